Source: an optimization exercise on an open RTL-to-GDS flow (aim: small area and a short achievable clock period). Production flows keep margins and buffers that such runs may drop.
Where RTL was checked, it was by simulation tests only, not by an equivalence proof against the original.
The runs stand in the order in which they began. Some may have run side by side, so a run need not build on the results above it, and the first need not be the original design.
The series may have gaps, and a smaller design here may also do less where the tests do not look.
No functional check of the RTL was part of runs 7, 8, 10 to 12, 16, 26, 27, 29, 30 and 36.
Power is estimated from default activity; no workload was simulated.

==> design/flow/design.v <==
package tile_cfg_pkg;
  localparam int unsigned WB_ADDR_W = 32;
  localparam int unsigned WB_DATA_W = 32;
  localparam logic [WB_ADDR_W-1:0] REG_CTRL   = 32'h0;
  localparam logic [WB_ADDR_W-1:0] REG_OPND   = 32'h4;
  localparam logic [WB_ADDR_W-1:0] REG_RESULT = 32'h8;
  localparam logic [WB_ADDR_W-1:0] REG_STATUS = 32'hC;
  localparam int unsigned REG_SEL_LSB = 2;
  localparam int unsigned REG_SEL_W   = 2;
  localparam int unsigned CTRL_OP_LSB  = 0;
  localparam int unsigned CTRL_OP_W    = 2;
  localparam int unsigned CTRL_LEN_LSB = 8;
  localparam int unsigned CTRL_LEN_W   = 8;
  localparam int unsigned STAT_EVT_BIT    = 0;
  localparam int unsigned STAT_RVALID_BIT = 1;
  localparam int unsigned STAT_OFULL_BIT  = 2;
  localparam int unsigned STAT_CNT_LSB    = 8;
endpackage
package hwpe_pkg;
  localparam int unsigned OPERAND_W = 16;
  localparam int unsigned RESULT_W  = 32;
  typedef enum logic [1:0] {
    OP_ADD = 2'd0,
    OP_MUL = 2'd1,
    OP_MAC = 2'd2
  } opcode_e;
  typedef struct packed {
    logic [OPERAND_W-1:0] b;
    logic [OPERAND_W-1:0] a;
  } operand_pair_t;
  typedef logic [RESULT_W-1:0] result_t;
endpackage
module hwpe_stream_fifo #(
  parameter int unsigned Depth     = 4,
  parameter int unsigned Width     = 32
) (
  input  logic     clk_i,
  input  logic     rst_n_i,
  input  logic     in_valid_i,
  output logic     in_ready_o,
  input  logic [Width-1:0] in_data_i,
  output logic     out_valid_o,
  input  logic     out_ready_i,
  output logic [Width-1:0] out_data_o
);
  localparam int unsigned PTR_W = (Depth > 1) ? $clog2(Depth) : 1;
  localparam int unsigned CNT_W = $clog2(Depth + 1);
  localparam logic [PTR_W-1:0] LAST = PTR_W'(Depth - 1);
  logic [Width-1:0] mem_q [Depth];
  logic [PTR_W-1:0] wr_ptr_q;
  logic [PTR_W-1:0] rd_ptr_q;
  logic [CNT_W-1:0] count_q;
  logic             push;
  logic             pop;
  assign in_ready_o  = (count_q != CNT_W'(Depth));
  assign out_valid_o = (count_q != '0);
  assign out_data_o  = mem_q[rd_ptr_q];
  assign push = in_valid_i & in_ready_o;
  assign pop  = out_valid_o & out_ready_i;
  always_ff @(posedge clk_i or negedge rst_n_i) begin
    if (!rst_n_i) begin
      wr_ptr_q <= '0;
      rd_ptr_q <= '0;
      count_q  <= '0;
    end else begin
      if (push) begin
        wr_ptr_q <= (wr_ptr_q == LAST) ? '0 : wr_ptr_q + 1'b1;
      end
      if (pop) begin
        rd_ptr_q <= (rd_ptr_q == LAST) ? '0 : rd_ptr_q + 1'b1;
      end
      if (push && !pop) begin
        count_q <= count_q + 1'b1;
      end else if (pop && !push) begin
        count_q <= count_q - 1'b1;
      end
    end
  end
  always_ff @(posedge clk_i) begin
    if (push) begin
      mem_q[wr_ptr_q] <= in_data_i;
    end
  end
endmodule
module hwpe_ctrl_decode (
  input  logic                                      clk_i,
  input  logic                                      rst_n_i,
  input  logic                                      wb_cyc_i,
  input  logic                                      wb_stb_i,
  input  logic                                      wb_we_i,
  input  logic [tile_cfg_pkg::WB_ADDR_W-1:0]        wb_adr_i,
  input  logic [tile_cfg_pkg::WB_DATA_W-1:0]        wb_dat_i,
  output logic [tile_cfg_pkg::WB_DATA_W-1:0]        wb_dat_o,
  output logic                                      wb_ack_o,
  output logic                                      wb_err_o,
  output logic                                      opnd_valid_o,
  input  logic                                      opnd_ready_i,
  output hwpe_pkg::operand_pair_t                   opnd_data_o,
  output logic                                      start_o,
  output hwpe_pkg::opcode_e                         opcode_o,
  output logic [tile_cfg_pkg::CTRL_LEN_W-1:0]       job_len_o,
  input  logic                                      res_valid_i,
  input  hwpe_pkg::result_t                         res_data_i,
  input  logic [tile_cfg_pkg::CTRL_LEN_W-1:0]       consumed_i,
  input  logic                                      evt_i,
  output logic                                      res_pop_o
);
  localparam logic [1:0] SEL_CTRL =
    2'(tile_cfg_pkg::REG_CTRL >> tile_cfg_pkg::REG_SEL_LSB);
  localparam logic [1:0] SEL_OPND =
    2'(tile_cfg_pkg::REG_OPND >> tile_cfg_pkg::REG_SEL_LSB);
  localparam logic [1:0] SEL_RESULT =
    2'(tile_cfg_pkg::REG_RESULT >> tile_cfg_pkg::REG_SEL_LSB);
  logic [tile_cfg_pkg::REG_SEL_W-1:0] reg_sel;
  logic                               req;
  logic [tile_cfg_pkg::WB_DATA_W-1:0] ctrl_q;
  logic [tile_cfg_pkg::WB_DATA_W-1:0] status_word;
  logic [tile_cfg_pkg::WB_DATA_W-1:0] rdata_d;
  logic                               ack_d;
  logic                               err_d;
  assign req     = wb_cyc_i & wb_stb_i & ~wb_ack_o & ~wb_err_o;
  assign reg_sel = wb_adr_i[tile_cfg_pkg::REG_SEL_LSB +: tile_cfg_pkg::REG_SEL_W];
  assign opnd_valid_o = req & wb_we_i & (reg_sel == SEL_OPND);
  assign opnd_data_o  = hwpe_pkg::operand_pair_t'(wb_dat_i);
  assign res_pop_o = req & ~wb_we_i & (reg_sel == SEL_RESULT) & res_valid_i;
  assign opcode_o  = hwpe_pkg::opcode_e'(
    ctrl_q[tile_cfg_pkg::CTRL_OP_LSB +: tile_cfg_pkg::CTRL_OP_W]);
  assign job_len_o = ctrl_q[tile_cfg_pkg::CTRL_LEN_LSB +: tile_cfg_pkg::CTRL_LEN_W];
  always_comb begin
    status_word = '0;
    status_word[tile_cfg_pkg::STAT_EVT_BIT]    = evt_i;
    status_word[tile_cfg_pkg::STAT_RVALID_BIT] = res_valid_i;
    status_word[tile_cfg_pkg::STAT_OFULL_BIT]  = ~opnd_ready_i;
    status_word[tile_cfg_pkg::STAT_CNT_LSB +: tile_cfg_pkg::CTRL_LEN_W] = consumed_i;
  end
  always_comb begin
    ack_d   = 1'b0;
    err_d   = 1'b0;
    rdata_d = '0;
    if (req) begin
      case (reg_sel)
        SEL_CTRL: begin
          ack_d   = 1'b1;
          rdata_d = ctrl_q;
        end
        SEL_OPND: begin
          ack_d = ~wb_we_i | opnd_ready_i;
        end
        SEL_RESULT: begin
          if (wb_we_i || res_valid_i) begin
            ack_d   = 1'b1;
            rdata_d = res_data_i;
          end else begin
            err_d = 1'b1;
          end
        end
        default: begin
          ack_d   = 1'b1;
          rdata_d = status_word;
        end
      endcase
    end
  end
  always_ff @(posedge clk_i or negedge rst_n_i) begin
    if (!rst_n_i) begin
      wb_ack_o <= 1'b0;
      wb_err_o <= 1'b0;
      start_o  <= 1'b0;
      ctrl_q   <= '0;
    end else begin
      wb_ack_o <= ack_d;
      wb_err_o <= err_d;
      start_o  <= req & wb_we_i & (reg_sel == SEL_CTRL);
      if (req && wb_we_i && (reg_sel == SEL_CTRL)) begin
        ctrl_q <= wb_dat_i;
      end
    end
  end
  always_ff @(posedge clk_i) begin
    wb_dat_o <= rdata_d;
  end
endmodule
module hwpe_mac_engine (
  input  logic                    clk_i,
  input  logic                    rst_n_i,
  input  logic                    start_i,
  input  hwpe_pkg::opcode_e       opcode_i,
  input  logic                    opnd_valid_i,
  output logic                    opnd_ready_o,
  input  hwpe_pkg::operand_pair_t opnd_data_i,
  output logic                    res_valid_o,
  input  logic                    res_ready_i,
  output hwpe_pkg::result_t       res_data_o
);
  hwpe_pkg::opcode_e op_q;
  hwpe_pkg::result_t acc_q;
  hwpe_pkg::result_t res_q;
  hwpe_pkg::result_t sum;
  hwpe_pkg::result_t prod;
  hwpe_pkg::result_t mac;
  hwpe_pkg::result_t res_d;
  logic              valid_q;
  logic              fire;
  assign opnd_ready_o = ~valid_q | res_ready_i;
  assign fire         = opnd_valid_i & opnd_ready_o;
  assign sum  = hwpe_pkg::result_t'(opnd_data_i.a) + hwpe_pkg::result_t'(opnd_data_i.b);
  assign prod = hwpe_pkg::result_t'(opnd_data_i.a) * hwpe_pkg::result_t'(opnd_data_i.b);
  assign mac  = acc_q + prod;
  always_comb begin
    case (op_q)
      hwpe_pkg::OP_MUL: res_d = prod;
      hwpe_pkg::OP_MAC: res_d = mac;
      default:          res_d = sum;
    endcase
  end
  always_ff @(posedge clk_i or negedge rst_n_i) begin
    if (!rst_n_i) begin
      op_q    <= hwpe_pkg::OP_ADD;
      acc_q   <= '0;
      valid_q <= 1'b0;
    end else begin
      if (start_i) begin
        op_q  <= opcode_i;
        acc_q <= '0;
      end else if (fire && (op_q == hwpe_pkg::OP_MAC)) begin
        acc_q <= mac;
      end
      if (fire) begin
        valid_q <= 1'b1;
      end else if (res_ready_i) begin
        valid_q <= 1'b0;
      end
    end
  end
  always_ff @(posedge clk_i) begin
    if (fire) begin
      res_q <= res_d;
    end
  end
  assign res_valid_o = valid_q;
  assign res_data_o  = res_q;
endmodule
module hwpe_result_unit (
  input  logic                                clk_i,
  input  logic                                rst_n_i,
  input  logic                                start_i,
  input  logic [tile_cfg_pkg::CTRL_LEN_W-1:0] job_len_i,
  input  logic                                res_valid_i,
  output logic                                res_ready_o,
  input  hwpe_pkg::result_t                   res_data_i,
  input  logic                                pop_i,
  output logic                                head_valid_o,
  output hwpe_pkg::result_t                   head_data_o,
  output logic [tile_cfg_pkg::CTRL_LEN_W-1:0] consumed_o,
  output logic                                evt_o
);
  logic [tile_cfg_pkg::CTRL_LEN_W-1:0] len_q;
  logic [tile_cfg_pkg::CTRL_LEN_W-1:0] count_q;
  logic [tile_cfg_pkg::CTRL_LEN_W-1:0] count_inc;
  hwpe_pkg::result_t                   head_q;
  logic                                head_valid_q;
  logic                                evt_q;
  logic                                load;
  assign res_ready_o = ~head_valid_q | pop_i;
  assign load        = res_valid_i & res_ready_o;
  assign count_inc   = count_q + 1'b1;
  always_ff @(posedge clk_i or negedge rst_n_i) begin
    if (!rst_n_i) begin
      head_valid_q <= 1'b0;
      len_q        <= '0;
      count_q      <= '0;
      evt_q        <= 1'b0;
    end else begin
      if (load) begin
        head_valid_q <= 1'b1;
      end else if (pop_i) begin
        head_valid_q <= 1'b0;
      end
      if (start_i) begin
        len_q   <= job_len_i;
        count_q <= '0;
        evt_q   <= 1'b0;
      end else if (pop_i) begin
        count_q <= count_inc;
        if ((count_inc == len_q) && (len_q != '0)) begin
          evt_q <= 1'b1;
        end
      end
    end
  end
  always_ff @(posedge clk_i) begin
    if (load) begin
      head_q <= res_data_i;
    end
  end
  assign head_valid_o = head_valid_q;
  assign head_data_o  = head_q;
  assign consumed_o   = count_q;
  assign evt_o        = evt_q;
endmodule
module cluster_hwpe_tile #(
  parameter int unsigned OpndDepth = 4,
  parameter int unsigned ResDepth  = 4
) (
  input  logic                               clk_i,
  input  logic                               rst_n_i,
  input  logic                               wb_cyc_i,
  input  logic                               wb_stb_i,
  input  logic                               wb_we_i,
  input  logic [tile_cfg_pkg::WB_ADDR_W-1:0] wb_adr_i,
  input  logic [tile_cfg_pkg::WB_DATA_W-1:0] wb_dat_i,
  output logic [tile_cfg_pkg::WB_DATA_W-1:0] wb_dat_o,
  output logic                               wb_ack_o,
  output logic                               wb_err_o,
  output logic                               evt_o
);
  logic                                opnd_valid;
  logic                                opnd_ready;
  hwpe_pkg::operand_pair_t             opnd_data;
  logic                                eng_in_valid;
  logic                                eng_in_ready;
  hwpe_pkg::operand_pair_t             eng_in_data;
  logic                                eng_out_valid;
  logic                                eng_out_ready;
  hwpe_pkg::result_t                   eng_out_data;
  logic                                rf_valid;
  logic                                rf_ready;
  hwpe_pkg::result_t                   rf_data;
  logic                                head_valid;
  hwpe_pkg::result_t                   head_data;
  logic [tile_cfg_pkg::CTRL_LEN_W-1:0] consumed;
  logic [tile_cfg_pkg::CTRL_LEN_W-1:0] job_len;
  hwpe_pkg::opcode_e                   opcode;
  logic                                start;
  logic                                res_pop;
  hwpe_ctrl_decode i_decode (
    .clk_i        (clk_i),
    .rst_n_i      (rst_n_i),
    .wb_cyc_i     (wb_cyc_i),
    .wb_stb_i     (wb_stb_i),
    .wb_we_i      (wb_we_i),
    .wb_adr_i     (wb_adr_i),
    .wb_dat_i     (wb_dat_i),
    .wb_dat_o     (wb_dat_o),
    .wb_ack_o     (wb_ack_o),
    .wb_err_o     (wb_err_o),
    .opnd_valid_o (opnd_valid),
    .opnd_ready_i (opnd_ready),
    .opnd_data_o  (opnd_data),
    .start_o      (start),
    .opcode_o     (opcode),
    .job_len_o    (job_len),
    .res_valid_i  (head_valid),
    .res_data_i   (head_data),
    .consumed_i   (consumed),
    .evt_i        (evt_o),
    .res_pop_o    (res_pop)
  );
  hwpe_stream_fifo #(
    .Depth    (OpndDepth),
    .Width    (2 * hwpe_pkg::OPERAND_W)
  ) i_opnd_fifo (
    .clk_i      (clk_i),
    .rst_n_i    (rst_n_i),
    .in_valid_i (opnd_valid),
    .in_ready_o (opnd_ready),
    .in_data_i  (opnd_data),
    .out_valid_o(eng_in_valid),
    .out_ready_i(eng_in_ready),
    .out_data_o (eng_in_data)
  );
  hwpe_mac_engine i_engine (
    .clk_i       (clk_i),
    .rst_n_i     (rst_n_i),
    .start_i     (start),
    .opcode_i    (opcode),
    .opnd_valid_i(eng_in_valid),
    .opnd_ready_o(eng_in_ready),
    .opnd_data_i (eng_in_data),
    .res_valid_o (eng_out_valid),
    .res_ready_i (eng_out_ready),
    .res_data_o  (eng_out_data)
  );
  hwpe_stream_fifo #(
    .Depth    (ResDepth),
    .Width    (hwpe_pkg::RESULT_W)
  ) i_res_fifo (
    .clk_i      (clk_i),
    .rst_n_i    (rst_n_i),
    .in_valid_i (eng_out_valid),
    .in_ready_o (eng_out_ready),
    .in_data_i  (eng_out_data),
    .out_valid_o(rf_valid),
    .out_ready_i(rf_ready),
    .out_data_o (rf_data)
  );
  hwpe_result_unit i_result (
    .clk_i       (clk_i),
    .rst_n_i     (rst_n_i),
    .start_i     (start),
    .job_len_i   (job_len),
    .res_valid_i (rf_valid),
    .res_ready_o (rf_ready),
    .res_data_i  (rf_data),
    .pop_i       (res_pop),
    .head_valid_o(head_valid),
    .head_data_o (head_data),
    .consumed_o  (consumed),
    .evt_o       (evt_o)
  );
endmodule
==> design/flow/run.sh <==
#!/bin/bash
# synth_recipe.tcl (not shown) runs the flow's synth.tcl, then flattens the netlist and writes it again
# the make line also repeats each setting of config.mk as NAME=value (left out here)
make -C /OpenROAD-flow-scripts/flow DESIGN_CONFIG=/design/flow/config.mk WORK_HOME=/design/flow/orfs CLKGATE_MAP_FILE= SYNTH_SCRIPT=/design/flow/synth_recipe.tcl finish
==> design/flow/config.mk <==
export PLATFORM = sky130hd
export DESIGN_NAME = cluster_hwpe_tile
export DESIGN_NICKNAME = cluster_hwpe_tile
export VERILOG_FILES = /design/flow/design.v
export SDC_FILE = /design/flow/constraint.sdc
export NUM_CORES = 4
export LEC_CHECK = 0
export CAP_MARGIN = 20
export CORE_MARGIN = 2
export CORE_UTILIZATION = 40
export SLEW_MARGIN = 20
==> design/flow/constraint.sdc <==
create_clock -name core_clock -period 10.0 [get_ports {clk_i}]
set_input_delay 2.0000 -clock core_clock [delete_from_list [all_inputs] [get_ports {clk_i}]]
set_output_delay 2.0000 -clock core_clock [all_outputs]
set_load 0.01 [all_outputs]
==> notes.md, run 1 <==
gr ovfl total 0; Chip Height 270 um; Final Non-Filler Cells 3495; Initial DRT Pass Iterations 5; DR vias/cell 5.27; WL/cell 20.4 um; Setup violations, final 0; P&R area growth vs syn 12.8%; Top FF cell, synth edfxtp_1; Distinct cells, synth 84; crit path from i_opnd_fifo.rd_ptr_q[0]$_DFFE_PN0P_; Cell Area, Synth 28200 um^2; Final Slew Violations 0; Arr. time, crit path 10.01 ns; share of layout cells above drive strength 1 0.100; Post-synth EDFFs 320; gr usage total 0.200; Final period util 0.951; CP max stage delay 0.59 ns; commonest cells after routing, fill and taps aside nand2_1, edfxtp_1, inv_1; final hold vios 0; DRC violations left 0; Setup TNS 0 ns; Mapped Cells 2421; first-pass GRT wire length 112000 um; shortest period the worst path allows 9.51 ns; Seq/Total Area, Yosys 0.454; RePlAce Congestion 0.872; MaxCap Viol Count 0; Detail Route Antenna Nets 0; slowest cell on the critical path dfrtp_4; CP Capture Type flip-flop; clk slew on worst S/H paths 0.06 ns; status no timing/DRC/antenna violations; largest net degree at the start of global routing 53; critical path type flip-flop to flip-flop; Starting Density 0.403; Hold Buf Count CTS 0; Num Clock Sinks 454; Via Count 18400; Core ar. 69900 um^2; Fillers 6398; CTS root buf clkbuf_16; crit-path max FO 12; Hold Crit Class flip-flop to flip-flop; # nets final 2955; Rel. slew slack 0.363; synthesized flop and latch total 454; clk buf depth 3; Starting DRT DRC Count 1304; RSZ-0062 raised after global routing no; initial antenna violation count 2; slew at the pin with the worst max-slew slack 0.955 ns; vias in the first global route 19300; Inserted Clock Buffers 46; startpoint types flip-flop; placed instance count 3403; WP data required 10.50 ns; die width 270 um; worst skew pair latency 0.59 ns; Post-DP HPWL 52300 um; most common cell after layout, fill and taps aside nand2_1; yosys warns 4; clk_skew 0.0225 ns; CTS tree done; I/O pin cnt 104; H-Tree Depth 2; Worst R2R Start i_opnd_fifo.rd_ptr_q[0]$_DFFE_PN0P_; row cnt 97; Post-synth ARST share 0.225; syn avg cell area 11.6 um^2; fmax 105 MHz; most used cell, CP fa_1; Syn Nets 2858; final wirelength 71300 um; full die area 72700 um^2; Port Buf Inserts 73; Hold Crit Start i_result.head_q[3]$_DFFE_PP_; antenna cells 0
[through the flow]
stage               hold slack (ns)  area (um^2)  worst slack, ns  utilization
CTS                           0.483        31700            0.349        0.454
detailed placement            0.467        30200            0.370        0.432
finish                        0.482        31800            0.486        0.455
floorplan                     0.446        28200            0.557            -
global route                  0.508        31800         0.000676        0.455
global placement              0.465        30200            0.414        0.432
[worst paths after layout]
kind	endpoint	slack, ns	cells after the start
setup / recovery	i_engine.acc_q[24]$_DFFE_PN0P_	0.49	34
hold / removal	i_decode.wb_dat_o[3]$_SDFF_PN0_	0.48	2
setup reg to reg	i_engine.acc_q[24]$_DFFE_PN0P_	0.49	34
hold reg to reg	i_decode.wb_dat_o[3]$_SDFF_PN0_	0.48	2
max in group asynchronous	i_opnd_fifo.rd_ptr_q[1]$_DFFE_PN0P_	7.26	2
min in group asynchronous	i_opnd_fifo.wr_ptr_q[1]$_DFFE_PN0P_	1.46	1
[Yosys cell counts (13+ instances only)]
| cell type | count | area, um^2 |
|---|---|---|
| o21a_1 | 19 | 143 |
| o21ai_0 | 51 | 255 |
| dfrtp_1 | 102 | 2550 |
| a221oi_1 | 14 | 123 |
| mux4_2 | 56 | 1260 |
| edfxtp_1 | 320 | 9610 |
| mux2_2 | 20 | 225 |
| nand2_1 | 341 | 1280 |
| nand3_1 | 27 | 135 |
| nor2_1 | 155 | 582 |
| a21o_1 | 40 | 300 |
| xnor2_1 | 52 | 455 |
| or3_1 | 13 | 81.3 |
| nor3_1 | 26 | 130 |
| clkbuf_1 | 76 | 285 |
| a22oi_1 | 37 | 278 |
| buf_1 | 13 | 48.8 |
| a21oi_1 | 96 | 480 |
| xor2_1 | 27 | 236 |
| ha_1 | 170 | 2130 |
| and2_1 | 73 | 457 |
| inv_1 | 290 | 1090 |
| dfxtp_1 | 32 | 641 |
| fa_1 | 198 | 3960 |
[area by class of cell]
cell class	instances	area (um^2)	share of cell area
sequential	454	12800	0.403
tap	940	1180	0.0370
clock buffer	55	1220	0.0382
inverter	292	1100	0.0345
timing repair buffer	147	1300	0.0409
clock inverter	30	338	0.0106
multi-input combinational	1577	13900	0.436
[what timing repair did]
item                       4_1_cts  5_1_grt
setup endpoints to repair        0       15
gates resized for setup          0        4
setup buffers                    0        7
[kinds of logic (layout without fill, tap and decap cells)]
group / count (synthesis) / count (layout) / synth area share
flip-flops: 454 / 454 / 0.454
multiplexers: 89 / 89 / 0.0574
AO/OA/AOI/OAI: 349 / 349 / 0.0844
XOR/XNOR: 79 / 79 / 0.0245
AND/OR/NAND/NOR: 692 / 692 / 0.109
buffers and inverters: 390 / 524 / 0.0553
adder cells (fa/ha/maj): 368 / 368 / 0.216
[sequential cells by signal (all words and copies together), names as in the netlist, 3 cells and up]
name	flops
i_opnd_fifo.mem_q	128
i_res_fifo.mem_q	128
i_decode.ctrl_q	32
i_decode.wb_dat_o	32
i_engine.acc_q	32
i_engine.res_q	32
i_result.head_q	32
i_result.count_q	8
i_result.len_q	8
i_opnd_fifo.count_q	3
i_res_fifo.count_q	3
[critical path, delay by kind of cell, from the launching register on]
family / cells / cell delay, ns
adder cells (fa/ha/maj): 9 / 3.71
AO/OA/AOI/OAI: 11 / 2.70
AND/OR/NAND/NOR: 6 / 1.39
buffers and inverters: 8 / 1.06
flip-flops: 1 / 0.59
[layer usage]
layer  routed length, um  GRT usage  part of all wire  up-vias
met5                   0          0                 0        -
met4                3020     0.0795             0.042        0
met2               34200      0.330              0.48      550
met1               29900      0.261              0.42     9265
li1                    -          -                 -     8473
met3                4270     0.0370             0.060      140
Power of run 1 is left out: the tool's default activity adds up to more than one toggle a clock period on the data nets, which glitch-free logic cannot reach.
==> run 2: changes to the inputs <==
--- a/design/flow/design.v
+++ b/design/flow/design.v
@@ -82,6 +82,47 @@
     end
   end
 endmodule
+module hwpe_shift_fifo #(
+  parameter int unsigned Depth     = 4,
+  parameter int unsigned Width     = 32
+) (
+  input  logic     clk_i,
+  input  logic     rst_n_i,
+  input  logic     in_valid_i,
+  output logic     in_ready_o,
+  input  logic [Width-1:0] in_data_i,
+  output logic     out_valid_o,
+  input  logic     out_ready_i,
+  output logic [Width-1:0] out_data_o
+);
+  logic [Width-1:0] mem_q [Depth];
+  logic [Depth-1:0] occ_q;
+  logic             push;
+  logic             pop;
+  assign in_ready_o  = ~occ_q[Depth-1];
+  assign out_valid_o = occ_q[0];
+  assign out_data_o  = mem_q[0];
+  assign push = in_valid_i & in_ready_o;
+  assign pop  = out_valid_o & out_ready_i;
+  always_ff @(posedge clk_i or negedge rst_n_i) begin
+    if (!rst_n_i) begin
+      occ_q <= '0;
+    end else if (push && !pop) begin
+      occ_q <= {occ_q[Depth-2:0], 1'b1};
+    end else if (pop && !push) begin
+      occ_q <= {1'b0, occ_q[Depth-1:1]};
+    end
+  end
+  always_ff @(posedge clk_i) begin
+    for (int unsigned i = 0; i < Depth; i++) begin
+      if (i + 1 < Depth && pop && occ_q[(i + 1) % Depth]) begin
+        mem_q[i] <= mem_q[(i + 1) % Depth];
+      end else if (pop || !occ_q[i]) begin
+        mem_q[i] <= in_data_i;
+      end
+    end
+  end
+endmodule
 module hwpe_ctrl_decode (
   input  logic                                      clk_i,
   input  logic                                      rst_n_i,
@@ -134,33 +175,27 @@
     status_word[tile_cfg_pkg::STAT_CNT_LSB +: tile_cfg_pkg::CTRL_LEN_W] = consumed_i;
   end
   always_comb begin
-    ack_d   = 1'b0;
-    err_d   = 1'b0;
-    rdata_d = '0;
+    ack_d = 1'b0;
+    err_d = 1'b0;
     if (req) begin
       case (reg_sel)
-        SEL_CTRL: begin
-          ack_d   = 1'b1;
-          rdata_d = ctrl_q;
-        end
-        SEL_OPND: begin
-          ack_d = ~wb_we_i | opnd_ready_i;
-        end
+        SEL_OPND:   ack_d = ~wb_we_i | opnd_ready_i;
         SEL_RESULT: begin
-          if (wb_we_i || res_valid_i) begin
-            ack_d   = 1'b1;
-            rdata_d = res_data_i;
-          end else begin
-            err_d = 1'b1;
-          end
-        end
-        default: begin
-          ack_d   = 1'b1;
-          rdata_d = status_word;
+          ack_d = wb_we_i | res_valid_i;
+          err_d = ~wb_we_i & ~res_valid_i;
         end
+        default:    ack_d = 1'b1;
       endcase
     end
   end
+  always_comb begin
+    case (reg_sel)
+      SEL_CTRL:   rdata_d = ctrl_q;
+      SEL_OPND:   rdata_d = '0;
+      SEL_RESULT: rdata_d = res_data_i;
+      default:    rdata_d = status_word;
+    endcase
+  end
   always_ff @(posedge clk_i or negedge rst_n_i) begin
     if (!rst_n_i) begin
       wb_ack_o <= 1'b0;
@@ -192,38 +227,928 @@
   input  logic                    res_ready_i,
   output hwpe_pkg::result_t       res_data_o
 );
-  hwpe_pkg::opcode_e op_q;
-  hwpe_pkg::result_t acc_q;
-  hwpe_pkg::result_t res_q;
-  hwpe_pkg::result_t sum;
-  hwpe_pkg::result_t prod;
-  hwpe_pkg::result_t mac;
-  hwpe_pkg::result_t res_d;
-  logic              valid_q;
-  logic              fire;
+  logic        is_add_q;     
+  logic        is_mac_q;     
+  logic        acc_zero_q;   
+  logic        valid_q;
+  logic        fire;
+  logic        acc_en;
+  logic [31:0] s_q;
+  logic [31:0] c_q;
+  logic [15:0] a;
+  logic [15:0] b;
+  logic [15:0] g;
+  logic [15:0] pp [16];
+  logic [31:0] x1;
+  logic [31:0] x2;
+  logic [31:0] tree_s;
+  logic [31:0] tree_c;
   assign opnd_ready_o = ~valid_q | res_ready_i;
   assign fire         = opnd_valid_i & opnd_ready_o;
-  assign sum  = hwpe_pkg::result_t'(opnd_data_i.a) + hwpe_pkg::result_t'(opnd_data_i.b);
-  assign prod = hwpe_pkg::result_t'(opnd_data_i.a) * hwpe_pkg::result_t'(opnd_data_i.b);
-  assign mac  = acc_q + prod;
+  assign a = opnd_data_i.a;
+  assign b = opnd_data_i.b;
+  assign acc_en = is_mac_q & ~acc_zero_q;
   always_comb begin
-    case (op_q)
-      hwpe_pkg::OP_MUL: res_d = prod;
-      hwpe_pkg::OP_MAC: res_d = mac;
-      default:          res_d = sum;
-    endcase
+    g[0] = b[0] | is_add_q;
+    for (int unsigned i = 1; i < 16; i++) g[i] = b[i] & ~is_add_q;
+    for (int unsigned i = 0; i < 16; i++) pp[i] = a & {16{g[i]}};
+    x1 = s_q & {32{acc_en}};
+    x1[15:0] = x1[15:0] | (b & {16{is_add_q}});
+    x2 = c_q & {32{acc_en}};
   end
+  logic hs0, hc0;
+  assign hs0 = pp[0][11] ^ pp[1][10];
+  assign hc0 = pp[0][11] & pp[1][10];
+  logic fs0, fc0;
+  assign fs0 = pp[0][12] ^ pp[1][11] ^ pp[2][10];
+  assign fc0 = (pp[0][12] & pp[1][11]) | (pp[0][12] & pp[2][10]) | (pp[1][11] & pp[2][10]);
+  logic hs1, hc1;
+  assign hs1 = pp[3][9] ^ pp[4][8];
+  assign hc1 = pp[3][9] & pp[4][8];
+  logic fs1, fc1;
+  assign fs1 = pp[0][13] ^ pp[1][12] ^ pp[2][11];
+  assign fc1 = (pp[0][13] & pp[1][12]) | (pp[0][13] & pp[2][11]) | (pp[1][12] & pp[2][11]);
+  logic fs2, fc2;
+  assign fs2 = pp[3][10] ^ pp[4][9] ^ pp[5][8];
+  assign fc2 = (pp[3][10] & pp[4][9]) | (pp[3][10] & pp[5][8]) | (pp[4][9] & pp[5][8]);
+  logic hs2, hc2;
+  assign hs2 = pp[6][7] ^ pp[7][6];
+  assign hc2 = pp[6][7] & pp[7][6];
+  logic fs3, fc3;
+  assign fs3 = pp[0][14] ^ pp[1][13] ^ pp[2][12];
+  assign fc3 = (pp[0][14] & pp[1][13]) | (pp[0][14] & pp[2][12]) | (pp[1][13] & pp[2][12]);
+  logic fs4, fc4;
+  assign fs4 = pp[3][11] ^ pp[4][10] ^ pp[5][9];
+  assign fc4 = (pp[3][11] & pp[4][10]) | (pp[3][11] & pp[5][9]) | (pp[4][10] & pp[5][9]);
+  logic fs5, fc5;
+  assign fs5 = pp[6][8] ^ pp[7][7] ^ pp[8][6];
+  assign fc5 = (pp[6][8] & pp[7][7]) | (pp[6][8] & pp[8][6]) | (pp[7][7] & pp[8][6]);
+  logic hs3, hc3;
+  assign hs3 = pp[9][5] ^ pp[10][4];
+  assign hc3 = pp[9][5] & pp[10][4];
+  logic fs6, fc6;
+  assign fs6 = pp[0][15] ^ pp[1][14] ^ pp[2][13];
+  assign fc6 = (pp[0][15] & pp[1][14]) | (pp[0][15] & pp[2][13]) | (pp[1][14] & pp[2][13]);
+  logic fs7, fc7;
+  assign fs7 = pp[3][12] ^ pp[4][11] ^ pp[5][10];
+  assign fc7 = (pp[3][12] & pp[4][11]) | (pp[3][12] & pp[5][10]) | (pp[4][11] & pp[5][10]);
+  logic fs8, fc8;
+  assign fs8 = pp[6][9] ^ pp[7][8] ^ pp[8][7];
+  assign fc8 = (pp[6][9] & pp[7][8]) | (pp[6][9] & pp[8][7]) | (pp[7][8] & pp[8][7]);
+  logic fs9, fc9;
+  assign fs9 = pp[9][6] ^ pp[10][5] ^ pp[11][4];
+  assign fc9 = (pp[9][6] & pp[10][5]) | (pp[9][6] & pp[11][4]) | (pp[10][5] & pp[11][4]);
+  logic hs4, hc4;
+  assign hs4 = pp[12][3] ^ pp[13][2];
+  assign hc4 = pp[12][3] & pp[13][2];
+  logic fs10, fc10;
+  assign fs10 = pp[1][15] ^ pp[2][14] ^ pp[3][13];
+  assign fc10 = (pp[1][15] & pp[2][14]) | (pp[1][15] & pp[3][13]) | (pp[2][14] & pp[3][13]);
+  logic fs11, fc11;
+  assign fs11 = pp[4][12] ^ pp[5][11] ^ pp[6][10];
+  assign fc11 = (pp[4][12] & pp[5][11]) | (pp[4][12] & pp[6][10]) | (pp[5][11] & pp[6][10]);
+  logic fs12, fc12;
+  assign fs12 = pp[7][9] ^ pp[8][8] ^ pp[9][7];
+  assign fc12 = (pp[7][9] & pp[8][8]) | (pp[7][9] & pp[9][7]) | (pp[8][8] & pp[9][7]);
+  logic fs13, fc13;
+  assign fs13 = pp[10][6] ^ pp[11][5] ^ pp[12][4];
+  assign fc13 = (pp[10][6] & pp[11][5]) | (pp[10][6] & pp[12][4]) | (pp[11][5] & pp[12][4]);
+  logic hs5, hc5;
+  assign hs5 = pp[13][3] ^ pp[14][2];
+  assign hc5 = pp[13][3] & pp[14][2];
+  logic fs14, fc14;
+  assign fs14 = pp[2][15] ^ pp[3][14] ^ pp[4][13];
+  assign fc14 = (pp[2][15] & pp[3][14]) | (pp[2][15] & pp[4][13]) | (pp[3][14] & pp[4][13]);
+  logic fs15, fc15;
+  assign fs15 = pp[5][12] ^ pp[6][11] ^ pp[7][10];
+  assign fc15 = (pp[5][12] & pp[6][11]) | (pp[5][12] & pp[7][10]) | (pp[6][11] & pp[7][10]);
+  logic fs16, fc16;
+  assign fs16 = pp[8][9] ^ pp[9][8] ^ pp[10][7];
+  assign fc16 = (pp[8][9] & pp[9][8]) | (pp[8][9] & pp[10][7]) | (pp[9][8] & pp[10][7]);
+  logic fs17, fc17;
+  assign fs17 = pp[11][6] ^ pp[12][5] ^ pp[13][4];
+  assign fc17 = (pp[11][6] & pp[12][5]) | (pp[11][6] & pp[13][4]) | (pp[12][5] & pp[13][4]);
+  logic fs18, fc18;
+  assign fs18 = pp[3][15] ^ pp[4][14] ^ pp[5][13];
+  assign fc18 = (pp[3][15] & pp[4][14]) | (pp[3][15] & pp[5][13]) | (pp[4][14] & pp[5][13]);
+  logic fs19, fc19;
+  assign fs19 = pp[6][12] ^ pp[7][11] ^ pp[8][10];
+  assign fc19 = (pp[6][12] & pp[7][11]) | (pp[6][12] & pp[8][10]) | (pp[7][11] & pp[8][10]);
+  logic fs20, fc20;
+  assign fs20 = pp[9][9] ^ pp[10][8] ^ pp[11][7];
+  assign fc20 = (pp[9][9] & pp[10][8]) | (pp[9][9] & pp[11][7]) | (pp[10][8] & pp[11][7]);
+  logic fs21, fc21;
+  assign fs21 = pp[4][15] ^ pp[5][14] ^ pp[6][13];
+  assign fc21 = (pp[4][15] & pp[5][14]) | (pp[4][15] & pp[6][13]) | (pp[5][14] & pp[6][13]);
+  logic fs22, fc22;
+  assign fs22 = pp[7][12] ^ pp[8][11] ^ pp[9][10];
+  assign fc22 = (pp[7][12] & pp[8][11]) | (pp[7][12] & pp[9][10]) | (pp[8][11] & pp[9][10]);
+  logic fs23, fc23;
+  assign fs23 = pp[5][15] ^ pp[6][14] ^ pp[7][13];
+  assign fc23 = (pp[5][15] & pp[6][14]) | (pp[5][15] & pp[7][13]) | (pp[6][14] & pp[7][13]);
+  logic hs6, hc6;
+  assign hs6 = pp[0][7] ^ pp[1][6];
+  assign hc6 = pp[0][7] & pp[1][6];
+  logic fs24, fc24;
+  assign fs24 = pp[0][8] ^ pp[1][7] ^ pp[2][6];
+  assign fc24 = (pp[0][8] & pp[1][7]) | (pp[0][8] & pp[2][6]) | (pp[1][7] & pp[2][6]);
+  logic hs7, hc7;
+  assign hs7 = pp[3][5] ^ pp[4][4];
+  assign hc7 = pp[3][5] & pp[4][4];
+  logic fs25, fc25;
+  assign fs25 = pp[0][9] ^ pp[1][8] ^ pp[2][7];
+  assign fc25 = (pp[0][9] & pp[1][8]) | (pp[0][9] & pp[2][7]) | (pp[1][8] & pp[2][7]);
+  logic fs26, fc26;
+  assign fs26 = pp[3][6] ^ pp[4][5] ^ pp[5][4];
+  assign fc26 = (pp[3][6] & pp[4][5]) | (pp[3][6] & pp[5][4]) | (pp[4][5] & pp[5][4]);
+  logic hs8, hc8;
+  assign hs8 = pp[6][3] ^ pp[7][2];
+  assign hc8 = pp[6][3] & pp[7][2];
+  logic fs27, fc27;
+  assign fs27 = pp[0][10] ^ pp[1][9] ^ pp[2][8];
+  assign fc27 = (pp[0][10] & pp[1][9]) | (pp[0][10] & pp[2][8]) | (pp[1][9] & pp[2][8]);
+  logic fs28, fc28;
+  assign fs28 = pp[3][7] ^ pp[4][6] ^ pp[5][5];
+  assign fc28 = (pp[3][7] & pp[4][6]) | (pp[3][7] & pp[5][5]) | (pp[4][6] & pp[5][5]);
+  logic fs29, fc29;
+  assign fs29 = pp[6][4] ^ pp[7][3] ^ pp[8][2];
+  assign fc29 = (pp[6][4] & pp[7][3]) | (pp[6][4] & pp[8][2]) | (pp[7][3] & pp[8][2]);
+  logic hs9, hc9;
+  assign hs9 = pp[9][1] ^ pp[10][0];
+  assign hc9 = pp[9][1] & pp[10][0];
+  logic fs30, fc30;
+  assign fs30 = pp[2][9] ^ pp[3][8] ^ pp[4][7];
+  assign fc30 = (pp[2][9] & pp[3][8]) | (pp[2][9] & pp[4][7]) | (pp[3][8] & pp[4][7]);
+  logic fs31, fc31;
+  assign fs31 = pp[5][6] ^ pp[6][5] ^ pp[7][4];
+  assign fc31 = (pp[5][6] & pp[6][5]) | (pp[5][6] & pp[7][4]) | (pp[6][5] & pp[7][4]);
+  logic fs32, fc32;
+  assign fs32 = pp[8][3] ^ pp[9][2] ^ pp[10][1];
+  assign fc32 = (pp[8][3] & pp[9][2]) | (pp[8][3] & pp[10][1]) | (pp[9][2] & pp[10][1]);
+  logic fs33, fc33;
+  assign fs33 = pp[11][0] ^ x1[11] ^ x2[11];
+  assign fc33 = (pp[11][0] & x1[11]) | (pp[11][0] & x2[11]) | (x1[11] & x2[11]);
+  logic fs34, fc34;
+  assign fs34 = pp[5][7] ^ pp[6][6] ^ pp[7][5];
+  assign fc34 = (pp[5][7] & pp[6][6]) | (pp[5][7] & pp[7][5]) | (pp[6][6] & pp[7][5]);
+  logic fs35, fc35;
+  assign fs35 = pp[8][4] ^ pp[9][3] ^ pp[10][2];
+  assign fc35 = (pp[8][4] & pp[9][3]) | (pp[8][4] & pp[10][2]) | (pp[9][3] & pp[10][2]);
+  logic fs36, fc36;
+  assign fs36 = pp[11][1] ^ pp[12][0] ^ x1[12];
+  assign fc36 = (pp[11][1] & pp[12][0]) | (pp[11][1] & x1[12]) | (pp[12][0] & x1[12]);
+  logic fs37, fc37;
+  assign fs37 = x2[12] ^ hc0 ^ fs0;
+  assign fc37 = (x2[12] & hc0) | (x2[12] & fs0) | (hc0 & fs0);
+  logic fs38, fc38;
+  assign fs38 = pp[8][5] ^ pp[9][4] ^ pp[10][3];
+  assign fc38 = (pp[8][5] & pp[9][4]) | (pp[8][5] & pp[10][3]) | (pp[9][4] & pp[10][3]);
+  logic fs39, fc39;
+  assign fs39 = pp[11][2] ^ pp[12][1] ^ pp[13][0];
+  assign fc39 = (pp[11][2] & pp[12][1]) | (pp[11][2] & pp[13][0]) | (pp[12][1] & pp[13][0]);
+  logic fs40, fc40;
+  assign fs40 = x1[13] ^ x2[13] ^ fc0;
+  assign fc40 = (x1[13] & x2[13]) | (x1[13] & fc0) | (x2[13] & fc0);
+  logic fs41, fc41;
+  assign fs41 = hc1 ^ fs1 ^ fs2;
+  assign fc41 = (hc1 & fs1) | (hc1 & fs2) | (fs1 & fs2);
+  logic fs42, fc42;
+  assign fs42 = pp[11][3] ^ pp[12][2] ^ pp[13][1];
+  assign fc42 = (pp[11][3] & pp[12][2]) | (pp[11][3] & pp[13][1]) | (pp[12][2] & pp[13][1]);
+  logic fs43, fc43;
+  assign fs43 = pp[14][0] ^ x1[14] ^ x2[14];
+  assign fc43 = (pp[14][0] & x1[14]) | (pp[14][0] & x2[14]) | (x1[14] & x2[14]);
+  logic fs44, fc44;
+  assign fs44 = fc1 ^ fc2 ^ hc2;
+  assign fc44 = (fc1 & fc2) | (fc1 & hc2) | (fc2 & hc2);
+  logic fs45, fc45;
+  assign fs45 = fs3 ^ fs4 ^ fs5;
+  assign fc45 = (fs3 & fs4) | (fs3 & fs5) | (fs4 & fs5);
+  logic fs46, fc46;
+  assign fs46 = pp[14][1] ^ pp[15][0] ^ x1[15];
+  assign fc46 = (pp[14][1] & pp[15][0]) | (pp[14][1] & x1[15]) | (pp[15][0] & x1[15]);
+  logic fs47, fc47;
+  assign fs47 = x2[15] ^ fc3 ^ fc4;
+  assign fc47 = (x2[15] & fc3) | (x2[15] & fc4) | (fc3 & fc4);
+  logic fs48, fc48;
+  assign fs48 = fc5 ^ hc3 ^ fs6;
+  assign fc48 = (fc5 & hc3) | (fc5 & fs6) | (hc3 & fs6);
+  logic fs49, fc49;
+  assign fs49 = fs7 ^ fs8 ^ fs9;
+  assign fc49 = (fs7 & fs8) | (fs7 & fs9) | (fs8 & fs9);
+  logic fs50, fc50;
+  assign fs50 = pp[15][1] ^ x1[16] ^ x2[16];
+  assign fc50 = (pp[15][1] & x1[16]) | (pp[15][1] & x2[16]) | (x1[16] & x2[16]);
+  logic fs51, fc51;
+  assign fs51 = fc6 ^ fc7 ^ fc8;
+  assign fc51 = (fc6 & fc7) | (fc6 & fc8) | (fc7 & fc8);
+  logic fs52, fc52;
+  assign fs52 = fc9 ^ hc4 ^ fs10;
+  assign fc52 = (fc9 & hc4) | (fc9 & fs10) | (hc4 & fs10);
+  logic fs53, fc53;
+  assign fs53 = fs11 ^ fs12 ^ fs13;
+  assign fc53 = (fs11 & fs12) | (fs11 & fs13) | (fs12 & fs13);
+  logic fs54, fc54;
+  assign fs54 = pp[14][3] ^ pp[15][2] ^ x1[17];
+  assign fc54 = (pp[14][3] & pp[15][2]) | (pp[14][3] & x1[17]) | (pp[15][2] & x1[17]);
+  logic fs55, fc55;
+  assign fs55 = x2[17] ^ fc10 ^ fc11;
+  assign fc55 = (x2[17] & fc10) | (x2[17] & fc11) | (fc10 & fc11);
+  logic fs56, fc56;
+  assign fs56 = fc12 ^ fc13 ^ hc5;
+  assign fc56 = (fc12 & fc13) | (fc12 & hc5) | (fc13 & hc5);
+  logic fs57, fc57;
+  assign fs57 = fs14 ^ fs15 ^ fs16;
+  assign fc57 = (fs14 & fs15) | (fs14 & fs16) | (fs15 & fs16);
+  logic fs58, fc58;
+  assign fs58 = pp[12][6] ^ pp[13][5] ^ pp[14][4];
+  assign fc58 = (pp[12][6] & pp[13][5]) | (pp[12][6] & pp[14][4]) | (pp[13][5] & pp[14][4]);
+  logic fs59, fc59;
+  assign fs59 = pp[15][3] ^ x1[18] ^ x2[18];
+  assign fc59 = (pp[15][3] & x1[18]) | (pp[15][3] & x2[18]) | (x1[18] & x2[18]);
+  logic fs60, fc60;
+  assign fs60 = fc14 ^ fc15 ^ fc16;
+  assign fc60 = (fc14 & fc15) | (fc14 & fc16) | (fc15 & fc16);
+  logic fs61, fc61;
+  assign fs61 = fc17 ^ fs18 ^ fs19;
+  assign fc61 = (fc17 & fs18) | (fc17 & fs19) | (fs18 & fs19);
+  logic fs62, fc62;
+  assign fs62 = pp[10][9] ^ pp[11][8] ^ pp[12][7];
+  assign fc62 = (pp[10][9] & pp[11][8]) | (pp[10][9] & pp[12][7]) | (pp[11][8] & pp[12][7]);
+  logic fs63, fc63;
+  assign fs63 = pp[13][6] ^ pp[14][5] ^ pp[15][4];
+  assign fc63 = (pp[13][6] & pp[14][5]) | (pp[13][6] & pp[15][4]) | (pp[14][5] & pp[15][4]);
+  logic fs64, fc64;
+  assign fs64 = x1[19] ^ x2[19] ^ fc18;
+  assign fc64 = (x1[19] & x2[19]) | (x1[19] & fc18) | (x2[19] & fc18);
+  logic fs65, fc65;
+  assign fs65 = fc19 ^ fc20 ^ fs21;
+  assign fc65 = (fc19 & fc20) | (fc19 & fs21) | (fc20 & fs21);
+  logic fs66, fc66;
+  assign fs66 = pp[8][12] ^ pp[9][11] ^ pp[10][10];
+  assign fc66 = (pp[8][12] & pp[9][11]) | (pp[8][12] & pp[10][10]) | (pp[9][11] & pp[10][10]);
+  logic fs67, fc67;
+  assign fs67 = pp[11][9] ^ pp[12][8] ^ pp[13][7];
+  assign fc67 = (pp[11][9] & pp[12][8]) | (pp[11][9] & pp[13][7]) | (pp[12][8] & pp[13][7]);
+  logic fs68, fc68;
+  assign fs68 = pp[14][6] ^ pp[15][5] ^ x1[20];
+  assign fc68 = (pp[14][6] & pp[15][5]) | (pp[14][6] & x1[20]) | (pp[15][5] & x1[20]);
+  logic fs69, fc69;
+  assign fs69 = x2[20] ^ fc21 ^ fc22;
+  assign fc69 = (x2[20] & fc21) | (x2[20] & fc22) | (fc21 & fc22);
+  logic fs70, fc70;
+  assign fs70 = pp[6][15] ^ pp[7][14] ^ pp[8][13];
+  assign fc70 = (pp[6][15] & pp[7][14]) | (pp[6][15] & pp[8][13]) | (pp[7][14] & pp[8][13]);
+  logic fs71, fc71;
+  assign fs71 = pp[9][12] ^ pp[10][11] ^ pp[11][10];
+  assign fc71 = (pp[9][12] & pp[10][11]) | (pp[9][12] & pp[11][10]) | (pp[10][11] & pp[11][10]);
+  logic fs72, fc72;
+  assign fs72 = pp[12][9] ^ pp[13][8] ^ pp[14][7];
+  assign fc72 = (pp[12][9] & pp[13][8]) | (pp[12][9] & pp[14][7]) | (pp[13][8] & pp[14][7]);
+  logic fs73, fc73;
+  assign fs73 = pp[15][6] ^ x1[21] ^ x2[21];
+  assign fc73 = (pp[15][6] & x1[21]) | (pp[15][6] & x2[21]) | (x1[21] & x2[21]);
+  logic fs74, fc74;
+  assign fs74 = pp[7][15] ^ pp[8][14] ^ pp[9][13];
+  assign fc74 = (pp[7][15] & pp[8][14]) | (pp[7][15] & pp[9][13]) | (pp[8][14] & pp[9][13]);
+  logic fs75, fc75;
+  assign fs75 = pp[10][12] ^ pp[11][11] ^ pp[12][10];
+  assign fc75 = (pp[10][12] & pp[11][11]) | (pp[10][12] & pp[12][10]) | (pp[11][11] & pp[12][10]);
+  logic fs76, fc76;
+  assign fs76 = pp[13][9] ^ pp[14][8] ^ pp[15][7];
+  assign fc76 = (pp[13][9] & pp[14][8]) | (pp[13][9] & pp[15][7]) | (pp[14][8] & pp[15][7]);
+  logic fs77, fc77;
+  assign fs77 = pp[8][15] ^ pp[9][14] ^ pp[10][13];
+  assign fc77 = (pp[8][15] & pp[9][14]) | (pp[8][15] & pp[10][13]) | (pp[9][14] & pp[10][13]);
+  logic fs78, fc78;
+  assign fs78 = pp[11][12] ^ pp[12][11] ^ pp[13][10];
+  assign fc78 = (pp[11][12] & pp[12][11]) | (pp[11][12] & pp[13][10]) | (pp[12][11] & pp[13][10]);
+  logic fs79, fc79;
+  assign fs79 = pp[9][15] ^ pp[10][14] ^ pp[11][13];
+  assign fc79 = (pp[9][15] & pp[10][14]) | (pp[9][15] & pp[11][13]) | (pp[10][14] & pp[11][13]);
+  logic hs10, hc10;
+  assign hs10 = pp[0][4] ^ pp[1][3];
+  assign hc10 = pp[0][4] & pp[1][3];
+  logic fs80, fc80;
+  assign fs80 = pp[0][5] ^ pp[1][4] ^ pp[2][3];
+  assign fc80 = (pp[0][5] & pp[1][4]) | (pp[0][5] & pp[2][3]) | (pp[1][4] & pp[2][3]);
+  logic hs11, hc11;
+  assign hs11 = pp[3][2] ^ pp[4][1];
+  assign hc11 = pp[3][2] & pp[4][1];
+  logic fs81, fc81;
+  assign fs81 = pp[0][6] ^ pp[1][5] ^ pp[2][4];
+  assign fc81 = (pp[0][6] & pp[1][5]) | (pp[0][6] & pp[2][4]) | (pp[1][5] & pp[2][4]);
+  logic fs82, fc82;
+  assign fs82 = pp[3][3] ^ pp[4][2] ^ pp[5][1];
+  assign fc82 = (pp[3][3] & pp[4][2]) | (pp[3][3] & pp[5][1]) | (pp[4][2] & pp[5][1]);
+  logic hs12, hc12;
+  assign hs12 = pp[6][0] ^ x1[6];
+  assign hc12 = pp[6][0] & x1[6];
+  logic fs83, fc83;
+  assign fs83 = pp[2][5] ^ pp[3][4] ^ pp[4][3];
+  assign fc83 = (pp[2][5] & pp[3][4]) | (pp[2][5] & pp[4][3]) | (pp[3][4] & pp[4][3]);
+  logic fs84, fc84;
+  assign fs84 = pp[5][2] ^ pp[6][1] ^ pp[7][0];
+  assign fc84 = (pp[5][2] & pp[6][1]) | (pp[5][2] & pp[7][0]) | (pp[6][1] & pp[7][0]);
+  logic fs85, fc85;
+  assign fs85 = x1[7] ^ x2[7] ^ hs6;
+  assign fc85 = (x1[7] & x2[7]) | (x1[7] & hs6) | (x2[7] & hs6);
+  logic fs86, fc86;
+  assign fs86 = pp[5][3] ^ pp[6][2] ^ pp[7][1];
+  assign fc86 = (pp[5][3] & pp[6][2]) | (pp[5][3] & pp[7][1]) | (pp[6][2] & pp[7][1]);
+  logic fs87, fc87;
+  assign fs87 = pp[8][0] ^ x1[8] ^ x2[8];
+  assign fc87 = (pp[8][0] & x1[8]) | (pp[8][0] & x2[8]) | (x1[8] & x2[8]);
+  logic fs88, fc88;
+  assign fs88 = hc6 ^ fs24 ^ hs7;
+  assign fc88 = (hc6 & fs24) | (hc6 & hs7) | (fs24 & hs7);
+  logic fs89, fc89;
+  assign fs89 = pp[8][1] ^ pp[9][0] ^ x1[9];
+  assign fc89 = (pp[8][1] & pp[9][0]) | (pp[8][1] & x1[9]) | (pp[9][0] & x1[9]);
+  logic fs90, fc90;
+  assign fs90 = x2[9] ^ fc24 ^ hc7;
+  assign fc90 = (x2[9] & fc24) | (x2[9] & hc7) | (fc24 & hc7);
+  logic fs91, fc91;
+  assign fs91 = fs25 ^ fs26 ^ hs8;
+  assign fc91 = (fs25 & fs26) | (fs25 & hs8) | (fs26 & hs8);
+  logic fs92, fc92;
+  assign fs92 = x1[10] ^ x2[10] ^ fc25;
+  assign fc92 = (x1[10] & x2[10]) | (x1[10] & fc25) | (x2[10] & fc25);
+  logic fs93, fc93;
+  assign fs93 = fc26 ^ hc8 ^ fs27;
+  assign fc93 = (fc26 & hc8) | (fc26 & fs27) | (hc8 & fs27);
+  logic fs94, fc94;
+  assign fs94 = fs28 ^ fs29 ^ hs9;
+  assign fc94 = (fs28 & fs29) | (fs28 & hs9) | (fs29 & hs9);
+  logic fs95, fc95;
+  assign fs95 = hs0 ^ fc27 ^ fc28;
+  assign fc95 = (hs0 & fc27) | (hs0 & fc28) | (fc27 & fc28);
+  logic fs96, fc96;
+  assign fs96 = fc29 ^ hc9 ^ fs30;
+  assign fc96 = (fc29 & hc9) | (fc29 & fs30) | (hc9 & fs30);
+  logic fs97, fc97;
+  assign fs97 = fs31 ^ fs32 ^ fs33;
+  assign fc97 = (fs31 & fs32) | (fs31 & fs33) | (fs32 & fs33);
+  logic fs98, fc98;
+  assign fs98 = hs1 ^ fc30 ^ fc31;
+  assign fc98 = (hs1 & fc30) | (hs1 & fc31) | (fc30 & fc31);
+  logic fs99, fc99;
+  assign fs99 = fc32 ^ fc33 ^ fs34;
+  assign fc99 = (fc32 & fc33) | (fc32 & fs34) | (fc33 & fs34);
+  logic fs100, fc100;
+  assign fs100 = fs35 ^ fs36 ^ fs37;
+  assign fc100 = (fs35 & fs36) | (fs35 & fs37) | (fs36 & fs37);
+  logic fs101, fc101;
+  assign fs101 = hs2 ^ fc34 ^ fc35;
+  assign fc101 = (hs2 & fc34) | (hs2 & fc35) | (fc34 & fc35);
+  logic fs102, fc102;
+  assign fs102 = fc36 ^ fc37 ^ fs38;
+  assign fc102 = (fc36 & fc37) | (fc36 & fs38) | (fc37 & fs38);
+  logic fs103, fc103;
+  assign fs103 = fs39 ^ fs40 ^ fs41;
+  assign fc103 = (fs39 & fs40) | (fs39 & fs41) | (fs40 & fs41);
+  logic fs104, fc104;
+  assign fs104 = hs3 ^ fc38 ^ fc39;
+  assign fc104 = (hs3 & fc38) | (hs3 & fc39) | (fc38 & fc39);
+  logic fs105, fc105;
+  assign fs105 = fc40 ^ fc41 ^ fs42;
+  assign fc105 = (fc40 & fc41) | (fc40 & fs42) | (fc41 & fs42);
+  logic fs106, fc106;
+  assign fs106 = fs43 ^ fs44 ^ fs45;
+  assign fc106 = (fs43 & fs44) | (fs43 & fs45) | (fs44 & fs45);
+  logic fs107, fc107;
+  assign fs107 = hs4 ^ fc42 ^ fc43;
+  assign fc107 = (hs4 & fc42) | (hs4 & fc43) | (fc42 & fc43);
+  logic fs108, fc108;
+  assign fs108 = fc44 ^ fc45 ^ fs46;
+  assign fc108 = (fc44 & fc45) | (fc44 & fs46) | (fc45 & fs46);
+  logic fs109, fc109;
+  assign fs109 = fs47 ^ fs48 ^ fs49;
+  assign fc109 = (fs47 & fs48) | (fs47 & fs49) | (fs48 & fs49);
+  logic fs110, fc110;
+  assign fs110 = hs5 ^ fc46 ^ fc47;
+  assign fc110 = (hs5 & fc46) | (hs5 & fc47) | (fc46 & fc47);
+  logic fs111, fc111;
+  assign fs111 = fc48 ^ fc49 ^ fs50;
+  assign fc111 = (fc48 & fc49) | (fc48 & fs50) | (fc49 & fs50);
+  logic fs112, fc112;
+  assign fs112 = fs51 ^ fs52 ^ fs53;
+  assign fc112 = (fs51 & fs52) | (fs51 & fs53) | (fs52 & fs53);
+  logic fs113, fc113;
+  assign fs113 = fs17 ^ fc50 ^ fc51;
+  assign fc113 = (fs17 & fc50) | (fs17 & fc51) | (fc50 & fc51);
+  logic fs114, fc114;
+  assign fs114 = fc52 ^ fc53 ^ fs54;
+  assign fc114 = (fc52 & fc53) | (fc52 & fs54) | (fc53 & fs54);
+  logic fs115, fc115;
+  assign fs115 = fs55 ^ fs56 ^ fs57;
+  assign fc115 = (fs55 & fs56) | (fs55 & fs57) | (fs56 & fs57);
+  logic fs116, fc116;
+  assign fs116 = fs20 ^ fc54 ^ fc55;
+  assign fc116 = (fs20 & fc54) | (fs20 & fc55) | (fc54 & fc55);
+  logic fs117, fc117;
+  assign fs117 = fc56 ^ fc57 ^ fs58;
+  assign fc117 = (fc56 & fc57) | (fc56 & fs58) | (fc57 & fs58);
+  logic fs118, fc118;
+  assign fs118 = fs59 ^ fs60 ^ fs61;
+  assign fc118 = (fs59 & fs60) | (fs59 & fs61) | (fs60 & fs61);
+  logic fs119, fc119;
+  assign fs119 = fs22 ^ fc58 ^ fc59;
+  assign fc119 = (fs22 & fc58) | (fs22 & fc59) | (fc58 & fc59);
+  logic fs120, fc120;
+  assign fs120 = fc60 ^ fc61 ^ fs62;
+  assign fc120 = (fc60 & fc61) | (fc60 & fs62) | (fc61 & fs62);
+  logic fs121, fc121;
+  assign fs121 = fs63 ^ fs64 ^ fs65;
+  assign fc121 = (fs63 & fs64) | (fs63 & fs65) | (fs64 & fs65);
+  logic fs122, fc122;
+  assign fs122 = fs23 ^ fc62 ^ fc63;
+  assign fc122 = (fs23 & fc62) | (fs23 & fc63) | (fc62 & fc63);
+  logic fs123, fc123;
+  assign fs123 = fc64 ^ fc65 ^ fs66;
+  assign fc123 = (fc64 & fc65) | (fc64 & fs66) | (fc65 & fs66);
+  logic fs124, fc124;
+  assign fs124 = fs67 ^ fs68 ^ fs69;
+  assign fc124 = (fs67 & fs68) | (fs67 & fs69) | (fs68 & fs69);
+  logic fs125, fc125;
+  assign fs125 = fc23 ^ fc66 ^ fc67;
+  assign fc125 = (fc23 & fc66) | (fc23 & fc67) | (fc66 & fc67);
+  logic fs126, fc126;
+  assign fs126 = fc68 ^ fc69 ^ fs70;
+  assign fc126 = (fc68 & fc69) | (fc68 & fs70) | (fc69 & fs70);
+  logic fs127, fc127;
+  assign fs127 = fs71 ^ fs72 ^ fs73;
+  assign fc127 = (fs71 & fs72) | (fs71 & fs73) | (fs72 & fs73);
+  logic fs128, fc128;
+  assign fs128 = x1[22] ^ x2[22] ^ fc70;
+  assign fc128 = (x1[22] & x2[22]) | (x1[22] & fc70) | (x2[22] & fc70);
+  logic fs129, fc129;
+  assign fs129 = fc71 ^ fc72 ^ fc73;
+  assign fc129 = (fc71 & fc72) | (fc71 & fc73) | (fc72 & fc73);
+  logic fs130, fc130;
+  assign fs130 = fs74 ^ fs75 ^ fs76;
+  assign fc130 = (fs74 & fs75) | (fs74 & fs76) | (fs75 & fs76);
+  logic fs131, fc131;
+  assign fs131 = pp[14][9] ^ pp[15][8] ^ x1[23];
+  assign fc131 = (pp[14][9] & pp[15][8]) | (pp[14][9] & x1[23]) | (pp[15][8] & x1[23]);
+  logic fs132, fc132;
+  assign fs132 = x2[23] ^ fc74 ^ fc75;
+  assign fc132 = (x2[23] & fc74) | (x2[23] & fc75) | (fc74 & fc75);
+  logic fs133, fc133;
+  assign fs133 = fc76 ^ fs77 ^ fs78;
+  assign fc133 = (fc76 & fs77) | (fc76 & fs78) | (fs77 & fs78);
+  logic fs134, fc134;
+  assign fs134 = pp[12][12] ^ pp[13][11] ^ pp[14][10];
+  assign fc134 = (pp[12][12] & pp[13][11]) | (pp[12][12] & pp[14][10]) | (pp[13][11] & pp[14][10]);
+  logic fs135, fc135;
+  assign fs135 = pp[15][9] ^ x1[24] ^ x2[24];
+  assign fc135 = (pp[15][9] & x1[24]) | (pp[15][9] & x2[24]) | (x1[24] & x2[24]);
+  logic fs136, fc136;
+  assign fs136 = fc77 ^ fc78 ^ fs79;
+  assign fc136 = (fc77 & fc78) | (fc77 & fs79) | (fc78 & fs79);
+  logic fs137, fc137;
+  assign fs137 = pp[10][15] ^ pp[11][14] ^ pp[12][13];
+  assign fc137 = (pp[10][15] & pp[11][14]) | (pp[10][15] & pp[12][13]) | (pp[11][14] & pp[12][13]);
+  logic fs138, fc138;
+  assign fs138 = pp[13][12] ^ pp[14][11] ^ pp[15][10];
+  assign fc138 = (pp[13][12] & pp[14][11]) | (pp[13][12] & pp[15][10]) | (pp[14][11] & pp[15][10]);
+  logic fs139, fc139;
+  assign fs139 = x1[25] ^ x2[25] ^ fc79;
+  assign fc139 = (x1[25] & x2[25]) | (x1[25] & fc79) | (x2[25] & fc79);
+  logic fs140, fc140;
+  assign fs140 = pp[11][15] ^ pp[12][14] ^ pp[13][13];
+  assign fc140 = (pp[11][15] & pp[12][14]) | (pp[11][15] & pp[13][13]) | (pp[12][14] & pp[13][13]);
+  logic fs141, fc141;
+  assign fs141 = pp[14][12] ^ pp[15][11] ^ x1[26];
+  assign fc141 = (pp[14][12] & pp[15][11]) | (pp[14][12] & x1[26]) | (pp[15][11] & x1[26]);
+  logic fs142, fc142;
+  assign fs142 = pp[12][15] ^ pp[13][14] ^ pp[14][13];
+  assign fc142 = (pp[12][15] & pp[13][14]) | (pp[12][15] & pp[14][13]) | (pp[13][14] & pp[14][13]);
+  logic hs13, hc13;
+  assign hs13 = pp[0][2] ^ pp[1][1];
+  assign hc13 = pp[0][2] & pp[1][1];
+  logic fs143, fc143;
+  assign fs143 = pp[0][3] ^ pp[1][2] ^ pp[2][1];
+  assign fc143 = (pp[0][3] & pp[1][2]) | (pp[0][3] & pp[2][1]) | (pp[1][2] & pp[2][1]);
+  logic hs14, hc14;
+  assign hs14 = pp[3][0] ^ x1[3];
+  assign hc14 = pp[3][0] & x1[3];
+  logic fs144, fc144;
+  assign fs144 = pp[2][2] ^ pp[3][1] ^ pp[4][0];
+  assign fc144 = (pp[2][2] & pp[3][1]) | (pp[2][2] & pp[4][0]) | (pp[3][1] & pp[4][0]);
+  logic fs145, fc145;
+  assign fs145 = x1[4] ^ x2[4] ^ hs10;
+  assign fc145 = (x1[4] & x2[4]) | (x1[4] & hs10) | (x2[4] & hs10);
+  logic fs146, fc146;
+  assign fs146 = pp[5][0] ^ x1[5] ^ x2[5];
+  assign fc146 = (pp[5][0] & x1[5]) | (pp[5][0] & x2[5]) | (x1[5] & x2[5]);
+  logic fs147, fc147;
+  assign fs147 = hc10 ^ fs80 ^ hs11;
+  assign fc147 = (hc10 & fs80) | (hc10 & hs11) | (fs80 & hs11);
+  logic fs148, fc148;
+  assign fs148 = x2[6] ^ fc80 ^ hc11;
+  assign fc148 = (x2[6] & fc80) | (x2[6] & hc11) | (fc80 & hc11);
+  logic fs149, fc149;
+  assign fs149 = fs81 ^ fs82 ^ hs12;
+  assign fc149 = (fs81 & fs82) | (fs81 & hs12) | (fs82 & hs12);
+  logic fs150, fc150;
+  assign fs150 = fc81 ^ fc82 ^ hc12;
+  assign fc150 = (fc81 & fc82) | (fc81 & hc12) | (fc82 & hc12);
+  logic fs151, fc151;
+  assign fs151 = fs83 ^ fs84 ^ fs85;
+  assign fc151 = (fs83 & fs84) | (fs83 & fs85) | (fs84 & fs85);
+  logic fs152, fc152;
+  assign fs152 = fc83 ^ fc84 ^ fc85;
+  assign fc152 = (fc83 & fc84) | (fc83 & fc85) | (fc84 & fc85);
+  logic fs153, fc153;
+  assign fs153 = fs86 ^ fs87 ^ fs88;
+  assign fc153 = (fs86 & fs87) | (fs86 & fs88) | (fs87 & fs88);
+  logic fs154, fc154;
+  assign fs154 = fc86 ^ fc87 ^ fc88;
+  assign fc154 = (fc86 & fc87) | (fc86 & fc88) | (fc87 & fc88);
+  logic fs155, fc155;
+  assign fs155 = fs89 ^ fs90 ^ fs91;
+  assign fc155 = (fs89 & fs90) | (fs89 & fs91) | (fs90 & fs91);
+  logic fs156, fc156;
+  assign fs156 = fc89 ^ fc90 ^ fc91;
+  assign fc156 = (fc89 & fc90) | (fc89 & fc91) | (fc90 & fc91);
+  logic fs157, fc157;
+  assign fs157 = fs92 ^ fs93 ^ fs94;
+  assign fc157 = (fs92 & fs93) | (fs92 & fs94) | (fs93 & fs94);
+  logic fs158, fc158;
+  assign fs158 = fc92 ^ fc93 ^ fc94;
+  assign fc158 = (fc92 & fc93) | (fc92 & fc94) | (fc93 & fc94);
+  logic fs159, fc159;
+  assign fs159 = fs95 ^ fs96 ^ fs97;
+  assign fc159 = (fs95 & fs96) | (fs95 & fs97) | (fs96 & fs97);
+  logic fs160, fc160;
+  assign fs160 = fc95 ^ fc96 ^ fc97;
+  assign fc160 = (fc95 & fc96) | (fc95 & fc97) | (fc96 & fc97);
+  logic fs161, fc161;
+  assign fs161 = fs98 ^ fs99 ^ fs100;
+  assign fc161 = (fs98 & fs99) | (fs98 & fs100) | (fs99 & fs100);
+  logic fs162, fc162;
+  assign fs162 = fc98 ^ fc99 ^ fc100;
+  assign fc162 = (fc98 & fc99) | (fc98 & fc100) | (fc99 & fc100);
+  logic fs163, fc163;
+  assign fs163 = fs101 ^ fs102 ^ fs103;
+  assign fc163 = (fs101 & fs102) | (fs101 & fs103) | (fs102 & fs103);
+  logic fs164, fc164;
+  assign fs164 = fc101 ^ fc102 ^ fc103;
+  assign fc164 = (fc101 & fc102) | (fc101 & fc103) | (fc102 & fc103);
+  logic fs165, fc165;
+  assign fs165 = fs104 ^ fs105 ^ fs106;
+  assign fc165 = (fs104 & fs105) | (fs104 & fs106) | (fs105 & fs106);
+  logic fs166, fc166;
+  assign fs166 = fc104 ^ fc105 ^ fc106;
+  assign fc166 = (fc104 & fc105) | (fc104 & fc106) | (fc105 & fc106);
+  logic fs167, fc167;
+  assign fs167 = fs107 ^ fs108 ^ fs109;
+  assign fc167 = (fs107 & fs108) | (fs107 & fs109) | (fs108 & fs109);
+  logic fs168, fc168;
+  assign fs168 = fc107 ^ fc108 ^ fc109;
+  assign fc168 = (fc107 & fc108) | (fc107 & fc109) | (fc108 & fc109);
+  logic fs169, fc169;
+  assign fs169 = fs110 ^ fs111 ^ fs112;
+  assign fc169 = (fs110 & fs111) | (fs110 & fs112) | (fs111 & fs112);
+  logic fs170, fc170;
+  assign fs170 = fc110 ^ fc111 ^ fc112;
+  assign fc170 = (fc110 & fc111) | (fc110 & fc112) | (fc111 & fc112);
+  logic fs171, fc171;
+  assign fs171 = fs113 ^ fs114 ^ fs115;
+  assign fc171 = (fs113 & fs114) | (fs113 & fs115) | (fs114 & fs115);
+  logic fs172, fc172;
+  assign fs172 = fc113 ^ fc114 ^ fc115;
+  assign fc172 = (fc113 & fc114) | (fc113 & fc115) | (fc114 & fc115);
+  logic fs173, fc173;
+  assign fs173 = fs116 ^ fs117 ^ fs118;
+  assign fc173 = (fs116 & fs117) | (fs116 & fs118) | (fs117 & fs118);
+  logic fs174, fc174;
+  assign fs174 = fc116 ^ fc117 ^ fc118;
+  assign fc174 = (fc116 & fc117) | (fc116 & fc118) | (fc117 & fc118);
+  logic fs175, fc175;
+  assign fs175 = fs119 ^ fs120 ^ fs121;
+  assign fc175 = (fs119 & fs120) | (fs119 & fs121) | (fs120 & fs121);
+  logic fs176, fc176;
+  assign fs176 = fc119 ^ fc120 ^ fc121;
+  assign fc176 = (fc119 & fc120) | (fc119 & fc121) | (fc120 & fc121);
+  logic fs177, fc177;
+  assign fs177 = fs122 ^ fs123 ^ fs124;
+  assign fc177 = (fs122 & fs123) | (fs122 & fs124) | (fs123 & fs124);
+  logic fs178, fc178;
+  assign fs178 = fc122 ^ fc123 ^ fc124;
+  assign fc178 = (fc122 & fc123) | (fc122 & fc124) | (fc123 & fc124);
+  logic fs179, fc179;
+  assign fs179 = fs125 ^ fs126 ^ fs127;
+  assign fc179 = (fs125 & fs126) | (fs125 & fs127) | (fs126 & fs127);
+  logic fs180, fc180;
+  assign fs180 = fc125 ^ fc126 ^ fc127;
+  assign fc180 = (fc125 & fc126) | (fc125 & fc127) | (fc126 & fc127);
+  logic fs181, fc181;
+  assign fs181 = fs128 ^ fs129 ^ fs130;
+  assign fc181 = (fs128 & fs129) | (fs128 & fs130) | (fs129 & fs130);
+  logic fs182, fc182;
+  assign fs182 = fc128 ^ fc129 ^ fc130;
+  assign fc182 = (fc128 & fc129) | (fc128 & fc130) | (fc129 & fc130);
+  logic fs183, fc183;
+  assign fs183 = fs131 ^ fs132 ^ fs133;
+  assign fc183 = (fs131 & fs132) | (fs131 & fs133) | (fs132 & fs133);
+  logic fs184, fc184;
+  assign fs184 = fc131 ^ fc132 ^ fc133;
+  assign fc184 = (fc131 & fc132) | (fc131 & fc133) | (fc132 & fc133);
+  logic fs185, fc185;
+  assign fs185 = fs134 ^ fs135 ^ fs136;
+  assign fc185 = (fs134 & fs135) | (fs134 & fs136) | (fs135 & fs136);
+  logic fs186, fc186;
+  assign fs186 = fc134 ^ fc135 ^ fc136;
+  assign fc186 = (fc134 & fc135) | (fc134 & fc136) | (fc135 & fc136);
+  logic fs187, fc187;
+  assign fs187 = fs137 ^ fs138 ^ fs139;
+  assign fc187 = (fs137 & fs138) | (fs137 & fs139) | (fs138 & fs139);
+  logic fs188, fc188;
+  assign fs188 = x2[26] ^ fc137 ^ fc138;
+  assign fc188 = (x2[26] & fc137) | (x2[26] & fc138) | (fc137 & fc138);
+  logic fs189, fc189;
+  assign fs189 = fc139 ^ fs140 ^ fs141;
+  assign fc189 = (fc139 & fs140) | (fc139 & fs141) | (fs140 & fs141);
+  logic fs190, fc190;
+  assign fs190 = pp[15][12] ^ x1[27] ^ x2[27];
+  assign fc190 = (pp[15][12] & x1[27]) | (pp[15][12] & x2[27]) | (x1[27] & x2[27]);
+  logic fs191, fc191;
+  assign fs191 = fc140 ^ fc141 ^ fs142;
+  assign fc191 = (fc140 & fc141) | (fc140 & fs142) | (fc141 & fs142);
+  logic fs192, fc192;
+  assign fs192 = pp[13][15] ^ pp[14][14] ^ pp[15][13];
+  assign fc192 = (pp[13][15] & pp[14][14]) | (pp[13][15] & pp[15][13]) | (pp[14][14] & pp[15][13]);
+  logic fs193, fc193;
+  assign fs193 = x1[28] ^ x2[28] ^ fc142;
+  assign fc193 = (x1[28] & x2[28]) | (x1[28] & fc142) | (x2[28] & fc142);
+  logic fs194, fc194;
+  assign fs194 = pp[14][15] ^ pp[15][14] ^ x1[29];
+  assign fc194 = (pp[14][15] & pp[15][14]) | (pp[14][15] & x1[29]) | (pp[15][14] & x1[29]);
+  logic hs15, hc15;
+  assign hs15 = pp[0][1] ^ pp[1][0];
+  assign hc15 = pp[0][1] & pp[1][0];
+  logic fs195, fc195;
+  assign fs195 = pp[2][0] ^ x1[2] ^ x2[2];
+  assign fc195 = (pp[2][0] & x1[2]) | (pp[2][0] & x2[2]) | (x1[2] & x2[2]);
+  logic fs196, fc196;
+  assign fs196 = x2[3] ^ hc13 ^ fs143;
+  assign fc196 = (x2[3] & hc13) | (x2[3] & fs143) | (hc13 & fs143);
+  logic fs197, fc197;
+  assign fs197 = fc143 ^ hc14 ^ fs144;
+  assign fc197 = (fc143 & hc14) | (fc143 & fs144) | (hc14 & fs144);
+  logic fs198, fc198;
+  assign fs198 = fc144 ^ fc145 ^ fs146;
+  assign fc198 = (fc144 & fc145) | (fc144 & fs146) | (fc145 & fs146);
+  logic fs199, fc199;
+  assign fs199 = fc146 ^ fc147 ^ fs148;
+  assign fc199 = (fc146 & fc147) | (fc146 & fs148) | (fc147 & fs148);
+  logic fs200, fc200;
+  assign fs200 = fc148 ^ fc149 ^ fs150;
+  assign fc200 = (fc148 & fc149) | (fc148 & fs150) | (fc149 & fs150);
+  logic fs201, fc201;
+  assign fs201 = fc150 ^ fc151 ^ fs152;
+  assign fc201 = (fc150 & fc151) | (fc150 & fs152) | (fc151 & fs152);
+  logic fs202, fc202;
+  assign fs202 = fc152 ^ fc153 ^ fs154;
+  assign fc202 = (fc152 & fc153) | (fc152 & fs154) | (fc153 & fs154);
+  logic fs203, fc203;
+  assign fs203 = fc154 ^ fc155 ^ fs156;
+  assign fc203 = (fc154 & fc155) | (fc154 & fs156) | (fc155 & fs156);
+  logic fs204, fc204;
+  assign fs204 = fc156 ^ fc157 ^ fs158;
+  assign fc204 = (fc156 & fc157) | (fc156 & fs158) | (fc157 & fs158);
+  logic fs205, fc205;
+  assign fs205 = fc158 ^ fc159 ^ fs160;
+  assign fc205 = (fc158 & fc159) | (fc158 & fs160) | (fc159 & fs160);
+  logic fs206, fc206;
+  assign fs206 = fc160 ^ fc161 ^ fs162;
+  assign fc206 = (fc160 & fc161) | (fc160 & fs162) | (fc161 & fs162);
+  logic fs207, fc207;
+  assign fs207 = fc162 ^ fc163 ^ fs164;
+  assign fc207 = (fc162 & fc163) | (fc162 & fs164) | (fc163 & fs164);
+  logic fs208, fc208;
+  assign fs208 = fc164 ^ fc165 ^ fs166;
+  assign fc208 = (fc164 & fc165) | (fc164 & fs166) | (fc165 & fs166);
+  logic fs209, fc209;
+  assign fs209 = fc166 ^ fc167 ^ fs168;
+  assign fc209 = (fc166 & fc167) | (fc166 & fs168) | (fc167 & fs168);
+  logic fs210, fc210;
+  assign fs210 = fc168 ^ fc169 ^ fs170;
+  assign fc210 = (fc168 & fc169) | (fc168 & fs170) | (fc169 & fs170);
+  logic fs211, fc211;
+  assign fs211 = fc170 ^ fc171 ^ fs172;
+  assign fc211 = (fc170 & fc171) | (fc170 & fs172) | (fc171 & fs172);
+  logic fs212, fc212;
+  assign fs212 = fc172 ^ fc173 ^ fs174;
+  assign fc212 = (fc172 & fc173) | (fc172 & fs174) | (fc173 & fs174);
+  logic fs213, fc213;
+  assign fs213 = fc174 ^ fc175 ^ fs176;
+  assign fc213 = (fc174 & fc175) | (fc174 & fs176) | (fc175 & fs176);
+  logic fs214, fc214;
+  assign fs214 = fc176 ^ fc177 ^ fs178;
+  assign fc214 = (fc176 & fc177) | (fc176 & fs178) | (fc177 & fs178);
+  logic fs215, fc215;
+  assign fs215 = fc178 ^ fc179 ^ fs180;
+  assign fc215 = (fc178 & fc179) | (fc178 & fs180) | (fc179 & fs180);
+  logic fs216, fc216;
+  assign fs216 = fc180 ^ fc181 ^ fs182;
+  assign fc216 = (fc180 & fc181) | (fc180 & fs182) | (fc181 & fs182);
+  logic fs217, fc217;
+  assign fs217 = fc182 ^ fc183 ^ fs184;
+  assign fc217 = (fc182 & fc183) | (fc182 & fs184) | (fc183 & fs184);
+  logic fs218, fc218;
+  assign fs218 = fc184 ^ fc185 ^ fs186;
+  assign fc218 = (fc184 & fc185) | (fc184 & fs186) | (fc185 & fs186);
+  logic fs219, fc219;
+  assign fs219 = fc186 ^ fc187 ^ fs188;
+  assign fc219 = (fc186 & fc187) | (fc186 & fs188) | (fc187 & fs188);
+  logic fs220, fc220;
+  assign fs220 = fc188 ^ fc189 ^ fs190;
+  assign fc220 = (fc188 & fc189) | (fc188 & fs190) | (fc189 & fs190);
+  logic fs221, fc221;
+  assign fs221 = fc190 ^ fc191 ^ fs192;
+  assign fc221 = (fc190 & fc191) | (fc190 & fs192) | (fc191 & fs192);
+  logic fs222, fc222;
+  assign fs222 = x2[29] ^ fc192 ^ fc193;
+  assign fc222 = (x2[29] & fc192) | (x2[29] & fc193) | (fc192 & fc193);
+  logic fs223, fc223;
+  assign fs223 = pp[15][15] ^ x1[30] ^ x2[30];
+  assign fc223 = (pp[15][15] & x1[30]) | (pp[15][15] & x2[30]) | (x1[30] & x2[30]);
+  logic hs16, hc16;
+  assign hs16 = pp[0][0] ^ x1[0];
+  assign hc16 = pp[0][0] & x1[0];
+  logic fs224, fc224;
+  assign fs224 = x1[1] ^ x2[1] ^ hs15;
+  assign fc224 = (x1[1] & x2[1]) | (x1[1] & hs15) | (x2[1] & hs15);
+  logic fs225, fc225;
+  assign fs225 = hs13 ^ hc15 ^ fs195;
+  assign fc225 = (hs13 & hc15) | (hs13 & fs195) | (hc15 & fs195);
+  logic fs226, fc226;
+  assign fs226 = hs14 ^ fc195 ^ fs196;
+  assign fc226 = (hs14 & fc195) | (hs14 & fs196) | (fc195 & fs196);
+  logic fs227, fc227;
+  assign fs227 = fs145 ^ fc196 ^ fs197;
+  assign fc227 = (fs145 & fc196) | (fs145 & fs197) | (fc196 & fs197);
+  logic fs228, fc228;
+  assign fs228 = fs147 ^ fc197 ^ fs198;
+  assign fc228 = (fs147 & fc197) | (fs147 & fs198) | (fc197 & fs198);
+  logic fs229, fc229;
+  assign fs229 = fs149 ^ fc198 ^ fs199;
+  assign fc229 = (fs149 & fc198) | (fs149 & fs199) | (fc198 & fs199);
+  logic fs230, fc230;
+  assign fs230 = fs151 ^ fc199 ^ fs200;
+  assign fc230 = (fs151 & fc199) | (fs151 & fs200) | (fc199 & fs200);
+  logic fs231, fc231;
+  assign fs231 = fs153 ^ fc200 ^ fs201;
+  assign fc231 = (fs153 & fc200) | (fs153 & fs201) | (fc200 & fs201);
+  logic fs232, fc232;
+  assign fs232 = fs155 ^ fc201 ^ fs202;
+  assign fc232 = (fs155 & fc201) | (fs155 & fs202) | (fc201 & fs202);
+  logic fs233, fc233;
+  assign fs233 = fs157 ^ fc202 ^ fs203;
+  assign fc233 = (fs157 & fc202) | (fs157 & fs203) | (fc202 & fs203);
+  logic fs234, fc234;
+  assign fs234 = fs159 ^ fc203 ^ fs204;
+  assign fc234 = (fs159 & fc203) | (fs159 & fs204) | (fc203 & fs204);
+  logic fs235, fc235;
+  assign fs235 = fs161 ^ fc204 ^ fs205;
+  assign fc235 = (fs161 & fc204) | (fs161 & fs205) | (fc204 & fs205);
+  logic fs236, fc236;
+  assign fs236 = fs163 ^ fc205 ^ fs206;
+  assign fc236 = (fs163 & fc205) | (fs163 & fs206) | (fc205 & fs206);
+  logic fs237, fc237;
+  assign fs237 = fs165 ^ fc206 ^ fs207;
+  assign fc237 = (fs165 & fc206) | (fs165 & fs207) | (fc206 & fs207);
+  logic fs238, fc238;
+  assign fs238 = fs167 ^ fc207 ^ fs208;
+  assign fc238 = (fs167 & fc207) | (fs167 & fs208) | (fc207 & fs208);
+  logic fs239, fc239;
+  assign fs239 = fs169 ^ fc208 ^ fs209;
+  assign fc239 = (fs169 & fc208) | (fs169 & fs209) | (fc208 & fs209);
+  logic fs240, fc240;
+  assign fs240 = fs171 ^ fc209 ^ fs210;
+  assign fc240 = (fs171 & fc209) | (fs171 & fs210) | (fc209 & fs210);
+  logic fs241, fc241;
+  assign fs241 = fs173 ^ fc210 ^ fs211;
+  assign fc241 = (fs173 & fc210) | (fs173 & fs211) | (fc210 & fs211);
+  logic fs242, fc242;
+  assign fs242 = fs175 ^ fc211 ^ fs212;
+  assign fc242 = (fs175 & fc211) | (fs175 & fs212) | (fc211 & fs212);
+  logic fs243, fc243;
+  assign fs243 = fs177 ^ fc212 ^ fs213;
+  assign fc243 = (fs177 & fc212) | (fs177 & fs213) | (fc212 & fs213);
+  logic fs244, fc244;
+  assign fs244 = fs179 ^ fc213 ^ fs214;
+  assign fc244 = (fs179 & fc213) | (fs179 & fs214) | (fc213 & fs214);
+  logic fs245, fc245;
+  assign fs245 = fs181 ^ fc214 ^ fs215;
+  assign fc245 = (fs181 & fc214) | (fs181 & fs215) | (fc214 & fs215);
+  logic fs246, fc246;
+  assign fs246 = fs183 ^ fc215 ^ fs216;
+  assign fc246 = (fs183 & fc215) | (fs183 & fs216) | (fc215 & fs216);
+  logic fs247, fc247;
+  assign fs247 = fs185 ^ fc216 ^ fs217;
+  assign fc247 = (fs185 & fc216) | (fs185 & fs217) | (fc216 & fs217);
+  logic fs248, fc248;
+  assign fs248 = fs187 ^ fc217 ^ fs218;
+  assign fc248 = (fs187 & fc217) | (fs187 & fs218) | (fc217 & fs218);
+  logic fs249, fc249;
+  assign fs249 = fs189 ^ fc218 ^ fs219;
+  assign fc249 = (fs189 & fc218) | (fs189 & fs219) | (fc218 & fs219);
+  logic fs250, fc250;
+  assign fs250 = fs191 ^ fc219 ^ fs220;
+  assign fc250 = (fs191 & fc219) | (fs191 & fs220) | (fc219 & fs220);
+  logic fs251, fc251;
+  assign fs251 = fs193 ^ fc220 ^ fs221;
+  assign fc251 = (fs193 & fc220) | (fs193 & fs221) | (fc220 & fs221);
+  logic fs252, fc252;
+  assign fs252 = fs194 ^ fc221 ^ fs222;
+  assign fc252 = (fs194 & fc221) | (fs194 & fs222) | (fc221 & fs222);
+  logic fs253, fc253;
+  assign fs253 = fc194 ^ fc222 ^ fs223;
+  assign fc253 = (fc194 & fc222) | (fc194 & fs223) | (fc222 & fs223);
+  logic fs254, fc254;
+  assign fs254 = x1[31] ^ x2[31] ^ fc223;
+  assign fc254 = (x1[31] & x2[31]) | (x1[31] & fc223) | (x2[31] & fc223);
+  assign tree_s[0] = x2[0];
+  assign tree_c[0] = hs16;
+  assign tree_s[1] = hc16;
+  assign tree_c[1] = fs224;
+  assign tree_s[2] = fc224;
+  assign tree_c[2] = fs225;
+  assign tree_s[3] = fc225;
+  assign tree_c[3] = fs226;
+  assign tree_s[4] = fc226;
+  assign tree_c[4] = fs227;
+  assign tree_s[5] = fc227;
+  assign tree_c[5] = fs228;
+  assign tree_s[6] = fc228;
+  assign tree_c[6] = fs229;
+  assign tree_s[7] = fc229;
+  assign tree_c[7] = fs230;
+  assign tree_s[8] = fc230;
+  assign tree_c[8] = fs231;
+  assign tree_s[9] = fc231;
+  assign tree_c[9] = fs232;
+  assign tree_s[10] = fc232;
+  assign tree_c[10] = fs233;
+  assign tree_s[11] = fc233;
+  assign tree_c[11] = fs234;
+  assign tree_s[12] = fc234;
+  assign tree_c[12] = fs235;
+  assign tree_s[13] = fc235;
+  assign tree_c[13] = fs236;
+  assign tree_s[14] = fc236;
+  assign tree_c[14] = fs237;
+  assign tree_s[15] = fc237;
+  assign tree_c[15] = fs238;
+  assign tree_s[16] = fc238;
+  assign tree_c[16] = fs239;
+  assign tree_s[17] = fc239;
+  assign tree_c[17] = fs240;
+  assign tree_s[18] = fc240;
+  assign tree_c[18] = fs241;
+  assign tree_s[19] = fc241;
+  assign tree_c[19] = fs242;
+  assign tree_s[20] = fc242;
+  assign tree_c[20] = fs243;
+  assign tree_s[21] = fc243;
+  assign tree_c[21] = fs244;
+  assign tree_s[22] = fc244;
+  assign tree_c[22] = fs245;
+  assign tree_s[23] = fc245;
+  assign tree_c[23] = fs246;
+  assign tree_s[24] = fc246;
+  assign tree_c[24] = fs247;
+  assign tree_s[25] = fc247;
+  assign tree_c[25] = fs248;
+  assign tree_s[26] = fc248;
+  assign tree_c[26] = fs249;
+  assign tree_s[27] = fc249;
+  assign tree_c[27] = fs250;
+  assign tree_s[28] = fc250;
+  assign tree_c[28] = fs251;
+  assign tree_s[29] = fc251;
+  assign tree_c[29] = fs252;
+  assign tree_s[30] = fc252;
+  assign tree_c[30] = fs253;
+  assign tree_s[31] = fc253;
+  assign tree_c[31] = fs254;
   always_ff @(posedge clk_i or negedge rst_n_i) begin
     if (!rst_n_i) begin
-      op_q    <= hwpe_pkg::OP_ADD;
-      acc_q   <= '0;
-      valid_q <= 1'b0;
+      is_add_q   <= 1'b1;
+      is_mac_q   <= 1'b0;
+      acc_zero_q <= 1'b1;
+      valid_q    <= 1'b0;
     end else begin
       if (start_i) begin
-        op_q  <= opcode_i;
-        acc_q <= '0;
-      end else if (fire && (op_q == hwpe_pkg::OP_MAC)) begin
-        acc_q <= mac;
+        is_add_q   <= (opcode_i != hwpe_pkg::OP_MUL) && (opcode_i != hwpe_pkg::OP_MAC);
+        is_mac_q   <= (opcode_i == hwpe_pkg::OP_MAC);
+        acc_zero_q <= 1'b1;
+      end else if (fire) begin
+        acc_zero_q <= 1'b0;
       end
       if (fire) begin
         valid_q <= 1'b1;
@@ -234,11 +1159,12 @@
   end
   always_ff @(posedge clk_i) begin
     if (fire) begin
-      res_q <= res_d;
+      s_q <= tree_s;
+      c_q <= tree_c;
     end
   end
   assign res_valid_o = valid_q;
-  assign res_data_o  = res_q;
+  assign res_data_o  = s_q + c_q;
 endmodule
 module hwpe_result_unit (
   input  logic                                clk_i,
@@ -254,7 +1180,6 @@
   output logic [tile_cfg_pkg::CTRL_LEN_W-1:0] consumed_o,
   output logic                                evt_o
 );
-  logic [tile_cfg_pkg::CTRL_LEN_W-1:0] len_q;
   logic [tile_cfg_pkg::CTRL_LEN_W-1:0] count_q;
   logic [tile_cfg_pkg::CTRL_LEN_W-1:0] count_inc;
   hwpe_pkg::result_t                   head_q;
@@ -267,7 +1192,6 @@
   always_ff @(posedge clk_i or negedge rst_n_i) begin
     if (!rst_n_i) begin
       head_valid_q <= 1'b0;
-      len_q        <= '0;
       count_q      <= '0;
       evt_q        <= 1'b0;
     end else begin
@@ -277,12 +1201,11 @@
         head_valid_q <= 1'b0;
       end
       if (start_i) begin
-        len_q   <= job_len_i;
         count_q <= '0;
         evt_q   <= 1'b0;
       end else if (pop_i) begin
         count_q <= count_inc;
-        if ((count_inc == len_q) && (len_q != '0)) begin
+        if ((count_inc == job_len_i) && (job_len_i != '0)) begin
           evt_q <= 1'b1;
         end
       end
@@ -356,7 +1279,7 @@
     .evt_i        (evt_o),
     .res_pop_o    (res_pop)
   );
-  hwpe_stream_fifo #(
+  hwpe_shift_fifo #(
     .Depth    (OpndDepth),
     .Width    (2 * hwpe_pkg::OPERAND_W)
   ) i_opnd_fifo (
==> notes.md, run 2 <==
WP data required 10.32 ns (-0.18 ns); Starting Density 0.406 (+0.00224); top-count cell post-synth edfxtp_1; Cell Area, Synth 26200 um^2 (-6.9%); Port Buf Inserts 73 (unchanged); P per Cell Area 246 nW/um^2; Largest regs i_opnd_fifo.mem_q: 128 flops, i_res_fifo.mem_q: 128 flops; slew at the pin with the worst max-slew slack 1.04 ns (+0.0887 ns); critical path type flip-flop to flip-flop; worst skew pair latency 0.59 ns (about the same); fmax 201 MHz (+91%); largest net degree at the start of global routing 68 (+28%); H-Tree Depth 2 (unchanged); Setup violations, final 0 (unchanged); final instance area 29600 um^2 (-6.9%); WL/cell 21.2 um (+3.8%); Core ar. 64700 um^2 (-7.5%); I/O pin cnt 104 (unchanged); Fillers 5833 (-8.8%); Reg-to-Reg End i_engine.c_q[16]$_DFFE_PP_; post-synth top area share 0.403 (+0.0620); Chip Height 260 um (-3.5%); Final Slew Violations 0 (unchanged); most common cell after layout, fill and taps aside edfxtp_1; CTS tree done; final hold vios 0 (unchanged); Hold Crit Class flip-flop to flip-flop; CTS-repair resized insts 0 (unchanged); Final period util 0.499 (-0.453); commonest cells after routing, fill and taps aside edfxtp_1, nand2_1, fa_1; CTS root buf clkbuf_16; Placement Setup Slack 5.03 ns (+4.66 ns); gr ovfl total 0 (unchanged); Detail Route Antenna Nets 0 (unchanged); # nets final 2497 (-15%); final core utilization 0.458 (+0.00270); Starting DRT DRC Count 1234 (-5.4%); Arr. time, crit path 5.31 ns (-4.70 ns); P&R area growth vs syn 12.8% (about the same); Hold Crit Start i_decode.ctrl_q[17]$_DFFE_PN0P_; Synth area leaders edfxtp_1, fa_1, dfrtp_1; placed instance area 27900 um^2 (-7.4%); Via Count 15600 (-15%); peak supply drop 0.000130 V; RePlAce Congestion 0.829 (-4.9%); Inserted Clock Buffers 48 (+4.3%); full die area 67700 um^2 (-6.8%); final wirelength 63700 um (-11%); Syn Nets 2435 (-15%); startpoint types flip-flop; P_leak 11.5 nW; MaxCap Viol Count 0 (unchanged); share of layout cells above drive strength 1 0.0889 (-0.0113); Seq/Total Area, Yosys 0.484 (+0.0305); gr usage total 0.193 (-0.00686); post-route setup slack 5.01 ns (+4.53 ns); Distinct cells, synth 64 (-24%); syn avg cell area 12.8 um^2 (+10%); row cnt 93 (-4.1%); Num Clock Sinks 444 (-2.2%); Post-CTS Repair Setup Buffers 0 (unchanged); clk slew on worst S/H paths 0.06 ns (about the same); CP Capture Type flip-flop; Post-synth ARST share 0.135 (-0.0895); placed instance count 2916 (-14%); clk_skew 0.0222 ns (-0.000394 ns); first-pass GRT wire length 98500 um (-12%); DRC violations left 0 (unchanged); status no timing/DRC/antenna violations; Final Non-Filler Cells 3006 (-14%); biggest area consumer among synthesized cells edfxtp_1; Initial DRT Pass Iterations 5 (unchanged); shortest period the worst path allows 4.99 ns (-4.53 ns); most frequent cells after synthesis edfxtp_1, nand2_1, fa_1, inv_1, and2_1; hold path depth 2 (unchanged); Worst Hold End i_decode.ctrl_q[17]$_DFFE_PN0P_; DR vias/cell 5.20 (-1.4%); crit-path max FO 33 (+21); Mapped Cells 2049 (-15%); Post-DP HPWL 44000 um (-16%); yosys warns 7 (+3); FF-to-FF path depth 12 (-65%); Worst R2R Start i_engine.is_add_q$_DFFE_PN1P_; synthesized flop and latch total 444 (-2.2%); initial antenna violation count 2 (unchanged); R2R setup slack 5.01 ns (+4.53 ns); RSZ-0062 raised after global routing no; Top FF cell, synth edfxtp_1; Post-synth EDFFs 352 (+10%); Setup TNS 0 ns (unchanged); vias in the first global route 16500 (-14%); Hold Buf Count CTS 0 (unchanged); die width 260 um (-3.5%); clk buf depth 3 (unchanged); Rel. slew slack 0.301 (-0.0623)
## run 2: per-layer routing
| layer | part of all wire | track usage |
|---|---|---|
| met1 | 0.45 | 0.268 |
| met5 | 0 | 0 |
| met4 | 0.032 | 0.0659 |
| met2 | 0.47 | 0.310 |
| met3 | 0.054 | 0.0297 |
## run 2: power breakdown
| group | switching [mW] | leakage (nW) | internal [mW] |
|---|---|---|---|
| registers | 0.160 | 4.41 | 2.43 |
| clock network | 0.741 | 0.818 | 1.11 |
| logic | 1.62 | 6.29 | 1.21 |
## run 2: cell families after synthesis
kind of cell	count (synthesis)	synth area share
simple gates	589	0.108
flops	444	0.484
buf+inv	338	0.0490
fa+ha+maj	317	0.224
compound gates	177	0.0462
mux	135	0.0715
xor+xnor	49	0.0164
## run 2: worst max path at each step
stage | start | to | slack, ns | depth (start not counted)
finish | i_engine.is_add_q$_DFFE_PN1P_ | i_engine.c_q[16]$_DFFE_PP_ | 5.01 | 12
detailed placement | i_engine.is_add_q$_DFFE_PN1P_ | i_engine.c_q[16]$_DFFE_PP_ | 5.03 | 13
floorplan | i_engine.is_add_q$_DFFE_PN1P_ | i_engine.c_q[18]$_DFFE_PP_ | 5.47 | 14
CTS | i_engine.is_add_q$_DFFE_PN1P_ | i_engine.c_q[16]$_DFFE_PP_ | 5.01 | 13
global route | i_engine.is_add_q$_DFFE_PN1P_ | i_engine.c_q[16]$_DFFE_PP_ | 4.84 | 13
global placement | i_engine.is_add_q$_DFFE_PN1P_ | i_engine.c_q[16]$_DFFE_PP_ | 5.07 | 13
## run 2: per-stage QoR
step           hold slack (ns)  power (mW)
3_5_place_dp             0.464        5.47
2_1_floorplan            0.447        4.61
4_1_cts                  0.478        7.33
6_report                 0.475        7.27
3_3_place_gp             0.460        5.36
5_1_grt                  0.496        7.84
## run 2: layout make-up
type / count / area [um^2] / share of cell area
well taps: 855 / 1070 / 0.0361
inverters: 244 / 916 / 0.0309
repair buffers: 106 / 973 / 0.0329
flip-flops and latches: 444 / 12700 / 0.429
multi-input cells: 1267 / 12300 / 0.414
diodes: 2 / 5.00 / 0.000169
clock inverters: 22 / 299 / 0.0101
clock buffers: 66 / 1370 / 0.0461
## run 2: worst max-delay path, cell delays in order, from the launching register on
cell and delay, ns:
dfstp_2 0.97, nor2b_2 0.39, and2_1 0.30, fa_1 0.54, inv_1 0.06, fa_1 0.54
fa_1 0.51, inv_1 0.05, fa_1 0.35, inv_1 0.08, fa_1 0.42, inv_1 0.08
fa_1 0.40
==> run 3: changes to the inputs <==
--- a/design/flow/config.mk
+++ b/design/flow/config.mk
@@ -5,7 +5,9 @@
 export SDC_FILE = /design/flow/constraint.sdc
 export NUM_CORES = 4
 export LEC_CHECK = 0
+export ABC_CLOCK_PERIOD_IN_PS = 3500
 export CAP_MARGIN = 20
 export CORE_MARGIN = 2
 export CORE_UTILIZATION = 40
+export SETUP_SLACK_MARGIN = 5
 export SLEW_MARGIN = 20
==> notes.md, run 3 <==
clk slew on worst S/H paths 0.06 ns (about the same); Setup violations, final 0 (unchanged); vias in the first global route 16500 (unchanged); most common cell after layout, fill and taps aside edfxtp_1; Top FF cell, synth edfxtp_1; final wirelength 63600 um (-0.11%); critical path type flip-flop to flip-flop; yosys warns 7 (unchanged); synthesized flop and latch total 444 (unchanged); gr usage total 0.193 (unchanged); DRC violations left 0 (unchanged); Detail Route Antenna Nets 0 (unchanged); Initial DRT Pass Iterations 5 (unchanged); syn avg cell area 12.8 um^2 (unchanged); share of layout cells above drive strength 1 0.0889 (unchanged); Inserted Clock Buffers 48 (unchanged); Synth area leaders edfxtp_1, fa_1, dfrtp_1; Seq/Total Area, Yosys 0.484 (unchanged); Hold Buf Count CTS 0 (unchanged); Final Slew Violations 0 (unchanged); Rel. slew slack 0.330 (+0.0293); full die area 67700 um^2 (unchanged); biggest area consumer among synthesized cells edfxtp_1; critical-path cell list or2_2 -> nand2_1 -> fa_1 -> inv_1 -> fa_1 -> inv_1 -> fa_1 -> inv_1 -> fa_1 -> inv_1 -> fa_1 -> inv_1 -> fa_1; Arr. time, crit path 5.15 ns (-0.16 ns); largest net degree at the start of global routing 68 (unchanged); Chip Height 260 um (unchanged); gr ovfl total 0 (unchanged); FF-to-FF path depth 13 (+1); most used cell, CP fa_1; CTS root buf clkbuf_16; Setup TNS 0 ns (unchanged); WL/cell 21.2 um (about the same); worst skew pair latency 0.59 ns (about the same); Compound-Gate Fraction of Synth Area 0.0462 (unchanged); P per Cell Area 246 nW/um^2 (about the same); Cell Area, Synth 26200 um^2 (unchanged); Largest regs i_opnd_fifo.mem_q: 128 flops, i_res_fifo.mem_q: 128 flops; Post-DP HPWL 44000 um (unchanged); slowest cell on the critical path dfstp_4; shortest period the worst path allows 4.83 ns (-0.157 ns); final core utilization 0.458 (about the same); # nets final 2497 (unchanged); Hold Crit Class flip-flop to flip-flop; hold path depth 2 (unchanged); Reg-to-Reg End i_engine.c_q[16]$_DFFE_PP_; DR vias/cell 5.20 (about the same); CTS tree done; Distinct cells, synth 64 (unchanged); Core ar. 64700 um^2 (unchanged); xor/xnor cell area share of the yosys netlist 0.0164 (unchanged); Port Buf Inserts 73 (unchanged); Syn Nets 2435 (unchanged); Post-CTS Repair Setup Buffers 0 (unchanged); CP max stage delay 0.86 ns (-0.11 ns); Fillers 5830 (-0.051%); initial antenna violation count 2 (unchanged); adder-cell share of the synthesized area 0.224 (unchanged); simple-gate portion of the synthesized area 0.108 (unchanged); CP Capture Type flip-flop; P&R area growth vs syn 12.9% (about the same); final instance area 29600 um^2 (about the same); fmax 207 MHz (+3.3%); H-Tree Depth 2 (unchanged); row cnt 93 (unchanged); post-synth top area share 0.403 (unchanged); crit-path max FO 33 (unchanged); Via Count 15600 (+0.032%); MaxCap Viol Count 0 (unchanged); P_leak 11.5 nW (about the same); R2R setup slack 5.17 ns (+0.16 ns); RePlAce Congestion 0.829 (unchanged); die width 260 um (unchanged); Starting Density 0.406 (unchanged); placed instance area 27900 um^2 (unchanged); commonest cells after routing, fill and taps aside edfxtp_1, nand2_1, fa_1; Post-synth EDFFs 352 (unchanged); Final period util 0.483 (-0.0157); startpoint types flip-flop; RSZ-0062 raised after global routing no; Worst Hold End i_decode.ctrl_q[17]$_DFFE_PN0P_; Worst R2R Start i_engine.is_add_q$_DFFE_PN1P_; slew at the pin with the worst max-slew slack 1.00 ns (-0.0392 ns); peak supply drop 0.000130 V (-0.12%); CP Buf/Inv Count 5 (+1); Num Clock Sinks 444 (unchanged); final hold vios 0 (unchanged); status no timing/DRC/antenna violations; WP data required 10.32 ns (about the same); largest family of logic cells by synthesized area adder cells; Mapped Cells 2049 (unchanged); Post-synth ARST share 0.135 (unchanged); Hold Crit Start i_decode.ctrl_q[17]$_DFFE_PN0P_; first-pass GRT wire length 98500 um (unchanged); top-count cell post-synth edfxtp_1; Starting DRT DRC Count 1191 (-3.5%); Crit path max-delay family adder cells; I/O pin cnt 104 (unchanged); most frequent cells after synthesis edfxtp_1, nand2_1, fa_1, inv_1, and2_1; post-synthesis mux area share 0.0715 (unchanged); clk_skew 0.0239 ns (+0.00179 ns); clk buf depth 3 (unchanged)
[run 3: changes by cell type in the layout (fill, tap and decap cells not counted), sizes merged]
cell   change
diode      -1
[run 3: cell families (layout without fill, tap and decap cells)]
| kind of cell | after synthesis | after routing |
|---|---|---|
| and+or+nand+nor | 589 | 589 |
| DFF | 444 | 444 |
| buffers and inverters | 338 | 438 |
| adders and majority gates | 317 | 317 |
| AOI/OAI and AO/OA | 177 | 177 |
| muxes | 135 | 135 |
| xor gates and xnor gates | 49 | 49 |
| other | 0 | 1 |
[run 3: timing repair]
action | in CTS | in global routing
gates resized for setup | 0 | 3
hold endpoints to repair | 0 | 0
endpoints found under the setup margin | 0 | 13
[run 3: cell type report]
| type | instances | area [um^2] | area share |
|---|---|---|---|
| multi-input cells | 1267 | 12300 | 0.414 |
| clock inverters | 22 | 299 | 0.0101 |
| clock buffers | 66 | 1370 | 0.0461 |
| diodes | 1 | 2.50 | 0.0000845 |
| well taps | 855 | 1070 | 0.0361 |
| repair buffers | 106 | 973 | 0.0329 |
| flip-flops and latches | 444 | 12700 | 0.429 |
| inverters | 244 | 916 | 0.0309 |
[run 3: per-layer routing]
layer  GRT usage  routed length, um
met3      0.0297               3650
met2       0.310              29700
met4      0.0659               2010
met5           0                  0
met1       0.268              28200
[run 3: power breakdown]
group	internal, mW	total, mW	switching [mW]
clock network	1.11	1.86	0.742
registers	2.43	2.59	0.161
logic	1.21	2.83	1.62
[run 3: worst max path at each step]
stage | start | endpoint | slack (ns) | depth (start not counted)
after floorplan | i_engine.is_add_q$_DFFE_PN1P_ | i_engine.c_q[18]$_DFFE_PP_ | 5.47 | 14
after CTS | i_engine.is_add_q$_DFFE_PN1P_ | i_engine.c_q[16]$_DFFE_PP_ | 5.01 | 13
after detailed placement | i_engine.is_add_q$_DFFE_PN1P_ | i_engine.c_q[16]$_DFFE_PP_ | 5.03 | 13
after global placement | i_engine.is_add_q$_DFFE_PN1P_ | i_engine.c_q[16]$_DFFE_PP_ | 5.07 | 13
after global routing | i_engine.is_add_q$_DFFE_PN1P_ | i_engine.c_q[16]$_DFFE_PP_ | 5.03 | 13
final | i_engine.is_add_q$_DFFE_PN1P_ | i_engine.c_q[16]$_DFFE_PP_ | 5.17 | 13
[run 3: worst register-to-register path: stages, from the launching register on]
cell and delay [ns]:
dfstp_4 0.86, or2_2 0.48, nand2_1 0.16, fa_1 0.58, inv_1 0.06, fa_1 0.48
inv_1 0.05, fa_1 0.50, inv_1 0.05, fa_1 0.35, inv_1 0.08, fa_1 0.42
inv_1 0.09, fa_1 0.41
[run 3: metrics by stage]
| stage | setup slack (ns) | power (mW) | hold WS (ns) | instances |
|---|---|---|---|---|
| global placement | 5.07 | 5.36 | 0.460 | 2916 |
| finish | 5.17 | 7.28 | 0.473 | 3005 |
| global route | 5.03 | 7.84 | 0.496 | 3004 |
| floorplan | 5.47 | 4.61 | 0.447 | 2049 |
| CTS | 5.01 | 7.33 | 0.478 | 3004 |
| detailed placement | 5.03 | 5.47 | 0.464 | 2916 |
==> run 4: changes to the inputs <==
==> design/flow/config.mk (replaced) <==
export PLATFORM = sky130hd
export DESIGN_NAME = cluster_hwpe_tile
export DESIGN_NICKNAME = cluster_hwpe_tile
export VERILOG_FILES = /design/flow/design.v
export SDC_FILE = /design/flow/constraint.sdc
export NUM_CORES = 4
export LEC_CHECK = 0
export CAP_MARGIN = 20
export CORE_MARGIN = 2
export CORE_UTILIZATION = 60
export CTS_BUF_LIST = sky130_fd_sc_hd__clkbuf_4 sky130_fd_sc_hd__clkbuf_8
export SLEW_MARGIN = 20
==> notes.md, run 4 <==
Reg-to-Reg End i_engine.c_q[16]$_DFFE_PP_; RePlAce Congestion 0.873 (+5.3%); Mapped Cells 2049 (unchanged); CTS root buf clkbuf_8; first-pass GRT wire length 95600 um (-3.0%); Final Slew Violations 0 (unchanged); CTS-repair resized insts 0 (unchanged); Switching Share 0.357 (+0.00992); Final period util 0.503 (+0.0204); combinational power share 0.412 (+0.023); # nets final 2528 (+1.2%); Num Clock Sinks 444 (unchanged); Starting Density 0.608 (+0.202); startpoint types flip-flop; I/O pin cnt 104 (unchanged); row cnt 76 (-18%); Setup violations, final 0 (unchanged); Sequential Area 12700 um^2 (about the same); final core utilization 0.674 (+0.216); hold path depth 2 (unchanged); Distinct cells, synth 64 (unchanged); full die area 45400 um^2 (-33%); Post-DP HPWL 43600 um (-0.76%); Int Pwr 4.53 mW (-4.6%); Synth area leaders edfxtp_1, fa_1, dfrtp_1; WP data required 10.36 ns (+0.04 ns); DRC violations left 0 (unchanged); antenna cells 0 (-1); clk slew on worst S/H paths 0.06 ns (about the same); vias in the first global route 16300 (-1.5%); P_sw 2.52 mW (-0.36%); final wirelength 61700 um (-3.1%); Hold Crit Start i_decode.ctrl_q[31]$_DFFE_PN0P_; Post-synth ARST share 0.135 (unchanged); Initial DRT Pass Iterations 5 (unchanged); critical-path cell list or2_2 -> nand2_1 -> fa_1 -> inv_1 -> fa_1 -> inv_1 -> fa_1 -> inv_1 -> fa_1 -> inv_1 -> fa_1 -> inv_1 -> fa_1; CTS tree done; Seq/Total Area, Yosys 0.484 (unchanged); critical path type flip-flop to flip-flop; Worst R2R Start i_engine.is_add_q$_DFFE_PN1P_; crit-path max FO 33 (unchanged); Detail Route Antenna Nets 0 (unchanged); P_leak 11.5 nW (-0.23%); most frequent cells after synthesis edfxtp_1, nand2_1, fa_1, inv_1, and2_1; Chip Height 213 um (-18%); syn avg cell area 12.8 um^2 (unchanged); gr usage total 0.287 (+0.0939); H-Tree Depth 3 (+1); gr ovfl total 0 (unchanged); CP Capture Type flip-flop; Fillers 3337 (-43%); RSZ-0062 raised after global routing no; Setup TNS 0 ns (unchanged); Inserted Clock Buffers 76 (+58%); Via Count 15800 (+0.83%); Worst Hold End i_decode.ctrl_q[31]$_DFFE_PN0P_; Post-CTS Repair Setup Buffers 0 (unchanged); shortest period the worst path allows 5.03 ns (+0.204 ns); Core ar. 43200 um^2 (-33%); fmax 199 MHz (-4.0%); share of layout cells above drive strength 1 0.110 (+0.0213); worst skew pair latency 0.65 ns (+0.06 ns); status no timing/DRC/antenna violations; top-count cell post-synth edfxtp_1; clk_skew 0.0341 ns (+0.0102 ns); R2R setup slack 4.97 ns (-0.20 ns); Top FF cell, synth edfxtp_1; Arr. time, crit path 5.39 ns (+0.24 ns); Rel. slew slack 0.357 (+0.0272); Largest regs i_opnd_fifo.mem_q: 128 flops, i_res_fifo.mem_q: 128 flops; WL/cell 22.2 um (+4.7%); Syn Nets 2435 (unchanged); Starting DRT DRC Count 1223 (+2.7%); final hold vios 0 (unchanged); MaxCap Viol Count 0 (unchanged); sequential share of power 0.364 (+0.008); Hold Buf Count CTS 0 (unchanged); die width 213 um (-18%); Post-synth EDFFs 352 (unchanged); CP max stage delay 0.99 ns (+0.13 ns); DR vias/cell 5.66 (+8.9%); post-synth top area share 0.403 (unchanged); clk buf depth 3 (unchanged); clock share of power 0.224 (-0.031); commonest cells after routing, fill and taps aside edfxtp_1, nand2_1, fa_1; slew at the pin with the worst max-slew slack 0.964 ns (-0.0408 ns); slowest cell on the critical path dfstp_2; largest net degree at the start of global routing 68 (unchanged); P&R area growth vs syn 10.8%; initial antenna violation count 0 (-2); P per Cell Area 242 nW/um^2 (-1.4%); peak supply drop 0.000193 V (+48%); yosys warns 7 (unchanged); Min Hold Slack 0.482 ns (+0.00959 ns); most used cell, CP fa_1; FF-to-FF path depth 13 (unchanged); Port Buf Inserts 73 (unchanged); synthesized flop and latch total 444 (unchanged); biggest area consumer among synthesized cells edfxtp_1; most common cell after layout, fill and taps aside edfxtp_1; multi-input logic area 12300 um^2 (about the same); Cell Area, Synth 26200 um^2 (unchanged); Hold Crit Class flip-flop to flip-flop
-- run 4: how the worst max path moves through the flow --
stage / from / end / depth (start not counted)
after floorplan: i_engine.is_add_q$_DFFE_PN1P_ / i_engine.c_q[18]$_DFFE_PP_ / 14
after global placement: i_engine.is_add_q$_DFFE_PN1P_ / i_engine.c_q[16]$_DFFE_PP_ / 13
after detailed placement: i_engine.is_add_q$_DFFE_PN1P_ / i_engine.c_q[16]$_DFFE_PP_ / 13
after CTS: i_engine.is_add_q$_DFFE_PN1P_ / i_engine.c_q[16]$_DFFE_PP_ / 13
after global routing: i_engine.is_add_q$_DFFE_PN1P_ / i_engine.c_q[16]$_DFFE_PP_ / 13
final: i_engine.is_add_q$_DFFE_PN1P_ / i_engine.c_q[16]$_DFFE_PP_ / 13
-- run 4: logic make-up (layout without fill, tap and decap cells) --
| family | Yosys count | after routing | synth area share |
|---|---|---|---|
| AND/OR/NAND/NOR | 589 | 589 | 0.108 |
| flip-flops | 444 | 444 | 0.484 |
| buffers and inverters | 338 | 486 | 0.0490 |
| adder cells (fa/ha/maj) | 317 | 317 | 0.224 |
| AO/OA/AOI/OAI | 177 | 177 | 0.0462 |
| multiplexers | 135 | 135 | 0.0715 |
| XOR/XNOR | 49 | 49 | 0.0164 |
-- run 4: critical path: cells and delay by family, from the launching register on --
kind	cells	cell delay, ns
and+or+nand+nor	2	0.66
buffers and inverters	5	0.33
DFF	1	0.99
adders and majority gates	6	2.75
-- run 4: power by group through the flow --
stage	combinational (mW)	sequential, mW	clock (mW)
2_1_floorplan	2.08	2.52	0
3_3_place_gp	2.81	2.60	0
3_5_place_dp	2.92	2.60	0
4_1_cts	2.93	2.56	1.62
5_1_grt	3.35	2.58	1.70
6_report	2.91	2.57	1.58
-- run 4: cell type report --
class / count / area share
Inverter: 244 / 0.0315
Tap cell: 585 / 0.0252
Clock buffer: 108 / 0.0451
Timing Repair Buffer: 109 / 0.0342
Multi-Input combinational cell: 1267 / 0.422
Sequential cell: 444 / 0.437
Clock inverter: 25 / 0.00529
-- run 4: through the flow --
stage          power [mW]  setup WS [ns]  cells  cell area [um^2]
2_1_floorplan        4.61           5.47   2049             26200
3_3_place_gp         5.40           5.04   2649             27600
3_5_place_dp         5.52           4.99   2649             27600
4_1_cts              7.11           4.97   2782             29100
5_1_grt              7.63           4.76   2782             29100
6_report             7.05           4.97   2782             29100
-- run 4: routing by layer --
| layer | up-vias | part of all wire | GRT usage | wire length, um |
|---|---|---|---|---|
| li1 | 7024 | - | - | - |
| met1 | 8137 | 0.45 | 0.424 | 27800 |
| met2 | 495 | 0.46 | 0.434 | 28200 |
| met3 | 101 | 0.062 | 0.0527 | 3800 |
| met4 | 0 | 0.030 | 0.0955 | 1860 |
| met5 | - | 0 | 0 | 0 |
==> run 5: too many edits to list; what changed since run 4 <==
design/flow/design.v: 1334 -> 1165 lines; modules unchanged: 3
  hwpe_shift_fifo: edited, 41 -> 51 lines, not shown
  hwpe_mac_engine: edited, 951 -> 769 lines, shown in part
  cluster_hwpe_tile: edited, 111 -> 114 lines, not shown
==> module hwpe_mac_engine, changes in run 5, first 14 of 1456 lines <==
@@ -6,6 +6,7 @@
   input  logic                    opnd_valid_i,
   output logic                    opnd_ready_o,
   input  hwpe_pkg::operand_pair_t opnd_data_i,
+  input  hwpe_pkg::operand_pair_t opnd_next_i,
   output logic                    res_valid_o,
   input  logic                    res_ready_i,
   output hwpe_pkg::result_t       res_data_o
@@ -16,909 +17,726 @@
   logic        valid_q;
   logic        fire;
   logic        acc_en;
+  logic        is_add_d;
   logic [31:0] s_q;
==> design/flow/config.mk (replaced) <==
export PLATFORM = sky130hd
export DESIGN_NAME = cluster_hwpe_tile
export DESIGN_NICKNAME = cluster_hwpe_tile
export VERILOG_FILES = /design/flow/design.v
export SDC_FILE = /design/flow/constraint.sdc
export NUM_CORES = 4
export LEC_CHECK = 0
export ABC_CLOCK_PERIOD_IN_PS = 3500
export CAP_MARGIN = 20
export CORE_MARGIN = 2
export CORE_UTILIZATION = 40
export SETUP_SLACK_MARGIN = 5
export SLEW_MARGIN = 20
==> notes.md, run 5 <==
biggest area consumer among synthesized cells edfxtp_1; Largest regs i_opnd_fifo.mem_q: 128 flops, i_res_fifo.mem_q: 128 flops; P&R area growth vs syn 12.1%; Detail Route Antenna Nets 0 (unchanged); post-synth top area share 0.384 (-0.0183); full die area 67700 um^2 (+49%); slowest cell on the critical path dfxtp_1; Cell Area, Synth 26300 um^2 (about the same); xor/xnor cell area share of the yosys netlist 0.0634 (+0.0470); largest net degree at the start of global routing 65 (-4.4%); CTS root buf clkbuf_16; initial antenna violation count 3 (+3); # nets final 2453 (-3.0%); Fillers 5903 (+77%); Distinct cells, synth 67 (+4.7%); shortest period the worst path allows 4.28 ns (-0.750 ns); Starting DRT DRC Count 1289 (+5.4%); MaxCap Viol Count 0 (unchanged); Crit path max-delay family adder cells; first-pass GRT wire length 102000 um (+6.8%); I/O pin cnt 104 (unchanged); WP data required 10.31 ns (-0.05 ns); Final period util 0.428 (-0.0750); final wirelength 66100 um (+7.2%); commonest cells after routing, fill and taps aside edfxtp_1, nand2_1, inv_1; gr ovfl total 0 (unchanged); critical path type flip-flop to flip-flop; fmax 234 MHz (+18%); CTS-repair resized insts 0 (unchanged); Setup violations, final 0 (unchanged); most common cell after layout, fill and taps aside edfxtp_1; final instance area 29400 um^2 (+1.2%); DRC violations left 0 (unchanged); clk slew on worst S/H paths 0.06 ns (about the same); RSZ-0062 raised after global routing no; CP Capture Type flip-flop; P_leak 11.3 nW (-2.0%); Starting Density 0.406 (-0.202); Via Count 16300 (+3.4%); row cnt 93 (+22%); clk_skew 0.0471 ns (+0.0130 ns); Chip Height 260 um (+22%); startpoint types flip-flop; final hold vios 0 (unchanged); syn avg cell area 12.4 um^2 (-3.1%); Post-CTS Repair Setup Buffers 0 (unchanged); Num Clock Sinks 469 (+5.6%); simple-gate portion of the synthesized area 0.0733 (-0.0349); Hold Buf Count CTS 0 (unchanged); Initial DRT Pass Iterations 5 (unchanged); top-count cell post-synth edfxtp_1; status no timing/DRC/antenna violations; Final Non-Filler Cells 3038 (+9.2%); gr usage total 0.198 (-0.0886); synthesized flop and latch total 469 (+5.6%); peak supply drop 0.000327 V (+70%); Post-DP HPWL 46800 um (+7.4%); yosys warns 7 (unchanged); Syn Nets 2428 (-0.29%); most used cell, CP fa_1; most frequent cells after synthesis edfxtp_1, nand2_1, inv_1, fa_1, a22oi_1; WL/cell 21.8 um (-1.8%); placed instance area 27800 um^2 (+0.48%); Hold Crit Class flip-flop to flip-flop; Core ar. 64700 um^2 (+50%); post-synthesis mux area share 0.0704 (-0.00101); Compound-Gate Fraction of Synth Area 0.0816 (+0.0354); Top FF cell, synth edfxtp_1; DR vias/cell 5.37 (-5.3%); Post-synth EDFFs 336 (-4.5%); worst skew pair latency 0.61 ns (-0.04 ns); clk buf depth 3 (unchanged); placed instance count 2942 (+11%); RePlAce Congestion 0.857 (-1.8%); Tot Pwr 8.94 mW (+27%); CTS tree done; Setup TNS 0 ns (unchanged); die width 260 um (+22%); slew at the pin with the worst max-slew slack 0.964 ns (+0.000354 ns); share of layout cells above drive strength 1 0.118 (+0.00814); Inserted Clock Buffers 50 (-34%); CP max stage delay 0.87 ns (-0.12 ns); H-Tree Depth 2 (-1); Arr. time, crit path 4.59 ns (-0.80 ns); P per Cell Area 304 nW/um^2 (+25%); Final Slew Violations 0 (unchanged); largest family of logic cells by synthesized area adder cells; Post-synth ARST share 0.128 (-0.00720); vias in the first global route 16700 (+2.2%); crit-path max FO 12 (-64%); Min Hold Slack 0.481 ns (-0.00148 ns); Seq/Total Area, Yosys 0.497 (+0.0129); Mapped Cells 2115 (+3.2%); Rel. slew slack 0.357 (about the same); Port Buf Inserts 73 (unchanged); CP Buf/Inv Count 2 (-3); critical-path cell list inv_2 -> xnor2_1 -> fa_1 -> fa_1 -> fa_1 -> fa_1 -> inv_1 -> fa_1; Synth area leaders edfxtp_1, fa_1, dfxtp_1; adder-cell share of the synthesized area 0.163 (-0.0611)
run 5: cell types whose count changed after synthesis, sizes merged, moves of 16 or more:
cell / change
a22oi: +124
and2: -130
clkbuf: +31
dfxtp: +41
edfxtp: -16
fa: -92
ha: +19
inv: -36
nand2: -39
nand3: +16
xnor2: +122
xor2: +19
run 5: area by class of cell:
type	instances	area, um^2	area share
tap	855	1070	0.0363
inverter	209	785	0.0266
clock inverter	24	229	0.00778
clock buffer	69	1420	0.0482
antenna	2	5.00	0.000170
timing repair buffer	107	1000	0.0340
sequential	469	13100	0.444
multi-input combinational	1303	11900	0.403
run 5: routing by layer:
metal | wire length, um | GRT usage
met5 | 0 | 0
met4 | 1980 | 0.0675
met3 | 3760 | 0.0231
met2 | 31200 | 0.316
met1 | 29200 | 0.282
run 5: worst register-to-register path: stages (launching register included):
cell and delay (ns):
dfxtp_1 0.87, inv_2 0.34, xnor2_1 0.34, fa_1 0.49
fa_1 0.48, fa_1 0.42, fa_1 0.54, inv_1 0.06
fa_1 0.45
run 5: through the flow:
stage | setup WS (ns) | util
floorplan | 6.00 | -
global placement | 4.66 | 0.429
global route | 5.60 | 0.455
CTS | 5.54 | 0.455
detailed placement | 4.92 | 0.429
finish | 5.72 | 0.455
run 5: cells by family after synthesis:
family | after synthesis
AO/OA/AOI/OAI | 308
XOR/XNOR | 190
adder cells (fa/ha/maj) | 244
buffers and inverters | 343
flip-flops | 469
multiplexers | 132
AND/OR/NAND/NOR | 429
run 5: where the power goes:
part / switching, mW / internal (mW)
clock network: 0.794 / 1.03
logic: 2.33 / 1.76
registers: 0.287 / 2.74
run 5: worst paths after layout:
| check | startpoint | to | slack, ns | cells after the start |
|---|---|---|---|---|
| max | i_engine.neg_q[1]$_SDFF_PP0_ | i_engine.c_q[16]$_DFFE_PP_ | 5.72 | 8 |
| min | i_decode.ctrl_q[30]$_DFFE_PN0P_ | i_decode.ctrl_q[30]$_DFFE_PN0P_ | 0.48 | 2 |
| max reg2reg | i_engine.neg_q[1]$_SDFF_PP0_ | i_engine.c_q[16]$_DFFE_PP_ | 5.72 | 8 |
| min reg2reg | i_decode.ctrl_q[30]$_DFFE_PN0P_ | i_decode.ctrl_q[30]$_DFFE_PN0P_ | 0.48 | 2 |
| max in group asynchronous | rst_n_i | i_res_fifo.rd_ptr_q[1]$_DFFE_PN0P_ | 7.86 | 2 |
| min in group asynchronous | rst_n_i | i_res_fifo.count_q[1]$_DFFE_PN0P_ | 1.57 | 2 |
==> run 6: changes to the inputs <==
--- a/design/flow/config.mk
+++ b/design/flow/config.mk
@@ -5,9 +5,10 @@
 export SDC_FILE = /design/flow/constraint.sdc
 export NUM_CORES = 4
 export LEC_CHECK = 0
-export ABC_CLOCK_PERIOD_IN_PS = 3500
+export ABC_CLOCK_PERIOD_IN_PS = 3000
 export CAP_MARGIN = 20
 export CORE_MARGIN = 2
-export CORE_UTILIZATION = 40
+export CORE_UTILIZATION = 60
+export CTS_BUF_LIST = sky130_fd_sc_hd__clkbuf_4 sky130_fd_sc_hd__clkbuf_8
 export SETUP_SLACK_MARGIN = 5
 export SLEW_MARGIN = 20
==> notes.md, run 6 <==
Final period util 0.429 (+0.00132); Cell Area, Synth 26300 um^2 (unchanged); critical-path cell list inv_2 -> xnor2_1 -> fa_1 -> fa_1 -> inv_1 -> fa_1 -> inv_1 -> fa_1 -> inv_1 -> fa_1; Rel. slew slack 0.292 (-0.0651); Setup TNS 0 ns (unchanged); Port Buf Inserts 73 (unchanged); sequential share of power 0.340 (+0.002); slew at the pin with the worst max-slew slack 1.06 ns (+0.0977 ns); RePlAce Congestion 0.886 (+3.4%); I/O pin cnt 104 (unchanged); Largest regs i_opnd_fifo.mem_q: 128 flops, i_res_fifo.mem_q: 128 flops; Tot Pwr 8.94 mW (about the same); yosys warns 7 (unchanged); Core ar. 43200 um^2 (-33%); P_leak 11.4 nW (+0.75%); hold path depth 2 (unchanged); Detail Route Antenna Nets 0 (unchanged); fmax 233 MHz (-0.31%); Switching Share 0.377 (-0.00389); full die area 45400 um^2 (-33%); synthesized flop and latch total 469 (unchanged); FF-to-FF path depth 10 (+2); Starting Density 0.608 (+0.202); commonest cells after routing, fill and taps aside edfxtp_1, nand2_1, inv_1; Mapped Cells 2115 (unchanged); startpoint types flip-flop; Synth area leaders edfxtp_1, fa_1, dfxtp_1; Inserted Clock Buffers 79 (+58%); clk buf depth 3 (unchanged); Hold Buf Count CTS 0 (unchanged); Top FF cell, synth edfxtp_1; gr usage total 0.305 (+0.107); Arr. time, crit path 4.69 ns (+0.10 ns); WL/cell 23.7 um (+9.0%); syn avg cell area 12.4 um^2 (unchanged); Chip Height 213 um (-18%); CP Capture Type flip-flop; DRC violations left 0 (unchanged); die width 213 um (-18%); Sequential Area 13100 um^2 (unchanged); Post-synth ARST share 0.128 (unchanged); Setup violations, final 0 (unchanged); CP max stage delay 0.91 ns (+0.04 ns); Crit path max-delay family adder cells; antenna cells 0 (-2); Post-synth EDFFs 336 (unchanged); clk_skew 0.0330 ns (-0.0141 ns); Seq/Total Area, Yosys 0.497 (unchanged); most used cell, CP fa_1; MaxCap Viol Count 0 (unchanged); vias in the first global route 16900 (+1.6%); Syn Nets 2428 (unchanged); post-synth top area share 0.384 (unchanged); # nets final 2476 (+0.94%); clk slew on worst S/H paths 0.06 ns (about the same); most common cell after layout, fill and taps aside edfxtp_1; DR vias/cell 5.90 (+9.9%); CP Buf/Inv Count 4 (+2); Hold Crit Class flip-flop to flip-flop; share of layout cells above drive strength 1 0.141 (+0.0226); CTS-repair resized insts 0 (unchanged); peak supply drop 0.000405 V (+24%); shortest period the worst path allows 4.29 ns (+0.0132 ns); biggest area consumer among synthesized cells edfxtp_1; slowest cell on the critical path dfxtp_1; WP data required 10.40 ns (+0.09 ns); Fillers 3339 (-43%); CTS tree done; P_sw 3.37 mW (-1.0%); final core utilization 0.674 (+0.219); combinational power share 0.455 (-0.002); clock share of power 0.205 (about the same); largest net degree at the start of global routing 69 (+6.2%); P&R area growth vs syn 10.9%; crit-path max FO 12 (unchanged); top-count cell post-synth edfxtp_1; Int Pwr 5.57 mW (+0.64%); Post-CTS Repair Setup Buffers 0 (unchanged); critical path type flip-flop to flip-flop; most frequent cells after synthesis edfxtp_1, nand2_1, inv_1, fa_1, a22oi_1; multi-input logic area 11900 um^2 (about the same); row cnt 76 (-18%); Initial DRT Pass Iterations 5 (unchanged); Final Slew Violations 0 (unchanged); status no timing/DRC/antenna violations; CTS root buf clkbuf_8; RSZ-0062 raised after global routing no; Min Hold Slack 0.476 ns (-0.00506 ns); initial antenna violation count 1 (-2); H-Tree Depth 3 (+1); final wirelength 66700 um (+0.89%); gr ovfl total 0 (unchanged); Distinct cells, synth 67 (unchanged); first-pass GRT wire length 101000 um (-0.96%); Post-DP HPWL 45500 um (-2.8%); Num Clock Sinks 469 (unchanged); Crit path depth 10 (+2); worst skew pair latency 0.66 ns (+0.05 ns); P per Cell Area 307 nW/um^2 (+1.1%); Starting DRT DRC Count 1464 (+14%); Via Count 16600 (+1.8%); final hold vios 0 (unchanged)
[run 6: changes by cell type in the layout (fill, tap and decap cells not counted), sizes merged]
cell / previous run / this run
clkbuf: 69 / 129
clkinv: 18 / 10
buf: 35 / 29
bufinv: 1 / 4
clkinvlp: 4 / 2
diode: 2 / 0
[run 6: logic make-up after synthesis]
kind of cell    Yosys count  synth area share
flops                   469             0.497
simple gates            429            0.0733
buf+inv                 343            0.0508
compound gates          308            0.0816
fa+ha+maj               244             0.163
xor+xnor                190            0.0634
mux                     132            0.0704
[run 6: final cells by class]
type	instances	area share
Tap cell	585	0.0251
Timing Repair Buffer	101	0.0322
Inverter	209	0.0270
Sequential cell	469	0.449
Multi-Input combinational cell	1303	0.408
Clock inverter	17	0.00701
Clock buffer	129	0.0522
[run 6: worst min-delay path, delay by kind of cell, from the launching register on]
kind          cells  cell delay [ns]
flops             1             0.34
simple gates      2             0.10
[run 6: stage by stage]
step	area, um^2	instances	worst slack [ns]
after global routing	29100	2813	5.55
after CTS	29100	2813	5.70
final	29100	2813	5.71
after floorplan	26300	2115	6.00
after detailed placement	27400	2667	5.07
after global placement	27400	2667	5.11
[run 6: final timing paths]
kind,startpoint,end,slack [ns]
max,i_engine.neg_q[1]$_SDFF_PP0_,i_engine.c_q[19]$_DFFE_PP_,5.71
min,i_decode.ctrl_q[19]$_DFFE_PN0P_,i_decode.ctrl_q[19]$_DFFE_PN0P_,0.48
max reg2reg,i_engine.neg_q[1]$_SDFF_PP0_,i_engine.c_q[19]$_DFFE_PP_,5.71
min reg2reg,i_decode.ctrl_q[19]$_DFFE_PN0P_,i_decode.ctrl_q[19]$_DFFE_PN0P_,0.48
max in group asynchronous,rst_n_i,i_res_fifo.rd_ptr_q[1]$_DFFE_PN0P_,7.92
min in group asynchronous,rst_n_i,i_decode.wb_ack_o$_DFF_PN0_,1.51
[run 6: power by group through the flow]
stage                     Combinational, mW  Sequential [mW]  Clock [mW]
after global placement                 3.98             3.07           0
after CTS                              4.16             3.04        1.88
after floorplan                        3.08             2.85           0
after global routing                   4.76             3.06        1.95
after detailed placement               4.12             3.07           0
final                                  4.07             3.04        1.84
[run 6: routing by layer]
metal | GRT usage | vias up | wire length, um
met5 | 0 | - | 0
li1 | - | 7389 | -
met1 | 0.410 | 8401 | 27300
met2 | 0.481 | 642 | 31600
met4 | 0.153 | 0 | 3350
met3 | 0.0572 | 158 | 4440
==> run 7: changes to the inputs <==
--- a/design/flow/design.v
+++ b/design/flow/design.v
@@ -44,16 +44,15 @@
   output logic [Width-1:0] out_data_o
 );
   localparam int unsigned PTR_W = (Depth > 1) ? $clog2(Depth) : 1;
-  localparam int unsigned CNT_W = $clog2(Depth + 1);
   localparam logic [PTR_W-1:0] LAST = PTR_W'(Depth - 1);
   logic [Width-1:0] mem_q [Depth];
   logic [PTR_W-1:0] wr_ptr_q;
   logic [PTR_W-1:0] rd_ptr_q;
-  logic [CNT_W-1:0] count_q;
+  logic [Depth-1:0] occ_q;
   logic             push;
   logic             pop;
-  assign in_ready_o  = (count_q != CNT_W'(Depth));
-  assign out_valid_o = (count_q != '0);
+  assign in_ready_o  = ~occ_q[Depth-1];
+  assign out_valid_o = occ_q[0];
   assign out_data_o  = mem_q[rd_ptr_q];
   assign push = in_valid_i & in_ready_o;
   assign pop  = out_valid_o & out_ready_i;
@@ -61,7 +60,7 @@
     if (!rst_n_i) begin
       wr_ptr_q <= '0;
       rd_ptr_q <= '0;
-      count_q  <= '0;
+      occ_q    <= '0;
     end else begin
       if (push) begin
         wr_ptr_q <= (wr_ptr_q == LAST) ? '0 : wr_ptr_q + 1'b1;
@@ -70,9 +69,9 @@
         rd_ptr_q <= (rd_ptr_q == LAST) ? '0 : rd_ptr_q + 1'b1;
       end
       if (push && !pop) begin
-        count_q <= count_q + 1'b1;
+        occ_q <= {occ_q[Depth-2:0], 1'b1};
       end else if (pop && !push) begin
-        count_q <= count_q - 1'b1;
+        occ_q <= {1'b0, occ_q[Depth-1:1]};
       end
     end
   end
@@ -165,6 +164,8 @@
   logic [tile_cfg_pkg::REG_SEL_W-1:0] reg_sel;
   logic                               req;
   logic [tile_cfg_pkg::WB_DATA_W-1:0] ctrl_q;
+  logic                               ctrl_set_q;   
+  logic                               ctrl_we;
   logic [tile_cfg_pkg::WB_DATA_W-1:0] status_word;
   logic [tile_cfg_pkg::WB_DATA_W-1:0] rdata_d;
   logic                               ack_d;
@@ -173,10 +174,12 @@
   assign reg_sel = wb_adr_i[tile_cfg_pkg::REG_SEL_LSB +: tile_cfg_pkg::REG_SEL_W];
   assign opnd_valid_o = req & wb_we_i & (reg_sel == SEL_OPND);
   assign opnd_data_o  = hwpe_pkg::operand_pair_t'(wb_dat_i);
+  assign ctrl_we = req & wb_we_i & (reg_sel == SEL_CTRL);
   assign res_pop_o = req & ~wb_we_i & (reg_sel == SEL_RESULT) & res_valid_i;
   assign opcode_o  = hwpe_pkg::opcode_e'(
     ctrl_q[tile_cfg_pkg::CTRL_OP_LSB +: tile_cfg_pkg::CTRL_OP_W]);
-  assign job_len_o = ctrl_q[tile_cfg_pkg::CTRL_LEN_LSB +: tile_cfg_pkg::CTRL_LEN_W];
+  assign job_len_o = ctrl_q[tile_cfg_pkg::CTRL_LEN_LSB +: tile_cfg_pkg::CTRL_LEN_W]
+                   & {tile_cfg_pkg::CTRL_LEN_W{ctrl_set_q}};
   always_comb begin
     status_word = '0;
     status_word[tile_cfg_pkg::STAT_EVT_BIT]    = evt_i;
@@ -200,7 +203,7 @@
   end
   always_comb begin
     case (reg_sel)
-      SEL_CTRL:   rdata_d = ctrl_q;
+      SEL_CTRL:   rdata_d = ctrl_set_q ? ctrl_q : '0;
       SEL_OPND:   rdata_d = '0;
       SEL_RESULT: rdata_d = res_data_i;
       default:    rdata_d = status_word;
@@ -208,20 +211,23 @@
   end
   always_ff @(posedge clk_i or negedge rst_n_i) begin
     if (!rst_n_i) begin
-      wb_ack_o <= 1'b0;
-      wb_err_o <= 1'b0;
-      start_o  <= 1'b0;
-      ctrl_q   <= '0;
+      wb_ack_o   <= 1'b0;
+      wb_err_o   <= 1'b0;
+      start_o    <= 1'b0;
+      ctrl_set_q <= 1'b0;
     end else begin
       wb_ack_o <= ack_d;
       wb_err_o <= err_d;
-      start_o  <= req & wb_we_i & (reg_sel == SEL_CTRL);
-      if (req && wb_we_i && (reg_sel == SEL_CTRL)) begin
-        ctrl_q <= wb_dat_i;
+      start_o  <= ctrl_we;
+      if (ctrl_we) begin
+        ctrl_set_q <= 1'b1;
       end
     end
   end
   always_ff @(posedge clk_i) begin
+    if (ctrl_we) begin
+      ctrl_q <= wb_dat_i;
+    end
     wb_dat_o <= rdata_d;
   end
 endmodule
@@ -250,9 +256,9 @@
   logic [15:0] a;
   logic [15:0] b;
   logic [17:0] bn;           
-  logic [8:0]  one_d, one_q;
-  logic [7:0]  two_d, two_q;
-  logic [7:0]  neg_d, neg_q;
+  logic [8:0]  one_d, one_q, one_n_q;
+  logic [7:0]  two_d, two_q, two_n_q;
+  logic [7:0]  neg_d, neg_q, neg_n_q;
   logic [31:0] x1;
   logic [31:0] x2;
   logic [31:0] tree_s;
@@ -287,9 +293,12 @@
     end
   end
   always_ff @(posedge clk_i) begin
-    one_q <= one_d;
-    two_q <= two_d;
-    neg_q <= neg_d;
+    one_q   <= one_d;
+    two_q   <= two_d;
+    neg_q   <= neg_d;
+    one_n_q <= ~one_d;
+    two_n_q <= ~two_d;
+    neg_n_q <= ~neg_d;
   end
   assign acc_en = is_mac_q & ~acc_zero_q;
   always_comb begin
@@ -297,15 +306,23 @@
     x1[15:0] = x1[15:0] | (b & {16{is_add_q}});
     x2 = c_q & {32{acc_en}};
   end
-  assign bp0 = (({1'b0, a} & {17{one_q[0]}}) | ({a, 1'b0} & {17{two_q[0]}})) ^ {17{neg_q[0]}};
-  assign bp1 = (({1'b0, a} & {17{one_q[1]}}) | ({a, 1'b0} & {17{two_q[1]}})) ^ {17{neg_q[1]}};
-  assign bp2 = (({1'b0, a} & {17{one_q[2]}}) | ({a, 1'b0} & {17{two_q[2]}})) ^ {17{neg_q[2]}};
-  assign bp3 = (({1'b0, a} & {17{one_q[3]}}) | ({a, 1'b0} & {17{two_q[3]}})) ^ {17{neg_q[3]}};
-  assign bp4 = (({1'b0, a} & {17{one_q[4]}}) | ({a, 1'b0} & {17{two_q[4]}})) ^ {17{neg_q[4]}};
-  assign bp5 = (({1'b0, a} & {17{one_q[5]}}) | ({a, 1'b0} & {17{two_q[5]}})) ^ {17{neg_q[5]}};
-  assign bp6 = (({1'b0, a} & {17{one_q[6]}}) | ({a, 1'b0} & {17{two_q[6]}})) ^ {17{neg_q[6]}};
-  assign bp7 = (({1'b0, a} & {17{one_q[7]}}) | ({a, 1'b0} & {17{two_q[7]}})) ^ {17{neg_q[7]}};
-  assign bp8 = a & {16{one_q[8]}};
+  assign bp0[8:0] = ((a[8:0] & {9{one_q[0]}}) | ({a[7:0], 1'b0} & {9{two_q[0]}})) ^ {9{neg_q[0]}};
+  assign bp0[16:9] = (({1'b0, a[15:9]} & {8{~one_n_q[0]}}) | (a[15:8] & {8{~two_n_q[0]}})) ^ {8{~neg_n_q[0]}};
+  assign bp1[8:0] = ((a[8:0] & {9{one_q[1]}}) | ({a[7:0], 1'b0} & {9{two_q[1]}})) ^ {9{neg_q[1]}};
+  assign bp1[16:9] = (({1'b0, a[15:9]} & {8{~one_n_q[1]}}) | (a[15:8] & {8{~two_n_q[1]}})) ^ {8{~neg_n_q[1]}};
+  assign bp2[8:0] = ((a[8:0] & {9{one_q[2]}}) | ({a[7:0], 1'b0} & {9{two_q[2]}})) ^ {9{neg_q[2]}};
+  assign bp2[16:9] = (({1'b0, a[15:9]} & {8{~one_n_q[2]}}) | (a[15:8] & {8{~two_n_q[2]}})) ^ {8{~neg_n_q[2]}};
+  assign bp3[8:0] = ((a[8:0] & {9{one_q[3]}}) | ({a[7:0], 1'b0} & {9{two_q[3]}})) ^ {9{neg_q[3]}};
+  assign bp3[16:9] = (({1'b0, a[15:9]} & {8{~one_n_q[3]}}) | (a[15:8] & {8{~two_n_q[3]}})) ^ {8{~neg_n_q[3]}};
+  assign bp4[8:0] = ((a[8:0] & {9{one_q[4]}}) | ({a[7:0], 1'b0} & {9{two_q[4]}})) ^ {9{neg_q[4]}};
+  assign bp4[16:9] = (({1'b0, a[15:9]} & {8{~one_n_q[4]}}) | (a[15:8] & {8{~two_n_q[4]}})) ^ {8{~neg_n_q[4]}};
+  assign bp5[8:0] = ((a[8:0] & {9{one_q[5]}}) | ({a[7:0], 1'b0} & {9{two_q[5]}})) ^ {9{neg_q[5]}};
+  assign bp5[16:9] = (({1'b0, a[15:9]} & {8{~one_n_q[5]}}) | (a[15:8] & {8{~two_n_q[5]}})) ^ {8{~neg_n_q[5]}};
+  assign bp6[8:0] = ((a[8:0] & {9{one_q[6]}}) | ({a[7:0], 1'b0} & {9{two_q[6]}})) ^ {9{neg_q[6]}};
+  assign bp6[16:9] = (({1'b0, a[15:9]} & {8{~one_n_q[6]}}) | (a[15:8] & {8{~two_n_q[6]}})) ^ {8{~neg_n_q[6]}};
+  assign bp7[8:0] = ((a[8:0] & {9{one_q[7]}}) | ({a[7:0], 1'b0} & {9{two_q[7]}})) ^ {9{neg_q[7]}};
+  assign bp7[16:9] = (({1'b0, a[15:9]} & {8{~one_n_q[7]}}) | (a[15:8] & {8{~two_n_q[7]}})) ^ {8{~neg_n_q[7]}};
+  assign bp8 = a & {{8{~one_n_q[8]}}, {8{one_q[8]}}};
   logic hs0, hc0;
   assign hs0 = bp0[12] ^ bp1[10];
   assign hc0 = bp0[12] & bp1[10];
@@ -331,8 +348,8 @@
   assign fs3 = bp3[10] ^ bp4[8] ^ bp5[6];
   assign fc3 = (bp3[10] & bp4[8]) | (bp3[10] & bp5[6]) | (bp4[8] & bp5[6]);
   logic fs4, fc4;
-  assign fs4 = ~neg_q[0] ^ bp1[15] ^ bp2[13];
-  assign fc4 = (~neg_q[0] & bp1[15]) | (~neg_q[0] & bp2[13]) | (bp1[15] & bp2[13]);
+  assign fs4 = neg_n_q[0] ^ bp1[15] ^ bp2[13];
+  assign fc4 = (neg_n_q[0] & bp1[15]) | (neg_n_q[0] & bp2[13]) | (bp1[15] & bp2[13]);
   logic fs5, fc5;
   assign fs5 = bp3[11] ^ bp4[9] ^ bp5[7];
   assign fc5 = (bp3[11] & bp4[9]) | (bp3[11] & bp5[7]) | (bp4[9] & bp5[7]);
@@ -349,8 +366,8 @@
   assign hs5 = bp7[4] ^ bp8[2];
   assign hc5 = bp7[4] & bp8[2];
   logic fs8, fc8;
-  assign fs8 = ~neg_q[1] ^ bp2[15] ^ bp3[13];
-  assign fc8 = (~neg_q[1] & bp2[15]) | (~neg_q[1] & bp3[13]) | (bp2[15] & bp3[13]);
+  assign fs8 = neg_n_q[1] ^ bp2[15] ^ bp3[13];
+  assign fc8 = (neg_n_q[1] & bp2[15]) | (neg_n_q[1] & bp3[13]) | (bp2[15] & bp3[13]);
   logic fs9, fc9;
   assign fs9 = bp4[11] ^ bp5[9] ^ bp6[7];
   assign fc9 = (bp4[11] & bp5[9]) | (bp4[11] & bp6[7]) | (bp5[9] & bp6[7]);
@@ -361,8 +378,8 @@
   assign hs6 = bp5[10] ^ bp6[8];
   assign hc6 = bp5[10] & bp6[8];
   logic fs11, fc11;
-  assign fs11 = ~neg_q[2] ^ bp3[15] ^ bp4[13];
-  assign fc11 = (~neg_q[2] & bp3[15]) | (~neg_q[2] & bp4[13]) | (bp3[15] & bp4[13]);
+  assign fs11 = neg_n_q[2] ^ bp3[15] ^ bp4[13];
+  assign fc11 = (neg_n_q[2] & bp3[15]) | (neg_n_q[2] & bp4[13]) | (bp3[15] & bp4[13]);
   logic hs7, hc7;
   assign hs7 = bp3[16] ^ bp4[14];
   assign hc7 = bp3[16] & bp4[14];
@@ -502,8 +519,8 @@
   assign fs50 = 1'b1 ^ fc11 ^ hs7;
   assign fc50 = (1'b1 & fc11) | (1'b1 & hs7) | (fc11 & hs7);
   logic fs51, fc51;
-  assign fs51 = ~neg_q[3] ^ bp4[15] ^ bp5[13];
-  assign fc51 = (~neg_q[3] & bp4[15]) | (~neg_q[3] & bp5[13]) | (bp4[15] & bp5[13]);
+  assign fs51 = neg_n_q[3] ^ bp4[15] ^ bp5[13];
+  assign fc51 = (neg_n_q[3] & bp4[15]) | (neg_n_q[3] & bp5[13]) | (bp4[15] & bp5[13]);
   logic fs52, fc52;
   assign fs52 = bp6[11] ^ bp7[9] ^ bp8[7];
   assign fc52 = (bp6[11] & bp7[9]) | (bp6[11] & bp8[7]) | (bp7[9] & bp8[7]);
@@ -520,8 +537,8 @@
   assign hs14 = x2[24] ^ 1'b1;
   assign hc14 = x2[24] & 1'b1;
   logic fs56, fc56;
-  assign fs56 = ~neg_q[4] ^ bp5[15] ^ bp6[13];
-  assign fc56 = (~neg_q[4] & bp5[15]) | (~neg_q[4] & bp6[13]) | (bp5[15] & bp6[13]);
+  assign fs56 = neg_n_q[4] ^ bp5[15] ^ bp6[13];
+  assign fc56 = (neg_n_q[4] & bp5[15]) | (neg_n_q[4] & bp6[13]) | (bp5[15] & bp6[13]);
   logic fs57, fc57;
   assign fs57 = bp7[11] ^ bp8[9] ^ x1[25];
   assign fc57 = (bp7[11] & bp8[9]) | (bp7[11] & x1[25]) | (bp8[9] & x1[25]);
@@ -532,8 +549,8 @@
   assign hs15 = bp8[10] ^ x1[26];
   assign hc15 = bp8[10] & x1[26];
   logic fs59, fc59;
-  assign fs59 = ~neg_q[5] ^ bp6[15] ^ bp7[13];
-  assign fc59 = (~neg_q[5] & bp6[15]) | (~neg_q[5] & bp7[13]) | (bp6[15] & bp7[13]);
+  assign fs59 = neg_n_q[5] ^ bp6[15] ^ bp7[13];
+  assign fc59 = (neg_n_q[5] & bp6[15]) | (neg_n_q[5] & bp7[13]) | (bp6[15] & bp7[13]);
   logic hs16, hc16;
   assign hs16 = bp6[16] ^ bp7[14];
   assign hc16 = bp6[16] & bp7[14];
@@ -694,8 +711,8 @@
   assign fs107 = 1'b1 ^ fc59 ^ hs16;
   assign fc107 = (1'b1 & fc59) | (1'b1 & hs16) | (fc59 & hs16);
   logic fs108, fc108;
-  assign fs108 = ~neg_q[6] ^ bp7[15] ^ bp8[13];
-  assign fc108 = (~neg_q[6] & bp7[15]) | (~neg_q[6] & bp8[13]) | (bp7[15] & bp8[13]);
+  assign fs108 = neg_n_q[6] ^ bp7[15] ^ bp8[13];
+  assign fc108 = (neg_n_q[6] & bp7[15]) | (neg_n_q[6] & bp8[13]) | (bp7[15] & bp8[13]);
   logic fs109, fc109;
   assign fs109 = x1[29] ^ x2[29] ^ hc16;
   assign fc109 = (x1[29] & x2[29]) | (x1[29] & hc16) | (x2[29] & hc16);
@@ -706,8 +723,8 @@
   assign hs21 = x2[30] ^ 1'b1;
   assign hc21 = x2[30] & 1'b1;
   logic fs111, fc111;
-  assign fs111 = ~neg_q[7] ^ bp8[15] ^ x1[31];
-  assign fc111 = (~neg_q[7] & bp8[15]) | (~neg_q[7] & x1[31]) | (bp8[15] & x1[31]);
+  assign fs111 = neg_n_q[7] ^ bp8[15] ^ x1[31];
+  assign fc111 = (neg_n_q[7] & bp8[15]) | (neg_n_q[7] & x1[31]) | (bp8[15] & x1[31]);
   logic hs22, hc22;
   assign hs22 = bp0[0] ^ neg_q[0];
   assign hc22 = bp0[0] & neg_q[0];
==> design/flow/flow/run.sh (new file) <==
#!/bin/bash
# Standard synthesis, then the standard layout with a tighter setup
# target for repair_timing (the clock and constraints are unchanged).
set -euo pipefail
MARGIN=${MARGIN:-6.5}
bash standard.sh synth > synth.log 2>&1
bash standard.sh SETUP_SLACK_MARGIN=$MARGIN finish > layout.log 2>&1
==> design/flow/standard.sh (new file) <==
#!/bin/bash
# synth_recipe.tcl (not shown) runs the flow's synth.tcl, then flattens the netlist and writes it again
# the make line also repeats each setting of config.mk as NAME=value (left out here)
make -C /OpenROAD-flow-scripts/flow DESIGN_CONFIG=/design/flow/config.mk WORK_HOME=/design/flow/orfs CLKGATE_MAP_FILE= SYNTH_SCRIPT=/design/flow/synth_recipe.tcl "${@:-finish}"
==> design/flow/config.mk (replaced) <==
export PLATFORM = sky130hd
export DESIGN_NAME = cluster_hwpe_tile
export DESIGN_NICKNAME = cluster_hwpe_tile
export VERILOG_FILES = /design/flow/design.v
export SDC_FILE = /design/flow/constraint.sdc
export NUM_CORES = 4
export LEC_CHECK = 0
export ABC_CLOCK_PERIOD_IN_PS = 3500
export CAP_MARGIN = 20
export CORE_MARGIN = 2
export CORE_UTILIZATION = 40
export SLEW_MARGIN = 20
removed: design/flow/run.sh
==> notes.md, run 7 <==
Initial DRT Pass Iterations 6 (+1); commonest cells after routing, fill and taps aside edfxtp_1, inv_1, nand2_1; WL/cell 21.7 um (-8.5%); initial antenna violation count 4 (+3); critical path type flip-flop to flip-flop; full die area 68600 um^2 (+51%); I/O pin cnt 104 (unchanged); CP max stage delay 0.65 ns (-0.26 ns); status no timing/DRC/antenna violations; MaxCap Viol Count 0 (unchanged); P per Cell Area 227 nW/um^2 (-26%); shortest period the worst path allows 3.76 ns (-0.539 ns); Post-synth ARST share 0.0605 (-0.0674); RSZ-0062 raised after global routing yes; Rel. slew slack 0.433 (+0.141); Largest regs i_opnd_fifo.mem_q: 128 flops, i_res_fifo.mem_q: 128 flops; WP data required 10.36 ns (-0.04 ns); clk slew on worst S/H paths 0.06 ns (about the same); DR vias/cell 5.28 (-10%); Post-synth EDFFs 368 (+9.5%); first-pass GRT wire length 102000 um (+1.3%); die width 262 um (+23%); Port Buf Inserts 73 (unchanged); Syn Nets 2393 (-1.4%); RePlAce Congestion 0.885 (-0.12%); peak supply drop 0.000153 V (-62%); syn avg cell area 12.8 um^2 (+2.9%); row cnt 94 (+24%); Arr. time, crit path 4.11 ns (-0.58 ns); gr ovfl total 0 (unchanged); Via Count 16300 (-1.7%); biggest area consumer among synthesized cells edfxtp_1; Core ar. 65700 um^2 (+52%); Chip Height 262 um (+23%); Distinct cells, synth 70 (+4.5%); most used cell, CP fa_2; Hold Crit Class flip-flop to flip-flop; # nets final 2489 (+0.53%); synthesized flop and latch total 496 (+5.8%); yosys warns 7 (unchanged); H-Tree Depth 2 (-1); slowest cell on the critical path dfxtp_1; Min Hold Slack 0.480 ns (+0.00394 ns); clk_skew 0.0270 ns (-0.00604 ns); P&R area growth vs syn 18.2%; post-synth top area share 0.415 (+0.0311); Seq/Total Area, Yosys 0.518 (+0.0202); top-count cell post-synth edfxtp_1; DRC violations left 0 (unchanged); CP Capture Type flip-flop; Hold Buf Count CTS 0 (unchanged); Setup TNS 0 ns (unchanged); largest net degree at the start of global routing 68 (-1.4%); Num Clock Sinks 496 (+5.8%); final wirelength 66900 um (+0.35%); Inserted Clock Buffers 53 (-33%); critical-path cell list o22ai_1 -> xnor2_1 -> fa_1 -> fa_2 -> fa_2 -> fa_1 -> inv_2 -> fa_2; final instance area 31400 um^2 (+8.0%); worst skew pair latency 0.62 ns (-0.04 ns); fmax 266 MHz (+14%); Detail Route Antenna Nets 0 (unchanged); Fillers 5651 (+69%); P_leak 12.2 nW (+7.2%); placed instance area 28100 um^2 (+2.7%); CTS tree done; slew at the pin with the worst max-slew slack 0.851 ns (-0.211 ns); gr usage total 0.198 (-0.107); Mapped Cells 2082 (-1.6%); share of layout cells above drive strength 1 0.206 (+0.0647); Starting DRT DRC Count 1280 (-13%); Post-DP HPWL 45600 um (+0.10%); vias in the first global route 16700 (-1.4%); crit-path max FO 7 (-5); Final Slew Violations 0 (unchanged); Synth area leaders edfxtp_1, fa_1, dfxtp_1; clk buf depth 3 (unchanged); Setup violations, final 0 (unchanged); Final period util 0.376 (-0.0539); Cell Area, Synth 26600 um^2 (+1.3%); CTS root buf clkbuf_16; Starting Density 0.405 (-0.203); antenna cells 0 (unchanged); Top FF cell, synth edfxtp_1; most frequent cells after synthesis edfxtp_1, inv_1, fa_1, nand2_1, xnor2_1; most common cell after layout, fill and taps aside edfxtp_1; final hold vios 0 (unchanged); startpoint types flip-flop
==> run 7: cell types whose count changed in the layout (fill, tap and decap cells not counted), sizes merged, moves of 16 or more <==
cell and change:
edfxtp +32, nand2 -84, clkdlybuf4s50 -16, a22oi -60, clkbuf -60, clkinv +18
buf +53, dfxtp +25, dfrtp -30, inv +30, o22ai +56, o21ai +20
mux2 -22
==> run 7: metal layers <==
metal  track usage  routed length (um)
met4        0.0540                1790
met3        0.0288                3790
met2         0.319               31800
met1         0.280               29500
met5             0                   0
==> run 7: layout make-up <==
class	instances	area [um^2]	area share
clock inverter	31	398	0.0127
timing repair buffer	155	1560	0.0497
tap	864	1080	0.0344
sequential	496	13800	0.438
timing repair inverter	4	31.3	0.000995
multi-input combinational	1222	12100	0.385
inverter	246	992	0.0316
clock buffer	68	1480	0.0470
==> run 7: through the flow <==
step / util / std cells / power [mW] / setup slack, ns
floorplan: - / 2082 / 4.22 / 6.49
global placement: 0.428 / 2918 / 4.76 / 5.28
detailed placement: 0.428 / 2918 / 4.88 / 5.24
CTS: 0.470 / 3076 / 7.11 / 6.25
global route: 0.478 / 3086 / 7.63 / 6.15
finish: 0.478 / 3086 / 7.12 / 6.24
==> run 7: logic make-up (layout without fill, tap and decap cells) <==
group,Yosys count,count (layout),share of synthesized area
buffers and inverters,365,504,0.0529
DFF,496,496,0.518
adders and majority gates,242,242,0.160
AOI/OAI and AO/OA,331,331,0.0839
xor gates and xnor gates,191,191,0.0632
muxes,123,123,0.0645
and+or+nand+nor,334,335,0.0582
==> run 7: path summary, 6_finish.rpt <==
| check | slack (ns) | start | cells past startpoint | to |
|---|---|---|---|---|
| max in group asynchronous | 7.98 | rst_n_i | 1 | i_res_fifo.rd_ptr_q[0]$_DFFE_PN0P_ |
| hold reg to reg | 0.48 | i_decode.ctrl_q[31]$_DFFE_PP_ | 2 | i_decode.wb_dat_o[31]$_DFF_P_ |
| setup reg to reg | 6.24 | i_engine.one_n_q[4]$_DFF_P_ | 8 | i_engine.c_q[18]$_DFFE_PP_ |
| setup / recovery | 6.24 | i_engine.one_n_q[4]$_DFF_P_ | 8 | i_engine.c_q[18]$_DFFE_PP_ |
| min in group asynchronous | 1.47 | rst_n_i | 1 | i_result.count_q[4]$_DFFE_PN0P_ |
| hold / removal | 0.48 | i_decode.ctrl_q[31]$_DFFE_PP_ | 2 | i_decode.wb_dat_o[31]$_DFF_P_ |
==> run 7: repair_timing <==
item	4_1_cts	5_1_grt
endpoints found under the setup margin	105	81
cloned	5	0
setup buffers	54	10
resized for setup	97	104
pin swaps	51	44
==> run 7: worst max-delay path, delay by kind of cell (launching register included) <==
| family | cells | cell delay (ns) |
|---|---|---|
| compound gates | 1 | 0.17 |
| xor+xnor | 1 | 0.29 |
| fa+ha+maj | 5 | 2.30 |
| buf+inv | 1 | 0.08 |
| flops | 1 | 0.65 |
==> run 7: power breakdown <==
group          leakage [nW]  internal [mW]  total (mW)  switching (mW)
combinational          6.54           1.01        2.31            1.30
clock                 0.918           1.26        2.10           0.842
sequential             4.71           2.56        2.71           0.151
total                  12.2           4.83        7.12            2.29
==> run 8: changes to the inputs <==
==> design/flow/flow/run.sh (replaced) <==
#!/bin/bash
# Standard synthesis, then the standard layout with a tighter setup
# target for repair_timing (the clock and constraints are unchanged).
set -euo pipefail
MARGIN=${MARGIN:-7}
bash standard.sh synth > synth.log 2>&1
bash standard.sh SETUP_SLACK_MARGIN=$MARGIN "BUFFER_PORTS_ARGS=-buffer_cell sky130_fd_sc_hd__buf_2" finish > layout.log 2>&1
==> notes.md, run 8 <==
CTS tree done; startpoint types flip-flop; H-Tree Depth 2 (unchanged); Setup TNS 0 ns (unchanged); die width 262 um (unchanged); Largest regs i_opnd_fifo.mem_q: 128 flops, i_res_fifo.mem_q: 128 flops; CTS root buf clkbuf_16; P per Cell Area 224 nW/um^2 (-1.0%); fmax 266 MHz (about the same); worst skew pair latency 0.63 ns (about the same); crit-path max FO 4 (-3); slowest cell on the critical path fa_2; CP Capture Type flip-flop; Inserted Clock Buffers 52 (-1.9%); yosys warns 7 (unchanged); post-synthesis mux area share 0.0645 (unchanged); clk slew on worst S/H paths 0.06 ns (about the same); P_leak 12.3 nW (+0.74%); final wirelength 67100 um (+0.30%); simple-gate portion of the synthesized area 0.0582 (unchanged); MaxCap Viol Count 0 (unchanged); largest family of logic cells by synthesized area adder cells; Min Hold Slack 0.479 ns (-0.000286 ns); Core ar. 65700 um^2 (unchanged); status no timing/DRC/antenna violations; Synth area leaders edfxtp_1, fa_1, dfxtp_1; Starting Density 0.405 (unchanged); Cell Area, Synth 26600 um^2 (unchanged); clk buf depth 3 (unchanged); slew at the pin with the worst max-slew slack 0.931 ns (+0.0797 ns); P&R area growth vs syn 20.3%; Starting DRT DRC Count 1299 (+1.5%); CP max stage delay 0.56 ns (-0.09 ns); Mapped Cells 2082 (unchanged); Distinct cells, synth 70 (unchanged); row cnt 94 (unchanged); share of layout cells above drive strength 1 0.299 (+0.0935); biggest area consumer among synthesized cells edfxtp_1; Port Buf Inserts 73 (unchanged); WL/cell 21.6 um (-0.18%); final core utilization 0.487 (+0.00843); Initial DRT Pass Iterations 5 (-1); shortest period the worst path allows 3.75 ns (-0.00234 ns); Top FF cell, synth edfxtp_1; commonest cells after routing, fill and taps aside edfxtp_1, inv_1, nand2_1; critical path type flip-flop to flip-flop; clk_skew 0.0286 ns (+0.00161 ns); critical-path cell list buf_12 -> buf_8 -> a22oi_2 -> xor2_1 -> fa_1 -> fa_2 -> inv_2 -> fa_2 -> inv_2 -> fa_1 -> inv_2 -> fa_1; most frequent cells after synthesis edfxtp_1, inv_1, fa_1, nand2_1, xnor2_1; RSZ-0062 raised after global routing yes; Post-DP HPWL 45900 um (+0.60%); Seq/Total Area, Yosys 0.518 (unchanged); full die area 68600 um^2 (unchanged); gr usage total 0.197 (-0.000399); Rel. slew slack 0.380 (-0.0531); synthesized flop and latch total 496 (unchanged); vias in the first global route 16900 (+1.2%); gr ovfl total 0 (unchanged); Final Slew Violations 0 (unchanged); WP data required 10.34 ns (-0.02 ns); initial antenna violation count 0 (-4); RePlAce Congestion 0.869 (-1.7%); top-count cell post-synth edfxtp_1; Via Count 16500 (+1.2%); # nets final 2504 (+0.60%); Setup violations, final 0 (unchanged); CP Buf/Inv Count 5 (+4); DR vias/cell 5.32 (+0.70%); Post-synth EDFFs 368 (unchanged); Compound-Gate Fraction of Synth Area 0.0839 (unchanged); Hold Buf Count CTS 0 (unchanged); Post-synth ARST share 0.0605 (unchanged); final hold vios 0 (unchanged); Detail Route Antenna Nets 0 (unchanged); Num Clock Sinks 496 (unchanged); Arr. time, crit path 4.09 ns (-0.02 ns); Syn Nets 2393 (unchanged); first-pass GRT wire length 102000 um (-0.15%); Crit path max-delay family adder cells; post-synth top area share 0.415 (unchanged); largest net degree at the start of global routing 68 (unchanged); adder-cell share of the synthesized area 0.160 (unchanged); DRC violations left 0 (unchanged); I/O pin cnt 104 (unchanged); peak supply drop 0.000133 V (-13%); most common cell after layout, fill and taps aside edfxtp_1; xor/xnor cell area share of the yosys netlist 0.0632 (unchanged); syn avg cell area 12.8 um^2 (unchanged); Chip Height 262 um (unchanged); Final period util 0.375 (about the same); Hold Crit Class flip-flop to flip-flop
-- run 8: cell counts after synthesis --
Identical to the previous run, type by type.
-- run 8: cells by family after synthesis --
kind of cell             Yosys count
AND/OR/NAND/NOR                  334
AO/OA/AOI/OAI                    331
XOR/XNOR                         191
buffers and inverters            365
adder cells (fa/ha/maj)          242
flip-flops                       496
multiplexers                     123
-- run 8: through the flow --
step                      total power, mW  worst slack, ns  cell area (um^2)  cells
after global routing                 7.67             6.19             32000   3100
final                                7.17             6.25             32000   3101
after global placement               4.80             5.80             28000   2922
after detailed placement             4.91             5.75             28000   2922
after floorplan                      4.29             6.51             27100   2082
after CTS                            7.17             6.27             31300   3083
-- run 8: cell type report --
class,instances,area [um^2]
fill,5558,33800
sequential,496,13800
multi-input combinational,1221,12600
clock buffer,69,1530
timing repair buffer,170,1500
tap,864,1080
inverter,246,1050
clock inverter,28,360
timing repair inverter,6,76.3
antenna,1,2.50
-- run 8: final timing paths --
path | start | to | slack [ns] | cells past startpoint
max | i_opnd_fifo.mem_q[0][8]$_DFFE_PP_ | i_engine.c_q[19]$_DFFE_PP_ | 6.25 | 12
max reg2reg | i_opnd_fifo.mem_q[0][8]$_DFFE_PP_ | i_engine.c_q[19]$_DFFE_PP_ | 6.25 | 12
min in group asynchronous | rst_n_i | i_result.count_q[1]$_DFFE_PN0P_ | 1.47 | 1
max in group asynchronous | rst_n_i | i_res_fifo.rd_ptr_q[0]$_DFFE_PN0P_ | 7.96 | 1
min | i_decode.ctrl_q[31]$_DFFE_PP_ | i_decode.wb_dat_o[31]$_DFF_P_ | 0.48 | 2
min reg2reg | i_decode.ctrl_q[31]$_DFFE_PP_ | i_decode.wb_dat_o[31]$_DFF_P_ | 0.48 | 2
-- run 8: worst register-to-register path, stage by stage, from the launching register on --
cell and delay, ns:
edfxtp_1 0.42, buf_12 0.16, buf_8 0.13, a22oi_2 0.17, xor2_1 0.22, fa_1 0.50, fa_2 0.56, inv_2 0.04
fa_2 0.32, inv_2 0.06, fa_1 0.41, inv_2 0.07, fa_1 0.42
-- run 8: timing repair --
item | in CTS | in global routing
endpoints found under the setup margin | 200 | 122
setup buffers | 59 | 16
gates resized for setup | 195 | 113
pin swaps | 90 | 72
cloned | 5 | 1
-- run 8: power breakdown --
part           internal [mW]  total [mW]  switching [mW]  leakage, nW
combinational           1.06        2.38            1.32         6.63
sequential              2.56        2.71           0.150         4.71
clock                   1.24        2.08           0.843        0.915
total                   4.86        7.17            2.32         12.3
-- run 8: per-layer routing --
| metal | up-vias | global-route usage | share of wire |
|---|---|---|---|
| met1 | 8506 | 0.275 | 0.44 |
| li1 | 7449 | - | - |
| met4 | 0 | 0.0601 | 0.026 |
| met3 | 104 | 0.0279 | 0.054 |
| met2 | 439 | 0.322 | 0.48 |
| met5 | - | 0 | 0 |
==> run 9: changes to the inputs <==
==> design/flow/design.v: back to that of run 5 <==
==> design/flow/flow/run.sh (replaced) <==
#!/bin/bash
# Standard synthesis, then the standard layout with a tighter setup
# target for repair_timing (the clock and constraints are unchanged).
set -euo pipefail
MARGIN=${MARGIN:-6.5}
bash standard.sh synth > synth.log 2>&1
bash standard.sh SETUP_SLACK_MARGIN=$MARGIN finish > layout.log 2>&1
==> notes.md, run 9 <==
status no timing/DRC/antenna violations; MaxCap Viol Count 0 (unchanged); Final period util 0.367 (-0.00859); die width 260 um (-0.65%); Cell Area, Synth 26300 um^2 (-1.3%); Seq/Total Area, Yosys 0.497 (-0.0202); I/O pin cnt 104 (unchanged); gr usage total 0.206 (+0.00861); Rel. slew slack 0.387 (+0.00790); Hold Crit Class flip-flop to flip-flop; most frequent cells after synthesis edfxtp_1, nand2_1, inv_1, fa_1, a22oi_1; Post-synth ARST share 0.128 (+0.0674); most common cell after layout, fill and taps aside edfxtp_1; Tot Pwr 9.26 mW (+29%); Via Count 16500 (+0.29%); Sequential Area 13100 um^2 (-5.1%); placed instance count 2947 (+0.86%); WP data required 10.33 ns (about the same); Chip Height 260 um (-0.65%); Detail Route Antenna Nets 0 (unchanged); Min Hold Slack 0.490 ns (+0.0107 ns); clk buf depth 3 (unchanged); Setup TNS 0 ns (unchanged); RePlAce Congestion 0.864 (-0.67%); synthesized flop and latch total 469 (-5.4%); clk_skew 0.0578 ns (+0.0292 ns); full die area 67700 um^2 (-1.3%); fmax 273 MHz (+2.3%); commonest cells after routing, fill and taps aside edfxtp_1, nand2_1, inv_1; post-route setup slack 6.33 ns (+0.0859 ns); Distinct cells, synth 67 (-4.3%); Top FF cell, synth edfxtp_1; Mapped Cells 2115 (+1.6%); top-count cell post-synth edfxtp_1; WL/cell 22.4 um (+3.7%); biggest area consumer among synthesized cells edfxtp_1; critical-path cell list buf_6 -> buf_12 -> a22oi_2 -> xnor2_1 -> fa_1 -> inv_2 -> fa_2 -> fa_2 -> fa_1 -> inv_2 -> fa_2; syn avg cell area 12.4 um^2 (-2.9%); Placement Setup Slack 4.86 ns (-0.892 ns); Num Clock Sinks 469 (-5.4%); yosys warns 7 (unchanged); DR vias/cell 5.36 (+0.81%); shortest period the worst path allows 3.67 ns (-0.0859 ns); P&R area growth vs syn 16.3%; DRC violations left 0 (unchanged); H-Tree Depth 2 (unchanged); startpoint types flip-flop; share of layout cells above drive strength 1 0.194 (-0.105); antenna cells 0 (-1); row cnt 93 (-1.1%); final wirelength 69200 um (+3.1%); Synth area leaders edfxtp_1, fa_1, dfxtp_1; Final Slew Violations 0 (unchanged); worst skew pair latency 0.64 ns (about the same); RSZ-0062 raised after global routing yes; Crit path max-delay family adder cells; CP Buf/Inv Count 4 (-1); post-synth top area share 0.384 (-0.0311); Setup violations, final 0 (unchanged); # nets final 2501 (-0.12%); clk slew on worst S/H paths 0.07 ns (about the same); P_leak 11.9 nW (-3.1%); peak supply drop 0.000253 V (+91%); Fillers 5770 (+3.8%); Final Non-Filler Cells 3085 (-0.52%); CP Capture Type flip-flop; P per Cell Area 304 nW/um^2 (+35%); Starting Density 0.406 (+0.00116); CTS tree done; Arr. time, crit path 4.00 ns (-0.09 ns); initial antenna violation count 2 (+2); gr ovfl total 0 (unchanged); final hold vios 0 (unchanged); slew at the pin with the worst max-slew slack 0.919 ns (-0.0119 ns); crit-path max FO 6 (+2); CP max stage delay 0.55 ns (about the same); slowest cell on the critical path fa_2; first-pass GRT wire length 106000 um (+3.3%); multi-input logic area 12300 um^2 (-2.3%); critical path type flip-flop to flip-flop; largest net degree at the start of global routing 65 (-4.4%); Core ar. 64700 um^2 (-1.6%); Inserted Clock Buffers 50 (-3.8%); Initial DRT Pass Iterations 6 (+1); Post-synth EDFFs 336 (-8.7%); Largest regs i_opnd_fifo.mem_q: 128 flops, i_res_fifo.mem_q: 128 flops; Starting DRT DRC Count 1367 (+5.2%); CTS root buf clkbuf_16; Post-DP HPWL 46900 um (+2.3%); Port Buf Inserts 73 (unchanged); Syn Nets 2428 (+1.5%); vias in the first global route 17100 (+1.2%); most used cell, CP fa_2
[run 9: where the power goes]
part           switching [mW]  leakage (nW)  internal, mW  total (mW)
Sequential              0.244          4.59          2.74        2.99
Clock                   0.817         0.810          1.05        1.86
Combinational            2.49          6.47          1.92        4.41
[run 9: worst min-delay path: cells and delay by family, from the launching register on]
| family | cells | cell delay, ns |
|---|---|---|
| flops | 1 | 0.35 |
| simple gates | 2 | 0.11 |
[run 9: area by class of cell]
type                       count  area share
multi-input combinational   1303       0.403
tap                          855      0.0351
sequential                   469       0.429
timing repair buffer         155      0.0511
clock buffer                  68      0.0469
inverter                     209      0.0267
clock inverter                26     0.00849
[run 9: through the flow]
stage | utilization | instance area, um^2
final | 0.472 | 30500
after global routing | 0.472 | 30500
after CTS | 0.468 | 30300
after detailed placement | 0.432 | 28000
after global placement | 0.432 | 28000
after floorplan | - | 26700
[run 9: kinds of logic (layout without fill, tap and decap cells)]
family                     Yosys count  after routing  synth area share
muxes                              132            132            0.0704
DFF                                469            469             0.497
xor gates and xnor gates           190            190            0.0634
buffers and inverters              343            458            0.0508
and+or+nand+nor                    429            429            0.0733
adders and majority gates          244            244             0.163
AOI/OAI and AO/OA                  308            308            0.0816
[run 9: routing by layer]
layer | GRT usage | wire [um] | vias up
met5 | 0 | 0 | -
met4 | 0.0811 | 2750 | 0
met3 | 0.0290 | 4380 | 128
met2 | 0.327 | 32400 | 577
met1 | 0.286 | 29700 | 8409
li1 | - | - | 7432
[run 9: final timing paths]
kind,cells past startpoint,startpoint,slack (ns),end
hold reg to reg,2,i_decode.ctrl_q[30]$_DFFE_PN0P_,0.49,i_decode.ctrl_q[30]$_DFFE_PN0P_
min in group asynchronous,2,rst_n_i,1.57,i_res_fifo.count_q[2]$_DFFE_PN0P_
hold / removal,2,i_decode.ctrl_q[30]$_DFFE_PN0P_,0.49,i_decode.ctrl_q[30]$_DFFE_PN0P_
setup / recovery,11,i_opnd_fifo.mem_q[0][6]$_DFFE_PP_,6.33,i_engine.c_q[17]$_DFFE_PP_
max in group asynchronous,2,rst_n_i,7.85,i_res_fifo.rd_ptr_q[0]$_DFFE_PN0P_
setup reg to reg,11,i_opnd_fifo.mem_q[0][6]$_DFFE_PP_,6.33,i_engine.c_q[17]$_DFFE_PP_
[run 9: timing repair]
action,4_1_cts,5_1_grt
endpoints found under the setup margin,138,92
gates resized for setup,97,59
hold buffers,0,0
pin swaps,35,44
gates cloned,1,0
hold endpoints to repair,0,0
setup buffers,40,3
## Run 10: large edit since run 9, in outline
design/flow/design.v: 1165 -> 1182 lines; modules unchanged: 3
  hwpe_stream_fifo: edited, 52 -> 51 lines, not shown
  hwpe_ctrl_decode: edited, 92 -> 99 lines, not shown
  hwpe_mac_engine: edited, 769 -> 780 lines, not shown
==> design/flow/flow/run.sh (replaced) <==
#!/bin/bash
# Standard synthesis, then the standard layout with a tighter setup
# target for repair_timing (the clock and constraints are unchanged).
set -euo pipefail
MARGIN=${MARGIN:-7}
bash standard.sh synth > synth.log 2>&1
bash standard.sh SETUP_SLACK_MARGIN=$MARGIN "BUFFER_PORTS_ARGS=-buffer_cell sky130_fd_sc_hd__buf_2" finish > layout.log 2>&1
==> notes.md, run 10 <==
status no timing/DRC/antenna violations; Starting DRT DRC Count 1448 (+5.9%); hold path depth 2 (unchanged); crit path from i_opnd_fifo.mem_q[0][9]$_DFFE_PP_; die width 266 um (+2.2%); Hold Crit Class flip-flop to flip-flop; adder-cell share of the synthesized area 0.0762 (-0.0870); Placement Setup Slack 5.70 ns (+0.838 ns); Final Non-Filler Cells 3437 (+11%); WP data required 10.35 ns (+0.02 ns); largest family of logic cells by synthesized area XOR/XNOR gates; biggest area consumer among synthesized cells edfxtp_1; Inserted Clock Buffers 53 (+6.0%); placed instance area 28700 um^2 (+2.5%); Final period util 0.327 (-0.0399); DR vias/cell 5.44 (+1.4%); routed metal-1 wirelength 32600 um (+9.7%); Mapped Cells 2360 (+12%); largest net degree at the start of global routing 65 (unchanged); Top FF cell, synth edfxtp_1; most frequent cells after synthesis edfxtp_1, xnor2_1, nand2_1, nor2_1, xor2_1; first-pass GRT wire length 110000 um (+4.2%); Min Hold Slack 0.483 ns (-0.00720 ns); Hold Crit Start i_decode.ctrl_q[29]$_DFFE_PP_; Post-synth ARST share 0.0605 (-0.0674); post-route setup slack 6.73 ns (+0.399 ns); P&R area growth vs syn 20.0%; commonest cells after routing, fill and taps aside edfxtp_1, xnor2_1, nand2_1; CP Capture Type flip-flop; Tot Pwr 8.17 mW (-12%); FF-to-FF path depth 11 (unchanged); Worst R2R Start i_opnd_fifo.mem_q[0][9]$_DFFE_PP_; post-synthesis mux area share 0.0621 (-0.00835); Final Slew Violations 0 (unchanged); met3 wire length 3520 um (-20%); top sig layer met4; Starting Density 0.406 (+0.000431); full die area 70700 um^2 (+4.4%); I/O pin cnt 104 (unchanged); R2R setup slack 6.73 ns (+0.40 ns); critical path type flip-flop to flip-flop; Seq/Total Area, Yosys 0.502 (+0.00465); P per Cell Area 248 nW/um^2 (-18%); CTS root buf clkbuf_16; Setup TNS 0 ns (unchanged); Reg-to-Reg End i_engine.s_q[17]$_DFFE_PP_; fmax 306 MHz (+12%); Largest regs i_opnd_fifo.mem_q: 128 flops, i_res_fifo.mem_q: 128 flops; Chip Height 266 um (+2.2%); final hold vios 0 (unchanged); final core utilization 0.487 (+0.0157); Via Count 18700 (+13%); Arr. time, crit path 3.62 ns (-0.38 ns); Syn Nets 2518 (+3.7%); simple-gate portion of the synthesized area 0.0728 (-0.000488); Post-synth EDFFs 368 (+9.5%); Hold Buf Count CTS 0 (unchanged); Num Clock Sinks 496 (+5.8%); yosys warns 7 (unchanged); Post-DP HPWL 48800 um (+4.1%); slew at the pin with the worst max-slew slack 0.883 ns (-0.0355 ns); clk_skew 0.0261 ns (-0.0317 ns); P_leak 12.3 nW (+3.4%); Detail Route Antenna Nets 0 (unchanged); Distinct cells, synth 66 (-1.5%); Setup violations, final 0 (unchanged); gr usage total 0.202 (-0.00435); peak supply drop 0.000159 V (-37%); final instance area 32900 um^2 (+7.8%); Initial DRT Pass Iterations 5 (-1); xor/xnor cell area share of the yosys netlist 0.156 (+0.0928); CTS tree done; synthesized flop and latch total 496 (+5.8%); final wirelength 72700 um (+5.0%); antenna cells 0 (unchanged); # nets final 2677 (+7.0%); top-count cell post-synth edfxtp_1; startpoint types flip-flop; placed instance count 3209 (+8.9%); row cnt 95 (+2.2%); share of layout cells above drive strength 1 0.270 (+0.0753); shortest period the worst path allows 3.27 ns (-0.399 ns); H-Tree Depth 2 (unchanged); met2 WL 34900 um (+7.7%); initial antenna violation count 4 (+2); Port Buf Inserts 73 (unchanged); clk slew on worst S/H paths 0.06 ns (about the same); Rel. slew slack 0.405 (+0.0175); crit-path max FO 7 (+1); syn avg cell area 11.6 um^2 (-6.4%); vias in the first global route 18600 (+9.1%); Synth area leaders edfxtp_1, xnor2_1, dfxtp_1; clk buf depth 3 (unchanged); RSZ-0062 raised after global routing yes; worst skew pair latency 0.62 ns (-0.02 ns); RePlAce Congestion 0.853 (-1.3%); Compound-Gate Fraction of Synth Area 0.0990 (+0.0175); Core ar. 67500 um^2 (+4.4%); WL/cell 21.1 um (-5.7%); post-synth top area share 0.403 (+0.0186); Cell Area, Synth 27400 um^2 (+4.5%); Worst Hold End i_decode.wb_dat_o[29]$_DFF_P_; gr ovfl total 0 (unchanged); DRC violations left 0 (unchanged); MaxCap Viol Count 0 (unchanged); most common cell after layout, fill and taps aside edfxtp_1
==> run 10: cell count changes after synthesis, moves of 31 or more <==
| cell | change |
|---|---|
| maj3_1 | +72 |
| a22oi_1 | -59 |
| xnor2_1 | +185 |
| fa_1 | -154 |
| clkbuf_1 | -56 |
| nor2_1 | +73 |
| a21oi_1 | +31 |
| inv_1 | -120 |
| o22ai_1 | +51 |
| o21ai_0 | +57 |
| xor2_1 | +76 |
| buf_2 | +42 |
| edfxtp_1 | +32 |
==> run 10: how the worst max path moves through the flow <==
stage	endpoint	slack [ns]	cells after the start
floorplan	i_result.head_q[0]$_DFFE_PP_	6.52	7
global placement	i_result.head_q[27]$_DFFE_PP_	5.74	7
detailed placement	i_result.head_q[24]$_DFFE_PP_	5.70	7
CTS	i_engine.c_q[17]$_DFFE_PP_	6.72	11
global route	i_engine.s_q[17]$_DFFE_PP_	6.61	12
finish	i_engine.s_q[17]$_DFFE_PP_	6.73	11
==> run 10: cell families (layout without fill, tap and decap cells) <==
logic type      Yosys count  in the layout
compound gates          422            422
buf+inv                 211            415
simple gates            463            463
mux                     122            122
flops                   496            496
xor+xnor                469            469
fa+ha+maj               177            177
==> run 10: layout make-up <==
cell class / instances / area, um^2
sequential: 496 / 13800
clock inverter: 23 / 277
fill: 5942 / 34600
tap: 873 / 1090
clock buffer: 77 / 1540
timing repair inverter: 1 / 7.51
inverter: 92 / 403
timing repair buffer: 222 / 1810
multi-input combinational: 1653 / 14000
==> run 10: metal layers <==
| metal | up-vias | global-route usage |
|---|---|---|
| met2 | 469 | 0.335 |
| met5 | - | 0 |
| met1 | 9401 | 0.278 |
| li1 | 8722 | - |
| met3 | 104 | 0.0252 |
| met4 | 0 | 0.0560 |
==> run 10: where the power goes <==
| part | internal (mW) | switching (mW) |
|---|---|---|
| registers | 2.55 | 0.162 |
| logic | 1.71 | 1.73 |
| clock network | 1.18 | 0.833 |
| total | 5.45 | 2.72 |
==> run 10: what timing repair did <==
item                                    4_1_cts  5_1_grt
endpoints found under the setup margin      211      152
cloned                                        1        0
gates resized for setup                     157      146
pin swaps                                    80       86
setup buffers                                93       34
==> run 10: critical path, stage by stage, from the launching register on <==
cell and delay [ns]:
edfxtp_1 0.47, inv_4 0.15, buf_6 0.16, o22ai_1 0.11, xnor2_1 0.17, ha_1 0.36, maj3_2 0.36, xnor2_1 0.21
xnor2_1 0.11, fa_1 0.52, inv_2 0.05, maj3_1 0.34
==> run 11: changes to the inputs <==
--- a/design/flow/config.mk
+++ b/design/flow/config.mk
@@ -10,3 +10,4 @@
 export CORE_MARGIN = 2
 export CORE_UTILIZATION = 40
 export SLEW_MARGIN = 20
+export TNS_END_PERCENT = 5
==> notes.md, run 11 <==
Hold Crit Class flip-flop to flip-flop; DR vias/cell 5.42 (-0.30%); critical path type flip-flop to flip-flop; met3 usage 0.0338 (+0.00860); Hold Buf Count CTS 0 (unchanged); largest net degree at the start of global routing 65 (unchanged); slowest cell on the critical path fa_1; antenna cells 0 (unchanged); post-route setup slack 6.63 ns (-0.103 ns); clk_skew 0.0224 ns (-0.00375 ns); Tot Pwr 7.73 mW (-5.4%); Cell Area, Synth 27400 um^2 (unchanged); Placement Setup Slack 5.67 ns (-0.0214 ns); shortest period the worst path allows 3.37 ns (+0.103 ns); Via Count 18400 (-1.8%); Synth area leaders edfxtp_1, xnor2_1, dfxtp_1; # nets final 2628 (-1.8%); MaxCap Viol Count 0 (unchanged); gr usage total 0.196 (-0.00543); Post-synth ARST share 0.0605 (unchanged); die width 266 um (unchanged); I/O pin cnt 104 (unchanged); Syn Nets 2518 (unchanged); fmax 297 MHz (-3.0%); critical-path cell list clkinv_4 -> o22ai_2 -> xor2_1 -> buf_4 -> maj3_2 -> inv_1 -> maj3_2 -> nand2_1 -> fa_1 -> fa_1 -> xor2_1 -> xnor2_1; Seq/Total Area, Yosys 0.502 (unchanged); row cnt 95 (unchanged); R2R setup slack 6.63 ns (-0.10 ns); Final Non-Filler Cells 3387 (-1.5%); status no timing/DRC/antenna violations; Final period util 0.337 (+0.0103); Final Slew Violations 0 (unchanged); RSZ-0062 raised after global routing yes; Post-DP HPWL 48400 um (-0.96%); Arr. time, crit path 3.72 ns (+0.10 ns); CTS root buf clkbuf_16; Setup TNS 0 ns (unchanged); final core utilization 0.465 (-0.0224); Num Clock Sinks 496 (unchanged); first-pass GRT wire length 107000 um (-3.0%); most common cell after layout, fill and taps aside edfxtp_1; combinational power share 0.400 (-0.021); biggest area consumer among synthesized cells edfxtp_1; yosys warns 7 (unchanged); Inserted Clock Buffers 52 (-1.9%); Initial DRT Pass Iterations 6 (+1); Detail Route Antenna Nets 0 (unchanged); top-count cell post-synth edfxtp_1; clock share of power 0.250 (+0.003); Switching Share 0.333 (-0.000697); gr ovfl total 0 (unchanged); Int Pwr 5.16 mW (-5.3%); Starting DRT DRC Count 1554 (+7.3%); Port Buf Inserts 73 (unchanged); startpoint types flip-flop; CTS tree done; clk slew on worst S/H paths 0.06 ns (about the same); CP Capture Type flip-flop; crit-path max FO 5 (-2); post-synth top area share 0.403 (unchanged); CP max stage delay 0.56 ns (+0.04 ns); most frequent cells after synthesis edfxtp_1, xnor2_1, nand2_1, nor2_1, xor2_1; final instance area 31400 um^2 (-4.6%); final hold vios 0 (unchanged); commonest cells after routing, fill and taps aside edfxtp_1, xnor2_1, nand2_1; WL/cell 20.8 um (-1.5%); clk buf depth 3 (unchanged); final wirelength 70600 um (-2.9%); synthesized flop and latch total 496 (unchanged); Largest regs i_opnd_fifo.mem_q: 128 flops, i_res_fifo.mem_q: 128 flops; worst skew pair latency 0.61 ns (about the same); Starting Density 0.406 (unchanged); RePlAce Congestion 0.872 (+2.2%); initial antenna violation count 2 (-2); Top FF cell, synth edfxtp_1; GR peak layer met2; Chip Height 266 um (unchanged); syn avg cell area 11.6 um^2 (unchanged); Core ar. 67500 um^2 (unchanged); P_sw 2.57 mW (-5.6%); P per Cell Area 246 nW/um^2 (-0.80%); met1 GRT Util 0.268 (-0.00979); Min Hold Slack 0.476 ns (-0.00655 ns); Mapped Cells 2360 (unchanged); H-Tree Depth 2 (unchanged); DRC violations left 0 (unchanged); met2 GRT Util 0.317 (-0.0183); peak supply drop 0.000139 V (-13%); full die area 70700 um^2 (unchanged); slew at the pin with the worst max-slew slack 0.979 ns (+0.0961 ns); WP data required 10.34 ns (about the same); vias in the first global route 18200 (-2.3%); Setup violations, final 0 (unchanged); Rel. slew slack 0.347 (-0.0578); placed instance count 3210 (+0.031%); placed instance area 28600 um^2 (-0.34%); P&R area growth vs syn 14.5%; Distinct cells, synth 66 (unchanged); Post-synth EDFFs 368 (unchanged); P_leak 11.6 nW (-5.2%); sequential share of power 0.350 (+0.018); share of layout cells above drive strength 1 0.189 (-0.0802)
==> run 11: cell counts after synthesis <==
No cell type changed its count.
==> run 11: path summary, 6_finish.rpt <==
path / endpoint / startpoint / cells after the start
worst max-delay path: i_engine.c_q[17]$_DFFE_PP_ / i_opnd_fifo.mem_q[0][11]$_DFFE_PP_ / 12
worst min-delay path: i_decode.wb_dat_o[29]$_DFF_P_ / i_decode.ctrl_q[29]$_DFFE_PP_ / 2
worst max register to register: i_engine.c_q[17]$_DFFE_PP_ / i_opnd_fifo.mem_q[0][11]$_DFFE_PP_ / 12
worst min register to register: i_decode.wb_dat_o[29]$_DFF_P_ / i_decode.ctrl_q[29]$_DFFE_PP_ / 2
max in group asynchronous: i_res_fifo.rd_ptr_q[0]$_DFFE_PN0P_ / rst_n_i / 1
min in group asynchronous: i_res_fifo.wr_ptr_q[0]$_DFFE_PN0P_ / rst_n_i / 1
==> run 11: cell type report <==
class | count | area, um^2
Tap cell | 873 | 1090
Timing Repair Buffer | 174 | 1250
Clock buffer | 82 | 1530
Clock inverter | 16 | 186
Multi-Input combinational cell | 1653 | 13200
Inverter | 92 | 402
Timing Repair inverter | 1 | 7.51
Fill cell | 6006 | 36100
Sequential cell | 496 | 13800
==> run 11: logic make-up after synthesis <==
kind of cell,share of synthesized area
simple gates,0.0728
fa+ha+maj,0.0762
buf+inv,0.0317
flops,0.502
mux,0.0621
xor+xnor,0.156
compound gates,0.0990
==> run 11: timing repair <==
action	CTS	global route
pin swaps	27	37
setup endpoints to repair	210	203
setup buffers	46	32
resized for setup	68	40
gates cloned	1	0
==> run 11: per-layer routing <==
metal | wire, um | up-vias | part of all wire
met5 | 16 | - | 0.00023
met4 | 1960 | 2 | 0.028
met3 | 4240 | 111 | 0.060
met2 | 32800 | 553 | 0.46
met1 | 31500 | 9090 | 0.45
li1 | - | 8612 | -
==> run 11: critical path, delay by kind of cell, from the launching register on <==
| kind | cells | cell delay, ns |
|---|---|---|
| adders and majority gates | 4 | 1.52 |
| xor gates and xnor gates | 3 | 0.50 |
| DFF | 1 | 0.42 |
| buffers and inverters | 3 | 0.35 |
| AOI/OAI and AO/OA | 1 | 0.24 |
| and+or+nand+nor | 1 | 0.09 |
==> run 11: power by group through the flow <==
stage | combinational [mW] | sequential (mW) | clock, mW
3_3_place_gp | 2.84 | 2.74 | 0
3_5_place_dp | 2.92 | 2.75 | 0
4_1_cts | 3.03 | 2.70 | 1.98
2_1_floorplan | 2.49 | 2.64 | 0
6_report | 3.09 | 2.71 | 1.93
5_1_grt | 3.41 | 2.72 | 2.05
==> run 12: changes to the inputs <==
==> design/flow/flow/run.sh (replaced) <==
#!/bin/bash
# Standard synthesis, then the standard layout with a tighter setup
# target for repair_timing (the clock and constraints are unchanged).
set -euo pipefail
MARGIN=${MARGIN:-6.8}
bash standard.sh synth > synth.log 2>&1
bash standard.sh SETUP_SLACK_MARGIN=$MARGIN "BUFFER_PORTS_ARGS=-buffer_cell sky130_fd_sc_hd__buf_2" finish > layout.log 2>&1
--- a/design/flow/config.mk
+++ b/design/flow/config.mk
@@ -10,4 +10,3 @@
 export CORE_MARGIN = 2
 export CORE_UTILIZATION = 40
 export SLEW_MARGIN = 20
-export TNS_END_PERCENT = 5
==> notes.md, run 12 <==
status no timing/DRC/antenna violations; Distinct cells, synth 66 (unchanged); # nets final 2657 (+1.1%); synthesized flop and latch total 496 (unchanged); Starting Density 0.406 (unchanged); Chip Height 266 um (unchanged); I/O pin cnt 104 (unchanged); Final period util 0.330 (-0.00703); Largest regs i_opnd_fifo.mem_q: 128 flops, i_res_fifo.mem_q: 128 flops; largest net degree at the start of global routing 65 (unchanged); multi-input logic area 13600 um^2 (+3.5%); die width 266 um (unchanged); row cnt 95 (unchanged); Mapped Cells 2360 (unchanged); Syn Nets 2518 (unchanged); RePlAce Congestion 0.882 (+1.1%); CP Capture Type flip-flop; Inserted Clock Buffers 52 (unchanged); shortest period the worst path allows 3.30 ns (-0.0703 ns); Cell Area, Synth 27400 um^2 (unchanged); CTS root buf clkbuf_16; P_leak 12.0 nW (+3.0%); DR vias/cell 5.45 (+0.51%); full die area 70700 um^2 (unchanged); RSZ-0062 raised after global routing yes; final hold vios 0 (unchanged); most common cell after layout, fill and taps aside edfxtp_1; Core ar. 67500 um^2 (unchanged); Min Hold Slack 0.483 ns (+0.00649 ns); P&R area growth vs syn 17.2%; clk buf depth 3 (unchanged); yosys warns 7 (unchanged); Setup TNS 0 ns (unchanged); P per Cell Area 249 nW/um^2 (+1.1%); MaxCap Viol Count 0 (unchanged); crit-path max FO 7 (+2); peak supply drop 0.000133 V (-3.7%); clk slew on worst S/H paths 0.07 ns (about the same); WP data required 10.35 ns (about the same); Starting DRT DRC Count 1544 (-0.64%); clk_skew 0.0213 ns (-0.00109 ns); top-count cell post-synth edfxtp_1; final wirelength 72900 um (+3.3%); vias in the first global route 18600 (+2.1%); Num Clock Sinks 496 (unchanged); WL/cell 21.3 um (+2.4%); Top FF cell, synth edfxtp_1; Synth area leaders edfxtp_1, xnor2_1, dfxtp_1; slew at the pin with the worst max-slew slack 0.854 ns (-0.125 ns); Final Slew Violations 0 (unchanged); placed instance area 28600 um^2 (about the same); Seq/Total Area, Yosys 0.502 (unchanged); commonest cells after routing, fill and taps aside edfxtp_1, xnor2_1, nand2_1; critical-path cell list o22ai_1 -> xor2_1 -> fa_1 -> nand2_1 -> o21ai_2 -> fa_1 -> fa_2 -> xor2_2 -> xnor2_1; first-pass GRT wire length 110000 um (+3.3%); gr ovfl total 0 (unchanged); DRC violations left 0 (unchanged); critical path type flip-flop to flip-flop; Sequential Area 13800 um^2 (+0.11%); share of layout cells above drive strength 1 0.237 (+0.0478); Post-DP HPWL 49100 um (+1.6%); syn avg cell area 11.6 um^2 (unchanged); Post-synth EDFFs 368 (unchanged); Initial DRT Pass Iterations 5 (-1); Detail Route Antenna Nets 0 (unchanged); gr usage total 0.203 (+0.00671); Hold Crit Class flip-flop to flip-flop; post-synth top area share 0.403 (unchanged); CTS tree done; most used cell, CP fa_1; Port Buf Inserts 73 (unchanged); Setup violations, final 0 (unchanged); worst skew pair latency 0.62 ns (about the same); startpoint types flip-flop; biggest area consumer among synthesized cells edfxtp_1; initial antenna violation count 4 (+2); fmax 303 MHz (+2.1%); final instance area 32100 um^2 (+2.3%); Fillers 5955 (-0.85%); Rel. slew slack 0.425 (+0.0774); Hold Buf Count CTS 0 (unchanged); Tot Pwr 8.00 mW (+3.5%); CP max stage delay 0.64 ns (+0.08 ns); H-Tree Depth 2 (unchanged); Post-synth ARST share 0.0605 (unchanged); Via Count 18600 (+1.4%); slowest cell on the critical path fa_2; most frequent cells after synthesis edfxtp_1, xnor2_1, nand2_1, nor2_1, xor2_1; Arr. time, crit path 3.65 ns (-0.07 ns)
## run 12: cell counts after synthesis
No cell type changed its count.
## run 12: repair_timing
item,4_1_cts,5_1_grt
gates cloned,1,0
setup buffers,67,42
pin swaps,17,70
endpoints found under the setup margin,119,76
resized for setup,71,135
## run 12: power by group
part	internal, mW	leakage [nW]	switching (mW)
combinational	1.66	6.42	1.70
sequential	2.55	4.71	0.160
clock	1.09	0.852	0.838
## run 12: worst paths after layout
kind / from / slack [ns] / endpoint / cells past startpoint
setup / recovery: i_engine.one_n_q[1]$_DFF_P_ / 6.70 / i_engine.c_q[17]$_DFFE_PP_ / 9
hold / removal: i_decode.ctrl_q[21]$_DFFE_PP_ / 0.48 / i_decode.wb_dat_o[21]$_DFF_P_ / 2
setup reg to reg: i_engine.one_n_q[1]$_DFF_P_ / 6.70 / i_engine.c_q[17]$_DFFE_PP_ / 9
hold reg to reg: i_decode.ctrl_q[21]$_DFFE_PP_ / 0.48 / i_decode.wb_dat_o[21]$_DFF_P_ / 2
max in group asynchronous: rst_n_i / 7.95 / i_res_fifo.rd_ptr_q[0]$_DFFE_PN0P_ / 1
min in group asynchronous: rst_n_i / 1.47 / i_res_fifo.wr_ptr_q[1]$_DFFE_PN0P_ / 1
## run 12: cells by family (layout without fill, tap and decap cells)
group                      count (synthesis)  in the layout  share of synthesized area
AOI/OAI and AO/OA                        422            422                     0.0990
xor gates and xnor gates                 469            469                      0.156
adders and majority gates                177            177                     0.0762
buffers and inverters                    211            394                     0.0317
DFF                                      496            496                      0.502
muxes                                    122            122                     0.0621
other                                      0              1                          0
and+or+nand+nor                          463            463                     0.0728
## run 12: per-layer routing
metal | global-route usage | wire length [um]
met1 | 0.276 | 32600
met2 | 0.333 | 34300
met3 | 0.0278 | 3690
met4 | 0.0700 | 2390
met5 | 0 | 0
## run 12: final cells by class
type,instances,share of cell area
multi-input combinational,1653,0.424
antenna,1,0.0000779
inverter,92,0.0124
timing repair inverter,1,0.000234
clock buffer,76,0.0484
clock inverter,22,0.00561
timing repair buffer,203,0.0464
sequential,496,0.429
tap,873,0.0340
## run 12: critical path, delay by kind of cell (launching register included)
kind                       cells  cell delay, ns
adders and majority gates      3            1.71
DFF                            1            0.60
xor gates and xnor gates       3            0.41
AOI/OAI and AO/OA              2            0.22
and+or+nand+nor                1            0.09
## run 12: per-stage QoR
step                setup slack (ns)  utilization  cells
floorplan                       6.52            -   2360
global placement                5.66        0.423   3208
detailed placement              5.65        0.423   3208
CTS                             6.69        0.461   3374
global route                    6.58        0.476   3416
finish                          6.70        0.476   3417
## Run 13: large edit since run 12, in outline
design/flow/design.v: 1182 -> 1184 lines; modules unchanged: 5
  hwpe_mac_engine: edited, 780 -> 782 lines, shown in part
==> module hwpe_mac_engine, changes in run 13, first 20 of 437 lines <==
@@ -13,10 +13,10 @@
 );
   logic        is_add_q;     
   logic        is_mac_q;     
-  logic        acc_zero_q;   
+  logic        acc_en_q;     
+  logic        acc_dis_q;    
   logic        valid_q;
   logic        fire;
-  logic        acc_en;
   logic        is_add_d;
   logic [31:0] s_q;
   logic [31:0] c_q;
@@ -67,11 +67,10 @@
     two_n_q <= ~two_d;
     neg_n_q <= ~neg_d;
   end
-  assign acc_en = is_mac_q & ~acc_zero_q;
   always_comb begin
-    x1 = s_q & {32{acc_en}};
==> design/flow/flow/run.sh (replaced) <==
#!/bin/bash
# Standard synthesis, then the standard layout with a tighter setup
# target for repair_timing (the clock and constraints are unchanged).
set -euo pipefail
MARGIN=${MARGIN:-6.9}
bash standard.sh synth > synth.log 2>&1
bash standard.sh SETUP_SLACK_MARGIN=$MARGIN "BUFFER_PORTS_ARGS=-buffer_cell sky130_fd_sc_hd__buf_2" finish > layout.log 2>&1
--- a/design/flow/config.mk
+++ b/design/flow/config.mk
@@ -10,3 +10,4 @@
 export CORE_MARGIN = 2
 export CORE_UTILIZATION = 40
 export SLEW_MARGIN = 20
+export TNS_END_PERCENT = 20
==> notes.md, run 13 <==
crit-path max FO 8 (+1); Chip Height 263 um (-0.90%); antenna cells 0 (-1); final instance area 31400 um^2 (-2.3%); Setup TNS 0 ns (unchanged); most frequent cells after synthesis edfxtp_1, xnor2_1, nand2_1, inv_1, a22oi_1; peak supply drop 0.000138 V (+3.7%); # nets final 2522 (-5.1%); post-synthesis mux area share 0.0633 (+0.00124); Switching Share 0.336 (-0.000940); Num Clock Sinks 497 (+0.20%); GR peak layer met2; Hold Crit Class flip-flop to flip-flop; simple-gate portion of the synthesized area 0.0624 (-0.0105); top-count cell post-synth edfxtp_1; Rel. slew slack 0.336 (-0.0883); placed instance count 3038 (-5.3%); sequential share of power 0.332 (-0.007); Final period util 0.333 (+0.00285); met1 GRT Util 0.265 (-0.0112); startpoint types flip-flop; post-synth top area share 0.410 (+0.00743); syn avg cell area 12.3 um^2 (+6.1%); WP data required 10.33 ns (-0.02 ns); DRC violations left 0 (unchanged); Placement Setup Slack 5.64 ns (-0.0156 ns); WL/cell 21.3 um (-0.29%); clk_skew 0.0572 ns (+0.0359 ns); Inserted Clock Buffers 53 (+1.9%); met3 usage 0.0292 (+0.00136); gr usage total 0.194 (-0.00916); Compound-Gate Fraction of Synth Area 0.0882 (-0.0108); Hold Buf Count CTS 0 (unchanged); slew at the pin with the worst max-slew slack 0.996 ns (+0.141 ns); P_leak 11.9 nW (-0.96%); Post-synth EDFFs 368 (unchanged); CP Capture Type flip-flop; Post-synth ARST share 0.0624 (+0.00189); Tot Pwr 8.30 mW (+3.7%); Core ar. 66900 um^2 (-0.88%); Starting Density 0.402 (-0.00382); post-route setup slack 6.67 ns (-0.0285 ns); biggest area consumer among synthesized cells edfxtp_1; largest family of logic cells by synthesized area XOR/XNOR gates; vias in the first global route 17400 (-6.2%); first-pass GRT wire length 103000 um (-6.2%); met2 GRT Util 0.321 (-0.0128); Initial DRT Pass Iterations 6 (+1); clk slew on worst S/H paths 0.06 ns (about the same); RSZ-0062 raised after global routing yes; worst skew pair latency 0.64 ns (+0.02 ns); Seq/Total Area, Yosys 0.512 (+0.0102); RePlAce Congestion 0.863 (-2.1%); Fillers 5879 (-1.3%); MaxCap Viol Count 0 (unchanged); final wirelength 68700 um (-5.9%); adder-cell share of the synthesized area 0.110 (+0.0334); clk buf depth 3 (unchanged); die width 263 um (-0.90%); H-Tree Depth 2 (unchanged); row cnt 95 (unchanged); DR vias/cell 5.37 (-1.4%); P&R area growth vs syn 16.6%; status no timing/DRC/antenna violations; initial antenna violation count 2 (-2); commonest cells after routing, fill and taps aside edfxtp_1, xnor2_1, nand2_1; largest net degree at the start of global routing 67 (+3.1%); Detail Route Antenna Nets 0 (unchanged); share of layout cells above drive strength 1 0.233 (-0.00380); Final Slew Violations 0 (unchanged); combinational power share 0.440 (+0.020); Starting DRT DRC Count 1191 (-23%); Final Non-Filler Cells 3226 (-5.6%); Min Hold Slack 0.487 ns (+0.00439 ns); Port Buf Inserts 73 (unchanged); Top FF cell, synth edfxtp_1; yosys warns 7 (unchanged); xor/xnor cell area share of the yosys netlist 0.127 (-0.0289); final core utilization 0.469 (-0.00664); Sequential Area 13800 um^2 (+0.12%); fmax 300 MHz (-0.86%); Int Pwr 5.51 mW (+3.9%); CTS tree done; Cell Area, Synth 26900 um^2 (-1.8%); clock share of power 0.228 (-0.013); critical path type flip-flop to flip-flop; most common cell after layout, fill and taps aside edfxtp_1; Largest regs i_opnd_fifo.mem_q: 128 flops, i_res_fifo.mem_q: 128 flops; Distinct cells, synth 69 (+4.5%); multi-input logic area 12900 um^2 (-5.3%); shortest period the worst path allows 3.33 ns (+0.0285 ns); CTS root buf clkbuf_16; placed instance area 28100 um^2 (-1.7%); I/O pin cnt 104 (unchanged); final hold vios 0 (unchanged); synthesized flop and latch total 497 (+0.20%); Synth area leaders edfxtp_1, xnor2_1, dfxtp_1; Post-DP HPWL 46600 um (-5.0%); Arr. time, crit path 3.66 ns (about the same); Via Count 17300 (-6.9%); Mapped Cells 2184 (-7.5%); P_sw 2.79 mW (+3.4%); Syn Nets 2398 (-4.8%); full die area 69400 um^2 (-1.8%); Setup violations, final 0 (unchanged); P per Cell Area 264 nW/um^2 (+6.1%); gr ovfl total 0 (unchanged)
-- run 13: power by group through the flow --
| stage | Sequential, mW | Combinational (mW) | Clock [mW] |
|---|---|---|---|
| after floorplan | 2.68 | 2.61 | 0 |
| after global placement | 2.79 | 3.00 | 0 |
| after detailed placement | 2.80 | 3.09 | 0 |
| after CTS | 2.75 | 3.27 | 1.93 |
| after global routing | 2.77 | 4.00 | 2.02 |
| final | 2.75 | 3.65 | 1.89 |
-- run 13: kinds of logic after synthesis --
| group | after synthesis |
|---|---|
| flip-flops | 497 |
| XOR/XNOR | 373 |
| AND/OR/NAND/NOR | 372 |
| AO/OA/AOI/OAI | 367 |
| buffers and inverters | 245 |
| adder cells (fa/ha/maj) | 208 |
| multiplexers | 122 |
-- run 13: path summary, 6_finish.rpt --
kind / startpoint / end / slack [ns] / depth (start not counted)
max: i_engine.two_n_q[0]$_DFF_P_ / i_engine.c_q[17]$_DFFE_PP_ / 6.67 / 9
min: i_decode.ctrl_q[5]$_DFFE_PP_ / i_decode.wb_dat_o[5]$_DFF_P_ / 0.49 / 2
max reg2reg: i_engine.two_n_q[0]$_DFF_P_ / i_engine.c_q[17]$_DFFE_PP_ / 6.67 / 9
min reg2reg: i_decode.ctrl_q[5]$_DFFE_PP_ / i_decode.wb_dat_o[5]$_DFF_P_ / 0.49 / 2
max in group asynchronous: rst_n_i / i_res_fifo.rd_ptr_q[0]$_DFFE_PN0P_ / 8.02 / 1
min in group asynchronous: rst_n_i / i_result.count_q[0]$_DFFE_PN0P_ / 1.44 / 1
-- run 13: area by class of cell --
cell class / instances / area share
Inverter: 131 / 0.0181
Clock buffer: 80 / 0.0480
Sequential cell: 497 / 0.440
Tap cell: 873 / 0.0348
Multi-Input combinational cell: 1442 / 0.411
Timing Repair inverter: 3 / 0.000677
Timing Repair Buffer: 180 / 0.0426
Clock inverter: 20 / 0.00550
-- run 13: routing by layer --
layer  vias up  wire length [um]  share of wire
met5         -                 0              0
met4         0              1480          0.022
met3       101              3920          0.057
met2       550             33200           0.48
met1      8704             30000           0.44
li1       7977                 -              -
-- run 13: timing repair --
action	in CTS	in global routing
setup endpoints to repair	158	165
resized for setup	89	115
cloned	3	0
setup buffers	67	18
pin swaps	36	59
-- run 13: worst max-delay path, stage by stage, from the launching register on --
cell and delay, ns:
dfxtp_1 0.60, o22ai_2 0.18, xor2_2 0.19, buf_4 0.15, maj3_2 0.31, maj3_2 0.31, fa_1 0.54, fa_2 0.48
xnor2_2 0.16, xnor2_1 0.12
==> run 14: changes to the inputs <==
==> design/flow/flow/run.sh (replaced) <==
#!/bin/bash
# Standard synthesis, then the standard layout with a tighter setup
# target for repair_timing (the clock and constraints are unchanged).
set -euo pipefail
MARGIN=${MARGIN:-6.8}
bash standard.sh synth > synth.log 2>&1
bash standard.sh SETUP_SLACK_MARGIN=$MARGIN "BUFFER_PORTS_ARGS=-buffer_cell sky130_fd_sc_hd__buf_2" finish > layout.log 2>&1
--- a/design/flow/config.mk
+++ b/design/flow/config.mk
@@ -10,4 +10,3 @@
 export CORE_MARGIN = 2
 export CORE_UTILIZATION = 40
 export SLEW_MARGIN = 20
-export TNS_END_PERCENT = 20
==> notes.md, run 14 <==
Final Slew Violations 0 (unchanged); RSZ-0062 raised after global routing yes; P_sw 2.76 mW (-1.0%); post-synth top area share 0.410 (unchanged); fmax 305 MHz (+1.5%); clk buf depth 3 (unchanged); hold path depth 2 (unchanged); gr ovfl total 0 (unchanged); P per Cell Area 262 nW/um^2 (-0.73%); CTS root buf clkbuf_16; most frequent cells after synthesis edfxtp_1, xnor2_1, nand2_1, inv_1, a22oi_1; Chip Height 263 um (unchanged); full die area 69400 um^2 (unchanged); critical path type flip-flop to flip-flop; Seq/Total Area, Yosys 0.512 (unchanged); sequential share of power 0.333 (about the same); top-count cell post-synth edfxtp_1; most common cell after layout, fill and taps aside edfxtp_1; clock share of power 0.238 (+0.010); Post-DP HPWL 46600 um (-0.17%); CP Capture Type flip-flop; Min Hold Slack 0.489 ns (+0.00146 ns); Final Non-Filler Cells 3227 (+0.031%); vias in the first global route 17200 (-1.4%); MaxCap Viol Count 0 (unchanged); Synth area leaders edfxtp_1, xnor2_1, dfxtp_1; DRC violations left 0 (unchanged); Largest regs i_opnd_fifo.mem_q: 128 flops, i_res_fifo.mem_q: 128 flops; share of layout cells above drive strength 1 0.239 (+0.00520); Num Clock Sinks 497 (unchanged); P&R area growth vs syn 17.0%; WL/cell 21.1 um (-0.78%); initial antenna violation count 0 (-2); placed instance count 3037 (-0.033%); Tot Pwr 8.27 mW (-0.38%); WP data required 10.34 ns (about the same); final hold vios 0 (unchanged); worst skew pair latency 0.64 ns (about the same); placed instance area 28100 um^2 (about the same); synthesized flop and latch total 497 (unchanged); crit-path max FO 5 (-3); slew at the pin with the worst max-slew slack 1.02 ns (+0.0218 ns); I/O pin cnt 104 (unchanged); Starting Density 0.402 (unchanged); combinational power share 0.429 (-0.011); Mapped Cells 2184 (unchanged); Core ar. 66900 um^2 (unchanged); row cnt 95 (unchanged); peak supply drop 0.000154 V (+12%); Arr. time, crit path 3.62 ns (-0.04 ns); largest net degree at the start of global routing 69 (+3.0%); syn avg cell area 12.3 um^2 (unchanged); startpoint types flip-flop; Starting DRT DRC Count 1337 (+12%); status no timing/DRC/antenna violations; clk_skew 0.0415 ns (-0.0157 ns); CTS tree done; clk slew on worst S/H paths 0.06 ns (about the same); Via Count 17300 (-0.40%); Initial DRT Pass Iterations 5 (-1); first-pass GRT wire length 103000 um (-0.70%); Switching Share 0.334 (-0.00226); Setup TNS 0 ns (unchanged); commonest cells after routing, fill and taps aside edfxtp_1, xnor2_1, nand2_1; Hold Crit Class flip-flop to flip-flop; final wirelength 68100 um (-0.75%); H-Tree Depth 2 (unchanged); DR vias/cell 5.35 (-0.43%); yosys warns 7 (unchanged); final instance area 31500 um^2 (+0.36%); Detail Route Antenna Nets 0 (unchanged); Distinct cells, synth 69 (unchanged); Inserted Clock Buffers 52 (-1.9%); FF-to-FF path depth 11 (+2); # nets final 2522 (unchanged); Post-synth ARST share 0.0624 (unchanged); Port Buf Inserts 73 (unchanged); Top FF cell, synth edfxtp_1; gr usage total 0.193 (-0.000669); Final period util 0.328 (-0.00478); Syn Nets 2398 (unchanged); biggest area consumer among synthesized cells edfxtp_1; Rel. slew slack 0.322 (-0.0145); RePlAce Congestion 0.850 (-1.6%); Post-synth EDFFs 368 (unchanged); die width 263 um (unchanged); Setup violations, final 0 (unchanged); shortest period the worst path allows 3.28 ns (-0.0478 ns); Cell Area, Synth 26900 um^2 (unchanged); P_leak 11.9 nW (+0.47%); Int Pwr 5.51 mW (about the same)
run 14: critical path, stage by stage (launching register included):
cell and delay [ns]:
edfxtp_1 0.38, buf_12 0.16, clkinvlp_4 0.19, buf_4 0.19, o22ai_1 0.23, xnor2_1 0.11, maj3_2 0.35, maj3_2 0.35
nand2_1 0.07, o21ai_1 0.14, xor3_2 0.45, maj3_1 0.36
run 14: through the flow:
step,setup WS (ns),util
after floorplan,6.57,-
after global placement,5.76,0.420
after detailed placement,5.71,0.420
after CTS,6.69,0.461
after global routing,6.60,0.471
final,6.72,0.471
run 14: metal layers:
metal	share of wire	vias to the layer above	GRT usage
met5	0	-	0
met3	0.061	115	0.0326
li1	-	7970	-
met4	0.032	0	0.0644
met1	0.44	8608	0.266
met2	0.47	570	0.310
run 14: layout make-up:
type / instances / area [um^2]
Multi-Input combinational cell: 1442 / 12900
Tap cell: 873 / 1090
Inverter: 131 / 568
Clock inverter: 24 / 259
Sequential cell: 497 / 13800
Antenna cell: 2 / 5.00
Timing Repair inverter: 4 / 28.8
Fill cell: 5914 / 35400
Clock buffer: 74 / 1520
Timing Repair Buffer: 180 / 1340
run 14: what timing repair did:
item	4_1_cts	5_1_grt
setup endpoints to repair	135	107
resized for setup	95	108
pin swaps	39	57
cloned	4	0
hold buffers	0	0
setup buffers	63	23
run 14: kinds of logic after synthesis:
logic type                 share of synthesized area
DFF                                            0.512
xor gates and xnor gates                       0.127
and+or+nand+nor                               0.0624
adders and majority gates                      0.110
AOI/OAI and AO/OA                             0.0882
muxes                                         0.0633
buffers and inverters                         0.0369
run 14: path summary, 6_finish.rpt:
kind | from | slack [ns] | endpoint
max | i_opnd_fifo.mem_q[0][12]$_DFFE_PP_ | 6.72 | i_engine.s_q[21]$_DFFE_PP_
min | i_decode.ctrl_q[30]$_DFFE_PP_ | 0.49 | i_decode.wb_dat_o[30]$_DFF_P_
max reg2reg | i_opnd_fifo.mem_q[0][12]$_DFFE_PP_ | 6.72 | i_engine.s_q[21]$_DFFE_PP_
min reg2reg | i_decode.ctrl_q[30]$_DFFE_PP_ | 0.49 | i_decode.wb_dat_o[30]$_DFF_P_
max in group asynchronous | rst_n_i | 8.00 | i_res_fifo.rd_ptr_q[0]$_DFFE_PN0P_
min in group asynchronous | rst_n_i | 1.45 | i_result.count_q[2]$_DFFE_PN0P_
run 14: power by group through the flow:
stage,Clock (mW),Sequential [mW],Combinational [mW]
CTS,2.01,2.75,3.34
floorplan,0,2.68,2.61
detailed placement,0,2.80,3.10
finish,1.97,2.76,3.54
global placement,0,2.79,3.00
global route,2.08,2.77,3.89
==> run 15: changes to the inputs <==
==> design/flow/flow/run.sh (replaced) <==
#!/bin/bash
# Standard synthesis, then the standard layout with a tighter setup
# target for repair_timing and plain buffers on the ports; each step logs
# to its own file here (the ORFS logs are under orfs/logs).
# The clock and constraints are unchanged.
set -euo pipefail
MARGIN=${MARGIN:-6.8}
bash standard.sh synth > synth.log 2>&1
bash standard.sh SETUP_SLACK_MARGIN=$MARGIN "BUFFER_PORTS_ARGS=-buffer_cell sky130_fd_sc_hd__buf_2" finish > layout.log 2>&1
==> notes.md, run 15 <==
gr usage total 0.193 (unchanged); met3 usage 0.0326 (unchanged); P&R area growth vs syn 17.0% (unchanged); critical-path cell list buf_12 -> clkinvlp_4 -> buf_4 -> o22ai_1 -> xnor2_1 -> maj3_2 -> maj3_2 -> nand2_1 -> o21ai_1 -> xor3_2 -> maj3_1; Via Count 17300 (unchanged); Synth area leaders edfxtp_1, xnor2_1, dfxtp_1; FF-to-FF path depth 11 (unchanged); Mapped Cells 2184 (unchanged); DR vias/cell 5.35 (unchanged); most frequent cells after synthesis edfxtp_1, xnor2_1, nand2_1, inv_1, a22oi_1; Chip Height 263 um (unchanged); CTS root buf clkbuf_16; startpoint types flip-flop; row cnt 95 (unchanged); Placement Setup Slack 5.71 ns (unchanged); final hold vios 0 (unchanged); status no timing/DRC/antenna violations; Crit path max-delay family adder cells; Detail Route Antenna Nets 0 (unchanged); biggest area consumer among synthesized cells edfxtp_1; clk buf depth 3 (unchanged); Initial DRT Pass Iterations 5 (unchanged); Cell Area, Synth 26900 um^2 (unchanged); P_leak 11.9 nW (unchanged); commonest cells after routing, fill and taps aside edfxtp_1, xnor2_1, nand2_1; Final period util 0.328 (unchanged); Switching Share 0.334 (unchanged); clock share of power 0.238 (about the same); slew at the pin with the worst max-slew slack 1.02 ns (unchanged); gr ovfl total 0 (unchanged); Worst Hold End i_decode.wb_dat_o[30]$_DFF_P_; Seq/Total Area, Yosys 0.512 (unchanged); share of layout cells above drive strength 1 0.239 (unchanged); Setup TNS 0 ns (unchanged); Starting Density 0.402 (unchanged); MaxCap Viol Count 0 (unchanged); largest net degree at the start of global routing 69 (unchanged); shortest period the worst path allows 3.28 ns (unchanged); CP max stage delay 0.45 ns (about the same); met2 GRT Util 0.310 (unchanged); die width 263 um (unchanged); Rel. slew slack 0.322 (unchanged); Distinct cells, synth 69 (unchanged); worst skew pair latency 0.64 ns (about the same); Worst R2R Start i_opnd_fifo.mem_q[0][12]$_DFFE_PP_; CP Capture Type flip-flop; Arr. time, crit path 3.62 ns (about the same); P_sw 2.76 mW (unchanged); most common cell after layout, fill and taps aside edfxtp_1; Post-DP HPWL 46600 um (unchanged); CTS tree done; Largest regs i_opnd_fifo.mem_q: 128 flops, i_res_fifo.mem_q: 128 flops; first-pass GRT wire length 103000 um (unchanged); post-synth top area share 0.410 (unchanged); Starting DRT DRC Count 1337 (unchanged); Setup violations, final 0 (unchanged); Hold Buf Count CTS 0 (unchanged); I/O pin cnt 104 (unchanged); vias in the first global route 17200 (unchanged); CP Buf/Inv Count 3 (unchanged); Num Clock Sinks 497 (unchanged); initial antenna violation count 0 (unchanged); WL/cell 21.1 um (unchanged); sequential share of power 0.333 (about the same); synthesized flop and latch total 497 (unchanged); DRC violations left 0 (unchanged); fmax 305 MHz (unchanged); RSZ-0062 raised after global routing yes; Syn Nets 2398 (unchanged); crit-path max FO 5 (unchanged); clk slew on worst S/H paths 0.06 ns (about the same); GR peak layer met2; Core ar. 66900 um^2 (unchanged); R2R setup slack 6.72 ns (about the same); final wirelength 68100 um (unchanged); Post-synth ARST share 0.0624 (unchanged); Final Slew Violations 0 (unchanged); hold path depth 2 (unchanged); WP data required 10.34 ns (about the same); Reg-to-Reg End i_engine.s_q[21]$_DFFE_PP_; clk_skew 0.0415 ns (unchanged); P per Cell Area 262 nW/um^2 (unchanged); H-Tree Depth 2 (unchanged); yosys warns 7 (unchanged); top-count cell post-synth edfxtp_1; syn avg cell area 12.3 um^2 (unchanged); critical path type flip-flop to flip-flop; Inserted Clock Buffers 52 (unchanged); Top FF cell, synth edfxtp_1; combinational power share 0.429 (about the same); slowest cell on the critical path xor3_2; full die area 69400 um^2 (unchanged); Hold Crit Class flip-flop to flip-flop; Min Hold Slack 0.489 ns (unchanged); Int Pwr 5.51 mW (unchanged); post-route setup slack 6.72 ns (unchanged); peak supply drop 0.000154 V (unchanged); met1 GRT Util 0.266 (unchanged); Port Buf Inserts 73 (unchanged); # nets final 2522 (unchanged); RePlAce Congestion 0.850 (unchanged); Post-synth EDFFs 368 (unchanged); Hold Crit Start i_decode.ctrl_q[30]$_DFFE_PP_; most used cell, CP maj3_2; final core utilization 0.471 (unchanged)
==> run 15: cell counts after synthesis <==
No cell type changed its count.
==> run 15: stage by stage <==
stage / std cells / cell area (um^2) / total power [mW]
2_1_floorplan: 2184 / 27000 / 5.29
3_3_place_gp: 3037 / 28100 / 5.80
6_report: 3227 / 31500 / 8.27
4_1_cts: 3202 / 30800 / 8.10
3_5_place_dp: 3037 / 28100 / 5.90
5_1_grt: 3225 / 31500 / 8.74
==> run 15: worst max path at each step <==
stage | startpoint | endpoint | slack, ns | depth (start not counted)
2_1_floorplan | wb_adr_i[2] | i_result.head_q[0]$_DFFE_PP_ | 6.57 | 7
3_3_place_gp | wb_adr_i[2] | i_result.head_q[26]$_DFFE_PP_ | 5.76 | 7
3_5_place_dp | wb_adr_i[2] | i_result.head_q[31]$_DFFE_PP_ | 5.71 | 7
4_1_cts | i_opnd_fifo.mem_q[0][15]$_DFFE_PP_ | i_engine.c_q[17]$_DFFE_PP_ | 6.69 | 9
5_1_grt | i_opnd_fifo.mem_q[0][12]$_DFFE_PP_ | i_engine.c_q[17]$_DFFE_PP_ | 6.60 | 11
6_report | i_opnd_fifo.mem_q[0][12]$_DFFE_PP_ | i_engine.s_q[21]$_DFFE_PP_ | 6.72 | 11
==> run 15: cell type report <==
| type | count | area [um^2] |
|---|---|---|
| Inverter | 131 | 568 |
| Clock inverter | 24 | 259 |
| Timing Repair Buffer | 180 | 1340 |
| Multi-Input combinational cell | 1442 | 12900 |
| Fill cell | 5914 | 35400 |
| Clock buffer | 74 | 1520 |
| Antenna cell | 2 | 5.00 |
| Tap cell | 873 | 1090 |
| Timing Repair inverter | 4 | 28.8 |
| Sequential cell | 497 | 13800 |
==> run 15: kinds of logic (layout without fill, tap and decap cells) <==
family,Yosys count,in the layout,synth area share
DFF,497,497,0.512
xor gates and xnor gates,373,373,0.127
and+or+nand+nor,372,372,0.0624
AOI/OAI and AO/OA,367,367,0.0882
buffers and inverters,245,413,0.0369
adders and majority gates,208,208,0.110
muxes,122,122,0.0633
other,0,2,0
==> run 15: power by group through the flow <==
stage	clock, mW	combinational (mW)	sequential [mW]
floorplan	0	2.61	2.68
global placement	0	3.00	2.79
detailed placement	0	3.10	2.80
CTS	2.01	3.34	2.75
global route	2.08	3.89	2.77
finish	1.97	3.54	2.76
==> run 15: repair_timing <==
action	in CTS	in global routing
gates cloned	4	0
setup buffers	63	23
pin swaps	39	57
setup endpoints to repair	135	107
resized for setup	95	108
==> run 15: worst register-to-register path: cells and delay by family, from the launching register on <==
kind	cells	cell delay (ns)
XOR/XNOR	2	0.56
buffers and inverters	3	0.54
AND/OR/NAND/NOR	1	0.07
adder cells (fa/ha/maj)	3	1.06
AO/OA/AOI/OAI	2	0.37
flip-flops	1	0.38
==> run 15: layer usage <==
metal | vias to the layer above | wire length (um) | share of wire
li1 | 7970 | - | -
met5 | - | 0 | 0
met4 | 0 | 2160 | 0.032
met1 | 8608 | 30000 | 0.44
met2 | 570 | 31800 | 0.47
met3 | 115 | 4170 | 0.061
==> run 16: changes to the inputs <==
--- a/design/flow/design.v
+++ b/design/flow/design.v
@@ -256,9 +256,9 @@
   logic [15:0] a;
   logic [15:0] b;
   logic [17:0] bn;           
-  logic [8:0]  one_d, one_q, one_n_q;
-  logic [7:0]  two_d, two_q, two_n_q;
-  logic [7:0]  neg_d, neg_q, neg_n_q;
+  logic [8:0]  one_d, one_q;
+  logic [7:0]  two_d, two_q;
+  logic [7:0]  neg_d, neg_q;
   logic [31:0] x1;
   logic [31:0] x2;
   logic [31:0] tree_s;
@@ -293,35 +293,24 @@
     end
   end
   always_ff @(posedge clk_i) begin
-    one_q   <= one_d;
-    two_q   <= two_d;
-    neg_q   <= neg_d;
-    one_n_q <= ~one_d;
-    two_n_q <= ~two_d;
-    neg_n_q <= ~neg_d;
+    one_q <= one_d;
+    two_q <= two_d;
+    neg_q <= neg_d;
   end
   always_comb begin
     x1 = s_q & {32{acc_en_q}};
     x1[15:0] = x1[15:0] | (b & {16{is_add_q}});
     x2 = c_q & {32{~acc_dis_q}};
   end
-  assign bp0[8:0] = ((a[8:0] & {9{one_q[0]}}) | ({a[7:0], 1'b0} & {9{two_q[0]}})) ^ {9{neg_q[0]}};
-  assign bp0[16:9] = (({1'b0, a[15:9]} & {8{~one_n_q[0]}}) | (a[15:8] & {8{~two_n_q[0]}})) ^ {8{~neg_n_q[0]}};
-  assign bp1[8:0] = ((a[8:0] & {9{one_q[1]}}) | ({a[7:0], 1'b0} & {9{two_q[1]}})) ^ {9{neg_q[1]}};
-  assign bp1[16:9] = (({1'b0, a[15:9]} & {8{~one_n_q[1]}}) | (a[15:8] & {8{~two_n_q[1]}})) ^ {8{~neg_n_q[1]}};
-  assign bp2[8:0] = ((a[8:0] & {9{one_q[2]}}) | ({a[7:0], 1'b0} & {9{two_q[2]}})) ^ {9{neg_q[2]}};
-  assign bp2[16:9] = (({1'b0, a[15:9]} & {8{~one_n_q[2]}}) | (a[15:8] & {8{~two_n_q[2]}})) ^ {8{~neg_n_q[2]}};
-  assign bp3[8:0] = ((a[8:0] & {9{one_q[3]}}) | ({a[7:0], 1'b0} & {9{two_q[3]}})) ^ {9{neg_q[3]}};
-  assign bp3[16:9] = (({1'b0, a[15:9]} & {8{~one_n_q[3]}}) | (a[15:8] & {8{~two_n_q[3]}})) ^ {8{~neg_n_q[3]}};
-  assign bp4[8:0] = ((a[8:0] & {9{one_q[4]}}) | ({a[7:0], 1'b0} & {9{two_q[4]}})) ^ {9{neg_q[4]}};
-  assign bp4[16:9] = (({1'b0, a[15:9]} & {8{~one_n_q[4]}}) | (a[15:8] & {8{~two_n_q[4]}})) ^ {8{~neg_n_q[4]}};
-  assign bp5[8:0] = ((a[8:0] & {9{one_q[5]}}) | ({a[7:0], 1'b0} & {9{two_q[5]}})) ^ {9{neg_q[5]}};
-  assign bp5[16:9] = (({1'b0, a[15:9]} & {8{~one_n_q[5]}}) | (a[15:8] & {8{~two_n_q[5]}})) ^ {8{~neg_n_q[5]}};
-  assign bp6[8:0] = ((a[8:0] & {9{one_q[6]}}) | ({a[7:0], 1'b0} & {9{two_q[6]}})) ^ {9{neg_q[6]}};
-  assign bp6[16:9] = (({1'b0, a[15:9]} & {8{~one_n_q[6]}}) | (a[15:8] & {8{~two_n_q[6]}})) ^ {8{~neg_n_q[6]}};
-  assign bp7[8:0] = ((a[8:0] & {9{one_q[7]}}) | ({a[7:0], 1'b0} & {9{two_q[7]}})) ^ {9{neg_q[7]}};
-  assign bp7[16:9] = (({1'b0, a[15:9]} & {8{~one_n_q[7]}}) | (a[15:8] & {8{~two_n_q[7]}})) ^ {8{~neg_n_q[7]}};
-  assign bp8 = a & {{8{~one_n_q[8]}}, {8{one_q[8]}}};
+  assign bp0 = (({1'b0, a} & {17{one_q[0]}}) | ({a, 1'b0} & {17{two_q[0]}})) ^ {17{neg_q[0]}};
+  assign bp1 = (({1'b0, a} & {17{one_q[1]}}) | ({a, 1'b0} & {17{two_q[1]}})) ^ {17{neg_q[1]}};
+  assign bp2 = (({1'b0, a} & {17{one_q[2]}}) | ({a, 1'b0} & {17{two_q[2]}})) ^ {17{neg_q[2]}};
+  assign bp3 = (({1'b0, a} & {17{one_q[3]}}) | ({a, 1'b0} & {17{two_q[3]}})) ^ {17{neg_q[3]}};
+  assign bp4 = (({1'b0, a} & {17{one_q[4]}}) | ({a, 1'b0} & {17{two_q[4]}})) ^ {17{neg_q[4]}};
+  assign bp5 = (({1'b0, a} & {17{one_q[5]}}) | ({a, 1'b0} & {17{two_q[5]}})) ^ {17{neg_q[5]}};
+  assign bp6 = (({1'b0, a} & {17{one_q[6]}}) | ({a, 1'b0} & {17{two_q[6]}})) ^ {17{neg_q[6]}};
+  assign bp7 = (({1'b0, a} & {17{one_q[7]}}) | ({a, 1'b0} & {17{two_q[7]}})) ^ {17{neg_q[7]}};
+  assign bp8 = a & {16{one_q[8]}};
   logic hs0, hc0;
   assign hs0 = bp0[12] ^ bp1[10];
   assign hc0 = bp0[12] & bp1[10];
@@ -347,8 +336,8 @@
   assign fs3 = bp3[10] ^ bp4[8] ^ bp5[6];
   assign fc3 = (bp3[10] ^ bp4[8]) ? bp5[6] : bp3[10];
   logic fs4, fc4;
-  assign fs4 = neg_n_q[0] ^ bp1[15] ^ bp2[13];
-  assign fc4 = (neg_n_q[0] ^ bp1[15]) ? bp2[13] : neg_n_q[0];
+  assign fs4 = ~neg_q[0] ^ bp1[15] ^ bp2[13];
+  assign fc4 = (~neg_q[0] ^ bp1[15]) ? bp2[13] : ~neg_q[0];
   logic fs5, fc5;
   assign fs5 = bp3[11] ^ bp4[9] ^ bp5[7];
   assign fc5 = (bp3[11] ^ bp4[9]) ? bp5[7] : bp3[11];
@@ -365,8 +354,8 @@
   assign hs5 = bp7[4] ^ bp8[2];
   assign hc5 = bp7[4] & bp8[2];
   logic fs8, fc8;
-  assign fs8 = neg_n_q[1] ^ bp2[15] ^ bp3[13];
-  assign fc8 = (neg_n_q[1] ^ bp2[15]) ? bp3[13] : neg_n_q[1];
+  assign fs8 = ~neg_q[1] ^ bp2[15] ^ bp3[13];
+  assign fc8 = (~neg_q[1] ^ bp2[15]) ? bp3[13] : ~neg_q[1];
   logic fs9, fc9;
   assign fs9 = bp4[11] ^ bp5[9] ^ bp6[7];
   assign fc9 = (bp4[11] ^ bp5[9]) ? bp6[7] : bp4[11];
@@ -377,8 +366,8 @@
   assign hs6 = bp5[10] ^ bp6[8];
   assign hc6 = bp5[10] & bp6[8];
   logic fs11, fc11;
-  assign fs11 = neg_n_q[2] ^ bp3[15] ^ bp4[13];
-  assign fc11 = (neg_n_q[2] ^ bp3[15]) ? bp4[13] : neg_n_q[2];
+  assign fs11 = ~neg_q[2] ^ bp3[15] ^ bp4[13];
+  assign fc11 = (~neg_q[2] ^ bp3[15]) ? bp4[13] : ~neg_q[2];
   logic hs7, hc7;
   assign hs7 = bp3[16] ^ bp4[14];
   assign hc7 = bp3[16] & bp4[14];
@@ -518,8 +507,8 @@
   assign fs50 = 1'b1 ^ fc11 ^ hs7;
   assign fc50 = (1'b1 ^ fc11) ? hs7 : 1'b1;
   logic fs51, fc51;
-  assign fs51 = neg_n_q[3] ^ bp4[15] ^ bp5[13];
-  assign fc51 = (neg_n_q[3] & bp4[15]) | (neg_n_q[3] & bp5[13]) | (bp4[15] & bp5[13]);
+  assign fs51 = ~neg_q[3] ^ bp4[15] ^ bp5[13];
+  assign fc51 = (~neg_q[3] & bp4[15]) | (~neg_q[3] & bp5[13]) | (bp4[15] & bp5[13]);
   logic fs52, fc52;
   assign fs52 = bp6[11] ^ bp7[9] ^ bp8[7];
   assign fc52 = (bp6[11] & bp7[9]) | (bp6[11] & bp8[7]) | (bp7[9] & bp8[7]);
@@ -536,8 +525,8 @@
   assign hs14 = x2[24] ^ 1'b1;
   assign hc14 = x2[24] & 1'b1;
   logic fs56, fc56;
-  assign fs56 = neg_n_q[4] ^ bp5[15] ^ bp6[13];
-  assign fc56 = (neg_n_q[4] & bp5[15]) | (neg_n_q[4] & bp6[13]) | (bp5[15] & bp6[13]);
+  assign fs56 = ~neg_q[4] ^ bp5[15] ^ bp6[13];
+  assign fc56 = (~neg_q[4] & bp5[15]) | (~neg_q[4] & bp6[13]) | (bp5[15] & bp6[13]);
   logic fs57, fc57;
   assign fs57 = bp7[11] ^ bp8[9] ^ x1[25];
   assign fc57 = (bp7[11] & bp8[9]) | (bp7[11] & x1[25]) | (bp8[9] & x1[25]);
@@ -548,8 +537,8 @@
   assign hs15 = bp8[10] ^ x1[26];
   assign hc15 = bp8[10] & x1[26];
   logic fs59, fc59;
-  assign fs59 = neg_n_q[5] ^ bp6[15] ^ bp7[13];
-  assign fc59 = (neg_n_q[5] ^ bp6[15]) ? bp7[13] : neg_n_q[5];
+  assign fs59 = ~neg_q[5] ^ bp6[15] ^ bp7[13];
+  assign fc59 = (~neg_q[5] ^ bp6[15]) ? bp7[13] : ~neg_q[5];
   logic hs16, hc16;
   assign hs16 = bp6[16] ^ bp7[14];
   assign hc16 = bp6[16] & bp7[14];
@@ -710,8 +699,8 @@
   assign fs107 = 1'b1 ^ fc59 ^ hs16;
   assign fc107 = (1'b1 & fc59) | (1'b1 & hs16) | (fc59 & hs16);
   logic fs108, fc108;
-  assign fs108 = neg_n_q[6] ^ bp7[15] ^ bp8[13];
-  assign fc108 = (neg_n_q[6] & bp7[15]) | (neg_n_q[6] & bp8[13]) | (bp7[15] & bp8[13]);
+  assign fs108 = ~neg_q[6] ^ bp7[15] ^ bp8[13];
+  assign fc108 = (~neg_q[6] & bp7[15]) | (~neg_q[6] & bp8[13]) | (bp7[15] & bp8[13]);
   logic fs109, fc109;
   assign fs109 = x1[29] ^ x2[29] ^ hc16;
   assign fc109 = (x1[29] & x2[29]) | (x1[29] & hc16) | (x2[29] & hc16);
@@ -722,8 +711,8 @@
   assign hs21 = x2[30] ^ 1'b1;
   assign hc21 = x2[30] & 1'b1;
   logic fs111, fc111;
-  assign fs111 = neg_n_q[7] ^ bp8[15] ^ x1[31];
-  assign fc111 = (neg_n_q[7] & bp8[15]) | (neg_n_q[7] & x1[31]) | (bp8[15] & x1[31]);
+  assign fs111 = ~neg_q[7] ^ bp8[15] ^ x1[31];
+  assign fc111 = (~neg_q[7] & bp8[15]) | (~neg_q[7] & x1[31]) | (bp8[15] & x1[31]);
   logic hs22, hc22;
   assign hs22 = bp0[0] ^ neg_q[0];
   assign hc22 = bp0[0] & neg_q[0];
==> design/flow/flow/run.sh (replaced) <==
#!/bin/bash
# Standard synthesis, then the standard layout with a tighter setup
# target for repair_timing (the clock and constraints are unchanged).
set -euo pipefail
MARGIN=${MARGIN:-6.8}
bash standard.sh synth > synth.log 2>&1
bash standard.sh SETUP_SLACK_MARGIN=$MARGIN "BUFFER_PORTS_ARGS=-buffer_cell sky130_fd_sc_hd__buf_2" finish > layout.log 2>&1
--- a/design/flow/config.mk
+++ b/design/flow/config.mk
@@ -9,4 +9,6 @@
 export CAP_MARGIN = 20
 export CORE_MARGIN = 2
 export CORE_UTILIZATION = 40
+export CTS_CLUSTER_DIAMETER = 120
+export CTS_CLUSTER_SIZE = 24
 export SLEW_MARGIN = 20
==> notes.md, run 16 <==
Starting Density 0.404 (+0.00169); slew at the pin with the worst max-slew slack 0.937 ns (-0.0801 ns); Min Hold Slack 0.498 ns (+0.00926 ns); Detail Route Antenna Nets 0 (unchanged); row cnt 94 (-1.1%); CP Capture Type flip-flop; Final period util 0.341 (+0.0126); Crit path max-delay family compound AO/OA/AOI/OAI gates; top-count cell post-synth edfxtp_1; yosys warns 7 (unchanged); # nets final 2453 (-2.7%); biggest area consumer among synthesized cells edfxtp_1; clk buf depth 3 (unchanged); Distinct cells, synth 75 (+8.7%); slowest cell on the critical path or4b_4; Cell Area, Synth 26600 um^2 (-1.2%); clk_skew 0.0314 ns (-0.0101 ns); P_leak 11.1 nW (-6.9%); DRC violations left 0 (unchanged); Setup violations, final 0 (unchanged); placed instance count 3004 (-1.1%); worst skew pair latency 0.59 ns (-0.05 ns); startpoint types flip-flop; Post-synth EDFFs 368 (unchanged); P&R area growth vs syn 13.3%; Largest regs i_opnd_fifo.mem_q: 128 flops, i_res_fifo.mem_q: 128 flops; Starting DRT DRC Count 1357 (+1.5%); synthesized flop and latch total 472 (-5.0%); Seq/Total Area, Yosys 0.499 (-0.0128); CTS tree done; die width 262 um (-0.58%); first-pass GRT wire length 106000 um (+3.6%); commonest cells after routing, fill and taps aside edfxtp_1, xnor2_1, nand2_1; RePlAce Congestion 0.831 (-2.2%); Port Buf Inserts 73 (unchanged); Num Clock Sinks 472 (-5.0%); Arr. time, crit path 3.79 ns (+0.17 ns); crit-path max FO 4 (-1); Post-synth ARST share 0.0657 (+0.00330); Setup TNS 0 ns (unchanged); most common cell after layout, fill and taps aside edfxtp_1; most frequent cells after synthesis edfxtp_1, xnor2_1, nand2_1, a22oi_1, nor2_1; Tot Pwr 7.29 mW (-12%); Inserted Clock Buffers 24 (-54%); CP Buf/Inv Count 1 (-2); CTS root buf clkbuf_16; vias in the first global route 17000 (-1.1%); antenna cells 0 (-2); Hold Crit Class flip-flop to flip-flop; MaxCap Viol Count 0 (unchanged); CP max stage delay 0.48 ns (+0.03 ns); status no timing/DRC/antenna violations; DR vias/cell 5.53 (+3.3%); Syn Nets 2372 (-1.1%); Post-DP HPWL 46500 um (about the same); peak supply drop 0.000145 V (-6.0%); Chip Height 262 um (-0.58%); shortest period the worst path allows 3.41 ns (+0.126 ns); Fillers 5937 (+0.39%); P per Cell Area 242 nW/um^2 (-7.8%); WL/cell 22.9 um (+8.7%); Final Slew Violations 0 (unchanged); final hold vios 0 (unchanged); most used cell, CP o211ai_1; critical path type flip-flop to flip-flop; syn avg cell area 12.3 um^2 (about the same); largest net degree at the start of global routing 65 (-5.8%); Synth area leaders edfxtp_1, xnor2_1, dfxtp_1; Mapped Cells 2157 (-1.2%); WP data required 10.38 ns (+0.04 ns); Initial DRT Pass Iterations 5 (unchanged); critical-path cell list ha_2 -> fa_2 -> a21o_1 -> a21oi_2 -> o21bai_2 -> a2111oi_4 -> nor4b_4 -> o211ai_1 -> buf_4 -> a21oi_4 -> o21ai_2 -> or4b_4 -> o211ai_1; Rel. slew slack 0.375 (+0.0534); share of layout cells above drive strength 1 0.236 (-0.00226); Via Count 17200 (-0.093%); gr ovfl total 0 (unchanged); I/O pin cnt 104 (unchanged); final wirelength 71600 um (+5.1%); Top FF cell, synth edfxtp_1; initial antenna violation count 3 (+3); post-synth top area share 0.415 (+0.00484); clk slew on worst S/H paths 0.09 ns (+0.03 ns); final core utilization 0.458 (-0.0133); Final Non-Filler Cells 3120 (-3.3%); gr usage total 0.206 (+0.0131); Core ar. 65900 um^2 (-1.6%); H-Tree Depth 1 (-1); RSZ-0062 raised after global routing yes; fmax 293 MHz (-3.7%); full die area 68600 um^2 (-1.2%)
-- run 16: layout make-up --
class	count	area [um^2]	share of cell area
Sequential cell	472	13300	0.442
Clock buffer	41	664	0.0220
Clock inverter	3	52.6	0.00174
Multi-Input combinational cell	1467	13200	0.439
Timing Repair Buffer	186	1420	0.0472
Tap cell	864	1080	0.0359
Timing Repair inverter	1	7.51	0.000249
Inverter	86	347	0.0115
-- run 16: final timing paths --
kind                                                from                                  to  slack [ns]  depth (start not counted)
setup / recovery               i_engine.c_q[0]$_DFFE_PP_   i_res_fifo.mem_q[1][30]$_DFFE_PP_        6.59                         13
hold reg to reg            i_decode.ctrl_q[28]$_DFFE_PP_       i_decode.wb_dat_o[28]$_DFF_P_        0.50                          2
max in group asynchronous                        rst_n_i  i_res_fifo.rd_ptr_q[0]$_DFFE_PN0P_        7.93                          1
hold / removal             i_decode.ctrl_q[28]$_DFFE_PP_       i_decode.wb_dat_o[28]$_DFF_P_        0.50                          2
setup reg to reg               i_engine.c_q[0]$_DFFE_PP_   i_res_fifo.mem_q[1][30]$_DFFE_PP_        6.59                         13
min in group asynchronous                        rst_n_i          i_result.evt_q$_DFFE_PN0P_        1.49                          1
-- run 16: repair_timing --
action	CTS	global route
endpoints found under the hold margin	0	0
setup buffers	57	14
endpoints found under the setup margin	137	93
pin swaps	45	94
gates resized for setup	98	130
hold buffers	0	0
cloned	1	0
-- run 16: worst reg2reg max path, cell delays in order (launching register included) --
cell       delay, ns
edfxtp_1        0.40
ha_2            0.21
fa_2            0.34
a21o_1          0.19
a21oi_2         0.17
o21bai_2        0.10
a2111oi_4       0.41
nor4b_4         0.10
o211ai_1        0.18
buf_4           0.17
a21oi_4         0.06
o21ai_2         0.20
or4b_4          0.48
o211ai_1        0.19
-- run 16: power by group --
part,leakage (nW),total [mW],switching (mW),internal (mW)
clock,0.339,1.10,0.637,0.467
combinational,6.24,3.59,1.82,1.77
sequential,4.52,2.60,0.123,2.47
total,11.1,7.29,2.58,4.71
-- run 16: cell families after synthesis --
kind of cell,count (synthesis),synth area share
AO/OA/AOI/OAI,364,0.0953
multiplexers,122,0.0641
AND/OR/NAND/NOR,401,0.0693
adder cells (fa/ha/maj),206,0.110
buffers and inverters,218,0.0346
XOR/XNOR,374,0.127
flip-flops,472,0.499
-- run 16: layer usage --
| metal | up-vias | wire length (um) | global-route usage |
|---|---|---|---|
| met5 | - | 0 | 0 |
| met2 | 595 | 33700 | 0.336 |
| met1 | 8724 | 30800 | 0.288 |
| li1 | 7823 | - | - |
| met3 | 105 | 5190 | 0.0310 |
| met4 | 0 | 1850 | 0.0543 |
-- run 16: metrics by stage --
step / cell area, um^2 / setup WS [ns]
global placement: 27900 / 5.71
global route: 30100 / 6.39
floorplan: 26700 / 6.53
CTS: 29500 / 6.57
finish: 30100 / 6.59
detailed placement: 27900 / 5.73
==> run 17: changes to the inputs <==
==> design/flow/design.v: back to that of run 13 <==
==> notes.md, run 17 <==
synthesized flop and latch total 497 (+5.3%); adder-cell share of the synthesized area 0.110 (-0.000588); crit-path max FO 3 (-1); Post-DP HPWL 46600 um (about the same); DR vias/cell 5.37 (-2.9%); crit path from i_opnd_fifo.mem_q[0][15]$_DFFE_PP_; clk buf depth 3 (unchanged); RSZ-0062 raised after global routing yes; Initial DRT Pass Iterations 6 (+1); Reg-to-Reg End i_engine.s_q[23]$_DFFE_PP_; Via Count 17100 (-1.0%); most frequent cells after synthesis edfxtp_1, xnor2_1, nand2_1, inv_1, a22oi_1; full die area 69400 um^2 (+1.2%); Final period util 0.333 (-0.00737); gr usage total 0.190 (-0.0162); top-count cell post-synth edfxtp_1; Chip Height 263 um (+0.58%); Post-synth EDFFs 368 (unchanged); shortest period the worst path allows 3.33 ns (-0.0737 ns); Compound-Gate Fraction of Synth Area 0.0882 (-0.00706); commonest cells after routing, fill and taps aside edfxtp_1, xnor2_1, nand2_1; Distinct cells, synth 69 (-8.0%); MaxCap Viol Count 0 (unchanged); Post-synth ARST share 0.0624 (-0.00330); Core ar. 66900 um^2 (+1.6%); startpoint types flip-flop; Arr. time, crit path 3.70 ns (-0.09 ns); CP max stage delay 0.51 ns (+0.03 ns); CTS root buf clkbuf_16; Mapped Cells 2184 (+1.3%); CTS tree done; final hold vios 0 (unchanged); die width 263 um (+0.58%); Top FF cell, synth edfxtp_1; largest net degree at the start of global routing 69 (+6.2%); yosys warns 7 (unchanged); initial antenna violation count 0 (-3); row cnt 95 (+1.1%); Syn Nets 2398 (+1.1%); critical-path cell list clkinvlp_4 -> buf_6 -> buf_4 -> nor2_4 -> xnor2_2 -> xnor2_2 -> buf_4 -> buf_4 -> xnor3_1 -> xnor2_2 -> maj3_2 -> maj3_1 -> maj3_2; P_leak 11.6 nW (+4.1%); Setup violations, final 0 (unchanged); WP data required 10.36 ns (-0.02 ns); peak supply drop 0.000140 V (-3.2%); H-Tree Depth 1 (unchanged); Hold Crit Class flip-flop to flip-flop; syn avg cell area 12.3 um^2 (about the same); Largest regs i_opnd_fifo.mem_q: 128 flops, i_res_fifo.mem_q: 128 flops; xor/xnor cell area share of the yosys netlist 0.127 (+0.000142); DRC violations left 0 (unchanged); simple-gate portion of the synthesized area 0.0624 (-0.00690); clk slew on worst S/H paths 0.10 ns (about the same); P per Cell Area 248 nW/um^2 (+2.7%); Starting Density 0.402 (-0.00169); most common cell after layout, fill and taps aside edfxtp_1; Rel. slew slack 0.314 (-0.0616); Setup TNS 0 ns (unchanged); Num Clock Sinks 497 (+5.3%); fmax 300 MHz (+2.2%); critical path type flip-flop to flip-flop; biggest area consumer among synthesized cells edfxtp_1; Worst R2R Start i_opnd_fifo.mem_q[0][15]$_DFFE_PP_; Seq/Total Area, Yosys 0.512 (+0.0128); worst setup path end i_engine.s_q[23]$_DFFE_PP_; Final Slew Violations 0 (unchanged); CP Capture Type flip-flop; FF-to-FF path depth 13 (unchanged); status no timing/DRC/antenna violations; RePlAce Congestion 0.850 (+2.3%); Starting DRT DRC Count 1330 (-2.0%); share of layout cells above drive strength 1 0.240 (+0.00421); post-synth top area share 0.410 (-0.00484); gr ovfl total 0 (unchanged); Inserted Clock Buffers 25 (+4.2%); largest family of logic cells by synthesized area XOR/XNOR gates; P&R area growth vs syn 14.6%; Hold Buf Count CTS 0 (unchanged); Min Hold Slack 0.490 ns (-0.00773 ns); Port Buf Inserts 73 (unchanged); clk_skew 0.0294 ns (-0.00202 ns); Detail Route Antenna Nets 0 (unchanged); slew at the pin with the worst max-slew slack 1.03 ns (+0.0923 ns); slowest cell on the critical path edfxtp_1; first-pass GRT wire length 102000 um (-4.4%); Fillers 5955 (+0.30%); R2R setup slack 6.67 ns (+0.07 ns); WL/cell 21.4 um (-6.9%); Cell Area, Synth 26900 um^2 (+1.2%); post-synthesis mux area share 0.0633 (-0.000747); vias in the first global route 16900 (-0.38%); worst skew pair latency 0.61 ns (+0.02 ns); # nets final 2503 (+2.0%); I/O pin cnt 104 (unchanged); final wirelength 68000 um (-5.1%); Synth area leaders edfxtp_1, xnor2_1, dfxtp_1
-- run 17: cell count changes after synthesis, moves of 8 or more --
cell	before	now
o22ai_1	1	58
a22oi_1	147	102
inv_1	84	120
dfxtp_1	73	98
a21o_1	32	16
nor3_1	23	7
buf_1	26	13
buf_4	13	0
o21ai_0	74	85
and2_1	24	15
inv_2	1	9
xor2_1	70	62
-- run 17: worst max-delay path: cells and delay by family (launching register included) --
| family | cells | cell delay, ns |
|---|---|---|
| adders and majority gates | 3 | 1.07 |
| xor gates and xnor gates | 4 | 0.70 |
| DFF | 1 | 0.51 |
| buffers and inverters | 5 | 0.67 |
| and+or+nand+nor | 1 | 0.13 |
-- run 17: layer usage --
layer  wire [um]  vias up  track usage
li1            -     7895            -
met1       30500     8582        0.269
met2       32000      487        0.311
met3        3480      110       0.0191
met4        1990        0       0.0544
met5           0        -            0
-- run 17: timing repair --
item / 4_1_cts / 5_1_grt
pin swaps: 47 / 70
setup endpoints to repair: 144 / 83
gates cloned: 4 / 1
gates resized for setup: 121 / 132
setup buffers: 58 / 35
endpoints found under the hold margin: 0 / 0
-- run 17: logic make-up after synthesis --
| group | count (synthesis) |
|---|---|
| adders and majority gates | 208 |
| xor gates and xnor gates | 373 |
| and+or+nand+nor | 372 |
| DFF | 497 |
| AOI/OAI and AO/OA | 367 |
| buffers and inverters | 245 |
| muxes | 122 |
-- run 17: stage by stage --
| step | instance area (um^2) | cells | setup slack [ns] | utilization | power [mW] |
|---|---|---|---|---|---|
| 2_1_floorplan | 27000 | 2184 | 6.57 | - | 5.29 |
| 3_3_place_gp | 28100 | 3037 | 5.76 | 0.420 | 5.80 |
| 3_5_place_dp | 28100 | 3037 | 5.71 | 0.420 | 5.90 |
| 4_1_cts | 29900 | 3145 | 6.65 | 0.447 | 7.29 |
| 5_1_grt | 30800 | 3181 | 6.55 | 0.461 | 8.13 |
| 6_report | 30900 | 3182 | 6.67 | 0.461 | 7.66 |
-- run 17: final cells by class --
| type | count | area (um^2) | area share |
|---|---|---|---|
| Timing Repair Buffer | 187 | 1430 | 0.0465 |
| Inverter | 131 | 557 | 0.0180 |
| Timing Repair inverter | 5 | 35.0 | 0.00114 |
| Tap cell | 873 | 1090 | 0.0354 |
| Sequential cell | 497 | 13800 | 0.448 |
| Clock buffer | 42 | 689 | 0.0223 |
| Multi-Input combinational cell | 1442 | 13200 | 0.427 |
| Clock inverter | 4 | 57.6 | 0.00187 |
| Antenna cell | 1 | 2.50 | 0.0000811 |
-- run 17: report_power, final --
part	total [mW]	internal [mW]	switching, mW
Sequential	2.76	2.59	0.167
Clock	1.16	0.487	0.673
Combinational	3.75	1.92	1.83
Total	7.66	5.00	2.67
-- run 17: worst min path at each step --
stage	start	endpoint	depth (start not counted)
detailed placement	i_decode.ctrl_q[5]$_DFFE_PP_	i_decode.wb_dat_o[5]$_DFF_P_	2
finish	i_decode.ctrl_q[30]$_DFFE_PP_	i_decode.wb_dat_o[30]$_DFF_P_	2
CTS	i_decode.ctrl_q[30]$_DFFE_PP_	i_decode.wb_dat_o[30]$_DFF_P_	2
floorplan	i_opnd_fifo.mem_q[1][16]$_DFFE_PP_	i_opnd_fifo.mem_q[0][16]$_DFF_P_	2
global placement	i_decode.ctrl_q[22]$_DFFE_PP_	i_decode.wb_dat_o[22]$_DFF_P_	2
global route	i_decode.ctrl_q[30]$_DFFE_PP_	i_decode.wb_dat_o[30]$_DFF_P_	2
## Run 18: large edit since run 17, in outline
design/flow/design.v: 1184 -> 1447 lines; modules unchanged: 5
  hwpe_mac_engine: edited, 782 -> 1045 lines, shown in part
==> module hwpe_mac_engine, changes in run 18, first 33 of 430 lines <==
@@ -23,9 +23,9 @@
   logic [15:0] a;
   logic [15:0] b;
   logic [17:0] bn;           
-  logic [8:0]  one_d, one_q, one_n_q;
-  logic [7:0]  two_d, two_q, two_n_q;
-  logic [7:0]  neg_d, neg_q, neg_n_q;
+  logic [8:0]  one_d, one_q;
+  logic [7:0]  two_d, two_q;
+  logic [7:0]  neg_d, neg_q;
   logic [31:0] x1;
   logic [31:0] x2;
   logic [31:0] tree_s;
@@ -60,35 +60,24 @@
     end
   end
   always_ff @(posedge clk_i) begin
-    one_q   <= one_d;
-    two_q   <= two_d;
-    neg_q   <= neg_d;
-    one_n_q <= ~one_d;
-    two_n_q <= ~two_d;
-    neg_n_q <= ~neg_d;
+    one_q <= one_d;
+    two_q <= two_d;
+    neg_q <= neg_d;
   end
   always_comb begin
     x1 = s_q & {32{acc_en_q}};
     x1[15:0] = x1[15:0] | (b & {16{is_add_q}});
     x2 = c_q & {32{~acc_dis_q}};
   end
-  assign bp0[8:0] = ((a[8:0] & {9{one_q[0]}}) | ({a[7:0], 1'b0} & {9{two_q[0]}})) ^ {9{neg_q[0]}};
==> notes.md, run 18 <==
Crit path max-delay family adder cells; synthesized flop and latch total 472 (-5.0%); multi-input logic area 12700 um^2 (-3.8%); crit-path max FO 4 (+1); Post-synth EDFFs 368 (unchanged); most used cell, CP fa_1; fmax 292 MHz (-2.5%); Synth area leaders edfxtp_1, xnor2_1, dfxtp_1; most frequent cells after synthesis edfxtp_1, xnor2_1, nand2_1, a22oi_1, inv_1; P&R area growth vs syn 12.0%; Hold Crit Start i_decode.ctrl_q[31]$_DFFE_PP_; Worst R2R Start i_opnd_fifo.mem_q[0][14]$_DFFE_PP_; CTS root buf clkbuf_16; clk buf depth 3 (unchanged); Inserted Clock Buffers 24 (-4.0%); Rel. slew slack 0.316 (+0.00293); Chip Height 261 um (-1.1%); largest net degree at the start of global routing 67 (-2.9%); WP data required 10.34 ns (-0.02 ns); Post-DP HPWL 45200 um (-2.9%); yosys warns 7 (unchanged); Hold Crit Class flip-flop to flip-flop; final wirelength 68300 um (+0.42%); post-synth top area share 0.420 (+0.00938); DR vias/cell 5.45 (+1.5%); clk_skew 0.0292 ns (-0.000209 ns); WL/cell 22.3 um (+4.2%); DRC violations left 0 (unchanged); Starting Density 0.402 (-0.000526); critical path type flip-flop to flip-flop; Syn Nets 2333 (-2.7%); Final Non-Filler Cells 3066 (-3.6%); share of layout cells above drive strength 1 0.206 (-0.0342); Post-synth ARST share 0.0657 (+0.00330); top-count cell post-synth edfxtp_1; die width 261 um (-1.1%); Setup TNS 0 ns (unchanged); Tot Pwr 7.14 mW (-6.8%); slew at the pin with the worst max-slew slack 1.03 ns (-0.00439 ns); commonest cells after routing, fill and taps aside edfxtp_1, xnor2_1, nand2_1; Cell Area, Synth 26300 um^2 (-2.2%); full die area 67900 um^2 (-2.2%); row cnt 94 (-1.1%); Port Buf Inserts 73 (unchanged); shortest period the worst path allows 3.42 ns (+0.0855 ns); first-pass GRT wire length 103000 um (+1.2%); most common cell after layout, fill and taps aside edfxtp_1; syn avg cell area 12.4 um^2 (+0.95%); # nets final 2401 (-4.1%); vias in the first global route 16700 (-1.2%); RePlAce Congestion 0.854 (+0.49%); Starting DRT DRC Count 1340 (+0.75%); critical-path cell list buf_12 -> buf_8 -> a22oi_2 -> xnor2_2 -> fa_1 -> maj3_2 -> fa_1 -> fa_2 -> xor2_1 -> xnor2_1; I/O pin cnt 104 (unchanged); peak supply drop 0.000128 V (-8.5%); H-Tree Depth 1 (unchanged); Hold Buf Count CTS 0 (unchanged); final hold vios 0 (unchanged); P per Cell Area 242 nW/um^2 (-2.5%); worst skew pair latency 0.61 ns (about the same); Sequential Area 13300 um^2 (-3.6%); slowest cell on the critical path fa_2; gr ovfl total 0 (unchanged); Initial DRT Pass Iterations 5 (-1); RSZ-0062 raised after global routing yes; Distinct cells, synth 65 (-5.8%); status no timing/DRC/antenna violations; CP Buf/Inv Count 2 (-3); gr usage total 0.200 (+0.0102); Via Count 16700 (-2.2%); Final Slew Violations 0 (unchanged); Detail Route Antenna Nets 0 (unchanged); CP max stage delay 0.58 ns (+0.07 ns); placed instance count 2967 (-2.3%); CP Capture Type flip-flop; Seq/Total Area, Yosys 0.505 (-0.00730); P_leak 10.8 nW (-6.7%); Top FF cell, synth edfxtp_1; initial antenna violation count 1 (+1); Core ar. 65500 um^2 (-2.1%); clk slew on worst S/H paths 0.09 ns (about the same); Setup violations, final 0 (unchanged); startpoint types flip-flop; biggest area consumer among synthesized cells edfxtp_1; Final period util 0.342 (+0.00855); CTS tree done; Fillers 5872 (-1.4%); Num Clock Sinks 472 (-5.0%); final instance area 29500 um^2 (-4.4%); Arr. time, crit path 3.76 ns (+0.06 ns); MaxCap Viol Count 0 (unchanged); crit path from i_opnd_fifo.mem_q[0][14]$_DFFE_PP_; Largest regs i_opnd_fifo.mem_q: 128 flops, i_res_fifo.mem_q: 128 flops; final core utilization 0.450 (-0.0110); Mapped Cells 2115 (-3.2%); placed instance area 27600 um^2 (-1.6%)
run 18: changes by cell type in the layout (fill, tap and decap cells not counted), moves of 10 or more:
| cell | delta |
|---|---|
| buf_4 | -20 |
| dfxtp_1 | -26 |
| maj3_2 | -18 |
| o22ai_1 | -36 |
| buf_6 | +10 |
| maj3_1 | +21 |
| o21ai_0 | -10 |
| xnor2_1 | +38 |
| xnor2_2 | -28 |
| a22oi_1 | +35 |
| inv_1 | -21 |
| a22oi_2 | +19 |
| o22ai_2 | -16 |
run 18: path summary, 6_finish.rpt:
| check | endpoint | slack [ns] | cells after the start |
|---|---|---|---|
| max | i_engine.c_q[17]$_DFFE_PP_ | 6.58 | 10 |
| min reg2reg | i_decode.wb_dat_o[31]$_DFF_P_ | 0.50 | 2 |
| min | i_decode.wb_dat_o[31]$_DFF_P_ | 0.50 | 2 |
| max reg2reg | i_engine.c_q[17]$_DFFE_PP_ | 6.58 | 10 |
| max in group asynchronous | i_res_fifo.rd_ptr_q[0]$_DFFE_PN0P_ | 7.94 | 1 |
| min in group asynchronous | i_res_fifo.wr_ptr_q[0]$_DFFE_PN0P_ | 1.50 | 1 |
run 18: report_power, final:
part,total (mW),internal (mW),switching (mW)
registers,2.56,2.47,0.0926
logic,3.47,1.70,1.77
clock network,1.11,0.467,0.644
run 18: repair_timing:
item / in CTS / in global routing
setup buffers: 46 / 7
pin swaps: 42 / 38
resized for setup: 80 / 63
hold endpoints to repair: 0 / 0
endpoints found under the setup margin: 163 / 104
gates cloned: 1 / 0
run 18: cell type report:
type / count / area share
Clock inverter: 4 / 0.00182
Timing Repair inverter: 1 / 0.000255
Timing Repair Buffer: 171 / 0.0435
Tap cell: 864 / 0.0367
Antenna cell: 1 / 0.0000849
Sequential cell: 472 / 0.452
Clock buffer: 40 / 0.0224
Inverter: 103 / 0.0138
Multi-Input combinational cell: 1410 / 0.430
run 18: tightest hold or removal path: cells and delay by family (launching register included):
family / cells / cell delay, ns
flip-flops: 1 / 0.33
AND/OR/NAND/NOR: 1 / 0.08
AO/OA/AOI/OAI: 1 / 0.06
run 18: stage by stage:
step	hold slack, ns	setup WS (ns)
after floorplan	0.437	6.52
after global placement	0.470	5.66
after detailed placement	0.471	5.63
after CTS	0.498	6.56
after global routing	0.533	6.44
final	0.503	6.58
run 18: per-layer routing:
layer	share of wire	GRT usage	vias up
li1	-	-	7582
met1	0.44	0.275	8544
met2	0.48	0.334	486
met3	0.061	0.0305	86
met4	0.022	0.0465	0
met5	0	0	-
run 18: kinds of logic (layout without fill, tap and decap cells):
group,after synthesis,after routing,share of synthesized area
buf+inv,233,319,0.0358
compound gates,327,327,0.0858
fa+ha+maj,214,214,0.116
xor+xnor,373,373,0.129
flops,472,472,0.505
other cells,0,1,0
simple gates,374,374,0.0641
mux,122,122,0.0647
==> run 19: changes to the inputs <==
--- a/design/flow/config.mk
+++ b/design/flow/config.mk
@@ -9,6 +9,6 @@
 export CAP_MARGIN = 20
 export CORE_MARGIN = 2
 export CORE_UTILIZATION = 40
-export CTS_CLUSTER_DIAMETER = 120
-export CTS_CLUSTER_SIZE = 24
+export CTS_CLUSTER_DIAMETER = 130
+export CTS_CLUSTER_SIZE = 27
 export SLEW_MARGIN = 20
==> notes.md, run 19 <==
status no timing/DRC/antenna violations; final hold vios 0 (unchanged); P per Cell Area 241 nW/um^2 (-0.38%); most common cell after layout, fill and taps aside edfxtp_1; Inserted Clock Buffers 22 (-8.3%); most used cell, CP fa_1; Cell Area, Synth 26300 um^2 (unchanged); Initial DRT Pass Iterations 5 (unchanged); Mapped Cells 2115 (unchanged); Setup TNS 0 ns (unchanged); WL/cell 22.3 um (+0.13%); initial antenna violation count 1 (unchanged); RePlAce Congestion 0.854 (unchanged); P&R area growth vs syn 12.1%; startpoint types flip-flop; CP Capture Type flip-flop; yosys warns 7 (unchanged); critical-path cell list buf_12 -> buf_8 -> a22oi_2 -> xnor2_2 -> fa_1 -> maj3_2 -> fa_1 -> fa_2 -> xor2_1 -> xnor2_1; sequential share of power 0.359 (about the same); Worst Hold End i_decode.wb_dat_o[24]$_DFF_P_; placed instance count 2967 (unchanged); WP data required 10.33 ns (about the same); CTS tree done; clock share of power 0.150 (-0.005); crit-path max FO 4 (unchanged); Distinct cells, synth 65 (unchanged); H-Tree Depth 1 (unchanged); critical path type flip-flop to flip-flop; Post-synth EDFFs 368 (unchanged); synthesized flop and latch total 472 (unchanged); Starting Density 0.402 (unchanged); Worst R2R Start i_opnd_fifo.mem_q[0][14]$_DFFE_PP_; worst skew pair latency 0.59 ns (-0.02 ns); Largest regs i_opnd_fifo.mem_q: 128 flops, i_res_fifo.mem_q: 128 flops; hold path depth 2 (unchanged); clk slew on worst S/H paths 0.10 ns (about the same); Top FF cell, synth edfxtp_1; slew at the pin with the worst max-slew slack 1.03 ns (+0.00426 ns); clk_skew 0.0226 ns (-0.00658 ns); combinational power share 0.491 (+0.005); gr usage total 0.200 (+0.000207); commonest cells after routing, fill and taps aside edfxtp_1, xnor2_1, nand2_1; gr ovfl total 0 (unchanged); Core ar. 65500 um^2 (unchanged); post-synth top area share 0.420 (unchanged); most frequent cells after synthesis edfxtp_1, xnor2_1, nand2_1, a22oi_1, inv_1; Hold Crit Start i_decode.ctrl_q[24]$_DFFE_PP_; Port Buf Inserts 73 (unchanged); DRC violations left 0 (unchanged); MaxCap Viol Count 0 (unchanged); Final Non-Filler Cells 3066 (unchanged); Starting DRT DRC Count 1422 (+6.1%); share of layout cells above drive strength 1 0.210 (+0.00354); R2R setup slack 6.56 ns (-0.02 ns); RSZ-0062 raised after global routing yes; top-count cell post-synth edfxtp_1; Hold Buf Count CTS 0 (unchanged); Rel. slew slack 0.314 (-0.00284); Setup violations, final 0 (unchanged); full die area 67900 um^2 (unchanged); syn avg cell area 12.4 um^2 (unchanged); shortest period the worst path allows 3.44 ns (+0.0180 ns); Final Slew Violations 0 (unchanged); peak supply drop 0.000151 V (+17%); first-pass GRT wire length 103000 um (+0.15%); Num Clock Sinks 472 (unchanged); slowest cell on the critical path fa_2; Switching Share 0.353 (+0.00174); Syn Nets 2333 (unchanged); FF-to-FF path depth 10 (unchanged); Post-DP HPWL 45200 um (unchanged); final wirelength 68400 um (+0.13%); Int Pwr 4.61 mW (-0.51%); Tot Pwr 7.13 mW (-0.24%); P_sw 2.51 mW (+0.25%); Via Count 16700 (-0.25%); I/O pin cnt 104 (unchanged); # nets final 2404 (+0.12%); Arr. time, crit path 3.76 ns (about the same); biggest area consumer among synthesized cells edfxtp_1; Detail Route Antenna Nets 0 (unchanged); fmax 291 MHz (-0.52%); CP max stage delay 0.58 ns (about the same); P_leak 10.8 nW (+0.32%); Final period util 0.344 (+0.00180); clk buf depth 3 (unchanged); DR vias/cell 5.43 (-0.25%); antenna cells 0 (-1); row cnt 94 (unchanged); die width 261 um (unchanged); vias in the first global route 16800 (+0.084%); CTS root buf clkbuf_16; Hold Crit Class flip-flop to flip-flop; Seq/Total Area, Yosys 0.505 (unchanged); Reg-to-Reg End i_engine.c_q[17]$_DFFE_PP_; largest net degree at the start of global routing 67 (unchanged); Post-synth ARST share 0.0657 (unchanged); Chip Height 261 um (unchanged); Synth area leaders edfxtp_1, xnor2_1, dfxtp_1
run 19: cell counts after synthesis:
No cell type changed its count.
run 19: critical path: cells and delay by family, from the launching register on:
family | cells | cell delay, ns
compound gates | 1 | 0.21
xor+xnor | 3 | 0.41
fa+ha+maj | 4 | 1.85
buf+inv | 2 | 0.28
flops | 1 | 0.43
run 19: final cells by class:
class	count	area, um^2
Clock buffer	36	603
Clock inverter	4	71.3
Fill cell	5862	36000
Inverter	103	407
Multi-Input combinational cell	1411	12700
Sequential cell	472	13300
Tap cell	864	1080
Timing Repair Buffer	175	1320
Timing Repair inverter	1	7.51
run 19: stage by stage:
stage	hold slack (ns)	setup WS (ns)	util	area [um^2]
finish	0.499	6.56	0.451	29500
global route	0.535	6.43	0.451	29500
CTS	0.499	6.56	0.444	29100
detailed placement	0.471	5.63	0.422	27600
global placement	0.470	5.66	0.422	27600
floorplan	0.437	6.52	-	26400
run 19: power by group through the flow:
stage	combinational, mW	clock, mW	sequential [mW]
final	3.50	1.07	2.56
after global routing	3.83	1.16	2.57
after CTS	3.32	1.10	2.56
after detailed placement	3.15	0	2.61
after global placement	3.05	0	2.61
after floorplan	2.61	0	2.55
run 19: worst max-delay path by stage:
stage                                       start                       endpoint  slack, ns
2_1_floorplan                         wb_adr_i[2]   i_result.head_q[0]$_DFFE_PP_       6.52
3_3_place_gp                          wb_adr_i[2]   i_result.head_q[1]$_DFFE_PP_       5.66
3_5_place_dp                          wb_adr_i[2]  i_result.head_q[25]$_DFFE_PP_       5.63
4_1_cts        i_opnd_fifo.mem_q[0][14]$_DFFE_PP_     i_engine.c_q[17]$_DFFE_PP_       6.56
5_1_grt        i_opnd_fifo.mem_q[0][14]$_DFFE_PP_     i_engine.c_q[17]$_DFFE_PP_       6.43
6_report       i_opnd_fifo.mem_q[0][14]$_DFFE_PP_     i_engine.c_q[17]$_DFFE_PP_       6.56
run 19: routing by layer:
metal | global-route usage | share of wire
met5 | 0 | 0
met4 | 0.0381 | 0.015
met3 | 0.0301 | 0.058
met2 | 0.337 | 0.49
met1 | 0.277 | 0.44
run 19: cell families (layout without fill, tap and decap cells):
family,count (synthesis),in the layout,share of synthesized area
xor gates and xnor gates,373,373,0.129
AOI/OAI and AO/OA,327,328,0.0858
and+or+nand+nor,374,374,0.0641
muxes,122,122,0.0647
DFF,472,472,0.505
buffers and inverters,233,319,0.0358
adders and majority gates,214,214,0.116
run 19: what timing repair did:
item / CTS / global route
setup buffers: 45 / 12
gates cloned: 2 / 0
endpoints found under the setup margin: 163 / 100
pin swaps: 41 / 36
hold endpoints to repair: 0 / 0
gates resized for setup: 80 / 70
==> run 20: changes to the inputs <==
==> design/flow/flow/run.sh (replaced) <==
#!/bin/bash
# Standard synthesis, then the standard layout with a tighter setup
# target for repair_timing and plain buffers on the ports; each step logs
# to its own file here (the ORFS logs are under orfs/logs).
# The clock and constraints are unchanged.
set -euo pipefail
MARGIN=${MARGIN:-6.8}
bash standard.sh synth > synth.log 2>&1
bash standard.sh SETUP_SLACK_MARGIN=$MARGIN "BUFFER_PORTS_ARGS=-buffer_cell sky130_fd_sc_hd__buf_2" finish > layout.log 2>&1
--- a/design/flow/config.mk
+++ b/design/flow/config.mk
@@ -9,6 +9,6 @@
 export CAP_MARGIN = 20
 export CORE_MARGIN = 2
 export CORE_UTILIZATION = 40
-export CTS_CLUSTER_DIAMETER = 130
-export CTS_CLUSTER_SIZE = 27
+export CTS_CLUSTER_DIAMETER = 120
+export CTS_CLUSTER_SIZE = 24
 export SLEW_MARGIN = 20
==> notes.md, run 20 <==
clk_skew 0.0292 ns (+0.00658 ns); Post-synth ARST share 0.0657 (unchanged); crit-path max FO 4 (unchanged); Seq/Total Area, Yosys 0.505 (unchanged); CTS tree done; critical path type flip-flop to flip-flop; Setup TNS 0 ns (unchanged); final wirelength 68300 um (-0.13%); slowest cell on the critical path fa_2; fmax 292 MHz (+0.53%); Fillers 5872 (+0.17%); Syn Nets 2333 (unchanged); Largest regs i_opnd_fifo.mem_q: 128 flops, i_res_fifo.mem_q: 128 flops; largest net degree at the start of global routing 67 (unchanged); Rel. slew slack 0.316 (+0.00284); Initial DRT Pass Iterations 5 (unchanged); startpoint types flip-flop; Starting DRT DRC Count 1340 (-5.8%); # nets final 2401 (-0.12%); full die area 67900 um^2 (unchanged); initial antenna violation count 1 (unchanged); post-synth top area share 0.420 (unchanged); WP data required 10.34 ns (about the same); biggest area consumer among synthesized cells edfxtp_1; first-pass GRT wire length 103000 um (-0.15%); MaxCap Viol Count 0 (unchanged); Mapped Cells 2115 (unchanged); row cnt 94 (unchanged); Top FF cell, synth edfxtp_1; Final Slew Violations 0 (unchanged); peak supply drop 0.000128 V (-15%); Post-synth EDFFs 368 (unchanged); yosys warns 7 (unchanged); clk buf depth 3 (unchanged); Final period util 0.342 (-0.00180); Starting Density 0.402 (unchanged); top-count cell post-synth edfxtp_1; status no timing/DRC/antenna violations; H-Tree Depth 1 (unchanged); Hold Crit Class flip-flop to flip-flop; shortest period the worst path allows 3.42 ns (-0.0180 ns); Inserted Clock Buffers 24 (+9.1%); Hold Buf Count CTS 0 (unchanged); Post-DP HPWL 45200 um (unchanged); gr usage total 0.200 (-0.000207); DR vias/cell 5.45 (+0.25%); Via Count 16700 (+0.25%); WL/cell 22.3 um (-0.13%); CP Buf/Inv Count 2 (unchanged); I/O pin cnt 104 (unchanged); CP Capture Type flip-flop; Setup violations, final 0 (unchanged); die width 261 um (unchanged); final hold vios 0 (unchanged); synthesized flop and latch total 472 (unchanged); Port Buf Inserts 73 (unchanged); Placement Setup Slack 5.63 ns (unchanged); Core ar. 65500 um^2 (unchanged); gr ovfl total 0 (unchanged); critical-path cell list buf_12 -> buf_8 -> a22oi_2 -> xnor2_2 -> fa_1 -> maj3_2 -> fa_1 -> fa_2 -> xor2_1 -> xnor2_1; Sequential Area 13300 um^2 (unchanged); share of layout cells above drive strength 1 0.206 (-0.00354); Arr. time, crit path 3.76 ns (about the same); Chip Height 261 um (unchanged); worst skew pair latency 0.61 ns (+0.02 ns); P per Cell Area 242 nW/um^2 (+0.38%); Synth area leaders edfxtp_1, xnor2_1, dfxtp_1; Crit path max-delay family adder cells; Detail Route Antenna Nets 0 (unchanged); CTS root buf clkbuf_16; P&R area growth vs syn 12.0%; Distinct cells, synth 65 (unchanged); post-route setup slack 6.58 ns (+0.0180 ns); clk slew on worst S/H paths 0.09 ns (about the same); DRC violations left 0 (unchanged); Tot Pwr 7.14 mW (+0.24%); P_leak 10.8 nW (-0.32%); Cell Area, Synth 26300 um^2 (unchanged); slew at the pin with the worst max-slew slack 1.03 ns (-0.00426 ns); multi-input logic area 12700 um^2 (-0.33%); vias in the first global route 16700 (-0.084%); most common cell after layout, fill and taps aside edfxtp_1; RePlAce Congestion 0.854 (unchanged); most used cell, CP fa_1; RSZ-0062 raised after global routing yes; commonest cells after routing, fill and taps aside edfxtp_1, xnor2_1, nand2_1; most frequent cells after synthesis edfxtp_1, xnor2_1, nand2_1, a22oi_1, inv_1; CP max stage delay 0.58 ns (about the same); syn avg cell area 12.4 um^2 (unchanged); Num Clock Sinks 472 (unchanged)
[run 20: cell counts after synthesis]
Identical to the previous run, type by type.
[run 20: path summary, 6_finish.rpt]
check	startpoint	end	slack (ns)	depth (start not counted)
max	i_opnd_fifo.mem_q[0][14]$_DFFE_PP_	i_engine.c_q[17]$_DFFE_PP_	6.58	10
max in group asynchronous	rst_n_i	i_res_fifo.rd_ptr_q[0]$_DFFE_PN0P_	7.94	1
min	i_decode.ctrl_q[31]$_DFFE_PP_	i_decode.wb_dat_o[31]$_DFF_P_	0.50	2
min in group asynchronous	rst_n_i	i_res_fifo.wr_ptr_q[0]$_DFFE_PN0P_	1.50	1
max reg2reg	i_opnd_fifo.mem_q[0][14]$_DFFE_PP_	i_engine.c_q[17]$_DFFE_PP_	6.58	10
min reg2reg	i_decode.ctrl_q[31]$_DFFE_PP_	i_decode.wb_dat_o[31]$_DFF_P_	0.50	2
[run 20: kinds of logic after synthesis]
family,Yosys count,share of synthesized area
simple gates,374,0.0641
buf+inv,233,0.0358
flops,472,0.505
xor+xnor,373,0.129
mux,122,0.0647
compound gates,327,0.0858
fa+ha+maj,214,0.116
[run 20: worst min-delay path: stages, from the launching register on]
cell and delay (ns):
edfxtp_1 0.33, a22oi_1 0.06, nor2_1 0.08
[run 20: power by group]
| group | internal [mW] | switching, mW |
|---|---|---|
| Clock | 0.467 | 0.644 |
| Combinational | 1.70 | 1.77 |
| Sequential | 2.47 | 0.0926 |
[run 20: routing by layer]
| layer | GRT usage | share of wire | vias up |
|---|---|---|---|
| li1 | - | - | 7582 |
| met3 | 0.0305 | 0.061 | 86 |
| met2 | 0.334 | 0.48 | 486 |
| met4 | 0.0465 | 0.022 | 0 |
| met1 | 0.275 | 0.44 | 8544 |
| met5 | 0 | 0 | - |
[run 20: layout make-up]
type / count / area share
multi-input cells: 1410 / 0.430
repair buffers: 171 / 0.0435
clock buffers: 40 / 0.0224
inverters: 103 / 0.0138
flip-flops and latches: 472 / 0.452
repair inverters: 1 / 0.000255
clock inverters: 4 / 0.00182
well taps: 864 / 0.0367
diodes: 1 / 0.0000849
[run 20: metrics by stage]
| stage | hold slack, ns | area, um^2 | instances | utilization |
|---|---|---|---|---|
| 2_1_floorplan | 0.437 | 26400 | 2115 | - |
| 3_3_place_gp | 0.470 | 27600 | 2967 | 0.422 |
| 3_5_place_dp | 0.471 | 27600 | 2967 | 0.422 |
| 4_1_cts | 0.498 | 29100 | 3058 | 0.444 |
| 5_1_grt | 0.533 | 29500 | 3065 | 0.450 |
| 6_report | 0.503 | 29500 | 3066 | 0.450 |
[run 20: timing repair]
action,4_1_cts,5_1_grt
endpoints found under the setup margin,163,104
setup buffers,46,7
cloned,1,0
gates resized for setup,80,63
pin swaps,42,38
==> run 21: changes to the inputs <==
==> design/flow/flow/run.sh (replaced) <==
#!/bin/bash
# Standard synthesis, then the standard layout with a tighter setup
# target for repair_timing (the clock and constraints are unchanged).
set -euo pipefail
MARGIN=${MARGIN:-6.8}
bash standard.sh synth > synth.log 2>&1
bash standard.sh SETUP_SLACK_MARGIN=$MARGIN "BUFFER_PORTS_ARGS=-buffer_cell sky130_fd_sc_hd__buf_2" finish > layout.log 2>&1
--- a/design/flow/config.mk
+++ b/design/flow/config.mk
@@ -8,7 +8,7 @@
 export ABC_CLOCK_PERIOD_IN_PS = 3500
 export CAP_MARGIN = 20
 export CORE_MARGIN = 2
-export CORE_UTILIZATION = 40
+export CORE_UTILIZATION = 55
 export CTS_CLUSTER_DIAMETER = 120
 export CTS_CLUSTER_SIZE = 24
 export SLEW_MARGIN = 20
==> notes.md, run 21 <==
status no timing/DRC/antenna violations; startpoint types flip-flop; Final period util 0.346 (+0.00446); worst skew pair latency 0.62 ns (about the same); Mapped Cells 2115 (unchanged); met3 usage 0.0421 (+0.0116); Post-DP HPWL 44600 um (-1.3%); peak supply drop 0.000338 V (+160%); post-synth top area share 0.420 (unchanged); final wirelength 66600 um (-2.4%); fmax 289 MHz (-1.3%); slew at the pin with the worst max-slew slack 1.15 ns (+0.121 ns); slowest cell on the critical path fa_2; vias in the first global route 16200 (-3.0%); most frequent cells after synthesis edfxtp_1, xnor2_1, nand2_1, a22oi_1, inv_1; largest net degree at the start of global routing 69 (+3.0%); Distinct cells, synth 65 (unchanged); gr ovfl total 0 (unchanged); clk_skew 0.0388 ns (+0.00961 ns); CP Capture Type flip-flop; DR vias/cell 5.84 (+7.1%); synthesized flop and latch total 472 (unchanged); # nets final 2427 (+1.1%); met2 GRT Util 0.422 (+0.0879); met1 GRT Util 0.367 (+0.0914); Largest regs i_opnd_fifo.mem_q: 128 flops, i_res_fifo.mem_q: 128 flops; Cell Area, Synth 26300 um^2 (unchanged); WL/cell 23.4 um (+5.2%); CP Buf/Inv Count 1 (-1); Crit path depth 9 (-1); RePlAce Congestion 0.892 (+4.4%); initial antenna violation count 4 (+3); Post-synth ARST share 0.0657 (unchanged); first-pass GRT wire length 99200 um (-3.6%); yosys warns 7 (unchanged); CP max stage delay 0.57 ns (about the same); final core utilization 0.623 (+0.173); top-count cell post-synth edfxtp_1; clk slew on worst S/H paths 0.10 ns (about the same); commonest cells after routing, fill and taps aside edfxtp_1, xnor2_1, nand2_1; hold path depth 2 (unchanged); most used cell, CP fa_2; Top FF cell, synth edfxtp_1; crit-path max FO 4 (unchanged); full die area 49600 um^2 (-27%); Arr. time, crit path 3.81 ns (+0.05 ns); Fillers 3783 (-36%); Seq/Total Area, Yosys 0.505 (unchanged); Starting DRT DRC Count 1237 (-7.7%); I/O pin cnt 104 (unchanged); row cnt 80 (-15%); DRC violations left 0 (unchanged); MaxCap Viol Count 0 (unchanged); Starting Density 0.555 (+0.153); most common cell after layout, fill and taps aside edfxtp_1; Syn Nets 2333 (unchanged); Num Clock Sinks 472 (unchanged); Final Slew Violations 0 (unchanged); P_leak 11.0 nW (+1.9%); CTS tree done; Port Buf Inserts 73 (unchanged); FF-to-FF path depth 9 (-1); critical path type flip-flop to flip-flop; Synth area leaders edfxtp_1, xnor2_1, dfxtp_1; share of layout cells above drive strength 1 0.226 (+0.0199); Core ar. 47400 um^2 (-28%); Hold Crit Class flip-flop to flip-flop; CTS root buf clkbuf_16; Rel. slew slack 0.214 (-0.103); P&R area growth vs syn 12.2%; Setup TNS 0 ns (unchanged); syn avg cell area 12.4 um^2 (unchanged); die width 223 um (-14%); Via Count 16600 (-0.61%); Min Hold Slack 0.490 ns (-0.0128 ns); Crit path max-delay family adder cells; Initial DRT Pass Iterations 5 (unchanged); clk buf depth 3 (unchanged); gr usage total 0.267 (+0.0663); Detail Route Antenna Nets 0 (unchanged); WP data required 10.34 ns (about the same); critical-path cell list buf_6 -> a22oi_2 -> xnor2_2 -> fa_2 -> maj3_2 -> fa_1 -> fa_2 -> xor2_1 -> xnor2_1; P per Cell Area 246 nW/um^2 (+1.4%); GR peak layer met2; H-Tree Depth 1 (unchanged); Chip Height 223 um (-14%); biggest area consumer among synthesized cells edfxtp_1; Setup violations, final 0 (unchanged); Inserted Clock Buffers 25 (+4.2%); RSZ-0062 raised after global routing yes; shortest period the worst path allows 3.46 ns (+0.0446 ns); final hold vios 0 (unchanged); Post-synth EDFFs 368 (unchanged)
-- run 21: cell counts after synthesis --
No cell type changed its count.
-- run 21: final timing paths --
path / start / endpoint / slack [ns]
hold reg to reg: i_decode.ctrl_q[22]$_DFFE_PP_ / i_decode.wb_dat_o[22]$_DFF_P_ / 0.49
hold / removal: i_decode.ctrl_q[22]$_DFFE_PP_ / i_decode.wb_dat_o[22]$_DFF_P_ / 0.49
min in group asynchronous: rst_n_i / i_res_fifo.wr_ptr_q[0]$_DFFE_PN0P_ / 1.45
setup reg to reg: i_opnd_fifo.mem_q[0][14]$_DFFE_PP_ / i_engine.c_q[17]$_DFFE_PP_ / 6.54
max in group asynchronous: rst_n_i / i_res_fifo.rd_ptr_q[0]$_DFFE_PN0P_ / 8.03
setup / recovery: i_opnd_fifo.mem_q[0][14]$_DFFE_PP_ / i_engine.c_q[17]$_DFFE_PP_ / 6.54
-- run 21: metal layers --
metal	routed length, um	vias up
met3	3720	126
met4	3000	2
li1	-	7646
met5	87	-
met2	30900	426
met1	28900	8396
-- run 21: report_power, final --
group | switching [mW] | internal (mW)
combinational | 1.81 | 1.74
sequential | 0.0790 | 2.47
clock | 0.669 | 0.493
total | 2.56 | 4.70
-- run 21: cell families after synthesis --
group / after synthesis / share of synthesized area
DFF: 472 / 0.505
and+or+nand+nor: 374 / 0.0641
buffers and inverters: 233 / 0.0358
muxes: 122 / 0.0647
AOI/OAI and AO/OA: 327 / 0.0858
xor gates and xnor gates: 373 / 0.129
adders and majority gates: 214 / 0.116
-- run 21: through the flow --
step / total power, mW / area [um^2] / worst slack, ns / std cells
global placement: 5.67 / 27300 / 5.52 / 2714
floorplan: 5.16 / 26400 / 6.52 / 2115
CTS: 7.05 / 29000 / 6.56 / 2819
global route: 7.71 / 29500 / 6.42 / 2843
detailed placement: 5.75 / 27300 / 5.46 / 2714
finish: 7.26 / 29500 / 6.54 / 2844
-- run 21: area by class of cell --
cell class              count  area, um^2  area share
clock buffers              41         686      0.0232
inverters                 103         414      0.0140
repair buffers            196        1470      0.0499
flip-flops and latches    472       13300       0.450
multi-input cells        1410       12800       0.433
diodes                      1        2.50   0.0000847
well taps                 615         769      0.0260
clock inverters             5        91.3     0.00309
repair inverters            1        7.51    0.000254
-- run 21: what timing repair did --
item	CTS	global route
pin swaps	36	58
resized for setup	87	91
cloned	1	0
endpoints found under the setup margin	154	95
hold buffers	0	0
setup buffers	58	24
-- run 21: worst register-to-register path: stages (launching register included) --
cell,delay (ns)
edfxtp_1,0.50
buf_6,0.19
a22oi_2,0.21
xnor2_2,0.15
fa_2,0.51
maj3_2,0.35
fa_1,0.46
fa_2,0.57
xor2_1,0.18
xnor2_1,0.08
==> run 22: changes to the inputs <==
==> design/flow/flow/run.sh (replaced) <==
#!/bin/bash
# Standard synthesis, then the standard layout with a tighter setup
# target for repair_timing (the clock and constraints are unchanged).
set -euo pipefail
MARGIN=${MARGIN:-6.6}
bash standard.sh synth > synth.log 2>&1
bash standard.sh SETUP_SLACK_MARGIN=$MARGIN "BUFFER_PORTS_ARGS=-buffer_cell sky130_fd_sc_hd__buf_2" finish > layout.log 2>&1
--- a/design/flow/config.mk
+++ b/design/flow/config.mk
@@ -8,7 +8,7 @@
 export ABC_CLOCK_PERIOD_IN_PS = 3500
 export CAP_MARGIN = 20
 export CORE_MARGIN = 2
-export CORE_UTILIZATION = 55
+export CORE_UTILIZATION = 40
 export CTS_CLUSTER_DIAMETER = 120
 export CTS_CLUSTER_SIZE = 24
 export SLEW_MARGIN = 20
==> notes.md, run 22 <==
status no timing/DRC/antenna violations; full die area 67900 um^2 (+37%); Num Clock Sinks 472 (unchanged); Seq/Total Area, Yosys 0.505 (unchanged); R2R setup slack 6.57 ns (+0.03 ns); Top FF cell, synth edfxtp_1; Hold Crit Class flip-flop to flip-flop; CTS tree done; CP Capture Type flip-flop; Arr. time, crit path 3.77 ns (-0.04 ns); worst setup path end i_engine.c_q[17]$_DFFE_PP_; commonest cells after routing, fill and taps aside edfxtp_1, xnor2_1, nand2_1; post-route setup slack 6.57 ns (+0.0347 ns); share of layout cells above drive strength 1 0.165 (-0.0612); Final period util 0.343 (-0.00347); Worst R2R Start i_opnd_fifo.mem_q[0][5]$_DFFE_PP_; WL/cell 22.2 um (-5.1%); post-synthesis mux area share 0.0647 (unchanged); worst skew pair latency 0.59 ns (-0.03 ns); DRC violations left 0 (unchanged); crit path from i_opnd_fifo.mem_q[0][5]$_DFFE_PP_; largest family of logic cells by synthesized area XOR/XNOR gates; gr usage total 0.196 (-0.0708); Detail Route Antenna Nets 0 (unchanged); WP data required 10.34 ns (about the same); die width 261 um (+17%); clk slew on worst S/H paths 0.11 ns (about the same); Mapped Cells 2115 (unchanged); simple-gate portion of the synthesized area 0.0641 (unchanged); H-Tree Depth 1 (unchanged); syn avg cell area 12.4 um^2 (unchanged); Syn Nets 2333 (unchanged); fmax 292 MHz (+1.0%); Compound-Gate Fraction of Synth Area 0.0858 (unchanged); RePlAce Congestion 0.843 (-5.5%); Reg-to-Reg End i_engine.c_q[17]$_DFFE_PP_; P&R area growth vs syn 9.60%; adder-cell share of the synthesized area 0.116 (unchanged); Setup TNS 0 ns (unchanged); top-count cell post-synth edfxtp_1; Starting Density 0.402 (-0.153); crit-path max FO 17 (+13); FF-to-FF path depth 10 (+1); Distinct cells, synth 65 (unchanged); Chip Height 261 um (+17%); clk buf depth 3 (unchanged); Setup violations, final 0 (unchanged); MaxCap Viol Count 0 (unchanged); clk_skew 0.0258 ns (-0.0130 ns); Post-synth EDFFs 368 (unchanged); Rel. slew slack 0.337 (+0.123); peak supply drop 0.000153 V (-55%); synthesized flop and latch total 472 (unchanged); final instance area 28900 um^2 (-2.4%); vias in the first global route 16000 (-1.4%); Largest regs i_opnd_fifo.mem_q: 128 flops, i_res_fifo.mem_q: 128 flops; gr ovfl total 0 (unchanged); final hold vios 0 (unchanged); shortest period the worst path allows 3.43 ns (-0.0347 ns); Core ar. 65500 um^2 (+38%); biggest area consumer among synthesized cells edfxtp_1; slew at the pin with the worst max-slew slack 0.994 ns (-0.152 ns); antenna cells 0 (-1); DR vias/cell 5.40 (-7.4%); Min Hold Slack 0.502 ns (+0.0116 ns); Fillers 5931 (+57%); Port Buf Inserts 73 (unchanged); post-synth top area share 0.420 (unchanged); Hold Buf Count CTS 0 (unchanged); first-pass GRT wire length 101000 um (+1.4%); P per Cell Area 239 nW/um^2 (-2.6%); P_leak 10.5 nW (-4.5%); critical path type flip-flop to flip-flop; initial antenna violation count 1 (-3); Synth area leaders edfxtp_1, xnor2_1, dfxtp_1; most common cell after layout, fill and taps aside edfxtp_1; placed instance area 27600 um^2 (+1.2%); Final Slew Violations 0 (unchanged); Placement Setup Slack 5.59 ns (+0.136 ns); yosys warns 7 (unchanged); Starting DRT DRC Count 1615 (+31%); final wirelength 67400 um (+1.2%); CTS root buf clkbuf_16; Post-synth ARST share 0.0657 (unchanged); xor/xnor cell area share of the yosys netlist 0.129 (unchanged); Initial DRT Pass Iterations 5 (unchanged); # nets final 2369 (-2.4%); most frequent cells after synthesis edfxtp_1, xnor2_1, nand2_1, a22oi_1, inv_1; Via Count 16400 (-1.2%); startpoint types flip-flop; I/O pin cnt 104 (unchanged); Cell Area, Synth 26300 um^2 (unchanged); RSZ-0062 raised after global routing yes; Post-DP HPWL 45200 um (+1.3%); Inserted Clock Buffers 24 (-4.0%); row cnt 94 (+18%); largest net degree at the start of global routing 67 (-2.9%)
[run 22: logic make-up (layout without fill, tap and decap cells)]
group	after synthesis	in the layout
flip-flops	472	472
AND/OR/NAND/NOR	374	374
buffers and inverters	233	287
XOR/XNOR	373	373
AO/OA/AOI/OAI	327	327
adder cells (fa/ha/maj)	214	214
multiplexers	122	122
[run 22: cell type report]
cell class / count / area, um^2 / area share
timing repair buffer: 139 / 998 / 0.0346
clock inverter: 4 / 52.6 / 0.00182
tap: 864 / 1080 / 0.0375
sequential: 472 / 13300 / 0.462
inverter: 103 / 407 / 0.0141
multi-input combinational: 1410 / 12300 / 0.427
timing repair inverter: 1 / 7.51 / 0.000260
clock buffer: 40 / 661 / 0.0229
[run 22: report_power, final]
part / switching (mW) / internal (mW)
sequential: 0.106 / 2.47
combinational: 1.67 / 1.56
clock: 0.644 / 0.466
[run 22: worst min path at each step]
| stage | start | end | slack, ns | cells past startpoint |
|---|---|---|---|---|
| after global placement | i_decode.ctrl_q[27]$_DFFE_PP_ | i_decode.wb_dat_o[27]$_DFF_P_ | 0.48 | 2 |
| after floorplan | i_opnd_fifo.mem_q[1][16]$_DFFE_PP_ | i_opnd_fifo.mem_q[0][16]$_DFF_P_ | 0.44 | 2 |
| after CTS | i_decode.ctrl_q[25]$_DFFE_PP_ | i_decode.wb_dat_o[25]$_DFF_P_ | 0.50 | 2 |
| after detailed placement | i_decode.ctrl_q[31]$_DFFE_PP_ | i_decode.wb_dat_o[31]$_DFF_P_ | 0.48 | 2 |
| after global routing | i_decode.ctrl_q[31]$_DFFE_PP_ | i_decode.wb_dat_o[31]$_DFF_P_ | 0.53 | 2 |
| final | i_decode.ctrl_q[25]$_DFFE_PP_ | i_decode.wb_dat_o[25]$_DFF_P_ | 0.50 | 2 |
[run 22: stage by stage]
step / cells / total power, mW / utilization
after floorplan: 2115 / 5.14 / -
after global placement: 2970 / 5.64 / 0.422
after detailed placement: 2970 / 5.73 / 0.422
after CTS: 3020 / 6.88 / 0.435
after global routing: 3033 / 7.35 / 0.440
final: 3033 / 6.91 / 0.440
[run 22: timing repair]
item | CTS | global route
pin swaps | 6 | 22
cloned | 1 | 1
endpoints found under the setup margin | 122 | 90
gates resized for setup | 32 | 44
setup buffers | 5 | 12
[run 22: metal layers]
layer	vias to the layer above	GRT usage	wire (um)
li1	7509	-	-
met1	8377	0.277	30500
met2	443	0.327	32200
met3	64	0.0253	3610
met4	0	0.0329	1090
met5	-	0	0
[run 22: worst max-delay path, stage by stage, from the launching register on]
cell,delay [ns]
edfxtp_1,0.38
buf_4,0.23
a22oi_1,0.21
xor2_1,0.28
xor2_1,0.28
xnor2_2,0.14
maj3_2,0.34
fa_1,0.47
fa_2,0.60
xor2_1,0.17
xnor2_1,0.07
==> run 23: changes to the inputs <==
==> design/flow/flow/run.sh (replaced) <==
#!/bin/bash
# Standard synthesis, then the standard layout with a tighter setup
# target for repair_timing (the clock and constraints are unchanged).
set -euo pipefail
MARGIN=${MARGIN:-6.4}
bash standard.sh synth > synth.log 2>&1
bash standard.sh SETUP_SLACK_MARGIN=$MARGIN "BUFFER_PORTS_ARGS=-buffer_cell sky130_fd_sc_hd__buf_2" finish > layout.log 2>&1
==> notes.md, run 23 <==
clk buf depth 3 (unchanged); hold path depth 2 (unchanged); most frequent cells after synthesis edfxtp_1, xnor2_1, nand2_1, a22oi_1, inv_1; Final Slew Violations 0 (unchanged); RSZ-0062 raised after global routing no; Synth area leaders edfxtp_1, xnor2_1, dfxtp_1; P_sw 2.41 mW (about the same); top-count cell post-synth edfxtp_1; Reg-to-Reg End i_engine.c_q[17]$_DFFE_PP_; Starting DRT DRC Count 1299 (-20%); multi-input logic area 12300 um^2 (-0.40%); fmax 286 MHz (-1.8%); biggest area consumer among synthesized cells edfxtp_1; DRC violations left 0 (unchanged); status no timing/DRC/antenna violations; Arr. time, crit path 3.83 ns (+0.06 ns); first-pass GRT wire length 101000 um (+0.81%); Fillers 5894 (-0.62%); Post-DP HPWL 45500 um (+0.61%); Detail Route Antenna Nets 0 (unchanged); Starting Density 0.402 (unchanged); Setup TNS 0 ns (unchanged); clk slew on worst S/H paths 0.10 ns (about the same); Hold Crit Class flip-flop to flip-flop; FF-to-FF path depth 9 (-1); Via Count 16400 (+0.26%); CTS tree done; yosys warns 7 (unchanged); combinational power share 0.470 (+0.004); Worst R2R Start i_opnd_fifo.mem_q[0][14]$_DFFE_PP_; P_leak 10.5 nW (+0.16%); share of layout cells above drive strength 1 0.160 (-0.00544); Final period util 0.349 (+0.00646); final wirelength 67600 um (+0.26%); Post-synth ARST share 0.0657 (unchanged); largest net degree at the start of global routing 69 (+3.0%); crit-path max FO 17 (unchanged); R2R setup slack 6.51 ns (-0.06 ns); final hold vios 0 (unchanged); most common cell after layout, fill and taps aside edfxtp_1; synthesized flop and latch total 472 (unchanged); Setup violations, final 0 (unchanged); Num Clock Sinks 472 (unchanged); post-synth top area share 0.420 (unchanged); antenna cells 0 (unchanged); clk_skew 0.0200 ns (-0.00584 ns); Initial DRT Pass Iterations 5 (unchanged); Seq/Total Area, Yosys 0.505 (unchanged); Min Hold Slack 0.490 ns (-0.0124 ns); commonest cells after routing, fill and taps aside edfxtp_1, xnor2_1, nand2_1; Rel. slew slack 0.316 (-0.0209); worst skew pair latency 0.59 ns (about the same); Switching Share 0.351 (+0.00122); # nets final 2374 (+0.21%); WP data required 10.33 ns (about the same); P&R area growth vs syn 9.41%; die width 261 um (unchanged); syn avg cell area 12.4 um^2 (unchanged); DR vias/cell 5.41 (about the same); Cell Area, Synth 26300 um^2 (unchanged); P per Cell Area 239 nW/um^2 (-0.25%); Largest regs i_opnd_fifo.mem_q: 128 flops, i_res_fifo.mem_q: 128 flops; slew at the pin with the worst max-slew slack 1.03 ns (+0.0313 ns); Top FF cell, synth edfxtp_1; full die area 67900 um^2 (unchanged); Sequential Area 13300 um^2 (about the same); shortest period the worst path allows 3.49 ns (+0.0646 ns); Int Pwr 4.46 mW (-0.61%); Core ar. 65500 um^2 (unchanged); Mapped Cells 2115 (unchanged); gr ovfl total 0 (unchanged); Inserted Clock Buffers 24 (unchanged); crit path from i_opnd_fifo.mem_q[0][14]$_DFFE_PP_; RePlAce Congestion 0.889 (+5.5%); Distinct cells, synth 65 (unchanged); I/O pin cnt 104 (unchanged); CTS root buf clkbuf_16; H-Tree Depth 1 (unchanged); Port Buf Inserts 73 (unchanged); WL/cell 22.3 um (about the same); clock share of power 0.160 (about the same); startpoint types flip-flop; Syn Nets 2333 (unchanged); peak supply drop 0.000144 V (-5.6%); sequential share of power 0.370 (-0.003); critical path type flip-flop to flip-flop; Hold Buf Count CTS 0 (unchanged); MaxCap Viol Count 0 (unchanged); CP Capture Type flip-flop; Post-synth EDFFs 368 (unchanged); gr usage total 0.198 (+0.00203); worst setup path end i_engine.c_q[17]$_DFFE_PP_; initial antenna violation count 2 (+1); Chip Height 261 um (unchanged); row cnt 94 (unchanged); vias in the first global route 16400 (+2.5%); Tot Pwr 6.88 mW (-0.43%)
[run 23: cell counts after synthesis]
Identical to the previous run, type by type.
[run 23: per-layer routing]
| layer | vias up | GRT usage | routed length (um) | share of wire |
|---|---|---|---|---|
| met3 | 86 | 0.0343 | 4460 | 0.066 |
| met4 | 0 | 0.0487 | 1640 | 0.024 |
| li1 | 7527 | - | - | - |
| met2 | 497 | 0.322 | 31600 | 0.47 |
| met5 | - | 0 | 0 | 0 |
| met1 | 8325 | 0.275 | 29800 | 0.44 |
[run 23: cells by family after synthesis]
logic type / share of synthesized area
xor gates and xnor gates: 0.129
DFF: 0.505
adders and majority gates: 0.116
buffers and inverters: 0.0358
AOI/OAI and AO/OA: 0.0858
muxes: 0.0647
and+or+nand+nor: 0.0641
[run 23: layout make-up]
class | count | share of cell area
timing repair inverter | 1 | 0.000261
sequential | 472 | 0.462
timing repair buffer | 144 | 0.0353
tap | 864 | 0.0375
clock inverter | 4 | 0.00187
clock buffer | 40 | 0.0229
inverter | 103 | 0.0138
multi-input combinational | 1410 | 0.426
[run 23: per-stage QoR]
stage,cell area (um^2),util,cells,setup slack (ns)
after floorplan,26300,-,2115,6.41
after global placement,27600,0.422,2977,5.64
after detailed placement,27600,0.422,2977,5.57
after CTS,28500,0.435,3027,6.40
after global routing,28800,0.440,3038,6.35
final,28800,0.440,3038,6.51
[run 23: how the worst min path moves through the flow]
stage,endpoint,slack (ns),startpoint
detailed placement,i_decode.wb_dat_o[28]$_DFF_P_,0.47,i_decode.ctrl_q[28]$_DFFE_PP_
floorplan,i_opnd_fifo.mem_q[0][16]$_DFF_P_,0.44,i_opnd_fifo.mem_q[1][16]$_DFFE_PP_
CTS,i_decode.wb_dat_o[28]$_DFF_P_,0.49,i_decode.ctrl_q[28]$_DFFE_PP_
global route,i_decode.wb_err_o$_DFF_PN0_,0.53,i_result.head_valid_q$_DFFE_PN0P_
finish,i_decode.wb_dat_o[28]$_DFF_P_,0.49,i_decode.ctrl_q[28]$_DFFE_PP_
global placement,i_decode.wb_dat_o[30]$_DFF_P_,0.48,i_decode.ctrl_q[30]$_DFFE_PP_
[run 23: power groups by stage]
stage               sequential, mW  combinational [mW]  clock, mW
finish                        2.54                3.23       1.10
global route                  2.55                3.59       1.19
detailed placement            2.59                3.17          0
floorplan                     2.55                2.59          0
CTS                           2.54                3.21       1.13
global placement              2.59                3.06          0
[run 23: timing repair]
item	CTS	global route
cloned	1	0
pin swaps	0	11
resized for setup	16	42
setup buffers	5	11
endpoints found under the setup margin	104	96
[run 23: critical path: stages, from the launching register on]
cell,delay (ns)
edfxtp_1,0.41
buf_6,0.19
a22oi_1,0.29
xnor2_2,0.15
fa_1,0.48
maj3_2,0.34
fa_1,0.48
fa_1,0.61
xor2_1,0.19
xnor2_1,0.09
==> run 24: changes to the inputs <==
==> design/flow/flow/run.sh (replaced) <==
#!/bin/bash
# Standard synthesis, then the standard layout with a tighter setup
# target for repair_timing (the clock and constraints are unchanged).
set -euo pipefail
MARGIN=${MARGIN:-6.6}
bash standard.sh synth > synth.log 2>&1
bash standard.sh SETUP_SLACK_MARGIN=$MARGIN "BUFFER_PORTS_ARGS=-buffer_cell sky130_fd_sc_hd__buf_2" finish > layout.log 2>&1
--- a/design/flow/config.mk
+++ b/design/flow/config.mk
@@ -6,9 +6,9 @@
 export NUM_CORES = 4
 export LEC_CHECK = 0
 export ABC_CLOCK_PERIOD_IN_PS = 3500
-export CAP_MARGIN = 20
+export CAP_MARGIN = 0
 export CORE_MARGIN = 2
 export CORE_UTILIZATION = 40
 export CTS_CLUSTER_DIAMETER = 120
 export CTS_CLUSTER_SIZE = 24
-export SLEW_MARGIN = 20
+export SLEW_MARGIN = 0
==> notes.md, run 24 <==
status no timing/DRC/antenna violations; Port Buf Inserts 73 (unchanged); # nets final 2369 (-0.21%); Num Clock Sinks 472 (unchanged); clk slew on worst S/H paths 0.11 ns (about the same); crit-path max FO 17 (unchanged); critical path type flip-flop to flip-flop; Mapped Cells 2115 (unchanged); gr usage total 0.196 (-0.00203); fmax 292 MHz (+1.9%); MaxCap Viol Count 0 (unchanged); WP data required 10.34 ns (about the same); commonest cells after routing, fill and taps aside edfxtp_1, xnor2_1, nand2_1; CP Capture Type flip-flop; Final period util 0.343 (-0.00646); Final Slew Violations 0 (unchanged); Setup violations, final 0 (unchanged); Initial DRT Pass Iterations 5 (unchanged); Seq/Total Area, Yosys 0.505 (unchanged); share of layout cells above drive strength 1 0.165 (+0.00544); Worst Hold End i_decode.wb_dat_o[25]$_DFF_P_; Starting Density 0.402 (unchanged); Detail Route Antenna Nets 0 (unchanged); die width 261 um (unchanged); vias in the first global route 16000 (-2.4%); P per Cell Area 239 nW/um^2 (+0.25%); slew at the pin with the worst max-slew slack 0.994 ns (-0.0313 ns); CTS root buf clkbuf_16; yosys warns 7 (unchanged); Core ar. 65500 um^2 (unchanged); Starting DRT DRC Count 1615 (+24%); FF-to-FF path depth 10 (+1); Reg-to-Reg End i_engine.c_q[17]$_DFFE_PP_; most common cell after layout, fill and taps aside edfxtp_1; biggest area consumer among synthesized cells edfxtp_1; antenna cells 0 (unchanged); Hold Buf Count CTS 0 (unchanged); Hold Crit Class flip-flop to flip-flop; startpoint types flip-flop; I/O pin cnt 104 (unchanged); Distinct cells, synth 65 (unchanged); DRC violations left 0 (unchanged); shortest period the worst path allows 3.43 ns (-0.0646 ns); Synth area leaders edfxtp_1, xnor2_1, dfxtp_1; Inserted Clock Buffers 24 (unchanged); worst skew pair latency 0.59 ns (about the same); syn avg cell area 12.4 um^2 (unchanged); RePlAce Congestion 0.843 (-5.3%); clk buf depth 3 (unchanged); row cnt 94 (unchanged); Via Count 16400 (-0.26%); most frequent cells after synthesis edfxtp_1, xnor2_1, nand2_1, a22oi_1, inv_1; clk_skew 0.0258 ns (+0.00584 ns); Chip Height 261 um (unchanged); gr ovfl total 0 (unchanged); Post-synth ARST share 0.0657 (unchanged); top-count cell post-synth edfxtp_1; Rel. slew slack 0.337 (+0.0209); Hold Crit Start i_decode.ctrl_q[25]$_DFFE_PP_; Top FF cell, synth edfxtp_1; Post-synth EDFFs 368 (unchanged); initial antenna violation count 1 (-1); RSZ-0062 raised after global routing yes; Setup TNS 0 ns (unchanged); post-synth top area share 0.420 (unchanged); WL/cell 22.2 um (about the same); Cell Area, Synth 26300 um^2 (unchanged); Arr. time, crit path 3.77 ns (-0.06 ns); Worst R2R Start i_opnd_fifo.mem_q[0][5]$_DFFE_PP_; synthesized flop and latch total 472 (unchanged); first-pass GRT wire length 101000 um (-0.80%); final hold vios 0 (unchanged); P&R area growth vs syn 9.60%; hold path depth 2 (unchanged); placed instance area 27600 um^2 (about the same); R2R setup slack 6.57 ns (+0.06 ns); Post-DP HPWL 45200 um (-0.60%); Syn Nets 2333 (unchanged); peak supply drop 0.000153 V (+5.9%); largest net degree at the start of global routing 67 (-2.9%); CTS tree done; P_leak 10.5 nW (-0.16%); final wirelength 67400 um (-0.26%); Largest regs i_opnd_fifo.mem_q: 128 flops, i_res_fifo.mem_q: 128 flops; H-Tree Depth 1 (unchanged); final instance area 28900 um^2 (+0.17%); full die area 67900 um^2 (unchanged); DR vias/cell 5.40 (about the same)
-- run 24: how the worst max path moves through the flow --
stage	start	end	cells after the start
2_1_floorplan	wb_adr_i[2]	i_result.head_q[0]$_DFFE_PP_	7
3_3_place_gp	wb_adr_i[2]	i_result.head_q[0]$_DFFE_PP_	7
3_5_place_dp	wb_adr_i[2]	i_result.head_q[0]$_DFFE_PP_	7
4_1_cts	i_opnd_fifo.mem_q[0][12]$_DFFE_PP_	i_engine.c_q[17]$_DFFE_PP_	9
5_1_grt	i_opnd_fifo.mem_q[0][8]$_DFFE_PP_	i_engine.s_q[20]$_DFFE_PP_	14
6_report	i_opnd_fifo.mem_q[0][5]$_DFFE_PP_	i_engine.c_q[17]$_DFFE_PP_	10
-- run 24: repair_timing --
item,4_1_cts,5_1_grt
pin swaps,6,22
gates cloned,1,1
gates resized for setup,32,44
setup endpoints to repair,122,90
setup buffers,5,12
-- run 24: cell families (layout without fill, tap and decap cells) --
| family | Yosys count | in the layout | synth area share |
|---|---|---|---|
| buffers and inverters | 233 | 287 | 0.0358 |
| XOR/XNOR | 373 | 373 | 0.129 |
| adder cells (fa/ha/maj) | 214 | 214 | 0.116 |
| flip-flops | 472 | 472 | 0.505 |
| multiplexers | 122 | 122 | 0.0647 |
| AO/OA/AOI/OAI | 327 | 327 | 0.0858 |
| AND/OR/NAND/NOR | 374 | 374 | 0.0641 |
-- run 24: power breakdown --
group	switching [mW]	internal, mW	leakage [nW]
sequential	0.106	2.47	4.52
clock	0.644	0.466	0.336
combinational	1.67	1.56	5.64
total	2.42	4.49	10.5
-- run 24: routing by layer --
metal	GRT usage	vias up	wire (um)
li1	-	7509	-
met4	0.0329	0	1090
met1	0.277	8377	30500
met2	0.327	443	32200
met3	0.0253	64	3610
met5	0	-	0
-- run 24: area by class of cell --
cell class / instances / area [um^2]
flip-flops and latches: 472 / 13300
clock inverters: 4 / 52.6
inverters: 103 / 407
multi-input cells: 1410 / 12300
fillers: 5931 / 36700
repair inverters: 1 / 7.51
well taps: 864 / 1080
repair buffers: 139 / 998
clock buffers: 40 / 661
-- run 24: critical path, cell delays in order (launching register included) --
cell	delay, ns
edfxtp_1	0.38
buf_4	0.23
a22oi_1	0.21
xor2_1	0.28
xor2_1	0.28
xnor2_2	0.14
maj3_2	0.34
fa_1	0.47
fa_2	0.60
xor2_1	0.17
xnor2_1	0.07
-- run 24: stage by stage --
step | utilization | instances | worst slack (ns) | total power [mW] | hold slack, ns
CTS | 0.435 | 3020 | 6.60 | 6.88 | 0.502
global placement | 0.422 | 2970 | 5.64 | 5.64 | 0.481
detailed placement | 0.422 | 2970 | 5.59 | 5.73 | 0.483
global route | 0.440 | 3033 | 6.39 | 7.35 | 0.529
floorplan | - | 2115 | 6.52 | 5.14 | 0.437
finish | 0.440 | 3033 | 6.57 | 6.91 | 0.502
==> run 25: changes to the inputs <==
==> design/flow/flow/run.sh (replaced) <==
#!/bin/bash
# Standard synthesis, then the standard layout with a tighter setup
# target for repair_timing and plain buffers on the ports; each step logs
# to its own file here (the ORFS logs are under orfs/logs).
# The clock and constraints are unchanged.
set -euo pipefail
MARGIN=${MARGIN:-6.6}
bash standard.sh synth > synth.log 2>&1
bash standard.sh SETUP_SLACK_MARGIN=$MARGIN "BUFFER_PORTS_ARGS=-buffer_cell sky130_fd_sc_hd__buf_2" finish > layout.log 2>&1
--- a/design/flow/config.mk
+++ b/design/flow/config.mk
@@ -6,9 +6,9 @@
 export NUM_CORES = 4
 export LEC_CHECK = 0
 export ABC_CLOCK_PERIOD_IN_PS = 3500
-export CAP_MARGIN = 0
+export CAP_MARGIN = 20
 export CORE_MARGIN = 2
 export CORE_UTILIZATION = 40
 export CTS_CLUSTER_DIAMETER = 120
 export CTS_CLUSTER_SIZE = 24
-export SLEW_MARGIN = 0
+export SLEW_MARGIN = 20
==> notes.md, run 25 <==
worst skew pair latency 0.59 ns (about the same); met1 GRT Util 0.277 (unchanged); gr usage total 0.196 (unchanged); post-synth top area share 0.420 (unchanged); met3 usage 0.0253 (unchanged); Initial DRT Pass Iterations 5 (unchanged); row cnt 94 (unchanged); Detail Route Antenna Nets 0 (unchanged); CP max stage delay 0.60 ns (about the same); Synth area leaders edfxtp_1, xnor2_1, dfxtp_1; Arr. time, crit path 3.77 ns (about the same); most used cell, CP xor2_1; commonest cells after routing, fill and taps aside edfxtp_1, xnor2_1, nand2_1; most common cell after layout, fill and taps aside edfxtp_1; DRC violations left 0 (unchanged); Inserted Clock Buffers 24 (unchanged); P&R area growth vs syn 9.60% (unchanged); Largest regs i_opnd_fifo.mem_q: 128 flops, i_res_fifo.mem_q: 128 flops; Num Clock Sinks 472 (unchanged); Hold Buf Count CTS 0 (unchanged); most frequent cells after synthesis edfxtp_1, xnor2_1, nand2_1, a22oi_1, inv_1; largest net degree at the start of global routing 67 (unchanged); CP Capture Type flip-flop; Distinct cells, synth 65 (unchanged); P per Cell Area 239 nW/um^2 (unchanged); yosys warns 7 (unchanged); Starting Density 0.402 (unchanged); share of layout cells above drive strength 1 0.165 (unchanged); RSZ-0062 raised after global routing yes; Final Slew Violations 0 (unchanged); startpoint types flip-flop; Setup violations, final 0 (unchanged); CP Buf/Inv Count 1 (unchanged); Setup TNS 0 ns (unchanged); post-route setup slack 6.57 ns (unchanged); DR vias/cell 5.40 (unchanged); placed instance count 2970 (unchanged); H-Tree Depth 1 (unchanged); Cell Area, Synth 26300 um^2 (unchanged); Chip Height 261 um (unchanged); final instance area 28900 um^2 (unchanged); Hold Crit Class flip-flop to flip-flop; Post-synth ARST share 0.0657 (unchanged); Seq/Total Area, Yosys 0.505 (unchanged); final core utilization 0.440 (unchanged); P_leak 10.5 nW (unchanged); CTS root buf clkbuf_16; RePlAce Congestion 0.843 (unchanged); CTS tree done; Crit path max-delay family adder cells; Min Hold Slack 0.502 ns (unchanged); final hold vios 0 (unchanged); met2 GRT Util 0.327 (unchanged); antenna cells 0 (unchanged); full die area 67900 um^2 (unchanged); I/O pin cnt 104 (unchanged); clk_skew 0.0258 ns (unchanged); Placement Setup Slack 5.59 ns (unchanged); WL/cell 22.2 um (unchanged); placed instance area 27600 um^2 (unchanged); die width 261 um (unchanged); Final Non-Filler Cells 3033 (unchanged); Post-synth EDFFs 368 (unchanged); gr ovfl total 0 (unchanged); critical path type flip-flop to flip-flop; crit-path max FO 17 (unchanged); peak supply drop 0.000153 V (unchanged); Mapped Cells 2115 (unchanged); WP data required 10.34 ns (about the same); critical-path cell list buf_4 -> a22oi_1 -> xor2_1 -> xor2_1 -> xnor2_2 -> maj3_2 -> fa_1 -> fa_2 -> xor2_1 -> xnor2_1; slew at the pin with the worst max-slew slack 0.994 ns (unchanged); Port Buf Inserts 73 (unchanged); MaxCap Viol Count 0 (unchanged); Syn Nets 2333 (unchanged); clk buf depth 3 (unchanged); synthesized flop and latch total 472 (unchanged); status no timing/DRC/antenna violations; clk slew on worst S/H paths 0.11 ns (about the same); fmax 292 MHz (unchanged); first-pass GRT wire length 101000 um (unchanged); syn avg cell area 12.4 um^2 (unchanged); Tot Pwr 6.91 mW (unchanged); Starting DRT DRC Count 1615 (unchanged); Post-DP HPWL 45200 um (unchanged); Rel. slew slack 0.337 (unchanged); Core ar. 65500 um^2 (unchanged); vias in the first global route 16000 (unchanged); Top FF cell, synth edfxtp_1; biggest area consumer among synthesized cells edfxtp_1; Via Count 16400 (unchanged); top-count cell post-synth edfxtp_1; slowest cell on the critical path fa_2; final wirelength 67400 um (unchanged); Final period util 0.343 (unchanged); GR peak layer met2; initial antenna violation count 1 (unchanged); shortest period the worst path allows 3.43 ns (unchanged); # nets final 2369 (unchanged)
[run 25: cell counts after synthesis]
Identical to the previous run, type by type.
[run 25: worst paths after layout]
kind	from	to	slack [ns]	cells past startpoint
setup / recovery	i_opnd_fifo.mem_q[0][5]$_DFFE_PP_	i_engine.c_q[17]$_DFFE_PP_	6.57	10
hold / removal	i_decode.ctrl_q[25]$_DFFE_PP_	i_decode.wb_dat_o[25]$_DFF_P_	0.50	2
setup reg to reg	i_opnd_fifo.mem_q[0][5]$_DFFE_PP_	i_engine.c_q[17]$_DFFE_PP_	6.57	10
hold reg to reg	i_decode.ctrl_q[25]$_DFFE_PP_	i_decode.wb_dat_o[25]$_DFF_P_	0.50	2
max in group asynchronous	rst_n_i	i_res_fifo.rd_ptr_q[0]$_DFFE_PN0P_	7.93	1
min in group asynchronous	rst_n_i	i_res_fifo.occ_q[1]$_DFFE_PN0P_	1.50	1
[run 25: cell type report]
| class | count | area [um^2] |
|---|---|---|
| Fill cell | 5931 | 36700 |
| Sequential cell | 472 | 13300 |
| Multi-Input combinational cell | 1410 | 12300 |
| Tap cell | 864 | 1080 |
| Timing Repair Buffer | 139 | 998 |
| Clock buffer | 40 | 661 |
| Inverter | 103 | 407 |
| Clock inverter | 4 | 52.6 |
| Timing Repair inverter | 1 | 7.51 |
[run 25: repair_timing]
item | 4_1_cts | 5_1_grt
cloned | 1 | 1
pin swaps | 6 | 22
gates resized for setup | 32 | 44
setup buffers | 5 | 12
endpoints found under the setup margin | 122 | 90
[run 25: worst min-delay path, cell delays in order, from the launching register on]
cell	delay (ns)
edfxtp_1	0.33
a22oi_1	0.06
nor2_1	0.08
[run 25: routing by layer]
layer  part of all wire  vias up  wire [um]
met4              0.016        0       1090
met5                  0        -          0
met1               0.45     8377      30500
li1                   -     7509          -
met3              0.054       64       3610
met2               0.48      443      32200
[run 25: logic make-up after synthesis]
logic type | count (synthesis) | share of synthesized area
compound gates | 327 | 0.0858
xor+xnor | 373 | 0.129
fa+ha+maj | 214 | 0.116
simple gates | 374 | 0.0641
flops | 472 | 0.505
mux | 122 | 0.0647
buf+inv | 233 | 0.0358
[run 25: where the power goes]
group | switching [mW] | internal, mW
combinational | 1.67 | 1.56
clock | 0.644 | 0.466
sequential | 0.106 | 2.47
total | 2.42 | 4.49
==> run 26: changes to the inputs <==
--- a/design/flow/design.v
+++ b/design/flow/design.v
@@ -379,55 +379,55 @@
   assign hc9 = bp0[7] & bp1[5];
   logic fs12, fc12;
   assign fs12 = bp0[8] ^ bp1[6] ^ bp2[4];
-  assign fc12 = (bp0[8] & bp1[6]) | (bp0[8] & bp2[4]) | (bp1[6] & bp2[4]);
+  assign fc12 = (bp0[8] ^ bp1[6]) ? bp2[4] : bp0[8];
   logic hs10, hc10;
   assign hs10 = bp3[2] ^ bp4[0];
   assign hc10 = bp3[2] & bp4[0];
   logic fs13, fc13;
   assign fs13 = bp0[9] ^ bp1[7] ^ bp2[5];
-  assign fc13 = (bp0[9] & bp1[7]) | (bp0[9] & bp2[5]) | (bp1[7] & bp2[5]);
+  assign fc13 = (bp0[9] ^ bp1[7]) ? bp2[5] : bp0[9];
   logic hs11, hc11;
   assign hs11 = bp3[3] ^ bp4[1];
   assign hc11 = bp3[3] & bp4[1];
   logic fs14, fc14;
   assign fs14 = bp0[10] ^ bp1[8] ^ bp2[6];
-  assign fc14 = (bp0[10] & bp1[8]) | (bp0[10] & bp2[6]) | (bp1[8] & bp2[6]);
+  assign fc14 = (bp0[10] ^ bp1[8]) ? bp2[6] : bp0[10];
   logic fs15, fc15;
   assign fs15 = bp3[4] ^ bp4[2] ^ bp5[0];
-  assign fc15 = (bp3[4] & bp4[2]) | (bp3[4] & bp5[0]) | (bp4[2] & bp5[0]);
+  assign fc15 = (bp3[4] ^ bp4[2]) ? bp5[0] : bp3[4];
   logic hs12, hc12;
   assign hs12 = neg_q[5] ^ x1[10];
   assign hc12 = neg_q[5] & x1[10];
   logic fs16, fc16;
   assign fs16 = bp0[11] ^ bp1[9] ^ bp2[7];
-  assign fc16 = (bp0[11] & bp1[9]) | (bp0[11] & bp2[7]) | (bp1[9] & bp2[7]);
+  assign fc16 = (bp0[11] ^ bp1[9]) ? bp2[7] : bp0[11];
   logic fs17, fc17;
   assign fs17 = bp3[5] ^ bp4[3] ^ bp5[1];
-  assign fc17 = (bp3[5] & bp4[3]) | (bp3[5] & bp5[1]) | (bp4[3] & bp5[1]);
+  assign fc17 = (bp3[5] ^ bp4[3]) ? bp5[1] : bp3[5];
   logic hs13, hc13;
   assign hs13 = x1[11] ^ x2[11];
   assign hc13 = x1[11] & x2[11];
   logic fs18, fc18;
   assign fs18 = bp2[8] ^ bp3[6] ^ bp4[4];
-  assign fc18 = (bp2[8] & bp3[6]) | (bp2[8] & bp4[4]) | (bp3[6] & bp4[4]);
+  assign fc18 = (bp2[8] ^ bp3[6]) ? bp4[4] : bp2[8];
   logic fs19, fc19;
   assign fs19 = bp5[2] ^ bp6[0] ^ neg_q[6];
-  assign fc19 = (bp5[2] & bp6[0]) | (bp5[2] & neg_q[6]) | (bp6[0] & neg_q[6]);
+  assign fc19 = (bp5[2] ^ bp6[0]) ? neg_q[6] : bp5[2];
   logic fs20, fc20;
   assign fs20 = x1[12] ^ x2[12] ^ hs0;
   assign fc20 = (x1[12] ^ x2[12]) ? hs0 : x1[12];
   logic fs21, fc21;
   assign fs21 = bp2[9] ^ bp3[7] ^ bp4[5];
-  assign fc21 = (bp2[9] & bp3[7]) | (bp2[9] & bp4[5]) | (bp3[7] & bp4[5]);
+  assign fc21 = (bp2[9] ^ bp3[7]) ? bp4[5] : bp2[9];
   logic fs22, fc22;
   assign fs22 = bp5[3] ^ bp6[1] ^ x1[13];
-  assign fc22 = (bp5[3] & bp6[1]) | (bp5[3] & x1[13]) | (bp6[1] & x1[13]);
+  assign fc22 = (bp5[3] ^ bp6[1]) ? x1[13] : bp5[3];
   logic fs23, fc23;
   assign fs23 = x2[13] ^ hc0 ^ hs1;
   assign fc23 = (x2[13] ^ hc0) ? hs1 : x2[13];
   logic fs24, fc24;
   assign fs24 = bp5[4] ^ bp6[2] ^ bp7[0];
-  assign fc24 = (bp5[4] & bp6[2]) | (bp5[4] & bp7[0]) | (bp6[2] & bp7[0]);
+  assign fc24 = (bp5[4] ^ bp6[2]) ? bp7[0] : bp5[4];
   logic fs25, fc25;
   assign fs25 = neg_q[7] ^ x1[14] ^ x2[14];
   assign fc25 = (neg_q[7] & x1[14]) | (neg_q[7] & x2[14]) | (x1[14] & x2[14]);
@@ -436,7 +436,7 @@
   assign fc26 = (hc1 ^ fs0) ? hs2 : hc1;
   logic fs27, fc27;
   assign fs27 = bp5[5] ^ bp6[3] ^ bp7[1];
-  assign fc27 = (bp5[5] & bp6[3]) | (bp5[5] & bp7[1]) | (bp6[3] & bp7[1]);
+  assign fc27 = (bp5[5] ^ bp6[3]) ? bp7[1] : bp5[5];
   logic fs28, fc28;
   assign fs28 = x1[15] ^ x2[15] ^ fc0;
   assign fc28 = (x1[15] ^ x2[15]) ? fc0 : x1[15];
@@ -445,7 +445,7 @@
   assign fc29 = (hc2 ^ fs1) ? hs3 : hc2;
   logic fs30, fc30;
   assign fs30 = bp6[4] ^ bp7[2] ^ bp8[0];
-  assign fc30 = (bp6[4] & bp7[2]) | (bp6[4] & bp8[0]) | (bp7[2] & bp8[0]);
+  assign fc30 = (bp6[4] ^ bp7[2]) ? bp8[0] : bp6[4];
   logic fs31, fc31;
   assign fs31 = x1[16] ^ x2[16] ^ fc1;
   assign fc31 = (x1[16] ^ x2[16]) ? fc1 : x1[16];
@@ -454,7 +454,7 @@
   assign fc32 = (hc3 ^ fs2) ? fs3 : hc3;
   logic fs33, fc33;
   assign fs33 = bp8[1] ^ x1[17] ^ x2[17];
-  assign fc33 = (bp8[1] & x1[17]) | (bp8[1] & x2[17]) | (x1[17] & x2[17]);
+  assign fc33 = (bp8[1] ^ x1[17]) ? x2[17] : bp8[1];
   logic fs34, fc34;
   assign fs34 = 1'b1 ^ fc2 ^ fc3;
   assign fc34 = (1'b1 ^ fc2) ? fc3 : 1'b1;
@@ -472,7 +472,7 @@
   assign fc38 = (fs6 ^ fs7) ? hs5 : fs6;
   logic fs39, fc39;
   assign fs39 = bp7[5] ^ bp8[3] ^ x1[19];
-  assign fc39 = (bp7[5] & bp8[3]) | (bp7[5] & x1[19]) | (bp8[3] & x1[19]);
+  assign fc39 = (bp7[5] ^ bp8[3]) ? x1[19] : bp7[5];
   logic fs40, fc40;
   assign fs40 = x2[19] ^ fc6 ^ fc7;
   assign fc40 = (x2[19] ^ fc6) ? fc7 : x2[19];
@@ -481,7 +481,7 @@
   assign fc41 = (hc5 ^ fs8) ? fs9 : hc5;
   logic fs42, fc42;
   assign fs42 = bp7[6] ^ bp8[4] ^ x1[20];
-  assign fc42 = (bp7[6] & bp8[4]) | (bp7[6] & x1[20]) | (bp8[4] & x1[20]);
+  assign fc42 = (bp7[6] ^ bp8[4]) ? x1[20] : bp7[6];
   logic fs43, fc43;
   assign fs43 = x2[20] ^ 1'b1 ^ fc8;
   assign fc43 = (x2[20] ^ 1'b1) ? fc8 : x2[20];
@@ -490,49 +490,49 @@
   assign fc44 = (fc9 ^ fs10) ? hs6 : fc9;
   logic fs45, fc45;
   assign fs45 = bp5[11] ^ bp6[9] ^ bp7[7];
-  assign fc45 = (bp5[11] & bp6[9]) | (bp5[11] & bp7[7]) | (bp6[9] & bp7[7]);
+  assign fc45 = (bp5[11] ^ bp6[9]) ? bp7[7] : bp5[11];
   logic fs46, fc46;
   assign fs46 = bp8[5] ^ x1[21] ^ x2[21];
-  assign fc46 = (bp8[5] & x1[21]) | (bp8[5] & x2[21]) | (x1[21] & x2[21]);
+  assign fc46 = (bp8[5] ^ x1[21]) ? x2[21] : bp8[5];
   logic fs47, fc47;
   assign fs47 = fc10 ^ hc6 ^ fs11;
   assign fc47 = (fc10 ^ hc6) ? fs11 : fc10;
   logic fs48, fc48;
   assign fs48 = bp5[12] ^ bp6[10] ^ bp7[8];
-  assign fc48 = (bp5[12] & bp6[10]) | (bp5[12] & bp7[8]) | (bp6[10] & bp7[8]);
+  assign fc48 = (bp5[12] ^ bp6[10]) ? bp7[8] : bp5[12];
   logic fs49, fc49;
   assign fs49 = bp8[6] ^ x1[22] ^ x2[22];
-  assign fc49 = (bp8[6] & x1[22]) | (bp8[6] & x2[22]) | (x1[22] & x2[22]);
+  assign fc49 = (bp8[6] ^ x1[22]) ? x2[22] : bp8[6];
   logic fs50, fc50;
   assign fs50 = 1'b1 ^ fc11 ^ hs7;
   assign fc50 = (1'b1 ^ fc11) ? hs7 : 1'b1;
   logic fs51, fc51;
   assign fs51 = ~neg_q[3] ^ bp4[15] ^ bp5[13];
-  assign fc51 = (~neg_q[3] & bp4[15]) | (~neg_q[3] & bp5[13]) | (bp4[15] & bp5[13]);
+  assign fc51 = (~neg_q[3] ^ bp4[15]) ? bp5[13] : ~neg_q[3];
   logic fs52, fc52;
   assign fs52 = bp6[11] ^ bp7[9] ^ bp8[7];
-  assign fc52 = (bp6[11] & bp7[9]) | (bp6[11] & bp8[7]) | (bp7[9] & bp8[7]);
+  assign fc52 = (bp6[11] ^ bp7[9]) ? bp8[7] : bp6[11];
   logic fs53, fc53;
   assign fs53 = x1[23] ^ x2[23] ^ hc7;
   assign fc53 = (x1[23] ^ x2[23]) ? hc7 : x1[23];
   logic fs54, fc54;
   assign fs54 = bp4[16] ^ bp5[14] ^ bp6[12];
-  assign fc54 = (bp4[16] & bp5[14]) | (bp4[16] & bp6[12]) | (bp5[14] & bp6[12]);
+  assign fc54 = (bp4[16] ^ bp5[14]) ? bp6[12] : bp4[16];
   logic fs55, fc55;
   assign fs55 = bp7[10] ^ bp8[8] ^ x1[24];
-  assign fc55 = (bp7[10] & bp8[8]) | (bp7[10] & x1[24]) | (bp8[8] & x1[24]);
+  assign fc55 = (bp7[10] ^ bp8[8]) ? x1[24] : bp7[10];
   logic hs14, hc14;
   assign hs14 = x2[24] ^ 1'b1;
   assign hc14 = x2[24] & 1'b1;
   logic fs56, fc56;
   assign fs56 = ~neg_q[4] ^ bp5[15] ^ bp6[13];
-  assign fc56 = (~neg_q[4] & bp5[15]) | (~neg_q[4] & bp6[13]) | (bp5[15] & bp6[13]);
+  assign fc56 = (~neg_q[4] ^ bp5[15]) ? bp6[13] : ~neg_q[4];
   logic fs57, fc57;
   assign fs57 = bp7[11] ^ bp8[9] ^ x1[25];
-  assign fc57 = (bp7[11] & bp8[9]) | (bp7[11] & x1[25]) | (bp8[9] & x1[25]);
+  assign fc57 = (bp7[11] ^ bp8[9]) ? x1[25] : bp7[11];
   logic fs58, fc58;
   assign fs58 = bp5[16] ^ bp6[14] ^ bp7[12];
-  assign fc58 = (bp5[16] & bp6[14]) | (bp5[16] & bp7[12]) | (bp6[14] & bp7[12]);
+  assign fc58 = (bp5[16] ^ bp6[14]) ? bp7[12] : bp5[16];
   logic hs15, hc15;
   assign hs15 = bp8[10] ^ x1[26];
   assign hc15 = bp8[10] & x1[26];
@@ -565,13 +565,13 @@
   assign fc62 = (bp2[2] & bp3[0]) | (bp2[2] & neg_q[3]) | (bp3[0] & neg_q[3]);
   logic fs63, fc63;
   assign fs63 = x1[6] ^ x2[6] ^ hs8;
-  assign fc63 = (x1[6] & x2[6]) | (x1[6] & hs8) | (x2[6] & hs8);
+  assign fc63 = (x1[6] ^ x2[6]) ? hs8 : x1[6];
   logic fs64, fc64;
   assign fs64 = bp2[3] ^ bp3[1] ^ x1[7];
   assign fc64 = (bp2[3] & bp3[1]) | (bp2[3] & x1[7]) | (bp3[1] & x1[7]);
   logic fs65, fc65;
   assign fs65 = x2[7] ^ hc8 ^ hs9;
-  assign fc65 = (x2[7] & hc8) | (x2[7] & hs9) | (hc8 & hs9);
+  assign fc65 = (x2[7] ^ hc8) ? hs9 : x2[7];
   logic fs66, fc66;
   assign fs66 = neg_q[4] ^ x1[8] ^ x2[8];
   assign fc66 = (neg_q[4] & x1[8]) | (neg_q[4] & x2[8]) | (x1[8] & x2[8]);
@@ -580,25 +580,25 @@
   assign fc67 = (hc9 ^ fs12) ? hs10 : hc9;
   logic fs68, fc68;
   assign fs68 = x1[9] ^ x2[9] ^ fc12;
-  assign fc68 = (x1[9] & x2[9]) | (x1[9] & fc12) | (x2[9] & fc12);
+  assign fc68 = (x1[9] ^ x2[9]) ? fc12 : x1[9];
   logic fs69, fc69;
   assign fs69 = hc10 ^ fs13 ^ hs11;
   assign fc69 = (hc10 ^ fs13) ? hs11 : hc10;
   logic fs70, fc70;
   assign fs70 = x2[10] ^ fc13 ^ hc11;
-  assign fc70 = (x2[10] & fc13) | (x2[10] & hc11) | (fc13 & hc11);
+  assign fc70 = (x2[10] ^ fc13) ? hc11 : x2[10];
   logic fs71, fc71;
   assign fs71 = fs14 ^ fs15 ^ hs12;
   assign fc71 = (fs14 ^ fs15) ? hs12 : fs14;
   logic fs72, fc72;
   assign fs72 = fc14 ^ fc15 ^ hc12;
-  assign fc72 = (fc14 & fc15) | (fc14 & hc12) | (fc15 & hc12);
+  assign fc72 = (fc14 ^ fc15) ? hc12 : fc14;
   logic fs73, fc73;
   assign fs73 = fs16 ^ fs17 ^ hs13;
   assign fc73 = (fs16 ^ fs17) ? hs13 : fs16;
   logic fs74, fc74;
   assign fs74 = fc16 ^ fc17 ^ hc13;
-  assign fc74 = (fc16 & fc17) | (fc16 & hc13) | (fc17 & hc13);
+  assign fc74 = (fc16 ^ fc17) ? hc13 : fc16;
   logic fs75, fc75;
   assign fs75 = fs18 ^ fs19 ^ fs20;
   assign fc75 = (fs18 ^ fs19) ? fs20 : fs18;
@@ -676,13 +676,13 @@
   assign fc99 = (fs54 ^ fs55) ? hs14 : fs54;
   logic fs100, fc100;
   assign fs100 = x2[25] ^ fc54 ^ fc55;
-  assign fc100 = (x2[25] & fc54) | (x2[25] & fc55) | (fc54 & fc55);
+  assign fc100 = (x2[25] ^ fc54) ? fc55 : x2[25];
   logic fs101, fc101;
   assign fs101 = hc14 ^ fs56 ^ fs57;
   assign fc101 = (hc14 ^ fs56) ? fs57 : hc14;
   logic fs102, fc102;
   assign fs102 = x2[26] ^ 1'b1 ^ fc56;
-  assign fc102 = (x2[26] & 1'b1) | (x2[26] & fc56) | (1'b1 & fc56);
+  assign fc102 = (x2[26] ^ 1'b1) ? fc56 : x2[26];
   logic fs103, fc103;
   assign fs103 = fc57 ^ fs58 ^ hs15;
   assign fc103 = (fc57 ^ fs58) ? hs15 : fc57;
@@ -691,13 +691,13 @@
   assign fc104 = (bp8[11] & x1[27]) | (bp8[11] & x2[27]) | (x1[27] & x2[27]);
   logic fs105, fc105;
   assign fs105 = fc58 ^ hc15 ^ fs59;
-  assign fc105 = (fc58 & hc15) | (fc58 & fs59) | (hc15 & fs59);
+  assign fc105 = (fc58 ^ hc15) ? fs59 : fc58;
   logic fs106, fc106;
   assign fs106 = bp8[12] ^ x1[28] ^ x2[28];
   assign fc106 = (bp8[12] & x1[28]) | (bp8[12] & x2[28]) | (x1[28] & x2[28]);
   logic fs107, fc107;
   assign fs107 = 1'b1 ^ fc59 ^ hs16;
-  assign fc107 = (1'b1 & fc59) | (1'b1 & hs16) | (fc59 & hs16);
+  assign fc107 = (1'b1 ^ fc59) ? hs16 : 1'b1;
   logic fs108, fc108;
   assign fs108 = ~neg_q[6] ^ bp7[15] ^ bp8[13];
   assign fc108 = (~neg_q[6] & bp7[15]) | (~neg_q[6] & bp8[13]) | (bp7[15] & bp8[13]);
@@ -727,19 +727,19 @@
   assign fc113 = (x1[3] & x2[3]) | (x1[3] & hc17) | (x2[3] & hc17);
   logic fs114, fc114;
   assign fs114 = x2[4] ^ hc18 ^ fs60;
-  assign fc114 = (x2[4] & hc18) | (x2[4] & fs60) | (hc18 & fs60);
+  assign fc114 = (x2[4] ^ hc18) ? fs60 : x2[4];
   logic fs115, fc115;
   assign fs115 = fc60 ^ hc19 ^ fs61;
-  assign fc115 = (fc60 & hc19) | (fc60 & fs61) | (hc19 & fs61);
+  assign fc115 = (fc60 ^ hc19) ? fs61 : fc60;
   logic fs116, fc116;
   assign fs116 = fc61 ^ hc20 ^ fs62;
   assign fc116 = (fc61 & hc20) | (fc61 & fs62) | (hc20 & fs62);
   logic fs117, fc117;
   assign fs117 = fc62 ^ fc63 ^ fs64;
-  assign fc117 = (fc62 & fc63) | (fc62 & fs64) | (fc63 & fs64);
+  assign fc117 = (fc62 ^ fc63) ? fs64 : fc62;
   logic fs118, fc118;
   assign fs118 = fc64 ^ fc65 ^ fs66;
-  assign fc118 = (fc64 & fc65) | (fc64 & fs66) | (fc65 & fs66);
+  assign fc118 = (fc64 ^ fc65) ? fs66 : fc64;
   logic fs119, fc119;
   assign fs119 = fc66 ^ fc67 ^ fs68;
   assign fc119 = (fc66 ^ fc67) ? fs68 : fc66;
@@ -829,7 +829,7 @@
   assign fc146 = (hs20 & fc114) | (hs20 & fs115) | (fc114 & fs115);
   logic fs147, fc147;
   assign fs147 = fs63 ^ fc115 ^ fs116;
-  assign fc147 = (fs63 & fc115) | (fs63 & fs116) | (fc115 & fs116);
+  assign fc147 = (fs63 ^ fc115) ? fs116 : fs63;
   logic fs148, fc148;
   assign fs148 = fs65 ^ fc116 ^ fs117;
   assign fc148 = (fs65 ^ fc116) ? fs117 : fs65;
@@ -901,10 +901,10 @@
   assign fc170 = (fs109 ^ fc138) ? fs139 : fs109;
   logic fs171, fc171;
   assign fs171 = hs21 ^ fc139 ^ fs140;
-  assign fc171 = (hs21 & fc139) | (hs21 & fs140) | (fc139 & fs140);
+  assign fc171 = (hs21 ^ fc139) ? fs140 : hs21;
   logic fs172, fc172;
   assign fs172 = fs111 ^ fc140 ^ fs141;
-  assign fc172 = (fs111 & fc140) | (fs111 & fs141) | (fc140 & fs141);
+  assign fc172 = (fs111 ^ fc140) ? fs141 : fs111;
   assign tree_s[0] = hs22;
   assign tree_c[0] = hs24;
   assign tree_s[1] = hc24;
==> notes.md, run 26 <==
status no timing/DRC/antenna violations; WP data required 10.33 ns (about the same); placed instance count 3070 (+3.4%); startpoint types flip-flop; most common cell after layout, fill and taps aside edfxtp_1; slew at the pin with the worst max-slew slack 1.05 ns (+0.0575 ns); initial antenna violation count 0 (-1); commonest cells after routing, fill and taps aside edfxtp_1, xnor2_1, nand2_1; met1 GRT Util 0.269 (-0.00719); P_sw 2.57 mW (+6.3%); Min Hold Slack 0.507 ns (+0.00481 ns); top-count cell post-synth edfxtp_1; Rel. slew slack 0.299 (-0.0383); gr usage total 0.201 (+0.00543); share of layout cells above drive strength 1 0.184 (+0.0191); DRC violations left 0 (unchanged); MaxCap Viol Count 0 (unchanged); row cnt 94 (unchanged); Via Count 17300 (+5.3%); Cell Area, Synth 26800 um^2 (+1.6%); R2R setup slack 6.62 ns (+0.05 ns); CP max stage delay 0.50 ns (-0.10 ns); largest net degree at the start of global routing 67 (unchanged); full die area 69000 um^2 (+1.6%); post-route setup slack 6.62 ns (+0.0473 ns); Arr. time, crit path 3.71 ns (-0.06 ns); Port Buf Inserts 73 (unchanged); Starting DRT DRC Count 1335 (-17%); RePlAce Congestion 0.825 (-2.1%); clk buf depth 3 (unchanged); Compound-Gate Fraction of Synth Area 0.0879 (+0.00208); Final Non-Filler Cells 3156 (+4.1%); Mapped Cells 2209 (+4.4%); die width 263 um (+0.80%); Chip Height 263 um (+0.80%); Reg-to-Reg End i_engine.c_q[17]$_DFFE_PP_; syn avg cell area 12.1 um^2 (-2.7%); met3 usage 0.0239 (-0.00136); Tot Pwr 7.22 mW (+4.5%); I/O pin cnt 104 (unchanged); Synth area leaders edfxtp_1, xnor2_1, dfxtp_1; antenna cells 0 (unchanged); Initial DRT Pass Iterations 5 (unchanged); Crit path max-delay family adder cells; final core utilization 0.448 (+0.00805); Distinct cells, synth 64 (-1.5%); H-Tree Depth 1 (unchanged); Top FF cell, synth edfxtp_1; largest family of logic cells by synthesized area XOR/XNOR gates; yosys warns 7 (unchanged); most frequent cells after synthesis edfxtp_1, xnor2_1, nand2_1, a22oi_1, nor2_1; critical path type flip-flop to flip-flop; FF-to-FF path depth 11 (+1); Starting Density 0.406 (+0.00368); Placement Setup Slack 5.56 ns (-0.0280 ns); final hold vios 0 (unchanged); vias in the first global route 17000 (+6.4%); Largest regs i_opnd_fifo.mem_q: 128 flops, i_res_fifo.mem_q: 128 flops; Post-synth EDFFs 368 (unchanged); final wirelength 71000 um (+5.4%); sequential share of power 0.351 (-0.022); adder-cell share of the synthesized area 0.0950 (-0.0212); Detail Route Antenna Nets 0 (unchanged); met2 GRT Util 0.346 (+0.0193); hold path depth 2 (unchanged); combinational power share 0.488 (+0.022); Final Slew Violations 0 (unchanged); Post-synth ARST share 0.0657 (unchanged); GR peak layer met2; placed instance area 28000 um^2 (+1.4%); post-synthesis mux area share 0.0633 (-0.00142); final instance area 29600 um^2 (+2.6%); Final period util 0.338 (-0.00473); RSZ-0062 raised after global routing yes; Int Pwr 4.65 mW (+3.6%); Num Clock Sinks 472 (unchanged); Setup violations, final 0 (unchanged); # nets final 2453 (+3.5%); DR vias/cell 5.47 (+1.2%); Hold Crit Class flip-flop to flip-flop; Syn Nets 2389 (+2.4%); Post-DP HPWL 47000 um (+3.9%); simple-gate portion of the synthesized area 0.0670 (+0.00285); gr ovfl total 0 (unchanged); fmax 296 MHz (+1.4%); first-pass GRT wire length 107000 um (+5.9%); shortest period the worst path allows 3.38 ns (-0.0473 ns); clock share of power 0.160 (about the same); CP Capture Type flip-flop; Core ar. 66000 um^2 (+0.72%); crit-path max FO 4 (-13); post-synth top area share 0.413 (-0.00677); Seq/Total Area, Yosys 0.497 (-0.00815); clk slew on worst S/H paths 0.10 ns (about the same); Fillers 5974 (+0.73%); synthesized flop and latch total 472 (unchanged); Inserted Clock Buffers 25 (+4.2%); CP Buf/Inv Count 2 (+1); Setup TNS 0 ns (unchanged); Worst Hold End i_opnd_fifo.mem_q[0][16]$_DFF_P_; slowest cell on the critical path fa_1; worst skew pair latency 0.61 ns (+0.02 ns); Worst R2R Start i_opnd_fifo.mem_q[0][8]$_DFFE_PP_; biggest area consumer among synthesized cells edfxtp_1; CTS tree done; P&R area growth vs syn 10.6%; P per Cell Area 244 nW/um^2 (+1.9%); peak supply drop 0.000131 V (-14%); xor/xnor cell area share of the yosys netlist 0.153 (+0.0241); critical-path cell list buf_12 -> buf_4 -> a22oi_2 -> xnor2_2 -> xor2_1 -> xnor2_2 -> maj3_2 -> fa_1 -> fa_1 -> xor2_1 -> xnor2_1; WL/cell 22.5 um (+1.2%); Hold Crit Start i_opnd_fifo.mem_q[1][16]$_DFFE_PP_; clk_skew 0.0350 ns (+0.00919 ns); P_leak 10.8 nW (+2.5%); Switching Share 0.356 (+0.00582); CTS root buf clkbuf_16
## run 26: routing by layer
| layer | routed length (um) | vias to the layer above |
|---|---|---|
| met5 | 0 | - |
| met4 | 1690 | 0 |
| met3 | 3690 | 77 |
| met2 | 35100 | 481 |
| met1 | 30500 | 8790 |
| li1 | - | 7918 |
## run 26: worst max path at each step
stage / startpoint / cells past startpoint / slack (ns) / to
floorplan: wb_adr_i[2] / 7 / 6.52 / i_result.head_q[0]$_DFFE_PP_
global placement: wb_adr_i[2] / 7 / 5.60 / i_result.head_q[26]$_DFFE_PP_
detailed placement: wb_adr_i[2] / 7 / 5.56 / i_result.head_q[22]$_DFFE_PP_
CTS: i_opnd_fifo.mem_q[0][9]$_DFFE_PP_ / 13 / 6.60 / i_engine.s_q[21]$_DFFE_PP_
global route: i_opnd_fifo.mem_q[0][8]$_DFFE_PP_ / 14 / 6.44 / i_engine.c_q[20]$_DFFE_PP_
finish: i_opnd_fifo.mem_q[0][8]$_DFFE_PP_ / 11 / 6.62 / i_engine.c_q[17]$_DFFE_PP_
## run 26: cell families (layout without fill, tap and decap cells)
logic type	after synthesis	in the layout
AO/OA/AOI/OAI	345	345
XOR/XNOR	446	446
adder cells (fa/ha/maj)	199	199
buffers and inverters	223	306
flip-flops	472	472
multiplexers	121	121
AND/OR/NAND/NOR	403	403
## run 26: power by group through the flow
stage                     Clock (mW)  Combinational (mW)  Sequential (mW)
after detailed placement           0                3.34             2.58
after global placement             0                3.24             2.58
after CTS                       1.19                3.41             2.54
after floorplan                    0                2.76             2.55
final                           1.16                3.53             2.54
after global routing            1.25                3.85             2.55
## run 26: area by class of cell
class	instances	area [um^2]	share of cell area
flip-flops and latches	472	13300	0.449
clock buffers	40	682	0.0230
repair buffers	167	1230	0.0417
well taps	864	1080	0.0365
repair inverters	1	7.51	0.000254
inverters	92	374	0.0126
multi-input cells	1514	12800	0.434
clock inverters	6	87.6	0.00296
## run 26: what timing repair did
item                       4_1_cts  5_1_grt
pin swaps                       11       39
cloned                           1        1
gates resized for setup         41       56
hold buffers                     0        0
setup buffers                   16       22
setup endpoints to repair       90       57
## run 26: tightest hold or removal path, stage by stage, from the launching register on
cell and delay (ns):
edfxtp_1 0.33, nand2_1 0.04, o21ai_0 0.09
==> run 27: too many edits to list; what changed since run 26 <==
design/flow/design.v: 1447 -> 1447 lines; modules unchanged: 5
  hwpe_mac_engine: edited, 1045 -> 1045 lines, not shown
==> notes.md, run 27 <==
status no timing/DRC/antenna violations; WL/cell 22.5 um (about the same); DRC violations left 0 (unchanged); commonest cells after routing, fill and taps aside edfxtp_1, inv_1, xnor2_1; initial antenna violation count 2 (+2); Synth area leaders edfxtp_1, fa_1, dfxtp_1; slew at the pin with the worst max-slew slack 0.944 ns (-0.107 ns); crit-path max FO 6 (+2); Final period util 0.369 (+0.0302); Largest regs i_opnd_fifo.mem_q: 128 flops, i_res_fifo.mem_q: 128 flops; # nets final 2350 (-4.2%); P&R area growth vs syn 12.4%; final wirelength 65500 um (-7.8%); die width 258 um (-1.7%); shortest period the worst path allows 3.69 ns (+0.302 ns); P_leak 10.9 nW (+1.1%); CTS root buf clkbuf_16; Setup violations, final 0 (unchanged); Core ar. 64100 um^2 (-2.8%); fmax 271 MHz (-8.2%); clk buf depth 3 (unchanged); met3 wire length 4080 um (+10%); Final Slew Violations 0 (unchanged); CP Capture Type flip-flop; Post-synth EDFFs 368 (unchanged); most frequent cells after synthesis edfxtp_1, inv_1, fa_1, a22oi_1, xnor2_1; Rel. slew slack 0.370 (+0.0716); critical path type flip-flop to flip-flop; vias in the first global route 15900 (-6.7%); H-Tree Depth 1 (unchanged); Via Count 15600 (-9.7%); synthesized flop and latch total 472 (unchanged); P per Cell Area 212 nW/um^2 (-13%); largest net degree at the start of global routing 67 (unchanged); Min Hold Slack 0.493 ns (-0.0136 ns); RePlAce Congestion 0.830 (+0.64%); top sig layer met4; Distinct cells, synth 61 (-4.7%); Post-DP HPWL 44600 um (-5.1%); gr ovfl total 0 (unchanged); met2 WL 32000 um (-8.8%); Top FF cell, synth edfxtp_1; clk slew on worst S/H paths 0.10 ns (about the same); Syn Nets 2293 (-4.0%); yosys warns 7 (unchanged); startpoint types flip-flop; final hold vios 0 (unchanged); CTS tree done; syn avg cell area 13.1 um^2 (+7.8%); Num Clock Sinks 472 (unchanged); Starting DRT DRC Count 1321 (-1.0%); post-synth top area share 0.428 (+0.0150); peak supply drop 0.000117 V (-11%); first-pass GRT wire length 99300 um (-6.8%); Starting Density 0.403 (-0.00286); Post-synth ARST share 0.0657 (unchanged); Mapped Cells 1978 (-10%); worst skew pair latency 0.59 ns (-0.02 ns); Hold Crit Class flip-flop to flip-flop; Initial DRT Pass Iterations 5 (unchanged); Chip Height 258 um (-1.7%); Seq/Total Area, Yosys 0.515 (+0.0181); row cnt 93 (-1.1%); Port Buf Inserts 73 (unchanged); most common cell after layout, fill and taps aside edfxtp_1; Arr. time, crit path 4.02 ns (+0.31 ns); clk_skew 0.0242 ns (-0.0108 ns); antenna cells 0 (unchanged); Detail Route Antenna Nets 0 (unchanged); routed metal-1 wirelength 28100 um (-8.0%); top-count cell post-synth edfxtp_1; biggest area consumer among synthesized cells edfxtp_1; Inserted Clock Buffers 23 (-8.0%); DR vias/cell 5.36 (-1.9%); MaxCap Viol Count 0 (unchanged); WP data required 10.33 ns (about the same); RSZ-0062 raised after global routing yes; I/O pin cnt 104 (unchanged); share of layout cells above drive strength 1 0.245 (+0.0605); Cell Area, Synth 25800 um^2 (-3.5%); gr usage total 0.196 (-0.00517); full die area 66600 um^2 (-3.5%); Setup TNS 0 ns (unchanged)
==> run 27: kinds of logic (layout without fill, tap and decap cells) <==
kind of cell,after synthesis,in the layout,synth area share
fa+ha+maj,246,246,0.168
flops,472,472,0.515
buf+inv,345,419,0.0502
compound gates,295,295,0.0809
xor+xnor,181,181,0.0614
simple gates,317,317,0.0588
mux,122,122,0.0661
==> run 27: cell type report <==
type | count | area [um^2]
clock buffer | 39 | 657
clock inverter | 3 | 42.5
fill | 5682 | 35100
inverter | 220 | 847
multi-input combinational | 1161 | 11800
sequential | 472 | 13300
tap | 855 | 1070
timing repair buffer | 156 | 1210
timing repair inverter | 1 | 7.51
==> run 27: metal layers <==
metal	up-vias	global-route usage
met5	-	0
met4	0	0.0430
met3	77	0.0224
met2	499	0.330
met1	8075	0.274
li1	6945	-
==> run 27: worst max-delay path, stage by stage, from the launching register on <==
cell and delay [ns]:
edfxtp_1 0.42, buf_12 0.17, buf_12 0.15, a22oi_2 0.16, xnor2_2 0.10, fa_2 0.56, inv_2 0.04, fa_2 0.35
fa_2 0.55, fa_1 0.43, inv_1 0.09, fa_2 0.42
==> run 27: what timing repair did <==
item                                    4_1_cts  5_1_grt
resized for setup                           128       69
setup buffers                                35       12
endpoints found under the setup margin       78       81
cloned                                        1        0
hold buffers                                  0        0
pin swaps                                    60       38
==> run 27: worst paths after layout <==
| check | from | end | slack (ns) | depth (start not counted) |
|---|---|---|---|---|
| setup / recovery | i_opnd_fifo.mem_q[0][13]$_DFFE_PP_ | i_engine.c_q[18]$_DFFE_PP_ | 6.31 | 11 |
| hold / removal | i_decode.ctrl_q[30]$_DFFE_PP_ | i_decode.wb_dat_o[30]$_DFF_P_ | 0.49 | 2 |
| setup reg to reg | i_opnd_fifo.mem_q[0][13]$_DFFE_PP_ | i_engine.c_q[18]$_DFFE_PP_ | 6.31 | 11 |
| hold reg to reg | i_decode.ctrl_q[30]$_DFFE_PP_ | i_decode.wb_dat_o[30]$_DFF_P_ | 0.49 | 2 |
| max in group asynchronous | rst_n_i | i_res_fifo.rd_ptr_q[0]$_DFFE_PN0P_ | 7.90 | 1 |
| min in group asynchronous | rst_n_i | i_res_fifo.occ_q[0]$_DFFE_PN0P_ | 1.52 | 1 |
==> run 27: metrics by stage <==
stage	power, mW	instances	area [um^2]	worst slack, ns	util
finish	6.15	2907	29000	6.31	0.452
global route	6.65	2907	29000	6.23	0.452
CTS	6.09	2895	28700	6.31	0.447
detailed placement	4.91	2817	27300	5.69	0.425
global placement	4.80	2817	27300	5.71	0.425
floorplan	4.26	1978	26300	6.47	-
==> run 27: where the power goes <==
| group | switching, mW | leakage (nW) | internal (mW) | total, mW |
|---|---|---|---|---|
| clock network | 0.620 | 0.340 | 0.471 | 1.09 |
| logic | 1.38 | 6.01 | 1.07 | 2.46 |
| registers | 0.130 | 4.52 | 2.47 | 2.60 |
## Run 28: large edit since run 27, in outline
design/flow/design.v: 1447 -> 1447 lines; modules unchanged: 5
  hwpe_mac_engine: edited, 1045 -> 1045 lines, not shown
==> notes.md, run 28 <==
Syn Nets 2334 (+1.8%); FF-to-FF path depth 11 (unchanged); final hold vios 0 (unchanged); peak supply drop 0.000162 V (+38%); Rel. slew slack 0.330 (-0.0404); clock share of power 0.170 (-0.007); commonest cells after routing, fill and taps aside edfxtp_1, xnor2_1, nand2_1; post-synth top area share 0.421 (-0.00678); CTS root buf clkbuf_16; Post-synth ARST share 0.0657 (unchanged); Post-synth EDFFs 368 (unchanged); sequential share of power 0.384 (-0.039); placed instance area 27400 um^2 (+0.45%); Worst R2R Start i_opnd_fifo.mem_q[0][14]$_DFFE_PP_; status no timing/DRC/antenna violations; gr ovfl total 0 (unchanged); Setup TNS 0 ns (unchanged); biggest area consumer among synthesized cells edfxtp_1; Starting Density 0.405 (+0.00280); WP data required 10.35 ns (+0.02 ns); worst setup path end i_engine.c_q[17]$_DFFE_PP_; shortest period the worst path allows 3.31 ns (-0.378 ns); Synth area leaders edfxtp_1, xnor2_1, fa_1; Setup violations, final 0 (unchanged); slew at the pin with the worst max-slew slack 1.00 ns (+0.0606 ns); P per Cell Area 235 nW/um^2 (+11%); Core ar. 64700 um^2 (+0.91%); crit-path max FO 17 (+11); full die area 67600 um^2 (+1.6%); Switching Share 0.353 (+0.00611); MaxCap Viol Count 0 (unchanged); crit path from i_opnd_fifo.mem_q[0][14]$_DFFE_PP_; Reg-to-Reg End i_engine.c_q[17]$_DFFE_PP_; P_sw 2.40 mW (+13%); Detail Route Antenna Nets 0 (unchanged); most frequent cells after synthesis edfxtp_1, xnor2_1, nand2_1, a22oi_1, inv_1; fmax 302 MHz (+11%); Mapped Cells 2101 (+6.2%); RSZ-0062 raised after global routing yes; Post-DP HPWL 46200 um (+3.7%); Arr. time, crit path 3.65 ns (-0.37 ns); I/O pin cnt 104 (unchanged); Via Count 16500 (+5.9%); critical path type flip-flop to flip-flop; Initial DRT Pass Iterations 6 (+1); Fillers 5924 (+4.3%); vias in the first global route 16800 (+5.6%); Seq/Total Area, Yosys 0.507 (-0.00815); syn avg cell area 12.5 um^2 (-4.3%); Inserted Clock Buffers 25 (+8.7%); Num Clock Sinks 472 (unchanged); Port Buf Inserts 73 (unchanged); Cell Area, Synth 26200 um^2 (+1.6%); Top FF cell, synth edfxtp_1; yosys warns 7 (unchanged); Int Pwr 4.40 mW (+9.7%); clk buf depth 3 (unchanged); most common cell after layout, fill and taps aside edfxtp_1; initial antenna violation count 3 (+1); # nets final 2384 (+1.4%); top-count cell post-synth edfxtp_1; Final Slew Violations 0 (unchanged); CTS tree done; share of layout cells above drive strength 1 0.176 (-0.0681); Min Hold Slack 0.497 ns (+0.00382 ns); RePlAce Congestion 0.845 (+1.8%); final wirelength 69400 um (+6.0%); DR vias/cell 5.46 (+1.8%); Largest regs i_opnd_fifo.mem_q: 128 flops, i_res_fifo.mem_q: 128 flops; combinational power share 0.445 (+0.046); clk_skew 0.0432 ns (+0.0189 ns); final core utilization 0.448 (-0.00432); WL/cell 22.9 um (+1.8%); R2R setup slack 6.69 ns (+0.38 ns); DRC violations left 0 (unchanged); Hold Crit Class flip-flop to flip-flop; CP Capture Type flip-flop; synthesized flop and latch total 472 (unchanged); die width 260 um (+0.79%); final instance area 29000 um^2 (about the same); gr usage total 0.204 (+0.00817); first-pass GRT wire length 104000 um (+4.9%); H-Tree Depth 1 (unchanged); hold path depth 2 (unchanged); Final period util 0.331 (-0.0378); P&R area growth vs syn 10.5%; startpoint types flip-flop; Distinct cells, synth 66 (+8.2%); clk slew on worst S/H paths 0.10 ns (about the same); Starting DRT DRC Count 1257 (-4.8%); row cnt 93 (unchanged); antenna cells 0 (unchanged); worst skew pair latency 0.61 ns (+0.02 ns); largest net degree at the start of global routing 67 (unchanged); Chip Height 260 um (+0.79%); P_leak 10.7 nW (-1.7%)
## run 28: changes by cell type after synthesis, moves of 31 or more
| cell | delta |
|---|---|
| clkbuf_1 | -31 |
| fa_1 | -82 |
| xnor2_1 | +104 |
| inv_1 | -99 |
| o21ai_0 | +33 |
| xor2_1 | +48 |
| nand2_1 | +34 |
## run 28: what timing repair did
action                     CTS  global route
setup buffers               44             4
setup endpoints to repair  133            95
pin swaps                    3            12
cloned                       1             0
resized for setup           30            44
hold buffers                 0             0
## run 28: cells by family (layout without fill, tap and decap cells)
group / after synthesis / count (layout) / share of synthesized area
AND/OR/NAND/NOR: 376 / 376 / 0.0658
XOR/XNOR: 341 / 341 / 0.117
adder cells (fa/ha/maj): 208 / 208 / 0.120
multiplexers: 122 / 122 / 0.0650
AO/OA/AOI/OAI: 336 / 336 / 0.0875
buffers and inverters: 246 / 315 / 0.0381
flip-flops: 472 / 472 / 0.507
## run 28: cell type report
cell class                      count  area [um^2]  share of cell area
Clock buffer                       41          686              0.0236
Clock inverter                      5         91.3             0.00315
Inverter                          116          452              0.0156
Multi-Input combinational cell   1383        12200               0.421
Sequential cell                   472        13300               0.460
Tap cell                          855         1070              0.0369
Timing Repair Buffer              152         1160              0.0400
Timing Repair inverter              1         7.51            0.000259
## run 28: critical path, cell delays in order (launching register included)
cell and delay, ns:
edfxtp_1 0.42, buf_6 0.20, a22oi_1 0.24, xnor2_1 0.17, fa_1 0.49, xnor2_1 0.27, xnor2_2 0.17, nand2_1 0.09
a21oi_1 0.21, fa_1 0.47, xor2_1 0.17, xnor2_1 0.12
## run 28: power by group through the flow
stage / Sequential (mW) / Clock [mW] / Combinational, mW
6_report: 2.62 / 1.16 / 3.03
5_1_grt: 2.63 / 1.25 / 3.37
4_1_cts: 2.61 / 1.18 / 3.00
3_5_place_dp: 2.68 / 0 / 2.92
3_3_place_gp: 2.67 / 0 / 2.83
2_1_floorplan: 2.55 / 0 / 2.45
## run 28: worst min-delay path by stage
| stage | endpoint | slack (ns) | startpoint |
|---|---|---|---|
| 2_1_floorplan | i_opnd_fifo.mem_q[0][16]$_DFF_P_ | 0.44 | i_opnd_fifo.mem_q[1][16]$_DFFE_PP_ |
| 3_3_place_gp | i_decode.wb_dat_o[26]$_DFF_P_ | 0.47 | i_decode.ctrl_q[26]$_DFFE_PP_ |
| 3_5_place_dp | i_decode.wb_dat_o[22]$_DFF_P_ | 0.47 | i_decode.ctrl_q[22]$_DFFE_PP_ |
| 4_1_cts | i_decode.wb_dat_o[22]$_DFF_P_ | 0.50 | i_decode.ctrl_q[22]$_DFFE_PP_ |
| 5_1_grt | i_decode.wb_dat_o[24]$_DFF_P_ | 0.52 | i_decode.ctrl_q[24]$_DFFE_PP_ |
| 6_report | i_decode.wb_dat_o[22]$_DFF_P_ | 0.50 | i_decode.ctrl_q[22]$_DFFE_PP_ |
## run 28: stage by stage
| stage | setup WS, ns | power [mW] | cells |
|---|---|---|---|
| 2_1_floorplan | 6.57 | 5.00 | 2101 |
| 6_report | 6.69 | 6.81 | 3025 |
| 5_1_grt | 6.51 | 7.24 | 3025 |
| 3_5_place_dp | 5.80 | 5.60 | 2930 |
| 3_3_place_gp | 5.83 | 5.50 | 2930 |
| 4_1_cts | 6.61 | 6.79 | 3021 |
## run 28: metal layers
| layer | GRT usage | up-vias | wire (um) |
|---|---|---|---|
| li1 | - | 7466 | - |
| met1 | 0.278 | 8436 | 29600 |
| met2 | 0.341 | 517 | 33300 |
| met3 | 0.0263 | 104 | 4520 |
| met4 | 0.0595 | 0 | 1970 |
| met5 | 0 | - | 0 |
==> run 29: changes to the inputs <==
--- a/design/flow/design.v
+++ b/design/flow/design.v
@@ -538,7 +538,7 @@
   assign hc15 = bp8[10] & x1[26];
   logic fs59, fc59;
   assign fs59 = ~neg_q[5] ^ bp6[15] ^ bp7[13];
-  assign fc59 = (~neg_q[5] ^ bp6[15]) ? bp7[13] : ~neg_q[5];
+  assign fc59 = (~neg_q[5] & bp6[15]) | (~neg_q[5] & bp7[13]) | (bp6[15] & bp7[13]);
   logic hs16, hc16;
   assign hs16 = bp6[16] ^ bp7[14];
   assign hc16 = bp6[16] & bp7[14];
@@ -742,16 +742,16 @@
   assign fc118 = (fc64 & fc65) | (fc64 & fs66) | (fc65 & fs66);
   logic fs119, fc119;
   assign fs119 = fc66 ^ fc67 ^ fs68;
-  assign fc119 = (fc66 ^ fc67) ? fs68 : fc66;
+  assign fc119 = (fc66 & fc67) | (fc66 & fs68) | (fc67 & fs68);
   logic fs120, fc120;
   assign fs120 = fc68 ^ fc69 ^ fs70;
-  assign fc120 = (fc68 ^ fc69) ? fs70 : fc68;
+  assign fc120 = (fc68 & fc69) | (fc68 & fs70) | (fc69 & fs70);
   logic fs121, fc121;
   assign fs121 = fc70 ^ fc71 ^ fs72;
-  assign fc121 = (fc70 ^ fc71) ? fs72 : fc70;
+  assign fc121 = (fc70 & fc71) | (fc70 & fs72) | (fc71 & fs72);
   logic fs122, fc122;
   assign fs122 = fc72 ^ fc73 ^ fs74;
-  assign fc122 = (fc72 ^ fc73) ? fs74 : fc72;
+  assign fc122 = (fc72 & fc73) | (fc72 & fs74) | (fc73 & fs74);
   logic fs123, fc123;
   assign fs123 = fc74 ^ fc75 ^ fs76;
   assign fc123 = (fc74 ^ fc75) ? fs76 : fc74;
@@ -793,13 +793,13 @@
   assign fc135 = (fc98 ^ fc99) ? fs100 : fc98;
   logic fs136, fc136;
   assign fs136 = fc100 ^ fc101 ^ fs102;
-  assign fc136 = (fc100 ^ fc101) ? fs102 : fc100;
+  assign fc136 = (fc100 & fc101) | (fc100 & fs102) | (fc101 & fs102);
   logic fs137, fc137;
   assign fs137 = fc102 ^ fc103 ^ fs104;
-  assign fc137 = (fc102 ^ fc103) ? fs104 : fc102;
+  assign fc137 = (fc102 & fc103) | (fc102 & fs104) | (fc103 & fs104);
   logic fs138, fc138;
   assign fs138 = fc104 ^ fc105 ^ fs106;
-  assign fc138 = (fc104 ^ fc105) ? fs106 : fc104;
+  assign fc138 = (fc104 & fc105) | (fc104 & fs106) | (fc105 & fs106);
   logic fs139, fc139;
   assign fs139 = fc106 ^ fc107 ^ fs108;
   assign fc139 = (fc106 & fc107) | (fc106 & fs108) | (fc107 & fs108);
@@ -838,16 +838,16 @@
   assign fc149 = (fs67 & fc117) | (fs67 & fs118) | (fc117 & fs118);
   logic fs150, fc150;
   assign fs150 = fs69 ^ fc118 ^ fs119;
-  assign fc150 = (fs69 ^ fc118) ? fs119 : fs69;
+  assign fc150 = (fs69 & fc118) | (fs69 & fs119) | (fc118 & fs119);
   logic fs151, fc151;
   assign fs151 = fs71 ^ fc119 ^ fs120;
-  assign fc151 = (fs71 ^ fc119) ? fs120 : fs71;
+  assign fc151 = (fs71 & fc119) | (fs71 & fs120) | (fc119 & fs120);
   logic fs152, fc152;
   assign fs152 = fs73 ^ fc120 ^ fs121;
-  assign fc152 = (fs73 ^ fc120) ? fs121 : fs73;
+  assign fc152 = (fs73 & fc120) | (fs73 & fs121) | (fc120 & fs121);
   logic fs153, fc153;
   assign fs153 = fs75 ^ fc121 ^ fs122;
-  assign fc153 = (fs75 ^ fc121) ? fs122 : fs75;
+  assign fc153 = (fs75 & fc121) | (fs75 & fs122) | (fc121 & fs122);
   logic fs154, fc154;
   assign fs154 = fs77 ^ fc122 ^ fs123;
   assign fc154 = (fs77 ^ fc122) ? fs123 : fs77;
@@ -886,13 +886,13 @@
   assign fc165 = (fs99 ^ fc133) ? fs134 : fs99;
   logic fs166, fc166;
   assign fs166 = fs101 ^ fc134 ^ fs135;
-  assign fc166 = (fs101 ^ fc134) ? fs135 : fs101;
+  assign fc166 = (fs101 & fc134) | (fs101 & fs135) | (fc134 & fs135);
   logic fs167, fc167;
   assign fs167 = fs103 ^ fc135 ^ fs136;
-  assign fc167 = (fs103 ^ fc135) ? fs136 : fs103;
+  assign fc167 = (fs103 & fc135) | (fs103 & fs136) | (fc135 & fs136);
   logic fs168, fc168;
   assign fs168 = fs105 ^ fc136 ^ fs137;
-  assign fc168 = (fs105 ^ fc136) ? fs137 : fs105;
+  assign fc168 = (fs105 & fc136) | (fs105 & fs137) | (fc136 & fs137);
   logic fs169, fc169;
   assign fs169 = fs107 ^ fc137 ^ fs138;
   assign fc169 = (fs107 & fc137) | (fs107 & fs138) | (fc137 & fs138);
==> notes.md, run 29 <==
R2R setup slack 6.58 ns (-0.11 ns); Seq/Total Area, Yosys 0.504 (-0.00296); final instance area 29200 um^2 (+0.68%); yosys warns 7 (unchanged); row cnt 94 (+1.1%); DRC violations left 0 (unchanged); MaxCap Viol Count 0 (unchanged); full die area 68000 um^2 (+0.58%); peak supply drop 0.000122 V (-25%); biggest area consumer among synthesized cells edfxtp_1; largest net degree at the start of global routing 67 (unchanged); Fillers 5882 (-0.71%); placed instance area 27600 um^2 (+0.66%); multi-input logic area 12300 um^2 (+1.0%); Hold Crit Start i_decode.ctrl_q[4]$_DFFE_PP_; WL/cell 23.3 um (+1.4%); sequential share of power 0.383 (about the same); Top FF cell, synth edfxtp_1; CP Capture Type flip-flop; post-synth top area share 0.419 (-0.00246); # nets final 2384 (unchanged); slowest cell on the critical path fa_1; slew at the pin with the worst max-slew slack 1.12 ns (+0.113 ns); shortest period the worst path allows 3.42 ns (+0.114 ns); fmax 292 MHz (-3.3%); synthesized flop and latch total 472 (unchanged); clk_skew 0.0488 ns (+0.00567 ns); P per Cell Area 232 nW/um^2 (-1.2%); Sequential Area 13300 um^2 (about the same); Initial DRT Pass Iterations 5 (-1); Synth area leaders edfxtp_1, xnor2_1, fa_1; combinational power share 0.460 (+0.015); WP data required 10.34 ns (about the same); die width 261 um (+0.29%); Syn Nets 2325 (-0.39%); worst skew pair latency 0.60 ns (about the same); Post-synth ARST share 0.0657 (unchanged); gr usage total 0.206 (+0.00174); Num Clock Sinks 472 (unchanged); H-Tree Depth 1 (unchanged); crit path from i_opnd_fifo.mem_q[0][5]$_DFFE_PP_; P_sw 2.37 mW (-1.3%); Inserted Clock Buffers 23 (-8.0%); critical path type flip-flop to flip-flop; syn avg cell area 12.7 um^2 (+1.6%); Setup violations, final 0 (unchanged); final wirelength 70300 um (+1.3%); clk buf depth 3 (unchanged); most common cell after layout, fill and taps aside edfxtp_1; Worst R2R Start i_opnd_fifo.mem_q[0][5]$_DFFE_PP_; final hold vios 0 (unchanged); CTS tree done; Chip Height 261 um (+0.29%); Starting Density 0.403 (-0.00268); Hold Crit Class flip-flop to flip-flop; Switching Share 0.350 (-0.00276); CP max stage delay 0.59 ns (+0.10 ns); most frequent cells after synthesis edfxtp_1, xnor2_1, a22oi_1, nand2_1, inv_1; top-count cell post-synth edfxtp_1; Distinct cells, synth 69 (+4.5%); RSZ-0062 raised after global routing yes; critical-path cell list buf_6 -> a22oi_1 -> xnor2_1 -> xnor3_1 -> maj3_2 -> fa_1 -> nor2b_4 -> nor2_2 -> xnor2_1 -> maj3_1; initial antenna violation count 2 (-1); antenna cells 0 (unchanged); most used cell, CP xnor2_1; Post-synth EDFFs 368 (unchanged); first-pass GRT wire length 104000 um (+0.29%); Starting DRT DRC Count 1386 (+10%); Final Slew Violations 0 (unchanged); clock share of power 0.157 (-0.013); startpoint types flip-flop; Arr. time, crit path 3.76 ns (+0.11 ns); Cell Area, Synth 26400 um^2 (+0.59%); Detail Route Antenna Nets 0 (unchanged); crit-path max FO 17 (unchanged); Port Buf Inserts 73 (unchanged); status no timing/DRC/antenna violations; RePlAce Congestion 0.858 (+1.5%); Int Pwr 4.40 mW (about the same); Mapped Cells 2081 (-0.95%); gr ovfl total 0 (unchanged); I/O pin cnt 104 (unchanged); commonest cells after routing, fill and taps aside edfxtp_1, xnor2_1, nand2_1; share of layout cells above drive strength 1 0.200 (+0.0239); P&R area growth vs syn 10.6% (about the same); P_leak 11.0 nW (+2.5%); clk slew on worst S/H paths 0.12 ns (+0.02 ns); CTS root buf clkbuf_16; Min Hold Slack 0.502 ns (+0.00488 ns); DR vias/cell 5.48 (+0.27%); Final period util 0.342 (+0.0114); vias in the first global route 16600 (-1.2%); Setup TNS 0 ns (unchanged); Largest regs i_opnd_fifo.mem_q: 128 flops, i_res_fifo.mem_q: 128 flops; Rel. slew slack 0.234 (-0.0965); Post-DP HPWL 45800 um (-0.95%); Core ar. 65500 um^2 (+1.3%); Via Count 16500 (+0.10%)
## run 29: cell types whose count changed after synthesis, sizes merged, moves of 3 or more
cell    delta
fa        +11
o21ai     -17
inv       +27
nand2     -15
a21boi     +4
a21o       +4
a21oi      -3
xor2      -20
xnor2     -13
xnor3      +6
nor2      -11
## run 29: cell families after synthesis
family | share of synthesized area
DFF | 0.504
and+or+nand+nor | 0.0620
AOI/OAI and AO/OA | 0.0864
xor gates and xnor gates | 0.112
buffers and inverters | 0.0435
adders and majority gates | 0.129
muxes | 0.0642
## run 29: power groups by stage
| stage | sequential (mW) | combinational, mW | clock (mW) |
|---|---|---|---|
| 6_report | 2.59 | 3.12 | 1.06 |
| 5_1_grt | 2.60 | 3.46 | 1.16 |
| 4_1_cts | 2.59 | 2.99 | 1.10 |
| 3_5_place_dp | 2.65 | 2.92 | 0 |
| 3_3_place_gp | 2.64 | 2.82 | 0 |
| 2_1_floorplan | 2.55 | 2.41 | 0 |
## run 29: layer usage
layer  GRT usage  share of wire  vias to the layer above
li1            -              -                     7388
met1       0.282           0.42                     8451
met2       0.339           0.48                      592
met3      0.0324          0.069                      109
met4      0.0570          0.028                        0
met5           0              0                        -
## run 29: final timing paths
| path | depth (start not counted) | to |
|---|---|---|
| setup / recovery | 10 | i_engine.s_q[18]$_DFFE_PP_ |
| hold / removal | 2 | i_decode.wb_dat_o[4]$_DFF_P_ |
| setup reg to reg | 10 | i_engine.s_q[18]$_DFFE_PP_ |
| hold reg to reg | 2 | i_decode.wb_dat_o[4]$_DFF_P_ |
| max in group asynchronous | 1 | i_res_fifo.rd_ptr_q[0]$_DFFE_PN0P_ |
| min in group asynchronous | 1 | i_decode.ctrl_set_q$_DFFE_PN0P_ |
## run 29: critical path: cells and delay by family, from the launching register on
kind,cells,cell delay [ns]
AND/OR/NAND/NOR,2,0.22
flip-flops,1,0.39
adder cells (fa/ha/maj),3,1.28
buffers and inverters,1,0.20
AO/OA/AOI/OAI,1,0.22
XOR/XNOR,3,0.83
## run 29: what timing repair did
item | 4_1_cts | 5_1_grt
pin swaps | 6 | 23
cloned | 1 | 0
hold buffers | 0 | 0
resized for setup | 33 | 76
setup buffers | 45 | 8
endpoints found under the setup margin | 130 | 109
## run 29: cell type report
cell class	instances	share of cell area
Sequential cell	472	0.456
Multi-Input combinational cell	1333	0.422
Timing Repair Buffer	165	0.0423
Tap cell	864	0.0370
Clock buffer	39	0.0218
Inverter	144	0.0191
Clock inverter	2	0.000986
Timing Repair inverter	1	0.000257
## run 29: stage by stage
stage | util | setup slack [ns] | cells | total power, mW
final | 0.446 | 6.58 | 3020 | 6.77
after global routing | 0.446 | 6.49 | 3020 | 7.21
after CTS | 0.440 | 6.55 | 3012 | 6.67
after detailed placement | 0.421 | 5.64 | 2925 | 5.57
after global placement | 0.421 | 5.67 | 2925 | 5.46
after floorplan | - | 6.52 | 2081 | 4.95
==> run 30: changes to the inputs <==
--- a/design/flow/design.v
+++ b/design/flow/design.v
@@ -514,7 +514,7 @@
   assign fc52 = (bp6[11] & bp7[9]) | (bp6[11] & bp8[7]) | (bp7[9] & bp8[7]);
   logic fs53, fc53;
   assign fs53 = x1[23] ^ x2[23] ^ hc7;
-  assign fc53 = (x1[23] & x2[23]) | (x1[23] & hc7) | (x2[23] & hc7);
+  assign fc53 = (x1[23] ^ x2[23]) ? hc7 : x1[23];
   logic fs54, fc54;
   assign fs54 = bp4[16] ^ bp5[14] ^ bp6[12];
   assign fc54 = (bp4[16] & bp5[14]) | (bp4[16] & bp6[12]) | (bp5[14] & bp6[12]);
@@ -538,7 +538,7 @@
   assign hc15 = bp8[10] & x1[26];
   logic fs59, fc59;
   assign fs59 = ~neg_q[5] ^ bp6[15] ^ bp7[13];
-  assign fc59 = (~neg_q[5] & bp6[15]) | (~neg_q[5] & bp7[13]) | (bp6[15] & bp7[13]);
+  assign fc59 = (~neg_q[5] ^ bp6[15]) ? bp7[13] : ~neg_q[5];
   logic hs16, hc16;
   assign hs16 = bp6[16] ^ bp7[14];
   assign hc16 = bp6[16] & bp7[14];
@@ -736,22 +736,22 @@
   assign fc116 = (fc61 & hc20) | (fc61 & fs62) | (hc20 & fs62);
   logic fs117, fc117;
   assign fs117 = fc62 ^ fc63 ^ fs64;
-  assign fc117 = (fc62 & fc63) | (fc62 & fs64) | (fc63 & fs64);
+  assign fc117 = (fc62 ^ fc63) ? fs64 : fc62;
   logic fs118, fc118;
   assign fs118 = fc64 ^ fc65 ^ fs66;
-  assign fc118 = (fc64 & fc65) | (fc64 & fs66) | (fc65 & fs66);
+  assign fc118 = (fc64 ^ fc65) ? fs66 : fc64;
   logic fs119, fc119;
   assign fs119 = fc66 ^ fc67 ^ fs68;
-  assign fc119 = (fc66 & fc67) | (fc66 & fs68) | (fc67 & fs68);
+  assign fc119 = (fc66 ^ fc67) ? fs68 : fc66;
   logic fs120, fc120;
   assign fs120 = fc68 ^ fc69 ^ fs70;
-  assign fc120 = (fc68 & fc69) | (fc68 & fs70) | (fc69 & fs70);
+  assign fc120 = (fc68 ^ fc69) ? fs70 : fc68;
   logic fs121, fc121;
   assign fs121 = fc70 ^ fc71 ^ fs72;
-  assign fc121 = (fc70 & fc71) | (fc70 & fs72) | (fc71 & fs72);
+  assign fc121 = (fc70 ^ fc71) ? fs72 : fc70;
   logic fs122, fc122;
   assign fs122 = fc72 ^ fc73 ^ fs74;
-  assign fc122 = (fc72 & fc73) | (fc72 & fs74) | (fc73 & fs74);
+  assign fc122 = (fc72 ^ fc73) ? fs74 : fc72;
   logic fs123, fc123;
   assign fs123 = fc74 ^ fc75 ^ fs76;
   assign fc123 = (fc74 ^ fc75) ? fs76 : fc74;
@@ -793,16 +793,16 @@
   assign fc135 = (fc98 ^ fc99) ? fs100 : fc98;
   logic fs136, fc136;
   assign fs136 = fc100 ^ fc101 ^ fs102;
-  assign fc136 = (fc100 & fc101) | (fc100 & fs102) | (fc101 & fs102);
+  assign fc136 = (fc100 ^ fc101) ? fs102 : fc100;
   logic fs137, fc137;
   assign fs137 = fc102 ^ fc103 ^ fs104;
-  assign fc137 = (fc102 & fc103) | (fc102 & fs104) | (fc103 & fs104);
+  assign fc137 = (fc102 ^ fc103) ? fs104 : fc102;
   logic fs138, fc138;
   assign fs138 = fc104 ^ fc105 ^ fs106;
-  assign fc138 = (fc104 & fc105) | (fc104 & fs106) | (fc105 & fs106);
+  assign fc138 = (fc104 ^ fc105) ? fs106 : fc104;
   logic fs139, fc139;
   assign fs139 = fc106 ^ fc107 ^ fs108;
-  assign fc139 = (fc106 & fc107) | (fc106 & fs108) | (fc107 & fs108);
+  assign fc139 = (fc106 ^ fc107) ? fs108 : fc106;
   logic fs140, fc140;
   assign fs140 = fc108 ^ fc109 ^ fs110;
   assign fc140 = (fc108 & fc109) | (fc108 & fs110) | (fc109 & fs110);
@@ -838,16 +838,16 @@
   assign fc149 = (fs67 & fc117) | (fs67 & fs118) | (fc117 & fs118);
   logic fs150, fc150;
   assign fs150 = fs69 ^ fc118 ^ fs119;
-  assign fc150 = (fs69 & fc118) | (fs69 & fs119) | (fc118 & fs119);
+  assign fc150 = (fs69 ^ fc118) ? fs119 : fs69;
   logic fs151, fc151;
   assign fs151 = fs71 ^ fc119 ^ fs120;
-  assign fc151 = (fs71 & fc119) | (fs71 & fs120) | (fc119 & fs120);
+  assign fc151 = (fs71 ^ fc119) ? fs120 : fs71;
   logic fs152, fc152;
   assign fs152 = fs73 ^ fc120 ^ fs121;
-  assign fc152 = (fs73 & fc120) | (fs73 & fs121) | (fc120 & fs121);
+  assign fc152 = (fs73 ^ fc120) ? fs121 : fs73;
   logic fs153, fc153;
   assign fs153 = fs75 ^ fc121 ^ fs122;
-  assign fc153 = (fs75 & fc121) | (fs75 & fs122) | (fc121 & fs122);
+  assign fc153 = (fs75 ^ fc121) ? fs122 : fs75;
   logic fs154, fc154;
   assign fs154 = fs77 ^ fc122 ^ fs123;
   assign fc154 = (fs77 ^ fc122) ? fs123 : fs77;
@@ -886,16 +886,16 @@
   assign fc165 = (fs99 ^ fc133) ? fs134 : fs99;
   logic fs166, fc166;
   assign fs166 = fs101 ^ fc134 ^ fs135;
-  assign fc166 = (fs101 & fc134) | (fs101 & fs135) | (fc134 & fs135);
+  assign fc166 = (fs101 ^ fc134) ? fs135 : fs101;
   logic fs167, fc167;
   assign fs167 = fs103 ^ fc135 ^ fs136;
-  assign fc167 = (fs103 & fc135) | (fs103 & fs136) | (fc135 & fs136);
+  assign fc167 = (fs103 ^ fc135) ? fs136 : fs103;
   logic fs168, fc168;
   assign fs168 = fs105 ^ fc136 ^ fs137;
-  assign fc168 = (fs105 & fc136) | (fs105 & fs137) | (fc136 & fs137);
+  assign fc168 = (fs105 ^ fc136) ? fs137 : fs105;
   logic fs169, fc169;
   assign fs169 = fs107 ^ fc137 ^ fs138;
-  assign fc169 = (fs107 & fc137) | (fs107 & fs138) | (fc137 & fs138);
+  assign fc169 = (fs107 ^ fc137) ? fs138 : fs107;
   logic fs170, fc170;
   assign fs170 = fs109 ^ fc138 ^ fs139;
   assign fc170 = (fs109 & fc138) | (fs109 & fs139) | (fc138 & fs139);
==> notes.md, run 30 <==
Num Clock Sinks 472 (unchanged); slew at the pin with the worst max-slew slack 1.02 ns (-0.0973 ns); Starting DRT DRC Count 1383 (-0.22%); Via Count 16600 (+0.32%); Worst R2R Start i_engine.s_q[0]$_DFFE_PP_; Synth area leaders edfxtp_1, xnor2_1, fa_1; synthesized flop and latch total 472 (unchanged); Setup violations, final 0 (unchanged); RSZ-0062 raised after global routing yes; Distinct cells, synth 65 (-5.8%); Detail Route Antenna Nets 0 (unchanged); critical-path cell list ha_2 -> inv_2 -> fa_2 -> nor2b_2 -> o21ai_2 -> a21boi_2 -> o311a_1 -> o211ai_1 -> buf_4 -> a21o_4 -> and2_4 -> buf_6 -> o41ai_4 -> buf_4 -> and4_1 -> nor3_1 -> buf_4; post-synth top area share 0.422 (+0.00355); Initial DRT Pass Iterations 7 (+2); syn avg cell area 12.4 um^2 (-2.2%); die width 260 um (-0.41%); yosys warns 7 (unchanged); worst setup path end i_res_fifo.mem_q[1][31]$_DFFE_PP_; biggest area consumer among synthesized cells edfxtp_1; R2R setup slack 6.64 ns (+0.06 ns); Post-synth EDFFs 368 (unchanged); FF-to-FF path depth 17 (+7); most frequent cells after synthesis edfxtp_1, xnor2_1, nand2_1, a22oi_1, inv_1; critical path type flip-flop to flip-flop; Chip Height 260 um (-0.41%); final hold vios 0 (unchanged); CTS tree done; P_leak 10.7 nW (-2.6%); WL/cell 22.6 um (-2.9%); post-route setup slack 6.64 ns (+0.0573 ns); CTS root buf clkbuf_16; status no timing/DRC/antenna violations; Post-DP HPWL 45700 um (-0.24%); Reg-to-Reg End i_res_fifo.mem_q[1][31]$_DFFE_PP_; Seq/Total Area, Yosys 0.508 (+0.00426); Core ar. 64600 um^2 (-1.4%); H-Tree Depth 1 (unchanged); # nets final 2395 (+0.46%); worst skew pair latency 0.59 ns (about the same); peak supply drop 0.000114 V (-6.7%); RePlAce Congestion 0.822 (-4.1%); Rel. slew slack 0.320 (+0.0862); Final Slew Violations 0 (unchanged); DRC violations left 0 (unchanged); Placement Setup Slack 5.81 ns (+0.166 ns); Post-synth ARST share 0.0657 (unchanged); gr ovfl total 0 (unchanged); Syn Nets 2339 (+0.60%); slowest cell on the critical path edfxtp_1; most common cell after layout, fill and taps aside edfxtp_1; Hold Buf Count CTS 0 (unchanged); CP max stage delay 0.40 ns (-0.19 ns); fmax 297 MHz (+1.7%); Largest regs i_opnd_fifo.mem_q: 128 flops, i_res_fifo.mem_q: 128 flops; Starting Density 0.405 (+0.00237); clk slew on worst S/H paths 0.09 ns (-0.03 ns); WP data required 10.34 ns (about the same); row cnt 93 (-1.1%); Hold Crit Start i_decode.ctrl_q[30]$_DFFE_PP_; Mapped Cells 2111 (+1.4%); Min Hold Slack 0.497 ns (-0.00492 ns); share of layout cells above drive strength 1 0.180 (-0.0203); Top FF cell, synth edfxtp_1; clk_skew 0.0304 ns (-0.0184 ns); P per Cell Area 234 nW/um^2 (+0.97%); hold path depth 2 (unchanged); top-count cell post-synth edfxtp_1; first-pass GRT wire length 103000 um (-1.3%); clk buf depth 3 (unchanged); vias in the first global route 16600 (-0.042%); P&R area growth vs syn 10.9%; crit-path max FO 4 (-13); Final period util 0.336 (-0.00573); startpoint types flip-flop; largest net degree at the start of global routing 67 (unchanged); MaxCap Viol Count 0 (unchanged); Hold Crit Class flip-flop to flip-flop; crit path from i_engine.s_q[0]$_DFFE_PP_; gr usage total 0.202 (-0.00432); full die area 67500 um^2 (-0.83%); Setup TNS 0 ns (unchanged); CP Capture Type flip-flop; shortest period the worst path allows 3.36 ns (-0.0573 ns); I/O pin cnt 104 (unchanged); Port Buf Inserts 73 (unchanged); final core utilization 0.449 (+0.00355); final wirelength 68700 um (-2.3%); DR vias/cell 5.46 (-0.27%); initial antenna violation count 1 (-1); Cell Area, Synth 26200 um^2 (-0.84%); Inserted Clock Buffers 24 (+4.3%); most used cell, CP buf_4; Tot Pwr 6.79 mW (+0.33%); Arr. time, crit path 3.70 ns (-0.06 ns); antenna cells 0 (unchanged); commonest cells after routing, fill and taps aside edfxtp_1, xnor2_1, nand2_1
-- run 30: changes by cell type in the layout (fill, tap and decap cells not counted), sizes merged, moves of 4 or more --
cell and change:
xor2 +15, nand2 +22, nor2 +12, xnor3 -6
a21oi +5, inv -34, o21ai +18, xnor2 +27
and3 -4, buf -6, fa -16
-- run 30: cells by family (layout without fill, tap and decap cells) --
family	Yosys count	after routing	synth area share
xor+xnor	350	350	0.119
fa+ha+maj	205	205	0.117
flops	472	472	0.508
simple gates	381	381	0.0664
buf+inv	241	313	0.0368
compound gates	340	340	0.0871
mux	122	122	0.0652
-- run 30: per-stage QoR --
step,area (um^2),std cells
floorplan,26200,2111
global placement,27400,2946
detailed placement,27400,2946
CTS,28500,3021
global route,29000,3038
finish,29000,3038
-- run 30: worst min-delay path by stage --
stage | end | slack (ns)
after floorplan | i_opnd_fifo.mem_q[0][16]$_DFF_P_ | 0.44
after global placement | i_decode.wb_dat_o[28]$_DFF_P_ | 0.48
after detailed placement | i_decode.wb_dat_o[29]$_DFF_P_ | 0.48
after CTS | i_decode.wb_dat_o[29]$_DFF_P_ | 0.50
after global routing | i_decode.wb_dat_o[6]$_DFF_P_ | 0.54
final | i_decode.wb_dat_o[30]$_DFF_P_ | 0.50
-- run 30: area by class of cell --
| type | count | area (um^2) |
|---|---|---|
| clock buffer | 38 | 653 |
| clock inverter | 4 | 53.8 |
| fill | 5882 | 35600 |
| inverter | 111 | 437 |
| multi-input combinational | 1398 | 12200 |
| sequential | 472 | 13300 |
| tap | 855 | 1070 |
| timing repair buffer | 159 | 1210 |
| timing repair inverter | 1 | 7.51 |
-- run 30: routing by layer --
metal | GRT usage | share of wire
met4 | 0.0474 | 0.023
met2 | 0.340 | 0.49
met1 | 0.278 | 0.43
met5 | 0 | 0
met3 | 0.0241 | 0.061
-- run 30: critical path: cells and delay by family (launching register included) --
kind / cells / cell delay (ns)
flops: 1 / 0.40
compound gates: 6 / 0.97
buf+inv: 5 / 0.68
fa+ha+maj: 2 / 0.56
simple gates: 4 / 0.49
-- run 30: what timing repair did --
item                       in CTS  in global routing
setup buffers                  32                 17
gates cloned                    1                  0
pin swaps                      13                 20
gates resized for setup        45                 62
setup endpoints to repair     147                104
-- run 30: power by group --
part / total, mW / switching (mW) / leakage (nW) / internal [mW]
Clock: 1.10 / 0.632 / 0.338 / 0.464
Sequential: 2.58 / 0.115 / 4.52 / 2.47
Combinational: 3.11 / 1.64 / 5.80 / 1.47
==> run 31: changes to the inputs <==
--- a/design/flow/design.v
+++ b/design/flow/design.v
@@ -514,7 +514,7 @@
   assign fc52 = (bp6[11] & bp7[9]) | (bp6[11] & bp8[7]) | (bp7[9] & bp8[7]);
   logic fs53, fc53;
   assign fs53 = x1[23] ^ x2[23] ^ hc7;
-  assign fc53 = (x1[23] ^ x2[23]) ? hc7 : x1[23];
+  assign fc53 = (x1[23] & x2[23]) | (x1[23] & hc7) | (x2[23] & hc7);
   logic fs54, fc54;
   assign fs54 = bp4[16] ^ bp5[14] ^ bp6[12];
   assign fc54 = (bp4[16] & bp5[14]) | (bp4[16] & bp6[12]) | (bp5[14] & bp6[12]);
@@ -736,10 +736,10 @@
   assign fc116 = (fc61 & hc20) | (fc61 & fs62) | (hc20 & fs62);
   logic fs117, fc117;
   assign fs117 = fc62 ^ fc63 ^ fs64;
-  assign fc117 = (fc62 ^ fc63) ? fs64 : fc62;
+  assign fc117 = (fc62 & fc63) | (fc62 & fs64) | (fc63 & fs64);
   logic fs118, fc118;
   assign fs118 = fc64 ^ fc65 ^ fs66;
-  assign fc118 = (fc64 ^ fc65) ? fs66 : fc64;
+  assign fc118 = (fc64 & fc65) | (fc64 & fs66) | (fc65 & fs66);
   logic fs119, fc119;
   assign fs119 = fc66 ^ fc67 ^ fs68;
   assign fc119 = (fc66 ^ fc67) ? fs68 : fc66;
@@ -802,7 +802,7 @@
   assign fc138 = (fc104 ^ fc105) ? fs106 : fc104;
   logic fs139, fc139;
   assign fs139 = fc106 ^ fc107 ^ fs108;
-  assign fc139 = (fc106 ^ fc107) ? fs108 : fc106;
+  assign fc139 = (fc106 & fc107) | (fc106 & fs108) | (fc107 & fs108);
   logic fs140, fc140;
   assign fs140 = fc108 ^ fc109 ^ fs110;
   assign fc140 = (fc108 & fc109) | (fc108 & fs110) | (fc109 & fs110);
@@ -895,7 +895,7 @@
   assign fc168 = (fs105 ^ fc136) ? fs137 : fs105;
   logic fs169, fc169;
   assign fs169 = fs107 ^ fc137 ^ fs138;
-  assign fc169 = (fs107 ^ fc137) ? fs138 : fs107;
+  assign fc169 = (fs107 & fc137) | (fs107 & fs138) | (fc137 & fs138);
   logic fs170, fc170;
   assign fs170 = fs109 ^ fc138 ^ fs139;
   assign fc170 = (fs109 & fc138) | (fs109 & fs139) | (fc138 & fs139);
--- a/design/flow/flow/run.sh
+++ b/design/flow/flow/run.sh
@@ -4,6 +4,6 @@
 # to its own file here (the ORFS logs are under orfs/logs).
 # The clock and constraints are unchanged.
 set -euo pipefail
-MARGIN=${MARGIN:-6.6}
+MARGIN=${MARGIN:-6.75}
 bash standard.sh synth > synth.log 2>&1
 bash standard.sh SETUP_SLACK_MARGIN=$MARGIN "BUFFER_PORTS_ARGS=-buffer_cell sky130_fd_sc_hd__buf_2" finish > layout.log 2>&1
==> notes.md, run 31 <==
status no timing/DRC/antenna violations; biggest area consumer among synthesized cells edfxtp_1; DR vias/cell 5.43 (-0.67%); GR peak layer met2; Top FF cell, synth edfxtp_1; commonest cells after routing, fill and taps aside edfxtp_1, xnor2_1, nand2_1; CP Capture Type flip-flop; sequential share of power 0.373 (-0.007); post-synth top area share 0.421 (-0.00109); Detail Route Antenna Nets 0 (unchanged); simple-gate portion of the synthesized area 0.0658 (-0.000600); P&R area growth vs syn 12.6%; met3 usage 0.0247 (+0.000585); RSZ-0062 raised after global routing yes; worst skew pair latency 0.60 ns (about the same); WL/cell 22.3 um (-1.5%); clock share of power 0.164 (+0.003); first-pass GRT wire length 101000 um (-1.9%); most common cell after layout, fill and taps aside edfxtp_1; combinational power share 0.462 (+0.004); synthesized flop and latch total 472 (unchanged); row cnt 93 (unchanged); Inserted Clock Buffers 25 (+4.2%); Post-synth EDFFs 368 (unchanged); Rel. slew slack 0.337 (+0.0167); Chip Height 260 um (+0.13%); slew at the pin with the worst max-slew slack 0.995 ns (-0.0251 ns); Mapped Cells 2101 (-0.47%); largest family of logic cells by synthesized area adder cells; Post-synth ARST share 0.0657 (unchanged); P_sw 2.46 mW (+3.1%); Port Buf Inserts 73 (unchanged); Initial DRT Pass Iterations 5 (-2); CTS tree done; WP data required 10.34 ns (about the same); Post-DP HPWL 45400 um (-0.64%); share of layout cells above drive strength 1 0.215 (+0.0353); Distinct cells, synth 66 (+1.5%); full die area 67600 um^2 (+0.25%); gr ovfl total 0 (unchanged); Setup TNS 0 ns (unchanged); post-synthesis mux area share 0.0650 (-0.000216); final hold vios 0 (unchanged); startpoint types flip-flop; crit-path max FO 9 (+5); post-route setup slack 6.75 ns (+0.114 ns); Largest regs i_opnd_fifo.mem_q: 128 flops, i_res_fifo.mem_q: 128 flops; Seq/Total Area, Yosys 0.507 (-0.00131); # nets final 2401 (+0.25%); DRC violations left 0 (unchanged); die width 260 um (+0.13%); CTS root buf clkbuf_16; RePlAce Congestion 0.851 (+3.5%); syn avg cell area 12.5 um^2 (+0.74%); met1 GRT Util 0.274 (-0.00391); Syn Nets 2334 (-0.21%); Num Clock Sinks 472 (unchanged); I/O pin cnt 104 (unchanged); antenna cells 0 (unchanged); Starting DRT DRC Count 1354 (-2.1%); clk_skew 0.0267 ns (-0.00378 ns); P_leak 10.9 nW (+2.7%); Setup violations, final 0 (unchanged); shortest period the worst path allows 3.25 ns (-0.114 ns); largest net degree at the start of global routing 69 (+3.0%); xor/xnor cell area share of the yosys netlist 0.117 (-0.00245); H-Tree Depth 1 (unchanged); Hold Buf Count CTS 0 (unchanged); P per Cell Area 236 nW/um^2 (+0.90%); Min Hold Slack 0.492 ns (-0.00462 ns); Hold Crit Class flip-flop to flip-flop; Placement Setup Slack 5.87 ns (+0.0638 ns); Starting Density 0.405 (about the same); top-count cell post-synth edfxtp_1; gr usage total 0.197 (-0.00426); Compound-Gate Fraction of Synth Area 0.0875 (+0.000348); Final period util 0.325 (-0.0114); Fillers 5910 (+0.48%); initial antenna violation count 3 (+2); Int Pwr 4.52 mW (+2.6%); vias in the first global route 16300 (-1.8%); Synth area leaders edfxtp_1, xnor2_1, fa_1; clk buf depth 3 (unchanged); Cell Area, Synth 26200 um^2 (+0.26%); peak supply drop 0.000138 V (+22%); Switching Share 0.352 (+0.00125); Core ar. 64700 um^2 (+0.18%); Final Slew Violations 0 (unchanged); adder-cell share of the synthesized area 0.120 (+0.00289); yosys warns 7 (unchanged); met2 GRT Util 0.326 (-0.0134); final wirelength 67700 um (-1.4%); clk slew on worst S/H paths 0.10 ns (about the same); MaxCap Viol Count 0 (unchanged); critical path type flip-flop to flip-flop; Arr. time, crit path 3.59 ns (-0.11 ns); fmax 308 MHz (+3.5%); Via Count 16500 (-0.54%); most frequent cells after synthesis edfxtp_1, xnor2_1, nand2_1, a22oi_1, inv_1
==> run 31: cell count changes in the layout (fill, tap and decap cells not counted), moves of 7 or more <==
cell     before  now
a21oi_2       3   11
xor2_2        5   12
xnor2_1     253  215
maj3_1       28   21
xnor2_2      18   41
a21oi_1      36   26
nand2_1     169  162
a22oi_1     145  136
o21ai_0      79   68
a22oi_2      12   21
==> run 31: cells by family after synthesis <==
kind of cell               after synthesis
buffers and inverters                  246
DFF                                    472
and+or+nand+nor                        376
xor gates and xnor gates               341
muxes                                  122
adders and majority gates              208
AOI/OAI and AO/OA                      336
==> run 31: worst max-delay path, cell delays in order, from the launching register on <==
cell      delay [ns]
edfxtp_1        0.43
buf_12          0.18
a22oi_2         0.20
xnor2_2         0.18
maj3_2          0.26
inv_1           0.05
maj3_1          0.37
fa_1            0.50
fa_2            0.57
xor2_1          0.17
xnor2_1         0.08
==> run 31: routing by layer <==
layer	share of wire	up-vias
met1	0.44	8387
met3	0.053	103
met5	0.00046	-
met4	0.027	2
met2	0.48	502
li1	-	7510
==> run 31: final cells by class <==
class,count,area (um^2),share of cell area
Sequential cell,472,13300,0.452
Multi-Input combinational cell,1383,12600,0.425
Timing Repair Buffer,169,1340,0.0453
Tap cell,855,1070,0.0362
Clock buffer,41,686,0.0232
Inverter,116,452,0.0153
Clock inverter,5,81.3,0.00275
Timing Repair inverter,1,7.51,0.000254
==> run 31: path summary, 6_finish.rpt <==
path / from / to / slack, ns / cells after the start
min in group asynchronous: rst_n_i / i_result.count_q[6]$_DFFE_PN0P_ / 1.47 / 1
max in group asynchronous: rst_n_i / i_res_fifo.rd_ptr_q[0]$_DFFE_PN0P_ / 7.96 / 1
max reg2reg: i_opnd_fifo.mem_q[0][15]$_DFFE_PP_ / i_engine.c_q[17]$_DFFE_PP_ / 6.75 / 10
max: i_opnd_fifo.mem_q[0][15]$_DFFE_PP_ / i_engine.c_q[17]$_DFFE_PP_ / 6.75 / 10
min: i_decode.ctrl_q[6]$_DFFE_PP_ / i_decode.wb_dat_o[6]$_DFF_P_ / 0.49 / 2
min reg2reg: i_decode.ctrl_q[6]$_DFFE_PP_ / i_decode.wb_dat_o[6]$_DFF_P_ / 0.49 / 2
==> run 31: power groups by stage <==
stage | clock network (mW) | logic (mW) | registers [mW]
after floorplan | 0 | 2.45 | 2.55
after global placement | 0 | 2.85 | 2.66
after detailed placement | 0 | 2.94 | 2.66
after CTS | 1.19 | 3.04 | 2.60
after global routing | 1.25 | 3.58 | 2.62
final | 1.15 | 3.23 | 2.61
==> run 31: stage by stage <==
stage	instance area, um^2	total power [mW]	util	std cells
after floorplan	26300	5.00	-	2101
after global routing	29500	7.45	0.457	3042
final	29500	6.98	0.457	3042
after global placement	27400	5.51	0.423	2931
after CTS	28900	6.83	0.446	3030
after detailed placement	27400	5.60	0.423	2931
==> run 31: timing repair <==
action	4_1_cts	5_1_grt
setup endpoints to repair	152	136
resized for setup	49	121
gates cloned	1	0
setup buffers	52	12
pin swaps	11	55
==> run 32: changes to the inputs <==
--- a/design/flow/flow/run.sh
+++ b/design/flow/flow/run.sh
@@ -4,6 +4,6 @@
 # to its own file here (the ORFS logs are under orfs/logs).
 # The clock and constraints are unchanged.
 set -euo pipefail
-MARGIN=${MARGIN:-6.75}
+MARGIN=${MARGIN:-6.6}
 bash standard.sh synth > synth.log 2>&1
 bash standard.sh SETUP_SLACK_MARGIN=$MARGIN "BUFFER_PORTS_ARGS=-buffer_cell sky130_fd_sc_hd__buf_2" finish > layout.log 2>&1
--- a/design/flow/config.mk
+++ b/design/flow/config.mk
@@ -11,4 +11,5 @@
 export CORE_UTILIZATION = 40
 export CTS_CLUSTER_DIAMETER = 120
 export CTS_CLUSTER_SIZE = 24
+export PLACE_DENSITY = 0.75
 export SLEW_MARGIN = 20
==> notes.md, run 32 <==
syn avg cell area 12.5 um^2 (unchanged); commonest cells after routing, fill and taps aside edfxtp_1, xnor2_1, nand2_1; final wirelength 66000 um (-2.5%); Crit path max-delay family adder cells; Compound-Gate Fraction of Synth Area 0.0875 (unchanged); WP data required 10.33 ns (about the same); H-Tree Depth 1 (unchanged); Top FF cell, synth edfxtp_1; clk slew on worst S/H paths 0.09 ns (about the same); CP max stage delay 0.54 ns (-0.03 ns); # nets final 2382 (-0.79%); Final period util 0.335 (+0.00979); Mapped Cells 2101 (unchanged); slowest cell on the critical path fa_1; DR vias/cell 5.65 (+4.1%); most used cell, CP fa_1; WL/cell 21.8 um (-1.9%); final hold vios 0 (unchanged); Largest regs i_opnd_fifo.mem_q: 128 flops, i_res_fifo.mem_q: 128 flops; Post-synth EDFFs 368 (unchanged); Post-synth ARST share 0.0657 (unchanged); Setup violations, final 0 (unchanged); worst skew pair latency 0.60 ns (about the same); crit-path max FO 10 (+1); peak supply drop 0.000136 V (-1.8%); xor/xnor cell area share of the yosys netlist 0.117 (unchanged); Port Buf Inserts 73 (unchanged); placed instance area 27300 um^2 (-0.22%); clk_skew 0.0346 ns (+0.00789 ns); P&R area growth vs syn 10.4%; antenna cells 0 (unchanged); slew at the pin with the worst max-slew slack 1.02 ns (+0.0262 ns); simple-gate portion of the synthesized area 0.0658 (unchanged); Starting DRT DRC Count 1794 (+32%); R2R setup slack 6.65 ns (-0.10 ns); gr ovfl total 0 (unchanged); post-synthesis mux area share 0.0650 (unchanged); startpoint types flip-flop; Seq/Total Area, Yosys 0.507 (unchanged); Worst R2R Start i_opnd_fifo.mem_q[0][12]$_DFFE_PP_; CTS tree done; Core ar. 64700 um^2 (unchanged); hold path depth 2 (unchanged); Synth area leaders edfxtp_1, xnor2_1, fa_1; vias in the first global route 17300 (+6.0%); first-pass GRT wire length 100000 um (-1.0%); critical-path cell list buf_12 -> a22oi_1 -> xor2_1 -> fa_1 -> nor2_2 -> a21oi_2 -> fa_1 -> fa_1 -> xor2_1 -> xnor2_1; share of layout cells above drive strength 1 0.180 (-0.0349); synthesized flop and latch total 472 (unchanged); MaxCap Viol Count 0 (unchanged); largest family of logic cells by synthesized area adder cells; P per Cell Area 234 nW/um^2 (-0.83%); P_leak 10.7 nW (-2.6%); row cnt 93 (unchanged); status no timing/DRC/antenna violations; adder-cell share of the synthesized area 0.120 (unchanged); Starting Density 0.405 (unchanged); Post-DP HPWL 43800 um (-3.5%); final instance area 29000 um^2 (-2.0%); RSZ-0062 raised after global routing yes; full die area 67600 um^2 (unchanged); Arr. time, crit path 3.68 ns (+0.09 ns); die width 260 um (unchanged); CTS root buf clkbuf_16; Cell Area, Synth 26200 um^2 (unchanged); Rel. slew slack 0.319 (-0.0175); CP Capture Type flip-flop; most common cell after layout, fill and taps aside edfxtp_1; largest net degree at the start of global routing 67 (-2.9%); post-synth top area share 0.421 (unchanged); top-count cell post-synth edfxtp_1; RePlAce Congestion 0.873 (+2.6%); Detail Route Antenna Nets 0 (unchanged); Syn Nets 2334 (unchanged); Initial DRT Pass Iterations 6 (+1); initial antenna violation count 3 (unchanged); Via Count 17100 (+3.4%); I/O pin cnt 104 (unchanged); Final Slew Violations 0 (unchanged); Reg-to-Reg End i_engine.c_q[17]$_DFFE_PP_; CP Buf/Inv Count 1 (-1); critical path type flip-flop to flip-flop; Num Clock Sinks 472 (unchanged); Inserted Clock Buffers 24 (-4.0%); clk buf depth 3 (unchanged); DRC violations left 0 (unchanged); Setup TNS 0 ns (unchanged); biggest area consumer among synthesized cells edfxtp_1; crit path from i_opnd_fifo.mem_q[0][12]$_DFFE_PP_; most frequent cells after synthesis edfxtp_1, xnor2_1, nand2_1, a22oi_1, inv_1; Hold Buf Count CTS 0 (unchanged); worst setup path end i_engine.c_q[17]$_DFFE_PP_; fmax 299 MHz (-2.9%); Hold Crit Class flip-flop to flip-flop; gr usage total 0.192 (-0.00556); shortest period the worst path allows 3.35 ns (+0.0979 ns); FF-to-FF path depth 10 (unchanged); yosys warns 7 (unchanged); Chip Height 260 um (unchanged); Crit path depth 10 (unchanged); Distinct cells, synth 66 (unchanged)
==> run 32: cell count changes in the layout (fill, tap and decap cells not counted), sizes merged <==
cell / previous run / this run
inv: 120 / 116
clkbuf: 41 / 40
clkinv: 0 / 3
buf: 169 / 151
==> run 32: through the flow <==
stage,total power [mW],worst slack (ns),hold WS [ns],utilization,std cells
2_1_floorplan,5.00,6.57,0.437,-,2101
3_3_place_gp,5.45,5.90,0.476,0.422,2922
3_5_place_dp,5.60,5.84,0.486,0.422,2922
4_1_cts,6.73,6.60,0.486,0.442,3010
5_1_grt,7.19,6.52,0.524,0.447,3022
6_report,6.78,6.65,0.494,0.447,3022
==> run 32: repair_timing <==
item / in CTS / in global routing
pin swaps: 4 / 13
resized for setup: 31 / 49
setup buffers: 43 / 12
cloned: 1 / 0
setup endpoints to repair: 136 / 93
==> run 32: kinds of logic (layout without fill, tap and decap cells) <==
| logic type | after synthesis | count (layout) |
|---|---|---|
| XOR/XNOR | 341 | 341 |
| flip-flops | 472 | 472 |
| multiplexers | 122 | 122 |
| buffers and inverters | 246 | 312 |
| AO/OA/AOI/OAI | 336 | 336 |
| AND/OR/NAND/NOR | 376 | 376 |
| adder cells (fa/ha/maj) | 208 | 208 |
==> run 32: worst register-to-register path: stages (launching register included) <==
cell and delay (ns):
edfxtp_1 0.44, buf_12 0.18, a22oi_1 0.25, xor2_1 0.24, fa_1 0.52, nor2_2 0.15, a21oi_2 0.05, fa_1 0.46
fa_1 0.54, xor2_1 0.19, xnor2_1 0.08
==> run 32: area by class of cell <==
cell class	instances	area (um^2)
fill	5694	35700
sequential	472	13300
multi-input combinational	1383	12200
timing repair buffer	151	1170
tap	855	1070
clock buffer	40	661
inverter	116	452
clock inverter	4	57.6
timing repair inverter	1	7.51
==> run 32: layer usage <==
layer  vias to the layer above  wire [um]  track usage
met1                      8591      25800        0.254
met3                       164       5560       0.0267
met2                       835      32300        0.321
li1                       7470          -            -
met5                         -         14            0
met4                         2       2320       0.0690
==> run 32: how the worst min path moves through the flow <==
stage / from / to / slack, ns
2_1_floorplan: i_opnd_fifo.mem_q[1][16]$_DFFE_PP_ / i_opnd_fifo.mem_q[0][16]$_DFF_P_ / 0.44
3_3_place_gp: i_decode.ctrl_q[16]$_DFFE_PP_ / i_decode.wb_dat_o[16]$_DFF_P_ / 0.48
3_5_place_dp: i_decode.ctrl_q[29]$_DFFE_PP_ / i_decode.wb_dat_o[29]$_DFF_P_ / 0.49
4_1_cts: i_decode.ctrl_q[29]$_DFFE_PP_ / i_decode.wb_dat_o[29]$_DFF_P_ / 0.49
5_1_grt: i_decode.ctrl_q[29]$_DFFE_PP_ / i_decode.wb_dat_o[29]$_DFF_P_ / 0.52
6_report: i_decode.ctrl_q[29]$_DFFE_PP_ / i_decode.wb_dat_o[29]$_DFF_P_ / 0.49
==> run 32: power breakdown <==
part | internal (mW) | switching, mW
Clock | 0.466 | 0.634
Combinational | 1.45 | 1.62
Sequential | 2.47 | 0.143
==> run 33: changes to the inputs <==
--- a/design/flow/flow/run.sh
+++ b/design/flow/flow/run.sh
@@ -4,6 +4,6 @@
 # to its own file here (the ORFS logs are under orfs/logs).
 # The clock and constraints are unchanged.
 set -euo pipefail
-MARGIN=${MARGIN:-6.6}
+MARGIN=${MARGIN:-7.0}
 bash standard.sh synth > synth.log 2>&1
 bash standard.sh SETUP_SLACK_MARGIN=$MARGIN "BUFFER_PORTS_ARGS=-buffer_cell sky130_fd_sc_hd__buf_2" finish > layout.log 2>&1
--- a/design/flow/config.mk
+++ b/design/flow/config.mk
@@ -11,5 +11,5 @@
 export CORE_UTILIZATION = 40
 export CTS_CLUSTER_DIAMETER = 120
 export CTS_CLUSTER_SIZE = 24
-export PLACE_DENSITY = 0.75
 export SLEW_MARGIN = 20
+export TNS_END_PERCENT = 10
==> notes.md, run 33 <==
Port Buf Inserts 73 (unchanged); final hold vios 0 (unchanged); crit path from i_opnd_fifo.mem_q[0][12]$_DFFE_PP_; WL/cell 22.5 um (+3.1%); Largest regs i_opnd_fifo.mem_q: 128 flops, i_res_fifo.mem_q: 128 flops; crit-path max FO 10 (unchanged); final instance area 29300 um^2 (+1.1%); Hold Crit Class flip-flop to flip-flop; MaxCap Viol Count 0 (unchanged); Post-synth EDFFs 368 (unchanged); P&R area growth vs syn 11.6%; shortest period the worst path allows 3.28 ns (-0.0685 ns); P per Cell Area 233 nW/um^2 (-0.75%); Final period util 0.328 (-0.00685); CTS root buf clkbuf_16; RePlAce Congestion 0.842 (-3.6%); CP Capture Type flip-flop; biggest area consumer among synthesized cells edfxtp_1; Fillers 5856 (+2.8%); top-count cell post-synth edfxtp_1; worst setup path end i_engine.c_q[17]$_DFFE_PP_; peak supply drop 0.000132 V (-3.1%); Final Slew Violations 0 (unchanged); multi-input logic area 12300 um^2 (+0.48%); clk_skew 0.0333 ns (-0.00120 ns); Worst R2R Start i_opnd_fifo.mem_q[0][12]$_DFFE_PP_; I/O pin cnt 104 (unchanged); first-pass GRT wire length 103000 um (+3.1%); synthesized flop and latch total 472 (unchanged); status no timing/DRC/antenna violations; Final Non-Filler Cells 3049 (+0.89%); Inserted Clock Buffers 24 (unchanged); Setup TNS 0 ns (unchanged); DR vias/cell 5.44 (-3.6%); WP data required 10.34 ns (about the same); P_leak 10.8 nW (+1.1%); # nets final 2409 (+1.1%); final wirelength 68600 um (+4.0%); fmax 305 MHz (+2.1%); Starting Density 0.405 (unchanged); Reg-to-Reg End i_engine.c_q[17]$_DFFE_PP_; Arr. time, crit path 3.61 ns (-0.07 ns); most frequent cells after synthesis edfxtp_1, xnor2_1, nand2_1, a22oi_1, inv_1; gr ovfl total 0 (unchanged); Rel. slew slack 0.307 (-0.0124); Initial DRT Pass Iterations 5 (-1); Core ar. 64700 um^2 (unchanged); startpoint types flip-flop; Synth area leaders edfxtp_1, xnor2_1, fa_1; yosys warns 7 (unchanged); Syn Nets 2334 (unchanged); slew at the pin with the worst max-slew slack 1.04 ns (+0.0187 ns); R2R setup slack 6.72 ns (+0.07 ns); Setup violations, final 0 (unchanged); Sequential Area 13300 um^2 (about the same); most common cell after layout, fill and taps aside edfxtp_1; Cell Area, Synth 26200 um^2 (unchanged); Top FF cell, synth edfxtp_1; syn avg cell area 12.5 um^2 (unchanged); post-synth top area share 0.421 (unchanged); Via Count 16600 (-2.7%); share of layout cells above drive strength 1 0.192 (+0.0115); Seq/Total Area, Yosys 0.507 (unchanged); largest net degree at the start of global routing 69 (+3.0%); hold path depth 2 (unchanged); clk slew on worst S/H paths 0.10 ns (about the same); critical path type flip-flop to flip-flop; placed instance area 27400 um^2 (+0.25%); commonest cells after routing, fill and taps aside edfxtp_1, xnor2_1, nand2_1; RSZ-0062 raised after global routing yes; CTS tree done; full die area 67600 um^2 (unchanged); vias in the first global route 16900 (-2.0%); die width 260 um (unchanged); Detail Route Antenna Nets 0 (unchanged); row cnt 93 (unchanged); DRC violations left 0 (unchanged); top sig layer met4; initial antenna violation count 2 (-1); Chip Height 260 um (unchanged); FF-to-FF path depth 10 (unchanged); clk buf depth 3 (unchanged); Distinct cells, synth 66 (unchanged); gr usage total 0.203 (+0.0115); Mapped Cells 2101 (unchanged); Post-synth ARST share 0.0657 (unchanged); worst skew pair latency 0.60 ns (about the same); Post-DP HPWL 45700 um (+4.3%); Starting DRT DRC Count 1484 (-17%); routed metal-1 wirelength 29400 um (+14%); placed instance count 2932 (+0.34%); met2 WL 33000 um (+2.3%); Num Clock Sinks 472 (unchanged); Hold Buf Count CTS 0 (unchanged); met3 wire length 4100 um (-26%); H-Tree Depth 1 (unchanged)
-- run 33: cell counts after synthesis --
Identical to the previous run, type by type.
-- run 33: layout make-up --
cell class | count | area share
timing repair inverter | 1 | 0.000257
antenna | 1 | 0.0000855
multi-input combinational | 1383 | 0.419
clock inverter | 3 | 0.00180
sequential | 472 | 0.456
timing repair buffer | 178 | 0.0484
tap | 855 | 0.0366
clock buffer | 40 | 0.0226
inverter | 116 | 0.0155
-- run 33: per-layer routing --
| layer | vias to the layer above | track usage |
|---|---|---|
| li1 | 7535 | - |
| met1 | 8435 | 0.276 |
| met2 | 512 | 0.342 |
| met3 | 111 | 0.0232 |
| met4 | 0 | 0.0619 |
| met5 | - | 0 |
-- run 33: power breakdown --
part | internal (mW) | leakage (nW) | switching (mW)
logic | 1.47 | 5.92 | 1.62
clock network | 0.466 | 0.338 | 0.641
registers | 2.47 | 4.52 | 0.130
total | 4.41 | 10.8 | 2.39
-- run 33: cells by family (layout without fill, tap and decap cells) --
family,after synthesis,in the layout,share of synthesized area
other cells,0,1,0
flops,472,472,0.507
simple gates,376,376,0.0658
xor+xnor,341,341,0.117
buf+inv,246,338,0.0381
compound gates,336,336,0.0875
fa+ha+maj,208,208,0.120
mux,122,122,0.0650
-- run 33: worst min path at each step --
| stage | slack (ns) | end | startpoint |
|---|---|---|---|
| 2_1_floorplan | 0.44 | i_opnd_fifo.mem_q[0][16]$_DFF_P_ | i_opnd_fifo.mem_q[1][16]$_DFFE_PP_ |
| 3_3_place_gp | 0.48 | i_decode.wb_dat_o[30]$_DFF_P_ | i_decode.ctrl_q[30]$_DFFE_PP_ |
| 3_5_place_dp | 0.48 | i_decode.wb_dat_o[28]$_DFF_P_ | i_decode.ctrl_q[28]$_DFFE_PP_ |
| 4_1_cts | 0.50 | i_decode.wb_dat_o[26]$_DFF_P_ | i_decode.ctrl_q[26]$_DFFE_PP_ |
| 5_1_grt | 0.54 | i_decode.wb_dat_o[26]$_DFF_P_ | i_decode.ctrl_q[26]$_DFFE_PP_ |
| 6_report | 0.49 | i_decode.wb_dat_o[28]$_DFF_P_ | i_decode.ctrl_q[28]$_DFFE_PP_ |
-- run 33: what timing repair did --
action | 4_1_cts | 5_1_grt
resized for setup | 82 | 28
pin swaps | 31 | 13
setup buffers | 67 | 5
endpoints found under the setup margin | 235 | 242
cloned | 1 | 0
-- run 33: through the flow --
step / worst slack (ns) / power, mW / utilization / hold WS (ns)
after floorplan: 6.57 / 5.00 / - / 0.437
after global placement: 5.79 / 5.50 / 0.423 / 0.477
after detailed placement: 5.80 / 5.61 / 0.423 / 0.477
after CTS: 6.81 / 6.81 / 0.450 / 0.498
after global routing: 6.62 / 7.25 / 0.452 / 0.536
final: 6.72 / 6.81 / 0.452 / 0.494
-- run 33: worst max-delay path, cell delays in order (launching register included) --
cell and delay (ns):
edfxtp_1 0.43, buf_12 0.17, a22oi_2 0.21, xor2_1 0.20, fa_1 0.49, nor2_2 0.13, a21oi_2 0.05, fa_1 0.51
fa_2 0.57, xor2_1 0.18, xnor2_1 0.08
==> run 34: changes to the inputs <==
--- a/design/flow/flow/run.sh
+++ b/design/flow/flow/run.sh
@@ -4,6 +4,6 @@
 # to its own file here (the ORFS logs are under orfs/logs).
 # The clock and constraints are unchanged.
 set -euo pipefail
-MARGIN=${MARGIN:-7.0}
+MARGIN=${MARGIN:-6.6}
 bash standard.sh synth > synth.log 2>&1
 bash standard.sh SETUP_SLACK_MARGIN=$MARGIN "BUFFER_PORTS_ARGS=-buffer_cell sky130_fd_sc_hd__buf_2" finish > layout.log 2>&1
--- a/design/flow/config.mk
+++ b/design/flow/config.mk
@@ -9,7 +9,6 @@
 export CAP_MARGIN = 20
 export CORE_MARGIN = 2
 export CORE_UTILIZATION = 40
-export CTS_CLUSTER_DIAMETER = 120
-export CTS_CLUSTER_SIZE = 24
+export CTS_CLUSTER_DIAMETER = 140
+export CTS_CLUSTER_SIZE = 22
 export SLEW_MARGIN = 20
-export TNS_END_PERCENT = 10
==> notes.md, run 34 <==
Largest regs i_opnd_fifo.mem_q: 128 flops, i_res_fifo.mem_q: 128 flops; WL/cell 23.0 um (+2.1%); most common cell after layout, fill and taps aside edfxtp_1; P&R area growth vs syn 10.5%; antenna cells 0 (-1); RePlAce Congestion 0.845 (+0.34%); Synth area leaders edfxtp_1, xnor2_1, fa_1; Via Count 16500 (-0.65%); RSZ-0062 raised after global routing no; largest net degree at the start of global routing 67 (-2.9%); Detail Route Antenna Nets 0 (unchanged); row cnt 93 (unchanged); commonest cells after routing, fill and taps aside edfxtp_1, xnor2_1, nand2_1; gr usage total 0.205 (+0.00190); P per Cell Area 235 nW/um^2 (+0.93%); CP Buf/Inv Count 2 (+1); WP data required 10.35 ns (about the same); DR vias/cell 5.45 (about the same); initial antenna violation count 3 (+1); Num Clock Sinks 472 (unchanged); final hold vios 0 (unchanged); Seq/Total Area, Yosys 0.507 (unchanged); clk slew on worst S/H paths 0.09 ns (about the same); Post-synth EDFFs 368 (unchanged); peak supply drop 0.000127 V (-3.6%); crit-path max FO 17 (+7); slowest cell on the critical path fa_1; # nets final 2385 (-1.0%); Syn Nets 2334 (unchanged); post-synth top area share 0.421 (unchanged); P_leak 10.7 nW (-0.88%); top-count cell post-synth edfxtp_1; Setup violations, final 0 (unchanged); worst skew pair latency 0.60 ns (about the same); Hold Buf Count CTS 0 (unchanged); H-Tree Depth 1 (unchanged); Final Slew Violations 0 (unchanged); I/O pin cnt 104 (unchanged); Core ar. 64700 um^2 (unchanged); Fillers 5934 (+1.3%); critical path type flip-flop to flip-flop; DRC violations left 0 (unchanged); critical-path cell list buf_6 -> a22oi_1 -> xnor2_1 -> maj3_2 -> inv_1 -> maj3_1 -> fa_1 -> fa_1 -> xor2_1 -> xnor2_1; Distinct cells, synth 66 (unchanged); startpoint types flip-flop; gr ovfl total 0 (unchanged); fmax 306 MHz (+0.16%); Starting Density 0.405 (unchanged); Top FF cell, synth edfxtp_1; Final period util 0.327 (-0.000523); Setup TNS 0 ns (unchanged); Post-DP HPWL 46200 um (+1.2%); CP max stage delay 0.53 ns (-0.04 ns); Inserted Clock Buffers 26 (+8.3%); shortest period the worst path allows 3.27 ns (-0.00523 ns); yosys warns 7 (unchanged); CTS tree done; CTS root buf clkbuf_16; synthesized flop and latch total 472 (unchanged); Chip Height 260 um (unchanged); Crit path max-delay family adder cells; final wirelength 69600 um (+1.4%); Starting DRT DRC Count 1344 (-9.4%); Cell Area, Synth 26200 um^2 (unchanged); Arr. time, crit path 3.62 ns (about the same); first-pass GRT wire length 104000 um (+1.1%); status no timing/DRC/antenna violations; Mapped Cells 2101 (unchanged); Rel. slew slack 0.318 (+0.0118); Initial DRT Pass Iterations 6 (+1); final core utilization 0.448 (-0.00427); slew at the pin with the worst max-slew slack 1.02 ns (-0.0177 ns); syn avg cell area 12.5 um^2 (unchanged); biggest area consumer among synthesized cells edfxtp_1; MaxCap Viol Count 0 (unchanged); Post-synth ARST share 0.0657 (unchanged); Port Buf Inserts 73 (unchanged); share of layout cells above drive strength 1 0.177 (-0.0152); full die area 67600 um^2 (unchanged); die width 260 um (unchanged); CP Capture Type flip-flop; Hold Crit Class flip-flop to flip-flop; most frequent cells after synthesis edfxtp_1, xnor2_1, nand2_1, a22oi_1, inv_1; clk_skew 0.0194 ns (-0.0140 ns); vias in the first global route 16800 (-0.95%); clk buf depth 3 (unchanged)
-- run 34: worst min-delay path, cell delays in order (launching register included) --
cell      delay, ns
edfxtp_1       0.33
a22oi_1        0.06
nor2_1         0.07
-- run 34: logic make-up after synthesis --
kind of cell / count (synthesis) / synth area share
xor gates and xnor gates: 341 / 0.117
adders and majority gates: 208 / 0.120
AOI/OAI and AO/OA: 336 / 0.0875
buffers and inverters: 246 / 0.0381
muxes: 122 / 0.0650
DFF: 472 / 0.507
and+or+nand+nor: 376 / 0.0658
-- run 34: layout make-up --
class / count / area (um^2) / area share
Clock buffer: 44 / 718 / 0.0248
Clock inverter: 4 / 57.6 / 0.00199
Inverter: 116 / 452 / 0.0156
Multi-Input combinational cell: 1383 / 12200 / 0.420
Sequential cell: 472 / 13300 / 0.460
Tap cell: 855 / 1070 / 0.0369
Timing Repair Buffer: 152 / 1160 / 0.0401
Timing Repair inverter: 1 / 7.51 / 0.000259
-- run 34: timing repair --
item / in CTS / in global routing
setup buffers: 39 / 9
gates cloned: 1 / 0
setup endpoints to repair: 125 / 93
pin swaps: 3 / 14
resized for setup: 30 / 50
-- run 34: final timing paths --
kind / startpoint / endpoint / slack (ns) / cells past startpoint
hold / removal: i_decode.ctrl_q[22]$_DFFE_PP_ / i_decode.wb_dat_o[22]$_DFF_P_ / 0.49 / 2
min in group asynchronous: rst_n_i / i_result.evt_q$_DFFE_PN0P_ / 1.49 / 1
setup / recovery: i_opnd_fifo.mem_q[0][15]$_DFFE_PP_ / i_engine.c_q[17]$_DFFE_PP_ / 6.73 / 10
setup reg to reg: i_opnd_fifo.mem_q[0][15]$_DFFE_PP_ / i_engine.c_q[17]$_DFFE_PP_ / 6.73 / 10
max in group asynchronous: rst_n_i / i_res_fifo.rd_ptr_q[0]$_DFFE_PN0P_ / 7.92 / 1
hold reg to reg: i_decode.ctrl_q[22]$_DFFE_PP_ / i_decode.wb_dat_o[22]$_DFF_P_ / 0.49 / 2
-- run 34: stage by stage --
step / total power, mW / std cells / worst slack (ns) / area, um^2 / hold WS (ns)
after CTS: 6.80 / 3018 / 6.62 / 28700 / 0.494
final: 6.81 / 3027 / 6.73 / 29000 / 0.486
after global routing: 7.25 / 3027 / 6.58 / 29000 / 0.522
after global placement: 5.50 / 2930 / 5.83 / 27400 / 0.472
after detailed placement: 5.60 / 2930 / 5.80 / 27400 / 0.474
after floorplan: 5.00 / 2101 / 6.57 / 26300 / 0.437
-- run 34: per-layer routing --
layer | GRT usage | vias to the layer above | share of wire
met1 | 0.280 | 8417 | 0.43
met5 | 0 | - | 0
li1 | - | 7473 | -
met3 | 0.0293 | 76 | 0.065
met2 | 0.343 | 519 | 0.49
met4 | 0.0538 | 0 | 0.022
-- run 34: power by group --
part	switching, mW	leakage (nW)	internal, mW
clock network	0.653	0.367	0.503
registers	0.144	4.52	2.47
logic	1.59	5.80	1.44
==> run 35: changes to the inputs <==
--- a/design/flow/flow/run.sh
+++ b/design/flow/flow/run.sh
@@ -4,6 +4,6 @@
 # to its own file here (the ORFS logs are under orfs/logs).
 # The clock and constraints are unchanged.
 set -euo pipefail
-MARGIN=${MARGIN:-6.6}
+MARGIN=${MARGIN:-6.75}
 bash standard.sh synth > synth.log 2>&1
 bash standard.sh SETUP_SLACK_MARGIN=$MARGIN "BUFFER_PORTS_ARGS=-buffer_cell sky130_fd_sc_hd__buf_2" finish > layout.log 2>&1
==> notes.md, run 35 <==
Cell Area, Synth 26200 um^2 (unchanged); sequential share of power 0.378 (-0.006); top-count cell post-synth edfxtp_1; Detail Route Antenna Nets 0 (unchanged); MaxCap Viol Count 0 (unchanged); largest net degree at the start of global routing 69 (+3.0%); H-Tree Depth 1 (unchanged); clock share of power 0.162 (-0.008); post-synthesis mux area share 0.0650 (unchanged); placed instance area 27400 um^2 (about the same); Final Slew Violations 0 (unchanged); Setup violations, final 0 (unchanged); # nets final 2398 (+0.55%); Seq/Total Area, Yosys 0.507 (unchanged); Core ar. 64700 um^2 (unchanged); Initial DRT Pass Iterations 5 (-1); status no timing/DRC/antenna violations; slew at the pin with the worst max-slew slack 1.01 ns (-0.0155 ns); yosys warns 7 (unchanged); worst skew pair latency 0.60 ns (about the same); Distinct cells, synth 66 (unchanged); Hold Crit Class flip-flop to flip-flop; Starting DRT DRC Count 1391 (+3.5%); share of layout cells above drive strength 1 0.207 (+0.0306); final hold vios 0 (unchanged); largest family of logic cells by synthesized area adder cells; first-pass GRT wire length 101000 um (-3.2%); Final period util 0.327 (-0.000602); antenna cells 0 (unchanged); Inserted Clock Buffers 25 (-3.8%); syn avg cell area 12.5 um^2 (unchanged); CTS root buf clkbuf_16; Post-DP HPWL 45400 um (-1.8%); vias in the first global route 16300 (-2.8%); P&R area growth vs syn 11.9%; initial antenna violation count 3 (unchanged); startpoint types flip-flop; Post-synth EDFFs 368 (unchanged); clk slew on worst S/H paths 0.11 ns (+0.02 ns); Synth area leaders edfxtp_1, xnor2_1, fa_1; Int Pwr 4.48 mW (+1.4%); clk buf depth 3 (unchanged); simple-gate portion of the synthesized area 0.0658 (unchanged); peak supply drop 0.000117 V (-7.6%); Setup TNS 0 ns (unchanged); CTS tree done; RSZ-0062 raised after global routing yes; Num Clock Sinks 472 (unchanged); Switching Share 0.350 (-0.00105); Via Count 16400 (-0.41%); synthesized flop and latch total 472 (unchanged); DRC violations left 0 (unchanged); P_leak 10.9 nW (+1.6%); placed instance count 2931 (+0.034%); Mapped Cells 2101 (unchanged); gr usage total 0.197 (-0.00784); shortest period the worst path allows 3.27 ns (-0.00602 ns); final instance area 29400 um^2 (+1.3%); commonest cells after routing, fill and taps aside edfxtp_1, xnor2_1, nand2_1; DR vias/cell 5.40 (-0.81%); biggest area consumer among synthesized cells edfxtp_1; combinational power share 0.461 (+0.015); gr ovfl total 0 (unchanged); Port Buf Inserts 73 (unchanged); P per Cell Area 235 nW/um^2 (about the same); crit-path max FO 17 (unchanged); WP data required 10.35 ns (about the same); RePlAce Congestion 0.851 (+0.71%); final core utilization 0.454 (+0.00578); Syn Nets 2334 (unchanged); Rel. slew slack 0.329 (+0.0103); die width 260 um (unchanged); Final Non-Filler Cells 3039 (+0.40%); clk_skew 0.0247 ns (+0.00535 ns); critical path type flip-flop to flip-flop; Hold Buf Count CTS 0 (unchanged); most frequent cells after synthesis edfxtp_1, xnor2_1, nand2_1, a22oi_1, inv_1; I/O pin cnt 104 (unchanged); Largest regs i_opnd_fifo.mem_q: 128 flops, i_res_fifo.mem_q: 128 flops; Starting Density 0.405 (unchanged); Chip Height 260 um (unchanged); xor/xnor cell area share of the yosys netlist 0.117 (unchanged); post-synth top area share 0.421 (unchanged); adder-cell share of the synthesized area 0.120 (unchanged); P_sw 2.41 mW (+0.95%); most common cell after layout, fill and taps aside edfxtp_1; fmax 306 MHz (+0.18%); row cnt 93 (unchanged); CP Capture Type flip-flop; Compound-Gate Fraction of Synth Area 0.0875 (unchanged); WL/cell 22.2 um (-3.6%); Top FF cell, synth edfxtp_1; full die area 67600 um^2 (unchanged); Arr. time, crit path 3.62 ns (about the same); final wirelength 67300 um (-3.2%); Post-synth ARST share 0.0657 (unchanged)
## run 35: power groups by stage
stage	sequential (mW)	combinational [mW]	clock, mW
final	2.60	3.17	1.11
after global placement	2.66	2.85	0
after detailed placement	2.66	2.94	0
after CTS	2.60	3.02	1.15
after floorplan	2.55	2.45	0
after global routing	2.62	3.52	1.21
## run 35: worst max-delay path: stages, from the launching register on
cell,delay (ns)
edfxtp_1,0.40
buf_6,0.18
a22oi_2,0.25
xnor2_2,0.18
maj3_2,0.27
inv_1,0.05
maj3_1,0.37
fa_1,0.49
fa_2,0.56
xor2_1,0.17
xnor2_1,0.08
## run 35: final cells by class
class / count / area [um^2]
Fill cell: 5921 / 35300
Tap cell: 855 / 1070
Multi-Input combinational cell: 1383 / 12500
Timing Repair Buffer: 166 / 1280
Clock buffer: 44 / 697
Sequential cell: 472 / 13300
Timing Repair inverter: 1 / 7.51
Inverter: 116 / 452
Clock inverter: 2 / 36.3
## run 35: layer usage
layer,global-route usage,share of wire,vias to the layer above
li1,-,-,7497
met1,0.272,0.44,8370
met2,0.325,0.48,444
met3,0.0274,0.054,104
met4,0.0563,0.032,2
met5,0,0.00025,-
## run 35: per-stage QoR
step	power, mW	hold WS [ns]	setup slack, ns
6_report	6.89	0.499	6.73
2_1_floorplan	5.00	0.437	6.57
4_1_cts	6.77	0.505	6.75
3_3_place_gp	5.51	0.478	5.91
3_5_place_dp	5.60	0.485	5.87
5_1_grt	7.35	0.531	6.64
## run 35: cell families (layout without fill, tap and decap cells)
group                      Yosys count  after routing
DFF                                472            472
and+or+nand+nor                    376            376
xor gates and xnor gates           341            341
AOI/OAI and AO/OA                  336            336
buffers and inverters              246            329
adders and majority gates          208            208
muxes                              122            122
## run 35: worst paths after layout
check,cells past startpoint,start,endpoint,slack (ns)
setup / recovery,10,i_opnd_fifo.mem_q[0][15]$_DFFE_PP_,i_engine.c_q[17]$_DFFE_PP_,6.73
hold / removal,2,i_decode.ctrl_q[29]$_DFFE_PP_,i_decode.wb_dat_o[29]$_DFF_P_,0.50
setup reg to reg,10,i_opnd_fifo.mem_q[0][15]$_DFFE_PP_,i_engine.c_q[17]$_DFFE_PP_,6.73
hold reg to reg,2,i_decode.ctrl_q[29]$_DFFE_PP_,i_decode.wb_dat_o[29]$_DFF_P_,0.50
max in group asynchronous,1,rst_n_i,i_res_fifo.rd_ptr_q[0]$_DFFE_PN0P_,7.94
min in group asynchronous,1,rst_n_i,i_result.count_q[4]$_DFFE_PN0P_,1.49
## run 35: timing repair
action                     CTS  global route
setup buffers               49            12
resized for setup           44           106
pin swaps                    6            34
setup endpoints to repair  145           126
cloned                       1             0
==> run 36: changes to the inputs <==
--- a/design/flow/design.v
+++ b/design/flow/design.v
@@ -153,7 +153,8 @@
   input  hwpe_pkg::result_t                         res_data_i,
   input  logic [tile_cfg_pkg::CTRL_LEN_W-1:0]       consumed_i,
   input  logic                                      evt_i,
-  output logic                                      res_pop_o
+  output logic                                      res_pop_o,
+  output logic                                      res_read_o
 );
   localparam logic [1:0] SEL_CTRL =
     2'(tile_cfg_pkg::REG_CTRL >> tile_cfg_pkg::REG_SEL_LSB);
@@ -175,7 +176,8 @@
   assign opnd_valid_o = req & wb_we_i & (reg_sel == SEL_OPND);
   assign opnd_data_o  = hwpe_pkg::operand_pair_t'(wb_dat_i);
   assign ctrl_we = req & wb_we_i & (reg_sel == SEL_CTRL);
-  assign res_pop_o = req & ~wb_we_i & (reg_sel == SEL_RESULT) & res_valid_i;
+  assign res_read_o = req & ~wb_we_i & (reg_sel == SEL_RESULT);
+  assign res_pop_o  = res_read_o & res_valid_i;
   assign opcode_o  = hwpe_pkg::opcode_e'(
     ctrl_q[tile_cfg_pkg::CTRL_OP_LSB +: tile_cfg_pkg::CTRL_OP_W]);
   assign job_len_o = ctrl_q[tile_cfg_pkg::CTRL_LEN_LSB +: tile_cfg_pkg::CTRL_LEN_W]
@@ -1285,6 +1287,7 @@
   output logic                                res_ready_o,
   input  hwpe_pkg::result_t                   res_data_i,
   input  logic                                pop_i,
+  input  logic                                read_i,    
   output logic                                head_valid_o,
   output hwpe_pkg::result_t                   head_data_o,
   output logic [tile_cfg_pkg::CTRL_LEN_W-1:0] consumed_o,
@@ -1322,7 +1325,7 @@
     end
   end
   always_ff @(posedge clk_i) begin
-    if (load) begin
+    if (!head_valid_q || read_i) begin
       head_q <= res_data_i;
     end
   end
@@ -1367,6 +1370,7 @@
   hwpe_pkg::opcode_e                   opcode;
   logic                                start;
   logic                                res_pop;
+  logic                                res_read;
   hwpe_ctrl_decode i_decode (
     .clk_i        (clk_i),
     .rst_n_i      (rst_n_i),
@@ -1388,7 +1392,8 @@
     .res_data_i   (head_data),
     .consumed_i   (consumed),
     .evt_i        (evt_o),
-    .res_pop_o    (res_pop)
+    .res_pop_o    (res_pop),
+    .res_read_o   (res_read)
   );
   hwpe_shift_fifo #(
     .Depth    (OpndDepth),
@@ -1439,6 +1444,7 @@
     .res_ready_o (rf_ready),
     .res_data_i  (rf_data),
     .pop_i       (res_pop),
+    .read_i      (res_read),
     .head_valid_o(head_valid),
     .head_data_o (head_data),
     .consumed_o  (consumed),
--- a/design/flow/flow/run.sh
+++ b/design/flow/flow/run.sh
@@ -4,6 +4,6 @@
 # to its own file here (the ORFS logs are under orfs/logs).
 # The clock and constraints are unchanged.
 set -euo pipefail
-MARGIN=${MARGIN:-6.75}
+MARGIN=${MARGIN:-6.6}
 bash standard.sh synth > synth.log 2>&1
 bash standard.sh SETUP_SLACK_MARGIN=$MARGIN "BUFFER_PORTS_ARGS=-buffer_cell sky130_fd_sc_hd__buf_2" finish > layout.log 2>&1
==> notes.md, run 36 <==
status no timing/DRC/antenna violations; biggest area consumer among synthesized cells edfxtp_1; post-synthesis mux area share 0.0651 (+0.0000931); critical-path cell list ha_2 -> inv_2 -> fa_2 -> nor2b_2 -> o21ai_2 -> a21boi_2 -> o311a_1 -> o211ai_1 -> a21o_1 -> or4b_4 -> a31oi_4 -> o21bai_4 -> xor2_4; first-pass GRT wire length 102000 um (+0.53%); RePlAce Congestion 0.838 (-1.5%); Detail Route Antenna Nets 0 (unchanged); # nets final 2393 (-0.21%); initial antenna violation count 3 (unchanged); row cnt 93 (unchanged); syn avg cell area 12.5 um^2 (about the same); Arr. time, crit path 3.71 ns (+0.09 ns); Via Count 16400 (+0.018%); clk slew on worst S/H paths 0.09 ns (-0.02 ns); placed instance count 2925 (-0.20%); final wirelength 67700 um (+0.53%); Num Clock Sinks 472 (unchanged); P&R area growth vs syn 11.3%; Post-synth EDFFs 368 (unchanged); startpoint types flip-flop; Crit path max-delay family compound AO/OA/AOI/OAI gates; MaxCap Viol Count 0 (unchanged); most common cell after layout, fill and taps aside edfxtp_1; Mapped Cells 2098 (-0.14%); final core utilization 0.452 (-0.00234); crit path from i_engine.c_q[0]$_DFFE_PP_; Starting Density 0.406 (about the same); synthesized flop and latch total 472 (unchanged); CP Capture Type flip-flop; post-synth top area share 0.422 (+0.000604); I/O pin cnt 104 (unchanged); fmax 295 MHz (-3.6%); peak supply drop 0.000134 V (+14%); gr usage total 0.200 (+0.00243); Inserted Clock Buffers 26 (+4.0%); share of layout cells above drive strength 1 0.187 (-0.0203); Top FF cell, synth edfxtp_1; worst skew pair latency 0.59 ns (about the same); critical path type flip-flop to flip-flop; WP data required 10.32 ns (-0.03 ns); adder-cell share of the synthesized area 0.121 (+0.000554); P per Cell Area 240 nW/um^2 (+2.3%); crit-path max FO 4 (-13); shortest period the worst path allows 3.39 ns (+0.121 ns); Post-synth ARST share 0.0657 (unchanged); clk buf depth 3 (unchanged); full die area 67500 um^2 (-0.14%); Core ar. 64600 um^2 (-0.18%); R2R setup slack 6.61 ns (-0.12 ns); Hold Buf Count CTS 0 (unchanged); CTS tree done; Placement Setup Slack 5.85 ns (-0.0243 ns); H-Tree Depth 1 (unchanged); Tot Pwr 7.00 mW (+1.5%); Cell Area, Synth 26200 um^2 (-0.14%); clk_skew 0.0246 ns (-0.0000683 ns); WL/cell 22.3 um (+0.66%); CTS root buf clkbuf_16; hold path depth 2 (unchanged); RSZ-0062 raised after global routing yes; Port Buf Inserts 73 (unchanged); Worst Hold End i_decode.wb_dat_o[23]$_DFF_P_; slowest cell on the critical path or4b_4; Setup violations, final 0 (unchanged); Final Non-Filler Cells 3035 (-0.13%); Compound-Gate Fraction of Synth Area 0.0858 (-0.00164); xor/xnor cell area share of the yosys netlist 0.118 (+0.000550); Synth area leaders edfxtp_1, xnor2_1, fa_1; antenna cells 0 (unchanged); Chip Height 260 um (about the same); Fillers 5849 (-1.2%); Initial DRT Pass Iterations 5 (unchanged); Post-DP HPWL 44700 um (-1.6%); Distinct cells, synth 64 (-3.0%); Worst R2R Start i_engine.c_q[0]$_DFFE_PP_; Seq/Total Area, Yosys 0.507 (+0.000726); commonest cells after routing, fill and taps aside edfxtp_1, xnor2_1, nand2_1; Final Slew Violations 0 (unchanged); Final period util 0.339 (+0.0121); largest family of logic cells by synthesized area adder cells; Syn Nets 2331 (-0.13%); largest net degree at the start of global routing 67 (-2.9%); Hold Crit Class flip-flop to flip-flop; DRC violations left 0 (unchanged); most frequent cells after synthesis edfxtp_1, xnor2_1, nand2_1, a22oi_1, inv_1; post-route setup slack 6.61 ns (-0.121 ns); final hold vios 0 (unchanged); yosys warns 7 (unchanged); CP max stage delay 0.50 ns (-0.06 ns); gr ovfl total 0 (unchanged); slew at the pin with the worst max-slew slack 1.06 ns (+0.0566 ns); vias in the first global route 16400 (+0.56%); Largest regs i_opnd_fifo.mem_q: 128 flops, i_res_fifo.mem_q: 128 flops; DR vias/cell 5.41 (+0.15%); Setup TNS 0 ns (unchanged); Hold Crit Start i_decode.ctrl_q[23]$_DFFE_PP_; FF-to-FF path depth 13 (+3); CP Buf/Inv Count 1 (-1); simple-gate portion of the synthesized area 0.0658 (about the same); top-count cell post-synth edfxtp_1; Rel. slew slack 0.291 (-0.0377); Reg-to-Reg End i_res_fifo.mem_q[0][19]$_DFFE_PP_; P_leak 10.8 nW (-0.43%); Starting DRT DRC Count 1485 (+6.8%); die width 260 um (about the same)
run 36: cell count changes after synthesis, moves of 3 or more:
cell      delta
clkbuf_1     -4
nand2_1      -6
buf_1        +3
xor2_1       +5
nor2_1       +7
o21ai_0      -3
nand3_1      -4
run 36: where the power goes:
group	internal, mW	switching, mW
sequential	2.56	0.200
combinational	1.47	1.62
clock	0.503	0.645
run 36: area by class of cell:
cell class              count  area, um^2  share of cell area
flip-flops and latches    472       13300               0.458
clock inverters             4        52.6             0.00180
repair buffers            162        1240              0.0425
multi-input cells        1381       12300               0.422
well taps                 855        1070              0.0367
inverters                 117         444              0.0152
clock buffers              44         718              0.0246
run 36: logic make-up after synthesis:
kind of cell / count (synthesis)
buffers and inverters: 246
AND/OR/NAND/NOR: 376
flip-flops: 472
XOR/XNOR: 343
adder cells (fa/ha/maj): 209
AO/OA/AOI/OAI: 330
multiplexers: 122
run 36: metrics by stage:
| stage | instance area [um^2] | hold slack, ns |
|---|---|---|
| 6_report | 29200 | 0.497 |
| 2_1_floorplan | 26300 | 0.437 |
| 3_3_place_gp | 27400 | 0.478 |
| 3_5_place_dp | 27400 | 0.473 |
| 4_1_cts | 28700 | 0.497 |
| 5_1_grt | 29200 | 0.534 |
run 36: worst min-delay path: cells and delay by family, from the launching register on:
family / cells / cell delay [ns]
AOI/OAI and AO/OA: 1 / 0.06
DFF: 1 / 0.33
and+or+nand+nor: 1 / 0.07
run 36: per-layer routing:
metal,part of all wire,vias up,global-route usage
met4,0.029,0,0.0551
met2,0.48,521,0.329
li1,-,7497,-
met5,0,-,0
met1,0.44,8299,0.279
met3,0.056,103,0.0228
run 36: how the worst max path moves through the flow:
| stage | end | depth (start not counted) | slack (ns) |
|---|---|---|---|
| final | i_res_fifo.mem_q[0][19]$_DFFE_PP_ | 13 | 6.61 |
| after global routing | i_res_fifo.mem_q[1][18]$_DFFE_PP_ | 12 | 6.45 |
| after CTS | i_res_fifo.mem_q[2][19]$_DFFE_PP_ | 13 | 6.51 |
| after detailed placement | i_res_fifo.occ_q[2]$_DFFE_PN0P_ | 9 | 5.85 |
| after global placement | i_result.evt_q$_DFFE_PN0P_ | 9 | 5.91 |
| after floorplan | i_result.evt_q$_DFFE_PN0P_ | 9 | 6.60 |
run 36: timing repair:
| action | in CTS | in global routing |
|---|---|---|
| pin swaps | 18 | 17 |
| endpoints found under the setup margin | 100 | 100 |
| setup buffers | 40 | 21 |
| resized for setup | 40 | 54 |
| cloned | 1 | 0 |
==> run 37: changes to the inputs <==
==> design/flow/design.v: back to that of run 28 <==
--- a/design/flow/flow/run.sh
+++ b/design/flow/flow/run.sh
@@ -4,6 +4,6 @@
 # to its own file here (the ORFS logs are under orfs/logs).
 # The clock and constraints are unchanged.
 set -euo pipefail
-MARGIN=${MARGIN:-6.6}
+MARGIN=${MARGIN:-6.5}
 bash standard.sh synth > synth.log 2>&1
 bash standard.sh SETUP_SLACK_MARGIN=$MARGIN "BUFFER_PORTS_ARGS=-buffer_cell sky130_fd_sc_hd__buf_2" finish > layout.log 2>&1
==> notes.md, run 37 <==
Num Clock Sinks 472 (unchanged); Inserted Clock Buffers 25 (-3.8%); biggest area consumer among synthesized cells edfxtp_1; Starting Density 0.405 (about the same); H-Tree Depth 1 (unchanged); P&R area growth vs syn 9.77%; status no timing/DRC/antenna violations; I/O pin cnt 104 (unchanged); yosys warns 7 (unchanged); final hold vios 0 (unchanged); RePlAce Congestion 0.837 (about the same); Setup violations, final 0 (unchanged); Worst R2R Start i_opnd_fifo.mem_q[0][1]$_DFFE_PP_; Hold Crit Start i_opnd_fifo.mem_q[1][16]$_DFFE_PP_; Placement Setup Slack 5.56 ns (-0.283 ns); post-synth top area share 0.421 (-0.000604); R2R setup slack 6.60 ns (about the same); worst skew pair latency 0.60 ns (about the same); final instance area 28800 um^2 (-1.3%); Final Non-Filler Cells 3020 (-0.49%); Arr. time, crit path 3.74 ns (+0.03 ns); # nets final 2379 (-0.59%); gr usage total 0.200 (about the same); gr ovfl total 0 (unchanged); clk slew on worst S/H paths 0.10 ns (about the same); Top FF cell, synth edfxtp_1; top-count cell post-synth edfxtp_1; Min Hold Slack 0.502 ns (+0.00499 ns); placed instance count 2928 (+0.10%); full die area 67600 um^2 (+0.14%); clk buf depth 3 (unchanged); Via Count 16500 (+0.54%); Chip Height 260 um (about the same); placed instance area 27300 um^2 (about the same); syn avg cell area 12.5 um^2 (about the same); Post-DP HPWL 45800 um (+2.6%); Detail Route Antenna Nets 0 (unchanged); Largest regs i_opnd_fifo.mem_q: 128 flops, i_res_fifo.mem_q: 128 flops; synthesized flop and latch total 472 (unchanged); DRC violations left 0 (unchanged); Worst Hold End i_opnd_fifo.mem_q[0][16]$_DFF_P_; FF-to-FF path depth 8 (-5); Syn Nets 2334 (+0.13%); post-route setup slack 6.60 ns (-0.00913 ns); share of layout cells above drive strength 1 0.170 (-0.0176); row cnt 93 (unchanged); CP Capture Type flip-flop; Rel. slew slack 0.307 (+0.0158); antenna cells 0 (unchanged); DR vias/cell 5.47 (+1.0%); slew at the pin with the worst max-slew slack 1.04 ns (-0.0236 ns); WP data required 10.34 ns (+0.02 ns); Core ar. 64700 um^2 (+0.18%); Hold Crit Class flip-flop to flip-flop; clk_skew 0.0195 ns (-0.00515 ns); WL/cell 22.5 um (+0.79%); CTS root buf clkbuf_16; Fillers 5965 (+2.0%); Final Slew Violations 0 (unchanged); P_leak 10.6 nW (-1.9%); Synth area leaders edfxtp_1, xnor2_1, fa_1; Post-synth EDFFs 368 (unchanged); Reg-to-Reg End i_engine.c_q[17]$_DFFE_PP_; startpoint types flip-flop; Initial DRT Pass Iterations 5 (unchanged); critical path type flip-flop to flip-flop; Cell Area, Synth 26200 um^2 (+0.14%); final wirelength 67900 um (+0.29%); Post-synth ARST share 0.0657 (unchanged); P per Cell Area 235 nW/um^2 (-2.1%); die width 260 um (about the same); initial antenna violation count 0 (-3); hold path depth 2 (unchanged); first-pass GRT wire length 102000 um (+0.58%); Distinct cells, synth 66 (+3.1%); Port Buf Inserts 73 (unchanged); commonest cells after routing, fill and taps aside edfxtp_1, xnor2_1, nand2_1; CTS tree done; most common cell after layout, fill and taps aside edfxtp_1; Setup TNS 0 ns (unchanged); peak supply drop 0.000125 V (-6.7%); RSZ-0062 raised after global routing yes; crit-path max FO 17 (+13); vias in the first global route 16600 (+1.6%); Final period util 0.340 (+0.000913); most frequent cells after synthesis edfxtp_1, xnor2_1, nand2_1, a22oi_1, inv_1; Starting DRT DRC Count 1387 (-6.6%); Seq/Total Area, Yosys 0.507 (-0.000726); MaxCap Viol Count 0 (unchanged); fmax 294 MHz (-0.27%); shortest period the worst path allows 3.40 ns (+0.00913 ns); Mapped Cells 2101 (+0.14%); largest net degree at the start of global routing 69 (+3.0%)
==> run 37: changes by cell type after synthesis, sizes merged, moves of 3 or more <==
cell | before | now
buf | 56 | 53
clkbuf | 73 | 77
nor2 | 93 | 86
o21ai | 82 | 85
nand3 | 6 | 10
xor2 | 85 | 81
nand2 | 157 | 163
==> run 37: worst max-delay path by stage <==
| stage | from | to | depth (start not counted) |
|---|---|---|---|
| 2_1_floorplan | wb_adr_i[2] | i_result.head_q[0]$_DFFE_PP_ | 7 |
| 4_1_cts | i_engine.s_q[0]$_DFFE_PP_ | i_res_fifo.mem_q[0][17]$_DFFE_PP_ | 14 |
| 3_3_place_gp | wb_adr_i[2] | i_result.head_q[21]$_DFFE_PP_ | 7 |
| 5_1_grt | i_engine.c_q[0]$_DFFE_PP_ | i_res_fifo.mem_q[3][17]$_DFFE_PP_ | 14 |
| 6_report | i_opnd_fifo.mem_q[0][1]$_DFFE_PP_ | i_engine.c_q[17]$_DFFE_PP_ | 8 |
| 3_5_place_dp | wb_adr_i[2] | i_result.head_q[1]$_DFFE_PP_ | 7 |
==> run 37: logic make-up after synthesis <==
logic type,Yosys count,share of synthesized area
adders and majority gates,208,0.120
buffers and inverters,246,0.0381
muxes,122,0.0650
DFF,472,0.507
and+or+nand+nor,376,0.0658
xor gates and xnor gates,341,0.117
AOI/OAI and AO/OA,336,0.0875
==> run 37: critical path: stages, from the launching register on <==
cell	delay, ns
edfxtp_1	0.99
a22oi_1	0.18
xnor2_1	0.20
fa_1	0.41
inv_1	0.07
fa_1	0.43
fa_1	0.53
xor2_2	0.20
xnor2_1	0.13
==> run 37: layer usage <==
| metal | part of all wire | wire (um) | track usage | vias up |
|---|---|---|---|---|
| met5 | 0 | 0 | 0 | - |
| met4 | 0.032 | 2170 | 0.0602 | 0 |
| met3 | 0.055 | 3740 | 0.0248 | 120 |
| met2 | 0.48 | 32700 | 0.335 | 499 |
| met1 | 0.43 | 29300 | 0.271 | 8431 |
| li1 | - | - | - | 7458 |
==> run 37: power breakdown <==
part / switching [mW] / internal (mW)
Clock: 0.633 / 0.483
Combinational: 1.59 / 1.44
Sequential: 0.146 / 2.47
==> run 37: metrics by stage <==
| step | total power [mW] | utilization |
|---|---|---|
| 6_report | 6.76 | 0.445 |
| 5_1_grt | 7.21 | 0.445 |
| 4_1_cts | 6.75 | 0.440 |
| 3_5_place_dp | 5.60 | 0.423 |
| 3_3_place_gp | 5.51 | 0.423 |
| 2_1_floorplan | 5.00 | - |
==> run 37: final cells by class <==
class / instances / area (um^2) / share of cell area
Sequential cell: 472 / 13300 / 0.463
Multi-Input combinational cell: 1383 / 12100 / 0.421
Timing Repair Buffer: 147 / 1100 / 0.0382
Tap cell: 855 / 1070 / 0.0372
Clock buffer: 44 / 697 / 0.0242
Inverter: 116 / 439 / 0.0153
Clock inverter: 2 / 36.3 / 0.00126
Timing Repair inverter: 1 / 7.51 / 0.000261
==> run 37: what timing repair did <==
item	4_1_cts	5_1_grt
gates resized for setup	26	37
endpoints found under the setup margin	117	83
pin swaps	1	12
hold buffers	0	0
cloned	1	0
setup buffers	28	17
==> run 38: changes to the inputs <==
--- a/design/flow/flow/run.sh
+++ b/design/flow/flow/run.sh
@@ -4,6 +4,6 @@
 # to its own file here (the ORFS logs are under orfs/logs).
 # The clock and constraints are unchanged.
 set -euo pipefail
-MARGIN=${MARGIN:-6.5}
+MARGIN=${MARGIN:-6.7}
 bash standard.sh synth > synth.log 2>&1
 bash standard.sh SETUP_SLACK_MARGIN=$MARGIN "BUFFER_PORTS_ARGS=-buffer_cell sky130_fd_sc_hd__buf_2" finish > layout.log 2>&1
==> notes.md, run 38 <==
largest net degree at the start of global routing 69 (unchanged); Arr. time, crit path 3.61 ns (-0.13 ns); worst skew pair latency 0.60 ns (about the same); first-pass GRT wire length 101000 um (-1.1%); top-count cell post-synth edfxtp_1; Post-DP HPWL 45400 um (-0.94%); DR vias/cell 5.43 (-0.73%); Initial DRT Pass Iterations 5 (unchanged); Tot Pwr 6.86 mW (+1.4%); sequential share of power 0.380 (-0.007); Port Buf Inserts 73 (unchanged); post-synth top area share 0.421 (unchanged); clock share of power 0.162 (-0.003); RePlAce Congestion 0.851 (+1.6%); crit-path max FO 8 (-9); gr ovfl total 0 (unchanged); Hold Buf Count CTS 0 (unchanged); Sequential Area 13300 um^2 (+0.12%); MaxCap Viol Count 0 (unchanged); P&R area growth vs syn 11.5%; Syn Nets 2334 (unchanged); Via Count 16500 (-0.14%); die width 260 um (unchanged); Setup violations, final 0 (unchanged); commonest cells after routing, fill and taps aside edfxtp_1, xnor2_1, nand2_1; synthesized flop and latch total 472 (unchanged); Distinct cells, synth 66 (unchanged); CTS tree done; peak supply drop 0.000117 V (-6.1%); final hold vios 0 (unchanged); RSZ-0062 raised after global routing yes; Seq/Total Area, Yosys 0.507 (unchanged); initial antenna violation count 4 (+4); yosys warns 7 (unchanged); Num Clock Sinks 472 (unchanged); Post-synth ARST share 0.0657 (unchanged); status no timing/DRC/antenna violations; WL/cell 22.2 um (-1.2%); H-Tree Depth 1 (unchanged); # nets final 2396 (+0.71%); Fillers 5917 (-0.80%); post-route setup slack 6.74 ns (+0.138 ns); share of layout cells above drive strength 1 0.197 (+0.0271); Largest regs i_opnd_fifo.mem_q: 128 flops, i_res_fifo.mem_q: 128 flops; Hold Crit Class flip-flop to flip-flop; Cell Area, Synth 26200 um^2 (unchanged); Placement Setup Slack 5.87 ns (+0.307 ns); clk buf depth 3 (unchanged); Chip Height 260 um (unchanged); startpoint types flip-flop; Int Pwr 4.45 mW (+1.4%); syn avg cell area 12.5 um^2 (unchanged); critical path type flip-flop to flip-flop; Final Slew Violations 0 (unchanged); combinational power share 0.458 (+0.010); Mapped Cells 2101 (unchanged); CTS root buf clkbuf_16; Setup TNS 0 ns (unchanged); CP Capture Type flip-flop; row cnt 93 (unchanged); Top FF cell, synth edfxtp_1; clk slew on worst S/H paths 0.10 ns (about the same); DRC violations left 0 (unchanged); fmax 307 MHz (+4.2%); P per Cell Area 234 nW/um^2 (-0.17%); most frequent cells after synthesis edfxtp_1, xnor2_1, nand2_1, a22oi_1, inv_1; Rel. slew slack 0.332 (+0.0255); P_sw 2.40 mW (+1.4%); Post-synth EDFFs 368 (unchanged); P_leak 10.8 nW (+2.0%); Inserted Clock Buffers 25 (unchanged); multi-input logic area 12400 um^2 (+2.1%); Core ar. 64700 um^2 (unchanged); most common cell after layout, fill and taps aside edfxtp_1; Synth area leaders edfxtp_1, xnor2_1, fa_1; biggest area consumer among synthesized cells edfxtp_1; clk_skew 0.0207 ns (+0.00121 ns); Detail Route Antenna Nets 0 (unchanged); I/O pin cnt 104 (unchanged); Starting Density 0.405 (unchanged); Final period util 0.326 (-0.0138); Switching Share 0.350 (about the same); full die area 67600 um^2 (unchanged); WP data required 10.35 ns (about the same); final wirelength 67500 um (-0.59%); Starting DRT DRC Count 1358 (-2.1%); shortest period the worst path allows 3.26 ns (-0.138 ns); gr usage total 0.197 (-0.00249); slew at the pin with the worst max-slew slack 1.00 ns (-0.0382 ns); vias in the first global route 16300 (-2.3%)
## run 38: changes by cell type in the layout (fill, tap and decap cells not counted), moves of 5 or more
| cell | change |
|---|---|
| buf_4 | +13 |
| dfxtp_2 | -8 |
| dfxtp_4 | +6 |
| maj3_1 | -5 |
| maj3_2 | +5 |
| o21ai_0 | -5 |
| xnor2_1 | -15 |
| xnor2_2 | +15 |
| xor2_1 | -7 |
| xor2_2 | +7 |
## run 38: what timing repair did
item	in CTS	in global routing
endpoints found under the setup margin	131	110
gates cloned	1	1
pin swaps	5	31
gates resized for setup	38	85
setup buffers	46	12
## run 38: metrics by stage
step            util  instance area [um^2]  hold WS (ns)  std cells
6_report       0.452                 29200         0.499       3038
5_1_grt        0.452                 29200         0.531       3037
4_1_cts        0.444                 28700         0.505       3024
3_5_place_dp   0.423                 27400         0.485       2931
3_3_place_gp   0.423                 27400         0.478       2931
2_1_floorplan      -                 26300         0.437       2101
## run 38: path summary, 6_finish.rpt
kind,endpoint,start,cells past startpoint,slack [ns]
worst max-delay path,i_engine.c_q[17]$_DFFE_PP_,i_opnd_fifo.mem_q[0][13]$_DFFE_PP_,10,6.74
min in group asynchronous,i_result.count_q[4]$_DFFE_PN0P_,rst_n_i,1,1.48
max in group asynchronous,i_res_fifo.rd_ptr_q[0]$_DFFE_PN0P_,rst_n_i,1,7.94
worst max register to register,i_engine.c_q[17]$_DFFE_PP_,i_opnd_fifo.mem_q[0][13]$_DFFE_PP_,10,6.74
worst min-delay path,i_decode.wb_dat_o[29]$_DFF_P_,i_decode.ctrl_q[29]$_DFFE_PP_,2,0.50
worst min register to register,i_decode.wb_dat_o[29]$_DFF_P_,i_decode.ctrl_q[29]$_DFFE_PP_,2,0.50
## run 38: metal layers
metal	vias up	routed length, um	part of all wire	global-route usage
met3	92	4190	0.062	0.0273
met2	526	32000	0.47	0.326
li1	7487	-	-	-
met5	-	13	0.00019	0
met1	8378	29300	0.43	0.272
met4	2	1990	0.029	0.0538
## run 38: cell type report
type / count / share of cell area
antenna: 1 / 0.0000856
clock buffer: 44 / 0.0238
clock inverter: 2 / 0.00124
inverter: 116 / 0.0154
multi-input combinational: 1383 / 0.423
sequential: 472 / 0.456
tap: 855 / 0.0366
timing repair buffer: 164 / 0.0433
timing repair inverter: 1 / 0.000257
## run 38: worst max-delay path, cell delays in order (launching register included)
cell      delay [ns]
edfxtp_1        0.43
buf_12          0.18
a22oi_2         0.20
xnor2_1         0.19
maj3_2          0.29
inv_1           0.05
maj3_1          0.37
fa_1            0.55
fa_2            0.46
xor2_1          0.18
xnor2_1         0.12
## run 38: kinds of logic after synthesis
family	after synthesis	synth area share
flip-flops	472	0.507
adder cells (fa/ha/maj)	208	0.120
AND/OR/NAND/NOR	376	0.0658
multiplexers	122	0.0650
AO/OA/AOI/OAI	336	0.0875
buffers and inverters	246	0.0381
XOR/XNOR	341	0.117
## run 38: power groups by stage
stage                     registers (mW)  logic [mW]  clock network, mW
final                               2.60        3.14               1.11
after global placement              2.66        2.85                  0
after detailed placement            2.66        2.94                  0
after floorplan                     2.55        2.45                  0
after CTS                           2.60        3.01               1.15
after global routing                2.61        3.49               1.21
==> run 39: changes to the inputs <==
--- a/design/flow/flow/run.sh
+++ b/design/flow/flow/run.sh
@@ -4,6 +4,6 @@
 # to its own file here (the ORFS logs are under orfs/logs).
 # The clock and constraints are unchanged.
 set -euo pipefail
-MARGIN=${MARGIN:-6.7}
+MARGIN=${MARGIN:-6.6}
 bash standard.sh synth > synth.log 2>&1
 bash standard.sh SETUP_SLACK_MARGIN=$MARGIN "BUFFER_PORTS_ARGS=-buffer_cell sky130_fd_sc_hd__buf_2" finish > layout.log 2>&1
--- a/design/flow/config.mk
+++ b/design/flow/config.mk
@@ -9,6 +9,6 @@
 export CAP_MARGIN = 20
 export CORE_MARGIN = 2
 export CORE_UTILIZATION = 40
-export CTS_CLUSTER_DIAMETER = 140
-export CTS_CLUSTER_SIZE = 22
+export CTS_CLUSTER_DIAMETER = 160
+export CTS_CLUSTER_SIZE = 20
 export SLEW_MARGIN = 20
==> notes.md, run 39 <==
crit-path max FO 16 (+8); RSZ-0062 raised after global routing yes; Initial DRT Pass Iterations 5 (unchanged); Crit path max-delay family adder cells; Arr. time, crit path 3.66 ns (+0.05 ns); startpoint types flip-flop; Starting DRT DRC Count 1343 (-1.1%); placed instance count 2930 (-0.034%); Starting Density 0.405 (unchanged); post-synth top area share 0.421 (unchanged); Placement Setup Slack 5.80 ns (-0.0694 ns); # nets final 2383 (-0.54%); synthesized flop and latch total 472 (unchanged); Syn Nets 2334 (unchanged); Chip Height 260 um (unchanged); CP Buf/Inv Count 1 (-1); Post-synth EDFFs 368 (unchanged); fmax 304 MHz (-0.92%); largest net degree at the start of global routing 67 (-2.9%); Min Hold Slack 0.486 ns (-0.0124 ns); slew at the pin with the worst max-slew slack 1.01 ns (+0.0131 ns); top-count cell post-synth edfxtp_1; share of layout cells above drive strength 1 0.172 (-0.0248); clk slew on worst S/H paths 0.11 ns (about the same); Rel. slew slack 0.324 (-0.00873); biggest area consumer among synthesized cells edfxtp_1; CTS root buf clkbuf_16; syn avg cell area 12.5 um^2 (unchanged); Post-DP HPWL 46200 um (+1.8%); row cnt 93 (unchanged); status no timing/DRC/antenna violations; Setup violations, final 0 (unchanged); Final period util 0.329 (+0.00303); worst skew pair latency 0.62 ns (+0.02 ns); P per Cell Area 235 nW/um^2 (+0.36%); full die area 67600 um^2 (unchanged); Fillers 5942 (+0.42%); most common cell after layout, fill and taps aside edfxtp_1; peak supply drop 0.000131 V (+11%); Final Non-Filler Cells 3026 (-0.39%); clk buf depth 3 (unchanged); Port Buf Inserts 73 (unchanged); WP data required 10.37 ns (+0.02 ns); Inserted Clock Buffers 27 (+8.0%); slowest cell on the critical path dfxtp_2; Detail Route Antenna Nets 0 (unchanged); Hold Buf Count CTS 0 (unchanged); Mapped Cells 2101 (unchanged); Setup TNS 0 ns (unchanged); final hold vios 0 (unchanged); Via Count 16500 (-0.049%); Top FF cell, synth edfxtp_1; most frequent cells after synthesis edfxtp_1, xnor2_1, nand2_1, a22oi_1, inv_1; yosys warns 7 (unchanged); MaxCap Viol Count 0 (unchanged); CP max stage delay 0.65 ns (+0.10 ns); commonest cells after routing, fill and taps aside edfxtp_1, xnor2_1, nand2_1; Post-synth ARST share 0.0657 (unchanged); Largest regs i_opnd_fifo.mem_q: 128 flops, i_res_fifo.mem_q: 128 flops; gr usage total 0.206 (+0.00858); clk_skew 0.0263 ns (+0.00556 ns); DRC violations left 0 (unchanged); critical path type flip-flop to flip-flop; CTS tree done; CP Capture Type flip-flop; Hold Crit Class flip-flop to flip-flop; post-route setup slack 6.71 ns (-0.0303 ns); P&R area growth vs syn 10.3%; I/O pin cnt 104 (unchanged); die width 260 um (unchanged); final wirelength 69500 um (+2.9%); DR vias/cell 5.45 (+0.35%); critical-path cell list a22oi_1 -> xnor2_1 -> maj3_1 -> inv_1 -> maj3_1 -> fa_1 -> fa_1 -> xor2_1 -> xnor2_1; P_leak 10.7 nW (-1.4%); Core ar. 64700 um^2 (unchanged); initial antenna violation count 3 (-1); Num Clock Sinks 472 (unchanged); first-pass GRT wire length 105000 um (+3.7%); Tot Pwr 6.81 mW (-0.76%); Synth area leaders edfxtp_1, xnor2_1, fa_1; Cell Area, Synth 26200 um^2 (unchanged); H-Tree Depth 1 (unchanged); antenna cells 0 (-1); RePlAce Congestion 0.845 (-0.71%); Distinct cells, synth 66 (unchanged); vias in the first global route 16800 (+3.5%); WL/cell 23.0 um (+3.4%); Seq/Total Area, Yosys 0.507 (unchanged); shortest period the worst path allows 3.29 ns (+0.0303 ns); Final Slew Violations 0 (unchanged); gr ovfl total 0 (unchanged)
==> run 39: cell counts after synthesis <==
Identical to the previous run, type by type.
==> run 39: timing repair <==
item	in CTS	in global routing
cloned	1	0
endpoints found under the setup margin	124	91
gates resized for setup	29	38
pin swaps	3	10
setup buffers	36	9
==> run 39: routing by layer <==
| layer | global-route usage | share of wire |
|---|---|---|
| met3 | 0.0265 | 0.057 |
| met5 | 0 | 0 |
| met2 | 0.344 | 0.48 |
| met1 | 0.280 | 0.43 |
| met4 | 0.0592 | 0.027 |
==> run 39: cell type report <==
class	count	area [um^2]	share of cell area
Tap cell	855	1070	0.0370
Multi-Input combinational cell	1383	12200	0.420
Inverter	116	454	0.0157
Timing Repair inverter	1	7.51	0.000260
Timing Repair Buffer	149	1130	0.0389
Clock inverter	2	28.8	0.000995
Clock buffer	48	754	0.0261
Sequential cell	472	13300	0.461
==> run 39: power breakdown <==
part           switching (mW)  internal, mW  leakage (nW)  total [mW]
Sequential              0.142          2.47          4.52        2.61
Clock                   0.650         0.518         0.372        1.17
Combinational            1.59          1.43          5.76        3.02
==> run 39: worst reg2reg max path: cells and delay by family, from the launching register on <==
| kind | cells | cell delay, ns |
|---|---|---|
| AOI/OAI and AO/OA | 1 | 0.16 |
| DFF | 1 | 0.65 |
| xor gates and xnor gates | 3 | 0.53 |
| buffers and inverters | 1 | 0.06 |
| adders and majority gates | 4 | 1.67 |
==> run 39: metrics by stage <==
stage,util,area (um^2)
after floorplan,-,26300
after global placement,0.423,27400
after detailed placement,0.423,27400
after CTS,0.443,28700
after global routing,0.447,28900
final,0.447,28900
==> run 39: cells by family (layout without fill, tap and decap cells) <==
logic type                 after synthesis  count (layout)  share of synthesized area
AOI/OAI and AO/OA                      336             336                     0.0875
xor gates and xnor gates               341             341                      0.117
adders and majority gates              208             208                      0.120
buffers and inverters                  246             316                     0.0381
DFF                                    472             472                      0.507
muxes                                  122             122                     0.0650
and+or+nand+nor                        376             376                     0.0658
==> run 39: worst paths after layout <==
check | from | end | slack [ns] | cells after the start
setup / recovery | i_engine.two_q[2]$_SDFF_PP0_ | i_engine.c_q[17]$_DFFE_PP_ | 6.71 | 9
hold / removal | i_decode.ctrl_q[22]$_DFFE_PP_ | i_decode.wb_dat_o[22]$_DFF_P_ | 0.49 | 2
setup reg to reg | i_engine.two_q[2]$_SDFF_PP0_ | i_engine.c_q[17]$_DFFE_PP_ | 6.71 | 9
hold reg to reg | i_decode.ctrl_q[22]$_DFFE_PP_ | i_decode.wb_dat_o[22]$_DFF_P_ | 0.49 | 2
max in group asynchronous | rst_n_i | i_res_fifo.rd_ptr_q[0]$_DFFE_PN0P_ | 7.91 | 1
min in group asynchronous | rst_n_i | i_result.evt_q$_DFFE_PN0P_ | 1.49 | 1
==> run 40: changes to the inputs <==
--- a/design/flow/config.mk
+++ b/design/flow/config.mk
@@ -9,6 +9,6 @@
 export CAP_MARGIN = 20
 export CORE_MARGIN = 2
 export CORE_UTILIZATION = 40
-export CTS_CLUSTER_DIAMETER = 160
-export CTS_CLUSTER_SIZE = 20
+export CTS_CLUSTER_DIAMETER = 140
+export CTS_CLUSTER_SIZE = 26
 export SLEW_MARGIN = 20
==> notes.md, run 40 <==
Inserted Clock Buffers 22 (-19%); Int Pwr 4.34 mW (-1.9%); WL/cell 23.0 um (+0.14%); post-synthesis mux area share 0.0650 (unchanged); Mapped Cells 2101 (unchanged); Cell Area, Synth 26200 um^2 (unchanged); top-count cell post-synth edfxtp_1; Seq/Total Area, Yosys 0.507 (unchanged); DR vias/cell 5.47 (+0.50%); CTS tree done; P_leak 10.6 nW (-0.39%); clk buf depth 3 (unchanged); final wirelength 69400 um (-0.12%); Starting DRT DRC Count 1392 (+3.6%); Worst Hold End i_decode.wb_dat_o[22]$_DFF_P_; MaxCap Viol Count 0 (unchanged); R2R setup slack 6.72 ns (about the same); clk slew on worst S/H paths 0.10 ns (about the same); I/O pin cnt 104 (unchanged); Syn Nets 2334 (unchanged); status no timing/DRC/antenna violations; gr usage total 0.204 (-0.00144); multi-input logic area 12200 um^2 (about the same); Post-synth EDFFs 368 (unchanged); peak supply drop 0.000127 V (-2.5%); fmax 305 MHz (+0.27%); hold path depth 2 (unchanged); WP data required 10.33 ns (-0.04 ns); share of layout cells above drive strength 1 0.173 (+0.00164); vias in the first global route 16700 (-0.81%); crit-path max FO 17 (+1); gr ovfl total 0 (unchanged); most frequent cells after synthesis edfxtp_1, xnor2_1, nand2_1, a22oi_1, inv_1; placed instance area 27400 um^2 (unchanged); startpoint types flip-flop; Arr. time, crit path 3.61 ns (-0.05 ns); Detail Route Antenna Nets 0 (unchanged); Post-synth ARST share 0.0657 (unchanged); # nets final 2379 (-0.17%); Compound-Gate Fraction of Synth Area 0.0875 (unchanged); P&R area growth vs syn 9.91%; syn avg cell area 12.5 um^2 (unchanged); CTS root buf clkbuf_16; most common cell after layout, fill and taps aside edfxtp_1; Setup TNS 0 ns (unchanged); DRC violations left 0 (unchanged); Worst R2R Start i_opnd_fifo.mem_q[0][11]$_DFFE_PP_; largest family of logic cells by synthesized area adder cells; Sequential Area 13300 um^2 (about the same); slew at the pin with the worst max-slew slack 1.01 ns (-0.00869 ns); Fillers 5962 (+0.34%); Distinct cells, synth 66 (unchanged); largest net degree at the start of global routing 67 (unchanged); Post-DP HPWL 46200 um (unchanged); Rel. slew slack 0.329 (+0.00579); row cnt 93 (unchanged); Initial DRT Pass Iterations 5 (unchanged); sequential share of power 0.391 (+0.007); Switching Share 0.352 (+0.00232); synthesized flop and latch total 472 (unchanged); H-Tree Depth 1 (unchanged); post-synth top area share 0.421 (unchanged); RSZ-0062 raised after global routing no; FF-to-FF path depth 10 (+1); adder-cell share of the synthesized area 0.120 (unchanged); xor/xnor cell area share of the yosys netlist 0.117 (unchanged); P_sw 2.36 mW (-0.93%); biggest area consumer among synthesized cells edfxtp_1; clock share of power 0.157 (-0.015); simple-gate portion of the synthesized area 0.0658 (unchanged); Final Slew Violations 0 (unchanged); Core ar. 64700 um^2 (unchanged); final instance area 28800 um^2 (-0.31%); full die area 67600 um^2 (unchanged); Top FF cell, synth edfxtp_1; yosys warns 7 (unchanged); RePlAce Congestion 0.845 (unchanged); Reg-to-Reg End i_engine.c_q[17]$_DFFE_PP_; first-pass GRT wire length 104000 um (-0.74%); initial antenna violation count 3 (unchanged); CP Capture Type flip-flop; worst skew pair latency 0.59 ns (-0.03 ns); final hold vios 0 (unchanged); Largest regs i_opnd_fifo.mem_q: 128 flops, i_res_fifo.mem_q: 128 flops; Port Buf Inserts 73 (unchanged); Num Clock Sinks 472 (unchanged); P per Cell Area 232 nW/um^2 (-1.3%); Hold Crit Class flip-flop to flip-flop; Chip Height 260 um (unchanged); Final period util 0.328 (-0.000884); final core utilization 0.446 (-0.00139); Tot Pwr 6.70 mW (-1.6%); Starting Density 0.405 (unchanged); combinational power share 0.452 (+0.008); Hold Crit Start i_decode.ctrl_q[22]$_DFFE_PP_; Setup violations, final 0 (unchanged); Synth area leaders edfxtp_1, xnor2_1, fa_1; Via Count 16500 (+0.23%); clk_skew 0.0290 ns (+0.00270 ns); critical path type flip-flop to flip-flop; commonest cells after routing, fill and taps aside edfxtp_1, xnor2_1, nand2_1; die width 260 um (unchanged); shortest period the worst path allows 3.28 ns (-0.00884 ns)
[run 40: cell counts after synthesis]
Identical to the previous run, type by type.
[run 40: what timing repair did]
| item | 4_1_cts | 5_1_grt |
|---|---|---|
| hold endpoints to repair | 0 | 0 |
| setup buffers | 38 | 8 |
| pin swaps | 3 | 15 |
| gates cloned | 1 | 0 |
| endpoints found under the setup margin | 124 | 88 |
| hold buffers | 0 | 0 |
| gates resized for setup | 29 | 47 |
[run 40: cells by family after synthesis]
kind of cell | after synthesis
XOR/XNOR | 341
flip-flops | 472
AND/OR/NAND/NOR | 376
adder cells (fa/ha/maj) | 208
multiplexers | 122
buffers and inverters | 246
AO/OA/AOI/OAI | 336
[run 40: cell type report]
type,instances,share of cell area
flip-flops and latches,472,0.463
multi-input cells,1383,0.422
repair buffers,150,0.0398
well taps,855,0.0371
clock buffers,37,0.0210
inverters,116,0.0157
clock inverters,3,0.00143
repair inverters,1,0.000260
diodes,1,0.0000868
[run 40: layer usage]
metal / part of all wire / global-route usage / wire length [um]
met2: 0.49 / 0.345 / 33700
met1: 0.43 / 0.277 / 29500
met4: 0.026 / 0.0556 / 1820
met5: 0 / 0 / 0
met3: 0.062 / 0.0274 / 4330
[run 40: worst max path at each step]
stage,from,to,slack (ns),depth (start not counted)
2_1_floorplan,wb_adr_i[2],i_result.head_q[0]$_DFFE_PP_,6.57,7
3_3_place_gp,wb_adr_i[2],i_result.head_q[6]$_DFFE_PP_,5.83,7
3_5_place_dp,wb_adr_i[2],i_result.head_q[22]$_DFFE_PP_,5.80,7
4_1_cts,i_engine.neg_q[0]$_SDFF_PP0_,i_engine.c_q[17]$_DFFE_PP_,6.60,9
5_1_grt,i_opnd_fifo.mem_q[0][11]$_DFFE_PP_,i_engine.c_q[17]$_DFFE_PP_,6.60,11
6_report,i_opnd_fifo.mem_q[0][11]$_DFFE_PP_,i_engine.c_q[17]$_DFFE_PP_,6.72,10
[run 40: stage by stage]
| step | worst slack [ns] | hold slack (ns) | std cells |
|---|---|---|---|
| 2_1_floorplan | 6.57 | 0.437 | 2101 |
| 3_3_place_gp | 5.83 | 0.472 | 2930 |
| 4_1_cts | 6.60 | 0.500 | 3009 |
| 3_5_place_dp | 5.80 | 0.474 | 2930 |
| 5_1_grt | 6.60 | 0.527 | 3017 |
| 6_report | 6.72 | 0.490 | 3018 |
[run 40: power groups by stage]
stage | combinational (mW) | sequential, mW | clock, mW
floorplan | 2.45 | 2.55 | 0
global placement | 2.83 | 2.67 | 0
detailed placement | 2.92 | 2.68 | 0
CTS | 2.99 | 2.61 | 1.08
global route | 3.37 | 2.63 | 1.14
finish | 3.03 | 2.62 | 1.05
[run 40: worst max-delay path, cell delays in order, from the launching register on]
cell and delay, ns:
edfxtp_1 0.43, buf_8 0.20, a22oi_1 0.23, xnor2_1 0.19, maj3_2 0.26, inv_1 0.05
maj3_1 0.38, fa_1 0.49, fa_1 0.53, xor2_1 0.19, xnor2_1 0.08

[separate check: timing with driven ports]
No port has a modelled driver above. Below, the same layouts with a new extraction and two added sets of constraints. Step 1 assumes that a clkbuf_16 drives the clock port and a buf_2 every other input. Step 2 moves the port delays by t, midway between the first and last clock arrival at a register: inputs arrive t later, outputs are due t later. That takes back most of the time a late clock gives input paths. Three values: ideal, step 1, step 2; two values: the first two.
run	t (ns)	setup slack, ns	worst setup path at the end	slew at the worst register clock pin (ns)
run 1	0.639	0.486 / 0.486 / 0.486	register to register	0.07 / 0.07
run 2	0.641	5.015 / 5.015 / 5.015	register to register	0.07 / 0.07
run 3	0.643	5.172 / 5.172 / 5.136	input to register	0.07 / 0.07
run 4	0.678	4.969 / 4.969 / 4.969	register to register	0.07 / 0.07
run 5	0.648	5.718 / 5.718 / 5.169	input to register	0.06 / 0.06
run 6	0.706	5.705 / 5.705 / 5.058	input to register	0.06 / 0.06
run 7	0.667	6.244 / 6.244 / 5.976	input to register	0.07 / 0.07
run 8	0.678	6.246 / 6.246 / 6.246	register to register	0.06 / 0.06
run 9	0.665	6.332 / 6.332 / 6.011	input to register	0.07 / 0.07
run 10	0.667	6.731 / 6.731 / 6.357	input to register	0.07 / 0.07
run 11	0.655	6.628 / 6.628 / 6.276	input to register	0.07 / 0.07
run 12	0.667	6.698 / 6.698 / 6.264	input to register	0.07 / 0.07
run 13	0.671	6.670 / 6.670 / 6.141	input to register	0.07 / 0.07
run 14	0.682	6.718 / 6.718 / 6.354	input to register	0.07 / 0.07
run 15	0.682	6.718 / 6.718 / 6.354	input to register	0.07 / 0.07
run 16	0.639	6.592 / 6.592 / 6.383	input to register	0.11 / 0.11
run 17	0.653	6.665 / 6.665 / 6.394	input to register	0.10 / 0.10
run 18	0.657	6.580 / 6.580 / 6.286	input to register	0.10 / 0.10
run 19	0.645	6.562 / 6.562 / 6.317	input to register	0.11 / 0.11
run 20	0.657	6.580 / 6.580 / 6.286	input to register	0.10 / 0.10
run 21	0.654	6.535 / 6.535 / 6.280	input to register	0.11 / 0.11
run 22	0.633	6.570 / 6.570 / 6.141	input to register	0.11 / 0.11
run 23	0.637	6.505 / 6.505 / 5.926	input to register	0.10 / 0.10
run 24	0.633	6.570 / 6.570 / 6.141	input to register	0.11 / 0.11
run 25	0.633	6.570 / 6.570 / 6.141	input to register	0.11 / 0.11
run 26	0.659	6.617 / 6.617 / 6.193	input to register	0.11 / 0.11
run 27	0.638	6.315 / 6.315 / 6.113	input to register	0.10 / 0.10
run 28	0.653	6.693 / 6.693 / 6.204	input to register	0.10 / 0.10
run 29	0.639	6.580 / 6.580 / 6.233	input to register	0.12 / 0.12
run 30	0.633	6.637 / 6.637 / 6.116	input to register	0.11 / 0.11
run 31	0.651	6.751 / 6.751 / 6.250	input to register	0.10 / 0.10
run 32	0.633	6.653 / 6.653 / 6.233	input to register	0.10 / 0.10
run 33	0.643	6.722 / 6.722 / 6.459	input to register	0.11 / 0.11
run 34	0.647	6.727 / 6.727 / 6.201	input to register	0.10 / 0.10
run 35	0.649	6.733 / 6.733 / 6.236	input to register	0.11 / 0.11
run 36	0.641	6.612 / 6.612 / 6.130	input to register	0.10 / 0.10
run 37	0.650	6.603 / 6.603 / 6.039	input to register	0.10 / 0.10
run 38	0.647	6.741 / 6.741 / 6.244	input to register	0.10 / 0.10
run 39	0.667	6.710 / 6.710 / 6.117	input to register	0.11 / 0.11
run 40	0.637	6.719 / 6.719 / 6.227	input to register	0.12 / 0.12
After both steps setup and hold are still met in every run listed. The setup slack of run 6, which loses most, moves by 0.000 ns with the drivers and by -0.647 ns with both steps.
